Source: an optimization exercise on an open RTL-to-GDS flow (aim: small area, a short achievable clock period and few clock cycles). Production flows keep margins and buffers that such runs may drop.
Only simulation tests tie the RTL to the original design; equivalence was not proved.
Order is by start time. A run may have started before the one above it ended, and the first run may already hold edits.
Not every run is shown, and edits may drop behaviour that the tests do not exercise.
Power and IR drop assume default switching activity.

## design/flow/config.mk

```make
export PLATFORM = sky130hd
export DESIGN_NAME = cosinos_core
export DESIGN_NICKNAME = cosinos_core
export VERILOG_FILES = /design/flow/design.v
export SDC_FILE = /design/flow/constraint.sdc
export NUM_CORES = 4
export LEC_CHECK = 0
export CAP_MARGIN = 20
export CORE_MARGIN = 2
export CORE_UTILIZATION = 40
export SLEW_MARGIN = 20
```

## design/flow/constraint.sdc

```tcl
create_clock -name core_clock -period 11.0 [get_ports {clk}]
set_input_delay 2.2000 -clock core_clock [delete_from_list [all_inputs] [get_ports {clk}]]
set_output_delay 2.2000 -clock core_clock [all_outputs]
set_load 0.01 [all_outputs]
```

## design/flow/design.v

```verilog
package cosinos_pkg;
  typedef enum logic [2:0] {
    S_IDLE,
    S_ARMED,
    S_LOAD,
    S_MUL,
    S_SCALE,
    S_FINISH
  } state_t;
  localparam int X_W    = 10;
  localparam int Y_W    = 8;
  localparam int INT_W  = 24;
  localparam int X2_W   = 20;
  localparam int FRAC_W = 16;
  localparam logic [255:0] RECIP = {
    16'd0,    16'd0,   16'd0,   16'd0,    16'd0,    16'd0,    16'd0,     16'd273,
    16'd360,  16'd496, 16'd728, 16'd1170, 16'd2185, 16'd5461, 16'd32768, 16'd0
  };
endpackage
module cosinos_datapath
#(
  parameter int MAX_TERMS = 8
) (
  input  logic                     clk,
  input  logic                     rst,
  input  logic                     load,
  input  logic                     mul_en,
  input  logic                     scale_en,
  input  logic [cosinos_pkg::X_W-1:0]           x,
  input  logic [cosinos_pkg::Y_W-1:0]           y,
  output logic                     stop,
  output logic                     last,
  output logic signed [cosinos_pkg::INT_W-1:0]  sum
);
  logic [cosinos_pkg::Y_W-1:0]                  y_r;
  logic [cosinos_pkg::X2_W-1:0]                 x2;
  logic signed [cosinos_pkg::INT_W-1:0]         term;
  logic signed [cosinos_pkg::INT_W-1:0]         p;
  logic [3:0]                      n;
  logic signed [cosinos_pkg::INT_W+cosinos_pkg::X2_W:0]      prod_mul;
  logic signed [cosinos_pkg::INT_W+cosinos_pkg::FRAC_W:0]    prod_scale;
  logic signed [cosinos_pkg::INT_W-1:0]         t_pos;
  logic signed [cosinos_pkg::INT_W-1:0]         t;
  logic [cosinos_pkg::INT_W-1:0]                t_mag;
  logic [cosinos_pkg::INT_W-1:0]                thr;
  logic                            unused_bits;
  always_comb begin
    prod_mul   = (cosinos_pkg::INT_W+cosinos_pkg::X2_W+1)'(term) * (cosinos_pkg::INT_W+cosinos_pkg::X2_W+1)'($signed({1'b0, x2}));
    prod_scale = (cosinos_pkg::INT_W+cosinos_pkg::FRAC_W+1)'(p) * (cosinos_pkg::INT_W+cosinos_pkg::FRAC_W+1)'($signed({1'b0, cosinos_pkg::RECIP[16*n +: 16]}));
    t_pos      = prod_scale[cosinos_pkg::INT_W+cosinos_pkg::FRAC_W-1:cosinos_pkg::FRAC_W];
    t          = -t_pos;
    t_mag      = t[cosinos_pkg::INT_W-1] ? -t : t;
    thr        = {{(cosinos_pkg::INT_W-cosinos_pkg::Y_W-8){1'b0}}, y_r, 8'd0};
    stop       = (t_mag < thr);
    last       = (n == 4'(MAX_TERMS));
  end
  assign unused_bits = ^{prod_mul[cosinos_pkg::INT_W+cosinos_pkg::X2_W:cosinos_pkg::INT_W+cosinos_pkg::FRAC_W], prod_mul[cosinos_pkg::FRAC_W-1:0],
                         prod_scale[cosinos_pkg::INT_W+cosinos_pkg::FRAC_W], prod_scale[cosinos_pkg::FRAC_W-1:0]};
  always_ff @(posedge clk) begin
    if (rst) begin
      y_r  <= '0;
      x2   <= '0;
      term <= '0;
      sum  <= '0;
      p    <= '0;
      n    <= '0;
    end else if (load) begin
      y_r  <= y;
      x2   <= cosinos_pkg::X2_W'(x) * cosinos_pkg::X2_W'(x);
      term <= 24'sh010000;
      sum  <= 24'sh010000;
      n    <= 4'd1;
    end else if (mul_en) begin
      p    <= prod_mul[cosinos_pkg::INT_W+cosinos_pkg::FRAC_W-1:cosinos_pkg::FRAC_W];
    end else if (scale_en && !stop) begin
      sum  <= sum + t;
      term <= t;
      if (!last) n <= n + 4'd1;
    end
  end
endmodule
module cosinos_core
#(
  parameter int MAX_TERMS = 8
) (
  input  logic            clk,
  input  logic            rst,
  input  logic            start,
  input  logic [cosinos_pkg::X_W-1:0]  x,
  input  logic [cosinos_pkg::Y_W-1:0]  y,
  output logic [1:0]      intpart,
  output logic [7:0]      fracpart,
  output logic            done
);
  cosinos_pkg::state_t     state;
  logic                    load;
  logic                    mul_en;
  logic                    scale_en;
  logic                    stop;
  logic                    last;
  logic signed [cosinos_pkg::INT_W-1:0] sum;
  function automatic logic [9:0] reduce_q28(input logic signed [15:0] sh);
    reduce_q28 = sh[9:0];
  endfunction
  assign load     = (state == cosinos_pkg::S_LOAD);
  assign mul_en   = (state == cosinos_pkg::S_MUL);
  assign scale_en = (state == cosinos_pkg::S_SCALE);
  cosinos_datapath #(.MAX_TERMS(MAX_TERMS)) u_dp (
    .clk      (clk),
    .rst      (rst),
    .load     (load),
    .mul_en   (mul_en),
    .scale_en (scale_en),
    .x        (x),
    .y        (y),
    .stop     (stop),
    .last     (last),
    .sum      (sum)
  );
  always_ff @(posedge clk) begin
    if (rst) begin
      state    <= cosinos_pkg::S_IDLE;
      intpart  <= '0;
      fracpart <= '0;
      done     <= 1'b0;
    end else begin
      case (state)
        cosinos_pkg::S_IDLE: begin
          if (start) begin
            done  <= 1'b0;
            state <= cosinos_pkg::S_ARMED;
          end
        end
        cosinos_pkg::S_ARMED:  if (!start) state <= cosinos_pkg::S_LOAD;
        cosinos_pkg::S_LOAD: begin
          done  <= 1'b0;
          state <= cosinos_pkg::S_MUL;
        end
        cosinos_pkg::S_MUL:    state <= cosinos_pkg::S_SCALE;
        cosinos_pkg::S_SCALE:  state <= (stop || last) ? cosinos_pkg::S_FINISH : cosinos_pkg::S_MUL;
        cosinos_pkg::S_FINISH: begin
          {intpart, fracpart} <= reduce_q28(16'(sum >>> 8));
          done  <= 1'b1;
          state <= cosinos_pkg::S_IDLE;
        end
        default:  state <= cosinos_pkg::S_IDLE;
      endcase
    end
  end
endmodule
```

## design/flow/run.sh

```bash
#!/bin/bash
# synth_recipe.tcl (not shown) runs the flow's synth.tcl, then flattens the netlist and writes it again
# the make line also repeats each setting of config.mk as NAME=value (left out here)
make -C /OpenROAD-flow-scripts/flow DESIGN_CONFIG=/design/flow/config.mk WORK_HOME=/design/flow/orfs CLKGATE_MAP_FILE= SYNTH_SCRIPT=/design/flow/synth_recipe.tcl finish
```

==> impl_metrics.py, run 1 <==
metrics = {
    "synthesis": {
        "avgSynthCellArea_um2": 8.79,
        "yosysTopAreaCell": "fa_1",
        "syn-cell-area_um2": 37100,
        "yosys-top-cells-area": "fa_1 43%, ha_1 11%, inv_1 9.3%",
        "synthArstFlopShare": 0,
        "ys_types": 89,
        "synth_edf_count": 0,
        "seq_area_frac_synth": 0.0599,
        "synth_top_area_share": 0.426,
        "yosys_warnings": 2,
        "synth.most_common_cell": "inv_1",
        "synth_commonest_cells": "918 x inv_1, 789 x fa_1, 588 x nand2_1",
        "postSynthCellCount": 4222,
        "dominantRegCellSynth": "dfxtp_1",
        "ys_ff_latch": 111,
    },
    "global_routing": {
        "grt_first_pass_wirelength_um": 160000,
        "grtUsageTotal": 0.214,
        "globalRouteOverflowTotal": 0,
        "grt_pass1_vias": 29400,
        "grt_max_degree": 75,
        "antenna_found_initial": 1,
    },
    "floorplanning": {
        "row_count": 111,
        "core_um2": 91800,
        "start_util": 0.404,
        "die_height_um": 309,
        "io_pins": 32,
        "dieArea_um2": 95200,
        "die_x_um": 309,
    },
    "setup_path": {
        "cp-start-kind": "register",
        "cp_slowest_stage_delay_ps": 560,
        "critPathSlowestCell": "fa_1",
        "startpoint": "u_dp.n[1]",
        "reg2reg_from": "u_dp.n[1]",
        "worstPathArrival_ps": 10820,
        "cpMostUsedCell": "fa_1",
        "cp_max_fo": 19,
        "cp.required_ps": 11310,
        "crit_path_end_kind": "register",
        "critPathKind": "reg2reg",
    },
    "power": {
        "pwr-share-clk": 0.256,
        "vdd_ir_drop_max_mv": 0.0739,
        "power.leakage_nw": 19.8,
        "power_switching_w": 0.000525,
        "intPower_w": 0.000798,
        "p_total_w": 0.00132,
        "power_density_nw_per_um2": 33.2,
        "comb_power_share": 0.393,
        "p_sw_frac": 0.397,
        "seq_power_share": 0.351,
    },
    "job": {
        "cap_viol_max_count": 0,
    },
    "place": {
        "place_congestion": 0.927,
        "dp_hpwl_um": 80000,
        "port-buffer-count": 31,
    },
    "cells_and_area": {
        "area_growth_pct": 7.44,
        "nNetsFinal": 5359,
        "drive_above_1_share": 0.0533,
        "fill_cells": 9138,
    },
    "timing": {
        "setup_viol": 0,
        "fmax_mhz": 95.1,
        "holdWs_ps": 458,
        "fin_crit_sh": 0.955,
        "fin_skew_ps": 19.7,
        "finalHoldViolCount": 0,
        "slew_headroom": 0.243,
        "final.setup.tns_ps": 0,
        "tightest_slew_ps": 1130,
        "fin_crit_ps": 10510,
        "drv_slew": 0,
    },
    "drt": {
        "drt_pass1_iterations": 5,
        "ant_nets": 0,
        "drt_iter0_markers": 1771,
        "viasPerCell": 5.06,
        "wire_per_inst_um": 17.8,
        "drc_errors": 0,
        "drt_wl_total_um": 97100,
        "vias": 27700,
    },
    "clock_tree": {
        "cts_tree": "built",
        "cts_root_buffer": "clkbuf_16",
        "cts_buffers": 9,
        "insertion_delay_ps": 380,
        "cts.sinks": 111,
        "cts_hold_buffers": 0,
        "clkSlewWorstSetupHoldPaths_ps": 90,
        "cts-htree-levels": 3,
        "clk_path_buf_depth": 2,
    },
    "min_path": {
        "hold_start": "u_dp.x2[0]",
        "hold_path_class": "reg2reg",
    },
    "run_status": {
        "status": "complete, no violations",
    },
}
worst paths after layout:
path	slack, ps	cells after the start	to
setup / recovery	490	40	u_dp.sum[8]
hold / removal	460	2	u_dp.x2[0]
setup reg to reg	490	40	u_dp.sum[8]
hold reg to reg	460	2	u_dp.x2[0]
metrics by stage:
stage / cell area, um^2 / utilization / instances / worst slack (ps)
finish: 39900 / 0.434 / 5467 / 490
global route: 39900 / 0.434 / 5465 / -12.3
CTS: 39700 / 0.433 / 5459 / 59.8
detailed placement: 39400 / 0.429 / 5443 / -12.7
global placement: 39400 / 0.429 / 5443 / 235
floorplan: 37100 / - / 4222 / 246
state kept, by name (all words and copies together) (netlist names):
register / flops
u_dp.y_r: 8
u_dp.p: 24
u_dp.sum: 18
done: 1
state: 3
u_dp.x2: 19
u_dp.n: 4
intpart: 2
fracpart: 8
u_dp.term: 24
final cells by class:
| class | count | area [um^2] | share of cell area |
|---|---|---|---|
| timing repair buffer | 180 | 1560 | 0.0391 |
| sequential | 111 | 2220 | 0.0558 |
| inverter | 918 | 3450 | 0.0864 |
| tap | 1243 | 1560 | 0.0390 |
| multi-input combinational | 2997 | 30800 | 0.772 |
| antenna | 2 | 5.00 | 0.000126 |
| clock inverter | 7 | 75.1 | 0.00188 |
| clock buffer | 9 | 225 | 0.00565 |
per-layer routing:
metal / share of wire / wire length (um) / global-route usage / vias up
li1: - / - / - / 12800
met1: 0.45 / 44100 / 0.300 / 14000
met2: 0.47 / 46100 / 0.358 / 721
met3: 0.044 / 4320 / 0.0173 / 120
met4: 0.027 / 2620 / 0.0515 / 0
met5: 0 / 0 / 0 / -
placed cells by master (no fill, tap or decap), types with 39 or more instances in the layout:
cell type	n
nand3_1	39
o21ai_0	70
inv_1	918
fa_1	789
mux2i_1	45
dfxtp_1	109
a21oi_1	132
xnor2_1	73
and2_1	406
ha_1	331
buf_4	136
nor2_1	77
nand2_1	587
xor2_1	40
power by group through the flow:
stage	Sequential [W]	Clock, W	Combinational, W
6_report	0.000464	0.000339	0.000520
5_1_grt	0.000466	0.000358	0.000601
4_1_cts	0.000462	0.000346	0.000523
3_5_place_dp	0.000471	0	0.000517
3_3_place_gp	0.000471	0	0.000515
2_1_floorplan	0.000430	0	0.000403
kinds of logic after synthesis:
group,share of synthesized area
compound gates,0.0742
xor+xnor,0.0273
fa+ha+maj,0.538
buf+inv,0.114
flops,0.0599
mux,0.0124
other cells,0.000101
simple gates,0.175
worst max-delay path, delay by kind of cell, from the launching register on:
family / cells / cell delay, ps
buf+inv: 6 / 990
flops: 1 / 370
compound gates: 15 / 3430
fa+ha+maj: 9 / 3830
mux: 2 / 290
simple gates: 7 / 1360
xor+xnor: 1 / 170
timing repair:
action                     in CTS  in global routing
setup endpoints to repair      16                 48
resized for setup               1                 27
setup buffers                   0                  4
cloned                          0                  2
pin swaps                       0                  7
Testbench counts, summed over its fixed seeds: cycles 35,660.
==> run 2, diff against run 1 <==
==> design/flow/design.v (replaced) <==
package cosinos_pkg;
  localparam int X_W    = 10;
  localparam int Y_W    = 8;
  localparam int INT_W  = 24;
  localparam int X2_W   = 20;
  localparam int FRAC_W = 16;
  localparam int SUM_W  = 18;    
endpackage
module cosinos_datapath (
  input  logic                                 clk,
  input  logic                                 start,
  input  logic                                 step,    
  input  logic [cosinos_pkg::X_W-1:0]          x,
  input  logic [cosinos_pkg::Y_W-1:0]          y,
  input  logic [2:0]                           n,       
  output logic                                 stop1,   
  output logic                                 stop,    
  output logic [cosinos_pkg::SUM_W-1:0]        sum
);
  localparam int W = cosinos_pkg::INT_W;
  logic [cosinos_pkg::Y_W-1:0]   y_r;
  logic [cosinos_pkg::X2_W-1:0]  x2;
  logic signed [W-1:0]           term;
  logic [cosinos_pkg::X2_W-1:0]  x2_in;
  logic signed [W-1:0]           t1;
  logic signed [W+cosinos_pkg::X2_W:0] prod_mul;
  logic signed [W-1:0]           p;
  logic [12:0]                   r;
  logic signed [39:0]            prod_scale;
  logic signed [W-1:0]           tp;
  logic signed [W-1:0]           t;
  logic [W-1:0]                  mag;
  always_comb begin
    x2_in = {10'd0, x} * {10'd0, x};
    t1    = -{5'd0, x2_in[19:1]};
    stop1 = (x2_in[19:9] < {3'd0, y});
    case (n)
      3'd1:    r = 13'd5461;
      3'd2:    r = 13'd2185;
      3'd3:    r = 13'd1170;
      3'd4:    r = 13'd728;
      3'd5:    r = 13'd496;
      3'd6:    r = 13'd360;
      3'd7:    r = 13'd273;
      default: r = 13'd0;
    endcase
    prod_mul   = term * $signed({1'b0, x2});
    p          = prod_mul[W+15:16];
    prod_scale = p * $signed({1'b0, r});
    tp         = prod_scale[W+15:16];
    t          = -tp;
    mag        = tp[W-1] ? -tp : tp;
    stop       = (mag[23:8] < {8'd0, y_r});
  end
  always_ff @(posedge clk) begin
    if (start) begin
      y_r  <= y;
      x2   <= x2_in;
      term <= t1;
      sum  <= stop1 ? 18'h10000 : 18'h10000 + t1[17:0];
    end else if (step) begin
      term <= t;
      sum  <= sum + t[17:0];
    end
  end
endmodule
module cosinos_core (
  input  logic            clk,
  input  logic            rst,
  input  logic            start,
  input  logic [cosinos_pkg::X_W-1:0]  x,
  input  logic [cosinos_pkg::Y_W-1:0]  y,
  output logic [1:0]      intpart,
  output logic [7:0]      fracpart,
  output logic            done
);
  logic       busy;     
  logic       fin;      
  logic       have;     
  logic [2:0] n;        
  logic       stop1;
  logic       stop;
  logic       finish;
  logic [cosinos_pkg::SUM_W-1:0] sum;
  assign finish = fin | stop;
  cosinos_datapath u_dp (
    .clk   (clk),
    .start (start),
    .step  (busy & ~finish),
    .x     (x),
    .y     (y),
    .n     (n),
    .stop1 (stop1),
    .stop  (stop),
    .sum   (sum)
  );
  assign done     = have | (busy & finish);
  assign intpart  = sum[17:16];
  assign fracpart = sum[15:8];
  always_ff @(posedge clk) begin
    if (rst) begin
      busy <= 1'b0;
      have <= 1'b0;
    end else if (start) begin
      busy <= 1'b1;
      have <= 1'b0;
    end else if (busy & finish) begin
      busy <= 1'b0;
      have <= 1'b1;
    end
  end
  always_ff @(posedge clk) begin
    if (start) begin
      n   <= 3'd1;
      fin <= stop1;
    end else begin
      n   <= n + 3'd1;
      fin <= (n == 3'd7);
    end
  end
endmodule
==> impl_metrics.py, run 2 <==
metrics = {
    "setup_path": {
        "reg2reg_from": "u_dp.x2[11]",
        "startpoint": "u_dp.x2[11]",
        "crit_path_end_kind": "output pin",
        "critPathSlowestCell": "fa_1",
        "critPathKind": "reg2out",
        "ff2ff_setup_slack_ps": -5160,
        "r2r_end": "u_dp.sum[17]",
        "cp_slowest_stage_delay_ps": 580,
        "crit_path_end": "done",
        "ff2ff_path_depth": 69,
        "cp.required_ps": 8800,
        "cpMostUsedCell": "fa_1",
        "cp-start-kind": "register",
        "worstPathArrival_ps": 15290,
        "cp_max_fo": 10,
    },
    "place": {
        "port-buffer-count": 31,
        "dp_hpwl_um": 80200,
        "place_congestion": 0.926,
        "placed_cell_area_um2": 40500,
    },
    "timing": {
        "slew_headroom": 0.281,
        "drv_slew": 0,
        "fin_crit_ps": 17490,
        "rsz0062_at_grt": "true",
        "fin_skew_ps": 12.4,
        "fin_ws_ps": -6490,
        "tightest_slew_ps": 1070,
        "final.setup.tns_ps": -329590,
        "finalHoldViolCount": 0,
        "fmax_mhz": 57.2,
        "fin_crit_sh": 1.59,
        "setup_viol": 87,
    },
    "cells_and_area": {
        "layout_common_cells": "879 x inv_1, 746 x fa_1, 623 x buf_4, 359 x nand2_1, 338 x and2_1",
        "nNetsFinal": 5473,
        "diodes": 0,
        "fill_cells": 7952,
        "drive_above_1_share": 0.230,
        "largest_reg_flops": 24,
        "fin_util": 0.510,
        "final_common_cell": "inv_1",
        "top_register": "u_dp.term",
        "reg_top3": "u_dp.term (24), u_dp.x2 (19), u_dp.sum (18)",
        "area_growth_pct": 26.7,
        "fin_area_um2": 43300,
    },
    "floorplanning": {
        "die_x_um": 296,
        "row_count": 107,
        "io_pins": 32,
        "start_util": 0.402,
        "dieArea_um2": 87700,
        "die_height_um": 296,
        "core_um2": 84900,
    },
    "drt": {
        "drc_errors": 0,
        "ant_nets": 0,
        "wire_per_inst_um": 17.1,
        "vias": 26900,
        "drt_iter0_markers": 1403,
        "viasPerCell": 4.86,
        "drt_wl_total_um": 94300,
        "drt_pass1_iterations": 5,
    },
    "synthesis": {
        "synth_commonest_cells": "898 x inv_1, 757 x fa_1, 374 x nand2_1",
        "dominantRegCellSynth": "edfxtp_1",
        "syn-cell-area_um2": 34100,
        "synth_edf_count": 69,
        "synth_comb_area_leader": "adder cells",
        "yosys_warnings": 2,
        "yosysTopAreaCell": "fa_1",
        "synthAdderAreaFrac": 0.558,
        "synthArstFlopShare": 0,
        "synth.most_common_cell": "inv_1",
        "yosys-top-cells-area": "fa_1 44%, ha_1 11%, inv_1 9.9%",
        "synth-compound-area-share": 0.0563,
        "ys_types": 81,
        "synth-simple-area-share": 0.162,
        "synth_xor_area_frac": 0.0426,
        "muxShareOfSynthArea": 0.00290,
        "ys_ff_latch": 75,
        "avgSynthCellArea_um2": 9.12,
        "seq_area_frac_synth": 0.0642,
        "postSynthCellCount": 3743,
        "synth_top_area_share": 0.444,
    },
    "global_routing": {
        "grtUsageTotal": 0.225,
        "grt_pass1_vias": 29300,
        "globalRouteOverflowTotal": 0,
        "grt_max_degree": 87,
        "grt_first_pass_wirelength_um": 154000,
        "antenna_found_initial": 0,
    },
    "run_status": {
        "status": "finished with violations",
        "so_faults": "setup timing",
    },
    "clock_tree": {
        "cts_root_buffer": "clkbuf_16",
        "insertion_delay_ps": 370,
        "clk_path_buf_depth": 2,
        "clkSlewWorstSetupHoldPaths_ps": 70,
        "cts_buffers": 9,
        "cts-htree-levels": 3,
        "cts.sinks": 75,
        "cts_hold_buffers": 0,
        "cts_tree": "built",
    },
    "min_path": {
        "hold_path_class": "reg2reg",
        "min_path_cells": 1,
    },
    "job": {
        "cap_viol_max_count": 0,
    },
}
-- run 2: cell count changes in the layout (fill, tap and decap cells not counted), sizes merged, moves of 21 or more --
cell,delta
edfxtp,+69
xnor2,+38
buf,+573
o21ai,-21
a21oi,-56
mux2i,-40
nand2,-214
nor2,+116
dfxtp,-105
fa,-32
and2,-59
-- run 2: what timing repair did --
action	in CTS	in global routing
setup buffers	75	42
resized for setup	185	164
cloned	5	2
pin swaps	61	83
endpoints found under the setup margin	87	87
-- run 2: cells by family after synthesis --
family / Yosys count
AND/OR/NAND/NOR: 1108
adder cells (fa/ha/maj): 1069
buffers and inverters: 1022
AO/OA/AOI/OAI: 294
XOR/XNOR: 166
flip-flops: 75
multiplexers: 9
-- run 2: worst min path at each step --
stage	startpoint	endpoint	slack (ps)
global route	have	have	480
CTS	have	have	450
detailed placement	have	have	440
finish	have	have	450
floorplan	have	have	420
global placement	have	have	440
-- run 2: area by class of cell --
| cell class | instances | area (um^2) | share of cell area |
|---|---|---|---|
| Clock buffer | 10 | 229 | 0.00529 |
| Timing Repair Buffer | 752 | 6380 | 0.148 |
| Tap cell | 1144 | 1430 | 0.0331 |
| Multi-Input combinational cell | 2646 | 29600 | 0.684 |
| Sequential cell | 75 | 2190 | 0.0507 |
| Clock inverter | 6 | 50.0 | 0.00116 |
| Inverter | 899 | 3380 | 0.0781 |
-- run 2: per-stage QoR --
step	setup slack, ps	hold WS [ps]	cells
finish	-6490	452	5532
global route	-7020	477	5532
CTS	-6370	454	5493
detailed placement	-6940	437	5407
global placement	-6810	436	5407
floorplan	-5690	420	3743
-- run 2: per-layer routing --
layer	global-route usage	up-vias	wire length (um)	share of wire
met1	0.293	13600	39800	0.42
met4	0.0696	0	3170	0.034
met5	0	-	0	0
li1	-	12500	-	-
met3	0.0290	162	4170	0.044
met2	0.391	583	47200	0.50
-- run 2: critical path, delay by kind of cell, from the launching register on --
kind / cells / cell delay [ps]
simple gates: 18 / 3550
flops: 1 / 380
compound gates: 14 / 2190
buf+inv: 14 / 1210
fa+ha+maj: 16 / 7370
xor+xnor: 2 / 210
Testbench counts for the RTL of run 2, summed over its fixed seeds: cycles 8,722.
Power of run 2 is not shown: default switching activity piles up to over one toggle a cycle in this logic, so the estimate is an artifact.
--- run 3: outline of the changes from run 2 ---
design/flow/design.v: 121 -> 2429 lines; modules unchanged: 0
  cosinos_datapath: edited, 58 -> 2376 lines, shown in part
  cosinos_core: edited, 55 -> 45 lines
==> module cosinos_datapath, changes in run 3, first 47 of 2424 lines <==
@@ -1,58 +1,2376 @@
 module cosinos_datapath (
-  input  logic                                 clk,
-  input  logic                                 start,
-  input  logic                                 step,    
-  input  logic [cosinos_pkg::X_W-1:0]          x,
-  input  logic [cosinos_pkg::Y_W-1:0]          y,
-  input  logic [2:0]                           n,       
-  output logic                                 stop1,   
-  output logic                                 stop,    
-  output logic [cosinos_pkg::SUM_W-1:0]        sum
+  input  logic        clk,
+  input  logic        start,    
+  input  logic        step,     
+  input  logic [9:0]  x,
+  input  logic [7:0]  y,
+  input  logic [2:0]  n,        
+  output logic        stop1,    
+  output logic        stop,     
+  output logic [17:0] sum
 );
-  localparam int W = cosinos_pkg::INT_W;
-  logic [cosinos_pkg::Y_W-1:0]   y_r;
-  logic [cosinos_pkg::X2_W-1:0]  x2;
-  logic signed [W-1:0]           term;
-  logic [cosinos_pkg::X2_W-1:0]  x2_in;
-  logic signed [W-1:0]           t1;
-  logic signed [W+cosinos_pkg::X2_W:0] prod_mul;
-  logic signed [W-1:0]           p;
-  logic [12:0]                   r;
-  logic signed [39:0]            prod_scale;
-  logic signed [W-1:0]           tp;
-  logic signed [W-1:0]           t;
-  logic [W-1:0]                  mag;
+  logic [7:0]         y_r;
+  logic [19:0]        x2;
+  logic signed [20:0] u;
+  logic [19:0]        x2_in;
+  logic [18:0]        tp1;
+  logic [39:0]        a_s, a_c, a_sum;
+  logic signed [23:0] p;
+  logic [36:0]        b_s, b_c, b_sum;
+  logic signed [20:0] tp;
+  logic [10:0]        m1_one, m1_two, m1_neg;
+  logic [6:0]         m2_one, m2_two, m2_neg;
+  logic               lt_pos, gt_neg;
   always_comb begin
==> module cosinos_core as of run 3 <==
module cosinos_core (
  input  logic            clk,
  input  logic            rst,
  input  logic            start,
  input  logic [cosinos_pkg::X_W-1:0]  x,
  input  logic [cosinos_pkg::Y_W-1:0]  y,
  output logic [1:0]      intpart,
  output logic [7:0]      fracpart,
  output logic            done
);
  logic       busy;     
  logic [2:0] n;        
  logic       stop1;
  logic       stop;
  logic [cosinos_pkg::SUM_W-1:0] sum;
  cosinos_datapath u_dp (
    .clk   (clk),
    .start (start),
    .step  (busy),
    .x     (x),
    .y     (y),
    .n     (n),
    .stop1 (stop1),
    .stop  (stop),
    .sum   (sum)
  );
  assign intpart  = sum[17:16];
  assign fracpart = sum[15:8];
  always_ff @(posedge clk) begin
    if (rst) begin
      busy <= 1'b0;
      done <= 1'b0;
    end else if (start) begin
      busy <= ~stop1;
      done <= stop1;
    end else if (busy && (stop || n == 3'd7)) begin
      busy <= 1'b0;
      done <= 1'b1;
    end
  end
  always_ff @(posedge clk) begin
    if (start) n <= 3'd1;
    else       n <= n + 3'd1;
  end
endmodule
==> impl_metrics.py, run 3 <==
metrics = {
    "clock_tree": {
        "insertion_delay_ps": 350,
        "clkSlewWorstSetupHoldPaths_ps": 70,
        "cts_root_buffer": "clkbuf_16",
        "clk_path_buf_depth": 2,
        "cts_tree": "built",
        "cts-htree-levels": 3,
        "cts.sinks": 71,
        "cts_buffers": 9,
    },
    "drt": {
        "drc_errors": 0,
        "drt_wl_total_um": 72600,
        "dr_wl_met3_um": 3520,
        "drt_pass1_iterations": 5,
        "ant_nets": 0,
        "m1WireLength_um": 30700,
        "drt_iter0_markers": 1501,
        "wl_met2_um": 36000,
        "wire_per_inst_um": 18.8,
        "viasPerCell": 5.53,
        "top_layer": "met4",
        "vias": 21400,
    },
    "timing": {
        "fin_ws_ps": -3170,
        "tightest_slew_ps": 1030,
        "rsz0062_at_grt": "true",
        "drv_slew": 0,
        "fin_skew_ps": 11.5,
        "finalHoldViolCount": 0,
        "fin_crit_sh": 1.29,
        "slew_headroom": 0.310,
        "setup_viol": 68,
        "fmax_mhz": 70.6,
        "fin_crit_ps": 14170,
    },
    "setup_path": {
        "cpMostUsedCell": "fa_1",
        "cp_slowest_stage_delay_ps": 570,
        "reg2reg_from": "u_dp.x2[3]",
        "ff2ff_setup_slack_ps": -3170,
        "worstPathArrival_ps": 14230,
        "cp-start-kind": "register",
        "cp_max_fo": 8,
        "worst-path-buf-inv": 13,
        "critPathKind": "reg2reg",
        "r2r_end": "u_dp.u[16]",
        "crit_path_end_kind": "register",
        "cp.required_ps": 11070,
        "path_delay_family": "adder cells",
        "ff2ff_path_depth": 62,
        "critPathSlowestCell": "or4b_4",
    },
    "synthesis": {
        "ys_ff_latch": 71,
        "yosys-top-cells-area": "fa_1 27%, ha_1 12%, xnor2_1 9.5%",
        "yosys_warnings": 2,
        "synth_edf_count": 64,
        "seq_area_frac_synth": 0.0859,
        "yosysTopAreaCell": "fa_1",
        "ys_types": 84,
        "syn-cell-area_um2": 24000,
        "synth_top_area_share": 0.269,
        "dominantRegCellSynth": "edfxtp_1",
        "postSynthCellCount": 2724,
        "avgSynthCellArea_um2": 8.81,
        "synthArstFlopShare": 0,
        "synth_commonest_cells": "426 x inv_1, 323 x fa_1, 260 x xnor2_1",
        "synth.most_common_cell": "inv_1",
    },
    "floorplanning": {
        "row_count": 89,
        "die_height_um": 249,
        "dieArea_um2": 62000,
        "core_um2": 59100,
        "start_util": 0.406,
        "die_x_um": 249,
        "io_pins": 32,
    },
    "cells_and_area": {
        "fill_cells": 5340,
        "nNetsFinal": 3670,
        "top_register": "u_dp.u",
        "diodes": 0,
        "fin_area_um2": 30600,
        "final_common_cell": "buf_4",
        "largest_reg_flops": 21,
        "layout_common_cells": "479 x buf_4, 398 x inv_1, 318 x fa_1, 236 x xnor2_1, 208 x ha_1",
        "area_growth_pct": 27.3,
        "drive_above_1_share": 0.267,
        "reg_top3": "u_dp.u (21), u_dp.x2 (19), u_dp.sum (18)",
        "fin_util": 0.517,
    },
    "global_routing": {
        "antenna_found_initial": 0,
        "grt_first_pass_wirelength_um": 116000,
        "grt_max_degree": 92,
        "globalRouteOverflowTotal": 0,
        "grt_pass1_vias": 22200,
        "grtUsageTotal": 0.231,
    },
    "place": {
        "dp_hpwl_um": 57000,
        "place_congestion": 0.880,
        "placed_cell_area_um2": 28300,
        "port-buffer-count": 31,
    },
    "min_path": {
        "hold_path_class": "reg2reg",
        "min_path_cells": 1,
        "whs_endpoint": "n[0]",
        "hold_start": "n[0]",
    },
    "run_status": {
        "status": "finished with violations",
        "so_faults": "setup timing",
    },
    "job": {
        "cap_viol_max_count": 0,
    },
}
-- run 3: cell types whose count changed after synthesis, sizes merged, moves of 149 or more --
| cell | delta |
|---|---|
| inv | -471 |
| fa | -434 |
| and2 | -311 |
| nand2 | -280 |
| a22oi | +161 |
| xnor2 | +149 |
-- run 3: cells by family after synthesis --
logic type,count (synthesis),synth area share
xor+xnor,351,0.128
compound gates,659,0.191
mux,19,0.00839
flops,71,0.0859
buf+inv,632,0.101
simple gates,430,0.0922
fa+ha+maj,562,0.394
-- run 3: how the worst max path moves through the flow --
stage                     start           to  slack, ps  cells after the start
finish               u_dp.x2[3]   u_dp.u[16]      -3170                     62
global route         u_dp.x2[5]  u_dp.sum[1]      -3710                     60
CTS                  u_dp.x2[5]    u_dp.u[3]      -3100                     62
detailed placement   u_dp.x2[3]    u_dp.u[3]      -3440                     58
global placement    u_dp.x2[10]    u_dp.u[7]      -3170                     59
floorplan            u_dp.x2[3]  u_dp.sum[0]      -2670                     62
-- run 3: metrics by stage --
step           setup TNS [ps]  hold WS (ps)  setup slack, ps  instances
2_1_floorplan         -117060           416            -2670       2724
5_1_grt               -190450           480            -3710       3865
3_3_place_gp          -165210           433            -3170       3760
4_1_cts               -154880           461            -3100       3820
6_report              -153740           464            -3170       3865
3_5_place_dp          -184200           443            -3440       3760
-- run 3: layout make-up --
cell class                 count  area, um^2  share of cell area
clock buffer                   9         225             0.00737
multi-input combinational   2021       21100               0.689
tap                          773         967              0.0316
timing repair buffer         555        4560               0.149
inverter                     429        1620              0.0529
sequential                    71        2060              0.0675
clock inverter                 7        63.8             0.00209
-- run 3: what timing repair did --
| action | CTS | global route |
|---|---|---|
| setup endpoints to repair | 76 | 76 |
| pin swaps | 35 | 118 |
| setup buffers | 43 | 44 |
| cloned | 1 | 1 |
| gates resized for setup | 115 | 162 |
| hold buffers | 0 | 0 |
-- run 3: metal layers --
metal	track usage	vias up
met5	0	-
met4	0.0791	0
met3	0.0200	122
met2	0.402	645
met1	0.302	10700
li1	-	9884
Testbench counts for the RTL of run 3, summed over its fixed seeds: cycles 11,434.
Power of run 3 is left out for the same reason.
==> run 4, diff against run 3 <==
--- a/design/flow/design.v
+++ b/design/flow/design.v
@@ -9,7 +9,7 @@
 module cosinos_datapath (
   input  logic        clk,
   input  logic        start,    
-  input  logic        step,     
+  input  logic        pend,     
   input  logic [9:0]  x,
   input  logic [7:0]  y,
   input  logic [2:0]  n,        
@@ -18,17 +18,16 @@
   output logic [17:0] sum
 );
   logic [7:0]         y_r;
-  logic [19:0]        x2;
   logic signed [20:0] u;
-  logic [19:0]        x2_in;
-  logic [18:0]        tp1;
+  logic [10:0]        m1_one, m1_two, m1_neg;
+  logic [19:0]        x2_in, sq_s, sq_c;
+  logic [10:0]        m1_one_in, m1_two_in, m1_neg_in;
   logic [39:0]        a_s, a_c, a_sum;
   logic signed [23:0] p;
-  logic [36:0]        b_s, b_c, b_sum;
-  logic signed [20:0] tp;
-  logic [10:0]        m1_one, m1_two, m1_neg;
+  logic [37:0]        b_s, b_c;
+  logic [16:0]        b_lo;
+  logic [21:0]        b_hi, lt_v, gt_v, thr_n, thr_pm1;
   logic [6:0]         m2_one, m2_two, m2_neg;
-  logic               lt_pos, gt_neg;
   always_comb begin
     case (n)
       3'd1: begin m2_one = 7'b1111111; m2_two = 7'b0000000; m2_neg = 7'b0000000; end
@@ -1182,39 +1181,140 @@
   logic w1139;
   logic w1140;
   logic w1141;
-  assign m1_one[0] = x2[0] ^ 1'b0;
-  assign m1_two[0] = (x2[1] & ~x2[0] & ~1'b0) | (~x2[1] & x2[0] & 1'b0);
-  assign m1_neg[0] = ~x2[1] & (x2[0] | 1'b0);
-  assign m1_one[1] = x2[2] ^ x2[1];
-  assign m1_two[1] = (x2[3] & ~x2[2] & ~x2[1]) | (~x2[3] & x2[2] & x2[1]);
-  assign m1_neg[1] = ~x2[3] & (x2[2] | x2[1]);
-  assign m1_one[2] = x2[4] ^ x2[3];
-  assign m1_two[2] = (x2[5] & ~x2[4] & ~x2[3]) | (~x2[5] & x2[4] & x2[3]);
-  assign m1_neg[2] = ~x2[5] & (x2[4] | x2[3]);
-  assign m1_one[3] = x2[6] ^ x2[5];
-  assign m1_two[3] = (x2[7] & ~x2[6] & ~x2[5]) | (~x2[7] & x2[6] & x2[5]);
-  assign m1_neg[3] = ~x2[7] & (x2[6] | x2[5]);
-  assign m1_one[4] = x2[8] ^ x2[7];
-  assign m1_two[4] = (x2[9] & ~x2[8] & ~x2[7]) | (~x2[9] & x2[8] & x2[7]);
-  assign m1_neg[4] = ~x2[9] & (x2[8] | x2[7]);
-  assign m1_one[5] = x2[10] ^ x2[9];
-  assign m1_two[5] = (x2[11] & ~x2[10] & ~x2[9]) | (~x2[11] & x2[10] & x2[9]);
-  assign m1_neg[5] = ~x2[11] & (x2[10] | x2[9]);
-  assign m1_one[6] = x2[12] ^ x2[11];
-  assign m1_two[6] = (x2[13] & ~x2[12] & ~x2[11]) | (~x2[13] & x2[12] & x2[11]);
-  assign m1_neg[6] = ~x2[13] & (x2[12] | x2[11]);
-  assign m1_one[7] = x2[14] ^ x2[13];
-  assign m1_two[7] = (x2[15] & ~x2[14] & ~x2[13]) | (~x2[15] & x2[14] & x2[13]);
-  assign m1_neg[7] = ~x2[15] & (x2[14] | x2[13]);
-  assign m1_one[8] = x2[16] ^ x2[15];
-  assign m1_two[8] = (x2[17] & ~x2[16] & ~x2[15]) | (~x2[17] & x2[16] & x2[15]);
-  assign m1_neg[8] = ~x2[17] & (x2[16] | x2[15]);
-  assign m1_one[9] = x2[18] ^ x2[17];
-  assign m1_two[9] = (x2[19] & ~x2[18] & ~x2[17]) | (~x2[19] & x2[18] & x2[17]);
-  assign m1_neg[9] = ~x2[19] & (x2[18] | x2[17]);
-  assign m1_one[10] = 1'b0 ^ x2[19];
-  assign m1_two[10] = (1'b0 & ~1'b0 & ~x2[19]) | (~1'b0 & 1'b0 & x2[19]);
-  assign m1_neg[10] = ~1'b0 & (1'b0 | x2[19]);
+  logic w1142;
+  logic w1143;
+  logic w1144;
+  logic w1145;
+  logic w1146;
+  logic w1147;
+  logic w1148;
+  logic w1149;
+  logic w1150;
+  logic w1151;
+  logic w1152;
+  logic w1153;
+  logic w1154;
+  logic w1155;
+  logic w1156;
+  logic w1157;
+  logic w1158;
+  logic w1159;
+  logic w1160;
+  logic w1161;
+  logic w1162;
+  logic w1163;
+  logic w1164;
+  logic w1165;
+  logic w1166;
+  logic w1167;
+  logic w1168;
+  logic w1169;
+  logic w1170;
+  logic w1171;
+  logic w1172;
+  logic w1173;
+  logic w1174;
+  logic w1175;
+  logic w1176;
+  logic w1177;
+  logic w1178;
+  logic w1179;
+  logic w1180;
+  logic w1181;
+  logic w1182;
+  logic w1183;
+  logic w1184;
+  logic w1185;
+  logic w1186;
+  logic w1187;
+  logic w1188;
+  logic w1189;
+  logic w1190;
+  logic w1191;
+  logic w1192;
+  logic w1193;
+  logic w1194;
+  logic w1195;
+  logic w1196;
+  logic w1197;
+  logic w1198;
+  logic w1199;
+  logic w1200;
+  logic w1201;
+  logic w1202;
+  logic w1203;
+  logic w1204;
+  logic w1205;
+  logic w1206;
+  logic w1207;
+  logic w1208;
+  logic w1209;
+  logic w1210;
+  logic w1211;
+  logic w1212;
+  logic w1213;
+  logic w1214;
+  logic w1215;
+  logic w1216;
+  logic w1217;
+  logic w1218;
+  logic w1219;
+  logic w1220;
+  logic w1221;
+  logic w1222;
+  logic w1223;
+  logic w1224;
+  logic w1225;
+  logic w1226;
+  logic w1227;
+  logic w1228;
+  logic w1229;
+  logic w1230;
+  logic w1231;
+  logic w1232;
+  logic w1233;
+  logic w1234;
+  logic w1235;
+  logic w1236;
+  logic w1237;
+  logic w1238;
+  logic w1239;
+  logic w1240;
+  logic w1241;
+  logic w1242;
+  assign m1_one_in[0] = x2_in[0] ^ 1'b0;
+  assign m1_two_in[0] = (x2_in[1] & ~x2_in[0] & ~1'b0) | (~x2_in[1] & x2_in[0] & 1'b0);
+  assign m1_neg_in[0] = ~x2_in[1] & (x2_in[0] | 1'b0);
+  assign m1_one_in[1] = x2_in[2] ^ x2_in[1];
+  assign m1_two_in[1] = (x2_in[3] & ~x2_in[2] & ~x2_in[1]) | (~x2_in[3] & x2_in[2] & x2_in[1]);
+  assign m1_neg_in[1] = ~x2_in[3] & (x2_in[2] | x2_in[1]);
+  assign m1_one_in[2] = x2_in[4] ^ x2_in[3];
+  assign m1_two_in[2] = (x2_in[5] & ~x2_in[4] & ~x2_in[3]) | (~x2_in[5] & x2_in[4] & x2_in[3]);
+  assign m1_neg_in[2] = ~x2_in[5] & (x2_in[4] | x2_in[3]);
+  assign m1_one_in[3] = x2_in[6] ^ x2_in[5];
+  assign m1_two_in[3] = (x2_in[7] & ~x2_in[6] & ~x2_in[5]) | (~x2_in[7] & x2_in[6] & x2_in[5]);
+  assign m1_neg_in[3] = ~x2_in[7] & (x2_in[6] | x2_in[5]);
+  assign m1_one_in[4] = x2_in[8] ^ x2_in[7];
+  assign m1_two_in[4] = (x2_in[9] & ~x2_in[8] & ~x2_in[7]) | (~x2_in[9] & x2_in[8] & x2_in[7]);
+  assign m1_neg_in[4] = ~x2_in[9] & (x2_in[8] | x2_in[7]);
+  assign m1_one_in[5] = x2_in[10] ^ x2_in[9];
+  assign m1_two_in[5] = (x2_in[11] & ~x2_in[10] & ~x2_in[9]) | (~x2_in[11] & x2_in[10] & x2_in[9]);
+  assign m1_neg_in[5] = ~x2_in[11] & (x2_in[10] | x2_in[9]);
+  assign m1_one_in[6] = x2_in[12] ^ x2_in[11];
+  assign m1_two_in[6] = (x2_in[13] & ~x2_in[12] & ~x2_in[11]) | (~x2_in[13] & x2_in[12] & x2_in[11]);
+  assign m1_neg_in[6] = ~x2_in[13] & (x2_in[12] | x2_in[11]);
+  assign m1_one_in[7] = x2_in[14] ^ x2_in[13];
+  assign m1_two_in[7] = (x2_in[15] & ~x2_in[14] & ~x2_in[13]) | (~x2_in[15] & x2_in[14] & x2_in[13]);
+  assign m1_neg_in[7] = ~x2_in[15] & (x2_in[14] | x2_in[13]);
+  assign m1_one_in[8] = x2_in[16] ^ x2_in[15];
+  assign m1_two_in[8] = (x2_in[17] & ~x2_in[16] & ~x2_in[15]) | (~x2_in[17] & x2_in[16] & x2_in[15]);
+  assign m1_neg_in[8] = ~x2_in[17] & (x2_in[16] | x2_in[15]);
+  assign m1_one_in[9] = x2_in[18] ^ x2_in[17];
+  assign m1_two_in[9] = (x2_in[19] & ~x2_in[18] & ~x2_in[17]) | (~x2_in[19] & x2_in[18] & x2_in[17]);
+  assign m1_neg_in[9] = ~x2_in[19] & (x2_in[18] | x2_in[17]);
+  assign m1_one_in[10] = 1'b0 ^ x2_in[19];
+  assign m1_two_in[10] = (1'b0 & ~1'b0 & ~x2_in[19]) | (~1'b0 & 1'b0 & x2_in[19]);
+  assign m1_neg_in[10] = ~1'b0 & (1'b0 | x2_in[19]);
   assign w1 = (m1_one[0] & u[0]) ^ m1_neg[0];
   assign w2 = ((m1_one[0] & u[1]) | (m1_two[0] & u[0])) ^ m1_neg[0];
   assign w3 = ((m1_one[0] & u[2]) | (m1_two[0] & u[1])) ^ m1_neg[0];
@@ -2360,27 +2460,136 @@
   assign w1139 = (w827 & w850) | (w827 & w1073) | (w850 & w1073);
   assign w1140 = w851 ^ 1'b1;
   assign w1141 = w851 & 1'b1;
-  assign b_s = {w853, w1140, w1138, w1136, w1134, w1132, w1130, w1128, w1126, w1124, w1122, w1120, w1118, w1116, w1114, w1112, w1110, w1108, w1106, w1104, w1102, w1100, w1098, w1096, w1094, w1092, w1090, w1088, w1086, w1084, w1082, w1080, w1078, w1076, w1074, w673, w672};
-  assign b_c = {w1141, w1139, w1137, w1135, w1133, w1131, w1129, w1127, w1125, w1123, w1121, w1119, w1117, w1115, w1113, w1111, w1109, w1107, w1105, w1103, w1101, w1099, w1097, w1095, w1093, w1091, w1089, w1087, w1085, w1083, w1081, w1079, w1077, w1075, m2_neg[1], 1'b0, m2_neg[0]};
-  assign b_sum = b_s + b_c;
-  assign tp = b_sum[36:16];
-  assign x2_in = {10'd0, x} * {10'd0, x};
-  assign tp1   = x2_in[19:1];
+  assign b_s = {1'b1, w853, w1140, w1138, w1136, w1134, w1132, w1130, w1128, w1126, w1124, w1122, w1120, w1118, w1116, w1114, w1112, w1110, w1108, w1106, w1104, w1102, w1100, w1098, w1096, w1094, w1092, w1090, w1088, w1086, w1084, w1082, w1080, w1078, w1076, w1074, w673, w672};
+  assign b_c = {1'b0, w1141, w1139, w1137, w1135, w1133, w1131, w1129, w1127, w1125, w1123, w1121, w1119, w1117, w1115, w1113, w1111, w1109, w1107, w1105, w1103, w1101, w1099, w1097, w1095, w1093, w1091, w1089, w1087, w1085, w1083, w1081, w1079, w1077, w1075, m2_neg[1], 1'b0, m2_neg[0]};
+  assign w1142 = x[0] & x[1];
+  assign w1143 = x[0] & x[2];
+  assign w1144 = x[0] & x[3];
+  assign w1145 = x[0] & x[4];
+  assign w1146 = x[0] & x[5];
+  assign w1147 = x[0] & x[6];
+  assign w1148 = x[0] & x[7];
+  assign w1149 = x[0] & x[8];
+  assign w1150 = x[0] & x[9];
+  assign w1151 = x[1] & x[2];
+  assign w1152 = x[1] & x[3];
+  assign w1153 = x[1] & x[4];
+  assign w1154 = x[1] & x[5];
+  assign w1155 = x[1] & x[6];
+  assign w1156 = x[1] & x[7];
+  assign w1157 = x[1] & x[8];
+  assign w1158 = x[1] & x[9];
+  assign w1159 = x[2] & x[3];
+  assign w1160 = x[2] & x[4];
+  assign w1161 = x[2] & x[5];
+  assign w1162 = x[2] & x[6];
+  assign w1163 = x[2] & x[7];
+  assign w1164 = x[2] & x[8];
+  assign w1165 = x[2] & x[9];
+  assign w1166 = x[3] & x[4];
+  assign w1167 = x[3] & x[5];
+  assign w1168 = x[3] & x[6];
+  assign w1169 = x[3] & x[7];
+  assign w1170 = x[3] & x[8];
+  assign w1171 = x[3] & x[9];
+  assign w1172 = x[4] & x[5];
+  assign w1173 = x[4] & x[6];
+  assign w1174 = x[4] & x[7];
+  assign w1175 = x[4] & x[8];
+  assign w1176 = x[4] & x[9];
+  assign w1177 = x[5] & x[6];
+  assign w1178 = x[5] & x[7];
+  assign w1179 = x[5] & x[8];
+  assign w1180 = x[5] & x[9];
+  assign w1181 = x[6] & x[7];
+  assign w1182 = x[6] & x[8];
+  assign w1183 = x[6] & x[9];
+  assign w1184 = x[7] & x[8];
+  assign w1185 = x[7] & x[9];
+  assign w1186 = x[8] & x[9];
+  assign w1187 = w1148 ^ w1155;
+  assign w1188 = w1148 & w1155;
+  assign w1189 = w1149 ^ w1156;
+  assign w1190 = w1149 & w1156;
+  assign w1191 = w1150 ^ w1157 ^ w1163;
+  assign w1192 = (w1150 & w1157) | (w1150 & w1163) | (w1157 & w1163);
+  assign w1193 = w1168 ^ w1172;
+  assign w1194 = w1168 & w1172;
+  assign w1195 = w1158 ^ w1164 ^ w1169;
+  assign w1196 = (w1158 & w1164) | (w1158 & w1169) | (w1164 & w1169);
+  assign w1197 = w1165 ^ w1170 ^ w1174;
+  assign w1198 = (w1165 & w1170) | (w1165 & w1174) | (w1170 & w1174);
+  assign w1199 = w1146 ^ w1153;
+  assign w1200 = w1146 & w1153;
+  assign w1201 = w1147 ^ w1154;
+  assign w1202 = w1147 & w1154;
+  assign w1203 = w1187 ^ w1161 ^ w1166;
+  assign w1204 = (w1187 & w1161) | (w1187 & w1166) | (w1161 & w1166);
+  assign w1205 = w1189 ^ w1162 ^ w1167;
+  assign w1206 = (w1189 & w1162) | (w1189 & w1167) | (w1162 & w1167);
+  assign w1207 = w1191 ^ w1193 ^ x[5];
+  assign w1208 = (w1191 & w1193) | (w1191 & x[5]) | (w1193 & x[5]);
+  assign w1209 = w1195 ^ w1173 ^ w1192;
+  assign w1210 = (w1195 & w1173) | (w1195 & w1192) | (w1173 & w1192);
+  assign w1211 = w1197 ^ w1177 ^ x[6];
+  assign w1212 = (w1197 & w1177) | (w1197 & x[6]) | (w1177 & x[6]);
+  assign w1213 = w1171 ^ w1175 ^ w1178;
+  assign w1214 = (w1171 & w1175) | (w1171 & w1178) | (w1175 & w1178);
+  assign w1215 = w1176 ^ w1179 ^ w1181;
+  assign w1216 = (w1176 & w1179) | (w1176 & w1181) | (w1179 & w1181);
+  assign w1217 = w1144 ^ w1151;
+  assign w1218 = w1144 & w1151;
+  assign w1219 = w1145 ^ w1152;
+  assign w1220 = w1145 & w1152;
+  assign w1221 = w1199 ^ w1159 ^ x[3];
+  assign w1222 = (w1199 & w1159) | (w1199 & x[3]) | (w1159 & x[3]);
+  assign w1223 = w1201 ^ w1160 ^ w1200;
+  assign w1224 = (w1201 & w1160) | (w1201 & w1200) | (w1160 & w1200);
+  assign w1225 = w1203 ^ x[4] ^ w1202;
+  assign w1226 = (w1203 & x[4]) | (w1203 & w1202) | (x[4] & w1202);
+  assign w1227 = w1205 ^ w1188 ^ w1204;
+  assign w1228 = (w1205 & w1188) | (w1205 & w1204) | (w1188 & w1204);
+  assign w1229 = w1207 ^ w1190 ^ w1206;
+  assign w1230 = (w1207 & w1190) | (w1207 & w1206) | (w1190 & w1206);
+  assign w1231 = w1209 ^ w1194 ^ w1208;
+  assign w1232 = (w1209 & w1194) | (w1209 & w1208) | (w1194 & w1208);
+  assign w1233 = w1211 ^ w1196 ^ w1210;
+  assign w1234 = (w1211 & w1196) | (w1211 & w1210) | (w1196 & w1210);
+  assign w1235 = w1213 ^ w1198 ^ w1212;
+  assign w1236 = (w1213 & w1198) | (w1213 & w1212) | (w1198 & w1212);
+  assign w1237 = w1215 ^ x[7] ^ w1214;
+  assign w1238 = (w1215 & x[7]) | (w1215 & w1214) | (x[7] & w1214);
+  assign w1239 = w1180 ^ w1182 ^ w1216;
+  assign w1240 = (w1180 & w1182) | (w1180 & w1216) | (w1182 & w1216);
+  assign w1241 = w1183 ^ w1184 ^ x[8];
+  assign w1242 = (w1183 & w1184) | (w1183 & x[8]) | (w1184 & x[8]);
+  assign sq_s = {1'b0, w1186, w1185, w1241, w1239, w1237, w1235, w1233, w1231, w1229, w1227, w1225, w1223, w1221, w1219, w1217, w1143, w1142, 1'b0, x[0]};
+  assign sq_c = {1'b0, x[9], w1242, w1240, w1238, w1236, w1234, w1232, w1230, w1228, w1226, w1224, w1222, w1220, w1218, x[2], 1'b0, x[1], 1'b0, 1'b0};
+  assign x2_in = sq_s + sq_c;
   assign stop1 = (x2_in[19:9] < {3'd0, y});
-  assign lt_pos = ($signed(tp[20:8]) < $signed({5'd0, y_r}));
-  assign gt_neg = ($signed(tp) + $signed({5'd0, y_r, 8'd0}) > 21'sd0);
-  assign stop   = lt_pos & gt_neg;
+  assign thr_n   = -{6'd0, y_r, 8'd0};
+  assign thr_pm1 = {6'd0, y_r, 8'd0} - 22'd1;
+  assign b_lo = {1'b0, b_s[15:0]} + {1'b0, b_c[15:0]};
+  assign b_hi = b_s[37:16] + b_c[37:16] + {21'd0, b_lo[16]};
+  assign lt_v = b_s[37:16] + b_c[37:16] + thr_n   + {21'd0, b_lo[16]};
+  assign gt_v = b_s[37:16] + b_c[37:16] + thr_pm1 + {21'd0, b_lo[16]};
+  assign stop = lt_v[21] & ~gt_v[21];
   always_ff @(posedge clk) begin
     if (start) begin
-      y_r <= y;
-      x2  <= x2_in;
-      u   <= {2'b00, tp1};
-      sum <= stop1 ? 18'h10000 : 18'h10000 - tp1[17:0];
-    end else if (step && !stop) begin
-      u   <= tp;
-      sum <= sum - tp[17:0];
+      y_r    <= y;
+      m1_one <= m1_one_in;
+      m1_two <= m1_two_in;
+      m1_neg <= m1_neg_in;
     end
   end
+  always_ff @(posedge clk) begin
+    if (start) u <= {2'b00, x2_in[19:1]};
+    else       u <= b_hi[20:0];
+  end
+  always_ff @(posedge clk) begin
+    if (start)     sum <= 18'h10000;
+    else if (pend) sum <= sum - u[17:0];
+  end
 endmodule
 module cosinos_core (
   input  logic            clk,
@@ -2393,6 +2602,7 @@
   output logic            done
 );
   logic       busy;     
+  logic       pend;     
   logic [2:0] n;        
   logic       stop1;
   logic       stop;
@@ -2400,7 +2610,7 @@
   cosinos_datapath u_dp (
     .clk   (clk),
     .start (start),
-    .step  (busy),
+    .pend  (pend),
     .x     (x),
     .y     (y),
     .n     (n),
@@ -2413,13 +2623,22 @@
   always_ff @(posedge clk) begin
     if (rst) begin
       busy <= 1'b0;
+      pend <= 1'b0;
       done <= 1'b0;
     end else if (start) begin
       busy <= ~stop1;
+      pend <= ~stop1;
       done <= stop1;
-    end else if (busy && (stop || n == 3'd7)) begin
-      busy <= 1'b0;
-      done <= 1'b1;
+    end else if (busy) begin
+      if (stop || n == 3'd0) begin
+        busy <= 1'b0;
+        pend <= 1'b0;
+        done <= 1'b1;
+      end else begin
+        pend <= 1'b1;
+      end
+    end else begin
+      pend <= 1'b0;
     end
   end
   always_ff @(posedge clk) begin
==> impl_metrics.py, run 4 <==
metrics = {
    "drt": {
        "ant_nets": 0,
        "drt_wl_total_um": 76500,
        "drc_errors": 0,
        "viasPerCell": 5.57,
        "drt_iter0_markers": 1580,
        "drt_pass1_iterations": 5,
        "wire_per_inst_um": 19.5,
        "vias": 21900,
    },
    "synthesis": {
        "yosys_warnings": 2,
        "avgSynthCellArea_um2": 8.50,
        "ys_types": 93,
        "dominantRegCellSynth": "dfxtp_1",
        "yosysTopAreaCell": "fa_1",
        "synth_commonest_cells": "421 x inv_1, 296 x fa_1, 261 x xnor2_1",
        "yosys-top-cells-area": "fa_1 24%, ha_1 13%, xnor2_1 9.4%",
        "synth.most_common_cell": "inv_1",
        "syn-cell-area_um2": 24300,
        "synth_top_area_share": 0.243,
        "ys_ff_latch": 81,
        "synth_edf_count": 37,
        "seq_area_frac_synth": 0.0818,
        "synthArstFlopShare": 0,
        "postSynthCellCount": 2865,
    },
    "cells_and_area": {
        "diodes": 0,
        "area_growth_pct": 22.3,
        "layout_common_cells": "413 x buf_4, 411 x inv_1, 289 x fa_1, 253 x xnor2_1, 222 x ha_1",
        "final_common_cell": "buf_4",
        "largest_reg_flops": 21,
        "seq_area_um2": 2000,
        "final_cells": 3924,
        "top_register": "u_dp.u",
        "drive_above_1_share": 0.226,
        "multiInputGateArea_um2": 21000,
        "reg_top3": "u_dp.u (21), u_dp.sum (18)",
        "fill_cells": 5706,
        "nNetsFinal": 3699,
    },
    "clock_tree": {
        "cts_buffers": 9,
        "cts-htree-levels": 3,
        "clk_path_buf_depth": 2,
        "cts_tree": "built",
        "cts_root_buffer": "clkbuf_16",
        "clkSlewWorstSetupHoldPaths_ps": 70,
        "insertion_delay_ps": 350,
        "cts.sinks": 81,
        "cts_hold_buffers": 0,
    },
    "setup_path": {
        "worstPathArrival_ps": 12070,
        "critPathKind": "reg2reg",
        "cp_slowest_stage_delay_ps": 550,
        "cp.required_ps": 11240,
        "cp_max_fo": 9,
        "cpMostUsedCell": "fa_1",
        "critPathSlowestCell": "fa_1",
        "cp-start-kind": "register",
        "crit_path_end_kind": "register",
    },
    "run_status": {
        "status": "finished with violations",
        "so_faults": "setup timing",
    },
    "timing": {
        "drv_slew": 0,
        "setup_viol": 5,
        "slew_headroom": 0.250,
        "fin_ws_ps": -833,
        "rsz0062_at_grt": "true",
        "fin_crit_ps": 11830,
        "tightest_slew_ps": 1130,
        "final.setup.tns_ps": -1700,
        "fin_crit_sh": 1.08,
        "fmax_mhz": 84.5,
        "finalHoldViolCount": 0,
        "fin_skew_ps": 8.42,
    },
    "global_routing": {
        "grt_first_pass_wirelength_um": 122000,
        "grt_max_degree": 66,
        "met2_usage": 0.412,
        "gr-usage-met1": 0.326,
        "grt_pass1_vias": 22200,
        "grtUsageTotal": 0.242,
        "antenna_found_initial": 1,
        "globalRouteOverflowTotal": 0,
        "use_met3": 0.0218,
        "grt.busiest_layer": "met2",
    },
    "floorplanning": {
        "die_x_um": 251,
        "dieArea_um2": 62800,
        "core_um2": 60200,
        "row_count": 90,
        "io_pins": 32,
        "start_util": 0.404,
        "die_height_um": 251,
    },
    "place": {
        "placed_cells": 3871,
        "port-buffer-count": 31,
        "dpl_worst_slack_ps": -1180,
        "place_congestion": 0.918,
        "dp_hpwl_um": 61400,
    },
    "job": {
        "cap_viol_max_count": 0,
    },
    "min_path": {
        "hold_path_class": "reg2reg",
    },
}
==> run 4: path summary, 6_finish.rpt <==
| kind | slack (ps) | end | start | depth (start not counted) |
|---|---|---|---|---|
| setup / recovery | -830 | pend | u_dp.m1_two[5] | 50 |
| hold / removal | 440 | n[0] | n[0] | 1 |
| setup reg to reg | -830 | pend | u_dp.m1_two[5] | 50 |
| hold reg to reg | 440 | n[0] | n[0] | 1 |
==> run 4: final cells by class <==
class,instances,area share
multi-input cells,2144,0.705
flip-flops and latches,81,0.0671
well taps,782,0.0329
repair buffers,476,0.133
clock inverters,7,0.00177
inverters,425,0.0536
clock buffers,9,0.00756
==> run 4: per-layer routing <==
| layer | part of all wire | vias to the layer above |
|---|---|---|
| met3 | 0.056 | 118 |
| met4 | 0.030 | 0 |
| met1 | 0.43 | 10900 |
| met5 | 0 | - |
| li1 | - | 10200 |
| met2 | 0.49 | 696 |
==> run 4: stage by stage <==
step	util	cell area, um^2	hold WS (ps)
global route	0.494	29800	465
finish	0.494	29800	442
floorplan	-	25000	404
detailed placement	0.473	28500	423
global placement	0.473	28500	423
CTS	0.490	29500	444
==> run 4: repair_timing <==
action / 4_1_cts / 5_1_grt
pin swaps: 98 / 40
hold endpoints to repair: 0 / 0
setup buffers: 29 / 9
setup endpoints to repair: 13 / 17
gates resized for setup: 106 / 42
==> run 4: cell families (layout without fill, tap and decap cells) <==
logic type,Yosys count,count (layout),synth area share
multiplexers,24,24,0.0102
AO/OA/AOI/OAI,705,705,0.198
XOR/XNOR,364,364,0.134
AND/OR/NAND/NOR,510,510,0.105
buffers and inverters,640,917,0.102
flip-flops,81,81,0.0818
adder cells (fa/ha/maj),541,541,0.369
==> run 4: critical path, delay by kind of cell, from the launching register on <==
kind                       cells  cell delay, ps
adders and majority gates     11            5000
AOI/OAI and AO/OA             20            3410
buffers and inverters         11            1310
xor gates and xnor gates       4             730
DFF                            1             520
and+or+nand+nor                3             460
muxes                          1             290
Testbench counts for the RTL of run 4, summed over its fixed seeds: cycles 11,515.
Power of run 4 is left out for the same reason.
==> run 5, diff against run 4 <==
--- a/design/flow/design.v
+++ b/design/flow/design.v
@@ -9,12 +9,11 @@
 module cosinos_datapath (
   input  logic        clk,
   input  logic        start,    
-  input  logic        pend,     
+  input  logic        add,      
   input  logic [9:0]  x,
   input  logic [7:0]  y,
   input  logic [2:0]  n,        
-  output logic        stop1,    
-  output logic        stop,     
+  output logic        stop_u,   
   output logic [17:0] sum
 );
   logic [7:0]         y_r;
@@ -24,9 +23,7 @@
   logic [10:0]        m1_one_in, m1_two_in, m1_neg_in;
   logic [39:0]        a_s, a_c, a_sum;
   logic signed [23:0] p;
-  logic [37:0]        b_s, b_c;
-  logic [16:0]        b_lo;
-  logic [21:0]        b_hi, lt_v, gt_v, thr_n, thr_pm1;
+  logic [36:0]        b_s, b_c, b_sum;
   logic [6:0]         m2_one, m2_two, m2_neg;
   always_comb begin
     case (n)
@@ -2460,8 +2457,8 @@
   assign w1139 = (w827 & w850) | (w827 & w1073) | (w850 & w1073);
   assign w1140 = w851 ^ 1'b1;
   assign w1141 = w851 & 1'b1;
-  assign b_s = {1'b1, w853, w1140, w1138, w1136, w1134, w1132, w1130, w1128, w1126, w1124, w1122, w1120, w1118, w1116, w1114, w1112, w1110, w1108, w1106, w1104, w1102, w1100, w1098, w1096, w1094, w1092, w1090, w1088, w1086, w1084, w1082, w1080, w1078, w1076, w1074, w673, w672};
-  assign b_c = {1'b0, w1141, w1139, w1137, w1135, w1133, w1131, w1129, w1127, w1125, w1123, w1121, w1119, w1117, w1115, w1113, w1111, w1109, w1107, w1105, w1103, w1101, w1099, w1097, w1095, w1093, w1091, w1089, w1087, w1085, w1083, w1081, w1079, w1077, w1075, m2_neg[1], 1'b0, m2_neg[0]};
+  assign b_s = {w853, w1140, w1138, w1136, w1134, w1132, w1130, w1128, w1126, w1124, w1122, w1120, w1118, w1116, w1114, w1112, w1110, w1108, w1106, w1104, w1102, w1100, w1098, w1096, w1094, w1092, w1090, w1088, w1086, w1084, w1082, w1080, w1078, w1076, w1074, w673, w672};
+  assign b_c = {w1141, w1139, w1137, w1135, w1133, w1131, w1129, w1127, w1125, w1123, w1121, w1119, w1117, w1115, w1113, w1111, w1109, w1107, w1105, w1103, w1101, w1099, w1097, w1095, w1093, w1091, w1089, w1087, w1085, w1083, w1081, w1079, w1077, w1075, m2_neg[1], 1'b0, m2_neg[0]};
   assign w1142 = x[0] & x[1];
   assign w1143 = x[0] & x[2];
   assign w1144 = x[0] & x[3];
@@ -2566,14 +2563,9 @@
   assign sq_s = {1'b0, w1186, w1185, w1241, w1239, w1237, w1235, w1233, w1231, w1229, w1227, w1225, w1223, w1221, w1219, w1217, w1143, w1142, 1'b0, x[0]};
   assign sq_c = {1'b0, x[9], w1242, w1240, w1238, w1236, w1234, w1232, w1230, w1228, w1226, w1224, w1222, w1220, w1218, x[2], 1'b0, x[1], 1'b0, 1'b0};
   assign x2_in = sq_s + sq_c;
-  assign stop1 = (x2_in[19:9] < {3'd0, y});
-  assign thr_n   = -{6'd0, y_r, 8'd0};
-  assign thr_pm1 = {6'd0, y_r, 8'd0} - 22'd1;
-  assign b_lo = {1'b0, b_s[15:0]} + {1'b0, b_c[15:0]};
-  assign b_hi = b_s[37:16] + b_c[37:16] + {21'd0, b_lo[16]};
-  assign lt_v = b_s[37:16] + b_c[37:16] + thr_n   + {21'd0, b_lo[16]};
-  assign gt_v = b_s[37:16] + b_c[37:16] + thr_pm1 + {21'd0, b_lo[16]};
-  assign stop = lt_v[21] & ~gt_v[21];
+  assign b_sum = b_s + b_c;
+  assign stop_u = ($signed(u[20:8]) < $signed({5'd0, y_r}))
+                & ($signed(u) + $signed({5'd0, y_r, 8'd0}) > 21'sd0);
   always_ff @(posedge clk) begin
     if (start) begin
       y_r    <= y;
@@ -2584,11 +2576,11 @@
   end
   always_ff @(posedge clk) begin
     if (start) u <= {2'b00, x2_in[19:1]};
-    else       u <= b_hi[20:0];
+    else       u <= b_sum[36:16];
   end
   always_ff @(posedge clk) begin
-    if (start)     sum <= 18'h10000;
-    else if (pend) sum <= sum - u[17:0];
+    if (start)    sum <= 18'h10000;
+    else if (add) sum <= sum - u[17:0];
   end
 endmodule
 module cosinos_core (
@@ -2602,43 +2594,41 @@
   output logic            done
 );
   logic       busy;     
-  logic       pend;     
+  logic       have;     
+  logic       fin;      
   logic [2:0] n;        
-  logic       stop1;
-  logic       stop;
+  logic       stop_u;
+  logic       last;
   logic [cosinos_pkg::SUM_W-1:0] sum;
+  assign last = stop_u | fin;
   cosinos_datapath u_dp (
-    .clk   (clk),
-    .start (start),
-    .pend  (pend),
-    .x     (x),
-    .y     (y),
-    .n     (n),
-    .stop1 (stop1),
-    .stop  (stop),
-    .sum   (sum)
+    .clk    (clk),
+    .start  (start),
+    .add    (busy & ~last),
+    .x      (x),
+    .y      (y),
+    .n      (n),
+    .stop_u (stop_u),
+    .sum    (sum)
   );
+  assign done     = have | (busy & last);
   assign intpart  = sum[17:16];
   assign fracpart = sum[15:8];
   always_ff @(posedge clk) begin
     if (rst) begin
       busy <= 1'b0;
-      pend <= 1'b0;
-      done <= 1'b0;
+      have <= 1'b0;
+      fin  <= 1'b0;
     end else if (start) begin
-      busy <= ~stop1;
-      pend <= ~stop1;
-      done <= stop1;
+      busy <= 1'b1;
+      have <= 1'b0;
+      fin  <= 1'b0;
     end else if (busy) begin
-      if (stop || n == 3'd0) begin
+      if (last) begin
         busy <= 1'b0;
-        pend <= 1'b0;
-        done <= 1'b1;
-      end else begin
-        pend <= 1'b1;
+        have <= 1'b1;
       end
-    end else begin
-      pend <= 1'b0;
+      fin <= ~last & (n == 3'd0);
     end
   end
   always_ff @(posedge clk) begin
==> impl_metrics.py, run 5 <==
metrics = {
    "run_status": {
        "status": "complete, no violations",
    },
    "synthesis": {
        "ys_ff_latch": 82,
        "postSynthCellCount": 2735,
        "synth.most_common_cell": "inv_1",
        "yosys_warnings": 2,
        "syn-cell-area_um2": 23400,
        "dominantRegCellSynth": "dfxtp_1",
        "avgSynthCellArea_um2": 8.56,
        "synthArstFlopShare": 0,
        "yosys-top-cells-area": "fa_1 25%, ha_1 11%, xnor2_1 9.0%",
        "yosysTopAreaCell": "fa_1",
        "synth_commonest_cells": "407 x inv_1, 295 x fa_1, 240 x xnor2_1",
        "ys_types": 87,
        "synth_top_area_share": 0.252,
        "seq_area_frac_synth": 0.0859,
        "synth_edf_count": 37,
    },
    "cells_and_area": {
        "reg_top3": "u_dp.u (21), u_dp.sum (18), u_dp.m1_neg (11)",
        "area_growth_pct": 10.7,
        "nNetsFinal": 3254,
        "largest_reg_flops": 21,
        "top_register": "u_dp.u",
        "layout_common_cells": "407 x inv_1, 293 x fa_1, 237 x xnor2_1, 198 x ha_1, 175 x a22oi_1",
        "final_cells": 3498,
        "diodes": 0,
        "fin_area_um2": 25900,
        "drive_above_1_share": 0.108,
        "final_common_cell": "inv_1",
    },
    "setup_path": {
        "cp_slowest_stage_delay_ps": 540,
        "critPathKind": "reg2reg",
        "worstPathArrival_ps": 10990,
        "ff2ff_setup_slack_ps": 310,
        "cp.required_ps": 11300,
        "cpMostUsedCell": "fa_1",
        "worst-path-buf-inv": 10,
        "crit_path_end_kind": "register",
        "path_delay_family": "adder cells",
        "cp_max_fo": 6,
        "critPathSlowestCell": "fa_1",
        "cp-start-kind": "register",
    },
    "drt": {
        "vias": 20500,
        "wire_per_inst_um": 20.8,
        "drc_errors": 0,
        "viasPerCell": 5.87,
        "drt_iter0_markers": 1502,
        "ant_nets": 0,
        "drt_pass1_iterations": 8,
        "drt_wl_total_um": 72900,
    },
    "clock_tree": {
        "cts-htree-levels": 3,
        "cts_tree": "built",
        "cts_root_buffer": "clkbuf_16",
        "clkSlewWorstSetupHoldPaths_ps": 70,
        "clk_path_buf_depth": 2,
        "cts.sinks": 82,
        "insertion_delay_ps": 370,
        "cts_buffers": 9,
    },
    "floorplanning": {
        "io_pins": 32,
        "dieArea_um2": 60500,
        "row_count": 88,
        "core_um2": 57800,
        "start_util": 0.405,
        "die_x_um": 246,
        "die_height_um": 246,
    },
    "timing": {
        "setup_viol": 0,
        "finalHoldViolCount": 0,
        "rsz0062_at_grt": "true",
        "fin_crit_sh": 0.972,
        "fin_skew_ps": 13.9,
        "tightest_slew_ps": 876,
        "drv_slew": 0,
        "fin_ws_ps": 306,
        "fin_crit_ps": 10690,
        "slew_headroom": 0.411,
        "holdWs_ps": 438,
        "fmax_mhz": 93.5,
    },
    "place": {
        "place_congestion": 0.909,
        "port-buffer-count": 31,
        "placed_cell_area_um2": 24900,
        "dp_hpwl_um": 54700,
        "dpl_worst_slack_ps": -225,
        "placed_cells": 3451,
    },
    "min_path": {
        "hold_path_class": "reg2reg",
    },
    "job": {
        "cap_viol_max_count": 0,
    },
    "global_routing": {
        "grt_first_pass_wirelength_um": 116000,
        "gr-usage-met1": 0.312,
        "antenna_found_initial": 1,
        "grt_max_degree": 66,
        "grt.busiest_layer": "met2",
        "use_met3": 0.0347,
        "grtUsageTotal": 0.242,
        "globalRouteOverflowTotal": 0,
        "met2_usage": 0.404,
        "grt_pass1_vias": 21200,
    },
}
run 5: cell count changes after synthesis, sizes merged, moves of 16 or more:
cell and change:
o211ai +38, o31ai +26, nand2 -39, o21ai -21, xnor2 -23, xor2 -23
ha -35, inv -16
run 5: worst register-to-register path, delay by kind of cell, from the launching register on:
kind                     cells  cell delay [ps]
adder cells (fa/ha/maj)     11             5210
AND/OR/NAND/NOR              3              400
XOR/XNOR                     1              140
AO/OA/AOI/OAI               17             3230
buffers and inverters       10             1130
flip-flops                   1              510
run 5: layout make-up:
cell class / instances / area [um^2]
multi-input cells: 2026 / 19400
fillers: 5618 / 31900
flip-flops and latches: 82 / 2020
well taps: 765 / 957
clock buffers: 9 / 225
clock inverters: 7 / 72.6
inverters: 409 / 1540
repair buffers: 200 / 1710
run 5: per-layer routing:
metal,vias to the layer above,routed length (um)
li1,9270,-
met1,10200,30000
met2,840,34700
met3,174,5120
met4,0,3080
met5,-,0
run 5: timing repair:
item,CTS,global route
hold buffers,0,0
gates resized for setup,9,85
setup buffers,0,30
endpoints found under the setup margin,10,16
pin swaps,0,39
gates cloned,0,0
run 5: cells by family after synthesis:
kind of cell | Yosys count | synth area share
buffers and inverters | 627 | 0.104
DFF | 82 | 0.0859
adders and majority gates | 505 | 0.364
AOI/OAI and AO/OA | 730 | 0.217
and+or+nand+nor | 447 | 0.0972
muxes | 26 | 0.0115
xor gates and xnor gates | 318 | 0.120
run 5: worst paths after layout:
path | from | end | cells after the start
hold / removal | n[0] | n[0] | 1
hold reg to reg | n[0] | n[0] | 1
setup reg to reg | u_dp.m1_one[1] | u_dp.u[20] | 42
setup / recovery | u_dp.m1_one[1] | u_dp.u[20] | 42
run 5: metrics by stage:
| stage | utilization | setup TNS [ps] |
|---|---|---|
| 4_1_cts | 0.437 | 0 |
| 3_3_place_gp | 0.431 | -64.0 |
| 3_5_place_dp | 0.431 | -592 |
| 2_1_floorplan | - | 0 |
| 6_report | 0.448 | 0 |
| 5_1_grt | 0.448 | -853 |
Testbench counts for the RTL of run 5, summed over its fixed seeds: cycles 11,515.
Power of run 5 is left out for the same reason.
==> run 6, diff against run 5 <==
--- a/design/flow/design.v
+++ b/design/flow/design.v
@@ -14,8 +14,16 @@
   input  logic [7:0]  y,
   input  logic [2:0]  n,        
   output logic        stop_u,   
-  output logic [17:0] sum
+  output logic        pstop,    
+  output logic [9:0]  res       
 );
+  logic [17:0]        sum;
+  logic [17:0]        diff;
+  logic               en_r;
+  logic signed [11:0] ylog_r;
+  logic [8:0]         ulog, xlog, ylog;
+  logic [20:0]        uabs;
+  logic signed [11:0] kn;
   logic [7:0]         y_r;
   logic signed [20:0] u;
   logic [10:0]        m1_one, m1_two, m1_neg;
@@ -2566,8 +2574,29 @@
   assign b_sum = b_s + b_c;
   assign stop_u = ($signed(u[20:8]) < $signed({5'd0, y_r}))
                 & ($signed(u) + $signed({5'd0, y_r, 8'd0}) > 21'sd0);
+  assign uabs = u ^ {21{u[20]}};
+  cosinos_log2 #(.W(21)) u_lu (.v(uabs), .l(ulog));
+  cosinos_log2 #(.W(10)) u_lx (.v(x),    .l(xlog));
+  cosinos_log2 #(.W(8))  u_ly (.v(y),    .l(ylog));
+  always_comb begin
+    case (n)
+      3'd1: kn = -12'sd435;
+      3'd2: kn = -12'sd456;
+      3'd3: kn = -12'sd470;
+      3'd4: kn = -12'sd481;
+      3'd5: kn = -12'sd490;
+      3'd6: kn = -12'sd498;
+      3'd7: kn = -12'sd504;
+      default: kn = 12'sd0;
+    endcase
+  end
+  assign pstop = en_r & ($signed({3'd0, ulog}) + kn < ylog_r);
+  assign diff = sum - u[17:0];
+  assign res  = add ? diff[17:8] : sum[17:8];
   always_ff @(posedge clk) begin
     if (start) begin
+      en_r   <= (y != 8'd0) & (x != 10'd0) & (x < 10'd977);
+      ylog_r <= $signed({3'd0, ylog}) - $signed({2'd0, xlog, 1'b0}) - 12'sd2;
       y_r    <= y;
       m1_one <= m1_one_in;
       m1_two <= m1_two_in;
@@ -2580,8 +2609,25 @@
   end
   always_ff @(posedge clk) begin
     if (start)    sum <= 18'h10000;
-    else if (add) sum <= sum - u[17:0];
+    else if (add) sum <= diff;
+  end
+endmodule
+module cosinos_log2 #(
+  parameter int W = 21
+) (
+  input  logic [W-1:0] v,
+  output logic [8:0]   l
+);
+  logic [4:0]   e;
+  logic [W+3:0] vx;
+  always_comb begin
+    e = 5'd0;
+    for (int i = 1; i < W; i++) begin
+      if (v[i]) e = 5'(i);
+    end
   end
+  assign vx = {v, 4'd0};
+  assign l  = {e, vx[e +: 4]};
 endmodule
 module cosinos_core (
   input  logic            clk,
@@ -2595,40 +2641,36 @@
 );
   logic       busy;     
   logic       have;     
-  logic       fin;      
   logic [2:0] n;        
   logic       stop_u;
+  logic       pstop;
   logic       last;
-  logic [cosinos_pkg::SUM_W-1:0] sum;
-  assign last = stop_u | fin;
+  logic [9:0] res;
+  assign last = stop_u | pstop | (n == 3'd0);
   cosinos_datapath u_dp (
     .clk    (clk),
     .start  (start),
-    .add    (busy & ~last),
+    .add    (busy & ~stop_u),
     .x      (x),
     .y      (y),
     .n      (n),
     .stop_u (stop_u),
-    .sum    (sum)
+    .pstop  (pstop),
+    .res    (res)
   );
   assign done     = have | (busy & last);
-  assign intpart  = sum[17:16];
-  assign fracpart = sum[15:8];
+  assign intpart  = res[9:8];
+  assign fracpart = res[7:0];
   always_ff @(posedge clk) begin
     if (rst) begin
       busy <= 1'b0;
       have <= 1'b0;
-      fin  <= 1'b0;
     end else if (start) begin
       busy <= 1'b1;
       have <= 1'b0;
-      fin  <= 1'b0;
-    end else if (busy) begin
-      if (last) begin
-        busy <= 1'b0;
-        have <= 1'b1;
-      end
-      fin <= ~last & (n == 3'd0);
+    end else if (busy && last) begin
+      busy <= 1'b0;
+      have <= 1'b1;
     end
   end
   always_ff @(posedge clk) begin
==> impl_metrics.py, run 6 <==
metrics = {
    "synthesis": {
        "synth_edf_count": 50,
        "postSynthCellCount": 3072,
        "syn-cell-area_um2": 25800,
        "dominantRegCellSynth": "edfxtp_1",
        "synth_top_area_share": 0.230,
        "yosys_warnings": 5,
        "synthArstFlopShare": 0,
        "ys_ff_latch": 94,
        "synth.most_common_cell": "inv_1",
        "synth_commonest_cells": "453 x inv_1, 297 x fa_1, 289 x xnor2_1",
        "yosysTopAreaCell": "fa_1",
        "seq_area_frac_synth": 0.0922,
        "avgSynthCellArea_um2": 8.41,
        "yosys-top-cells-area": "fa_1 23%, ha_1 11%, xnor2_1 9.8%",
        "ys_types": 83,
    },
    "place": {
        "dp_hpwl_um": 60400,
        "placed_cells": 3899,
        "place_congestion": 0.938,
        "port-buffer-count": 31,
    },
    "min_path": {
        "hold_path_class": "reg2reg",
        "hold_start": "n[0]",
    },
    "setup_path": {
        "cp_max_fo": 11,
        "worst-path-buf-inv": 8,
        "cp_slowest_stage_delay_ps": 550,
        "path_delay_family": "adder cells",
        "reg2reg_from": "u_dp.m1_two[2]",
        "critPathSlowestCell": "fa_1",
        "critPathKind": "reg2reg",
        "worstPathArrival_ps": 10760,
        "startpoint": "u_dp.m1_two[2]",
        "cp.required_ps": 11240,
        "cpMostUsedCell": "fa_1",
        "cp-start-kind": "register",
        "crit_path_end_kind": "register",
    },
    "timing": {
        "slew_headroom": 0.307,
        "fin_crit_sh": 0.957,
        "finalHoldViolCount": 0,
        "holdWs_ps": 487,
        "tightest_slew_ps": 1030,
        "fin_skew_ps": 17.2,
        "final.setup.tns_ps": 0,
        "fin_crit_ps": 10520,
        "drv_slew": 0,
        "fmax_mhz": 95.0,
        "setup_viol": 0,
    },
    "job": {
        "cap_viol_max_count": 0,
    },
    "floorplanning": {
        "row_count": 93,
        "dieArea_um2": 66600,
        "die_x_um": 258,
        "io_pins": 32,
        "core_um2": 64100,
        "start_util": 0.403,
        "die_height_um": 258,
    },
    "clock_tree": {
        "clk_path_buf_depth": 2,
        "cts_root_buffer": "clkbuf_16",
        "cts_buffers": 9,
        "cts_hold_buffers": 0,
        "cts_tree": "built",
        "clkSlewWorstSetupHoldPaths_ps": 90,
        "cts.sinks": 94,
        "cts-htree-levels": 3,
        "insertion_delay_ps": 370,
    },
    "drt": {
        "vias": 22200,
        "drt_pass1_iterations": 8,
        "drc_errors": 0,
        "drt_wl_total_um": 76900,
        "viasPerCell": 5.64,
        "drt_iter0_markers": 1976,
        "ant_nets": 0,
        "wire_per_inst_um": 19.5,
    },
    "cells_and_area": {
        "largest_reg_flops": 21,
        "final_cells": 3938,
        "top_register": "u_dp.u",
        "fin_util": 0.442,
        "final_common_cell": "inv_1",
        "seq_area_um2": 2390,
        "layout_common_cells": "453 x inv_1, 297 x fa_1, 288 x xnor2_1, 235 x ha_1, 182 x a22oi_1",
        "diodes": 0,
        "drive_above_1_share": 0.0911,
        "nNetsFinal": 3632,
        "fill_cells": 6390,
        "area_growth_pct": 9.76,
        "reg_top3": "u_dp.u (21), u_dp.sum (18), u_dp.ylog_r (12)",
        "multiInputGateArea_um2": 21000,
    },
    "global_routing": {
        "antenna_found_initial": 0,
        "grtUsageTotal": 0.228,
        "grt_max_degree": 59,
        "grt_first_pass_wirelength_um": 120000,
        "grt_pass1_vias": 21700,
        "globalRouteOverflowTotal": 0,
    },
    "run_status": {
        "status": "complete, no violations",
    },
}
## run 6: worst paths after layout
path	to	slack, ps	cells after the start
setup / recovery	u_dp.u[16]	480	38
hold / removal	n[0]	490	1
setup reg to reg	u_dp.u[16]	480	38
hold reg to reg	n[0]	490	1
## run 6: cell families (layout without fill, tap and decap cells)
group / Yosys count / in the layout / synth area share
compound gates: 801 / 801 / 0.210
buf+inv: 677 / 688 / 0.0993
fa+ha+maj: 533 / 533 / 0.344
simple gates: 531 / 531 / 0.101
xor+xnor: 370 / 370 / 0.126
flops: 94 / 94 / 0.0922
mux: 66 / 66 / 0.0264
## run 6: layout make-up
type,count,area share
clock buffer,9,0.00794
clock inverter,7,0.00304
inverter,456,0.0604
multi-input combinational,2301,0.741
sequential,94,0.0844
tap,855,0.0377
timing repair buffer,216,0.0658
## run 6: per-stage QoR
stage | cell area [um^2] | worst slack, ps
final | 28400 | 476
after global routing | 28400 | -17.5
after CTS | 28000 | 208
after detailed placement | 27700 | 249
after global placement | 27700 | 249
after floorplan | 25800 | 141
## run 6: routing by layer
metal  GRT usage  up-vias  routed length, um  part of all wire
li1            -    10400                  -                 -
met1       0.312    10900              34300              0.45
met2       0.370      773              35200              0.46
met3      0.0380      113               5300             0.069
met4      0.0660        2               1970             0.026
met5     0.00783        -                 71           0.00092
## run 6: repair_timing
item | in CTS | in global routing
resized for setup | 0 | 22
setup buffers | 0 | 23
setup endpoints to repair | 0 | 15
Testbench counts for the RTL of run 6, summed over its fixed seeds: cycles 9,086.
Power of run 6 is left out for the same reason.
==> run 7, diff against run 6 <==
--- a/design/flow/design.v
+++ b/design/flow/design.v
@@ -36,11 +36,11 @@
   always_comb begin
     case (n)
       3'd1: begin m2_one = 7'b1111111; m2_two = 7'b0000000; m2_neg = 7'b0000000; end
-      3'd2: begin m2_one = 7'b1010101; m2_two = 7'b0101010; m2_neg = 7'b0101010; end
-      3'd3: begin m2_one = 7'b0110110; m2_two = 7'b0001001; m2_neg = 7'b0001001; end
-      3'd4: begin m2_one = 7'b0111000; m2_two = 7'b0000110; m2_neg = 7'b0011010; end
+      3'd2: begin m2_one = 7'b0000001; m2_two = 7'b0101010; m2_neg = 7'b0000000; end
+      3'd3: begin m2_one = 7'b0100100; m2_two = 7'b0001001; m2_neg = 7'b0000000; end
+      3'd4: begin m2_one = 7'b0111100; m2_two = 7'b0000010; m2_neg = 7'b0011000; end
       3'd5: begin m2_one = 7'b0000100; m2_two = 7'b0010000; m2_neg = 7'b0000100; end
-      3'd6: begin m2_one = 7'b0010100; m2_two = 7'b0001010; m2_neg = 7'b0000110; end
+      3'd6: begin m2_one = 7'b0011000; m2_two = 7'b0000110; m2_neg = 7'b0000000; end
       3'd7: begin m2_one = 7'b0010101; m2_two = 7'b0000000; m2_neg = 7'b0000000; end
       default: begin m2_one = 7'b0; m2_two = 7'b0; m2_neg = 7'b0; end
     endcase
@@ -1255,38 +1255,6 @@
   logic w1208;
   logic w1209;
   logic w1210;
-  logic w1211;
-  logic w1212;
-  logic w1213;
-  logic w1214;
-  logic w1215;
-  logic w1216;
-  logic w1217;
-  logic w1218;
-  logic w1219;
-  logic w1220;
-  logic w1221;
-  logic w1222;
-  logic w1223;
-  logic w1224;
-  logic w1225;
-  logic w1226;
-  logic w1227;
-  logic w1228;
-  logic w1229;
-  logic w1230;
-  logic w1231;
-  logic w1232;
-  logic w1233;
-  logic w1234;
-  logic w1235;
-  logic w1236;
-  logic w1237;
-  logic w1238;
-  logic w1239;
-  logic w1240;
-  logic w1241;
-  logic w1242;
   assign m1_one_in[0] = x2_in[0] ^ 1'b0;
   assign m1_two_in[0] = (x2_in[1] & ~x2_in[0] & ~1'b0) | (~x2_in[1] & x2_in[0] & 1'b0);
   assign m1_neg_in[0] = ~x2_in[1] & (x2_in[0] | 1'b0);
@@ -1995,57 +1963,57 @@
   assign a_c = {w669, w667, w665, w663, w661, w659, w657, w655, w653, w651, w649, w647, w645, w643, w641, w639, w637, w635, w633, w631, w629, w627, w625, w623, w621, w619, w617, w615, w613, w611, w609, w607, w605, w603, w601, w599, w597, m1_neg[1], 1'b0, m1_neg[0]};
   assign a_sum = a_s + a_c;
   assign p = a_sum[39:16];
-  assign w672 = (m2_one[0] & p[0]) ^ m2_neg[0];
-  assign w673 = ((m2_one[0] & p[1]) | (m2_two[0] & p[0])) ^ m2_neg[0];
-  assign w674 = ((m2_one[0] & p[2]) | (m2_two[0] & p[1])) ^ m2_neg[0];
-  assign w675 = ((m2_one[0] & p[3]) | (m2_two[0] & p[2])) ^ m2_neg[0];
-  assign w676 = ((m2_one[0] & p[4]) | (m2_two[0] & p[3])) ^ m2_neg[0];
-  assign w677 = ((m2_one[0] & p[5]) | (m2_two[0] & p[4])) ^ m2_neg[0];
-  assign w678 = ((m2_one[0] & p[6]) | (m2_two[0] & p[5])) ^ m2_neg[0];
-  assign w679 = ((m2_one[0] & p[7]) | (m2_two[0] & p[6])) ^ m2_neg[0];
-  assign w680 = ((m2_one[0] & p[8]) | (m2_two[0] & p[7])) ^ m2_neg[0];
-  assign w681 = ((m2_one[0] & p[9]) | (m2_two[0] & p[8])) ^ m2_neg[0];
-  assign w682 = ((m2_one[0] & p[10]) | (m2_two[0] & p[9])) ^ m2_neg[0];
-  assign w683 = ((m2_one[0] & p[11]) | (m2_two[0] & p[10])) ^ m2_neg[0];
-  assign w684 = ((m2_one[0] & p[12]) | (m2_two[0] & p[11])) ^ m2_neg[0];
-  assign w685 = ((m2_one[0] & p[13]) | (m2_two[0] & p[12])) ^ m2_neg[0];
-  assign w686 = ((m2_one[0] & p[14]) | (m2_two[0] & p[13])) ^ m2_neg[0];
-  assign w687 = ((m2_one[0] & p[15]) | (m2_two[0] & p[14])) ^ m2_neg[0];
-  assign w688 = ((m2_one[0] & p[16]) | (m2_two[0] & p[15])) ^ m2_neg[0];
-  assign w689 = ((m2_one[0] & p[17]) | (m2_two[0] & p[16])) ^ m2_neg[0];
-  assign w690 = ((m2_one[0] & p[18]) | (m2_two[0] & p[17])) ^ m2_neg[0];
-  assign w691 = ((m2_one[0] & p[19]) | (m2_two[0] & p[18])) ^ m2_neg[0];
-  assign w692 = ((m2_one[0] & p[20]) | (m2_two[0] & p[19])) ^ m2_neg[0];
-  assign w693 = ((m2_one[0] & p[21]) | (m2_two[0] & p[20])) ^ m2_neg[0];
-  assign w694 = ((m2_one[0] & p[22]) | (m2_two[0] & p[21])) ^ m2_neg[0];
-  assign w695 = ((m2_one[0] & p[23]) | (m2_two[0] & p[22])) ^ m2_neg[0];
-  assign w696 = ((m2_one[0] & p[23]) | (m2_two[0] & p[23])) ^ m2_neg[0];
+  assign w672 = (m2_one[0] & p[0]);
+  assign w673 = ((m2_one[0] & p[1]) | (m2_two[0] & p[0]));
+  assign w674 = ((m2_one[0] & p[2]) | (m2_two[0] & p[1]));
+  assign w675 = ((m2_one[0] & p[3]) | (m2_two[0] & p[2]));
+  assign w676 = ((m2_one[0] & p[4]) | (m2_two[0] & p[3]));
+  assign w677 = ((m2_one[0] & p[5]) | (m2_two[0] & p[4]));
+  assign w678 = ((m2_one[0] & p[6]) | (m2_two[0] & p[5]));
+  assign w679 = ((m2_one[0] & p[7]) | (m2_two[0] & p[6]));
+  assign w680 = ((m2_one[0] & p[8]) | (m2_two[0] & p[7]));
+  assign w681 = ((m2_one[0] & p[9]) | (m2_two[0] & p[8]));
+  assign w682 = ((m2_one[0] & p[10]) | (m2_two[0] & p[9]));
+  assign w683 = ((m2_one[0] & p[11]) | (m2_two[0] & p[10]));
+  assign w684 = ((m2_one[0] & p[12]) | (m2_two[0] & p[11]));
+  assign w685 = ((m2_one[0] & p[13]) | (m2_two[0] & p[12]));
+  assign w686 = ((m2_one[0] & p[14]) | (m2_two[0] & p[13]));
+  assign w687 = ((m2_one[0] & p[15]) | (m2_two[0] & p[14]));
+  assign w688 = ((m2_one[0] & p[16]) | (m2_two[0] & p[15]));
+  assign w689 = ((m2_one[0] & p[17]) | (m2_two[0] & p[16]));
+  assign w690 = ((m2_one[0] & p[18]) | (m2_two[0] & p[17]));
+  assign w691 = ((m2_one[0] & p[19]) | (m2_two[0] & p[18]));
+  assign w692 = ((m2_one[0] & p[20]) | (m2_two[0] & p[19]));
+  assign w693 = ((m2_one[0] & p[21]) | (m2_two[0] & p[20]));
+  assign w694 = ((m2_one[0] & p[22]) | (m2_two[0] & p[21]));
+  assign w695 = ((m2_one[0] & p[23]) | (m2_two[0] & p[22]));
+  assign w696 = ((m2_one[0] & p[23]) | (m2_two[0] & p[23]));
   assign w697 = ~w696;
-  assign w698 = (m2_one[1] & p[0]) ^ m2_neg[1];
-  assign w699 = ((m2_one[1] & p[1]) | (m2_two[1] & p[0])) ^ m2_neg[1];
-  assign w700 = ((m2_one[1] & p[2]) | (m2_two[1] & p[1])) ^ m2_neg[1];
-  assign w701 = ((m2_one[1] & p[3]) | (m2_two[1] & p[2])) ^ m2_neg[1];
-  assign w702 = ((m2_one[1] & p[4]) | (m2_two[1] & p[3])) ^ m2_neg[1];
-  assign w703 = ((m2_one[1] & p[5]) | (m2_two[1] & p[4])) ^ m2_neg[1];
-  assign w704 = ((m2_one[1] & p[6]) | (m2_two[1] & p[5])) ^ m2_neg[1];
-  assign w705 = ((m2_one[1] & p[7]) | (m2_two[1] & p[6])) ^ m2_neg[1];
-  assign w706 = ((m2_one[1] & p[8]) | (m2_two[1] & p[7])) ^ m2_neg[1];
-  assign w707 = ((m2_one[1] & p[9]) | (m2_two[1] & p[8])) ^ m2_neg[1];
-  assign w708 = ((m2_one[1] & p[10]) | (m2_two[1] & p[9])) ^ m2_neg[1];
-  assign w709 = ((m2_one[1] & p[11]) | (m2_two[1] & p[10])) ^ m2_neg[1];
-  assign w710 = ((m2_one[1] & p[12]) | (m2_two[1] & p[11])) ^ m2_neg[1];
-  assign w711 = ((m2_one[1] & p[13]) | (m2_two[1] & p[12])) ^ m2_neg[1];
-  assign w712 = ((m2_one[1] & p[14]) | (m2_two[1] & p[13])) ^ m2_neg[1];
-  assign w713 = ((m2_one[1] & p[15]) | (m2_two[1] & p[14])) ^ m2_neg[1];
-  assign w714 = ((m2_one[1] & p[16]) | (m2_two[1] & p[15])) ^ m2_neg[1];
-  assign w715 = ((m2_one[1] & p[17]) | (m2_two[1] & p[16])) ^ m2_neg[1];
-  assign w716 = ((m2_one[1] & p[18]) | (m2_two[1] & p[17])) ^ m2_neg[1];
-  assign w717 = ((m2_one[1] & p[19]) | (m2_two[1] & p[18])) ^ m2_neg[1];
-  assign w718 = ((m2_one[1] & p[20]) | (m2_two[1] & p[19])) ^ m2_neg[1];
-  assign w719 = ((m2_one[1] & p[21]) | (m2_two[1] & p[20])) ^ m2_neg[1];
-  assign w720 = ((m2_one[1] & p[22]) | (m2_two[1] & p[21])) ^ m2_neg[1];
-  assign w721 = ((m2_one[1] & p[23]) | (m2_two[1] & p[22])) ^ m2_neg[1];
-  assign w722 = ((m2_one[1] & p[23]) | (m2_two[1] & p[23])) ^ m2_neg[1];
+  assign w698 = (m2_one[1] & p[0]);
+  assign w699 = ((m2_one[1] & p[1]) | (m2_two[1] & p[0]));
+  assign w700 = ((m2_one[1] & p[2]) | (m2_two[1] & p[1]));
+  assign w701 = ((m2_one[1] & p[3]) | (m2_two[1] & p[2]));
+  assign w702 = ((m2_one[1] & p[4]) | (m2_two[1] & p[3]));
+  assign w703 = ((m2_one[1] & p[5]) | (m2_two[1] & p[4]));
+  assign w704 = ((m2_one[1] & p[6]) | (m2_two[1] & p[5]));
+  assign w705 = ((m2_one[1] & p[7]) | (m2_two[1] & p[6]));
+  assign w706 = ((m2_one[1] & p[8]) | (m2_two[1] & p[7]));
+  assign w707 = ((m2_one[1] & p[9]) | (m2_two[1] & p[8]));
+  assign w708 = ((m2_one[1] & p[10]) | (m2_two[1] & p[9]));
+  assign w709 = ((m2_one[1] & p[11]) | (m2_two[1] & p[10]));
+  assign w710 = ((m2_one[1] & p[12]) | (m2_two[1] & p[11]));
+  assign w711 = ((m2_one[1] & p[13]) | (m2_two[1] & p[12]));
+  assign w712 = ((m2_one[1] & p[14]) | (m2_two[1] & p[13]));
+  assign w713 = ((m2_one[1] & p[15]) | (m2_two[1] & p[14]));
+  assign w714 = ((m2_one[1] & p[16]) | (m2_two[1] & p[15]));
+  assign w715 = ((m2_one[1] & p[17]) | (m2_two[1] & p[16]));
+  assign w716 = ((m2_one[1] & p[18]) | (m2_two[1] & p[17]));
+  assign w717 = ((m2_one[1] & p[19]) | (m2_two[1] & p[18]));
+  assign w718 = ((m2_one[1] & p[20]) | (m2_two[1] & p[19]));
+  assign w719 = ((m2_one[1] & p[21]) | (m2_two[1] & p[20]));
+  assign w720 = ((m2_one[1] & p[22]) | (m2_two[1] & p[21]));
+  assign w721 = ((m2_one[1] & p[23]) | (m2_two[1] & p[22]));
+  assign w722 = ((m2_one[1] & p[23]) | (m2_two[1] & p[23]));
   assign w723 = ~w722;
   assign w724 = (m2_one[2] & p[0]) ^ m2_neg[2];
   assign w725 = ((m2_one[2] & p[1]) | (m2_two[2] & p[0])) ^ m2_neg[2];
@@ -2125,451 +2093,419 @@
   assign w799 = ((m2_one[4] & p[23]) | (m2_two[4] & p[22])) ^ m2_neg[4];
   assign w800 = ((m2_one[4] & p[23]) | (m2_two[4] & p[23])) ^ m2_neg[4];
   assign w801 = ~w800;
-  assign w802 = (m2_one[5] & p[0]) ^ m2_neg[5];
-  assign w803 = ((m2_one[5] & p[1]) | (m2_two[5] & p[0])) ^ m2_neg[5];
-  assign w804 = ((m2_one[5] & p[2]) | (m2_two[5] & p[1])) ^ m2_neg[5];
-  assign w805 = ((m2_one[5] & p[3]) | (m2_two[5] & p[2])) ^ m2_neg[5];
-  assign w806 = ((m2_one[5] & p[4]) | (m2_two[5] & p[3])) ^ m2_neg[5];
-  assign w807 = ((m2_one[5] & p[5]) | (m2_two[5] & p[4])) ^ m2_neg[5];
-  assign w808 = ((m2_one[5] & p[6]) | (m2_two[5] & p[5])) ^ m2_neg[5];
-  assign w809 = ((m2_one[5] & p[7]) | (m2_two[5] & p[6])) ^ m2_neg[5];
-  assign w810 = ((m2_one[5] & p[8]) | (m2_two[5] & p[7])) ^ m2_neg[5];
-  assign w811 = ((m2_one[5] & p[9]) | (m2_two[5] & p[8])) ^ m2_neg[5];
-  assign w812 = ((m2_one[5] & p[10]) | (m2_two[5] & p[9])) ^ m2_neg[5];
-  assign w813 = ((m2_one[5] & p[11]) | (m2_two[5] & p[10])) ^ m2_neg[5];
-  assign w814 = ((m2_one[5] & p[12]) | (m2_two[5] & p[11])) ^ m2_neg[5];
-  assign w815 = ((m2_one[5] & p[13]) | (m2_two[5] & p[12])) ^ m2_neg[5];
-  assign w816 = ((m2_one[5] & p[14]) | (m2_two[5] & p[13])) ^ m2_neg[5];
-  assign w817 = ((m2_one[5] & p[15]) | (m2_two[5] & p[14])) ^ m2_neg[5];
-  assign w818 = ((m2_one[5] & p[16]) | (m2_two[5] & p[15])) ^ m2_neg[5];
-  assign w819 = ((m2_one[5] & p[17]) | (m2_two[5] & p[16])) ^ m2_neg[5];
-  assign w820 = ((m2_one[5] & p[18]) | (m2_two[5] & p[17])) ^ m2_neg[5];
-  assign w821 = ((m2_one[5] & p[19]) | (m2_two[5] & p[18])) ^ m2_neg[5];
-  assign w822 = ((m2_one[5] & p[20]) | (m2_two[5] & p[19])) ^ m2_neg[5];
-  assign w823 = ((m2_one[5] & p[21]) | (m2_two[5] & p[20])) ^ m2_neg[5];
-  assign w824 = ((m2_one[5] & p[22]) | (m2_two[5] & p[21])) ^ m2_neg[5];
-  assign w825 = ((m2_one[5] & p[23]) | (m2_two[5] & p[22])) ^ m2_neg[5];
-  assign w826 = ((m2_one[5] & p[23]) | (m2_two[5] & p[23])) ^ m2_neg[5];
+  assign w802 = (m2_one[5] & p[0]);
+  assign w803 = ((m2_one[5] & p[1]) | (m2_two[5] & p[0]));
+  assign w804 = ((m2_one[5] & p[2]) | (m2_two[5] & p[1]));
+  assign w805 = ((m2_one[5] & p[3]) | (m2_two[5] & p[2]));
+  assign w806 = ((m2_one[5] & p[4]) | (m2_two[5] & p[3]));
+  assign w807 = ((m2_one[5] & p[5]) | (m2_two[5] & p[4]));
+  assign w808 = ((m2_one[5] & p[6]) | (m2_two[5] & p[5]));
+  assign w809 = ((m2_one[5] & p[7]) | (m2_two[5] & p[6]));
+  assign w810 = ((m2_one[5] & p[8]) | (m2_two[5] & p[7]));
+  assign w811 = ((m2_one[5] & p[9]) | (m2_two[5] & p[8]));
+  assign w812 = ((m2_one[5] & p[10]) | (m2_two[5] & p[9]));
+  assign w813 = ((m2_one[5] & p[11]) | (m2_two[5] & p[10]));
+  assign w814 = ((m2_one[5] & p[12]) | (m2_two[5] & p[11]));
+  assign w815 = ((m2_one[5] & p[13]) | (m2_two[5] & p[12]));
+  assign w816 = ((m2_one[5] & p[14]) | (m2_two[5] & p[13]));
+  assign w817 = ((m2_one[5] & p[15]) | (m2_two[5] & p[14]));
+  assign w818 = ((m2_one[5] & p[16]) | (m2_two[5] & p[15]));
+  assign w819 = ((m2_one[5] & p[17]) | (m2_two[5] & p[16]));
+  assign w820 = ((m2_one[5] & p[18]) | (m2_two[5] & p[17]));
+  assign w821 = ((m2_one[5] & p[19]) | (m2_two[5] & p[18]));
+  assign w822 = ((m2_one[5] & p[20]) | (m2_two[5] & p[19]));
+  assign w823 = ((m2_one[5] & p[21]) | (m2_two[5] & p[20]));
+  assign w824 = ((m2_one[5] & p[22]) | (m2_two[5] & p[21]));
+  assign w825 = ((m2_one[5] & p[23]) | (m2_two[5] & p[22]));
+  assign w826 = ((m2_one[5] & p[23]) | (m2_two[5] & p[23]));
   assign w827 = ~w826;
-  assign w828 = (m2_one[6] & p[0]) ^ m2_neg[6];
-  assign w829 = ((m2_one[6] & p[1]) | (m2_two[6] & p[0])) ^ m2_neg[6];
-  assign w830 = ((m2_one[6] & p[2]) | (m2_two[6] & p[1])) ^ m2_neg[6];
-  assign w831 = ((m2_one[6] & p[3]) | (m2_two[6] & p[2])) ^ m2_neg[6];
-  assign w832 = ((m2_one[6] & p[4]) | (m2_two[6] & p[3])) ^ m2_neg[6];
-  assign w833 = ((m2_one[6] & p[5]) | (m2_two[6] & p[4])) ^ m2_neg[6];
-  assign w834 = ((m2_one[6] & p[6]) | (m2_two[6] & p[5])) ^ m2_neg[6];
-  assign w835 = ((m2_one[6] & p[7]) | (m2_two[6] & p[6])) ^ m2_neg[6];
-  assign w836 = ((m2_one[6] & p[8]) | (m2_two[6] & p[7])) ^ m2_neg[6];
-  assign w837 = ((m2_one[6] & p[9]) | (m2_two[6] & p[8])) ^ m2_neg[6];
-  assign w838 = ((m2_one[6] & p[10]) | (m2_two[6] & p[9])) ^ m2_neg[6];
-  assign w839 = ((m2_one[6] & p[11]) | (m2_two[6] & p[10])) ^ m2_neg[6];
-  assign w840 = ((m2_one[6] & p[12]) | (m2_two[6] & p[11])) ^ m2_neg[6];
-  assign w841 = ((m2_one[6] & p[13]) | (m2_two[6] & p[12])) ^ m2_neg[6];
-  assign w842 = ((m2_one[6] & p[14]) | (m2_two[6] & p[13])) ^ m2_neg[6];
-  assign w843 = ((m2_one[6] & p[15]) | (m2_two[6] & p[14])) ^ m2_neg[6];
-  assign w844 = ((m2_one[6] & p[16]) | (m2_two[6] & p[15])) ^ m2_neg[6];
-  assign w845 = ((m2_one[6] & p[17]) | (m2_two[6] & p[16])) ^ m2_neg[6];
-  assign w846 = ((m2_one[6] & p[18]) | (m2_two[6] & p[17])) ^ m2_neg[6];
-  assign w847 = ((m2_one[6] & p[19]) | (m2_two[6] & p[18])) ^ m2_neg[6];
-  assign w848 = ((m2_one[6] & p[20]) | (m2_two[6] & p[19])) ^ m2_neg[6];
-  assign w849 = ((m2_one[6] & p[21]) | (m2_two[6] & p[20])) ^ m2_neg[6];
-  assign w850 = ((m2_one[6] & p[22]) | (m2_two[6] & p[21])) ^ m2_neg[6];
-  assign w851 = ((m2_one[6] & p[23]) | (m2_two[6] & p[22])) ^ m2_neg[6];
-  assign w852 = ((m2_one[6] & p[23]) | (m2_two[6] & p[23])) ^ m2_neg[6];
+  assign w828 = (m2_one[6] & p[0]);
+  assign w829 = (m2_one[6] & p[1]);
+  assign w830 = (m2_one[6] & p[2]);
+  assign w831 = (m2_one[6] & p[3]);
+  assign w832 = (m2_one[6] & p[4]);
+  assign w833 = (m2_one[6] & p[5]);
+  assign w834 = (m2_one[6] & p[6]);
+  assign w835 = (m2_one[6] & p[7]);
+  assign w836 = (m2_one[6] & p[8]);
+  assign w837 = (m2_one[6] & p[9]);
+  assign w838 = (m2_one[6] & p[10]);
+  assign w839 = (m2_one[6] & p[11]);
+  assign w840 = (m2_one[6] & p[12]);
+  assign w841 = (m2_one[6] & p[13]);
+  assign w842 = (m2_one[6] & p[14]);
+  assign w843 = (m2_one[6] & p[15]);
+  assign w844 = (m2_one[6] & p[16]);
+  assign w845 = (m2_one[6] & p[17]);
+  assign w846 = (m2_one[6] & p[18]);
+  assign w847 = (m2_one[6] & p[19]);
+  assign w848 = (m2_one[6] & p[20]);
+  assign w849 = (m2_one[6] & p[21]);
+  assign w850 = (m2_one[6] & p[22]);
+  assign w851 = (m2_one[6] & p[23]);
+  assign w852 = (m2_one[6] & p[23]);
   assign w853 = ~w852;
-  assign w854 = w682 ^ w706;
-  assign w855 = w682 & w706;
-  assign w856 = w683 ^ w707;
-  assign w857 = w683 & w707;
-  assign w858 = w684 ^ w708 ^ w732;
-  assign w859 = (w684 & w708) | (w684 & w732) | (w708 & w732);
-  assign w860 = w756 ^ w780;
-  assign w861 = w756 & w780;
-  assign w862 = w685 ^ w709 ^ w733;
-  assign w863 = (w685 & w709) | (w685 & w733) | (w709 & w733);
-  assign w864 = w757 ^ w781;
-  assign w865 = w757 & w781;
-  assign w866 = w686 ^ w710 ^ w734;
-  assign w867 = (w686 & w710) | (w686 & w734) | (w710 & w734);
-  assign w868 = w758 ^ w782;
-  assign w869 = w758 & w782;
-  assign w870 = w687 ^ w711 ^ w735;
-  assign w871 = (w687 & w711) | (w687 & w735) | (w711 & w735);
-  assign w872 = w759 ^ w783;
-  assign w873 = w759 & w783;
-  assign w874 = w688 ^ w712 ^ w736;
-  assign w875 = (w688 & w712) | (w688 & w736) | (w712 & w736);
-  assign w876 = w760 ^ w784;
-  assign w877 = w760 & w784;
-  assign w878 = w689 ^ w713 ^ w737;
-  assign w879 = (w689 & w713) | (w689 & w737) | (w713 & w737);
-  assign w880 = w761 ^ w785;
-  assign w881 = w761 & w785;
-  assign w882 = w690 ^ w714 ^ w738;
-  assign w883 = (w690 & w714) | (w690 & w738) | (w714 & w738);
-  assign w884 = w762 ^ w786;
-  assign w885 = w762 & w786;
-  assign w886 = w691 ^ w715 ^ w739;
-  assign w887 = (w691 & w715) | (w691 & w739) | (w715 & w739);
-  assign w888 = w763 ^ w787;
-  assign w889 = w763 & w787;
-  assign w890 = w692 ^ w716 ^ w740;
-  assign w891 = (w692 & w716) | (w692 & w740) | (w716 & w740);
-  assign w892 = w764 ^ w788;
-  assign w893 = w764 & w788;
-  assign w894 = w693 ^ w717 ^ w741;
-  assign w895 = (w693 & w717) | (w693 & w741) | (w717 & w741);
-  assign w896 = w765 ^ w789;
-  assign w897 = w765 & w789;
-  assign w898 = w694 ^ w718 ^ w742;
-  assign w899 = (w694 & w718) | (w694 & w742) | (w718 & w742);
-  assign w900 = w766 ^ w790;
-  assign w901 = w766 & w790;
-  assign w902 = w695 ^ w719 ^ w743;
-  assign w903 = (w695 & w719) | (w695 & w743) | (w719 & w743);
-  assign w904 = w767 ^ w791;
-  assign w905 = w767 & w791;
-  assign w906 = w697 ^ w720 ^ w744;
-  assign w907 = (w697 & w720) | (w697 & w744) | (w720 & w744);
-  assign w908 = w768 ^ w792 ^ w816;
-  assign w909 = (w768 & w792) | (w768 & w816) | (w792 & w816);
-  assign w910 = w721 ^ w745 ^ w769;
-  assign w911 = (w721 & w745) | (w721 & w769) | (w745 & w769);
-  assign w912 = w793 ^ w817;
-  assign w913 = w793 & w817;
-  assign w914 = w723 ^ w746 ^ w770;
-  assign w915 = (w723 & w746) | (w723 & w770) | (w746 & w770);
-  assign w916 = w747 ^ w771;
-  assign w917 = w747 & w771;
-  assign w918 = w678 ^ w702;
-  assign w919 = w678 & w702;
-  assign w920 = w679 ^ w703;
-  assign w921 = w679 & w703;
-  assign w922 = w680 ^ w704 ^ w728;
-  assign w923 = (w680 & w704) | (w680 & w728) | (w704 & w728);
-  assign w924 = w752 ^ w776;
-  assign w925 = w752 & w776;
-  assign w926 = w681 ^ w705 ^ w729;
-  assign w927 = (w681 & w705) | (w681 & w729) | (w705 & w729);
-  assign w928 = w753 ^ w777;
-  assign w929 = w753 & w777;
-  assign w930 = w854 ^ w730 ^ w754;
-  assign w931 = (w854 & w730) | (w854 & w754) | (w730 & w754);
-  assign w932 = w778 ^ w802 ^ m2_neg[5];
-  assign w933 = (w778 & w802) | (w778 & m2_neg[5]) | (w802 & m2_neg[5]);
-  assign w934 = w856 ^ w731 ^ w755;
-  assign w935 = (w856 & w731) | (w856 & w755) | (w731 & w755);
-  assign w936 = w779 ^ w803 ^ w855;
-  assign w937 = (w779 & w803) | (w779 & w855) | (w803 & w855);
-  assign w938 = w858 ^ w860 ^ w804;
-  assign w939 = (w858 & w860) | (w858 & w804) | (w860 & w804);
-  assign w940 = w828 ^ m2_neg[6] ^ w857;
-  assign w941 = (w828 & m2_neg[6]) | (w828 & w857) | (m2_neg[6] & w857);
-  assign w942 = w862 ^ w864 ^ w805;
-  assign w943 = (w862 & w864) | (w862 & w805) | (w864 & w805);
-  assign w944 = w829 ^ w859 ^ w861;
-  assign w945 = (w829 & w859) | (w829 & w861) | (w859 & w861);
-  assign w946 = w866 ^ w868 ^ w806;
-  assign w947 = (w866 & w868) | (w866 & w806) | (w868 & w806);
-  assign w948 = w830 ^ w863 ^ w865;
-  assign w949 = (w830 & w863) | (w830 & w865) | (w863 & w865);
-  assign w950 = w870 ^ w872 ^ w807;
-  assign w951 = (w870 & w872) | (w870 & w807) | (w872 & w807);
-  assign w952 = w831 ^ w867 ^ w869;
-  assign w953 = (w831 & w867) | (w831 & w869) | (w867 & w869);
-  assign w954 = w874 ^ w876 ^ w808;
-  assign w955 = (w874 & w876) | (w874 & w808) | (w876 & w808);
-  assign w956 = w832 ^ w871 ^ w873;
-  assign w957 = (w832 & w871) | (w832 & w873) | (w871 & w873);
-  assign w958 = w878 ^ w880 ^ w809;
-  assign w959 = (w878 & w880) | (w878 & w809) | (w880 & w809);
-  assign w960 = w833 ^ w875 ^ w877;
-  assign w961 = (w833 & w875) | (w833 & w877) | (w875 & w877);
-  assign w962 = w882 ^ w884 ^ w810;
-  assign w963 = (w882 & w884) | (w882 & w810) | (w884 & w810);
-  assign w964 = w834 ^ w879 ^ w881;
-  assign w965 = (w834 & w879) | (w834 & w881) | (w879 & w881);
-  assign w966 = w886 ^ w888 ^ w811;
-  assign w967 = (w886 & w888) | (w886 & w811) | (w888 & w811);
-  assign w968 = w835 ^ w883 ^ w885;
-  assign w969 = (w835 & w883) | (w835 & w885) | (w883 & w885);
-  assign w970 = w890 ^ w892 ^ w812;
-  assign w971 = (w890 & w892) | (w890 & w812) | (w892 & w812);
-  assign w972 = w836 ^ w887 ^ w889;
-  assign w973 = (w836 & w887) | (w836 & w889) | (w887 & w889);
-  assign w974 = w894 ^ w896 ^ w813;
-  assign w975 = (w894 & w896) | (w894 & w813) | (w896 & w813);
-  assign w976 = w837 ^ w891 ^ w893;
-  assign w977 = (w837 & w891) | (w837 & w893) | (w891 & w893);
-  assign w978 = w898 ^ w900 ^ w814;
-  assign w979 = (w898 & w900) | (w898 & w814) | (w900 & w814);
-  assign w980 = w838 ^ w895 ^ w897;
-  assign w981 = (w838 & w895) | (w838 & w897) | (w895 & w897);
-  assign w982 = w902 ^ w904 ^ w815;
-  assign w983 = (w902 & w904) | (w902 & w815) | (w904 & w815);
-  assign w984 = w839 ^ w899 ^ w901;
-  assign w985 = (w839 & w899) | (w839 & w901) | (w899 & w901);
-  assign w986 = w906 ^ w908 ^ w840;
-  assign w987 = (w906 & w908) | (w906 & w840) | (w908 & w840);
-  assign w988 = 1'b1 ^ w903 ^ w905;
-  assign w989 = (1'b1 & w903) | (1'b1 & w905) | (w903 & w905);
-  assign w990 = w910 ^ w912 ^ w841;
-  assign w991 = (w910 & w912) | (w910 & w841) | (w912 & w841);
-  assign w992 = 1'b1 ^ w907 ^ w909;
-  assign w993 = (1'b1 & w907) | (1'b1 & w909) | (w907 & w909);
-  assign w994 = w914 ^ w794 ^ w818;
-  assign w995 = (w914 & w794) | (w914 & w818) | (w794 & w818);
-  assign w996 = w842 ^ w911 ^ w913;
-  assign w997 = (w842 & w911) | (w842 & w913) | (w911 & w913);
-  assign w998 = w916 ^ w795 ^ w819;
-  assign w999 = (w916 & w795) | (w916 & w819) | (w795 & w819);
-  assign w1000 = w843 ^ 1'b1 ^ w915;
-  assign w1001 = (w843 & 1'b1) | (w843 & w915) | (1'b1 & w915);
-  assign w1002 = w749 ^ w772 ^ w796;
-  assign w1003 = (w749 & w772) | (w749 & w796) | (w772 & w796);
-  assign w1004 = w820 ^ w844 ^ w917;
-  assign w1005 = (w820 & w844) | (w820 & w917) | (w844 & w917);
-  assign w1006 = w773 ^ w797 ^ w821;
-  assign w1007 = (w773 & w797) | (w773 & w821) | (w797 & w821);
-  assign w1008 = w845 ^ 1'b1;
-  assign w1009 = w845 & 1'b1;
-  assign w1010 = w775 ^ w798 ^ w822;
-  assign w1011 = (w775 & w798) | (w775 & w822) | (w798 & w822);
-  assign w1012 = w799 ^ w823;
-  assign w1013 = w799 & w823;
-  assign w1014 = w676 ^ w700;
-  assign w1015 = w676 & w700;
-  assign w1016 = w677 ^ w701;
-  assign w1017 = w677 & w701;
-  assign w1018 = w918 ^ w726 ^ w750;
-  assign w1019 = (w918 & w726) | (w918 & w750) | (w726 & w750);
-  assign w1020 = w920 ^ w727 ^ w751;
-  assign w1021 = (w920 & w727) | (w920 & w751) | (w727 & w751);
-  assign w1022 = w922 ^ w924 ^ m2_neg[4];
-  assign w1023 = (w922 & w924) | (w922 & m2_neg[4]) | (w924 & m2_neg[4]);
-  assign w1024 = w926 ^ w928 ^ w923;
-  assign w1025 = (w926 & w928) | (w926 & w923) | (w928 & w923);
-  assign w1026 = w930 ^ w932 ^ w927;
-  assign w1027 = (w930 & w932) | (w930 & w927) | (w932 & w927);
-  assign w1028 = w934 ^ w936 ^ w931;
-  assign w1029 = (w934 & w936) | (w934 & w931) | (w936 & w931);
-  assign w1030 = w938 ^ w940 ^ w935;
-  assign w1031 = (w938 & w940) | (w938 & w935) | (w940 & w935);
-  assign w1032 = w942 ^ w944 ^ w939;
-  assign w1033 = (w942 & w944) | (w942 & w939) | (w944 & w939);
-  assign w1034 = w946 ^ w948 ^ w943;
-  assign w1035 = (w946 & w948) | (w946 & w943) | (w948 & w943);
-  assign w1036 = w950 ^ w952 ^ w947;
-  assign w1037 = (w950 & w952) | (w950 & w947) | (w952 & w947);
-  assign w1038 = w954 ^ w956 ^ w951;
-  assign w1039 = (w954 & w956) | (w954 & w951) | (w956 & w951);
-  assign w1040 = w958 ^ w960 ^ w955;
-  assign w1041 = (w958 & w960) | (w958 & w955) | (w960 & w955);
-  assign w1042 = w962 ^ w964 ^ w959;
-  assign w1043 = (w962 & w964) | (w962 & w959) | (w964 & w959);
-  assign w1044 = w966 ^ w968 ^ w963;
-  assign w1045 = (w966 & w968) | (w966 & w963) | (w968 & w963);
-  assign w1046 = w970 ^ w972 ^ w967;
-  assign w1047 = (w970 & w972) | (w970 & w967) | (w972 & w967);
-  assign w1048 = w974 ^ w976 ^ w971;
-  assign w1049 = (w974 & w976) | (w974 & w971) | (w976 & w971);
-  assign w1050 = w978 ^ w980 ^ w975;
-  assign w1051 = (w978 & w980) | (w978 & w975) | (w980 & w975);
-  assign w1052 = w982 ^ w984 ^ w979;
-  assign w1053 = (w982 & w984) | (w982 & w979) | (w984 & w979);
-  assign w1054 = w986 ^ w988 ^ w983;
-  assign w1055 = (w986 & w988) | (w986 & w983) | (w988 & w983);
-  assign w1056 = w990 ^ w992 ^ w987;
-  assign w1057 = (w990 & w992) | (w990 & w987) | (w992 & w987);
-  assign w1058 = w994 ^ w996 ^ w991;
-  assign w1059 = (w994 & w996) | (w994 & w991) | (w996 & w991);
-  assign w1060 = w998 ^ w1000 ^ w995;
-  assign w1061 = (w998 & w1000) | (w998 & w995) | (w1000 & w995);
-  assign w1062 = w1002 ^ w1004 ^ w999;
-  assign w1063 = (w1002 & w1004) | (w1002 & w999) | (w1004 & w999);
-  assign w1064 = w1006 ^ w1008 ^ w1003;
-  assign w1065 = (w1006 & w1008) | (w1006 & w1003) | (w1008 & w1003);
-  assign w1066 = w1010 ^ w846 ^ w1007;
-  assign w1067 = (w1010 & w846) | (w1010 & w1007) | (w846 & w1007);
-  assign w1068 = w1012 ^ w847 ^ 1'b1;
-  assign w1069 = (w1012 & w847) | (w1012 & 1'b1) | (w847 & 1'b1);
-  assign w1070 = w801 ^ w824 ^ w848;
-  assign w1071 = (w801 & w824) | (w801 & w848) | (w824 & w848);
-  assign w1072 = w825 ^ w849;
-  assign w1073 = w825 & w849;
-  assign w1074 = w674 ^ w698;
-  assign w1075 = w674 & w698;
-  assign w1076 = w675 ^ w699;
-  assign w1077 = w675 & w699;
-  assign w1078 = w1014 ^ w724 ^ m2_neg[2];
-  assign w1079 = (w1014 & w724) | (w1014 & m2_neg[2]) | (w724 & m2_neg[2]);
-  assign w1080 = w1016 ^ w725 ^ w1015;
-  assign w1081 = (w1016 & w725) | (w1016 & w1015) | (w725 & w1015);
-  assign w1082 = w1018 ^ m2_neg[3] ^ w1017;
-  assign w1083 = (w1018 & m2_neg[3]) | (w1018 & w1017) | (m2_neg[3] & w1017);
-  assign w1084 = w1020 ^ w919 ^ w1019;
-  assign w1085 = (w1020 & w919) | (w1020 & w1019) | (w919 & w1019);
-  assign w1086 = w1022 ^ w921 ^ w1021;
-  assign w1087 = (w1022 & w921) | (w1022 & w1021) | (w921 & w1021);
-  assign w1088 = w1024 ^ w925 ^ w1023;
-  assign w1089 = (w1024 & w925) | (w1024 & w1023) | (w925 & w1023);
-  assign w1090 = w1026 ^ w929 ^ w1025;
-  assign w1091 = (w1026 & w929) | (w1026 & w1025) | (w929 & w1025);
-  assign w1092 = w1028 ^ w933 ^ w1027;
-  assign w1093 = (w1028 & w933) | (w1028 & w1027) | (w933 & w1027);
-  assign w1094 = w1030 ^ w937 ^ w1029;
-  assign w1095 = (w1030 & w937) | (w1030 & w1029) | (w937 & w1029);
-  assign w1096 = w1032 ^ w941 ^ w1031;
-  assign w1097 = (w1032 & w941) | (w1032 & w1031) | (w941 & w1031);
-  assign w1098 = w1034 ^ w945 ^ w1033;
-  assign w1099 = (w1034 & w945) | (w1034 & w1033) | (w945 & w1033);
-  assign w1100 = w1036 ^ w949 ^ w1035;
-  assign w1101 = (w1036 & w949) | (w1036 & w1035) | (w949 & w1035);
-  assign w1102 = w1038 ^ w953 ^ w1037;
-  assign w1103 = (w1038 & w953) | (w1038 & w1037) | (w953 & w1037);
-  assign w1104 = w1040 ^ w957 ^ w1039;
-  assign w1105 = (w1040 & w957) | (w1040 & w1039) | (w957 & w1039);
-  assign w1106 = w1042 ^ w961 ^ w1041;
-  assign w1107 = (w1042 & w961) | (w1042 & w1041) | (w961 & w1041);
-  assign w1108 = w1044 ^ w965 ^ w1043;
-  assign w1109 = (w1044 & w965) | (w1044 & w1043) | (w965 & w1043);
-  assign w1110 = w1046 ^ w969 ^ w1045;
-  assign w1111 = (w1046 & w969) | (w1046 & w1045) | (w969 & w1045);
-  assign w1112 = w1048 ^ w973 ^ w1047;
-  assign w1113 = (w1048 & w973) | (w1048 & w1047) | (w973 & w1047);
-  assign w1114 = w1050 ^ w977 ^ w1049;
-  assign w1115 = (w1050 & w977) | (w1050 & w1049) | (w977 & w1049);
-  assign w1116 = w1052 ^ w981 ^ w1051;
-  assign w1117 = (w1052 & w981) | (w1052 & w1051) | (w981 & w1051);
-  assign w1118 = w1054 ^ w985 ^ w1053;
-  assign w1119 = (w1054 & w985) | (w1054 & w1053) | (w985 & w1053);
-  assign w1120 = w1056 ^ w989 ^ w1055;
-  assign w1121 = (w1056 & w989) | (w1056 & w1055) | (w989 & w1055);
-  assign w1122 = w1058 ^ w993 ^ w1057;
-  assign w1123 = (w1058 & w993) | (w1058 & w1057) | (w993 & w1057);
-  assign w1124 = w1060 ^ w997 ^ w1059;
-  assign w1125 = (w1060 & w997) | (w1060 & w1059) | (w997 & w1059);
-  assign w1126 = w1062 ^ w1001 ^ w1061;
-  assign w1127 = (w1062 & w1001) | (w1062 & w1061) | (w1001 & w1061);
-  assign w1128 = w1064 ^ w1005 ^ w1063;
-  assign w1129 = (w1064 & w1005) | (w1064 & w1063) | (w1005 & w1063);
-  assign w1130 = w1066 ^ w1009 ^ w1065;
-  assign w1131 = (w1066 & w1009) | (w1066 & w1065) | (w1009 & w1065);
-  assign w1132 = w1068 ^ w1011 ^ w1067;
-  assign w1133 = (w1068 & w1011) | (w1068 & w1067) | (w1011 & w1067);
-  assign w1134 = w1070 ^ w1013 ^ w1069;
-  assign w1135 = (w1070 & w1013) | (w1070 & w1069) | (w1013 & w1069);
-  assign w1136 = w1072 ^ 1'b1 ^ w1071;
-  assign w1137 = (w1072 & 1'b1) | (w1072 & w1071) | (1'b1 & w1071);
-  assign w1138 = w827 ^ w850 ^ w1073;
-  assign w1139 = (w827 & w850) | (w827 & w1073) | (w850 & w1073);
-  assign w1140 = w851 ^ 1'b1;
-  assign w1141 = w851 & 1'b1;
-  assign b_s = {w853, w1140, w1138, w1136, w1134, w1132, w1130, w1128, w1126, w1124, w1122, w1120, w1118, w1116, w1114, w1112, w1110, w1108, w1106, w1104, w1102, w1100, w1098, w1096, w1094, w1092, w1090, w1088, w1086, w1084, w1082, w1080, w1078, w1076, w1074, w673, w672};
-  assign b_c = {w1141, w1139, w1137, w1135, w1133, w1131, w1129, w1127, w1125, w1123, w1121, w1119, w1117, w1115, w1113, w1111, w1109, w1107, w1105, w1103, w1101, w1099, w1097, w1095, w1093, w1091, w1089, w1087, w1085, w1083, w1081, w1079, w1077, w1075, m2_neg[1], 1'b0, m2_neg[0]};
-  assign w1142 = x[0] & x[1];
-  assign w1143 = x[0] & x[2];
-  assign w1144 = x[0] & x[3];
-  assign w1145 = x[0] & x[4];
-  assign w1146 = x[0] & x[5];
-  assign w1147 = x[0] & x[6];
-  assign w1148 = x[0] & x[7];
-  assign w1149 = x[0] & x[8];
-  assign w1150 = x[0] & x[9];
-  assign w1151 = x[1] & x[2];
-  assign w1152 = x[1] & x[3];
-  assign w1153 = x[1] & x[4];
-  assign w1154 = x[1] & x[5];
-  assign w1155 = x[1] & x[6];
-  assign w1156 = x[1] & x[7];
-  assign w1157 = x[1] & x[8];
-  assign w1158 = x[1] & x[9];
-  assign w1159 = x[2] & x[3];
-  assign w1160 = x[2] & x[4];
-  assign w1161 = x[2] & x[5];
-  assign w1162 = x[2] & x[6];
-  assign w1163 = x[2] & x[7];
-  assign w1164 = x[2] & x[8];
-  assign w1165 = x[2] & x[9];
-  assign w1166 = x[3] & x[4];
-  assign w1167 = x[3] & x[5];
-  assign w1168 = x[3] & x[6];
-  assign w1169 = x[3] & x[7];
-  assign w1170 = x[3] & x[8];
-  assign w1171 = x[3] & x[9];
-  assign w1172 = x[4] & x[5];
-  assign w1173 = x[4] & x[6];
-  assign w1174 = x[4] & x[7];
-  assign w1175 = x[4] & x[8];
-  assign w1176 = x[4] & x[9];
-  assign w1177 = x[5] & x[6];
-  assign w1178 = x[5] & x[7];
-  assign w1179 = x[5] & x[8];
-  assign w1180 = x[5] & x[9];
-  assign w1181 = x[6] & x[7];
-  assign w1182 = x[6] & x[8];
-  assign w1183 = x[6] & x[9];
-  assign w1184 = x[7] & x[8];
-  assign w1185 = x[7] & x[9];
-  assign w1186 = x[8] & x[9];
-  assign w1187 = w1148 ^ w1155;
-  assign w1188 = w1148 & w1155;
-  assign w1189 = w1149 ^ w1156;
-  assign w1190 = w1149 & w1156;
-  assign w1191 = w1150 ^ w1157 ^ w1163;
-  assign w1192 = (w1150 & w1157) | (w1150 & w1163) | (w1157 & w1163);
-  assign w1193 = w1168 ^ w1172;
-  assign w1194 = w1168 & w1172;
-  assign w1195 = w1158 ^ w1164 ^ w1169;
-  assign w1196 = (w1158 & w1164) | (w1158 & w1169) | (w1164 & w1169);
-  assign w1197 = w1165 ^ w1170 ^ w1174;
-  assign w1198 = (w1165 & w1170) | (w1165 & w1174) | (w1170 & w1174);
-  assign w1199 = w1146 ^ w1153;
-  assign w1200 = w1146 & w1153;
-  assign w1201 = w1147 ^ w1154;
-  assign w1202 = w1147 & w1154;
-  assign w1203 = w1187 ^ w1161 ^ w1166;
-  assign w1204 = (w1187 & w1161) | (w1187 & w1166) | (w1161 & w1166);
-  assign w1205 = w1189 ^ w1162 ^ w1167;
-  assign w1206 = (w1189 & w1162) | (w1189 & w1167) | (w1162 & w1167);
-  assign w1207 = w1191 ^ w1193 ^ x[5];
-  assign w1208 = (w1191 & w1193) | (w1191 & x[5]) | (w1193 & x[5]);
-  assign w1209 = w1195 ^ w1173 ^ w1192;
-  assign w1210 = (w1195 & w1173) | (w1195 & w1192) | (w1173 & w1192);
-  assign w1211 = w1197 ^ w1177 ^ x[6];
-  assign w1212 = (w1197 & w1177) | (w1197 & x[6]) | (w1177 & x[6]);
-  assign w1213 = w1171 ^ w1175 ^ w1178;
-  assign w1214 = (w1171 & w1175) | (w1171 & w1178) | (w1175 & w1178);
-  assign w1215 = w1176 ^ w1179 ^ w1181;
-  assign w1216 = (w1176 & w1179) | (w1176 & w1181) | (w1179 & w1181);
-  assign w1217 = w1144 ^ w1151;
-  assign w1218 = w1144 & w1151;
-  assign w1219 = w1145 ^ w1152;
-  assign w1220 = w1145 & w1152;
-  assign w1221 = w1199 ^ w1159 ^ x[3];
-  assign w1222 = (w1199 & w1159) | (w1199 & x[3]) | (w1159 & x[3]);
-  assign w1223 = w1201 ^ w1160 ^ w1200;
-  assign w1224 = (w1201 & w1160) | (w1201 & w1200) | (w1160 & w1200);
-  assign w1225 = w1203 ^ x[4] ^ w1202;
-  assign w1226 = (w1203 & x[4]) | (w1203 & w1202) | (x[4] & w1202);
-  assign w1227 = w1205 ^ w1188 ^ w1204;
-  assign w1228 = (w1205 & w1188) | (w1205 & w1204) | (w1188 & w1204);
-  assign w1229 = w1207 ^ w1190 ^ w1206;
-  assign w1230 = (w1207 & w1190) | (w1207 & w1206) | (w1190 & w1206);
-  assign w1231 = w1209 ^ w1194 ^ w1208;
-  assign w1232 = (w1209 & w1194) | (w1209 & w1208) | (w1194 & w1208);
-  assign w1233 = w1211 ^ w1196 ^ w1210;
-  assign w1234 = (w1211 & w1196) | (w1211 & w1210) | (w1196 & w1210);
-  assign w1235 = w1213 ^ w1198 ^ w1212;
-  assign w1236 = (w1213 & w1198) | (w1213 & w1212) | (w1198 & w1212);
-  assign w1237 = w1215 ^ x[7] ^ w1214;
-  assign w1238 = (w1215 & x[7]) | (w1215 & w1214) | (x[7] & w1214);
-  assign w1239 = w1180 ^ w1182 ^ w1216;
-  assign w1240 = (w1180 & w1182) | (w1180 & w1216) | (w1182 & w1216);
-  assign w1241 = w1183 ^ w1184 ^ x[8];
-  assign w1242 = (w1183 & w1184) | (w1183 & x[8]) | (w1184 & x[8]);
-  assign sq_s = {1'b0, w1186, w1185, w1241, w1239, w1237, w1235, w1233, w1231, w1229, w1227, w1225, w1223, w1221, w1219, w1217, w1143, w1142, 1'b0, x[0]};
-  assign sq_c = {1'b0, x[9], w1242, w1240, w1238, w1236, w1234, w1232, w1230, w1228, w1226, w1224, w1222, w1220, w1218, x[2], 1'b0, x[1], 1'b0, 1'b0};
+  assign w854 = w684 ^ w708;
+  assign w855 = w684 & w708;
+  assign w856 = w685 ^ w709 ^ w733;
+  assign w857 = (w685 & w709) | (w685 & w733) | (w709 & w733);
+  assign w858 = w686 ^ w710 ^ w734;
+  assign w859 = (w686 & w710) | (w686 & w734) | (w710 & w734);
+  assign w860 = w687 ^ w711 ^ w735;
+  assign w861 = (w687 & w711) | (w687 & w735) | (w711 & w735);
+  assign w862 = w688 ^ w712 ^ w736;
+  assign w863 = (w688 & w712) | (w688 & w736) | (w712 & w736);
+  assign w864 = w689 ^ w713 ^ w737;
+  assign w865 = (w689 & w713) | (w689 & w737) | (w713 & w737);
+  assign w866 = w690 ^ w714 ^ w738;
+  assign w867 = (w690 & w714) | (w690 & w738) | (w714 & w738);
+  assign w868 = w691 ^ w715 ^ w739;
+  assign w869 = (w691 & w715) | (w691 & w739) | (w715 & w739);
+  assign w870 = w692 ^ w716 ^ w740;
+  assign w871 = (w692 & w716) | (w692 & w740) | (w716 & w740);
+  assign w872 = w693 ^ w717 ^ w741;
+  assign w873 = (w693 & w717) | (w693 & w741) | (w717 & w741);
+  assign w874 = w694 ^ w718 ^ w742;
+  assign w875 = (w694 & w718) | (w694 & w742) | (w718 & w742);
+  assign w876 = w695 ^ w719 ^ w743;
+  assign w877 = (w695 & w719) | (w695 & w743) | (w719 & w743);
+  assign w878 = w697 ^ w720 ^ w744;
+  assign w879 = (w697 & w720) | (w697 & w744) | (w720 & w744);
+  assign w880 = w768 ^ w792;
+  assign w881 = w768 & w792;
+  assign w882 = w721 ^ w745 ^ w769;
+  assign w883 = (w721 & w745) | (w721 & w769) | (w745 & w769);
+  assign w884 = w793 ^ w817;
+  assign w885 = w793 & w817;
+  assign w886 = w723 ^ w746 ^ w770;
+  assign w887 = (w723 & w746) | (w723 & w770) | (w746 & w770);
+  assign w888 = w747 ^ w771;
+  assign w889 = w747 & w771;
+  assign w890 = w678 ^ w702;
+  assign w891 = w678 & w702;
+  assign w892 = w679 ^ w703;
+  assign w893 = w679 & w703;
+  assign w894 = w680 ^ w704 ^ w728;
+  assign w895 = (w680 & w704) | (w680 & w728) | (w704 & w728);
+  assign w896 = w752 ^ w776;
+  assign w897 = w752 & w776;
+  assign w898 = w681 ^ w705 ^ w729;
+  assign w899 = (w681 & w705) | (w681 & w729) | (w705 & w729);
+  assign w900 = w753 ^ w777;
+  assign w901 = w753 & w777;
+  assign w902 = w682 ^ w706 ^ w730;
+  assign w903 = (w682 & w706) | (w682 & w730) | (w706 & w730);
+  assign w904 = w754 ^ w778 ^ w802;
+  assign w905 = (w754 & w778) | (w754 & w802) | (w778 & w802);
+  assign w906 = w683 ^ w707 ^ w731;
+  assign w907 = (w683 & w707) | (w683 & w731) | (w707 & w731);
+  assign w908 = w755 ^ w779 ^ w803;
+  assign w909 = (w755 & w779) | (w755 & w803) | (w779 & w803);
+  assign w910 = w854 ^ w732 ^ w756;
+  assign w911 = (w854 & w732) | (w854 & w756) | (w732 & w756);
+  assign w912 = w780 ^ w804 ^ w828;
+  assign w913 = (w780 & w804) | (w780 & w828) | (w804 & w828);
+  assign w914 = w856 ^ w757 ^ w781;
+  assign w915 = (w856 & w757) | (w856 & w781) | (w757 & w781);
+  assign w916 = w805 ^ w829 ^ w855;
+  assign w917 = (w805 & w829) | (w805 & w855) | (w829 & w855);
+  assign w918 = w858 ^ w758 ^ w782;
+  assign w919 = (w858 & w758) | (w858 & w782) | (w758 & w782);
+  assign w920 = w806 ^ w830 ^ w857;
+  assign w921 = (w806 & w830) | (w806 & w857) | (w830 & w857);
+  assign w922 = w860 ^ w759 ^ w783;
+  assign w923 = (w860 & w759) | (w860 & w783) | (w759 & w783);
+  assign w924 = w807 ^ w831 ^ w859;
+  assign w925 = (w807 & w831) | (w807 & w859) | (w831 & w859);
+  assign w926 = w862 ^ w760 ^ w784;
+  assign w927 = (w862 & w760) | (w862 & w784) | (w760 & w784);
+  assign w928 = w808 ^ w832 ^ w861;
+  assign w929 = (w808 & w832) | (w808 & w861) | (w832 & w861);
+  assign w930 = w864 ^ w761 ^ w785;
+  assign w931 = (w864 & w761) | (w864 & w785) | (w761 & w785);
+  assign w932 = w809 ^ w833 ^ w863;
+  assign w933 = (w809 & w833) | (w809 & w863) | (w833 & w863);
+  assign w934 = w866 ^ w762 ^ w786;
+  assign w935 = (w866 & w762) | (w866 & w786) | (w762 & w786);
+  assign w936 = w810 ^ w834 ^ w865;
+  assign w937 = (w810 & w834) | (w810 & w865) | (w834 & w865);
+  assign w938 = w868 ^ w763 ^ w787;
+  assign w939 = (w868 & w763) | (w868 & w787) | (w763 & w787);
+  assign w940 = w811 ^ w835 ^ w867;
+  assign w941 = (w811 & w835) | (w811 & w867) | (w835 & w867);
+  assign w942 = w870 ^ w764 ^ w788;
+  assign w943 = (w870 & w764) | (w870 & w788) | (w764 & w788);
+  assign w944 = w812 ^ w836 ^ w869;
+  assign w945 = (w812 & w836) | (w812 & w869) | (w836 & w869);
+  assign w946 = w872 ^ w765 ^ w789;
+  assign w947 = (w872 & w765) | (w872 & w789) | (w765 & w789);
+  assign w948 = w813 ^ w837 ^ w871;
+  assign w949 = (w813 & w837) | (w813 & w871) | (w837 & w871);
+  assign w950 = w874 ^ w766 ^ w790;
+  assign w951 = (w874 & w766) | (w874 & w790) | (w766 & w790);
+  assign w952 = w814 ^ w838 ^ w873;
+  assign w953 = (w814 & w838) | (w814 & w873) | (w838 & w873);
+  assign w954 = w876 ^ w767 ^ w791;
+  assign w955 = (w876 & w767) | (w876 & w791) | (w767 & w791);
+  assign w956 = w815 ^ w839 ^ w875;
+  assign w957 = (w815 & w839) | (w815 & w875) | (w839 & w875);
+  assign w958 = w878 ^ w880 ^ w816;
+  assign w959 = (w878 & w880) | (w878 & w816) | (w880 & w816);
+  assign w960 = w840 ^ 1'b1 ^ w877;
+  assign w961 = (w840 & 1'b1) | (w840 & w877) | (1'b1 & w877);
+  assign w962 = w882 ^ w884 ^ w841;
+  assign w963 = (w882 & w884) | (w882 & w841) | (w884 & w841);
+  assign w964 = 1'b1 ^ w879 ^ w881;
+  assign w965 = (1'b1 & w879) | (1'b1 & w881) | (w879 & w881);
+  assign w966 = w886 ^ w794 ^ w818;
+  assign w967 = (w886 & w794) | (w886 & w818) | (w794 & w818);
+  assign w968 = w842 ^ w883 ^ w885;
+  assign w969 = (w842 & w883) | (w842 & w885) | (w883 & w885);
+  assign w970 = w888 ^ w795 ^ w819;
+  assign w971 = (w888 & w795) | (w888 & w819) | (w795 & w819);
+  assign w972 = w843 ^ 1'b1 ^ w887;
+  assign w973 = (w843 & 1'b1) | (w843 & w887) | (1'b1 & w887);
+  assign w974 = w749 ^ w772 ^ w796;
+  assign w975 = (w749 & w772) | (w749 & w796) | (w772 & w796);
+  assign w976 = w820 ^ w844 ^ w889;
+  assign w977 = (w820 & w844) | (w820 & w889) | (w844 & w889);
+  assign w978 = w773 ^ w797 ^ w821;
+  assign w979 = (w773 & w797) | (w773 & w821) | (w797 & w821);
+  assign w980 = w845 ^ 1'b1;
+  assign w981 = w845 & 1'b1;
+  assign w982 = w775 ^ w798 ^ w822;
+  assign w983 = (w775 & w798) | (w775 & w822) | (w798 & w822);
+  assign w984 = w799 ^ w823;
+  assign w985 = w799 & w823;
+  assign w986 = w676 ^ w700;
+  assign w987 = w676 & w700;
+  assign w988 = w677 ^ w701;
+  assign w989 = w677 & w701;
+  assign w990 = w890 ^ w726 ^ w750;
+  assign w991 = (w890 & w726) | (w890 & w750) | (w726 & w750);
+  assign w992 = w892 ^ w727 ^ w751;
+  assign w993 = (w892 & w727) | (w892 & w751) | (w727 & w751);
+  assign w994 = w894 ^ w896 ^ m2_neg[4];
+  assign w995 = (w894 & w896) | (w894 & m2_neg[4]) | (w896 & m2_neg[4]);
+  assign w996 = w898 ^ w900 ^ w895;
+  assign w997 = (w898 & w900) | (w898 & w895) | (w900 & w895);
+  assign w998 = w902 ^ w904 ^ w899;
+  assign w999 = (w902 & w904) | (w902 & w899) | (w904 & w899);
+  assign w1000 = w906 ^ w908 ^ w903;
+  assign w1001 = (w906 & w908) | (w906 & w903) | (w908 & w903);
+  assign w1002 = w910 ^ w912 ^ w907;
+  assign w1003 = (w910 & w912) | (w910 & w907) | (w912 & w907);
+  assign w1004 = w914 ^ w916 ^ w911;
+  assign w1005 = (w914 & w916) | (w914 & w911) | (w916 & w911);
+  assign w1006 = w918 ^ w920 ^ w915;
+  assign w1007 = (w918 & w920) | (w918 & w915) | (w920 & w915);
+  assign w1008 = w922 ^ w924 ^ w919;
+  assign w1009 = (w922 & w924) | (w922 & w919) | (w924 & w919);
+  assign w1010 = w926 ^ w928 ^ w923;
+  assign w1011 = (w926 & w928) | (w926 & w923) | (w928 & w923);
+  assign w1012 = w930 ^ w932 ^ w927;
+  assign w1013 = (w930 & w932) | (w930 & w927) | (w932 & w927);
+  assign w1014 = w934 ^ w936 ^ w931;
+  assign w1015 = (w934 & w936) | (w934 & w931) | (w936 & w931);
+  assign w1016 = w938 ^ w940 ^ w935;
+  assign w1017 = (w938 & w940) | (w938 & w935) | (w940 & w935);
+  assign w1018 = w942 ^ w944 ^ w939;
+  assign w1019 = (w942 & w944) | (w942 & w939) | (w944 & w939);
+  assign w1020 = w946 ^ w948 ^ w943;
+  assign w1021 = (w946 & w948) | (w946 & w943) | (w948 & w943);
+  assign w1022 = w950 ^ w952 ^ w947;
+  assign w1023 = (w950 & w952) | (w950 & w947) | (w952 & w947);
+  assign w1024 = w954 ^ w956 ^ w951;
+  assign w1025 = (w954 & w956) | (w954 & w951) | (w956 & w951);
+  assign w1026 = w958 ^ w960 ^ w955;
+  assign w1027 = (w958 & w960) | (w958 & w955) | (w960 & w955);
+  assign w1028 = w962 ^ w964 ^ w959;
+  assign w1029 = (w962 & w964) | (w962 & w959) | (w964 & w959);
+  assign w1030 = w966 ^ w968 ^ w963;
+  assign w1031 = (w966 & w968) | (w966 & w963) | (w968 & w963);
+  assign w1032 = w970 ^ w972 ^ w967;
+  assign w1033 = (w970 & w972) | (w970 & w967) | (w972 & w967);
+  assign w1034 = w974 ^ w976 ^ w971;
+  assign w1035 = (w974 & w976) | (w974 & w971) | (w976 & w971);
+  assign w1036 = w978 ^ w980 ^ w975;
+  assign w1037 = (w978 & w980) | (w978 & w975) | (w980 & w975);
+  assign w1038 = w982 ^ w846 ^ w979;
+  assign w1039 = (w982 & w846) | (w982 & w979) | (w846 & w979);
+  assign w1040 = w984 ^ w847 ^ 1'b1;
+  assign w1041 = (w984 & w847) | (w984 & 1'b1) | (w847 & 1'b1);
+  assign w1042 = w801 ^ w824 ^ w848;
+  assign w1043 = (w801 & w824) | (w801 & w848) | (w824 & w848);
+  assign w1044 = w825 ^ w849;
+  assign w1045 = w825 & w849;
+  assign w1046 = w986 ^ w724;
+  assign w1047 = w986 & w724;
+  assign w1048 = w988 ^ w725 ^ w987;
+  assign w1049 = (w988 & w725) | (w988 & w987) | (w725 & w987);
+  assign w1050 = w990 ^ m2_neg[3] ^ w989;
+  assign w1051 = (w990 & m2_neg[3]) | (w990 & w989) | (m2_neg[3] & w989);
+  assign w1052 = w992 ^ w891 ^ w991;
+  assign w1053 = (w992 & w891) | (w992 & w991) | (w891 & w991);
+  assign w1054 = w994 ^ w893 ^ w993;
+  assign w1055 = (w994 & w893) | (w994 & w993) | (w893 & w993);
+  assign w1056 = w996 ^ w897 ^ w995;
+  assign w1057 = (w996 & w897) | (w996 & w995) | (w897 & w995);
+  assign w1058 = w998 ^ w901 ^ w997;
+  assign w1059 = (w998 & w901) | (w998 & w997) | (w901 & w997);
+  assign w1060 = w1000 ^ w905 ^ w999;
+  assign w1061 = (w1000 & w905) | (w1000 & w999) | (w905 & w999);
+  assign w1062 = w1002 ^ w909 ^ w1001;
+  assign w1063 = (w1002 & w909) | (w1002 & w1001) | (w909 & w1001);
+  assign w1064 = w1004 ^ w913 ^ w1003;
+  assign w1065 = (w1004 & w913) | (w1004 & w1003) | (w913 & w1003);
+  assign w1066 = w1006 ^ w917 ^ w1005;
+  assign w1067 = (w1006 & w917) | (w1006 & w1005) | (w917 & w1005);
+  assign w1068 = w1008 ^ w921 ^ w1007;
+  assign w1069 = (w1008 & w921) | (w1008 & w1007) | (w921 & w1007);
+  assign w1070 = w1010 ^ w925 ^ w1009;
+  assign w1071 = (w1010 & w925) | (w1010 & w1009) | (w925 & w1009);
+  assign w1072 = w1012 ^ w929 ^ w1011;
+  assign w1073 = (w1012 & w929) | (w1012 & w1011) | (w929 & w1011);
+  assign w1074 = w1014 ^ w933 ^ w1013;
+  assign w1075 = (w1014 & w933) | (w1014 & w1013) | (w933 & w1013);
+  assign w1076 = w1016 ^ w937 ^ w1015;
+  assign w1077 = (w1016 & w937) | (w1016 & w1015) | (w937 & w1015);
+  assign w1078 = w1018 ^ w941 ^ w1017;
+  assign w1079 = (w1018 & w941) | (w1018 & w1017) | (w941 & w1017);
+  assign w1080 = w1020 ^ w945 ^ w1019;
+  assign w1081 = (w1020 & w945) | (w1020 & w1019) | (w945 & w1019);
+  assign w1082 = w1022 ^ w949 ^ w1021;
+  assign w1083 = (w1022 & w949) | (w1022 & w1021) | (w949 & w1021);
+  assign w1084 = w1024 ^ w953 ^ w1023;
+  assign w1085 = (w1024 & w953) | (w1024 & w1023) | (w953 & w1023);
+  assign w1086 = w1026 ^ w957 ^ w1025;
+  assign w1087 = (w1026 & w957) | (w1026 & w1025) | (w957 & w1025);
+  assign w1088 = w1028 ^ w961 ^ w1027;
+  assign w1089 = (w1028 & w961) | (w1028 & w1027) | (w961 & w1027);
+  assign w1090 = w1030 ^ w965 ^ w1029;
+  assign w1091 = (w1030 & w965) | (w1030 & w1029) | (w965 & w1029);
+  assign w1092 = w1032 ^ w969 ^ w1031;
+  assign w1093 = (w1032 & w969) | (w1032 & w1031) | (w969 & w1031);
+  assign w1094 = w1034 ^ w973 ^ w1033;
+  assign w1095 = (w1034 & w973) | (w1034 & w1033) | (w973 & w1033);
+  assign w1096 = w1036 ^ w977 ^ w1035;
+  assign w1097 = (w1036 & w977) | (w1036 & w1035) | (w977 & w1035);
+  assign w1098 = w1038 ^ w981 ^ w1037;
+  assign w1099 = (w1038 & w981) | (w1038 & w1037) | (w981 & w1037);
+  assign w1100 = w1040 ^ w983 ^ w1039;
+  assign w1101 = (w1040 & w983) | (w1040 & w1039) | (w983 & w1039);
+  assign w1102 = w1042 ^ w985 ^ w1041;
+  assign w1103 = (w1042 & w985) | (w1042 & w1041) | (w985 & w1041);
+  assign w1104 = w1044 ^ 1'b1 ^ w1043;
+  assign w1105 = (w1044 & 1'b1) | (w1044 & w1043) | (1'b1 & w1043);
+  assign w1106 = w827 ^ w850 ^ w1045;
+  assign w1107 = (w827 & w850) | (w827 & w1045) | (w850 & w1045);
+  assign w1108 = w851 ^ 1'b1;
+  assign w1109 = w851 & 1'b1;
+  assign b_s = {w853, w1108, w1106, w1104, w1102, w1100, w1098, w1096, w1094, w1092, w1090, w1088, w1086, w1084, w1082, w1080, w1078, w1076, w1074, w1072, w1070, w1068, w1066, w1064, w1062, w1060, w1058, w1056, w1054, w1052, w1050, w1048, w1046, w675, w674, w673, w672};
+  assign b_c = {w1109, w1107, w1105, w1103, w1101, w1099, w1097, w1095, w1093, w1091, w1089, w1087, w1085, w1083, w1081, w1079, w1077, w1075, w1073, w1071, w1069, w1067, w1065, w1063, w1061, w1059, w1057, w1055, w1053, w1051, w1049, w1047, m2_neg[2], w699, w698, 1'b0, 1'b0};
+  assign w1110 = x[0] & x[1];
+  assign w1111 = x[0] & x[2];
+  assign w1112 = x[0] & x[3];
+  assign w1113 = x[0] & x[4];
+  assign w1114 = x[0] & x[5];
+  assign w1115 = x[0] & x[6];
+  assign w1116 = x[0] & x[7];
+  assign w1117 = x[0] & x[8];
+  assign w1118 = x[0] & x[9];
+  assign w1119 = x[1] & x[2];
+  assign w1120 = x[1] & x[3];
+  assign w1121 = x[1] & x[4];
+  assign w1122 = x[1] & x[5];
+  assign w1123 = x[1] & x[6];
+  assign w1124 = x[1] & x[7];
+  assign w1125 = x[1] & x[8];
+  assign w1126 = x[1] & x[9];
+  assign w1127 = x[2] & x[3];
+  assign w1128 = x[2] & x[4];
+  assign w1129 = x[2] & x[5];
+  assign w1130 = x[2] & x[6];
+  assign w1131 = x[2] & x[7];
+  assign w1132 = x[2] & x[8];
+  assign w1133 = x[2] & x[9];
+  assign w1134 = x[3] & x[4];
+  assign w1135 = x[3] & x[5];
+  assign w1136 = x[3] & x[6];
+  assign w1137 = x[3] & x[7];
+  assign w1138 = x[3] & x[8];
+  assign w1139 = x[3] & x[9];
+  assign w1140 = x[4] & x[5];
+  assign w1141 = x[4] & x[6];
+  assign w1142 = x[4] & x[7];
+  assign w1143 = x[4] & x[8];
+  assign w1144 = x[4] & x[9];
+  assign w1145 = x[5] & x[6];
+  assign w1146 = x[5] & x[7];
+  assign w1147 = x[5] & x[8];
+  assign w1148 = x[5] & x[9];
+  assign w1149 = x[6] & x[7];
+  assign w1150 = x[6] & x[8];
+  assign w1151 = x[6] & x[9];
+  assign w1152 = x[7] & x[8];
+  assign w1153 = x[7] & x[9];
+  assign w1154 = x[8] & x[9];
+  assign w1155 = w1116 ^ w1123;
+  assign w1156 = w1116 & w1123;
+  assign w1157 = w1117 ^ w1124;
+  assign w1158 = w1117 & w1124;
+  assign w1159 = w1118 ^ w1125 ^ w1131;
+  assign w1160 = (w1118 & w1125) | (w1118 & w1131) | (w1125 & w1131);
+  assign w1161 = w1136 ^ w1140;
+  assign w1162 = w1136 & w1140;
+  assign w1163 = w1126 ^ w1132 ^ w1137;
+  assign w1164 = (w1126 & w1132) | (w1126 & w1137) | (w1132 & w1137);
+  assign w1165 = w1133 ^ w1138 ^ w1142;
+  assign w1166 = (w1133 & w1138) | (w1133 & w1142) | (w1138 & w1142);
+  assign w1167 = w1114 ^ w1121;
+  assign w1168 = w1114 & w1121;
+  assign w1169 = w1115 ^ w1122;
+  assign w1170 = w1115 & w1122;
+  assign w1171 = w1155 ^ w1129 ^ w1134;
+  assign w1172 = (w1155 & w1129) | (w1155 & w1134) | (w1129 & w1134);
+  assign w1173 = w1157 ^ w1130 ^ w1135;
+  assign w1174 = (w1157 & w1130) | (w1157 & w1135) | (w1130 & w1135);
+  assign w1175 = w1159 ^ w1161 ^ x[5];
+  assign w1176 = (w1159 & w1161) | (w1159 & x[5]) | (w1161 & x[5]);
+  assign w1177 = w1163 ^ w1141 ^ w1160;
+  assign w1178 = (w1163 & w1141) | (w1163 & w1160) | (w1141 & w1160);
+  assign w1179 = w1165 ^ w1145 ^ x[6];
+  assign w1180 = (w1165 & w1145) | (w1165 & x[6]) | (w1145 & x[6]);
+  assign w1181 = w1139 ^ w1143 ^ w1146;
+  assign w1182 = (w1139 & w1143) | (w1139 & w1146) | (w1143 & w1146);
+  assign w1183 = w1144 ^ w1147 ^ w1149;
+  assign w1184 = (w1144 & w1147) | (w1144 & w1149) | (w1147 & w1149);
+  assign w1185 = w1112 ^ w1119;
+  assign w1186 = w1112 & w1119;
+  assign w1187 = w1113 ^ w1120;
+  assign w1188 = w1113 & w1120;
+  assign w1189 = w1167 ^ w1127 ^ x[3];
+  assign w1190 = (w1167 & w1127) | (w1167 & x[3]) | (w1127 & x[3]);
+  assign w1191 = w1169 ^ w1128 ^ w1168;
+  assign w1192 = (w1169 & w1128) | (w1169 & w1168) | (w1128 & w1168);
+  assign w1193 = w1171 ^ x[4] ^ w1170;
+  assign w1194 = (w1171 & x[4]) | (w1171 & w1170) | (x[4] & w1170);
+  assign w1195 = w1173 ^ w1156 ^ w1172;
+  assign w1196 = (w1173 & w1156) | (w1173 & w1172) | (w1156 & w1172);
+  assign w1197 = w1175 ^ w1158 ^ w1174;
+  assign w1198 = (w1175 & w1158) | (w1175 & w1174) | (w1158 & w1174);
+  assign w1199 = w1177 ^ w1162 ^ w1176;
+  assign w1200 = (w1177 & w1162) | (w1177 & w1176) | (w1162 & w1176);
+  assign w1201 = w1179 ^ w1164 ^ w1178;
+  assign w1202 = (w1179 & w1164) | (w1179 & w1178) | (w1164 & w1178);
+  assign w1203 = w1181 ^ w1166 ^ w1180;
+  assign w1204 = (w1181 & w1166) | (w1181 & w1180) | (w1166 & w1180);
+  assign w1205 = w1183 ^ x[7] ^ w1182;
+  assign w1206 = (w1183 & x[7]) | (w1183 & w1182) | (x[7] & w1182);
+  assign w1207 = w1148 ^ w1150 ^ w1184;
+  assign w1208 = (w1148 & w1150) | (w1148 & w1184) | (w1150 & w1184);
+  assign w1209 = w1151 ^ w1152 ^ x[8];
+  assign w1210 = (w1151 & w1152) | (w1151 & x[8]) | (w1152 & x[8]);
+  assign sq_s = {1'b0, w1154, w1153, w1209, w1207, w1205, w1203, w1201, w1199, w1197, w1195, w1193, w1191, w1189, w1187, w1185, w1111, w1110, 1'b0, x[0]};
+  assign sq_c = {1'b0, x[9], w1210, w1208, w1206, w1204, w1202, w1200, w1198, w1196, w1194, w1192, w1190, w1188, w1186, x[2], 1'b0, x[1], 1'b0, 1'b0};
   assign x2_in = sq_s + sq_c;
   assign b_sum = b_s + b_c;
   assign stop_u = ($signed(u[20:8]) < $signed({5'd0, y_r}))
==> impl_metrics.py, run 7 <==
metrics = {
    "floorplanning": {
        "start_util": 0.402,
        "die_height_um": 255,
        "dieArea_um2": 65100,
        "io_pins": 32,
        "core_um2": 62700,
        "row_count": 92,
        "die_x_um": 255,
    },
    "global_routing": {
        "grt_max_degree": 78,
        "globalRouteOverflowTotal": 0,
        "grt_first_pass_wirelength_um": 128000,
        "antenna_found_initial": 2,
        "grtUsageTotal": 0.255,
        "grt_pass1_vias": 22800,
    },
    "synthesis": {
        "synth_top_area_share": 0.236,
        "seq_area_frac_synth": 0.0945,
        "avgSynthCellArea_um2": 8.41,
        "synthArstFlopShare": 0,
        "yosys-top-cells-area": "fa_1 24%, ha_1 11%, xnor2_1 9.4%",
        "yosysTopAreaCell": "fa_1",
        "syn-cell-area_um2": 25200,
        "postSynthCellCount": 2998,
        "ys_ff_latch": 94,
        "synth_edf_count": 50,
        "synth.most_common_cell": "inv_1",
        "dominantRegCellSynth": "edfxtp_1",
        "synth_commonest_cells": "409 x inv_1, 297 x fa_1, 271 x xnor2_1",
        "yosys_warnings": 5,
        "ys_types": 78,
    },
    "cells_and_area": {
        "area_growth_pct": 11.3,
        "layout_common_cells": "409 x inv_1, 296 x fa_1, 265 x xnor2_1, 216 x ha_1, 206 x a22oi_1",
        "fill_cells": 6060,
        "diodes": 0,
        "final_common_cell": "inv_1",
        "fin_util": 0.447,
        "reg_top3": "u_dp.u (21), u_dp.sum (18), u_dp.ylog_r (12)",
        "drive_above_1_share": 0.104,
        "nNetsFinal": 3555,
        "largest_reg_flops": 21,
        "top_register": "u_dp.u",
        "fin_area_um2": 28100,
    },
    "clock_tree": {
        "cts_buffers": 9,
        "cts_root_buffer": "clkbuf_16",
        "insertion_delay_ps": 380,
        "cts_hold_buffers": 0,
        "cts-htree-levels": 3,
        "clkSlewWorstSetupHoldPaths_ps": 70,
        "cts_tree": "built",
        "clk_path_buf_depth": 2,
        "cts.sinks": 94,
    },
    "timing": {
        "finalHoldViolCount": 0,
        "tightest_slew_ps": 1040,
        "fin_crit_sh": 0.974,
        "drv_slew": 0,
        "fin_crit_ps": 10710,
        "fin_skew_ps": 11.9,
        "slew_headroom": 0.300,
        "setup_viol": 0,
        "fmax_mhz": 93.4,
        "rsz0062_at_grt": "true",
    },
    "setup_path": {
        "r2r_end": "u_dp.u[13]",
        "ff2ff_path_depth": 43,
        "critPathKind": "reg2reg",
        "critPathSlowestCell": "fa_1",
        "reg2reg_from": "u_dp.m1_two[1]",
        "cp.required_ps": 11270,
        "cp_slowest_stage_delay_ps": 590,
        "cp_max_fo": 6,
        "worstPathArrival_ps": 10980,
        "cpMostUsedCell": "fa_1",
        "cp-start-kind": "register",
        "ff2ff_setup_slack_ps": 290,
        "crit_path_end_kind": "register",
    },
    "drt": {
        "drt_iter0_markers": 1942,
        "wl_met2_um": 38500,
        "drt_wl_total_um": 82500,
        "dr_wl_met3_um": 6230,
        "top_layer": "met5",
        "viasPerCell": 5.76,
        "m1WireLength_um": 34200,
        "vias": 22300,
        "ant_nets": 0,
        "drc_errors": 0,
        "drt_pass1_iterations": 8,
        "wire_per_inst_um": 21.3,
    },
    "place": {
        "port-buffer-count": 31,
        "dp_hpwl_um": 64600,
        "place_congestion": 0.955,
        "placed_cell_area_um2": 27100,
    },
    "min_path": {
        "min_path_cells": 1,
        "whs_endpoint": "n[0]",
        "hold_path_class": "reg2reg",
        "hold_start": "n[0]",
    },
    "job": {
        "cap_viol_max_count": 0,
    },
    "run_status": {
        "status": "complete, no violations",
    },
}
run 7: cell types whose count changed after synthesis, sizes merged, moves of 9 or more:
cell,previous run,this run
inv,456,412
o211ai,64,14
a22oi,182,218
nor3,27,43
and2,32,47
o31ai,53,12
ha,236,221
xor2,80,90
xnor2,290,271
and3,18,9
run 7: area by class of cell:
type,count,area (um^2),area share
Multi-Input combinational cell,2267,20800,0.740
Sequential cell,94,2390,0.0851
Timing Repair Buffer,227,1960,0.0700
Inverter,417,1570,0.0558
Tap cell,846,1060,0.0377
Clock buffer,11,233,0.00829
Clock inverter,5,75.1,0.00267
run 7: worst max-delay path: cells and delay by family (launching register included):
| kind | cells | cell delay (ps) |
|---|---|---|
| xor+xnor | 3 | 540 |
| simple gates | 8 | 1300 |
| buf+inv | 8 | 940 |
| flops | 1 | 550 |
| fa+ha+maj | 11 | 5140 |
| compound gates | 13 | 2110 |
run 7: kinds of logic after synthesis:
kind of cell	count (synthesis)	synth area share
compound gates	757	0.201
buf+inv	637	0.0964
simple gates	572	0.112
fa+ha+maj	518	0.345
xor+xnor	361	0.126
flops	94	0.0945
mux	59	0.0242
run 7: metrics by stage:
step	TNS, ps	cells	hold WS (ps)	worst slack (ps)
after floorplan	0	2998	404	46.5
after global placement	0	3818	419	16.1
after detailed placement	-221	3818	429	-149
after CTS	0	3840	445	17.9
after global routing	-510	3867	473	-142
final	0	3867	440	289
run 7: worst max path at each step:
stage,startpoint,to,slack (ps),depth (start not counted)
floorplan,u_dp.u[20],u_dp.u[18],50,41
global placement,u_dp.m1_two[4],u_dp.u[15],20,39
detailed placement,u_dp.m1_two[4],u_dp.u[15],-150,39
CTS,u_dp.m1_one[1],u_dp.u[15],20,41
global route,u_dp.m1_one[1],u_dp.u[13],-140,43
finish,u_dp.m1_two[1],u_dp.u[13],290,43
run 7: timing repair:
item / in CTS / in global routing
resized for setup: 8 / 76
setup buffers: 6 / 25
cloned: 0 / 2
setup endpoints to repair: 4 / 16
pin swaps: 2 / 38
run 7: layer usage:
metal | track usage | vias to the layer above
met2 | 0.417 | 868
met5 | 0 | -
li1 | - | 10200
met1 | 0.331 | 11000
met4 | 0.102 | 2
met3 | 0.0496 | 182
Testbench counts for the RTL of run 7, summed over its fixed seeds: cycles 9,086.
Power of run 7 is left out for the same reason.
## Run 8: large edit since run 7, in outline
design/flow/design.v: 2616 -> 2287 lines; modules unchanged: 2
  cosinos_datapath: edited, 2542 -> 2194 lines, shown in part
  cosinos_fa: new, 10 lines
  cosinos_ha: new, 9 lines
==> module cosinos_datapath as of run 8, first 57 of 2194 lines <==
module cosinos_datapath (
  input  logic        clk,
  input  logic        start,    
  input  logic        add,      
  input  logic [9:0]  x,
  input  logic [7:0]  y,
  input  logic [2:0]  n,        
  output logic        stop_u,   
  output logic        pstop,    
  output logic [9:0]  res       
);
  logic [17:0]        sum;
  logic [17:0]        diff;
  logic               en_r;
  logic signed [11:0] ylog_r;
  logic [8:0]         ulog, xlog, ylog;
  logic [20:0]        uabs;
  logic signed [11:0] kn;
  logic [7:0]         y_r;
  logic signed [20:0] u;
  logic [10:0]        m1_one, m1_two, m1_neg;
  logic [19:0]        x2_in, sq_s, sq_c;
  logic [10:0]        m1_one_in, m1_two_in, m1_neg_in;
  logic [39:0]        a_s, a_c, a_sum;
  logic signed [23:0] p;
  logic [36:0]        b_s, b_c, b_sum;
  logic [6:0]         m2_one, m2_two, m2_neg;
  always_comb begin
    case (n)
      3'd1: begin m2_one = 7'b1111111; m2_two = 7'b0000000; m2_neg = 7'b0000000; end
      3'd2: begin m2_one = 7'b0000001; m2_two = 7'b0101010; m2_neg = 7'b0000000; end
      3'd3: begin m2_one = 7'b0100100; m2_two = 7'b0001001; m2_neg = 7'b0000000; end
      3'd4: begin m2_one = 7'b0111100; m2_two = 7'b0000010; m2_neg = 7'b0011000; end
      3'd5: begin m2_one = 7'b0000100; m2_two = 7'b0010000; m2_neg = 7'b0000100; end
      3'd6: begin m2_one = 7'b0011000; m2_two = 7'b0000110; m2_neg = 7'b0000000; end
      3'd7: begin m2_one = 7'b0010101; m2_two = 7'b0000000; m2_neg = 7'b0000000; end
      default: begin m2_one = 7'b0; m2_two = 7'b0; m2_neg = 7'b0; end
    endcase
  end
  logic w1;
  logic w2;
  logic w3;
  logic w4;
  logic w5;
  logic w6;
  logic w7;
  logic w8;
  logic w9;
  logic w10;
  logic w11;
  logic w12;
  logic w13;
  logic w14;
  logic w15;
  logic w16;
  logic w17;
  logic w18;
==> module cosinos_fa as of run 8 <==
module cosinos_fa (
  input  logic a,
  input  logic b,
  input  logic c,
  output logic s,
  output logic co
);
  assign s  = a ^ b ^ c;
  assign co = (a & b) | (a & c) | (b & c);
endmodule
==> module cosinos_ha as of run 8 <==
module cosinos_ha (
  input  logic a,
  input  logic b,
  output logic s,
  output logic co
);
  assign s  = a ^ b;
  assign co = a & b;
endmodule
--- a/design/flow/config.mk
+++ b/design/flow/config.mk
@@ -9,3 +9,4 @@
 export CORE_MARGIN = 2
 export CORE_UTILIZATION = 40
 export SLEW_MARGIN = 20
+export SYNTH_HIERARCHICAL = 1
==> impl_metrics.py, run 8 <==
metrics = {
    "run_status": {
        "status": "complete, no violations",
    },
    "global_routing": {
        "grt_first_pass_wirelength_um": 132000,
        "grt.busiest_layer": "met2",
        "grt_max_degree": 71,
        "use_met3": 0.0319,
        "met2_usage": 0.423,
        "grtUsageTotal": 0.252,
        "gr-usage-met1": 0.329,
        "antenna_found_initial": 0,
        "grt_pass1_vias": 23500,
        "globalRouteOverflowTotal": 0,
    },
    "clock_tree": {
        "cts_buffers": 9,
        "insertion_delay_ps": 380,
        "cts.sinks": 94,
        "cts_tree": "built",
        "cts_root_buffer": "clkbuf_16",
        "cts_hold_buffers": 0,
        "clk_path_buf_depth": 2,
        "cts-htree-levels": 3,
        "clkSlewWorstSetupHoldPaths_ps": 70,
    },
    "floorplanning": {
        "start_util": 0.406,
        "die_height_um": 257,
        "row_count": 92,
        "die_x_um": 257,
        "dieArea_um2": 66200,
        "core_um2": 63200,
        "io_pins": 32,
    },
    "setup_path": {
        "cp_slowest_stage_delay_ps": 550,
        "cp_max_fo": 22,
        "startpoint": "u_dp.u[10]",
        "reg2reg_from": "u_dp.u[10]",
        "critPathSlowestCell": "fa_1",
        "path_delay_family": "adder cells",
        "cp.required_ps": 11270,
        "ff2ff_path_depth": 33,
        "cp-start-kind": "register",
        "crit_path_end_kind": "register",
        "critPathKind": "reg2reg",
        "worstPathArrival_ps": 11010,
        "path_depth": 33,
        "worst-path-buf-inv": 3,
        "cpMostUsedCell": "fa_1",
    },
    "cells_and_area": {
        "largest_reg_flops": 21,
        "fill_cells": 6143,
        "top_register": "u_dp.u",
        "area_growth_pct": 8.47,
        "nNetsFinal": 3484,
        "diodes": 0,
        "multiInputGateArea_um2": 21800,
        "layout_common_cells": "310 x fa_1, 265 x xnor2_1, 211 x nor2_1, 200 x ha_1, 192 x a22oi_1",
        "fin_util": 0.440,
        "final_common_cell": "fa_1",
        "reg_top3": "u_dp.u (21), u_dp.sum (18), u_dp.ylog_r (12)",
        "seq_area_um2": 2400,
        "drive_above_1_share": 0.0919,
    },
    "synthesis": {
        "dominantRegCellSynth": "edfxtp_1",
        "syn-cell-area_um2": 25700,
        "postSynthCellCount": 2970,
        "seq_area_frac_synth": 0.0929,
        "synthArstFlopShare": 0,
        "ys_types": 105,
        "yosys-top-cells-area": "fa_1 24%, ha_1 10%, xnor2_1 9.1%",
        "synth.most_common_cell": "fa_1",
        "avgSynthCellArea_um2": 8.64,
        "ys_ff_latch": 94,
        "synth_edf_count": 50,
        "synth_top_area_share": 0.242,
        "yosys_warnings": 11,
        "synth_commonest_cells": "310 x fa_1, 267 x xnor2_1, 214 x nor2_1",
        "yosysTopAreaCell": "fa_1",
    },
    "job": {
        "cap_viol_max_count": 0,
    },
    "timing": {
        "fmax_mhz": 93.1,
        "fin_crit_sh": 0.977,
        "tightest_slew_ps": 1130,
        "rsz0062_at_grt": "true",
        "slew_headroom": 0.244,
        "fin_skew_ps": 12.5,
        "fin_crit_ps": 10750,
        "drv_slew": 0,
        "finalHoldViolCount": 0,
        "setup_viol": 0,
    },
    "place": {
        "port-buffer-count": 31,
        "place_congestion": 0.946,
        "dp_hpwl_um": 64900,
    },
    "min_path": {
        "hold_start": "u_dp.sum[3]",
        "min_path_cells": 2,
        "hold_path_class": "reg2reg",
    },
    "drt": {
        "drt_pass1_iterations": 7,
        "drt_wl_total_um": 84300,
        "wire_per_inst_um": 22.2,
        "vias": 23400,
        "drt_iter0_markers": 2043,
        "ant_nets": 0,
        "drc_errors": 0,
        "viasPerCell": 6.16,
    },
}
==> run 8: layer usage <==
metal  vias up  share of wire
met4         0          0.039
met3       186          0.067
met1     11700           0.41
li1      10500              -
met5         -              0
met2      1042           0.48
==> run 8: kinds of logic (layout without fill, tap and decap cells) <==
family | after synthesis | in the layout | synth area share
buffers and inverters | 402 | 380 | 0.0610
adder cells (fa/ha/maj) | 518 | 518 | 0.343
other | 3 | 5 | 0.000439
XOR/XNOR | 335 | 335 | 0.116
flip-flops | 94 | 94 | 0.0929
AO/OA/AOI/OAI | 874 | 874 | 0.231
AND/OR/NAND/NOR | 704 | 704 | 0.139
multiplexers | 40 | 40 | 0.0162
==> run 8: path summary, 6_finish.rpt <==
kind,endpoint,slack (ps)
setup / recovery,u_dp.u[17],250
hold / removal,u_dp.sum[3],480
setup reg to reg,u_dp.u[17],250
hold reg to reg,u_dp.sum[3],480
==> run 8: cell type report <==
class | instances | share of cell area
Multi-Input combinational cell | 2476 | 0.785
Clock inverter | 3 | 0.00171
Clock buffer | 13 | 0.0105
Timing Repair Buffer | 190 | 0.0547
Inverter | 174 | 0.0238
Sequential cell | 94 | 0.0861
Tap cell | 846 | 0.0380
==> run 8: Yosys stat by module (local to each module, per instance), excerpt <==
module            copies in the design  flip-flops and latches  cells
cosinos_fa                         306                       0      1
cosinos_core                         1                       5     23
cosinos_ha                          42                       0      1
cosinos_datapath                     1                      89   2352
==> run 8: through the flow <==
| step | cell area, um^2 | TNS (ps) | cells | hold slack (ps) | setup WS [ps] |
|---|---|---|---|---|---|
| 6_report | 27800 | 0 | 3796 | 475 | 254 |
| 4_1_cts | 27500 | 0 | 3770 | 477 | 15.1 |
| 3_5_place_dp | 27100 | 0 | 3754 | 468 | 19.3 |
| 2_1_floorplan | 25700 | 0 | 2972 | 433 | 318 |
| 5_1_grt | 27800 | -50.9 | 3796 | 509 | -42.1 |
| 3_3_place_gp | 27100 | 0 | 3754 | 442 | 63.7 |
==> run 8: what timing repair did <==
| item | CTS | global route |
|---|---|---|
| gates cloned | 0 | 0 |
| gates resized for setup | 1 | 37 |
| setup buffers | 0 | 26 |
| setup endpoints to repair | 2 | 16 |
| pin swaps | 0 | 1 |
==> run 8: tightest hold or removal path: cells and delay by family (launching register included) <==
family | cells | cell delay (ps)
simple gates | 1 | 70
flops | 1 | 310
compound gates | 1 | 50
Testbench counts for the RTL of run 8, summed over its fixed seeds: cycles 9,086.
Power of run 8 is left out for the same reason.
--- run 9: outline of the changes from run 8 ---
design/flow/design.v: 2287 -> 1685 lines; modules unchanged: 3
  cosinos_datapath: edited, 2194 -> 1585 lines, shown in part
  cosinos_core: edited, 49 -> 56 lines
==> module cosinos_datapath, changes in run 9, first 47 of 1963 lines <==
@@ -1,42 +1,47 @@
 module cosinos_datapath (
   input  logic        clk,
   input  logic        start,    
+  input  logic        pha,      
   input  logic        add,      
   input  logic [9:0]  x,
   input  logic [7:0]  y,
   input  logic [2:0]  n,        
-  output logic        stop_u,   
+  output logic        stop_m,   
   output logic        pstop,    
   output logic [9:0]  res       
 );
+  logic signed [23:0] m;
   logic [17:0]        sum;
   logic [17:0]        diff;
-  logic               en_r;
-  logic signed [11:0] ylog_r;
-  logic [8:0]         ulog, xlog, ylog;
-  logic [20:0]        uabs;
-  logic signed [11:0] kn;
   logic [7:0]         y_r;
-  logic signed [20:0] u;
   logic [10:0]        m1_one, m1_two, m1_neg;
+  logic               en_r;
+  logic signed [11:0] ylog_r;
+  logic               pst_r;
   logic [19:0]        x2_in, sq_s, sq_c;
   logic [10:0]        m1_one_in, m1_two_in, m1_neg_in;
+  logic [10:0]        r_one, r_two, r_neg;
+  logic [10:0]        d_one, d_two, d_neg;
   logic [39:0]        a_s, a_c, a_sum;
-  logic signed [23:0] p;
-  logic [36:0]        b_s, b_c, b_sum;
-  logic [6:0]         m2_one, m2_two, m2_neg;
+  logic [8:0]         mlog, xlog, ylog;
+  logic [23:0]        mabs;
+  logic signed [11:0] kb;
+  logic               pst_in, pst0;
   always_comb begin
     case (n)
-      3'd1: begin m2_one = 7'b1111111; m2_two = 7'b0000000; m2_neg = 7'b0000000; end
-      3'd2: begin m2_one = 7'b0000001; m2_two = 7'b0101010; m2_neg = 7'b0000000; end
-      3'd3: begin m2_one = 7'b0100100; m2_two = 7'b0001001; m2_neg = 7'b0000000; end
-      3'd4: begin m2_one = 7'b0111100; m2_two = 7'b0000010; m2_neg = 7'b0011000; end
-      3'd5: begin m2_one = 7'b0000100; m2_two = 7'b0010000; m2_neg = 7'b0000100; end
==> module cosinos_core as of run 9 <==
module cosinos_core (
  input  logic            clk,
  input  logic            rst,
  input  logic            start,
  input  logic [cosinos_pkg::X_W-1:0]  x,
  input  logic [cosinos_pkg::Y_W-1:0]  y,
  output logic [1:0]      intpart,
  output logic [7:0]      fracpart,
  output logic            done
);
  logic       busy;     
  logic       have;     
  logic       pha;      
  logic [2:0] n;        
  logic       stop_m;
  logic       pstop;
  logic       last;
  logic [9:0] res;
  assign last = stop_m | pstop | (n == 3'd0);
  cosinos_datapath u_dp (
    .clk    (clk),
    .start  (start),
    .pha    (pha),
    .add    (busy & pha & ~stop_m),
    .x      (x),
    .y      (y),
    .n      (n),
    .stop_m (stop_m),
    .pstop  (pstop),
    .res    (res)
  );
  assign done     = have | (busy & pha & last);
  assign intpart  = res[9:8];
  assign fracpart = res[7:0];
  always_ff @(posedge clk) begin
    if (rst) begin
      busy <= 1'b0;
      have <= 1'b0;
    end else if (start) begin
      busy <= 1'b1;
      have <= 1'b0;
    end else if (busy && pha && last) begin
      busy <= 1'b0;
      have <= 1'b1;
    end
  end
  always_ff @(posedge clk) begin
    if (start) begin
      pha <= 1'b1;
      n   <= 3'd1;
    end else begin
      pha <= ~pha;
      if (!pha) n <= n + 3'd1;
    end
  end
endmodule
--- a/design/flow/config.mk
+++ b/design/flow/config.mk
@@ -8,5 +8,6 @@
 export CAP_MARGIN = 20
 export CORE_MARGIN = 2
 export CORE_UTILIZATION = 40
+export SETUP_SLACK_MARGIN = 5
 export SLEW_MARGIN = 20
 export SYNTH_HIERARCHICAL = 1
==> impl_metrics.py, run 9 <==
metrics = {
    "run_status": {
        "status": "complete, no violations",
    },
    "timing": {
        "fin_crit_sh": 0.596,
        "finalHoldViolCount": 0,
        "fin_ws_ps": 4450,
        "holdWs_ps": 462,
        "setup_viol": 0,
        "rsz0062_at_grt": "true",
        "fin_crit_ps": 6550,
        "drv_slew": 0,
        "slew_headroom": 0.370,
        "tightest_slew_ps": 944,
        "fin_skew_ps": 20.3,
        "final.setup.tns_ps": 0,
        "fmax_mhz": 153,
    },
    "floorplanning": {
        "start_util": 0.404,
        "core_um2": 52600,
        "io_pins": 32,
        "dieArea_um2": 55000,
        "die_height_um": 234,
        "die_x_um": 234,
        "row_count": 84,
    },
    "global_routing": {
        "grtUsageTotal": 0.282,
        "grt_first_pass_wirelength_um": 118000,
        "antenna_found_initial": 0,
        "globalRouteOverflowTotal": 0,
        "grt_pass1_vias": 19600,
        "grt_max_degree": 72,
    },
    "place": {
        "place_congestion": 0.991,
        "port-buffer-count": 31,
        "dp_hpwl_um": 49400,
        "dpl_worst_slack_ps": 3620,
    },
    "setup_path": {
        "ff2ff_setup_slack_ps": 4450,
        "critPathSlowestCell": "fa_1",
        "r2r_end": "u_dp.m[23]",
        "worstPathArrival_ps": 6850,
        "crit_path_end_kind": "register",
        "critPathKind": "reg2reg",
        "path_delay_family": "adder cells",
        "cpMostUsedCell": "fa_1",
        "cp.required_ps": 11300,
        "worst-path-buf-inv": 5,
        "cp_slowest_stage_delay_ps": 570,
        "cp_max_fo": 26,
        "reg2reg_from": "n[0]",
        "ff2ff_path_depth": 23,
        "crit_chain": "clkinvlp_4, ha_4, buf_4, a211oi_4, buf_4, a21oi_4, buf_6, xnor2_2, fa_1, fa_1, fa_1, fa_1, fa_1, ha_4, and3_4, nor3b_4, nand3_1, o32ai_2, o32a_1, buf_4, nand3_2, a211o_1, o21ai_1",
        "cp-start-kind": "register",
    },
    "synthesis": {
        "ys_ff_latch": 99,
        "yosys_warnings": 11,
        "ys_types": 109,
        "yosys-top-cells-area": "fa_1 21%, ha_1 11%, xnor2_1 10%",
        "yosysTopAreaCell": "fa_1",
        "seq_area_frac_synth": 0.117,
        "avgSynthCellArea_um2": 8.94,
        "synth.most_common_cell": "xnor2_1",
        "syn-cell-area_um2": 21300,
        "synthArstFlopShare": 0,
        "dominantRegCellSynth": "edfxtp_1",
        "synth_commonest_cells": "249 x xnor2_1, 223 x fa_1, 215 x a22oi_1",
        "synth_edf_count": 51,
        "postSynthCellCount": 2377,
        "synth_top_area_share": 0.210,
    },
    "drt": {
        "drt_wl_total_um": 79500,
        "drt_iter0_markers": 2145,
        "ant_nets": 0,
        "vias": 20100,
        "drt_pass1_iterations": 6,
        "wire_per_inst_um": 25.3,
        "drc_errors": 0,
        "viasPerCell": 6.38,
    },
    "cells_and_area": {
        "layout_common_cells": "228 x xnor2_1, 202 x fa_1, 189 x a22oi_1, 154 x ha_1, 141 x buf_4",
        "area_growth_pct": 20.9,
        "fin_util": 0.489,
        "largest_reg_flops": 24,
        "final_common_cell": "xnor2_1",
        "reg_top3": "u_dp.m (24), u_dp.sum (18), u_dp.ylog_r (12)",
        "top_register": "u_dp.m",
        "diodes": 0,
        "drive_above_1_share": 0.213,
        "nNetsFinal": 2873,
    },
    "clock_tree": {
        "clkSlewWorstSetupHoldPaths_ps": 80,
        "cts_hold_buffers": 0,
        "cts_tree": "built",
        "cts.sinks": 99,
        "clk_path_buf_depth": 2,
        "insertion_delay_ps": 380,
        "cts_buffers": 9,
        "cts-htree-levels": 3,
        "cts_root_buffer": "clkbuf_16",
    },
    "min_path": {
        "whs_endpoint": "have",
        "hold_path_class": "reg2reg",
        "hold_start": "have",
        "min_path_cells": 1,
    },
    "job": {
        "cap_viol_max_count": 0,
    },
}
[run 9: cell types whose count changed after synthesis, moves of 28 or more]
| cell | previous run | this run |
|---|---|---|
| a21oi_1 | 145 | 102 |
| buf_1 | 53 | 15 |
| clkbuf_1 | 159 | 127 |
| fa_1 | 310 | 223 |
| ha_1 | 208 | 179 |
| inv_1 | 167 | 138 |
| nand2_1 | 137 | 109 |
| nor2_1 | 214 | 139 |
| nor2b_1 | 62 | 31 |
| o21ai_0 | 134 | 66 |
| o22ai_1 | 111 | 9 |
[run 9: final cells by class]
cell class	count	area, um^2
Clock buffer	9	225
Clock inverter	7	56.3
Fill cell	4802	26900
Inverter	146	599
Multi-Input combinational cell	1969	19100
Sequential cell	99	2540
Tap cell	688	861
Timing Repair Buffer	224	2340
Timing Repair inverter	1	8.76
[run 9: stage by stage]
step	area, um^2	instances
2_1_floorplan	21700	2384
3_3_place_gp	22400	2985
3_5_place_dp	22400	2985
4_1_cts	24300	3073
5_1_grt	25700	3143
6_report	25700	3143
[run 9: logic make-up after synthesis]
family,Yosys count,synth area share
xor+xnor,313,0.129
fa+ha+maj,402,0.315
compound gates,656,0.220
mux,51,0.0270
buf+inv,319,0.0618
flops,99,0.117
simple gates,534,0.128
other cells,3,0.000530
[run 9: routing by layer]
layer,vias to the layer above,share of wire,global-route usage
met5,-,0,0
met4,0,0.055,0.142
met3,299,0.11,0.0740
met2,1311,0.45,0.442
met1,9863,0.39,0.359
li1,8583,-,-
[run 9: per-module statistics from Yosys (local to each module, per instance), excerpt]
module,cells,copies in the design,flip-flops and latches
cosinos_core,29,1,6
cosinos_fa,1,219,0
cosinos_ha,1,34,0
cosinos_datapath,1842,1,93
[run 9: what timing repair did]
| item | in CTS | in global routing |
|---|---|---|
| gates cloned | 13 | 5 |
| pin swaps | 52 | 112 |
| resized for setup | 254 | 181 |
| setup buffers | 59 | 65 |
| setup endpoints to repair | 58 | 45 |
[run 9: worst reg2reg max path: cells and delay by family, from the launching register on]
| family | cells | cell delay [ps] |
|---|---|---|
| DFF | 1 | 390 |
| xor gates and xnor gates | 1 | 310 |
| and+or+nand+nor | 4 | 600 |
| buffers and inverters | 5 | 840 |
| adders and majority gates | 7 | 3030 |
| AOI/OAI and AO/OA | 6 | 1280 |
[run 9: worst max path at each step]
stage               from             end  slack [ps]  cells after the start
finish              n[0]      u_dp.m[23]        4450                     23
global route        n[0]      u_dp.m[23]        4360                     23
CTS                 n[0]      u_dp.m[20]        4650                     22
detailed placement   pha      u_dp.m[17]        3620                     18
global placement    n[2]      u_dp.m[17]        3670                     17
floorplan           x[2]  u_dp.m1_one[9]        4830                     13
Testbench counts for the RTL of run 9, summed over its fixed seeds: cycles 14,976.
Power of run 9 is left out for the same reason.
==> run 10, diff against run 9 <==
--- a/design/flow/design.v
+++ b/design/flow/design.v
@@ -22,14 +22,15 @@
   logic [17:0]        sum;
   logic [17:0]        diff;
   logic [7:0]         y_r;
-  logic [10:0]        m1_one, m1_two, m1_neg;
+  logic [19:0]        x2_r;
+  logic [10:0]        sel_one, sel_two, sel_neg;
   logic               en_r;
   logic signed [11:0] ylog_r;
   logic               pst_r;
   logic [19:0]        x2_in, sq_s, sq_c;
-  logic [10:0]        m1_one_in, m1_two_in, m1_neg_in;
+  logic [10:0]        xi_one, xi_two, xi_neg;    
+  logic [10:0]        xr_one, xr_two, xr_neg;    
   logic [10:0]        r_one, r_two, r_neg;
-  logic [10:0]        d_one, d_two, d_neg;
   logic [39:0]        a_s, a_c, a_sum;
   logic [8:0]         mlog, xlog, ylog;
   logic [23:0]        mabs;
@@ -47,9 +48,23 @@
       default: begin r_one = 11'b0; r_two = 11'b0; r_neg = 11'b0; end
     endcase
   end
-  assign d_one = pha ? m1_one : r_one;
-  assign d_two = pha ? m1_two : r_two;
-  assign d_neg = pha ? m1_neg : r_neg;
+  cosinos_nbooth u_bi (.v(x2_in), .one(xi_one), .two(xi_two), .neg(xi_neg));
+  cosinos_nbooth u_br (.v(x2_r),  .one(xr_one), .two(xr_two), .neg(xr_neg));
+  always_ff @(posedge clk) begin
+    if (start) begin
+      sel_one <= xi_one;
+      sel_two <= xi_two;
+      sel_neg <= xi_neg;
+    end else if (pha) begin
+      sel_one <= r_one;
+      sel_two <= r_two;
+      sel_neg <= r_neg;
+    end else begin
+      sel_one <= xr_one;
+      sel_two <= xr_two;
+      sel_neg <= xr_neg;
+    end
+  end
   logic w1;
   logic w2;
   logic w3;
@@ -905,324 +920,291 @@
   logic w853;
   logic w854;
   logic w855;
-  assign m1_one_in[0] = x2_in[0] ^ 1'b0;
-  assign m1_two_in[0] = (x2_in[1] & ~x2_in[0] & ~1'b0) | (~x2_in[1] & x2_in[0] & 1'b0);
-  assign m1_neg_in[0] = ~x2_in[1] & (x2_in[0] | 1'b0);
-  assign m1_one_in[1] = x2_in[2] ^ x2_in[1];
-  assign m1_two_in[1] = (x2_in[3] & ~x2_in[2] & ~x2_in[1]) | (~x2_in[3] & x2_in[2] & x2_in[1]);
-  assign m1_neg_in[1] = ~x2_in[3] & (x2_in[2] | x2_in[1]);
-  assign m1_one_in[2] = x2_in[4] ^ x2_in[3];
-  assign m1_two_in[2] = (x2_in[5] & ~x2_in[4] & ~x2_in[3]) | (~x2_in[5] & x2_in[4] & x2_in[3]);
-  assign m1_neg_in[2] = ~x2_in[5] & (x2_in[4] | x2_in[3]);
-  assign m1_one_in[3] = x2_in[6] ^ x2_in[5];
-  assign m1_two_in[3] = (x2_in[7] & ~x2_in[6] & ~x2_in[5]) | (~x2_in[7] & x2_in[6] & x2_in[5]);
-  assign m1_neg_in[3] = ~x2_in[7] & (x2_in[6] | x2_in[5]);
-  assign m1_one_in[4] = x2_in[8] ^ x2_in[7];
-  assign m1_two_in[4] = (x2_in[9] & ~x2_in[8] & ~x2_in[7]) | (~x2_in[9] & x2_in[8] & x2_in[7]);
-  assign m1_neg_in[4] = ~x2_in[9] & (x2_in[8] | x2_in[7]);
-  assign m1_one_in[5] = x2_in[10] ^ x2_in[9];
-  assign m1_two_in[5] = (x2_in[11] & ~x2_in[10] & ~x2_in[9]) | (~x2_in[11] & x2_in[10] & x2_in[9]);
-  assign m1_neg_in[5] = ~x2_in[11] & (x2_in[10] | x2_in[9]);
-  assign m1_one_in[6] = x2_in[12] ^ x2_in[11];
-  assign m1_two_in[6] = (x2_in[13] & ~x2_in[12] & ~x2_in[11]) | (~x2_in[13] & x2_in[12] & x2_in[11]);
-  assign m1_neg_in[6] = ~x2_in[13] & (x2_in[12] | x2_in[11]);
-  assign m1_one_in[7] = x2_in[14] ^ x2_in[13];
-  assign m1_two_in[7] = (x2_in[15] & ~x2_in[14] & ~x2_in[13]) | (~x2_in[15] & x2_in[14] & x2_in[13]);
-  assign m1_neg_in[7] = ~x2_in[15] & (x2_in[14] | x2_in[13]);
-  assign m1_one_in[8] = x2_in[16] ^ x2_in[15];
-  assign m1_two_in[8] = (x2_in[17] & ~x2_in[16] & ~x2_in[15]) | (~x2_in[17] & x2_in[16] & x2_in[15]);
-  assign m1_neg_in[8] = ~x2_in[17] & (x2_in[16] | x2_in[15]);
-  assign m1_one_in[9] = x2_in[18] ^ x2_in[17];
-  assign m1_two_in[9] = (x2_in[19] & ~x2_in[18] & ~x2_in[17]) | (~x2_in[19] & x2_in[18] & x2_in[17]);
-  assign m1_neg_in[9] = ~x2_in[19] & (x2_in[18] | x2_in[17]);
-  assign m1_one_in[10] = 1'b0 ^ x2_in[19];
-  assign m1_two_in[10] = (1'b0 & ~1'b0 & ~x2_in[19]) | (~1'b0 & 1'b0 & x2_in[19]);
-  assign m1_neg_in[10] = ~1'b0 & (1'b0 | x2_in[19]);
-  assign w1 = (d_one[0] & m[0]) ^ d_neg[0];
-  assign w2 = ((d_one[0] & m[1]) | (d_two[0] & m[0])) ^ d_neg[0];
-  assign w3 = ((d_one[0] & m[2]) | (d_two[0] & m[1])) ^ d_neg[0];
-  assign w4 = ((d_one[0] & m[3]) | (d_two[0] & m[2])) ^ d_neg[0];
-  assign w5 = ((d_one[0] & m[4]) | (d_two[0] & m[3])) ^ d_neg[0];
-  assign w6 = ((d_one[0] & m[5]) | (d_two[0] & m[4])) ^ d_neg[0];
-  assign w7 = ((d_one[0] & m[6]) | (d_two[0] & m[5])) ^ d_neg[0];
-  assign w8 = ((d_one[0] & m[7]) | (d_two[0] & m[6])) ^ d_neg[0];
-  assign w9 = ((d_one[0] & m[8]) | (d_two[0] & m[7])) ^ d_neg[0];
-  assign w10 = ((d_one[0] & m[9]) | (d_two[0] & m[8])) ^ d_neg[0];
-  assign w11 = ((d_one[0] & m[10]) | (d_two[0] & m[9])) ^ d_neg[0];
-  assign w12 = ((d_one[0] & m[11]) | (d_two[0] & m[10])) ^ d_neg[0];
-  assign w13 = ((d_one[0] & m[12]) | (d_two[0] & m[11])) ^ d_neg[0];
-  assign w14 = ((d_one[0] & m[13]) | (d_two[0] & m[12])) ^ d_neg[0];
-  assign w15 = ((d_one[0] & m[14]) | (d_two[0] & m[13])) ^ d_neg[0];
-  assign w16 = ((d_one[0] & m[15]) | (d_two[0] & m[14])) ^ d_neg[0];
-  assign w17 = ((d_one[0] & m[16]) | (d_two[0] & m[15])) ^ d_neg[0];
-  assign w18 = ((d_one[0] & m[17]) | (d_two[0] & m[16])) ^ d_neg[0];
-  assign w19 = ((d_one[0] & m[18]) | (d_two[0] & m[17])) ^ d_neg[0];
-  assign w20 = ((d_one[0] & m[19]) | (d_two[0] & m[18])) ^ d_neg[0];
-  assign w21 = ((d_one[0] & m[20]) | (d_two[0] & m[19])) ^ d_neg[0];
-  assign w22 = ((d_one[0] & m[21]) | (d_two[0] & m[20])) ^ d_neg[0];
-  assign w23 = ((d_one[0] & m[22]) | (d_two[0] & m[21])) ^ d_neg[0];
-  assign w24 = ((d_one[0] & m[23]) | (d_two[0] & m[22])) ^ d_neg[0];
-  assign w25 = ((d_one[0] & m[23]) | (d_two[0] & m[23])) ^ d_neg[0];
+  assign w1 = (sel_one[0] & m[0]) ^ sel_neg[0];
+  assign w2 = ((sel_one[0] & m[1]) | (sel_two[0] & m[0])) ^ sel_neg[0];
+  assign w3 = ((sel_one[0] & m[2]) | (sel_two[0] & m[1])) ^ sel_neg[0];
+  assign w4 = ((sel_one[0] & m[3]) | (sel_two[0] & m[2])) ^ sel_neg[0];
+  assign w5 = ((sel_one[0] & m[4]) | (sel_two[0] & m[3])) ^ sel_neg[0];
+  assign w6 = ((sel_one[0] & m[5]) | (sel_two[0] & m[4])) ^ sel_neg[0];
+  assign w7 = ((sel_one[0] & m[6]) | (sel_two[0] & m[5])) ^ sel_neg[0];
+  assign w8 = ((sel_one[0] & m[7]) | (sel_two[0] & m[6])) ^ sel_neg[0];
+  assign w9 = ((sel_one[0] & m[8]) | (sel_two[0] & m[7])) ^ sel_neg[0];
+  assign w10 = ((sel_one[0] & m[9]) | (sel_two[0] & m[8])) ^ sel_neg[0];
+  assign w11 = ((sel_one[0] & m[10]) | (sel_two[0] & m[9])) ^ sel_neg[0];
+  assign w12 = ((sel_one[0] & m[11]) | (sel_two[0] & m[10])) ^ sel_neg[0];
+  assign w13 = ((sel_one[0] & m[12]) | (sel_two[0] & m[11])) ^ sel_neg[0];
+  assign w14 = ((sel_one[0] & m[13]) | (sel_two[0] & m[12])) ^ sel_neg[0];
+  assign w15 = ((sel_one[0] & m[14]) | (sel_two[0] & m[13])) ^ sel_neg[0];
+  assign w16 = ((sel_one[0] & m[15]) | (sel_two[0] & m[14])) ^ sel_neg[0];
+  assign w17 = ((sel_one[0] & m[16]) | (sel_two[0] & m[15])) ^ sel_neg[0];
+  assign w18 = ((sel_one[0] & m[17]) | (sel_two[0] & m[16])) ^ sel_neg[0];
+  assign w19 = ((sel_one[0] & m[18]) | (sel_two[0] & m[17])) ^ sel_neg[0];
+  assign w20 = ((sel_one[0] & m[19]) | (sel_two[0] & m[18])) ^ sel_neg[0];
+  assign w21 = ((sel_one[0] & m[20]) | (sel_two[0] & m[19])) ^ sel_neg[0];
+  assign w22 = ((sel_one[0] & m[21]) | (sel_two[0] & m[20])) ^ sel_neg[0];
+  assign w23 = ((sel_one[0] & m[22]) | (sel_two[0] & m[21])) ^ sel_neg[0];
+  assign w24 = ((sel_one[0] & m[23]) | (sel_two[0] & m[22])) ^ sel_neg[0];
+  assign w25 = ((sel_one[0] & m[23]) | (sel_two[0] & m[23])) ^ sel_neg[0];
   assign w26 = ~w25;
-  assign w27 = (d_one[1] & m[0]) ^ d_neg[1];
-  assign w28 = ((d_one[1] & m[1]) | (d_two[1] & m[0])) ^ d_neg[1];
-  assign w29 = ((d_one[1] & m[2]) | (d_two[1] & m[1])) ^ d_neg[1];
-  assign w30 = ((d_one[1] & m[3]) | (d_two[1] & m[2])) ^ d_neg[1];
-  assign w31 = ((d_one[1] & m[4]) | (d_two[1] & m[3])) ^ d_neg[1];
-  assign w32 = ((d_one[1] & m[5]) | (d_two[1] & m[4])) ^ d_neg[1];
-  assign w33 = ((d_one[1] & m[6]) | (d_two[1] & m[5])) ^ d_neg[1];
-  assign w34 = ((d_one[1] & m[7]) | (d_two[1] & m[6])) ^ d_neg[1];
-  assign w35 = ((d_one[1] & m[8]) | (d_two[1] & m[7])) ^ d_neg[1];
-  assign w36 = ((d_one[1] & m[9]) | (d_two[1] & m[8])) ^ d_neg[1];
-  assign w37 = ((d_one[1] & m[10]) | (d_two[1] & m[9])) ^ d_neg[1];
-  assign w38 = ((d_one[1] & m[11]) | (d_two[1] & m[10])) ^ d_neg[1];
-  assign w39 = ((d_one[1] & m[12]) | (d_two[1] & m[11])) ^ d_neg[1];
-  assign w40 = ((d_one[1] & m[13]) | (d_two[1] & m[12])) ^ d_neg[1];
-  assign w41 = ((d_one[1] & m[14]) | (d_two[1] & m[13])) ^ d_neg[1];
-  assign w42 = ((d_one[1] & m[15]) | (d_two[1] & m[14])) ^ d_neg[1];
-  assign w43 = ((d_one[1] & m[16]) | (d_two[1] & m[15])) ^ d_neg[1];
-  assign w44 = ((d_one[1] & m[17]) | (d_two[1] & m[16])) ^ d_neg[1];
-  assign w45 = ((d_one[1] & m[18]) | (d_two[1] & m[17])) ^ d_neg[1];
-  assign w46 = ((d_one[1] & m[19]) | (d_two[1] & m[18])) ^ d_neg[1];
-  assign w47 = ((d_one[1] & m[20]) | (d_two[1] & m[19])) ^ d_neg[1];
-  assign w48 = ((d_one[1] & m[21]) | (d_two[1] & m[20])) ^ d_neg[1];
-  assign w49 = ((d_one[1] & m[22]) | (d_two[1] & m[21])) ^ d_neg[1];
-  assign w50 = ((d_one[1] & m[23]) | (d_two[1] & m[22])) ^ d_neg[1];
-  assign w51 = ((d_one[1] & m[23]) | (d_two[1] & m[23])) ^ d_neg[1];
+  assign w27 = (sel_one[1] & m[0]) ^ sel_neg[1];
+  assign w28 = ((sel_one[1] & m[1]) | (sel_two[1] & m[0])) ^ sel_neg[1];
+  assign w29 = ((sel_one[1] & m[2]) | (sel_two[1] & m[1])) ^ sel_neg[1];
+  assign w30 = ((sel_one[1] & m[3]) | (sel_two[1] & m[2])) ^ sel_neg[1];
+  assign w31 = ((sel_one[1] & m[4]) | (sel_two[1] & m[3])) ^ sel_neg[1];
+  assign w32 = ((sel_one[1] & m[5]) | (sel_two[1] & m[4])) ^ sel_neg[1];
+  assign w33 = ((sel_one[1] & m[6]) | (sel_two[1] & m[5])) ^ sel_neg[1];
+  assign w34 = ((sel_one[1] & m[7]) | (sel_two[1] & m[6])) ^ sel_neg[1];
+  assign w35 = ((sel_one[1] & m[8]) | (sel_two[1] & m[7])) ^ sel_neg[1];
+  assign w36 = ((sel_one[1] & m[9]) | (sel_two[1] & m[8])) ^ sel_neg[1];
+  assign w37 = ((sel_one[1] & m[10]) | (sel_two[1] & m[9])) ^ sel_neg[1];
+  assign w38 = ((sel_one[1] & m[11]) | (sel_two[1] & m[10])) ^ sel_neg[1];
+  assign w39 = ((sel_one[1] & m[12]) | (sel_two[1] & m[11])) ^ sel_neg[1];
+  assign w40 = ((sel_one[1] & m[13]) | (sel_two[1] & m[12])) ^ sel_neg[1];
+  assign w41 = ((sel_one[1] & m[14]) | (sel_two[1] & m[13])) ^ sel_neg[1];
+  assign w42 = ((sel_one[1] & m[15]) | (sel_two[1] & m[14])) ^ sel_neg[1];
+  assign w43 = ((sel_one[1] & m[16]) | (sel_two[1] & m[15])) ^ sel_neg[1];
+  assign w44 = ((sel_one[1] & m[17]) | (sel_two[1] & m[16])) ^ sel_neg[1];
+  assign w45 = ((sel_one[1] & m[18]) | (sel_two[1] & m[17])) ^ sel_neg[1];
+  assign w46 = ((sel_one[1] & m[19]) | (sel_two[1] & m[18])) ^ sel_neg[1];
+  assign w47 = ((sel_one[1] & m[20]) | (sel_two[1] & m[19])) ^ sel_neg[1];
+  assign w48 = ((sel_one[1] & m[21]) | (sel_two[1] & m[20])) ^ sel_neg[1];
+  assign w49 = ((sel_one[1] & m[22]) | (sel_two[1] & m[21])) ^ sel_neg[1];
+  assign w50 = ((sel_one[1] & m[23]) | (sel_two[1] & m[22])) ^ sel_neg[1];
+  assign w51 = ((sel_one[1] & m[23]) | (sel_two[1] & m[23])) ^ sel_neg[1];
   assign w52 = ~w51;
-  assign w53 = (d_one[2] & m[0]) ^ d_neg[2];
-  assign w54 = ((d_one[2] & m[1]) | (d_two[2] & m[0])) ^ d_neg[2];
-  assign w55 = ((d_one[2] & m[2]) | (d_two[2] & m[1])) ^ d_neg[2];
-  assign w56 = ((d_one[2] & m[3]) | (d_two[2] & m[2])) ^ d_neg[2];
-  assign w57 = ((d_one[2] & m[4]) | (d_two[2] & m[3])) ^ d_neg[2];
-  assign w58 = ((d_one[2] & m[5]) | (d_two[2] & m[4])) ^ d_neg[2];
-  assign w59 = ((d_one[2] & m[6]) | (d_two[2] & m[5])) ^ d_neg[2];
-  assign w60 = ((d_one[2] & m[7]) | (d_two[2] & m[6])) ^ d_neg[2];
-  assign w61 = ((d_one[2] & m[8]) | (d_two[2] & m[7])) ^ d_neg[2];
-  assign w62 = ((d_one[2] & m[9]) | (d_two[2] & m[8])) ^ d_neg[2];
-  assign w63 = ((d_one[2] & m[10]) | (d_two[2] & m[9])) ^ d_neg[2];
-  assign w64 = ((d_one[2] & m[11]) | (d_two[2] & m[10])) ^ d_neg[2];
-  assign w65 = ((d_one[2] & m[12]) | (d_two[2] & m[11])) ^ d_neg[2];
-  assign w66 = ((d_one[2] & m[13]) | (d_two[2] & m[12])) ^ d_neg[2];
-  assign w67 = ((d_one[2] & m[14]) | (d_two[2] & m[13])) ^ d_neg[2];
-  assign w68 = ((d_one[2] & m[15]) | (d_two[2] & m[14])) ^ d_neg[2];
-  assign w69 = ((d_one[2] & m[16]) | (d_two[2] & m[15])) ^ d_neg[2];
-  assign w70 = ((d_one[2] & m[17]) | (d_two[2] & m[16])) ^ d_neg[2];
-  assign w71 = ((d_one[2] & m[18]) | (d_two[2] & m[17])) ^ d_neg[2];
-  assign w72 = ((d_one[2] & m[19]) | (d_two[2] & m[18])) ^ d_neg[2];
-  assign w73 = ((d_one[2] & m[20]) | (d_two[2] & m[19])) ^ d_neg[2];
-  assign w74 = ((d_one[2] & m[21]) | (d_two[2] & m[20])) ^ d_neg[2];
-  assign w75 = ((d_one[2] & m[22]) | (d_two[2] & m[21])) ^ d_neg[2];
-  assign w76 = ((d_one[2] & m[23]) | (d_two[2] & m[22])) ^ d_neg[2];
-  assign w77 = ((d_one[2] & m[23]) | (d_two[2] & m[23])) ^ d_neg[2];
+  assign w53 = (sel_one[2] & m[0]) ^ sel_neg[2];
+  assign w54 = ((sel_one[2] & m[1]) | (sel_two[2] & m[0])) ^ sel_neg[2];
+  assign w55 = ((sel_one[2] & m[2]) | (sel_two[2] & m[1])) ^ sel_neg[2];
+  assign w56 = ((sel_one[2] & m[3]) | (sel_two[2] & m[2])) ^ sel_neg[2];
+  assign w57 = ((sel_one[2] & m[4]) | (sel_two[2] & m[3])) ^ sel_neg[2];
+  assign w58 = ((sel_one[2] & m[5]) | (sel_two[2] & m[4])) ^ sel_neg[2];
+  assign w59 = ((sel_one[2] & m[6]) | (sel_two[2] & m[5])) ^ sel_neg[2];
+  assign w60 = ((sel_one[2] & m[7]) | (sel_two[2] & m[6])) ^ sel_neg[2];
+  assign w61 = ((sel_one[2] & m[8]) | (sel_two[2] & m[7])) ^ sel_neg[2];
+  assign w62 = ((sel_one[2] & m[9]) | (sel_two[2] & m[8])) ^ sel_neg[2];
+  assign w63 = ((sel_one[2] & m[10]) | (sel_two[2] & m[9])) ^ sel_neg[2];
+  assign w64 = ((sel_one[2] & m[11]) | (sel_two[2] & m[10])) ^ sel_neg[2];
+  assign w65 = ((sel_one[2] & m[12]) | (sel_two[2] & m[11])) ^ sel_neg[2];
+  assign w66 = ((sel_one[2] & m[13]) | (sel_two[2] & m[12])) ^ sel_neg[2];
+  assign w67 = ((sel_one[2] & m[14]) | (sel_two[2] & m[13])) ^ sel_neg[2];
+  assign w68 = ((sel_one[2] & m[15]) | (sel_two[2] & m[14])) ^ sel_neg[2];
+  assign w69 = ((sel_one[2] & m[16]) | (sel_two[2] & m[15])) ^ sel_neg[2];
+  assign w70 = ((sel_one[2] & m[17]) | (sel_two[2] & m[16])) ^ sel_neg[2];
+  assign w71 = ((sel_one[2] & m[18]) | (sel_two[2] & m[17])) ^ sel_neg[2];
+  assign w72 = ((sel_one[2] & m[19]) | (sel_two[2] & m[18])) ^ sel_neg[2];
+  assign w73 = ((sel_one[2] & m[20]) | (sel_two[2] & m[19])) ^ sel_neg[2];
+  assign w74 = ((sel_one[2] & m[21]) | (sel_two[2] & m[20])) ^ sel_neg[2];
+  assign w75 = ((sel_one[2] & m[22]) | (sel_two[2] & m[21])) ^ sel_neg[2];
+  assign w76 = ((sel_one[2] & m[23]) | (sel_two[2] & m[22])) ^ sel_neg[2];
+  assign w77 = ((sel_one[2] & m[23]) | (sel_two[2] & m[23])) ^ sel_neg[2];
   assign w78 = ~w77;
-  assign w79 = (d_one[3] & m[0]) ^ d_neg[3];
-  assign w80 = ((d_one[3] & m[1]) | (d_two[3] & m[0])) ^ d_neg[3];
-  assign w81 = ((d_one[3] & m[2]) | (d_two[3] & m[1])) ^ d_neg[3];
-  assign w82 = ((d_one[3] & m[3]) | (d_two[3] & m[2])) ^ d_neg[3];
-  assign w83 = ((d_one[3] & m[4]) | (d_two[3] & m[3])) ^ d_neg[3];
-  assign w84 = ((d_one[3] & m[5]) | (d_two[3] & m[4])) ^ d_neg[3];
-  assign w85 = ((d_one[3] & m[6]) | (d_two[3] & m[5])) ^ d_neg[3];
-  assign w86 = ((d_one[3] & m[7]) | (d_two[3] & m[6])) ^ d_neg[3];
-  assign w87 = ((d_one[3] & m[8]) | (d_two[3] & m[7])) ^ d_neg[3];
-  assign w88 = ((d_one[3] & m[9]) | (d_two[3] & m[8])) ^ d_neg[3];
-  assign w89 = ((d_one[3] & m[10]) | (d_two[3] & m[9])) ^ d_neg[3];
-  assign w90 = ((d_one[3] & m[11]) | (d_two[3] & m[10])) ^ d_neg[3];
-  assign w91 = ((d_one[3] & m[12]) | (d_two[3] & m[11])) ^ d_neg[3];
-  assign w92 = ((d_one[3] & m[13]) | (d_two[3] & m[12])) ^ d_neg[3];
-  assign w93 = ((d_one[3] & m[14]) | (d_two[3] & m[13])) ^ d_neg[3];
-  assign w94 = ((d_one[3] & m[15]) | (d_two[3] & m[14])) ^ d_neg[3];
-  assign w95 = ((d_one[3] & m[16]) | (d_two[3] & m[15])) ^ d_neg[3];
-  assign w96 = ((d_one[3] & m[17]) | (d_two[3] & m[16])) ^ d_neg[3];
-  assign w97 = ((d_one[3] & m[18]) | (d_two[3] & m[17])) ^ d_neg[3];
-  assign w98 = ((d_one[3] & m[19]) | (d_two[3] & m[18])) ^ d_neg[3];
-  assign w99 = ((d_one[3] & m[20]) | (d_two[3] & m[19])) ^ d_neg[3];
-  assign w100 = ((d_one[3] & m[21]) | (d_two[3] & m[20])) ^ d_neg[3];
-  assign w101 = ((d_one[3] & m[22]) | (d_two[3] & m[21])) ^ d_neg[3];
-  assign w102 = ((d_one[3] & m[23]) | (d_two[3] & m[22])) ^ d_neg[3];
-  assign w103 = ((d_one[3] & m[23]) | (d_two[3] & m[23])) ^ d_neg[3];
+  assign w79 = (sel_one[3] & m[0]) ^ sel_neg[3];
+  assign w80 = ((sel_one[3] & m[1]) | (sel_two[3] & m[0])) ^ sel_neg[3];
+  assign w81 = ((sel_one[3] & m[2]) | (sel_two[3] & m[1])) ^ sel_neg[3];
+  assign w82 = ((sel_one[3] & m[3]) | (sel_two[3] & m[2])) ^ sel_neg[3];
+  assign w83 = ((sel_one[3] & m[4]) | (sel_two[3] & m[3])) ^ sel_neg[3];
+  assign w84 = ((sel_one[3] & m[5]) | (sel_two[3] & m[4])) ^ sel_neg[3];
+  assign w85 = ((sel_one[3] & m[6]) | (sel_two[3] & m[5])) ^ sel_neg[3];
+  assign w86 = ((sel_one[3] & m[7]) | (sel_two[3] & m[6])) ^ sel_neg[3];
+  assign w87 = ((sel_one[3] & m[8]) | (sel_two[3] & m[7])) ^ sel_neg[3];
+  assign w88 = ((sel_one[3] & m[9]) | (sel_two[3] & m[8])) ^ sel_neg[3];
+  assign w89 = ((sel_one[3] & m[10]) | (sel_two[3] & m[9])) ^ sel_neg[3];
+  assign w90 = ((sel_one[3] & m[11]) | (sel_two[3] & m[10])) ^ sel_neg[3];
+  assign w91 = ((sel_one[3] & m[12]) | (sel_two[3] & m[11])) ^ sel_neg[3];
+  assign w92 = ((sel_one[3] & m[13]) | (sel_two[3] & m[12])) ^ sel_neg[3];
+  assign w93 = ((sel_one[3] & m[14]) | (sel_two[3] & m[13])) ^ sel_neg[3];
+  assign w94 = ((sel_one[3] & m[15]) | (sel_two[3] & m[14])) ^ sel_neg[3];
+  assign w95 = ((sel_one[3] & m[16]) | (sel_two[3] & m[15])) ^ sel_neg[3];
+  assign w96 = ((sel_one[3] & m[17]) | (sel_two[3] & m[16])) ^ sel_neg[3];
+  assign w97 = ((sel_one[3] & m[18]) | (sel_two[3] & m[17])) ^ sel_neg[3];
+  assign w98 = ((sel_one[3] & m[19]) | (sel_two[3] & m[18])) ^ sel_neg[3];
+  assign w99 = ((sel_one[3] & m[20]) | (sel_two[3] & m[19])) ^ sel_neg[3];
+  assign w100 = ((sel_one[3] & m[21]) | (sel_two[3] & m[20])) ^ sel_neg[3];
+  assign w101 = ((sel_one[3] & m[22]) | (sel_two[3] & m[21])) ^ sel_neg[3];
+  assign w102 = ((sel_one[3] & m[23]) | (sel_two[3] & m[22])) ^ sel_neg[3];
+  assign w103 = ((sel_one[3] & m[23]) | (sel_two[3] & m[23])) ^ sel_neg[3];
   assign w104 = ~w103;
-  assign w105 = (d_one[4] & m[0]) ^ d_neg[4];
-  assign w106 = ((d_one[4] & m[1]) | (d_two[4] & m[0])) ^ d_neg[4];
-  assign w107 = ((d_one[4] & m[2]) | (d_two[4] & m[1])) ^ d_neg[4];
-  assign w108 = ((d_one[4] & m[3]) | (d_two[4] & m[2])) ^ d_neg[4];
-  assign w109 = ((d_one[4] & m[4]) | (d_two[4] & m[3])) ^ d_neg[4];
-  assign w110 = ((d_one[4] & m[5]) | (d_two[4] & m[4])) ^ d_neg[4];
-  assign w111 = ((d_one[4] & m[6]) | (d_two[4] & m[5])) ^ d_neg[4];
-  assign w112 = ((d_one[4] & m[7]) | (d_two[4] & m[6])) ^ d_neg[4];
-  assign w113 = ((d_one[4] & m[8]) | (d_two[4] & m[7])) ^ d_neg[4];
-  assign w114 = ((d_one[4] & m[9]) | (d_two[4] & m[8])) ^ d_neg[4];
-  assign w115 = ((d_one[4] & m[10]) | (d_two[4] & m[9])) ^ d_neg[4];
-  assign w116 = ((d_one[4] & m[11]) | (d_two[4] & m[10])) ^ d_neg[4];
-  assign w117 = ((d_one[4] & m[12]) | (d_two[4] & m[11])) ^ d_neg[4];
-  assign w118 = ((d_one[4] & m[13]) | (d_two[4] & m[12])) ^ d_neg[4];
-  assign w119 = ((d_one[4] & m[14]) | (d_two[4] & m[13])) ^ d_neg[4];
-  assign w120 = ((d_one[4] & m[15]) | (d_two[4] & m[14])) ^ d_neg[4];
-  assign w121 = ((d_one[4] & m[16]) | (d_two[4] & m[15])) ^ d_neg[4];
-  assign w122 = ((d_one[4] & m[17]) | (d_two[4] & m[16])) ^ d_neg[4];
-  assign w123 = ((d_one[4] & m[18]) | (d_two[4] & m[17])) ^ d_neg[4];
-  assign w124 = ((d_one[4] & m[19]) | (d_two[4] & m[18])) ^ d_neg[4];
-  assign w125 = ((d_one[4] & m[20]) | (d_two[4] & m[19])) ^ d_neg[4];
-  assign w126 = ((d_one[4] & m[21]) | (d_two[4] & m[20])) ^ d_neg[4];
-  assign w127 = ((d_one[4] & m[22]) | (d_two[4] & m[21])) ^ d_neg[4];
-  assign w128 = ((d_one[4] & m[23]) | (d_two[4] & m[22])) ^ d_neg[4];
-  assign w129 = ((d_one[4] & m[23]) | (d_two[4] & m[23])) ^ d_neg[4];
+  assign w105 = (sel_one[4] & m[0]) ^ sel_neg[4];
+  assign w106 = ((sel_one[4] & m[1]) | (sel_two[4] & m[0])) ^ sel_neg[4];
+  assign w107 = ((sel_one[4] & m[2]) | (sel_two[4] & m[1])) ^ sel_neg[4];
+  assign w108 = ((sel_one[4] & m[3]) | (sel_two[4] & m[2])) ^ sel_neg[4];
+  assign w109 = ((sel_one[4] & m[4]) | (sel_two[4] & m[3])) ^ sel_neg[4];
+  assign w110 = ((sel_one[4] & m[5]) | (sel_two[4] & m[4])) ^ sel_neg[4];
+  assign w111 = ((sel_one[4] & m[6]) | (sel_two[4] & m[5])) ^ sel_neg[4];
+  assign w112 = ((sel_one[4] & m[7]) | (sel_two[4] & m[6])) ^ sel_neg[4];
+  assign w113 = ((sel_one[4] & m[8]) | (sel_two[4] & m[7])) ^ sel_neg[4];
+  assign w114 = ((sel_one[4] & m[9]) | (sel_two[4] & m[8])) ^ sel_neg[4];
+  assign w115 = ((sel_one[4] & m[10]) | (sel_two[4] & m[9])) ^ sel_neg[4];
+  assign w116 = ((sel_one[4] & m[11]) | (sel_two[4] & m[10])) ^ sel_neg[4];
+  assign w117 = ((sel_one[4] & m[12]) | (sel_two[4] & m[11])) ^ sel_neg[4];
+  assign w118 = ((sel_one[4] & m[13]) | (sel_two[4] & m[12])) ^ sel_neg[4];
+  assign w119 = ((sel_one[4] & m[14]) | (sel_two[4] & m[13])) ^ sel_neg[4];
+  assign w120 = ((sel_one[4] & m[15]) | (sel_two[4] & m[14])) ^ sel_neg[4];
+  assign w121 = ((sel_one[4] & m[16]) | (sel_two[4] & m[15])) ^ sel_neg[4];
+  assign w122 = ((sel_one[4] & m[17]) | (sel_two[4] & m[16])) ^ sel_neg[4];
+  assign w123 = ((sel_one[4] & m[18]) | (sel_two[4] & m[17])) ^ sel_neg[4];
+  assign w124 = ((sel_one[4] & m[19]) | (sel_two[4] & m[18])) ^ sel_neg[4];
+  assign w125 = ((sel_one[4] & m[20]) | (sel_two[4] & m[19])) ^ sel_neg[4];
+  assign w126 = ((sel_one[4] & m[21]) | (sel_two[4] & m[20])) ^ sel_neg[4];
+  assign w127 = ((sel_one[4] & m[22]) | (sel_two[4] & m[21])) ^ sel_neg[4];
+  assign w128 = ((sel_one[4] & m[23]) | (sel_two[4] & m[22])) ^ sel_neg[4];
+  assign w129 = ((sel_one[4] & m[23]) | (sel_two[4] & m[23])) ^ sel_neg[4];
   assign w130 = ~w129;
-  assign w131 = (d_one[5] & m[0]) ^ d_neg[5];
-  assign w132 = ((d_one[5] & m[1]) | (d_two[5] & m[0])) ^ d_neg[5];
-  assign w133 = ((d_one[5] & m[2]) | (d_two[5] & m[1])) ^ d_neg[5];
-  assign w134 = ((d_one[5] & m[3]) | (d_two[5] & m[2])) ^ d_neg[5];
-  assign w135 = ((d_one[5] & m[4]) | (d_two[5] & m[3])) ^ d_neg[5];
-  assign w136 = ((d_one[5] & m[5]) | (d_two[5] & m[4])) ^ d_neg[5];
-  assign w137 = ((d_one[5] & m[6]) | (d_two[5] & m[5])) ^ d_neg[5];
-  assign w138 = ((d_one[5] & m[7]) | (d_two[5] & m[6])) ^ d_neg[5];
-  assign w139 = ((d_one[5] & m[8]) | (d_two[5] & m[7])) ^ d_neg[5];
-  assign w140 = ((d_one[5] & m[9]) | (d_two[5] & m[8])) ^ d_neg[5];
-  assign w141 = ((d_one[5] & m[10]) | (d_two[5] & m[9])) ^ d_neg[5];
-  assign w142 = ((d_one[5] & m[11]) | (d_two[5] & m[10])) ^ d_neg[5];
-  assign w143 = ((d_one[5] & m[12]) | (d_two[5] & m[11])) ^ d_neg[5];
-  assign w144 = ((d_one[5] & m[13]) | (d_two[5] & m[12])) ^ d_neg[5];
-  assign w145 = ((d_one[5] & m[14]) | (d_two[5] & m[13])) ^ d_neg[5];
-  assign w146 = ((d_one[5] & m[15]) | (d_two[5] & m[14])) ^ d_neg[5];
-  assign w147 = ((d_one[5] & m[16]) | (d_two[5] & m[15])) ^ d_neg[5];
-  assign w148 = ((d_one[5] & m[17]) | (d_two[5] & m[16])) ^ d_neg[5];
-  assign w149 = ((d_one[5] & m[18]) | (d_two[5] & m[17])) ^ d_neg[5];
-  assign w150 = ((d_one[5] & m[19]) | (d_two[5] & m[18])) ^ d_neg[5];
-  assign w151 = ((d_one[5] & m[20]) | (d_two[5] & m[19])) ^ d_neg[5];
-  assign w152 = ((d_one[5] & m[21]) | (d_two[5] & m[20])) ^ d_neg[5];
-  assign w153 = ((d_one[5] & m[22]) | (d_two[5] & m[21])) ^ d_neg[5];
-  assign w154 = ((d_one[5] & m[23]) | (d_two[5] & m[22])) ^ d_neg[5];
-  assign w155 = ((d_one[5] & m[23]) | (d_two[5] & m[23])) ^ d_neg[5];
+  assign w131 = (sel_one[5] & m[0]) ^ sel_neg[5];
+  assign w132 = ((sel_one[5] & m[1]) | (sel_two[5] & m[0])) ^ sel_neg[5];
+  assign w133 = ((sel_one[5] & m[2]) | (sel_two[5] & m[1])) ^ sel_neg[5];
+  assign w134 = ((sel_one[5] & m[3]) | (sel_two[5] & m[2])) ^ sel_neg[5];
+  assign w135 = ((sel_one[5] & m[4]) | (sel_two[5] & m[3])) ^ sel_neg[5];
+  assign w136 = ((sel_one[5] & m[5]) | (sel_two[5] & m[4])) ^ sel_neg[5];
+  assign w137 = ((sel_one[5] & m[6]) | (sel_two[5] & m[5])) ^ sel_neg[5];
+  assign w138 = ((sel_one[5] & m[7]) | (sel_two[5] & m[6])) ^ sel_neg[5];
+  assign w139 = ((sel_one[5] & m[8]) | (sel_two[5] & m[7])) ^ sel_neg[5];
+  assign w140 = ((sel_one[5] & m[9]) | (sel_two[5] & m[8])) ^ sel_neg[5];
+  assign w141 = ((sel_one[5] & m[10]) | (sel_two[5] & m[9])) ^ sel_neg[5];
+  assign w142 = ((sel_one[5] & m[11]) | (sel_two[5] & m[10])) ^ sel_neg[5];
+  assign w143 = ((sel_one[5] & m[12]) | (sel_two[5] & m[11])) ^ sel_neg[5];
+  assign w144 = ((sel_one[5] & m[13]) | (sel_two[5] & m[12])) ^ sel_neg[5];
+  assign w145 = ((sel_one[5] & m[14]) | (sel_two[5] & m[13])) ^ sel_neg[5];
+  assign w146 = ((sel_one[5] & m[15]) | (sel_two[5] & m[14])) ^ sel_neg[5];
+  assign w147 = ((sel_one[5] & m[16]) | (sel_two[5] & m[15])) ^ sel_neg[5];
+  assign w148 = ((sel_one[5] & m[17]) | (sel_two[5] & m[16])) ^ sel_neg[5];
+  assign w149 = ((sel_one[5] & m[18]) | (sel_two[5] & m[17])) ^ sel_neg[5];
+  assign w150 = ((sel_one[5] & m[19]) | (sel_two[5] & m[18])) ^ sel_neg[5];
+  assign w151 = ((sel_one[5] & m[20]) | (sel_two[5] & m[19])) ^ sel_neg[5];
+  assign w152 = ((sel_one[5] & m[21]) | (sel_two[5] & m[20])) ^ sel_neg[5];
+  assign w153 = ((sel_one[5] & m[22]) | (sel_two[5] & m[21])) ^ sel_neg[5];
+  assign w154 = ((sel_one[5] & m[23]) | (sel_two[5] & m[22])) ^ sel_neg[5];
+  assign w155 = ((sel_one[5] & m[23]) | (sel_two[5] & m[23])) ^ sel_neg[5];
   assign w156 = ~w155;
-  assign w157 = (d_one[6] & m[0]) ^ d_neg[6];
-  assign w158 = ((d_one[6] & m[1]) | (d_two[6] & m[0])) ^ d_neg[6];
-  assign w159 = ((d_one[6] & m[2]) | (d_two[6] & m[1])) ^ d_neg[6];
-  assign w160 = ((d_one[6] & m[3]) | (d_two[6] & m[2])) ^ d_neg[6];
-  assign w161 = ((d_one[6] & m[4]) | (d_two[6] & m[3])) ^ d_neg[6];
-  assign w162 = ((d_one[6] & m[5]) | (d_two[6] & m[4])) ^ d_neg[6];
-  assign w163 = ((d_one[6] & m[6]) | (d_two[6] & m[5])) ^ d_neg[6];
-  assign w164 = ((d_one[6] & m[7]) | (d_two[6] & m[6])) ^ d_neg[6];
-  assign w165 = ((d_one[6] & m[8]) | (d_two[6] & m[7])) ^ d_neg[6];
-  assign w166 = ((d_one[6] & m[9]) | (d_two[6] & m[8])) ^ d_neg[6];
-  assign w167 = ((d_one[6] & m[10]) | (d_two[6] & m[9])) ^ d_neg[6];
-  assign w168 = ((d_one[6] & m[11]) | (d_two[6] & m[10])) ^ d_neg[6];
-  assign w169 = ((d_one[6] & m[12]) | (d_two[6] & m[11])) ^ d_neg[6];
-  assign w170 = ((d_one[6] & m[13]) | (d_two[6] & m[12])) ^ d_neg[6];
-  assign w171 = ((d_one[6] & m[14]) | (d_two[6] & m[13])) ^ d_neg[6];
-  assign w172 = ((d_one[6] & m[15]) | (d_two[6] & m[14])) ^ d_neg[6];
-  assign w173 = ((d_one[6] & m[16]) | (d_two[6] & m[15])) ^ d_neg[6];
-  assign w174 = ((d_one[6] & m[17]) | (d_two[6] & m[16])) ^ d_neg[6];
-  assign w175 = ((d_one[6] & m[18]) | (d_two[6] & m[17])) ^ d_neg[6];
-  assign w176 = ((d_one[6] & m[19]) | (d_two[6] & m[18])) ^ d_neg[6];
-  assign w177 = ((d_one[6] & m[20]) | (d_two[6] & m[19])) ^ d_neg[6];
-  assign w178 = ((d_one[6] & m[21]) | (d_two[6] & m[20])) ^ d_neg[6];
-  assign w179 = ((d_one[6] & m[22]) | (d_two[6] & m[21])) ^ d_neg[6];
-  assign w180 = ((d_one[6] & m[23]) | (d_two[6] & m[22])) ^ d_neg[6];
-  assign w181 = ((d_one[6] & m[23]) | (d_two[6] & m[23])) ^ d_neg[6];
+  assign w157 = (sel_one[6] & m[0]) ^ sel_neg[6];
+  assign w158 = ((sel_one[6] & m[1]) | (sel_two[6] & m[0])) ^ sel_neg[6];
+  assign w159 = ((sel_one[6] & m[2]) | (sel_two[6] & m[1])) ^ sel_neg[6];
+  assign w160 = ((sel_one[6] & m[3]) | (sel_two[6] & m[2])) ^ sel_neg[6];
+  assign w161 = ((sel_one[6] & m[4]) | (sel_two[6] & m[3])) ^ sel_neg[6];
+  assign w162 = ((sel_one[6] & m[5]) | (sel_two[6] & m[4])) ^ sel_neg[6];
+  assign w163 = ((sel_one[6] & m[6]) | (sel_two[6] & m[5])) ^ sel_neg[6];
+  assign w164 = ((sel_one[6] & m[7]) | (sel_two[6] & m[6])) ^ sel_neg[6];
+  assign w165 = ((sel_one[6] & m[8]) | (sel_two[6] & m[7])) ^ sel_neg[6];
+  assign w166 = ((sel_one[6] & m[9]) | (sel_two[6] & m[8])) ^ sel_neg[6];
+  assign w167 = ((sel_one[6] & m[10]) | (sel_two[6] & m[9])) ^ sel_neg[6];
+  assign w168 = ((sel_one[6] & m[11]) | (sel_two[6] & m[10])) ^ sel_neg[6];
+  assign w169 = ((sel_one[6] & m[12]) | (sel_two[6] & m[11])) ^ sel_neg[6];
+  assign w170 = ((sel_one[6] & m[13]) | (sel_two[6] & m[12])) ^ sel_neg[6];
+  assign w171 = ((sel_one[6] & m[14]) | (sel_two[6] & m[13])) ^ sel_neg[6];
+  assign w172 = ((sel_one[6] & m[15]) | (sel_two[6] & m[14])) ^ sel_neg[6];
+  assign w173 = ((sel_one[6] & m[16]) | (sel_two[6] & m[15])) ^ sel_neg[6];
+  assign w174 = ((sel_one[6] & m[17]) | (sel_two[6] & m[16])) ^ sel_neg[6];
+  assign w175 = ((sel_one[6] & m[18]) | (sel_two[6] & m[17])) ^ sel_neg[6];
+  assign w176 = ((sel_one[6] & m[19]) | (sel_two[6] & m[18])) ^ sel_neg[6];
+  assign w177 = ((sel_one[6] & m[20]) | (sel_two[6] & m[19])) ^ sel_neg[6];
+  assign w178 = ((sel_one[6] & m[21]) | (sel_two[6] & m[20])) ^ sel_neg[6];
+  assign w179 = ((sel_one[6] & m[22]) | (sel_two[6] & m[21])) ^ sel_neg[6];
+  assign w180 = ((sel_one[6] & m[23]) | (sel_two[6] & m[22])) ^ sel_neg[6];
+  assign w181 = ((sel_one[6] & m[23]) | (sel_two[6] & m[23])) ^ sel_neg[6];
   assign w182 = ~w181;
-  assign w183 = (d_one[7] & m[0]) ^ d_neg[7];
-  assign w184 = ((d_one[7] & m[1]) | (d_two[7] & m[0])) ^ d_neg[7];
-  assign w185 = ((d_one[7] & m[2]) | (d_two[7] & m[1])) ^ d_neg[7];
-  assign w186 = ((d_one[7] & m[3]) | (d_two[7] & m[2])) ^ d_neg[7];
-  assign w187 = ((d_one[7] & m[4]) | (d_two[7] & m[3])) ^ d_neg[7];
-  assign w188 = ((d_one[7] & m[5]) | (d_two[7] & m[4])) ^ d_neg[7];
-  assign w189 = ((d_one[7] & m[6]) | (d_two[7] & m[5])) ^ d_neg[7];
-  assign w190 = ((d_one[7] & m[7]) | (d_two[7] & m[6])) ^ d_neg[7];
-  assign w191 = ((d_one[7] & m[8]) | (d_two[7] & m[7])) ^ d_neg[7];
-  assign w192 = ((d_one[7] & m[9]) | (d_two[7] & m[8])) ^ d_neg[7];
-  assign w193 = ((d_one[7] & m[10]) | (d_two[7] & m[9])) ^ d_neg[7];
-  assign w194 = ((d_one[7] & m[11]) | (d_two[7] & m[10])) ^ d_neg[7];
-  assign w195 = ((d_one[7] & m[12]) | (d_two[7] & m[11])) ^ d_neg[7];
-  assign w196 = ((d_one[7] & m[13]) | (d_two[7] & m[12])) ^ d_neg[7];
-  assign w197 = ((d_one[7] & m[14]) | (d_two[7] & m[13])) ^ d_neg[7];
-  assign w198 = ((d_one[7] & m[15]) | (d_two[7] & m[14])) ^ d_neg[7];
-  assign w199 = ((d_one[7] & m[16]) | (d_two[7] & m[15])) ^ d_neg[7];
-  assign w200 = ((d_one[7] & m[17]) | (d_two[7] & m[16])) ^ d_neg[7];
-  assign w201 = ((d_one[7] & m[18]) | (d_two[7] & m[17])) ^ d_neg[7];
-  assign w202 = ((d_one[7] & m[19]) | (d_two[7] & m[18])) ^ d_neg[7];
-  assign w203 = ((d_one[7] & m[20]) | (d_two[7] & m[19])) ^ d_neg[7];
-  assign w204 = ((d_one[7] & m[21]) | (d_two[7] & m[20])) ^ d_neg[7];
-  assign w205 = ((d_one[7] & m[22]) | (d_two[7] & m[21])) ^ d_neg[7];
-  assign w206 = ((d_one[7] & m[23]) | (d_two[7] & m[22])) ^ d_neg[7];
-  assign w207 = ((d_one[7] & m[23]) | (d_two[7] & m[23])) ^ d_neg[7];
+  assign w183 = (sel_one[7] & m[0]) ^ sel_neg[7];
+  assign w184 = ((sel_one[7] & m[1]) | (sel_two[7] & m[0])) ^ sel_neg[7];
+  assign w185 = ((sel_one[7] & m[2]) | (sel_two[7] & m[1])) ^ sel_neg[7];
+  assign w186 = ((sel_one[7] & m[3]) | (sel_two[7] & m[2])) ^ sel_neg[7];
+  assign w187 = ((sel_one[7] & m[4]) | (sel_two[7] & m[3])) ^ sel_neg[7];
+  assign w188 = ((sel_one[7] & m[5]) | (sel_two[7] & m[4])) ^ sel_neg[7];
+  assign w189 = ((sel_one[7] & m[6]) | (sel_two[7] & m[5])) ^ sel_neg[7];
+  assign w190 = ((sel_one[7] & m[7]) | (sel_two[7] & m[6])) ^ sel_neg[7];
+  assign w191 = ((sel_one[7] & m[8]) | (sel_two[7] & m[7])) ^ sel_neg[7];
+  assign w192 = ((sel_one[7] & m[9]) | (sel_two[7] & m[8])) ^ sel_neg[7];
+  assign w193 = ((sel_one[7] & m[10]) | (sel_two[7] & m[9])) ^ sel_neg[7];
+  assign w194 = ((sel_one[7] & m[11]) | (sel_two[7] & m[10])) ^ sel_neg[7];
+  assign w195 = ((sel_one[7] & m[12]) | (sel_two[7] & m[11])) ^ sel_neg[7];
+  assign w196 = ((sel_one[7] & m[13]) | (sel_two[7] & m[12])) ^ sel_neg[7];
+  assign w197 = ((sel_one[7] & m[14]) | (sel_two[7] & m[13])) ^ sel_neg[7];
+  assign w198 = ((sel_one[7] & m[15]) | (sel_two[7] & m[14])) ^ sel_neg[7];
+  assign w199 = ((sel_one[7] & m[16]) | (sel_two[7] & m[15])) ^ sel_neg[7];
+  assign w200 = ((sel_one[7] & m[17]) | (sel_two[7] & m[16])) ^ sel_neg[7];
+  assign w201 = ((sel_one[7] & m[18]) | (sel_two[7] & m[17])) ^ sel_neg[7];
+  assign w202 = ((sel_one[7] & m[19]) | (sel_two[7] & m[18])) ^ sel_neg[7];
+  assign w203 = ((sel_one[7] & m[20]) | (sel_two[7] & m[19])) ^ sel_neg[7];
+  assign w204 = ((sel_one[7] & m[21]) | (sel_two[7] & m[20])) ^ sel_neg[7];
+  assign w205 = ((sel_one[7] & m[22]) | (sel_two[7] & m[21])) ^ sel_neg[7];
+  assign w206 = ((sel_one[7] & m[23]) | (sel_two[7] & m[22])) ^ sel_neg[7];
+  assign w207 = ((sel_one[7] & m[23]) | (sel_two[7] & m[23])) ^ sel_neg[7];
   assign w208 = ~w207;
-  assign w209 = (d_one[8] & m[0]) ^ d_neg[8];
-  assign w210 = ((d_one[8] & m[1]) | (d_two[8] & m[0])) ^ d_neg[8];
-  assign w211 = ((d_one[8] & m[2]) | (d_two[8] & m[1])) ^ d_neg[8];
-  assign w212 = ((d_one[8] & m[3]) | (d_two[8] & m[2])) ^ d_neg[8];
-  assign w213 = ((d_one[8] & m[4]) | (d_two[8] & m[3])) ^ d_neg[8];
-  assign w214 = ((d_one[8] & m[5]) | (d_two[8] & m[4])) ^ d_neg[8];
-  assign w215 = ((d_one[8] & m[6]) | (d_two[8] & m[5])) ^ d_neg[8];
-  assign w216 = ((d_one[8] & m[7]) | (d_two[8] & m[6])) ^ d_neg[8];
-  assign w217 = ((d_one[8] & m[8]) | (d_two[8] & m[7])) ^ d_neg[8];
-  assign w218 = ((d_one[8] & m[9]) | (d_two[8] & m[8])) ^ d_neg[8];
-  assign w219 = ((d_one[8] & m[10]) | (d_two[8] & m[9])) ^ d_neg[8];
-  assign w220 = ((d_one[8] & m[11]) | (d_two[8] & m[10])) ^ d_neg[8];
-  assign w221 = ((d_one[8] & m[12]) | (d_two[8] & m[11])) ^ d_neg[8];
-  assign w222 = ((d_one[8] & m[13]) | (d_two[8] & m[12])) ^ d_neg[8];
-  assign w223 = ((d_one[8] & m[14]) | (d_two[8] & m[13])) ^ d_neg[8];
-  assign w224 = ((d_one[8] & m[15]) | (d_two[8] & m[14])) ^ d_neg[8];
-  assign w225 = ((d_one[8] & m[16]) | (d_two[8] & m[15])) ^ d_neg[8];
-  assign w226 = ((d_one[8] & m[17]) | (d_two[8] & m[16])) ^ d_neg[8];
-  assign w227 = ((d_one[8] & m[18]) | (d_two[8] & m[17])) ^ d_neg[8];
-  assign w228 = ((d_one[8] & m[19]) | (d_two[8] & m[18])) ^ d_neg[8];
-  assign w229 = ((d_one[8] & m[20]) | (d_two[8] & m[19])) ^ d_neg[8];
-  assign w230 = ((d_one[8] & m[21]) | (d_two[8] & m[20])) ^ d_neg[8];
-  assign w231 = ((d_one[8] & m[22]) | (d_two[8] & m[21])) ^ d_neg[8];
-  assign w232 = ((d_one[8] & m[23]) | (d_two[8] & m[22])) ^ d_neg[8];
-  assign w233 = ((d_one[8] & m[23]) | (d_two[8] & m[23])) ^ d_neg[8];
+  assign w209 = (sel_one[8] & m[0]) ^ sel_neg[8];
+  assign w210 = ((sel_one[8] & m[1]) | (sel_two[8] & m[0])) ^ sel_neg[8];
+  assign w211 = ((sel_one[8] & m[2]) | (sel_two[8] & m[1])) ^ sel_neg[8];
+  assign w212 = ((sel_one[8] & m[3]) | (sel_two[8] & m[2])) ^ sel_neg[8];
+  assign w213 = ((sel_one[8] & m[4]) | (sel_two[8] & m[3])) ^ sel_neg[8];
+  assign w214 = ((sel_one[8] & m[5]) | (sel_two[8] & m[4])) ^ sel_neg[8];
+  assign w215 = ((sel_one[8] & m[6]) | (sel_two[8] & m[5])) ^ sel_neg[8];
+  assign w216 = ((sel_one[8] & m[7]) | (sel_two[8] & m[6])) ^ sel_neg[8];
+  assign w217 = ((sel_one[8] & m[8]) | (sel_two[8] & m[7])) ^ sel_neg[8];
+  assign w218 = ((sel_one[8] & m[9]) | (sel_two[8] & m[8])) ^ sel_neg[8];
+  assign w219 = ((sel_one[8] & m[10]) | (sel_two[8] & m[9])) ^ sel_neg[8];
+  assign w220 = ((sel_one[8] & m[11]) | (sel_two[8] & m[10])) ^ sel_neg[8];
+  assign w221 = ((sel_one[8] & m[12]) | (sel_two[8] & m[11])) ^ sel_neg[8];
+  assign w222 = ((sel_one[8] & m[13]) | (sel_two[8] & m[12])) ^ sel_neg[8];
+  assign w223 = ((sel_one[8] & m[14]) | (sel_two[8] & m[13])) ^ sel_neg[8];
+  assign w224 = ((sel_one[8] & m[15]) | (sel_two[8] & m[14])) ^ sel_neg[8];
+  assign w225 = ((sel_one[8] & m[16]) | (sel_two[8] & m[15])) ^ sel_neg[8];
+  assign w226 = ((sel_one[8] & m[17]) | (sel_two[8] & m[16])) ^ sel_neg[8];
+  assign w227 = ((sel_one[8] & m[18]) | (sel_two[8] & m[17])) ^ sel_neg[8];
+  assign w228 = ((sel_one[8] & m[19]) | (sel_two[8] & m[18])) ^ sel_neg[8];
+  assign w229 = ((sel_one[8] & m[20]) | (sel_two[8] & m[19])) ^ sel_neg[8];
+  assign w230 = ((sel_one[8] & m[21]) | (sel_two[8] & m[20])) ^ sel_neg[8];
+  assign w231 = ((sel_one[8] & m[22]) | (sel_two[8] & m[21])) ^ sel_neg[8];
+  assign w232 = ((sel_one[8] & m[23]) | (sel_two[8] & m[22])) ^ sel_neg[8];
+  assign w233 = ((sel_one[8] & m[23]) | (sel_two[8] & m[23])) ^ sel_neg[8];
   assign w234 = ~w233;
-  assign w235 = (d_one[9] & m[0]) ^ d_neg[9];
-  assign w236 = ((d_one[9] & m[1]) | (d_two[9] & m[0])) ^ d_neg[9];
-  assign w237 = ((d_one[9] & m[2]) | (d_two[9] & m[1])) ^ d_neg[9];
-  assign w238 = ((d_one[9] & m[3]) | (d_two[9] & m[2])) ^ d_neg[9];
-  assign w239 = ((d_one[9] & m[4]) | (d_two[9] & m[3])) ^ d_neg[9];
-  assign w240 = ((d_one[9] & m[5]) | (d_two[9] & m[4])) ^ d_neg[9];
-  assign w241 = ((d_one[9] & m[6]) | (d_two[9] & m[5])) ^ d_neg[9];
-  assign w242 = ((d_one[9] & m[7]) | (d_two[9] & m[6])) ^ d_neg[9];
-  assign w243 = ((d_one[9] & m[8]) | (d_two[9] & m[7])) ^ d_neg[9];
-  assign w244 = ((d_one[9] & m[9]) | (d_two[9] & m[8])) ^ d_neg[9];
-  assign w245 = ((d_one[9] & m[10]) | (d_two[9] & m[9])) ^ d_neg[9];
-  assign w246 = ((d_one[9] & m[11]) | (d_two[9] & m[10])) ^ d_neg[9];
-  assign w247 = ((d_one[9] & m[12]) | (d_two[9] & m[11])) ^ d_neg[9];
-  assign w248 = ((d_one[9] & m[13]) | (d_two[9] & m[12])) ^ d_neg[9];
-  assign w249 = ((d_one[9] & m[14]) | (d_two[9] & m[13])) ^ d_neg[9];
-  assign w250 = ((d_one[9] & m[15]) | (d_two[9] & m[14])) ^ d_neg[9];
-  assign w251 = ((d_one[9] & m[16]) | (d_two[9] & m[15])) ^ d_neg[9];
-  assign w252 = ((d_one[9] & m[17]) | (d_two[9] & m[16])) ^ d_neg[9];
-  assign w253 = ((d_one[9] & m[18]) | (d_two[9] & m[17])) ^ d_neg[9];
-  assign w254 = ((d_one[9] & m[19]) | (d_two[9] & m[18])) ^ d_neg[9];
-  assign w255 = ((d_one[9] & m[20]) | (d_two[9] & m[19])) ^ d_neg[9];
-  assign w256 = ((d_one[9] & m[21]) | (d_two[9] & m[20])) ^ d_neg[9];
-  assign w257 = ((d_one[9] & m[22]) | (d_two[9] & m[21])) ^ d_neg[9];
-  assign w258 = ((d_one[9] & m[23]) | (d_two[9] & m[22])) ^ d_neg[9];
-  assign w259 = ((d_one[9] & m[23]) | (d_two[9] & m[23])) ^ d_neg[9];
+  assign w235 = (sel_one[9] & m[0]) ^ sel_neg[9];
+  assign w236 = ((sel_one[9] & m[1]) | (sel_two[9] & m[0])) ^ sel_neg[9];
+  assign w237 = ((sel_one[9] & m[2]) | (sel_two[9] & m[1])) ^ sel_neg[9];
+  assign w238 = ((sel_one[9] & m[3]) | (sel_two[9] & m[2])) ^ sel_neg[9];
+  assign w239 = ((sel_one[9] & m[4]) | (sel_two[9] & m[3])) ^ sel_neg[9];
+  assign w240 = ((sel_one[9] & m[5]) | (sel_two[9] & m[4])) ^ sel_neg[9];
+  assign w241 = ((sel_one[9] & m[6]) | (sel_two[9] & m[5])) ^ sel_neg[9];
+  assign w242 = ((sel_one[9] & m[7]) | (sel_two[9] & m[6])) ^ sel_neg[9];
+  assign w243 = ((sel_one[9] & m[8]) | (sel_two[9] & m[7])) ^ sel_neg[9];
+  assign w244 = ((sel_one[9] & m[9]) | (sel_two[9] & m[8])) ^ sel_neg[9];
+  assign w245 = ((sel_one[9] & m[10]) | (sel_two[9] & m[9])) ^ sel_neg[9];
+  assign w246 = ((sel_one[9] & m[11]) | (sel_two[9] & m[10])) ^ sel_neg[9];
+  assign w247 = ((sel_one[9] & m[12]) | (sel_two[9] & m[11])) ^ sel_neg[9];
+  assign w248 = ((sel_one[9] & m[13]) | (sel_two[9] & m[12])) ^ sel_neg[9];
+  assign w249 = ((sel_one[9] & m[14]) | (sel_two[9] & m[13])) ^ sel_neg[9];
+  assign w250 = ((sel_one[9] & m[15]) | (sel_two[9] & m[14])) ^ sel_neg[9];
+  assign w251 = ((sel_one[9] & m[16]) | (sel_two[9] & m[15])) ^ sel_neg[9];
+  assign w252 = ((sel_one[9] & m[17]) | (sel_two[9] & m[16])) ^ sel_neg[9];
+  assign w253 = ((sel_one[9] & m[18]) | (sel_two[9] & m[17])) ^ sel_neg[9];
+  assign w254 = ((sel_one[9] & m[19]) | (sel_two[9] & m[18])) ^ sel_neg[9];
+  assign w255 = ((sel_one[9] & m[20]) | (sel_two[9] & m[19])) ^ sel_neg[9];
+  assign w256 = ((sel_one[9] & m[21]) | (sel_two[9] & m[20])) ^ sel_neg[9];
+  assign w257 = ((sel_one[9] & m[22]) | (sel_two[9] & m[21])) ^ sel_neg[9];
+  assign w258 = ((sel_one[9] & m[23]) | (sel_two[9] & m[22])) ^ sel_neg[9];
+  assign w259 = ((sel_one[9] & m[23]) | (sel_two[9] & m[23])) ^ sel_neg[9];
   assign w260 = ~w259;
-  assign w261 = (d_one[10] & m[0]) ^ d_neg[10];
-  assign w262 = ((d_one[10] & m[1]) | (d_two[10] & m[0])) ^ d_neg[10];
-  assign w263 = ((d_one[10] & m[2]) | (d_two[10] & m[1])) ^ d_neg[10];
-  assign w264 = ((d_one[10] & m[3]) | (d_two[10] & m[2])) ^ d_neg[10];
-  assign w265 = ((d_one[10] & m[4]) | (d_two[10] & m[3])) ^ d_neg[10];
-  assign w266 = ((d_one[10] & m[5]) | (d_two[10] & m[4])) ^ d_neg[10];
-  assign w267 = ((d_one[10] & m[6]) | (d_two[10] & m[5])) ^ d_neg[10];
-  assign w268 = ((d_one[10] & m[7]) | (d_two[10] & m[6])) ^ d_neg[10];
-  assign w269 = ((d_one[10] & m[8]) | (d_two[10] & m[7])) ^ d_neg[10];
-  assign w270 = ((d_one[10] & m[9]) | (d_two[10] & m[8])) ^ d_neg[10];
-  assign w271 = ((d_one[10] & m[10]) | (d_two[10] & m[9])) ^ d_neg[10];
-  assign w272 = ((d_one[10] & m[11]) | (d_two[10] & m[10])) ^ d_neg[10];
-  assign w273 = ((d_one[10] & m[12]) | (d_two[10] & m[11])) ^ d_neg[10];
-  assign w274 = ((d_one[10] & m[13]) | (d_two[10] & m[12])) ^ d_neg[10];
-  assign w275 = ((d_one[10] & m[14]) | (d_two[10] & m[13])) ^ d_neg[10];
-  assign w276 = ((d_one[10] & m[15]) | (d_two[10] & m[14])) ^ d_neg[10];
-  assign w277 = ((d_one[10] & m[16]) | (d_two[10] & m[15])) ^ d_neg[10];
-  assign w278 = ((d_one[10] & m[17]) | (d_two[10] & m[16])) ^ d_neg[10];
-  assign w279 = ((d_one[10] & m[18]) | (d_two[10] & m[17])) ^ d_neg[10];
-  assign w280 = ((d_one[10] & m[19]) | (d_two[10] & m[18])) ^ d_neg[10];
-  assign w281 = ((d_one[10] & m[20]) | (d_two[10] & m[19])) ^ d_neg[10];
-  assign w282 = ((d_one[10] & m[21]) | (d_two[10] & m[20])) ^ d_neg[10];
-  assign w283 = ((d_one[10] & m[22]) | (d_two[10] & m[21])) ^ d_neg[10];
-  assign w284 = ((d_one[10] & m[23]) | (d_two[10] & m[22])) ^ d_neg[10];
-  assign w285 = ((d_one[10] & m[23]) | (d_two[10] & m[23])) ^ d_neg[10];
+  assign w261 = (sel_one[10] & m[0]) ^ sel_neg[10];
+  assign w262 = ((sel_one[10] & m[1]) | (sel_two[10] & m[0])) ^ sel_neg[10];
+  assign w263 = ((sel_one[10] & m[2]) | (sel_two[10] & m[1])) ^ sel_neg[10];
+  assign w264 = ((sel_one[10] & m[3]) | (sel_two[10] & m[2])) ^ sel_neg[10];
+  assign w265 = ((sel_one[10] & m[4]) | (sel_two[10] & m[3])) ^ sel_neg[10];
+  assign w266 = ((sel_one[10] & m[5]) | (sel_two[10] & m[4])) ^ sel_neg[10];
+  assign w267 = ((sel_one[10] & m[6]) | (sel_two[10] & m[5])) ^ sel_neg[10];
+  assign w268 = ((sel_one[10] & m[7]) | (sel_two[10] & m[6])) ^ sel_neg[10];
+  assign w269 = ((sel_one[10] & m[8]) | (sel_two[10] & m[7])) ^ sel_neg[10];
+  assign w270 = ((sel_one[10] & m[9]) | (sel_two[10] & m[8])) ^ sel_neg[10];
+  assign w271 = ((sel_one[10] & m[10]) | (sel_two[10] & m[9])) ^ sel_neg[10];
+  assign w272 = ((sel_one[10] & m[11]) | (sel_two[10] & m[10])) ^ sel_neg[10];
+  assign w273 = ((sel_one[10] & m[12]) | (sel_two[10] & m[11])) ^ sel_neg[10];
+  assign w274 = ((sel_one[10] & m[13]) | (sel_two[10] & m[12])) ^ sel_neg[10];
+  assign w275 = ((sel_one[10] & m[14]) | (sel_two[10] & m[13])) ^ sel_neg[10];
+  assign w276 = ((sel_one[10] & m[15]) | (sel_two[10] & m[14])) ^ sel_neg[10];
+  assign w277 = ((sel_one[10] & m[16]) | (sel_two[10] & m[15])) ^ sel_neg[10];
+  assign w278 = ((sel_one[10] & m[17]) | (sel_two[10] & m[16])) ^ sel_neg[10];
+  assign w279 = ((sel_one[10] & m[18]) | (sel_two[10] & m[17])) ^ sel_neg[10];
+  assign w280 = ((sel_one[10] & m[19]) | (sel_two[10] & m[18])) ^ sel_neg[10];
+  assign w281 = ((sel_one[10] & m[20]) | (sel_two[10] & m[19])) ^ sel_neg[10];
+  assign w282 = ((sel_one[10] & m[21]) | (sel_two[10] & m[20])) ^ sel_neg[10];
+  assign w283 = ((sel_one[10] & m[22]) | (sel_two[10] & m[21])) ^ sel_neg[10];
+  assign w284 = ((sel_one[10] & m[23]) | (sel_two[10] & m[22])) ^ sel_neg[10];
+  assign w285 = ((sel_one[10] & m[23]) | (sel_two[10] & m[23])) ^ sel_neg[10];
   assign w286 = ~w285;
   cosinos_ha u_w287 (.a(w17), .b(w41), .s(w287), .co(w288));
   cosinos_ha u_w289 (.a(w18), .b(w42), .s(w289), .co(w290));
@@ -1272,19 +1254,19 @@
   cosinos_ha u_w369 (.a(w160), .b(w184), .s(w369), .co(w370));
   cosinos_fa u_w371 (.a(w287), .b(w65), .c(w89), .s(w371), .co(w372));
   cosinos_fa u_w373 (.a(w113), .b(w137), .c(w161), .s(w373), .co(w374));
-  cosinos_fa u_w375 (.a(w185), .b(w209), .c(d_neg[8]), .s(w375), .co(w376));
+  cosinos_fa u_w375 (.a(w185), .b(w209), .c(sel_neg[8]), .s(w375), .co(w376));
   cosinos_fa u_w377 (.a(w289), .b(w66), .c(w90), .s(w377), .co(w378));
   cosinos_fa u_w379 (.a(w114), .b(w138), .c(w162), .s(w379), .co(w380));
   cosinos_fa u_w381 (.a(w186), .b(w210), .c(w288), .s(w381), .co(w382));
   cosinos_fa u_w383 (.a(w291), .b(w293), .c(w139), .s(w383), .co(w384));
   cosinos_fa u_w385 (.a(w163), .b(w187), .c(w211), .s(w385), .co(w386));
-  cosinos_fa u_w387 (.a(w235), .b(d_neg[9]), .c(w290), .s(w387), .co(w388));
+  cosinos_fa u_w387 (.a(w235), .b(sel_neg[9]), .c(w290), .s(w387), .co(w388));
   cosinos_fa u_w389 (.a(w295), .b(w297), .c(w140), .s(w389), .co(w390));
   cosinos_fa u_w391 (.a(w164), .b(w188), .c(w212), .s(w391), .co(w392));
   cosinos_fa u_w393 (.a(w236), .b(w292), .c(w294), .s(w393), .co(w394));
   cosinos_fa u_w395 (.a(w299), .b(w301), .c(w303), .s(w395), .co(w396));
   cosinos_fa u_w397 (.a(w213), .b(w237), .c(w261), .s(w397), .co(w398));
-  cosinos_fa u_w399 (.a(d_neg[10]), .b(w296), .c(w298), .s(w399), .co(w400));
+  cosinos_fa u_w399 (.a(sel_neg[10]), .b(w296), .c(w298), .s(w399), .co(w400));
   cosinos_fa u_w401 (.a(w305), .b(w307), .c(w309), .s(w401), .co(w402));
   cosinos_fa u_w403 (.a(w214), .b(w238), .c(w262), .s(w403), .co(w404));
   cosinos_fa u_w405 (.a(w300), .b(w302), .c(w304), .s(w405), .co(w406));
@@ -1334,15 +1316,15 @@
   cosinos_fa u_w487 (.a(w10), .b(w34), .c(w58), .s(w487), .co(w488));
   cosinos_ha u_w489 (.a(w82), .b(w106), .s(w489), .co(w490));
   cosinos_fa u_w491 (.a(w347), .b(w59), .c(w83), .s(w491), .co(w492));
-  cosinos_fa u_w493 (.a(w107), .b(w131), .c(d_neg[5]), .s(w493), .co(w494));
+  cosinos_fa u_w493 (.a(w107), .b(w131), .c(sel_neg[5]), .s(w493), .co(w494));
   cosinos_fa u_w495 (.a(w349), .b(w60), .c(w84), .s(w495), .co(w496));
   cosinos_fa u_w497 (.a(w108), .b(w132), .c(w348), .s(w497), .co(w498));
   cosinos_fa u_w499 (.a(w351), .b(w353), .c(w133), .s(w499), .co(w500));
-  cosinos_fa u_w501 (.a(w157), .b(d_neg[6]), .c(w350), .s(w501), .co(w502));
+  cosinos_fa u_w501 (.a(w157), .b(sel_neg[6]), .c(w350), .s(w501), .co(w502));
   cosinos_fa u_w503 (.a(w355), .b(w357), .c(w134), .s(w503), .co(w504));
   cosinos_fa u_w505 (.a(w158), .b(w352), .c(w354), .s(w505), .co(w506));
   cosinos_fa u_w507 (.a(w359), .b(w361), .c(w363), .s(w507), .co(w508));
-  cosinos_fa u_w509 (.a(d_neg[7]), .b(w356), .c(w358), .s(w509), .co(w510));
+  cosinos_fa u_w509 (.a(sel_neg[7]), .b(w356), .c(w358), .s(w509), .co(w510));
   cosinos_fa u_w511 (.a(w365), .b(w367), .c(w369), .s(w511), .co(w512));
   cosinos_fa u_w513 (.a(w360), .b(w362), .c(w364), .s(w513), .co(w514));
   cosinos_fa u_w515 (.a(w371), .b(w373), .c(w375), .s(w515), .co(w516));
@@ -1397,7 +1379,7 @@
   cosinos_ha u_w609 (.a(w6), .b(w30), .s(w609), .co(w610));
   cosinos_fa u_w611 (.a(w479), .b(w55), .c(w79), .s(w611), .co(w612));
   cosinos_fa u_w613 (.a(w481), .b(w56), .c(w80), .s(w613), .co(w614));
-  cosinos_fa u_w615 (.a(w483), .b(w485), .c(d_neg[4]), .s(w615), .co(w616));
+  cosinos_fa u_w615 (.a(w483), .b(w485), .c(sel_neg[4]), .s(w615), .co(w616));
   cosinos_fa u_w617 (.a(w487), .b(w489), .c(w484), .s(w617), .co(w618));
   cosinos_fa u_w619 (.a(w491), .b(w493), .c(w488), .s(w619), .co(w620));
   cosinos_fa u_w621 (.a(w495), .b(w497), .c(w492), .s(w621), .co(w622));
@@ -1431,9 +1413,9 @@
   cosinos_fa u_w677 (.a(w605), .b(w256), .c(w280), .s(w677), .co(w678));
   cosinos_ha u_w679 (.a(w3), .b(w27), .s(w679), .co(w680));
   cosinos_ha u_w681 (.a(w4), .b(w28), .s(w681), .co(w682));
-  cosinos_fa u_w683 (.a(w607), .b(w53), .c(d_neg[2]), .s(w683), .co(w684));
+  cosinos_fa u_w683 (.a(w607), .b(w53), .c(sel_neg[2]), .s(w683), .co(w684));
   cosinos_fa u_w685 (.a(w609), .b(w54), .c(w608), .s(w685), .co(w686));
-  cosinos_fa u_w687 (.a(w611), .b(d_neg[3]), .c(w610), .s(w687), .co(w688));
+  cosinos_fa u_w687 (.a(w611), .b(sel_neg[3]), .c(w610), .s(w687), .co(w688));
   cosinos_fa u_w689 (.a(w613), .b(w480), .c(w612), .s(w689), .co(w690));
   cosinos_fa u_w691 (.a(w615), .b(w482), .c(w614), .s(w691), .co(w692));
   cosinos_fa u_w693 (.a(w617), .b(w486), .c(w616), .s(w693), .co(w694));
@@ -1468,7 +1450,7 @@
   cosinos_fa u_w751 (.a(w675), .b(w602), .c(w674), .s(w751), .co(w752));
   cosinos_fa u_w753 (.a(w677), .b(w604), .c(w676), .s(w753), .co(w754));
   assign a_s = {w753, w751, w749, w747, w745, w743, w741, w739, w737, w735, w733, w731, w729, w727, w725, w723, w721, w719, w717, w715, w713, w711, w709, w707, w705, w703, w701, w699, w697, w695, w693, w691, w689, w687, w685, w683, w681, w679, w2, w1};
-  assign a_c = {w752, w750, w748, w746, w744, w742, w740, w738, w736, w734, w732, w730, w728, w726, w724, w722, w720, w718, w716, w714, w712, w710, w708, w706, w704, w702, w700, w698, w696, w694, w692, w690, w688, w686, w684, w682, w680, d_neg[1], 1'b0, d_neg[0]};
+  assign a_c = {w752, w750, w748, w746, w744, w742, w740, w738, w736, w734, w732, w730, w728, w726, w724, w722, w720, w718, w716, w714, w712, w710, w708, w706, w704, w702, w700, w698, w696, w694, w692, w690, w688, w686, w684, w682, w680, sel_neg[1], 1'b0, sel_neg[0]};
   assign a_sum = a_s + a_c;
   assign w755 = x[0] & x[1];
   assign w756 = x[0] & x[2];
@@ -1573,9 +1555,7 @@
       en_r   <= (y != 8'd0) & (x != 10'd0) & (x < 10'd977);
       ylog_r <= $signed({3'd0, ylog}) - $signed({2'd0, xlog, 1'b0}) - 12'sd2;
       y_r    <= y;
-      m1_one <= m1_one_in;
-      m1_two <= m1_two_in;
-      m1_neg <= m1_neg_in;
+      x2_r   <= x2_in;
     end
   end
   always_ff @(posedge clk) begin
@@ -1591,6 +1571,22 @@
     else if (add) sum <= diff;
   end
 endmodule
+module cosinos_nbooth (
+  input  logic [19:0] v,
+  output logic [10:0] one,
+  output logic [10:0] two,
+  output logic [10:0] neg
+);
+  logic [22:0] b;    
+  assign b = {2'b00, v, 1'b0};
+  always_comb begin
+    for (int i = 0; i < 11; i++) begin
+      one[i] = b[2*i+1] ^ b[2*i];
+      two[i] = (b[2*i+2] & ~b[2*i+1] & ~b[2*i]) | (~b[2*i+2] & b[2*i+1] & b[2*i]);
+      neg[i] = ~b[2*i+2] & (b[2*i+1] | b[2*i]);
+    end
+  end
+endmodule
 module cosinos_log2 #(
   parameter int W = 21
 ) (
==> impl_metrics.py, run 10 <==
metrics = {
    "clock_tree": {
        "cts_tree": "built",
        "cts_buffers": 17,
        "insertion_delay_ps": 440,
        "cts.sinks": 122,
        "clk_path_buf_depth": 2,
        "clkSlewWorstSetupHoldPaths_ps": 70,
        "cts_root_buffer": "clkbuf_16",
        "cts-htree-levels": 4,
    },
    "synthesis": {
        "synth_top_area_share": 0.201,
        "postSynthCellCount": 2490,
        "avgSynthCellArea_um2": 8.93,
        "ys_types": 101,
        "yosys_warnings": 12,
        "ys_ff_latch": 122,
        "dominantRegCellSynth": "dfxtp_1",
        "yosys-top-cells-area": "fa_1 20%, xnor2_1 12%, ha_1 11%",
        "syn-cell-area_um2": 22200,
        "synth_edf_count": 41,
        "seq_area_frac_synth": 0.128,
        "yosysTopAreaCell": "fa_1",
        "synthArstFlopShare": 0,
        "synth_commonest_cells": "296 x xnor2_1, 249 x a22oi_1, 223 x fa_1",
        "synth.most_common_cell": "xnor2_1",
    },
    "global_routing": {
        "met2_usage": 0.401,
        "use_met3": 0.0423,
        "antenna_found_initial": 0,
        "gr-usage-met1": 0.332,
        "globalRouteOverflowTotal": 0,
        "grtUsageTotal": 0.249,
        "grt.busiest_layer": "met2",
        "grt_first_pass_wirelength_um": 112000,
        "grt_max_degree": 74,
        "grt_pass1_vias": 19700,
    },
    "cells_and_area": {
        "fill_cells": 5195,
        "reg_top3": "u_dp.m (24), u_dp.x2_r (19), u_dp.sum (18)",
        "final_common_cell": "xnor2_1",
        "area_growth_pct": 15.4,
        "layout_common_cells": "285 x xnor2_1, 236 x a22oi_1, 219 x fa_1, 174 x ha_1, 153 x inv_1",
        "top_register": "u_dp.m",
        "diodes": 0,
        "nNetsFinal": 2916,
        "drive_above_1_share": 0.141,
        "seq_area_um2": 2930,
        "largest_reg_flops": 24,
        "multiInputGateArea_um2": 18600,
    },
    "setup_path": {
        "r2r_end": "u_dp.m[17]",
        "critPathKind": "reg2reg",
        "worstPathArrival_ps": 6350,
        "path_delay_family": "adder cells",
        "cp.required_ps": 11330,
        "ff2ff_setup_slack_ps": 4970,
        "path_depth": 18,
        "worst-path-buf-inv": 2,
        "crit_chain": "buf_12, a22oi_1, xnor2_1, fa_1, fa_1, fa_1, fa_1, fa_1, ha_4, nand4_1, a2111o_1, o22ai_4, a211oi_4, buf_6, o21bai_4, a41oi_2, xnor2_2, mux2_2",
        "cp_slowest_stage_delay_ps": 580,
        "cp_max_fo": 13,
        "reg2reg_from": "u_dp.m[15]",
        "cpMostUsedCell": "fa_1",
        "cp-start-kind": "register",
        "startpoint": "u_dp.m[15]",
        "critPathSlowestCell": "fa_1",
        "crit_path_end": "u_dp.m[17]",
        "ff2ff_path_depth": 18,
        "crit_path_end_kind": "register",
    },
    "drt": {
        "drt_iter0_markers": 2135,
        "ant_nets": 0,
        "vias": 19600,
        "viasPerCell": 6.04,
        "wire_per_inst_um": 22.7,
        "drt_pass1_iterations": 7,
        "drc_errors": 0,
        "drt_wl_total_um": 73700,
    },
    "timing": {
        "drv_slew": 0,
        "slew_headroom": 0.300,
        "setup_viol": 0,
        "fin_crit_ps": 6030,
        "fmax_mhz": 166,
        "tightest_slew_ps": 1050,
        "finalHoldViolCount": 0,
        "fin_crit_sh": 0.548,
        "fin_skew_ps": 15.7,
        "final.setup.tns_ps": 0,
        "rsz0062_at_grt": "true",
    },
    "floorplanning": {
        "core_um2": 55000,
        "die_height_um": 240,
        "row_count": 86,
        "die_x_um": 240,
        "start_util": 0.405,
        "dieArea_um2": 57500,
        "io_pins": 32,
    },
    "place": {
        "dp_hpwl_um": 47400,
        "port-buffer-count": 31,
        "place_congestion": 0.880,
    },
    "run_status": {
        "status": "complete, no violations",
    },
    "job": {
        "cap_viol_max_count": 0,
    },
    "min_path": {
        "min_path_cells": 1,
        "hold_path_class": "reg2reg",
    },
}
-- run 10: worst min-delay path by stage --
stage          endpoint  from  slack (ps)
2_1_floorplan      have  have         430
3_3_place_gp       have  have         440
3_5_place_dp       have  have         450
4_1_cts            have  have         470
5_1_grt            have  have         490
6_report           have  have         460
-- run 10: layout make-up --
cell class              instances  area share
clock buffers                  17      0.0166
clock inverters                15     0.00595
inverters                     157      0.0232
multi-input cells            2027       0.727
flip-flops and latches        122       0.114
well taps                     748      0.0365
repair buffers                159      0.0770
-- run 10: cells by family (layout without fill, tap and decap cells) --
logic type,Yosys count,count (layout),synth area share
xor gates and xnor gates,361,361,0.142
adders and majority gates,411,411,0.306
other,5,20,0.000844
buffers and inverters,356,348,0.0659
muxes,60,60,0.0300
AOI/OAI and AO/OA,675,675,0.213
DFF,122,122,0.128
and+or+nand+nor,500,500,0.114
-- run 10: worst reg2reg max path, stage by stage, from the launching register on --
cell and delay, ps:
dfxtp_4 390, buf_12 170, a22oi_1 240, xnor2_1 130, fa_1 530, fa_1 540, fa_1 540, fa_1 580
fa_1 480, ha_4 330, nand4_1 180, a2111o_1 470, o22ai_4 250, a211oi_4 110, buf_6 160, o21bai_4 180
a41oi_2 160, xnor2_2 220, mux2_2 280
-- run 10: through the flow --
stage	setup WS (ps)	utilization	instance area [um^2]	hold WS, ps	std cells
finish	4970	0.467	25700	460	3245
global placement	3810	0.421	23200	443	3144
CTS	4900	0.446	24500	467	3201
floorplan	4960	-	22400	433	2505
global route	4890	0.467	25700	486	3245
detailed placement	3740	0.421	23200	451	3144
-- run 10: per-module statistics from Yosys (local to each module, per instance), excerpt --
module	flops+latches	area, um^2	cells	times used
cosinos_datapath	116	14500	1815	1
cosinos_nbooth	0	418	70	2
cosinos_core	6	272	29	1
cosinos_fa	0	20.0	1	219
cosinos_ha	0	12.5	1	34
-- run 10: routing by layer --
metal,vias up,wire length (um),share of wire
li1,8693,-,-
met1,9565,30600,0.41
met2,1095,33200,0.45
met3,234,7160,0.097
met4,0,2770,0.038
met5,-,0,0
-- run 10: timing repair --
| action | 4_1_cts | 5_1_grt |
|---|---|---|
| hold buffers | 0 | 0 |
| setup buffers | 18 | 34 |
| endpoints found under the hold margin | 0 | 0 |
| pin swaps | 25 | 60 |
| cloned | 7 | 10 |
| gates resized for setup | 171 | 166 |
| setup endpoints to repair | 63 | 43 |
Testbench counts for the RTL of run 10, summed over its fixed seeds: cycles 14,976.
Power of run 10 is left out for the same reason.
==> run 11, diff against run 10 <==
--- a/design/flow/config.mk
+++ b/design/flow/config.mk
@@ -8,6 +8,6 @@
 export CAP_MARGIN = 20
 export CORE_MARGIN = 2
 export CORE_UTILIZATION = 40
-export SETUP_SLACK_MARGIN = 5
+export SETUP_SLACK_MARGIN = 4
 export SLEW_MARGIN = 20
 export SYNTH_HIERARCHICAL = 1
==> impl_metrics.py, run 11 <==
metrics = {
    "run_status": {
        "status": "complete, no violations",
    },
    "floorplanning": {
        "row_count": 86,
        "die_x_um": 240,
        "core_um2": 55000,
        "die_height_um": 240,
        "start_util": 0.405,
        "dieArea_um2": 57500,
        "io_pins": 32,
    },
    "synthesis": {
        "yosys_warnings": 12,
        "synth_edf_count": 41,
        "synth_top_area_share": 0.201,
        "synth_commonest_cells": "296 x xnor2_1, 249 x a22oi_1, 223 x fa_1",
        "yosys-top-cells-area": "fa_1 20%, xnor2_1 12%, ha_1 11%",
        "syn-cell-area_um2": 22200,
        "seq_area_frac_synth": 0.128,
        "postSynthCellCount": 2490,
        "dominantRegCellSynth": "dfxtp_1",
        "synthArstFlopShare": 0,
        "ys_ff_latch": 122,
        "synth.most_common_cell": "xnor2_1",
        "ys_types": 101,
        "avgSynthCellArea_um2": 8.93,
        "yosysTopAreaCell": "fa_1",
    },
    "timing": {
        "rsz0062_at_grt": "true",
        "drv_slew": 0,
        "final.setup.tns_ps": 0,
        "finalHoldViolCount": 0,
        "slew_headroom": 0.300,
        "fin_crit_sh": 0.615,
        "fin_crit_ps": 6770,
        "fmax_mhz": 148,
        "setup_viol": 0,
        "fin_skew_ps": 13.3,
        "tightest_slew_ps": 1050,
    },
    "drt": {
        "viasPerCell": 5.97,
        "drt_wl_total_um": 69000,
        "vias": 19000,
        "wire_per_inst_um": 21.7,
        "ant_nets": 0,
        "drt_iter0_markers": 1805,
        "drc_errors": 0,
        "drt_pass1_iterations": 6,
    },
    "cells_and_area": {
        "final_cells": 3187,
        "reg_top3": "u_dp.m (24), u_dp.x2_r (19), u_dp.sum (18)",
        "area_growth_pct": 7.17,
        "multiInputGateArea_um2": 18000,
        "fill_cells": 5430,
        "diodes": 0,
        "largest_reg_flops": 24,
        "final_common_cell": "xnor2_1",
        "seq_area_um2": 2860,
        "layout_common_cells": "293 x xnor2_1, 249 x a22oi_1, 223 x fa_1, 188 x ha_1, 155 x inv_1",
        "nNetsFinal": 2858,
        "drive_above_1_share": 0.0648,
        "top_register": "u_dp.m",
    },
    "global_routing": {
        "grt_first_pass_wirelength_um": 109000,
        "antenna_found_initial": 0,
        "grt_max_degree": 69,
        "grt_pass1_vias": 19400,
        "grtUsageTotal": 0.242,
        "globalRouteOverflowTotal": 0,
    },
    "clock_tree": {
        "cts_root_buffer": "clkbuf_16",
        "cts.sinks": 122,
        "insertion_delay_ps": 430,
        "clkSlewWorstSetupHoldPaths_ps": 60,
        "cts_tree": "built",
        "clk_path_buf_depth": 2,
        "cts_hold_buffers": 0,
        "cts-htree-levels": 4,
        "cts_buffers": 17,
    },
    "setup_path": {
        "crit_chain": "buf_4, a22oi_1, xnor2_1, fa_1, fa_1, fa_1, fa_1, fa_1, ha_1, and3_1, and3_1, and3_1, a32o_1, a211oi_4, o21bai_4, a21o_1, xnor2_1, o21ai_1",
        "path_delay_family": "adder cells",
        "worst-path-buf-inv": 1,
        "crit_path_end_kind": "register",
        "cp_slowest_stage_delay_ps": 550,
        "cp_max_fo": 34,
        "critPathKind": "reg2reg",
        "cpMostUsedCell": "fa_1",
        "cp-start-kind": "register",
        "critPathSlowestCell": "fa_1",
        "worstPathArrival_ps": 7060,
        "cp.required_ps": 11290,
    },
    "place": {
        "place_congestion": 0.879,
        "placed_cells": 3143,
        "port-buffer-count": 31,
        "dp_hpwl_um": 47200,
    },
    "job": {
        "cap_viol_max_count": 0,
    },
    "min_path": {
        "hold_path_class": "reg2reg",
    },
}
-- run 11: per-layer routing --
| metal | global-route usage | wire (um) |
|---|---|---|
| met5 | 0 | 0 |
| met4 | 0.0935 | 2400 |
| met3 | 0.0469 | 6240 |
| met2 | 0.388 | 31400 |
| met1 | 0.321 | 28900 |
-- run 11: cell families (layout without fill, tap and decap cells) --
logic type,after synthesis,after routing,share of synthesized area
AOI/OAI and AO/OA,675,675,0.213
and+or+nand+nor,500,501,0.114
adders and majority gates,411,411,0.306
xor gates and xnor gates,361,361,0.142
buffers and inverters,356,289,0.0659
DFF,122,122,0.128
muxes,60,60,0.0300
other,5,20,0.000844
-- run 11: cell type report --
type | instances | area share
Clock inverter | 8 | 0.00499
Timing Repair Buffer | 100 | 0.0355
Clock buffer | 24 | 0.0194
Sequential cell | 122 | 0.120
Inverter | 157 | 0.0249
Multi-Input combinational cell | 2028 | 0.756
Tap cell | 748 | 0.0393
-- run 11: final timing paths --
path                            slack, ps  cells past startpoint         end       start
worst min register to register        460                      1        have        have
worst max-delay path                 4230                     18  u_dp.m[15]  u_dp.m[23]
worst max register to register       4230                     18  u_dp.m[15]  u_dp.m[23]
worst min-delay path                  460                      1        have        have
-- run 11: Yosys stat by module (local to each module, per instance), a selection --
module            flip-flops and latches  cells  area (um^2)  copies in the design
cosinos_nbooth                         0     70          418                     2
cosinos_ha                             0      1         12.5                    34
cosinos_fa                             0      1         20.0                   219
cosinos_datapath                     116   1815        14500                     1
cosinos_core                           6     29          272                     1
-- run 11: timing repair --
item / CTS / global route
setup endpoints to repair: 0 / 18
setup buffers: 0 / 11
resized for setup: 0 / 15
-- run 11: metrics by stage --
stage / util / area [um^2] / hold slack [ps] / worst slack (ps)
3_3_place_gp: 0.420 / 23100 / 445 / 3660
3_5_place_dp: 0.420 / 23100 / 455 / 3560
2_1_floorplan: - / 22300 / 433 / 4820
5_1_grt: 0.434 / 23800 / 487 / 3980
4_1_cts: 0.431 / 23700 / 469 / 4030
6_report: 0.434 / 23800 / 463 / 4230
Power of run 11 is left out for the same reason.
==> run 12, diff against run 11 <==
--- a/design/flow/design.v
+++ b/design/flow/design.v
@@ -30,6 +30,8 @@
   logic [19:0]        x2_in, sq_s, sq_c;
   logic [10:0]        xi_one, xi_two, xi_neg;    
   logic [10:0]        xr_one, xr_two, xr_neg;    
+  logic [22:0]        bi, br;
+  logic signed [11:0] thr;
   logic [10:0]        r_one, r_two, r_neg;
   logic [39:0]        a_s, a_c, a_sum;
   logic [8:0]         mlog, xlog, ylog;
@@ -48,8 +50,18 @@
       default: begin r_one = 11'b0; r_two = 11'b0; r_neg = 11'b0; end
     endcase
   end
-  cosinos_nbooth u_bi (.v(x2_in), .one(xi_one), .two(xi_two), .neg(xi_neg));
-  cosinos_nbooth u_br (.v(x2_r),  .one(xr_one), .two(xr_two), .neg(xr_neg));
+  assign bi = {2'b00, x2_in, 1'b0};
+  assign br = {2'b00, x2_r, 1'b0};
+  always_comb begin
+    for (int i = 0; i < 11; i++) begin
+      xi_one[i] = bi[2*i+1] ^ bi[2*i];
+      xi_two[i] = (bi[2*i+2] & ~bi[2*i+1] & ~bi[2*i]) | (~bi[2*i+2] & bi[2*i+1] & bi[2*i]);
+      xi_neg[i] = ~bi[2*i+2] & (bi[2*i+1] | bi[2*i]);
+      xr_one[i] = br[2*i+1] ^ br[2*i];
+      xr_two[i] = (br[2*i+2] & ~br[2*i+1] & ~br[2*i]) | (~br[2*i+2] & br[2*i+1] & br[2*i]);
+      xr_neg[i] = ~br[2*i+2] & (br[2*i+1] | br[2*i]);
+    end
+  end
   always_ff @(posedge clk) begin
     if (start) begin
       sel_one <= xi_one;
@@ -1252,48 +1264,48 @@
   cosinos_fa u_w365 (.a(w16), .b(w40), .c(w64), .s(w365), .co(w366));
   cosinos_fa u_w367 (.a(w88), .b(w112), .c(w136), .s(w367), .co(w368));
   cosinos_ha u_w369 (.a(w160), .b(w184), .s(w369), .co(w370));
-  cosinos_fa u_w371 (.a(w287), .b(w65), .c(w89), .s(w371), .co(w372));
-  cosinos_fa u_w373 (.a(w113), .b(w137), .c(w161), .s(w373), .co(w374));
-  cosinos_fa u_w375 (.a(w185), .b(w209), .c(sel_neg[8]), .s(w375), .co(w376));
-  cosinos_fa u_w377 (.a(w289), .b(w66), .c(w90), .s(w377), .co(w378));
-  cosinos_fa u_w379 (.a(w114), .b(w138), .c(w162), .s(w379), .co(w380));
-  cosinos_fa u_w381 (.a(w186), .b(w210), .c(w288), .s(w381), .co(w382));
-  cosinos_fa u_w383 (.a(w291), .b(w293), .c(w139), .s(w383), .co(w384));
-  cosinos_fa u_w385 (.a(w163), .b(w187), .c(w211), .s(w385), .co(w386));
-  cosinos_fa u_w387 (.a(w235), .b(sel_neg[9]), .c(w290), .s(w387), .co(w388));
-  cosinos_fa u_w389 (.a(w295), .b(w297), .c(w140), .s(w389), .co(w390));
-  cosinos_fa u_w391 (.a(w164), .b(w188), .c(w212), .s(w391), .co(w392));
-  cosinos_fa u_w393 (.a(w236), .b(w292), .c(w294), .s(w393), .co(w394));
-  cosinos_fa u_w395 (.a(w299), .b(w301), .c(w303), .s(w395), .co(w396));
-  cosinos_fa u_w397 (.a(w213), .b(w237), .c(w261), .s(w397), .co(w398));
-  cosinos_fa u_w399 (.a(sel_neg[10]), .b(w296), .c(w298), .s(w399), .co(w400));
-  cosinos_fa u_w401 (.a(w305), .b(w307), .c(w309), .s(w401), .co(w402));
-  cosinos_fa u_w403 (.a(w214), .b(w238), .c(w262), .s(w403), .co(w404));
-  cosinos_fa u_w405 (.a(w300), .b(w302), .c(w304), .s(w405), .co(w406));
-  cosinos_fa u_w407 (.a(w311), .b(w313), .c(w315), .s(w407), .co(w408));
-  cosinos_fa u_w409 (.a(w215), .b(w239), .c(w263), .s(w409), .co(w410));
-  cosinos_fa u_w411 (.a(w306), .b(w308), .c(w310), .s(w411), .co(w412));
-  cosinos_fa u_w413 (.a(w317), .b(w319), .c(w321), .s(w413), .co(w414));
-  cosinos_fa u_w415 (.a(w216), .b(w240), .c(w264), .s(w415), .co(w416));
-  cosinos_fa u_w417 (.a(w312), .b(w314), .c(w316), .s(w417), .co(w418));
-  cosinos_fa u_w419 (.a(w323), .b(w325), .c(w327), .s(w419), .co(w420));
-  cosinos_fa u_w421 (.a(w217), .b(w241), .c(w265), .s(w421), .co(w422));
-  cosinos_fa u_w423 (.a(w318), .b(w320), .c(w322), .s(w423), .co(w424));
-  cosinos_fa u_w425 (.a(w329), .b(w331), .c(w333), .s(w425), .co(w426));
-  cosinos_fa u_w427 (.a(w218), .b(w242), .c(w266), .s(w427), .co(w428));
-  cosinos_fa u_w429 (.a(w324), .b(w326), .c(w328), .s(w429), .co(w430));
-  cosinos_fa u_w431 (.a(w335), .b(w337), .c(w195), .s(w431), .co(w432));
-  cosinos_fa u_w433 (.a(w219), .b(w243), .c(w267), .s(w433), .co(w434));
-  cosinos_fa u_w435 (.a(w330), .b(w332), .c(w334), .s(w435), .co(w436));
-  cosinos_fa u_w437 (.a(w339), .b(w341), .c(w172), .s(w437), .co(w438));
-  cosinos_fa u_w439 (.a(w196), .b(w220), .c(w244), .s(w439), .co(w440));
-  cosinos_fa u_w441 (.a(w268), .b(w336), .c(w338), .s(w441), .co(w442));
-  cosinos_fa u_w443 (.a(w343), .b(w149), .c(w173), .s(w443), .co(w444));
-  cosinos_fa u_w445 (.a(w197), .b(w221), .c(w245), .s(w445), .co(w446));
-  cosinos_fa u_w447 (.a(w269), .b(w340), .c(w342), .s(w447), .co(w448));
-  cosinos_fa u_w449 (.a(w345), .b(w126), .c(w150), .s(w449), .co(w450));
-  cosinos_fa u_w451 (.a(w174), .b(w198), .c(w222), .s(w451), .co(w452));
-  cosinos_fa u_w453 (.a(w246), .b(w270), .c(w344), .s(w453), .co(w454));
+  cosinos_fa u_w371 (.a(w65), .b(w89), .c(w113), .s(w371), .co(w372));
+  cosinos_fa u_w373 (.a(w137), .b(w161), .c(w185), .s(w373), .co(w374));
+  cosinos_fa u_w375 (.a(w209), .b(sel_neg[8]), .c(w287), .s(w375), .co(w376));
+  cosinos_fa u_w377 (.a(w66), .b(w90), .c(w114), .s(w377), .co(w378));
+  cosinos_fa u_w379 (.a(w138), .b(w162), .c(w186), .s(w379), .co(w380));
+  cosinos_fa u_w381 (.a(w210), .b(w288), .c(w289), .s(w381), .co(w382));
+  cosinos_fa u_w383 (.a(w139), .b(w163), .c(w187), .s(w383), .co(w384));
+  cosinos_fa u_w385 (.a(w211), .b(w235), .c(sel_neg[9]), .s(w385), .co(w386));
+  cosinos_fa u_w387 (.a(w290), .b(w293), .c(w291), .s(w387), .co(w388));
+  cosinos_fa u_w389 (.a(w140), .b(w164), .c(w188), .s(w389), .co(w390));
+  cosinos_fa u_w391 (.a(w212), .b(w236), .c(w294), .s(w391), .co(w392));
+  cosinos_fa u_w393 (.a(w297), .b(w292), .c(w295), .s(w393), .co(w394));
+  cosinos_fa u_w395 (.a(w213), .b(w237), .c(w261), .s(w395), .co(w396));
+  cosinos_fa u_w397 (.a(sel_neg[10]), .b(w298), .c(w303), .s(w397), .co(w398));
+  cosinos_fa u_w399 (.a(w296), .b(w299), .c(w301), .s(w399), .co(w400));
+  cosinos_fa u_w401 (.a(w214), .b(w238), .c(w262), .s(w401), .co(w402));
+  cosinos_fa u_w403 (.a(w304), .b(w309), .c(w300), .s(w403), .co(w404));
+  cosinos_fa u_w405 (.a(w302), .b(w305), .c(w307), .s(w405), .co(w406));
+  cosinos_fa u_w407 (.a(w215), .b(w239), .c(w263), .s(w407), .co(w408));
+  cosinos_fa u_w409 (.a(w310), .b(w315), .c(w306), .s(w409), .co(w410));
+  cosinos_fa u_w411 (.a(w308), .b(w311), .c(w313), .s(w411), .co(w412));
+  cosinos_fa u_w413 (.a(w216), .b(w240), .c(w264), .s(w413), .co(w414));
+  cosinos_fa u_w415 (.a(w316), .b(w321), .c(w312), .s(w415), .co(w416));
+  cosinos_fa u_w417 (.a(w314), .b(w317), .c(w319), .s(w417), .co(w418));
+  cosinos_fa u_w419 (.a(w217), .b(w241), .c(w265), .s(w419), .co(w420));
+  cosinos_fa u_w421 (.a(w323), .b(w322), .c(w318), .s(w421), .co(w422));
+  cosinos_fa u_w423 (.a(w320), .b(w325), .c(w327), .s(w423), .co(w424));
+  cosinos_fa u_w425 (.a(w218), .b(w242), .c(w266), .s(w425), .co(w426));
+  cosinos_fa u_w427 (.a(w324), .b(w329), .c(w333), .s(w427), .co(w428));
+  cosinos_fa u_w429 (.a(w326), .b(w328), .c(w331), .s(w429), .co(w430));
+  cosinos_fa u_w431 (.a(w195), .b(w219), .c(w243), .s(w431), .co(w432));
+  cosinos_fa u_w433 (.a(w267), .b(w330), .c(w334), .s(w433), .co(w434));
+  cosinos_fa u_w435 (.a(w332), .b(w335), .c(w337), .s(w435), .co(w436));
+  cosinos_fa u_w437 (.a(w172), .b(w196), .c(w220), .s(w437), .co(w438));
+  cosinos_fa u_w439 (.a(w244), .b(w268), .c(w339), .s(w439), .co(w440));
+  cosinos_fa u_w441 (.a(w341), .b(w336), .c(w338), .s(w441), .co(w442));
+  cosinos_fa u_w443 (.a(w149), .b(w173), .c(w197), .s(w443), .co(w444));
+  cosinos_fa u_w445 (.a(w221), .b(w245), .c(w269), .s(w445), .co(w446));
+  cosinos_fa u_w447 (.a(w340), .b(w342), .c(w343), .s(w447), .co(w448));
+  cosinos_fa u_w449 (.a(w126), .b(w150), .c(w174), .s(w449), .co(w450));
+  cosinos_fa u_w451 (.a(w198), .b(w222), .c(w246), .s(w451), .co(w452));
+  cosinos_fa u_w453 (.a(w270), .b(w345), .c(w344), .s(w453), .co(w454));
   cosinos_fa u_w455 (.a(w104), .b(w127), .c(w151), .s(w455), .co(w456));
   cosinos_fa u_w457 (.a(w175), .b(w199), .c(w223), .s(w457), .co(w458));
   cosinos_fa u_w459 (.a(w247), .b(w271), .c(w346), .s(w459), .co(w460));
@@ -1315,58 +1327,58 @@
   cosinos_ha u_w485 (.a(w81), .b(w105), .s(w485), .co(w486));
   cosinos_fa u_w487 (.a(w10), .b(w34), .c(w58), .s(w487), .co(w488));
   cosinos_ha u_w489 (.a(w82), .b(w106), .s(w489), .co(w490));
-  cosinos_fa u_w491 (.a(w347), .b(w59), .c(w83), .s(w491), .co(w492));
-  cosinos_fa u_w493 (.a(w107), .b(w131), .c(sel_neg[5]), .s(w493), .co(w494));
-  cosinos_fa u_w495 (.a(w349), .b(w60), .c(w84), .s(w495), .co(w496));
-  cosinos_fa u_w497 (.a(w108), .b(w132), .c(w348), .s(w497), .co(w498));
-  cosinos_fa u_w499 (.a(w351), .b(w353), .c(w133), .s(w499), .co(w500));
-  cosinos_fa u_w501 (.a(w157), .b(sel_neg[6]), .c(w350), .s(w501), .co(w502));
-  cosinos_fa u_w503 (.a(w355), .b(w357), .c(w134), .s(w503), .co(w504));
-  cosinos_fa u_w505 (.a(w158), .b(w352), .c(w354), .s(w505), .co(w506));
-  cosinos_fa u_w507 (.a(w359), .b(w361), .c(w363), .s(w507), .co(w508));
-  cosinos_fa u_w509 (.a(sel_neg[7]), .b(w356), .c(w358), .s(w509), .co(w510));
-  cosinos_fa u_w511 (.a(w365), .b(w367), .c(w369), .s(w511), .co(w512));
-  cosinos_fa u_w513 (.a(w360), .b(w362), .c(w364), .s(w513), .co(w514));
-  cosinos_fa u_w515 (.a(w371), .b(w373), .c(w375), .s(w515), .co(w516));
-  cosinos_fa u_w517 (.a(w366), .b(w368), .c(w370), .s(w517), .co(w518));
-  cosinos_fa u_w519 (.a(w377), .b(w379), .c(w381), .s(w519), .co(w520));
-  cosinos_fa u_w521 (.a(w372), .b(w374), .c(w376), .s(w521), .co(w522));
-  cosinos_fa u_w523 (.a(w383), .b(w385), .c(w387), .s(w523), .co(w524));
-  cosinos_fa u_w525 (.a(w378), .b(w380), .c(w382), .s(w525), .co(w526));
-  cosinos_fa u_w527 (.a(w389), .b(w391), .c(w393), .s(w527), .co(w528));
-  cosinos_fa u_w529 (.a(w384), .b(w386), .c(w388), .s(w529), .co(w530));
-  cosinos_fa u_w531 (.a(w395), .b(w397), .c(w399), .s(w531), .co(w532));
-  cosinos_fa u_w533 (.a(w390), .b(w392), .c(w394), .s(w533), .co(w534));
-  cosinos_fa u_w535 (.a(w401), .b(w403), .c(w405), .s(w535), .co(w536));
-  cosinos_fa u_w537 (.a(w396), .b(w398), .c(w400), .s(w537), .co(w538));
-  cosinos_fa u_w539 (.a(w407), .b(w409), .c(w411), .s(w539), .co(w540));
-  cosinos_fa u_w541 (.a(w402), .b(w404), .c(w406), .s(w541), .co(w542));
-  cosinos_fa u_w543 (.a(w413), .b(w415), .c(w417), .s(w543), .co(w544));
-  cosinos_fa u_w545 (.a(w408), .b(w410), .c(w412), .s(w545), .co(w546));
-  cosinos_fa u_w547 (.a(w419), .b(w421), .c(w423), .s(w547), .co(w548));
-  cosinos_fa u_w549 (.a(w414), .b(w416), .c(w418), .s(w549), .co(w550));
-  cosinos_fa u_w551 (.a(w425), .b(w427), .c(w429), .s(w551), .co(w552));
-  cosinos_fa u_w553 (.a(w420), .b(w422), .c(w424), .s(w553), .co(w554));
-  cosinos_fa u_w555 (.a(w431), .b(w433), .c(w435), .s(w555), .co(w556));
-  cosinos_fa u_w557 (.a(w426), .b(w428), .c(w430), .s(w557), .co(w558));
-  cosinos_fa u_w559 (.a(w437), .b(w439), .c(w441), .s(w559), .co(w560));
-  cosinos_fa u_w561 (.a(w432), .b(w434), .c(w436), .s(w561), .co(w562));
-  cosinos_fa u_w563 (.a(w443), .b(w445), .c(w447), .s(w563), .co(w564));
-  cosinos_fa u_w565 (.a(w438), .b(w440), .c(w442), .s(w565), .co(w566));
-  cosinos_fa u_w567 (.a(w449), .b(w451), .c(w453), .s(w567), .co(w568));
-  cosinos_fa u_w569 (.a(w444), .b(w446), .c(w448), .s(w569), .co(w570));
-  cosinos_fa u_w571 (.a(w455), .b(w457), .c(w459), .s(w571), .co(w572));
-  cosinos_fa u_w573 (.a(w450), .b(w452), .c(w454), .s(w573), .co(w574));
-  cosinos_fa u_w575 (.a(w461), .b(w463), .c(w465), .s(w575), .co(w576));
-  cosinos_fa u_w577 (.a(w456), .b(w458), .c(w460), .s(w577), .co(w578));
-  cosinos_fa u_w579 (.a(w467), .b(w469), .c(w273), .s(w579), .co(w580));
-  cosinos_fa u_w581 (.a(w462), .b(w464), .c(w466), .s(w581), .co(w582));
-  cosinos_fa u_w583 (.a(w471), .b(w473), .c(w250), .s(w583), .co(w584));
-  cosinos_fa u_w585 (.a(w274), .b(w468), .c(w470), .s(w585), .co(w586));
-  cosinos_fa u_w587 (.a(w475), .b(w227), .c(w251), .s(w587), .co(w588));
-  cosinos_fa u_w589 (.a(w275), .b(w472), .c(w474), .s(w589), .co(w590));
-  cosinos_fa u_w591 (.a(w477), .b(w204), .c(w228), .s(w591), .co(w592));
-  cosinos_fa u_w593 (.a(w252), .b(w276), .c(w476), .s(w593), .co(w594));
+  cosinos_fa u_w491 (.a(w59), .b(w83), .c(w107), .s(w491), .co(w492));
+  cosinos_fa u_w493 (.a(w131), .b(sel_neg[5]), .c(w347), .s(w493), .co(w494));
+  cosinos_fa u_w495 (.a(w60), .b(w84), .c(w108), .s(w495), .co(w496));
+  cosinos_fa u_w497 (.a(w132), .b(w348), .c(w349), .s(w497), .co(w498));
+  cosinos_fa u_w499 (.a(w133), .b(w157), .c(sel_neg[6]), .s(w499), .co(w500));
+  cosinos_fa u_w501 (.a(w350), .b(w353), .c(w351), .s(w501), .co(w502));
+  cosinos_fa u_w503 (.a(w134), .b(w158), .c(w354), .s(w503), .co(w504));
+  cosinos_fa u_w505 (.a(w357), .b(w352), .c(w355), .s(w505), .co(w506));
+  cosinos_fa u_w507 (.a(sel_neg[7]), .b(w358), .c(w363), .s(w507), .co(w508));
+  cosinos_fa u_w509 (.a(w356), .b(w359), .c(w361), .s(w509), .co(w510));
+  cosinos_fa u_w511 (.a(w364), .b(w369), .c(w360), .s(w511), .co(w512));
+  cosinos_fa u_w513 (.a(w362), .b(w365), .c(w367), .s(w513), .co(w514));
+  cosinos_fa u_w515 (.a(w370), .b(w366), .c(w368), .s(w515), .co(w516));
+  cosinos_fa u_w517 (.a(w371), .b(w373), .c(w375), .s(w517), .co(w518));
+  cosinos_fa u_w519 (.a(w372), .b(w374), .c(w377), .s(w519), .co(w520));
+  cosinos_fa u_w521 (.a(w379), .b(w376), .c(w381), .s(w521), .co(w522));
+  cosinos_fa u_w523 (.a(w378), .b(w380), .c(w383), .s(w523), .co(w524));
+  cosinos_fa u_w525 (.a(w385), .b(w382), .c(w387), .s(w525), .co(w526));
+  cosinos_fa u_w527 (.a(w384), .b(w386), .c(w389), .s(w527), .co(w528));
+  cosinos_fa u_w529 (.a(w391), .b(w388), .c(w393), .s(w529), .co(w530));
+  cosinos_fa u_w531 (.a(w390), .b(w395), .c(w392), .s(w531), .co(w532));
+  cosinos_fa u_w533 (.a(w397), .b(w394), .c(w399), .s(w533), .co(w534));
+  cosinos_fa u_w535 (.a(w396), .b(w401), .c(w398), .s(w535), .co(w536));
+  cosinos_fa u_w537 (.a(w403), .b(w400), .c(w405), .s(w537), .co(w538));
+  cosinos_fa u_w539 (.a(w402), .b(w407), .c(w404), .s(w539), .co(w540));
+  cosinos_fa u_w541 (.a(w409), .b(w406), .c(w411), .s(w541), .co(w542));
+  cosinos_fa u_w543 (.a(w408), .b(w413), .c(w410), .s(w543), .co(w544));
+  cosinos_fa u_w545 (.a(w415), .b(w412), .c(w417), .s(w545), .co(w546));
+  cosinos_fa u_w547 (.a(w414), .b(w419), .c(w416), .s(w547), .co(w548));
+  cosinos_fa u_w549 (.a(w421), .b(w418), .c(w423), .s(w549), .co(w550));
+  cosinos_fa u_w551 (.a(w420), .b(w425), .c(w427), .s(w551), .co(w552));
+  cosinos_fa u_w553 (.a(w422), .b(w429), .c(w424), .s(w553), .co(w554));
+  cosinos_fa u_w555 (.a(w426), .b(w431), .c(w428), .s(w555), .co(w556));
+  cosinos_fa u_w557 (.a(w433), .b(w430), .c(w435), .s(w557), .co(w558));
+  cosinos_fa u_w559 (.a(w432), .b(w437), .c(w434), .s(w559), .co(w560));
+  cosinos_fa u_w561 (.a(w439), .b(w441), .c(w436), .s(w561), .co(w562));
+  cosinos_fa u_w563 (.a(w438), .b(w443), .c(w445), .s(w563), .co(w564));
+  cosinos_fa u_w565 (.a(w440), .b(w442), .c(w447), .s(w565), .co(w566));
+  cosinos_fa u_w567 (.a(w444), .b(w446), .c(w449), .s(w567), .co(w568));
+  cosinos_fa u_w569 (.a(w451), .b(w453), .c(w448), .s(w569), .co(w570));
+  cosinos_fa u_w571 (.a(w450), .b(w452), .c(w455), .s(w571), .co(w572));
+  cosinos_fa u_w573 (.a(w457), .b(w459), .c(w454), .s(w573), .co(w574));
+  cosinos_fa u_w575 (.a(w461), .b(w465), .c(w456), .s(w575), .co(w576));
+  cosinos_fa u_w577 (.a(w458), .b(w460), .c(w463), .s(w577), .co(w578));
+  cosinos_fa u_w579 (.a(w273), .b(w462), .c(w466), .s(w579), .co(w580));
+  cosinos_fa u_w581 (.a(w464), .b(w467), .c(w469), .s(w581), .co(w582));
+  cosinos_fa u_w583 (.a(w250), .b(w274), .c(w471), .s(w583), .co(w584));
+  cosinos_fa u_w585 (.a(w473), .b(w468), .c(w470), .s(w585), .co(w586));
+  cosinos_fa u_w587 (.a(w227), .b(w251), .c(w275), .s(w587), .co(w588));
+  cosinos_fa u_w589 (.a(w472), .b(w474), .c(w475), .s(w589), .co(w590));
+  cosinos_fa u_w591 (.a(w204), .b(w228), .c(w252), .s(w591), .co(w592));
+  cosinos_fa u_w593 (.a(w276), .b(w477), .c(w476), .s(w593), .co(w594));
   cosinos_fa u_w595 (.a(w182), .b(w205), .c(w229), .s(w595), .co(w596));
   cosinos_fa u_w597 (.a(w253), .b(w277), .c(w478), .s(w597), .co(w598));
   assign w599 = ~(w206 ^ w230);
@@ -1377,78 +1389,78 @@
   assign w606 = w232;
   cosinos_ha u_w607 (.a(w5), .b(w29), .s(w607), .co(w608));
   cosinos_ha u_w609 (.a(w6), .b(w30), .s(w609), .co(w610));
-  cosinos_fa u_w611 (.a(w479), .b(w55), .c(w79), .s(w611), .co(w612));
-  cosinos_fa u_w613 (.a(w481), .b(w56), .c(w80), .s(w613), .co(w614));
-  cosinos_fa u_w615 (.a(w483), .b(w485), .c(sel_neg[4]), .s(w615), .co(w616));
-  cosinos_fa u_w617 (.a(w487), .b(w489), .c(w484), .s(w617), .co(w618));
-  cosinos_fa u_w619 (.a(w491), .b(w493), .c(w488), .s(w619), .co(w620));
-  cosinos_fa u_w621 (.a(w495), .b(w497), .c(w492), .s(w621), .co(w622));
-  cosinos_fa u_w623 (.a(w499), .b(w501), .c(w496), .s(w623), .co(w624));
-  cosinos_fa u_w625 (.a(w503), .b(w505), .c(w500), .s(w625), .co(w626));
-  cosinos_fa u_w627 (.a(w507), .b(w509), .c(w504), .s(w627), .co(w628));
-  cosinos_fa u_w629 (.a(w511), .b(w513), .c(w508), .s(w629), .co(w630));
-  cosinos_fa u_w631 (.a(w515), .b(w517), .c(w512), .s(w631), .co(w632));
-  cosinos_fa u_w633 (.a(w519), .b(w521), .c(w516), .s(w633), .co(w634));
-  cosinos_fa u_w635 (.a(w523), .b(w525), .c(w520), .s(w635), .co(w636));
-  cosinos_fa u_w637 (.a(w527), .b(w529), .c(w524), .s(w637), .co(w638));
-  cosinos_fa u_w639 (.a(w531), .b(w533), .c(w528), .s(w639), .co(w640));
-  cosinos_fa u_w641 (.a(w535), .b(w537), .c(w532), .s(w641), .co(w642));
-  cosinos_fa u_w643 (.a(w539), .b(w541), .c(w536), .s(w643), .co(w644));
-  cosinos_fa u_w645 (.a(w543), .b(w545), .c(w540), .s(w645), .co(w646));
-  cosinos_fa u_w647 (.a(w547), .b(w549), .c(w544), .s(w647), .co(w648));
-  cosinos_fa u_w649 (.a(w551), .b(w553), .c(w548), .s(w649), .co(w650));
-  cosinos_fa u_w651 (.a(w555), .b(w557), .c(w552), .s(w651), .co(w652));
-  cosinos_fa u_w653 (.a(w559), .b(w561), .c(w556), .s(w653), .co(w654));
-  cosinos_fa u_w655 (.a(w563), .b(w565), .c(w560), .s(w655), .co(w656));
-  cosinos_fa u_w657 (.a(w567), .b(w569), .c(w564), .s(w657), .co(w658));
-  cosinos_fa u_w659 (.a(w571), .b(w573), .c(w568), .s(w659), .co(w660));
-  cosinos_fa u_w661 (.a(w575), .b(w577), .c(w572), .s(w661), .co(w662));
-  cosinos_fa u_w663 (.a(w579), .b(w581), .c(w576), .s(w663), .co(w664));
-  cosinos_fa u_w665 (.a(w583), .b(w585), .c(w580), .s(w665), .co(w666));
-  cosinos_fa u_w667 (.a(w587), .b(w589), .c(w584), .s(w667), .co(w668));
-  cosinos_fa u_w669 (.a(w591), .b(w593), .c(w588), .s(w669), .co(w670));
-  cosinos_fa u_w671 (.a(w595), .b(w597), .c(w592), .s(w671), .co(w672));
+  cosinos_fa u_w611 (.a(w55), .b(w79), .c(sel_neg[3]), .s(w611), .co(w612));
+  cosinos_fa u_w613 (.a(w56), .b(w80), .c(w480), .s(w613), .co(w614));
+  cosinos_fa u_w615 (.a(sel_neg[4]), .b(w482), .c(w485), .s(w615), .co(w616));
+  cosinos_fa u_w617 (.a(w486), .b(w489), .c(w484), .s(w617), .co(w618));
+  cosinos_fa u_w619 (.a(w490), .b(w488), .c(w491), .s(w619), .co(w620));
+  cosinos_fa u_w621 (.a(w492), .b(w495), .c(w494), .s(w621), .co(w622));
+  cosinos_fa u_w623 (.a(w496), .b(w499), .c(w498), .s(w623), .co(w624));
+  cosinos_fa u_w625 (.a(w500), .b(w503), .c(w502), .s(w625), .co(w626));
+  cosinos_fa u_w627 (.a(w504), .b(w507), .c(w506), .s(w627), .co(w628));
+  cosinos_fa u_w629 (.a(w508), .b(w511), .c(w510), .s(w629), .co(w630));
+  cosinos_fa u_w631 (.a(w512), .b(w515), .c(w514), .s(w631), .co(w632));
+  cosinos_fa u_w633 (.a(w516), .b(w519), .c(w518), .s(w633), .co(w634));
+  cosinos_fa u_w635 (.a(w520), .b(w523), .c(w522), .s(w635), .co(w636));
+  cosinos_fa u_w637 (.a(w524), .b(w527), .c(w526), .s(w637), .co(w638));
+  cosinos_fa u_w639 (.a(w528), .b(w531), .c(w530), .s(w639), .co(w640));
+  cosinos_fa u_w641 (.a(w532), .b(w535), .c(w534), .s(w641), .co(w642));
+  cosinos_fa u_w643 (.a(w536), .b(w539), .c(w538), .s(w643), .co(w644));
+  cosinos_fa u_w645 (.a(w540), .b(w543), .c(w542), .s(w645), .co(w646));
+  cosinos_fa u_w647 (.a(w544), .b(w547), .c(w546), .s(w647), .co(w648));
+  cosinos_fa u_w649 (.a(w551), .b(w548), .c(w550), .s(w649), .co(w650));
+  cosinos_fa u_w651 (.a(w555), .b(w552), .c(w554), .s(w651), .co(w652));
+  cosinos_fa u_w653 (.a(w559), .b(w556), .c(w558), .s(w653), .co(w654));
+  cosinos_fa u_w655 (.a(w560), .b(w563), .c(w562), .s(w655), .co(w656));
+  cosinos_fa u_w657 (.a(w567), .b(w564), .c(w566), .s(w657), .co(w658));
+  cosinos_fa u_w659 (.a(w568), .b(w571), .c(w573), .s(w659), .co(w660));
+  cosinos_fa u_w661 (.a(w575), .b(w572), .c(w577), .s(w661), .co(w662));
+  cosinos_fa u_w663 (.a(w579), .b(w576), .c(w578), .s(w663), .co(w664));
+  cosinos_fa u_w665 (.a(w580), .b(w583), .c(w585), .s(w665), .co(w666));
+  cosinos_fa u_w667 (.a(w587), .b(w584), .c(w586), .s(w667), .co(w668));
+  cosinos_fa u_w669 (.a(w588), .b(w591), .c(w593), .s(w669), .co(w670));
+  cosinos_fa u_w671 (.a(w592), .b(w595), .c(w597), .s(w671), .co(w672));
   cosinos_fa u_w673 (.a(w599), .b(w601), .c(w596), .s(w673), .co(w674));
-  cosinos_fa u_w675 (.a(w603), .b(w279), .c(w600), .s(w675), .co(w676));
-  cosinos_fa u_w677 (.a(w605), .b(w256), .c(w280), .s(w677), .co(w678));
+  cosinos_fa u_w675 (.a(w279), .b(w600), .c(w602), .s(w675), .co(w676));
+  cosinos_fa u_w677 (.a(w256), .b(w280), .c(w605), .s(w677), .co(w678));
   cosinos_ha u_w679 (.a(w3), .b(w27), .s(w679), .co(w680));
   cosinos_ha u_w681 (.a(w4), .b(w28), .s(w681), .co(w682));
-  cosinos_fa u_w683 (.a(w607), .b(w53), .c(sel_neg[2]), .s(w683), .co(w684));
-  cosinos_fa u_w685 (.a(w609), .b(w54), .c(w608), .s(w685), .co(w686));
-  cosinos_fa u_w687 (.a(w611), .b(sel_neg[3]), .c(w610), .s(w687), .co(w688));
-  cosinos_fa u_w689 (.a(w613), .b(w480), .c(w612), .s(w689), .co(w690));
-  cosinos_fa u_w691 (.a(w615), .b(w482), .c(w614), .s(w691), .co(w692));
-  cosinos_fa u_w693 (.a(w617), .b(w486), .c(w616), .s(w693), .co(w694));
-  cosinos_fa u_w695 (.a(w619), .b(w490), .c(w618), .s(w695), .co(w696));
-  cosinos_fa u_w697 (.a(w621), .b(w494), .c(w620), .s(w697), .co(w698));
-  cosinos_fa u_w699 (.a(w623), .b(w498), .c(w622), .s(w699), .co(w700));
-  cosinos_fa u_w701 (.a(w625), .b(w502), .c(w624), .s(w701), .co(w702));
-  cosinos_fa u_w703 (.a(w627), .b(w506), .c(w626), .s(w703), .co(w704));
-  cosinos_fa u_w705 (.a(w629), .b(w510), .c(w628), .s(w705), .co(w706));
-  cosinos_fa u_w707 (.a(w631), .b(w514), .c(w630), .s(w707), .co(w708));
-  cosinos_fa u_w709 (.a(w633), .b(w518), .c(w632), .s(w709), .co(w710));
-  cosinos_fa u_w711 (.a(w635), .b(w522), .c(w634), .s(w711), .co(w712));
-  cosinos_fa u_w713 (.a(w637), .b(w526), .c(w636), .s(w713), .co(w714));
-  cosinos_fa u_w715 (.a(w639), .b(w530), .c(w638), .s(w715), .co(w716));
-  cosinos_fa u_w717 (.a(w641), .b(w534), .c(w640), .s(w717), .co(w718));
-  cosinos_fa u_w719 (.a(w643), .b(w538), .c(w642), .s(w719), .co(w720));
-  cosinos_fa u_w721 (.a(w645), .b(w542), .c(w644), .s(w721), .co(w722));
-  cosinos_fa u_w723 (.a(w647), .b(w546), .c(w646), .s(w723), .co(w724));
-  cosinos_fa u_w725 (.a(w649), .b(w550), .c(w648), .s(w725), .co(w726));
-  cosinos_fa u_w727 (.a(w651), .b(w554), .c(w650), .s(w727), .co(w728));
-  cosinos_fa u_w729 (.a(w653), .b(w558), .c(w652), .s(w729), .co(w730));
-  cosinos_fa u_w731 (.a(w655), .b(w562), .c(w654), .s(w731), .co(w732));
-  cosinos_fa u_w733 (.a(w657), .b(w566), .c(w656), .s(w733), .co(w734));
-  cosinos_fa u_w735 (.a(w659), .b(w570), .c(w658), .s(w735), .co(w736));
-  cosinos_fa u_w737 (.a(w661), .b(w574), .c(w660), .s(w737), .co(w738));
-  cosinos_fa u_w739 (.a(w663), .b(w578), .c(w662), .s(w739), .co(w740));
-  cosinos_fa u_w741 (.a(w665), .b(w582), .c(w664), .s(w741), .co(w742));
-  cosinos_fa u_w743 (.a(w667), .b(w586), .c(w666), .s(w743), .co(w744));
-  cosinos_fa u_w745 (.a(w669), .b(w590), .c(w668), .s(w745), .co(w746));
-  cosinos_fa u_w747 (.a(w671), .b(w594), .c(w670), .s(w747), .co(w748));
-  cosinos_fa u_w749 (.a(w673), .b(w598), .c(w672), .s(w749), .co(w750));
-  cosinos_fa u_w751 (.a(w675), .b(w602), .c(w674), .s(w751), .co(w752));
-  cosinos_fa u_w753 (.a(w677), .b(w604), .c(w676), .s(w753), .co(w754));
+  cosinos_fa u_w683 (.a(w53), .b(sel_neg[2]), .c(w607), .s(w683), .co(w684));
+  cosinos_fa u_w685 (.a(w54), .b(w608), .c(w609), .s(w685), .co(w686));
+  cosinos_fa u_w687 (.a(w610), .b(w479), .c(w611), .s(w687), .co(w688));
+  cosinos_fa u_w689 (.a(w481), .b(w612), .c(w613), .s(w689), .co(w690));
+  cosinos_fa u_w691 (.a(w483), .b(w614), .c(w615), .s(w691), .co(w692));
+  cosinos_fa u_w693 (.a(w487), .b(w616), .c(w617), .s(w693), .co(w694));
+  cosinos_fa u_w695 (.a(w493), .b(w618), .c(w619), .s(w695), .co(w696));
+  cosinos_fa u_w697 (.a(w497), .b(w620), .c(w621), .s(w697), .co(w698));
+  cosinos_fa u_w699 (.a(w501), .b(w622), .c(w623), .s(w699), .co(w700));
+  cosinos_fa u_w701 (.a(w505), .b(w624), .c(w625), .s(w701), .co(w702));
+  cosinos_fa u_w703 (.a(w509), .b(w626), .c(w627), .s(w703), .co(w704));
+  cosinos_fa u_w705 (.a(w513), .b(w628), .c(w629), .s(w705), .co(w706));
+  cosinos_fa u_w707 (.a(w517), .b(w630), .c(w631), .s(w707), .co(w708));
+  cosinos_fa u_w709 (.a(w521), .b(w632), .c(w633), .s(w709), .co(w710));
+  cosinos_fa u_w711 (.a(w525), .b(w634), .c(w635), .s(w711), .co(w712));
+  cosinos_fa u_w713 (.a(w529), .b(w636), .c(w637), .s(w713), .co(w714));
+  cosinos_fa u_w715 (.a(w533), .b(w638), .c(w639), .s(w715), .co(w716));
+  cosinos_fa u_w717 (.a(w537), .b(w640), .c(w641), .s(w717), .co(w718));
+  cosinos_fa u_w719 (.a(w541), .b(w642), .c(w643), .s(w719), .co(w720));
+  cosinos_fa u_w721 (.a(w545), .b(w644), .c(w645), .s(w721), .co(w722));
+  cosinos_fa u_w723 (.a(w549), .b(w646), .c(w647), .s(w723), .co(w724));
+  cosinos_fa u_w725 (.a(w553), .b(w648), .c(w649), .s(w725), .co(w726));
+  cosinos_fa u_w727 (.a(w557), .b(w651), .c(w650), .s(w727), .co(w728));
+  cosinos_fa u_w729 (.a(w561), .b(w652), .c(w653), .s(w729), .co(w730));
+  cosinos_fa u_w731 (.a(w565), .b(w655), .c(w654), .s(w731), .co(w732));
+  cosinos_fa u_w733 (.a(w569), .b(w657), .c(w656), .s(w733), .co(w734));
+  cosinos_fa u_w735 (.a(w570), .b(w659), .c(w658), .s(w735), .co(w736));
+  cosinos_fa u_w737 (.a(w574), .b(w661), .c(w660), .s(w737), .co(w738));
+  cosinos_fa u_w739 (.a(w581), .b(w663), .c(w662), .s(w739), .co(w740));
+  cosinos_fa u_w741 (.a(w582), .b(w664), .c(w665), .s(w741), .co(w742));
+  cosinos_fa u_w743 (.a(w589), .b(w667), .c(w666), .s(w743), .co(w744));
+  cosinos_fa u_w745 (.a(w590), .b(w668), .c(w669), .s(w745), .co(w746));
+  cosinos_fa u_w747 (.a(w594), .b(w671), .c(w670), .s(w747), .co(w748));
+  cosinos_fa u_w749 (.a(w598), .b(w673), .c(w672), .s(w749), .co(w750));
+  cosinos_fa u_w751 (.a(w603), .b(w675), .c(w674), .s(w751), .co(w752));
+  cosinos_fa u_w753 (.a(w604), .b(w677), .c(w676), .s(w753), .co(w754));
   assign a_s = {w753, w751, w749, w747, w745, w743, w741, w739, w737, w735, w733, w731, w729, w727, w725, w723, w721, w719, w717, w715, w713, w711, w709, w707, w705, w703, w701, w699, w697, w695, w693, w691, w689, w687, w685, w683, w681, w679, w2, w1};
   assign a_c = {w752, w750, w748, w746, w744, w742, w740, w738, w736, w734, w732, w730, w728, w726, w724, w722, w720, w718, w716, w714, w712, w710, w708, w706, w704, w702, w700, w698, w696, w694, w692, w690, w688, w686, w684, w682, w680, sel_neg[1], 1'b0, sel_neg[0]};
   assign a_sum = a_s + a_c;
@@ -1505,24 +1517,24 @@
   cosinos_fa u_w810 (.a(w778), .b(w783), .c(w787), .s(w810), .co(w811));
   cosinos_ha u_w812 (.a(w759), .b(w766), .s(w812), .co(w813));
   cosinos_ha u_w814 (.a(w760), .b(w767), .s(w814), .co(w815));
-  cosinos_fa u_w816 (.a(w800), .b(w774), .c(w779), .s(w816), .co(w817));
-  cosinos_fa u_w818 (.a(w802), .b(w775), .c(w780), .s(w818), .co(w819));
-  cosinos_fa u_w820 (.a(w804), .b(w806), .c(x[5]), .s(w820), .co(w821));
-  cosinos_fa u_w822 (.a(w808), .b(w786), .c(w805), .s(w822), .co(w823));
-  cosinos_fa u_w824 (.a(w810), .b(w790), .c(x[6]), .s(w824), .co(w825));
+  cosinos_fa u_w816 (.a(w774), .b(w779), .c(x[4]), .s(w816), .co(w817));
+  cosinos_fa u_w818 (.a(w775), .b(w780), .c(w801), .s(w818), .co(w819));
+  cosinos_fa u_w820 (.a(x[5]), .b(w803), .c(w806), .s(w820), .co(w821));
+  cosinos_fa u_w822 (.a(w786), .b(w807), .c(w805), .s(w822), .co(w823));
+  cosinos_fa u_w824 (.a(w790), .b(x[6]), .c(w809), .s(w824), .co(w825));
   cosinos_fa u_w826 (.a(w784), .b(w788), .c(w791), .s(w826), .co(w827));
   cosinos_fa u_w828 (.a(w789), .b(w792), .c(w794), .s(w828), .co(w829));
   cosinos_ha u_w830 (.a(w757), .b(w764), .s(w830), .co(w831));
   cosinos_ha u_w832 (.a(w758), .b(w765), .s(w832), .co(w833));
-  cosinos_fa u_w834 (.a(w812), .b(w772), .c(x[3]), .s(w834), .co(w835));
-  cosinos_fa u_w836 (.a(w814), .b(w773), .c(w813), .s(w836), .co(w837));
-  cosinos_fa u_w838 (.a(w816), .b(x[4]), .c(w815), .s(w838), .co(w839));
-  cosinos_fa u_w840 (.a(w818), .b(w801), .c(w817), .s(w840), .co(w841));
-  cosinos_fa u_w842 (.a(w820), .b(w803), .c(w819), .s(w842), .co(w843));
-  cosinos_fa u_w844 (.a(w822), .b(w807), .c(w821), .s(w844), .co(w845));
-  cosinos_fa u_w846 (.a(w824), .b(w809), .c(w823), .s(w846), .co(w847));
-  cosinos_fa u_w848 (.a(w826), .b(w811), .c(w825), .s(w848), .co(w849));
-  cosinos_fa u_w850 (.a(w828), .b(x[7]), .c(w827), .s(w850), .co(w851));
+  cosinos_fa u_w834 (.a(w772), .b(x[3]), .c(w812), .s(w834), .co(w835));
+  cosinos_fa u_w836 (.a(w773), .b(w813), .c(w814), .s(w836), .co(w837));
+  cosinos_fa u_w838 (.a(w815), .b(w800), .c(w816), .s(w838), .co(w839));
+  cosinos_fa u_w840 (.a(w802), .b(w817), .c(w818), .s(w840), .co(w841));
+  cosinos_fa u_w842 (.a(w804), .b(w819), .c(w820), .s(w842), .co(w843));
+  cosinos_fa u_w844 (.a(w808), .b(w821), .c(w822), .s(w844), .co(w845));
+  cosinos_fa u_w846 (.a(w810), .b(w823), .c(w824), .s(w846), .co(w847));
+  cosinos_fa u_w848 (.a(w811), .b(w826), .c(w825), .s(w848), .co(w849));
+  cosinos_fa u_w850 (.a(x[7]), .b(w827), .c(w828), .s(w850), .co(w851));
   cosinos_fa u_w852 (.a(w793), .b(w795), .c(w829), .s(w852), .co(w853));
   cosinos_fa u_w854 (.a(w796), .b(w797), .c(x[8]), .s(w854), .co(w855));
   assign sq_s = {1'b0, w799, w798, w854, w852, w850, w848, w846, w844, w842, w840, w838, w836, w834, w832, w830, w756, w755, 1'b0, x[0]};
@@ -1545,7 +1557,8 @@
       default: kb = 12'sd0;
     endcase
   end
-  assign pst_in = en_r & (n != 3'd7) & (n != 3'd0) & ($signed({3'd0, mlog}) + kb < ylog_r);
+  assign thr    = ylog_r - kb;
+  assign pst_in = en_r & (n != 3'd7) & (n != 3'd0) & ($signed({3'd0, mlog}) < thr);
   assign pst0   = ($signed({1'b0, xlog, 2'b0}) + 12'sd4 - 12'sd451 < $signed({3'd0, ylog}));
   assign pstop  = pst_r;
   assign diff = sum - m[17:0];
@@ -1571,22 +1584,6 @@
     else if (add) sum <= diff;
   end
 endmodule
-module cosinos_nbooth (
-  input  logic [19:0] v,
-  output logic [10:0] one,
-  output logic [10:0] two,
-  output logic [10:0] neg
-);
-  logic [22:0] b;    
-  assign b = {2'b00, v, 1'b0};
-  always_comb begin
-    for (int i = 0; i < 11; i++) begin
-      one[i] = b[2*i+1] ^ b[2*i];
-      two[i] = (b[2*i+2] & ~b[2*i+1] & ~b[2*i]) | (~b[2*i+2] & b[2*i+1] & b[2*i]);
-      neg[i] = ~b[2*i+2] & (b[2*i+1] | b[2*i]);
-    end
-  end
-endmodule
 module cosinos_log2 #(
   parameter int W = 21
 ) (
--- a/design/flow/config.mk
+++ b/design/flow/config.mk
@@ -8,6 +8,6 @@
 export CAP_MARGIN = 20
 export CORE_MARGIN = 2
 export CORE_UTILIZATION = 40
-export SETUP_SLACK_MARGIN = 4
+export SETUP_SLACK_MARGIN = 5
 export SLEW_MARGIN = 20
 export SYNTH_HIERARCHICAL = 1
==> impl_metrics.py, run 12 <==
metrics = {
    "run_status": {
        "status": "complete, no violations",
    },
    "cells_and_area": {
        "area_growth_pct": 10.3,
        "final_common_cell": "xnor2_1",
        "final_cells": 3111,
        "nNetsFinal": 2826,
        "top_register": "u_dp.m",
        "largest_reg_flops": 24,
        "reg_top3": "u_dp.m (24), u_dp.x2_r (19), u_dp.sum (18)",
        "diodes": 0,
        "fill_cells": 5214,
        "layout_common_cells": "264 x xnor2_1, 229 x a22oi_1, 221 x fa_1, 178 x ha_1, 139 x inv_1",
        "drive_above_1_share": 0.106,
    },
    "timing": {
        "drv_slew": 0,
        "setup_viol": 0,
        "tightest_slew_ps": 998,
        "final.setup.tns_ps": 0,
        "slew_headroom": 0.334,
        "fin_crit_ps": 6130,
        "fin_crit_sh": 0.557,
        "rsz0062_at_grt": "true",
        "fin_skew_ps": 9.90,
        "finalHoldViolCount": 0,
        "fmax_mhz": 163,
    },
    "clock_tree": {
        "cts_hold_buffers": 0,
        "insertion_delay_ps": 440,
        "cts-htree-levels": 4,
        "clk_path_buf_depth": 2,
        "cts_root_buffer": "clkbuf_16",
        "cts.sinks": 120,
        "cts_tree": "built",
        "cts_buffers": 17,
        "clkSlewWorstSetupHoldPaths_ps": 60,
    },
    "drt": {
        "drt_wl_total_um": 68200,
        "vias": 18700,
        "drt_pass1_iterations": 6,
        "viasPerCell": 6.02,
        "wire_per_inst_um": 21.9,
        "drt_iter0_markers": 1748,
        "ant_nets": 0,
        "drc_errors": 0,
    },
    "setup_path": {
        "crit_path_end_kind": "output pin",
        "ff2ff_setup_slack_ps": 4900,
        "cp-start-kind": "register",
        "cp_slowest_stage_delay_ps": 360,
        "critPathKind": "reg2out",
        "critPathSlowestCell": "fa_2",
        "path_delay_family": "compound AO/OA/AOI/OAI gates",
        "cp.required_ps": 8800,
        "worst-path-buf-inv": 5,
        "cpMostUsedCell": "a21oi_2",
        "cp_max_fo": 5,
        "worstPathArrival_ps": 3930,
        "crit_chain": "buf_12, ha_4, inv_2, fa_2, o21bai_4, a21oi_2, o21bai_1, a21oi_2, o21bai_1, a21oi_2, buf_4, o21ai_0, o2111a_1, a21oi_2, nor2_2, buf_12, nand3b_1, a21oi_1, a21oi_2, nand3_1, buf_2",
    },
    "min_path": {
        "hold_path_class": "reg2reg",
    },
    "synthesis": {
        "synth_edf_count": 41,
        "synth_top_area_share": 0.207,
        "postSynthCellCount": 2427,
        "ys_ff_latch": 120,
        "syn-cell-area_um2": 21600,
        "dominantRegCellSynth": "dfxtp_1",
        "ys_types": 103,
        "yosys-top-cells-area": "fa_1 21%, xnor2_1 11%, ha_1 10%",
        "seq_area_frac_synth": 0.130,
        "synth_commonest_cells": "265 x xnor2_1, 229 x a22oi_1, 223 x fa_1",
        "yosysTopAreaCell": "fa_1",
        "synth.most_common_cell": "xnor2_1",
        "yosys_warnings": 11,
        "avgSynthCellArea_um2": 8.89,
        "synthArstFlopShare": 0,
    },
    "global_routing": {
        "antenna_found_initial": 1,
        "grt_max_degree": 97,
        "grtUsageTotal": 0.239,
        "grt_pass1_vias": 18800,
        "grt_first_pass_wirelength_um": 105000,
        "globalRouteOverflowTotal": 0,
    },
    "floorplanning": {
        "start_util": 0.402,
        "io_pins": 32,
        "die_x_um": 236,
        "row_count": 85,
        "die_height_um": 236,
        "core_um2": 53600,
        "dieArea_um2": 55800,
    },
    "place": {
        "port-buffer-count": 31,
        "dp_hpwl_um": 46100,
        "placed_cells": 3024,
        "place_congestion": 0.924,
    },
    "job": {
        "cap_viol_max_count": 0,
    },
}
-- run 12: cell types whose count changed in the layout (fill, tap and decap cells not counted), sizes merged, moves of 15 or more --
cell and delta:
a22oi -20, buf +49, clkdlybuf4s50 -21, inv -15, nand2b -20, nand3 +16
nor2 -18, nor2b +29, o21ai +24, xnor2 -31
-- run 12: layer usage --
metal	part of all wire	GRT usage	up-vias
li1	-	-	8472
met1	0.42	0.315	9220
met2	0.46	0.389	887
met3	0.082	0.0415	150
met4	0.036	0.0984	2
met5	0.00010	0	-
-- run 12: cell families (layout without fill, tap and decap cells) --
kind of cell	after synthesis	count (layout)	share of synthesized area
mux	41	41	0.0217
simple gates	518	518	0.122
flops	120	120	0.130
fa+ha+maj	403	403	0.311
buf+inv	334	315	0.0628
compound gates	674	674	0.216
other cells	3	10	0.000522
xor+xnor	334	334	0.136
-- run 12: final timing paths --
| path | from | to | cells past startpoint |
|---|---|---|---|
| setup reg to reg | u_dp.m[8] | u_dp.sum[17] | 44 |
| setup / recovery | u_dp.m[8] | intpart[1] | 21 |
| hold reg to reg | have | have | 1 |
| hold / removal | have | have | 1 |
-- run 12: cell type report --
class | instances | area, um^2 | share of cell area
tap | 696 | 871 | 0.0366
clock buffer | 24 | 482 | 0.0202
sequential | 120 | 2840 | 0.119
inverter | 143 | 542 | 0.0228
timing repair buffer | 140 | 1290 | 0.0544
clock inverter | 8 | 71.3 | 0.00300
multi-input combinational | 1980 | 17700 | 0.744
-- run 12: per-stage QoR --
step	utilization	instance area, um^2	setup WS, ps	hold WS (ps)
after floorplan	-	21600	5030	433
after global placement	0.417	22400	3930	442
after detailed placement	0.417	22400	3780	462
after CTS	0.438	23500	4960	475
after global routing	0.444	23800	4720	486
final	0.444	23800	4870	471
-- run 12: what timing repair did --
action,in CTS,in global routing
setup buffers,44,8
pin swaps,20,21
cloned,2,1
endpoints found under the setup margin,47,36
gates resized for setup,149,82
-- run 12: worst register-to-register path, delay by kind of cell (launching register included) --
family / cells / cell delay (ps)
flops: 1 / 350
fa+ha+maj: 2 / 490
simple gates: 2 / 420
buf+inv: 29 / 3260
compound gates: 11 / 1530
-- run 12: per-module statistics from Yosys, one instance, submodules excluded, a selection --
module | copies in the design | flops+latches | cells | area [um^2]
cosinos_fa | 219 | 0 | 1 | 20.0
cosinos_core | 1 | 6 | 29 | 272
cosinos_ha | 34 | 0 | 1 | 12.5
cosinos_datapath | 1 | 114 | 1892 | 14700
Testbench counts for the RTL of run 12, summed over its fixed seeds: cycles 14,976.
Power of run 12 is left out for the same reason.
==> run 13, diff against run 12 <==
--- a/design/flow/config.mk
+++ b/design/flow/config.mk
@@ -7,7 +7,8 @@
 export LEC_CHECK = 0
 export CAP_MARGIN = 20
 export CORE_MARGIN = 2
-export CORE_UTILIZATION = 40
+export CORE_UTILIZATION = 55
+export PLACE_DENSITY = 0.7
 export SETUP_SLACK_MARGIN = 5
 export SLEW_MARGIN = 20
 export SYNTH_HIERARCHICAL = 1
==> impl_metrics.py, run 13 <==
metrics = {
    "cells_and_area": {
        "drive_above_1_share": 0.0936,
        "fill_cells": 3307,
        "diodes": 0,
        "top_register": "u_dp.m",
        "area_growth_pct": 7.81,
        "largest_reg_flops": 24,
        "layout_common_cells": "263 x xnor2_1, 229 x a22oi_1, 222 x fa_1, 178 x ha_1, 139 x inv_1",
        "final_common_cell": "xnor2_1",
        "nNetsFinal": 2794,
        "reg_top3": "u_dp.m (24), u_dp.x2_r (19), u_dp.sum (18)",
    },
    "clock_tree": {
        "insertion_delay_ps": 430,
        "clkSlewWorstSetupHoldPaths_ps": 50,
        "cts_root_buffer": "clkbuf_16",
        "cts_buffers": 17,
        "cts.sinks": 120,
        "clk_path_buf_depth": 2,
        "cts-htree-levels": 4,
        "cts_tree": "built",
    },
    "drt": {
        "drc_errors": 0,
        "vias": 18700,
        "drt_wl_total_um": 63700,
        "drt_iter0_markers": 1693,
        "viasPerCell": 6.45,
        "drt_pass1_iterations": 6,
        "wire_per_inst_um": 21.9,
        "ant_nets": 0,
    },
    "place": {
        "port-buffer-count": 31,
        "place_congestion": 0.924,
        "dp_hpwl_um": 43600,
    },
    "global_routing": {
        "globalRouteOverflowTotal": 0,
        "grt_max_degree": 98,
        "grt_first_pass_wirelength_um": 102000,
        "antenna_found_initial": 0,
        "grt_pass1_vias": 19000,
        "grtUsageTotal": 0.314,
    },
    "floorplanning": {
        "core_um2": 38600,
        "start_util": 0.558,
        "io_pins": 32,
        "row_count": 72,
        "die_x_um": 202,
        "dieArea_um2": 40800,
        "die_height_um": 202,
    },
    "run_status": {
        "status": "complete, no violations",
    },
    "synthesis": {
        "synth_edf_count": 41,
        "yosys_warnings": 11,
        "yosysTopAreaCell": "fa_1",
        "ys_types": 103,
        "synth_top_area_share": 0.207,
        "synthArstFlopShare": 0,
        "ys_ff_latch": 120,
        "avgSynthCellArea_um2": 8.89,
        "dominantRegCellSynth": "dfxtp_1",
        "seq_area_frac_synth": 0.130,
        "syn-cell-area_um2": 21600,
        "synth_commonest_cells": "265 x xnor2_1, 229 x a22oi_1, 223 x fa_1",
        "postSynthCellCount": 2427,
        "synth.most_common_cell": "xnor2_1",
        "yosys-top-cells-area": "fa_1 21%, xnor2_1 11%, ha_1 10%",
    },
    "timing": {
        "finalHoldViolCount": 0,
        "drv_slew": 0,
        "final.setup.tns_ps": 0,
        "fin_crit_ps": 6110,
        "tightest_slew_ps": 1060,
        "fin_crit_sh": 0.555,
        "setup_viol": 0,
        "fin_skew_ps": 11.0,
        "rsz0062_at_grt": "true",
        "slew_headroom": 0.295,
        "fmax_mhz": 164,
    },
    "setup_path": {
        "critPathKind": "reg2out",
        "ff2ff_path_depth": 18,
        "cp_slowest_stage_delay_ps": 380,
        "worstPathArrival_ps": 3910,
        "worst-path-buf-inv": 5,
        "cp-start-kind": "register",
        "critPathSlowestCell": "edfxtp_1",
        "crit_path_end_kind": "output pin",
        "crit_chain": "ha_2, inv_2, fa_2, o21bai_4, a21oi_2, o21bai_1, a21oi_2, o21bai_1, a21oi_2, xor2_1, and4_1, o2111a_1, a21oi_4, nor2_4, buf_6, buf_6, buf_6, mux2_4, buf_6",
        "cp.required_ps": 8800,
        "cp_max_fo": 6,
        "path_depth": 19,
        "cpMostUsedCell": "buf_6",
        "path_delay_family": "compound AO/OA/AOI/OAI gates",
    },
    "job": {
        "cap_viol_max_count": 0,
    },
    "min_path": {
        "min_path_cells": 1,
        "hold_path_class": "reg2reg",
    },
}
## run 13: final timing paths
kind	startpoint	endpoint	slack, ps
worst min register to register	have	have	460
worst max-delay path	u_dp.y_r[0]	fracpart[1]	4890
worst max register to register	u_dp.m[10]	u_dp.m[17]	5120
worst min-delay path	have	have	460
## run 13: repair_timing
| item | in CTS | in global routing |
|---|---|---|
| setup buffers | 16 | 3 |
| hold buffers | 0 | 0 |
| setup endpoints to repair | 48 | 33 |
| resized for setup | 146 | 81 |
| cloned | 1 | 0 |
| pin swaps | 18 | 21 |
## run 13: stage by stage
step	cell area, um^2	hold slack, ps	worst slack (ps)	instances	utilization
global route	23300	491	4760	2901	0.602
CTS	23000	476	4830	2898	0.596
detailed placement	22200	464	3170	2849	0.574
global placement	22200	438	3490	2849	0.574
floorplan	21600	433	5030	2434	-
finish	23300	464	4890	2901	0.602
## run 13: cells by family (layout without fill, tap and decap cells)
logic type | count (synthesis) | count (layout) | share of synthesized area
and+or+nand+nor | 518 | 519 | 0.122
xor gates and xnor gates | 334 | 334 | 0.136
adders and majority gates | 403 | 403 | 0.311
other | 3 | 10 | 0.000522
AOI/OAI and AO/OA | 674 | 674 | 0.216
muxes | 41 | 41 | 0.0217
DFF | 120 | 120 | 0.130
buffers and inverters | 334 | 282 | 0.0628
## run 13: final cells by class
class / instances / area, um^2 / area share
multi-input combinational: 1981 / 17700 / 0.761
sequential: 120 / 2830 / 0.122
timing repair buffer: 107 / 991 / 0.0426
tap: 518 / 648 / 0.0279
inverter: 143 / 542 / 0.0233
clock buffer: 26 / 510 / 0.0220
clock inverter: 6 / 37.5 / 0.00161
## run 13: worst reg2reg max path, stage by stage, from the launching register on
cell and delay [ps]:
dfxtp_2 430, buf_8 250, a22oi_1 150, xnor2_1 250
fa_1 500, fa_1 420, fa_1 420, fa_1 510
fa_1 420, ha_1 370, a21o_1 210, a21o_1 170
a21oi_1 160, a21boi_1 160, o31a_4 410, a31o_4 280
a41oi_2 220, xor2_2 290, o21ai_1 110
## run 13: Yosys stat by module (local to each module, per instance), excerpt
module / flops+latches / copies in the design
cosinos_datapath: 114 / 1
cosinos_core: 6 / 1
cosinos_fa: 0 / 219
cosinos_ha: 0 / 34
## run 13: per-layer routing
layer  vias to the layer above  GRT usage  share of wire
li1                       8419          -              -
met1                      9079      0.415           0.40
met2                      1040      0.499           0.46
met3                       173     0.0569          0.097
met4                         0      0.151          0.042
met5                         -          0              0
Power of run 13 is left out for the same reason.
==> run 14, diff against run 13 <==
--- a/design/flow/design.v
+++ b/design/flow/design.v
@@ -35,7 +35,8 @@
   logic [10:0]        r_one, r_two, r_neg;
   logic [39:0]        a_s, a_c, a_sum;
   logic [8:0]         mlog, xlog, ylog;
-  logic [23:0]        mabs;
+  logic [23:0]        mabs, magm;
+  logic [7:0]         ym1;
   logic signed [11:0] kb;
   logic               pst_in, pst0;
   always_comb begin
@@ -1540,8 +1541,10 @@
   assign sq_s = {1'b0, w799, w798, w854, w852, w850, w848, w846, w844, w842, w840, w838, w836, w834, w832, w830, w756, w755, 1'b0, x[0]};
   assign sq_c = {1'b0, x[9], w855, w853, w851, w849, w847, w845, w843, w841, w839, w837, w835, w833, w831, x[2], 1'b0, x[1], 1'b0, 1'b0};
   assign x2_in = sq_s + sq_c;
-  assign stop_m = ($signed(m[23:8]) < $signed({8'd0, y_r}))
-                & ($signed(m) + $signed({8'd0, y_r, 8'd0}) > 24'sd0);
+  assign magm   = m ^ {24{m[23]}};
+  assign ym1    = y_r - 8'd1;
+  assign stop_m = (magm[23:16] == 8'd0) & (magm[15:8] < y_r)
+                & ~(m[23] & (magm[15:8] == ym1) & (&magm[7:0]));
   assign mabs = m ^ {24{m[23]}};
   cosinos_log2 #(.W(24)) u_lm (.v(mabs), .l(mlog));
   cosinos_log2 #(.W(10)) u_lx (.v(x),    .l(xlog));
--- a/design/flow/config.mk
+++ b/design/flow/config.mk
@@ -7,8 +7,7 @@
 export LEC_CHECK = 0
 export CAP_MARGIN = 20
 export CORE_MARGIN = 2
-export CORE_UTILIZATION = 55
-export PLACE_DENSITY = 0.7
+export CORE_UTILIZATION = 40
 export SETUP_SLACK_MARGIN = 5
 export SLEW_MARGIN = 20
 export SYNTH_HIERARCHICAL = 1
==> impl_metrics.py, run 14 <==
metrics = {
    "run_status": {
        "status": "complete, no violations",
    },
    "setup_path": {
        "ff2ff_path_depth": 18,
        "startpoint": "u_dp.m[23]",
        "cp_slowest_stage_delay_ps": 390,
        "crit_chain": "buf_12, xor2_4, ha_1, nor2b_1, o21a_1, o21a_1, o21ai_0, nand2b_1, a21oi_2, o2111ai_2, a41oi_2, nor2_4, buf_12, inv_8, nor2_1, a221oi_2, nand3_1, clkbuf_2",
        "path_delay_family": "compound AO/OA/AOI/OAI gates",
        "cp.required_ps": 8800,
        "cp-start-kind": "register",
        "path_depth": 18,
        "crit_path_end_kind": "output pin",
        "cp_max_fo": 12,
        "critPathKind": "reg2out",
        "worstPathArrival_ps": 3680,
        "reg2reg_from": "u_dp.m[23]",
        "worst-path-buf-inv": 4,
        "critPathSlowestCell": "dfxtp_4",
    },
    "cells_and_area": {
        "largest_reg_flops": 24,
        "area_growth_pct": 10.5,
        "nNetsFinal": 2767,
        "layout_common_cells": "267 x xnor2_1, 228 x a22oi_1, 221 x fa_1, 170 x ha_1, 134 x inv_1",
        "top_register": "u_dp.m",
        "diodes": 0,
        "final_common_cell": "xnor2_1",
        "drive_above_1_share": 0.0989,
        "reg_top3": "u_dp.m (24), u_dp.x2_r (19), u_dp.sum (18)",
        "fill_cells": 5155,
    },
    "timing": {
        "setup_viol": 0,
        "fin_skew_ps": 12.0,
        "fin_crit_sh": 0.534,
        "final.setup.tns_ps": 0,
        "finalHoldViolCount": 0,
        "rsz0062_at_grt": "true",
        "drv_slew": 0,
        "tightest_slew_ps": 895,
        "slew_headroom": 0.401,
        "fmax_mhz": 170,
        "fin_crit_ps": 5880,
    },
    "clock_tree": {
        "clkSlewWorstSetupHoldPaths_ps": 60,
        "cts-htree-levels": 4,
        "clk_path_buf_depth": 2,
        "cts.sinks": 120,
        "cts_buffers": 17,
        "cts_tree": "built",
        "cts_root_buffer": "clkbuf_16",
        "insertion_delay_ps": 430,
    },
    "floorplanning": {
        "die_height_um": 236,
        "row_count": 85,
        "io_pins": 32,
        "die_x_um": 236,
        "core_um2": 53500,
        "start_util": 0.402,
        "dieArea_um2": 55700,
    },
    "synthesis": {
        "synth.most_common_cell": "xnor2_1",
        "syn-cell-area_um2": 21500,
        "synth-simple-area-share": 0.126,
        "ys_ff_latch": 120,
        "muxShareOfSynthArea": 0.0237,
        "synthArstFlopShare": 0,
        "synth-compound-area-share": 0.217,
        "dominantRegCellSynth": "dfxtp_1",
        "seq_area_frac_synth": 0.131,
        "synth_commonest_cells": "269 x xnor2_1, 228 x a22oi_1, 222 x fa_1",
        "synth_comb_area_leader": "adder cells",
        "synthAdderAreaFrac": 0.306,
        "yosysTopAreaCell": "fa_1",
        "synth_edf_count": 41,
        "yosys_warnings": 11,
        "synth_xor_area_frac": 0.136,
        "ys_types": 110,
        "synth_top_area_share": 0.207,
        "avgSynthCellArea_um2": 8.97,
        "yosys-top-cells-area": "fa_1 21%, xnor2_1 11%, ha_1 9.9%",
        "postSynthCellCount": 2398,
    },
    "place": {
        "place_congestion": 0.967,
        "port-buffer-count": 31,
        "dp_hpwl_um": 46300,
    },
    "drt": {
        "ant_nets": 0,
        "wire_per_inst_um": 22.5,
        "drt_iter0_markers": 1942,
        "viasPerCell": 6.13,
        "drt_pass1_iterations": 6,
        "vias": 18800,
        "drt_wl_total_um": 68900,
        "drc_errors": 0,
    },
    "min_path": {
        "hold_path_class": "reg2reg",
        "hold_start": "have",
        "min_path_cells": 1,
    },
    "global_routing": {
        "grtUsageTotal": 0.245,
        "antenna_found_initial": 1,
        "grt_max_degree": 78,
        "grt_first_pass_wirelength_um": 109000,
        "grt_pass1_vias": 19300,
        "globalRouteOverflowTotal": 0,
    },
    "job": {
        "cap_viol_max_count": 0,
    },
}
-- run 14: cell types whose count changed in the layout (fill, tap and decap cells not counted), moves of 8 or more --
cell,before,now
dlymetal6s2s_1,5,15
nor2b_1,51,36
a21oi_1,92,83
nand2_1,128,116
o21ai_0,108,91
o31ai_1,13,22
ha_1,178,170
o21a_1,22,36
nor3_1,30,42
buf_6,25,9
xor2_1,67,54
a21o_1,45,31
-- run 14: per-stage QoR --
stage / std cells / setup slack, ps / util / cell area [um^2] / hold WS (ps)
floorplan: 2405 / 5090 / - / 21600 / 433
global placement: 3005 / 3920 / 0.418 / 22400 / 440
detailed placement: 3005 / 3850 / 0.418 / 22400 / 450
CTS: 3052 / 4950 / 0.439 / 23500 / 464
global route: 3062 / 4850 / 0.444 / 23800 / 484
finish: 3062 / 5120 / 0.444 / 23800 / 464
-- run 14: timing repair --
item | 4_1_cts | 5_1_grt
gates resized for setup | 101 | 83
hold buffers | 0 | 0
gates cloned | 5 | 1
pin swaps | 11 | 11
setup endpoints to repair | 47 | 36
setup buffers | 10 | 9
-- run 14: Yosys stat by module (local to each module, per instance), excerpt --
module | cells | copies in the design | flops+latches | area, um^2
cosinos_core | 29 | 1 | 6 | 272
cosinos_datapath | 1863 | 1 | 114 | 14700
cosinos_fa | 1 | 219 | 0 | 20.0
cosinos_ha | 1 | 34 | 0 | 12.5
-- run 14: path summary, 6_finish.rpt --
path	endpoint	slack, ps
worst max-delay path	fracpart[6]	5120
worst max register to register	u_dp.m[18]	5140
worst min-delay path	have	460
worst min register to register	have	460
-- run 14: kinds of logic after synthesis --
group           Yosys count
compound gates          659
xor+xnor                332
fa+ha+maj               393
buf+inv                 322
flops                   120
mux                      45
other cells               3
simple gates            524
-- run 14: final cells by class --
| cell class | instances | area, um^2 | share of cell area |
|---|---|---|---|
| sequential | 120 | 2850 | 0.120 |
| tap | 696 | 871 | 0.0366 |
| timing repair buffer | 111 | 1210 | 0.0508 |
| inverter | 140 | 537 | 0.0226 |
| clock inverter | 12 | 104 | 0.00437 |
| multi-input combinational | 1963 | 17800 | 0.747 |
| clock buffer | 20 | 437 | 0.0184 |
-- run 14: routing by layer --
| metal | track usage | routed length, um |
|---|---|---|
| met5 | 0 | 13 |
| met1 | 0.333 | 29600 |
| met3 | 0.0322 | 5160 |
| met2 | 0.404 | 32200 |
| met4 | 0.0803 | 1890 |
Testbench counts for the RTL of run 14, summed over its fixed seeds: cycles 14,976.
Power of run 14 is left out for the same reason.
==> run 15, diff against run 14 <==
--- a/design/flow/config.mk
+++ b/design/flow/config.mk
@@ -7,7 +7,8 @@
 export LEC_CHECK = 0
 export CAP_MARGIN = 20
 export CORE_MARGIN = 2
-export CORE_UTILIZATION = 40
+export CORE_UTILIZATION = 60
+export PLACE_DENSITY = 0.75
 export SETUP_SLACK_MARGIN = 5
 export SLEW_MARGIN = 20
 export SYNTH_HIERARCHICAL = 1
==> impl_metrics.py, run 15 <==
metrics = {
    "timing": {
        "fin_crit_sh": 0.541,
        "tightest_slew_ps": 1020,
        "fin_skew_ps": 9.43,
        "rsz0062_at_grt": "true",
        "final.setup.tns_ps": 0,
        "drv_slew": 0,
        "fin_crit_ps": 5950,
        "setup_viol": 0,
        "finalHoldViolCount": 0,
        "slew_headroom": 0.321,
        "fmax_mhz": 168,
    },
    "drt": {
        "drt_pass1_iterations": 6,
        "ant_nets": 0,
        "drt_iter0_markers": 2196,
        "drc_errors": 0,
        "vias": 19200,
        "wire_per_inst_um": 23.1,
        "drt_wl_total_um": 65300,
        "viasPerCell": 6.79,
    },
    "setup_path": {
        "cp_slowest_stage_delay_ps": 580,
        "cpMostUsedCell": "fa_1",
        "crit_chain": "buf_6, a22oi_1, xnor2_1, fa_1, fa_1, fa_1, fa_1, fa_1, ha_1, o21a_1, o2111ai_1, o21ai_0, or3_1, o21ai_4, o211ai_1, buf_4, o21a_1, nor3_1",
        "ff2ff_setup_slack_ps": 5050,
        "r2r_end": "u_dp.m[19]",
        "reg2reg_from": "u_dp.m[11]",
        "critPathKind": "reg2reg",
        "cp.required_ps": 11340,
        "crit_path_end_kind": "register",
        "ff2ff_path_depth": 18,
        "critPathSlowestCell": "fa_1",
        "cp_max_fo": 22,
        "worstPathArrival_ps": 6290,
        "cp-start-kind": "register",
    },
    "synthesis": {
        "yosys_warnings": 11,
        "ys_types": 110,
        "synth_edf_count": 41,
        "seq_area_frac_synth": 0.131,
        "yosys-top-cells-area": "fa_1 21%, xnor2_1 11%, ha_1 9.9%",
        "postSynthCellCount": 2398,
        "synth_commonest_cells": "269 x xnor2_1, 228 x a22oi_1, 222 x fa_1",
        "synthArstFlopShare": 0,
        "avgSynthCellArea_um2": 8.97,
        "yosysTopAreaCell": "fa_1",
        "synth.most_common_cell": "xnor2_1",
        "synth_top_area_share": 0.207,
        "syn-cell-area_um2": 21500,
        "ys_ff_latch": 120,
        "dominantRegCellSynth": "dfxtp_1",
    },
    "clock_tree": {
        "cts_buffers": 17,
        "insertion_delay_ps": 420,
        "cts.sinks": 120,
        "cts_root_buffer": "clkbuf_16",
        "cts_tree": "built",
        "clk_path_buf_depth": 2,
        "clkSlewWorstSetupHoldPaths_ps": 60,
        "cts-htree-levels": 4,
        "cts_hold_buffers": 0,
    },
    "min_path": {
        "whs_endpoint": "have",
        "hold_path_class": "reg2reg",
        "hold_start": "have",
        "min_path_cells": 1,
    },
    "cells_and_area": {
        "largest_reg_flops": 24,
        "top_register": "u_dp.m",
        "layout_common_cells": "268 x xnor2_1, 228 x a22oi_1, 222 x fa_1, 169 x ha_1, 134 x inv_1",
        "reg_top3": "u_dp.m (24), u_dp.x2_r (19), u_dp.sum (18)",
        "fill_cells": 2871,
        "nNetsFinal": 2770,
        "area_growth_pct": 8.82,
        "drive_above_1_share": 0.0975,
        "diodes": 0,
        "fin_util": 0.660,
        "final_common_cell": "xnor2_1",
        "fin_area_um2": 23400,
    },
    "run_status": {
        "status": "complete, no violations",
    },
    "floorplanning": {
        "start_util": 0.606,
        "dieArea_um2": 37400,
        "die_height_um": 193,
        "io_pins": 32,
        "row_count": 69,
        "core_um2": 35500,
        "die_x_um": 193,
    },
    "place": {
        "place_congestion": 0.951,
        "dp_hpwl_um": 44300,
        "placed_cell_area_um2": 22100,
        "port-buffer-count": 31,
    },
    "global_routing": {
        "grt_max_degree": 98,
        "grt_pass1_vias": 19400,
        "antenna_found_initial": 1,
        "grt_first_pass_wirelength_um": 105000,
        "grtUsageTotal": 0.347,
        "globalRouteOverflowTotal": 0,
    },
    "job": {
        "cap_viol_max_count": 0,
    },
}
## run 15: cell families after synthesis
| logic type | synth area share |
|---|---|
| buf+inv | 0.0607 |
| flops | 0.131 |
| mux | 0.0237 |
| fa+ha+maj | 0.306 |
| simple gates | 0.126 |
| compound gates | 0.217 |
| other cells | 0.000523 |
| xor+xnor | 0.136 |
## run 15: what timing repair did
action / CTS / global route
endpoints found under the hold margin: 0 / 0
gates cloned: 2 / 1
pin swaps: 3 / 8
setup buffers: 10 / 10
setup endpoints to repair: 43 / 32
resized for setup: 103 / 56
## run 15: worst max path at each step
stage	from	to	slack, ps
2_1_floorplan	u_dp.m[23]	fracpart[7]	5090
3_3_place_gp	x[3]	u_dp.sel_one[8]	4000
3_5_place_dp	x[3]	u_dp.sel_one[8]	3790
4_1_cts	u_dp.m[23]	fracpart[6]	4890
5_1_grt	u_dp.m[11]	u_dp.m[19]	4970
6_report	u_dp.m[11]	u_dp.m[19]	5050
## run 15: layout make-up
cell class                 instances  area (um^2)  share of cell area
multi-input combinational       1963        17800               0.758
sequential                       120         2840               0.121
timing repair buffer             114         1130              0.0481
tap                              461          577              0.0246
inverter                         140          533              0.0228
clock buffer                      20          458              0.0196
clock inverter                    12          124             0.00529
## run 15: critical path: cells and delay by family, from the launching register on
family	cells	cell delay, ps
compound gates	7	1280
xor+xnor	1	160
fa+ha+maj	6	2810
buf+inv	2	490
flops	1	520
simple gates	2	590
## run 15: metal layers
layer / up-vias / wire [um] / global-route usage
li1: 8439 / - / -
met1: 9411 / 25900 / 0.452
met2: 1136 / 30400 / 0.563
met3: 221 / 6410 / 0.0659
met4: 2 / 2610 / 0.153
met5: - / 13 / 0
## run 15: per-module statistics from Yosys, one instance, submodules excluded, excerpt
module            copies in the design  cells  cell area (um^2)  flip-flops and latches
cosinos_datapath                     1   1863             14700                     114
cosinos_ha                          34      1              12.5                       0
cosinos_fa                         219      1              20.0                       0
cosinos_core                         1     29               272                       6
## run 15: per-stage QoR
step	setup slack [ps]	hold WS, ps	cells
2_1_floorplan	5090	433	2405
3_3_place_gp	4000	440	2775
3_5_place_dp	3790	453	2775
4_1_cts	4890	466	2819
5_1_grt	4970	497	2830
6_report	5050	463	2830
Power of run 15 is left out for the same reason.
==> run 16, diff against run 15 <==
--- a/design/flow/config.mk
+++ b/design/flow/config.mk
@@ -5,10 +5,10 @@
 export SDC_FILE = /design/flow/constraint.sdc
 export NUM_CORES = 4
 export LEC_CHECK = 0
-export CAP_MARGIN = 20
+export CAP_MARGIN = 5
 export CORE_MARGIN = 2
 export CORE_UTILIZATION = 60
 export PLACE_DENSITY = 0.75
 export SETUP_SLACK_MARGIN = 5
-export SLEW_MARGIN = 20
+export SLEW_MARGIN = 5
 export SYNTH_HIERARCHICAL = 1
==> impl_metrics.py, run 16 <==
metrics = {
    "run_status": {
        "status": "complete, no violations",
    },
    "cells_and_area": {
        "fill_cells": 2871,
        "drive_above_1_share": 0.0975,
        "reg_top3": "u_dp.m (24), u_dp.x2_r (19), u_dp.sum (18)",
        "nNetsFinal": 2770,
        "largest_reg_flops": 24,
        "diodes": 0,
        "top_register": "u_dp.m",
        "layout_common_cells": "268 x xnor2_1, 228 x a22oi_1, 222 x fa_1, 169 x ha_1, 134 x inv_1",
        "final_cells": 2830,
        "area_growth_pct": 8.82,
        "final_common_cell": "xnor2_1",
    },
    "global_routing": {
        "grt_first_pass_wirelength_um": 105000,
        "antenna_found_initial": 1,
        "grt_max_degree": 98,
        "globalRouteOverflowTotal": 0,
        "grt_pass1_vias": 19400,
        "grtUsageTotal": 0.347,
    },
    "timing": {
        "fmax_mhz": 168,
        "tightest_slew_ps": 1020,
        "final.setup.tns_ps": 0,
        "slew_headroom": 0.321,
        "rsz0062_at_grt": "true",
        "fin_crit_ps": 5950,
        "fin_skew_ps": 9.43,
        "drv_slew": 0,
        "fin_crit_sh": 0.541,
        "setup_viol": 0,
        "holdWs_ps": 463,
        "fin_ws_ps": 5050,
        "finalHoldViolCount": 0,
    },
    "synthesis": {
        "synthArstFlopShare": 0,
        "yosysTopAreaCell": "fa_1",
        "yosys_warnings": 11,
        "postSynthCellCount": 2398,
        "synth-simple-area-share": 0.126,
        "ys_types": 110,
        "synthAdderAreaFrac": 0.306,
        "yosys-top-cells-area": "fa_1 21%, xnor2_1 11%, ha_1 9.9%",
        "avgSynthCellArea_um2": 8.97,
        "synth_edf_count": 41,
        "ys_ff_latch": 120,
        "synth_commonest_cells": "269 x xnor2_1, 228 x a22oi_1, 222 x fa_1",
        "synth_top_area_share": 0.207,
        "dominantRegCellSynth": "dfxtp_1",
        "seq_area_frac_synth": 0.131,
        "syn-cell-area_um2": 21500,
        "synth_xor_area_frac": 0.136,
        "muxShareOfSynthArea": 0.0237,
        "synth.most_common_cell": "xnor2_1",
        "synth_comb_area_leader": "adder cells",
        "synth-compound-area-share": 0.217,
    },
    "drt": {
        "wire_per_inst_um": 23.1,
        "drt_wl_total_um": 65300,
        "vias": 19200,
        "drt_iter0_markers": 2196,
        "ant_nets": 0,
        "drt_pass1_iterations": 6,
        "drc_errors": 0,
        "viasPerCell": 6.79,
    },
    "setup_path": {
        "critPathSlowestCell": "fa_1",
        "worstPathArrival_ps": 6290,
        "crit_path_end_kind": "register",
        "cp.required_ps": 11340,
        "path_delay_family": "adder cells",
        "cp_slowest_stage_delay_ps": 580,
        "cpMostUsedCell": "fa_1",
        "crit_chain": "buf_6, a22oi_1, xnor2_1, fa_1, fa_1, fa_1, fa_1, fa_1, ha_1, o21a_1, o2111ai_1, o21ai_0, or3_1, o21ai_4, o211ai_1, buf_4, o21a_1, nor3_1",
        "worst-path-buf-inv": 2,
        "cp_max_fo": 22,
        "critPathKind": "reg2reg",
        "cp-start-kind": "register",
    },
    "clock_tree": {
        "cts_tree": "built",
        "cts_buffers": 17,
        "clk_path_buf_depth": 2,
        "cts_hold_buffers": 0,
        "insertion_delay_ps": 420,
        "cts.sinks": 120,
        "cts-htree-levels": 4,
        "clkSlewWorstSetupHoldPaths_ps": 60,
        "cts_root_buffer": "clkbuf_16",
    },
    "floorplanning": {
        "io_pins": 32,
        "core_um2": 35500,
        "row_count": 69,
        "die_x_um": 193,
        "dieArea_um2": 37400,
        "start_util": 0.606,
        "die_height_um": 193,
    },
    "job": {
        "cap_viol_max_count": 0,
    },
    "place": {
        "port-buffer-count": 31,
        "place_congestion": 0.951,
        "dp_hpwl_um": 44300,
        "placed_cells": 2775,
        "dpl_worst_slack_ps": 3790,
    },
    "min_path": {
        "hold_path_class": "reg2reg",
    },
}
[run 16: path summary, 6_finish.rpt]
check / depth (start not counted) / to / start / slack, ps
setup / recovery: 18 / u_dp.m[19] / u_dp.m[11] / 5050
hold / removal: 1 / have / have / 460
setup reg to reg: 18 / u_dp.m[19] / u_dp.m[11] / 5050
hold reg to reg: 1 / have / have / 460
[run 16: logic make-up after synthesis]
| family | Yosys count |
|---|---|
| other cells | 3 |
| xor+xnor | 332 |
| buf+inv | 322 |
| fa+ha+maj | 393 |
| simple gates | 524 |
| flops | 120 |
| compound gates | 659 |
| mux | 45 |
[run 16: cell type report]
cell class              count  area, um^2  area share
clock buffers              20         458      0.0196
clock inverters            12         124     0.00529
inverters                 140         533      0.0228
multi-input cells        1963       17800       0.758
flip-flops and latches    120        2840       0.121
well taps                 461         577      0.0246
repair buffers            114        1130      0.0481
[run 16: modules after synthesis, one instance, submodules excluded, excerpt]
module,cell area [um^2],times used
cosinos_ha,12.5,34
cosinos_core,272,1
cosinos_datapath,14700,1
cosinos_fa,20.0,219
[run 16: worst reg2reg max path: stages, from the launching register on]
cell       delay [ps]
dfxtp_1           520
buf_6             330
a22oi_1           160
xnor2_1           160
fa_1              580
fa_1              490
fa_1              420
fa_1              520
fa_1              430
ha_1              370
o21a_1            200
o2111ai_1         180
o21ai_0           150
or3_1             440
o21ai_4           310
o211ai_1          130
buf_4             170
o21a_1            160
nor3_1            150
[run 16: metal layers]
metal	part of all wire	global-route usage	up-vias	wire length, um
met4	0.040	0.153	2	2610
met1	0.40	0.452	9411	25900
met3	0.098	0.0659	221	6410
li1	-	-	8439	-
met5	0.00020	0	-	13
met2	0.47	0.563	1136	30400
[run 16: timing repair]
item | 4_1_cts | 5_1_grt
setup buffers | 10 | 10
cloned | 2 | 1
pin swaps | 3 | 8
setup endpoints to repair | 43 | 32
gates resized for setup | 103 | 56
[run 16: metrics by stage]
stage,util,instance area (um^2)
floorplan,-,21600
global placement,0.623,22100
detailed placement,0.623,22100
CTS,0.652,23200
global route,0.660,23400
finish,0.660,23400
Power of run 16 is left out for the same reason.
==> run 17, diff against run 16 <==
--- a/design/flow/design.v
+++ b/design/flow/design.v
@@ -16,6 +16,7 @@
   input  logic [2:0]  n,        
   output logic        stop_m,   
   output logic        pstop,    
+  output logic        pzero,    
   output logic [9:0]  res       
 );
   logic signed [23:0] m;
@@ -36,7 +37,7 @@
   logic [39:0]        a_s, a_c, a_sum;
   logic [8:0]         mlog, xlog, ylog;
   logic [23:0]        mabs, magm;
-  logic [7:0]         ym1;
+  logic [7:0]         ym1, pmax;
   logic signed [11:0] kb;
   logic               pst_in, pst0;
   always_comb begin
@@ -1543,8 +1544,22 @@
   assign x2_in = sq_s + sq_c;
   assign magm   = m ^ {24{m[23]}};
   assign ym1    = y_r - 8'd1;
-  assign stop_m = (magm[23:16] == 8'd0) & (magm[15:8] < y_r)
-                & ~(m[23] & (magm[15:8] == ym1) & (&magm[7:0]));
+  assign stop_m = ((magm[23:16] == 8'd0) & (magm[15:8] < y_r)
+                   & ~(m[23] & (magm[15:8] == ym1) & (&magm[7:0])))
+                | (m == 24'sd0);
+  always_comb begin
+    case (n)
+      3'd1: pmax = 8'd12;
+      3'd2: pmax = 8'd29;
+      3'd3: pmax = 8'd56;
+      3'd4: pmax = 8'd90;
+      3'd5: pmax = 8'd132;
+      3'd6: pmax = 8'd182;
+      3'd7: pmax = 8'd240;
+      default: pmax = 8'd0;
+    endcase
+  end
+  assign pzero = (m[23:8] == 16'd0) & (m[7:0] <= pmax);
   assign mabs = m ^ {24{m[23]}};
   cosinos_log2 #(.W(24)) u_lm (.v(mabs), .l(mlog));
   cosinos_log2 #(.W(10)) u_lx (.v(x),    .l(xlog));
@@ -1639,7 +1654,9 @@
   logic [2:0] n;        
   logic       stop_m;
   logic       pstop;
+  logic       pzero;
   logic       last;
+  logic       fin;      
   logic [9:0] res;
   assign last = stop_m | pstop | (n == 3'd0);
   cosinos_datapath u_dp (
@@ -1652,9 +1669,11 @@
     .n      (n),
     .stop_m (stop_m),
     .pstop  (pstop),
+    .pzero  (pzero),
     .res    (res)
   );
-  assign done     = have | (busy & pha & last);
+  assign fin      = pha ? last : pzero;
+  assign done     = have | (busy & fin);
   assign intpart  = res[9:8];
   assign fracpart = res[7:0];
   always_ff @(posedge clk) begin
@@ -1664,7 +1683,7 @@
     end else if (start) begin
       busy <= 1'b1;
       have <= 1'b0;
-    end else if (busy && pha && last) begin
+    end else if (busy && fin) begin
       busy <= 1'b0;
       have <= 1'b1;
     end
==> design/flow/config.mk (replaced) <==
export PLATFORM = sky130hd
export DESIGN_NAME = cosinos_core
export DESIGN_NICKNAME = cosinos_core
export VERILOG_FILES = /design/flow/design.v
export SDC_FILE = /design/flow/constraint.sdc
export NUM_CORES = 4
export LEC_CHECK = 0
export CAP_MARGIN = 20
export CORE_MARGIN = 2
export CORE_UTILIZATION = 40
export SETUP_SLACK_MARGIN = 5
export SLEW_MARGIN = 20
export SYNTH_HIERARCHICAL = 1
==> impl_metrics.py, run 17 <==
metrics = {
    "setup_path": {
        "worstPathArrival_ps": 6070,
        "crit_chain": "clkdlybuf4s50_1, inv_2, a211o_1, a21oi_2, mux2i_1, o21ai_1, ha_1, nor2b_1, o21ai_0, a21boi_1, o31a_1, o21ai_0, nand2b_1, xnor2_1, nor4_1, xnor2_1",
        "cp_slowest_stage_delay_ps": 620,
        "critPathKind": "in2reg",
        "crit_path_end_kind": "register",
        "cp-start-kind": "primary input",
        "critPathSlowestCell": "clkdlybuf4s50_1",
        "cp.required_ps": 11170,
        "cp_max_fo": 7,
    },
    "synthesis": {
        "synthArstFlopShare": 0,
        "seq_area_frac_synth": 0.130,
        "synth_edf_count": 41,
        "yosysTopAreaCell": "fa_1",
        "synth_top_area_share": 0.205,
        "yosys-top-cells-area": "fa_1 21%, xnor2_1 11%, ha_1 11%",
        "ys_types": 110,
        "ys_ff_latch": 120,
        "syn-cell-area_um2": 21700,
        "synth_commonest_cells": "272 x xnor2_1, 229 x a22oi_1, 222 x fa_1",
        "dominantRegCellSynth": "dfxtp_1",
        "postSynthCellCount": 2415,
        "avgSynthCellArea_um2": 8.98,
        "yosys_warnings": 11,
        "synth.most_common_cell": "xnor2_1",
    },
    "global_routing": {
        "antenna_found_initial": 0,
        "globalRouteOverflowTotal": 0,
        "grt.busiest_layer": "met2",
        "gr-usage-met1": 0.326,
        "met2_usage": 0.394,
        "grt_first_pass_wirelength_um": 106000,
        "use_met3": 0.0321,
        "grtUsageTotal": 0.239,
        "grt_pass1_vias": 18900,
        "grt_max_degree": 81,
    },
    "drt": {
        "drt_pass1_iterations": 9,
        "drc_errors": 0,
        "vias": 18600,
        "drt_wl_total_um": 67100,
        "wire_per_inst_um": 21.8,
        "ant_nets": 0,
        "drt_iter0_markers": 1619,
        "viasPerCell": 6.04,
    },
    "clock_tree": {
        "cts-htree-levels": 4,
        "clk_path_buf_depth": 2,
        "clkSlewWorstSetupHoldPaths_ps": 60,
        "cts_tree": "built",
        "insertion_delay_ps": 440,
        "cts.sinks": 120,
        "cts_buffers": 17,
        "cts_root_buffer": "clkbuf_16",
    },
    "timing": {
        "finalHoldViolCount": 0,
        "slew_headroom": 0.417,
        "rsz0062_at_grt": "true",
        "drv_slew": 0,
        "final.setup.tns_ps": 0,
        "fmax_mhz": 170,
        "setup_viol": 0,
        "fin_crit_ps": 5890,
        "tightest_slew_ps": 874,
        "fin_crit_sh": 0.536,
        "fin_skew_ps": 10.9,
    },
    "place": {
        "dp_hpwl_um": 45800,
        "place_congestion": 0.879,
        "port-buffer-count": 31,
    },
    "cells_and_area": {
        "layout_common_cells": "271 x xnor2_1, 229 x a22oi_1, 222 x fa_1, 183 x ha_1, 141 x inv_1",
        "reg_top3": "u_dp.m (24), u_dp.x2_r (19), u_dp.sum (18)",
        "top_register": "u_dp.m",
        "diodes": 0,
        "area_growth_pct": 9.36,
        "largest_reg_flops": 24,
        "final_common_cell": "xnor2_1",
        "nNetsFinal": 2794,
        "drive_above_1_share": 0.0929,
    },
    "floorplanning": {
        "dieArea_um2": 56100,
        "io_pins": 32,
        "die_x_um": 237,
        "die_height_um": 237,
        "start_util": 0.404,
        "core_um2": 53700,
        "row_count": 85,
    },
    "min_path": {
        "hold_path_class": "reg2reg",
    },
    "run_status": {
        "status": "complete, no violations",
    },
    "job": {
        "cap_viol_max_count": 0,
    },
}
[run 17: cell count changes after synthesis, sizes merged, moves of 9 or more]
| cell | previous run | this run |
|---|---|---|
| a21oi | 92 | 104 |
| nor2 | 106 | 125 |
| clkbuf | 136 | 145 |
| ha | 171 | 184 |
| nand2 | 117 | 104 |
[run 17: kinds of logic (layout without fill, tap and decap cells)]
kind of cell               count (synthesis)  count (layout)  synth area share
buffers and inverters                    334             292            0.0629
other                                      3              10          0.000519
AOI/OAI and AO/OA                        657             657             0.213
adders and majority gates                406             406             0.311
xor gates and xnor gates                 339             339             0.138
muxes                                     46              46            0.0241
DFF                                      120             120             0.130
and+or+nand+nor                          510             510             0.121
[run 17: final cells by class]
cell class	instances	area [um^2]
clock buffer	17	425
tap	696	871
clock inverter	15	153
multi-input combinational	1968	17800
timing repair buffer	115	1070
sequential	120	2840
inverter	145	553
fill	5171	30000
[run 17: stage by stage]
stage               utilization  instances  setup slack [ps]  hold WS [ps]  area [um^2]
finish                    0.441       3076              5110           463        23700
global route              0.441       3076              4740           485        23700
CTS                       0.438       3068              4880           464        23500
detailed placement        0.419       3017              3880           451        22500
global placement          0.419       3017              4080           445        22500
floorplan                     -       2422              5010           433        21700
[run 17: Yosys stat by module, one instance, submodules excluded, excerpt]
| module | cell area (um^2) | cells | flops+latches |
|---|---|---|---|
| cosinos_core | 305 | 32 | 6 |
| cosinos_ha | 12.5 | 1 | 0 |
| cosinos_datapath | 14800 | 1877 | 114 |
| cosinos_fa | 20.0 | 1 | 0 |
[run 17: what timing repair did]
item,in CTS,in global routing
setup buffers,18,7
pin swaps,5,5
setup endpoints to repair,45,32
resized for setup,74,62
hold buffers,0,0
cloned,1,1
[run 17: path summary, 6_finish.rpt]
kind,depth (start not counted),slack (ps),start,endpoint
worst max-delay path,16,5110,y[2],u_dp.ylog_r[9]
worst min-delay path,1,460,have,have
worst max register to register,18,5120,u_dp.m[9],u_dp.m[22]
worst min register to register,1,460,have,have
[run 17: critical path: cells and delay by family]
family                     cells  cell delay (ps)
and+or+nand+nor                3              700
AOI/OAI and AO/OA              7             1670
buffers and inverters          2              720
adders and majority gates      1              310
xor gates and xnor gates       2              300
muxes                          1              140
[run 17: routing by layer]
layer	routed length (um)	up-vias
met4	1630	0
met5	0	-
met3	4960	131
met2	31300	777
met1	29200	9256
li1	-	8410
Testbench counts for the RTL of run 17, summed over its fixed seeds: cycles 14,628.
Power of run 17 is left out for the same reason.
==> run 18, diff against run 17 <==
--- a/design/flow/design.v
+++ b/design/flow/design.v
@@ -17,6 +17,7 @@
   output logic        stop_m,   
   output logic        pstop,    
   output logic        pzero,    
+  output logic        pdone,    
   output logic [9:0]  res       
 );
   logic signed [23:0] m;
@@ -26,19 +27,20 @@
   logic [19:0]        x2_r;
   logic [10:0]        sel_one, sel_two, sel_neg;
   logic               en_r;
-  logic signed [11:0] ylog_r;
+  logic [6:0]         my_r;      
+  logic [8:0]         xw_r;      
   logic               pst_r;
   logic [19:0]        x2_in, sq_s, sq_c;
   logic [10:0]        xi_one, xi_two, xi_neg;    
   logic [10:0]        xr_one, xr_two, xr_neg;    
   logic [22:0]        bi, br;
-  logic signed [11:0] thr;
+  logic signed [11:0] thr, thrw, thr1;
   logic [10:0]        r_one, r_two, r_neg;
   logic [39:0]        a_s, a_c, a_sum;
   logic [8:0]         mlog, xlog, ylog;
   logic [23:0]        mabs, magm;
   logic [7:0]         ym1, pmax;
-  logic signed [11:0] kb;
+  logic signed [11:0] kb, kw, kb1;
   logic               pst_in, pst0;
   always_comb begin
     case (n)
@@ -1566,31 +1568,37 @@
   cosinos_log2 #(.W(8))  u_ly (.v(y),    .l(ylog));
   always_comb begin
     case (n)
-      3'd1: kb = -12'sd513;
-      3'd2: kb = -12'sd549;
-      3'd3: kb = -12'sd574;
-      3'd4: kb = -12'sd594;
-      3'd5: kb = -12'sd610;
-      3'd6: kb = -12'sd624;
-      default: kb = 12'sd0;
+      3'd1: begin kb = -12'sd513; kw = -12'sd307; kb1 = -12'sd182; end
+      3'd2: begin kb = -12'sd549; kw = -12'sd328; kb1 = -12'sd203; end
+      3'd3: begin kb = -12'sd574; kw = -12'sd342; kb1 = -12'sd217; end
+      3'd4: begin kb = -12'sd594; kw = -12'sd353; kb1 = -12'sd228; end
+      3'd5: begin kb = -12'sd610; kw = -12'sd362; kb1 = -12'sd237; end
+      3'd6: begin kb = -12'sd624; kw = -12'sd370; kb1 = -12'sd245; end
+      3'd7: begin kb = 12'sd0; kw = 12'sd0; kb1 = -12'sd251; end
+      default: begin kb = 12'sd0; kw = 12'sd0; kb1 = 12'sd0; end
     endcase
   end
-  assign thr    = ylog_r - kb;
-  assign pst_in = en_r & (n != 3'd7) & (n != 3'd0) & ($signed({3'd0, mlog}) < thr);
+  assign thr    = $signed({5'd0, my_r}) - $signed({3'd0, xw_r}) - kb;
+  assign thrw   = 12'sd368 - $signed({3'd0, xw_r}) - kw;
+  assign thr1   = $signed({5'd0, my_r}) - kb1;
+  assign pst_in = en_r & (n != 3'd7) & (n != 3'd0)
+                & ($signed({3'd0, mlog}) < thr) & ($signed({3'd0, mlog}) < thrw);
+  assign pdone  = en_r & ($signed({3'd0, mlog}) < thr1);
   assign pst0   = ($signed({1'b0, xlog, 2'b0}) + 12'sd4 - 12'sd451 < $signed({3'd0, ylog}));
   assign pstop  = pst_r;
   assign diff = sum - m[17:0];
   assign res  = add ? diff[17:8] : sum[17:8];
   always_ff @(posedge clk) begin
     if (start) begin
-      en_r   <= (y != 8'd0) & (x != 10'd0) & (x < 10'd977);
-      ylog_r <= $signed({3'd0, ylog}) - $signed({2'd0, xlog, 1'b0}) - 12'sd2;
+      en_r   <= (y != 8'd0);
+      my_r   <= ylog[6:0];
+      xw_r   <= {xlog[7:0], 1'b0} + 9'd2;
       y_r    <= y;
       x2_r   <= x2_in;
     end
   end
   always_ff @(posedge clk) begin
-    if (start)    pst_r <= pst0 & (y != 8'd0) & (x != 10'd0) & (x < 10'd977);
+    if (start)    pst_r <= pst0 & (y != 8'd0);
     else if (!pha) pst_r <= pst_in;
   end
   always_ff @(posedge clk) begin
@@ -1655,6 +1663,7 @@
   logic       stop_m;
   logic       pstop;
   logic       pzero;
+  logic       pdone;
   logic       last;
   logic       fin;      
   logic [9:0] res;
@@ -1670,9 +1679,10 @@
     .stop_m (stop_m),
     .pstop  (pstop),
     .pzero  (pzero),
+    .pdone  (pdone),
     .res    (res)
   );
-  assign fin      = pha ? last : pzero;
+  assign fin      = pha ? last : (pzero | pdone);
   assign done     = have | (busy & fin);
   assign intpart  = res[9:8];
   assign fracpart = res[7:0];
==> impl_metrics.py, run 18 <==
metrics = {
    "cells_and_area": {
        "nNetsFinal": 2925,
        "final_common_cell": "xnor2_1",
        "largest_reg_flops": 24,
        "fin_area_um2": 25100,
        "reg_top3": "u_dp.m (24), u_dp.x2_r (19), u_dp.sum (18)",
        "drive_above_1_share": 0.109,
        "top_register": "u_dp.m",
        "area_growth_pct": 11.9,
        "diodes": 0,
        "layout_common_cells": "281 x xnor2_1, 228 x a22oi_1, 224 x fa_1, 206 x ha_1, 140 x inv_1",
    },
    "floorplanning": {
        "row_count": 86,
        "start_util": 0.406,
        "dieArea_um2": 58000,
        "io_pins": 32,
        "die_height_um": 241,
        "core_um2": 55300,
        "die_x_um": 241,
    },
    "setup_path": {
        "cpMostUsedCell": "o21ai_1",
        "cp_max_fo": 6,
        "worst-path-buf-inv": 7,
        "critPathSlowestCell": "or3_4",
        "cp-start-kind": "register",
        "crit_path_end_kind": "output pin",
        "worstPathArrival_ps": 5050,
        "critPathKind": "reg2out",
        "cp_slowest_stage_delay_ps": 420,
        "cp.required_ps": 8800,
        "path_delay_family": "simple AND/OR/NAND/NOR gates",
    },
    "synthesis": {
        "ys_ff_latch": 123,
        "synth_edf_count": 44,
        "dominantRegCellSynth": "dfxtp_1",
        "synth_commonest_cells": "282 x xnor2_1, 228 x a22oi_1, 224 x fa_1",
        "ys_types": 109,
        "yosys-top-cells-area": "fa_1 20%, ha_1 12%, xnor2_1 11%",
        "yosys_warnings": 11,
        "avgSynthCellArea_um2": 9.01,
        "postSynthCellCount": 2493,
        "synth.most_common_cell": "xnor2_1",
        "seq_area_frac_synth": 0.129,
        "syn-cell-area_um2": 22500,
        "yosysTopAreaCell": "fa_1",
        "synth_top_area_share": 0.200,
        "synthArstFlopShare": 0,
    },
    "global_routing": {
        "grt_first_pass_wirelength_um": 110000,
        "grt_max_degree": 57,
        "antenna_found_initial": 1,
        "grtUsageTotal": 0.244,
        "grt_pass1_vias": 19600,
        "globalRouteOverflowTotal": 0,
    },
    "place": {
        "dp_hpwl_um": 49800,
        "placed_cell_area_um2": 23400,
        "dpl_worst_slack_ps": 2620,
        "place_congestion": 0.882,
        "port-buffer-count": 31,
    },
    "timing": {
        "fin_crit_sh": 0.659,
        "tightest_slew_ps": 799,
        "fmax_mhz": 138,
        "rsz0062_at_grt": "true",
        "finalHoldViolCount": 0,
        "final.setup.tns_ps": 0,
        "setup_viol": 0,
        "fin_crit_ps": 7250,
        "fin_skew_ps": 12.5,
        "drv_slew": 0,
        "slew_headroom": 0.453,
        "fin_ws_ps": 3750,
    },
    "clock_tree": {
        "cts_root_buffer": "clkbuf_16",
        "cts_tree": "built",
        "clk_path_buf_depth": 2,
        "clkSlewWorstSetupHoldPaths_ps": 60,
        "insertion_delay_ps": 430,
        "cts.sinks": 123,
        "cts-htree-levels": 4,
        "cts_buffers": 17,
    },
    "drt": {
        "drt_pass1_iterations": 6,
        "drt_wl_total_um": 70800,
        "drc_errors": 0,
        "vias": 19300,
        "ant_nets": 0,
        "viasPerCell": 5.98,
        "drt_iter0_markers": 1886,
        "wire_per_inst_um": 21.9,
    },
    "min_path": {
        "hold_path_class": "reg2reg",
    },
    "run_status": {
        "status": "complete, no violations",
    },
    "job": {
        "cap_viol_max_count": 0,
    },
}
==> run 18: cell types whose count changed after synthesis, moves of 10 or more <==
| cell | previous run | this run |
|---|---|---|
| xor2_1 | 65 | 77 |
| ha_1 | 184 | 210 |
| nand2_1 | 104 | 124 |
| nor2_1 | 123 | 100 |
| xnor2_1 | 272 | 282 |
| nor3_1 | 39 | 27 |
==> run 18: modules after synthesis, one instance, submodules excluded, a selection <==
module,cells,copies in the design
cosinos_datapath,1957,1
cosinos_core,30,1
cosinos_ha,1,34
cosinos_fa,1,219
==> run 18: cell type report <==
| type | count | area [um^2] |
|---|---|---|
| Multi-Input combinational cell | 2043 | 18800 |
| Inverter | 146 | 559 |
| Tap cell | 748 | 936 |
| Sequential cell | 123 | 2920 |
| Clock buffer | 19 | 464 |
| Timing Repair Buffer | 139 | 1300 |
| Fill cell | 5297 | 30200 |
| Clock inverter | 13 | 115 |
==> run 18: logic make-up (layout without fill, tap and decap cells) <==
kind of cell,after synthesis,in the layout,synth area share
compound gates,664,664,0.206
fa+ha+maj,434,434,0.317
mux,48,48,0.0241
xor+xnor,360,360,0.141
simple gates,527,527,0.122
other cells,3,10,0.000502
buf+inv,334,317,0.0604
flops,123,123,0.129
==> run 18: path summary, 6_finish.rpt <==
path                    from          to  slack, ps  depth (start not counted)
hold / removal          have        have        470                          1
hold reg to reg         have        have        470                          1
setup / recovery  u_dp.m[23]        done       3750                         26
setup reg to reg   u_dp.m[8]  u_dp.m[12]       5030                         19
==> run 18: per-stage QoR <==
stage	std cells	hold slack, ps	util
3_5_place_dp	3149	453	0.424
4_1_cts	3222	466	0.451
3_3_place_gp	3149	452	0.424
2_1_floorplan	2500	433	-
6_report	3231	466	0.454
5_1_grt	3231	493	0.454
==> run 18: metal layers <==
layer / vias up / routed length, um / share of wire / track usage
met3: 158 / 5130 / 0.072 / 0.0351
met4: 0 / 2530 / 0.036 / 0.0967
li1: 8741 / - / - / -
met5: - / 0 / 0 / 0
met1: 9561 / 30200 / 0.43 / 0.327
met2: 870 / 32900 / 0.46 / 0.398
==> run 18: what timing repair did <==
action                                  in CTS  in global routing
hold buffers                                 0                  0
gates resized for setup                    149                 44
setup buffers                               36                  9
cloned                                       5                  0
endpoints found under the setup margin      48                 31
pin swaps                                   27                 20
Testbench counts for the RTL of run 18, summed over its fixed seeds: cycles 14,277.
Power of run 18 is left out for the same reason.
==> run 19, diff against run 18 <==
--- a/design/flow/design.v
+++ b/design/flow/design.v
@@ -17,7 +17,6 @@
   output logic        stop_m,   
   output logic        pstop,    
   output logic        pzero,    
-  output logic        pdone,    
   output logic [9:0]  res       
 );
   logic signed [23:0] m;
@@ -34,13 +33,13 @@
   logic [10:0]        xi_one, xi_two, xi_neg;    
   logic [10:0]        xr_one, xr_two, xr_neg;    
   logic [22:0]        bi, br;
-  logic signed [11:0] thr, thrw, thr1;
+  logic signed [11:0] thr, thrw;
   logic [10:0]        r_one, r_two, r_neg;
   logic [39:0]        a_s, a_c, a_sum;
   logic [8:0]         mlog, xlog, ylog;
   logic [23:0]        mabs, magm;
   logic [7:0]         ym1, pmax;
-  logic signed [11:0] kb, kw, kb1;
+  logic signed [11:0] kb, kw;
   logic               pst_in, pst0;
   always_comb begin
     case (n)
@@ -1568,22 +1567,19 @@
   cosinos_log2 #(.W(8))  u_ly (.v(y),    .l(ylog));
   always_comb begin
     case (n)
-      3'd1: begin kb = -12'sd513; kw = -12'sd307; kb1 = -12'sd182; end
-      3'd2: begin kb = -12'sd549; kw = -12'sd328; kb1 = -12'sd203; end
-      3'd3: begin kb = -12'sd574; kw = -12'sd342; kb1 = -12'sd217; end
-      3'd4: begin kb = -12'sd594; kw = -12'sd353; kb1 = -12'sd228; end
-      3'd5: begin kb = -12'sd610; kw = -12'sd362; kb1 = -12'sd237; end
-      3'd6: begin kb = -12'sd624; kw = -12'sd370; kb1 = -12'sd245; end
-      3'd7: begin kb = 12'sd0; kw = 12'sd0; kb1 = -12'sd251; end
-      default: begin kb = 12'sd0; kw = 12'sd0; kb1 = 12'sd0; end
+      3'd1: begin kb = -12'sd513; kw = -12'sd307; end
+      3'd2: begin kb = -12'sd549; kw = -12'sd328; end
+      3'd3: begin kb = -12'sd574; kw = -12'sd342; end
+      3'd4: begin kb = -12'sd594; kw = -12'sd353; end
+      3'd5: begin kb = -12'sd610; kw = -12'sd362; end
+      3'd6: begin kb = -12'sd624; kw = -12'sd370; end
+      default: begin kb = 12'sd0; kw = 12'sd0; end
     endcase
   end
   assign thr    = $signed({5'd0, my_r}) - $signed({3'd0, xw_r}) - kb;
   assign thrw   = 12'sd368 - $signed({3'd0, xw_r}) - kw;
-  assign thr1   = $signed({5'd0, my_r}) - kb1;
   assign pst_in = en_r & (n != 3'd7) & (n != 3'd0)
                 & ($signed({3'd0, mlog}) < thr) & ($signed({3'd0, mlog}) < thrw);
-  assign pdone  = en_r & ($signed({3'd0, mlog}) < thr1);
   assign pst0   = ($signed({1'b0, xlog, 2'b0}) + 12'sd4 - 12'sd451 < $signed({3'd0, ylog}));
   assign pstop  = pst_r;
   assign diff = sum - m[17:0];
@@ -1663,7 +1659,6 @@
   logic       stop_m;
   logic       pstop;
   logic       pzero;
-  logic       pdone;
   logic       last;
   logic       fin;      
   logic [9:0] res;
@@ -1679,10 +1674,9 @@
     .stop_m (stop_m),
     .pstop  (pstop),
     .pzero  (pzero),
-    .pdone  (pdone),
     .res    (res)
   );
-  assign fin      = pha ? last : (pzero | pdone);
+  assign fin      = pha ? last : pzero;
   assign done     = have | (busy & fin);
   assign intpart  = res[9:8];
   assign fracpart = res[7:0];
==> impl_metrics.py, run 19 <==
metrics = {
    "clock_tree": {
        "cts-htree-levels": 4,
        "cts_hold_buffers": 0,
        "insertion_delay_ps": 440,
        "clk_path_buf_depth": 2,
        "clkSlewWorstSetupHoldPaths_ps": 60,
        "cts_root_buffer": "clkbuf_16",
        "cts.sinks": 123,
        "cts_tree": "built",
        "cts_buffers": 17,
    },
    "global_routing": {
        "grtUsageTotal": 0.240,
        "grt_first_pass_wirelength_um": 107000,
        "grt_pass1_vias": 18800,
        "globalRouteOverflowTotal": 0,
        "grt_max_degree": 86,
        "antenna_found_initial": 1,
    },
    "floorplanning": {
        "row_count": 86,
        "dieArea_um2": 57200,
        "die_x_um": 239,
        "core_um2": 54900,
        "start_util": 0.403,
        "die_height_um": 239,
        "io_pins": 32,
    },
    "setup_path": {
        "ff2ff_path_depth": 18,
        "cp_slowest_stage_delay_ps": 630,
        "cp-start-kind": "register",
        "cp_max_fo": 23,
        "cpMostUsedCell": "fa_1",
        "crit_path_end_kind": "register",
        "critPathSlowestCell": "fa_1",
        "crit_chain": "buf_12, a22oi_1, xnor2_1, fa_1, fa_1, fa_1, fa_1, fa_1, ha_1, a21o_1, a21o_1, a2111oi_2, a31oi_1, a311oi_2, o21ai_1, a21o_1, xor2_1, mux2_2",
        "reg2reg_from": "u_dp.m[18]",
        "r2r_end": "u_dp.m[18]",
        "worstPathArrival_ps": 6350,
        "critPathKind": "reg2reg",
        "ff2ff_setup_slack_ps": 4970,
        "cp.required_ps": 11320,
    },
    "synthesis": {
        "yosys_warnings": 11,
        "synth.most_common_cell": "xnor2_1",
        "postSynthCellCount": 2460,
        "ys_types": 104,
        "yosys-top-cells-area": "fa_1 20%, ha_1 11%, xnor2_1 11%",
        "seq_area_frac_synth": 0.131,
        "synth_top_area_share": 0.202,
        "yosysTopAreaCell": "fa_1",
        "dominantRegCellSynth": "dfxtp_1",
        "synthArstFlopShare": 0,
        "synth_edf_count": 44,
        "syn-cell-area_um2": 22100,
        "avgSynthCellArea_um2": 8.99,
        "ys_ff_latch": 123,
        "synth_commonest_cells": "275 x xnor2_1, 230 x a22oi_1, 223 x fa_1",
    },
    "cells_and_area": {
        "top_register": "u_dp.m",
        "area_growth_pct": 15.9,
        "nNetsFinal": 2918,
        "drive_above_1_share": 0.138,
        "layout_common_cells": "268 x xnor2_1, 219 x fa_1, 215 x a22oi_1, 188 x ha_1, 141 x inv_1",
        "reg_top3": "u_dp.m (24), u_dp.x2_r (19), u_dp.sum (18)",
        "largest_reg_flops": 24,
        "fill_cells": 5135,
        "final_common_cell": "xnor2_1",
    },
    "timing": {
        "fmax_mhz": 166,
        "rsz0062_at_grt": "true",
        "fin_crit_ps": 6030,
        "final.setup.tns_ps": 0,
        "drv_slew": 0,
        "slew_headroom": 0.340,
        "fin_crit_sh": 0.548,
        "fin_skew_ps": 15.3,
        "finalHoldViolCount": 0,
        "tightest_slew_ps": 988,
        "setup_viol": 0,
    },
    "drt": {
        "wire_per_inst_um": 22.5,
        "drt_wl_total_um": 71800,
        "drt_iter0_markers": 1417,
        "ant_nets": 0,
        "drc_errors": 0,
        "drt_pass1_iterations": 6,
        "viasPerCell": 6.00,
        "vias": 19200,
    },
    "min_path": {
        "whs_endpoint": "have",
        "hold_path_class": "reg2reg",
        "min_path_cells": 1,
        "hold_start": "have",
    },
    "job": {
        "cap_viol_max_count": 0,
    },
    "place": {
        "dp_hpwl_um": 47500,
        "port-buffer-count": 31,
        "place_congestion": 0.900,
    },
    "run_status": {
        "status": "complete, no violations",
    },
}
run 19: cell families after synthesis:
group | synth area share
compound gates | 0.211
simple gates | 0.119
fa+ha+maj | 0.314
xor+xnor | 0.139
buf+inv | 0.0611
flops | 0.131
mux | 0.0227
other cells | 0.000509
run 19: how the worst max path moves through the flow:
stage / startpoint / to / slack (ps)
after global routing: u_dp.y_r[0] / intpart[1] / 4830
final: u_dp.m[18] / u_dp.m[18] / 4970
after detailed placement: x[6] / u_dp.sel_one[9] / 4050
after CTS: u_dp.m[23] / intpart[1] / 4990
after global placement: u_dp.m[23] / intpart[1] / 4160
after floorplan: u_dp.sel_one[5] / u_dp.m[23] / 5000
run 19: repair_timing:
item                                    4_1_cts  5_1_grt
resized for setup                           182      143
setup buffers                                34       28
cloned                                        7       14
endpoints found under the setup margin       42       31
pin swaps                                    16       57
run 19: layout make-up:
cell class              count  area (um^2)  share of cell area
inverters                 147          559              0.0218
diodes                      1         2.50           0.0000976
repair buffers            172         2210              0.0861
well taps                 704          881              0.0344
clock inverters            15          125             0.00488
clock buffers              17          425              0.0166
flip-flops and latches    123         2980               0.116
multi-input cells        2014        18500               0.720
run 19: per-module statistics from Yosys (local to each module, per instance), a selection:
module	flops+latches	cell area (um^2)	copies in the design	cells inside
cosinos_fa	0	20.0	219	1
cosinos_core	6	305	1	32
cosinos_datapath	117	15200	1	1922
cosinos_ha	0	12.5	34	1
run 19: through the flow:
stage,instance area (um^2),util,hold slack (ps),std cells,setup WS (ps)
detailed placement,23000,0.419,451,3077,4050
finish,25600,0.467,461,3193,4970
floorplan,22200,-,433,2467,5000
CTS,24600,0.449,465,3150,4990
global placement,23000,0.419,442,3077,4160
global route,25600,0.467,491,3192,4830
run 19: per-layer routing:
| metal | wire [um] | GRT usage |
|---|---|---|
| met5 | 77 | 0 |
| met2 | 33700 | 0.396 |
| met4 | 2060 | 0.0839 |
| met3 | 6090 | 0.0379 |
| met1 | 29800 | 0.319 |
run 19: worst max-delay path, delay by kind of cell (launching register included):
| kind | cells | cell delay, ps |
|---|---|---|
| fa+ha+maj | 6 | 2770 |
| flops | 1 | 360 |
| buf+inv | 1 | 200 |
| xor+xnor | 2 | 340 |
| mux | 1 | 280 |
| compound gates | 8 | 1920 |
Testbench counts for the RTL of run 19, summed over its fixed seeds: cycles 14,374.
Power of run 19 is left out for the same reason.
==> run 20, diff against run 19 <==
--- a/design/flow/design.v
+++ b/design/flow/design.v
@@ -35,7 +35,7 @@
   logic [22:0]        bi, br;
   logic signed [11:0] thr, thrw;
   logic [10:0]        r_one, r_two, r_neg;
-  logic [39:0]        a_s, a_c, a_sum;
+  logic [23:0]        mq;
   logic [8:0]         mlog, xlog, ylog;
   logic [23:0]        mabs, magm;
   logic [7:0]         ym1, pmax;
@@ -80,6 +80,291 @@
       sel_neg <= xr_neg;
     end
   end
+  cosinos_mul u_mul (.m(m), .sel_one(sel_one), .sel_two(sel_two), .sel_neg(sel_neg), .q(mq));
+  logic w755;
+  logic w756;
+  logic w757;
+  logic w758;
+  logic w759;
+  logic w760;
+  logic w761;
+  logic w762;
+  logic w763;
+  logic w764;
+  logic w765;
+  logic w766;
+  logic w767;
+  logic w768;
+  logic w769;
+  logic w770;
+  logic w771;
+  logic w772;
+  logic w773;
+  logic w774;
+  logic w775;
+  logic w776;
+  logic w777;
+  logic w778;
+  logic w779;
+  logic w780;
+  logic w781;
+  logic w782;
+  logic w783;
+  logic w784;
+  logic w785;
+  logic w786;
+  logic w787;
+  logic w788;
+  logic w789;
+  logic w790;
+  logic w791;
+  logic w792;
+  logic w793;
+  logic w794;
+  logic w795;
+  logic w796;
+  logic w797;
+  logic w798;
+  logic w799;
+  logic w800;
+  logic w801;
+  logic w802;
+  logic w803;
+  logic w804;
+  logic w805;
+  logic w806;
+  logic w807;
+  logic w808;
+  logic w809;
+  logic w810;
+  logic w811;
+  logic w812;
+  logic w813;
+  logic w814;
+  logic w815;
+  logic w816;
+  logic w817;
+  logic w818;
+  logic w819;
+  logic w820;
+  logic w821;
+  logic w822;
+  logic w823;
+  logic w824;
+  logic w825;
+  logic w826;
+  logic w827;
+  logic w828;
+  logic w829;
+  logic w830;
+  logic w831;
+  logic w832;
+  logic w833;
+  logic w834;
+  logic w835;
+  logic w836;
+  logic w837;
+  logic w838;
+  logic w839;
+  logic w840;
+  logic w841;
+  logic w842;
+  logic w843;
+  logic w844;
+  logic w845;
+  logic w846;
+  logic w847;
+  logic w848;
+  logic w849;
+  logic w850;
+  logic w851;
+  logic w852;
+  logic w853;
+  logic w854;
+  logic w855;
+  assign w755 = x[0] & x[1];
+  assign w756 = x[0] & x[2];
+  assign w757 = x[0] & x[3];
+  assign w758 = x[0] & x[4];
+  assign w759 = x[0] & x[5];
+  assign w760 = x[0] & x[6];
+  assign w761 = x[0] & x[7];
+  assign w762 = x[0] & x[8];
+  assign w763 = x[0] & x[9];
+  assign w764 = x[1] & x[2];
+  assign w765 = x[1] & x[3];
+  assign w766 = x[1] & x[4];
+  assign w767 = x[1] & x[5];
+  assign w768 = x[1] & x[6];
+  assign w769 = x[1] & x[7];
+  assign w770 = x[1] & x[8];
+  assign w771 = x[1] & x[9];
+  assign w772 = x[2] & x[3];
+  assign w773 = x[2] & x[4];
+  assign w774 = x[2] & x[5];
+  assign w775 = x[2] & x[6];
+  assign w776 = x[2] & x[7];
+  assign w777 = x[2] & x[8];
+  assign w778 = x[2] & x[9];
+  assign w779 = x[3] & x[4];
+  assign w780 = x[3] & x[5];
+  assign w781 = x[3] & x[6];
+  assign w782 = x[3] & x[7];
+  assign w783 = x[3] & x[8];
+  assign w784 = x[3] & x[9];
+  assign w785 = x[4] & x[5];
+  assign w786 = x[4] & x[6];
+  assign w787 = x[4] & x[7];
+  assign w788 = x[4] & x[8];
+  assign w789 = x[4] & x[9];
+  assign w790 = x[5] & x[6];
+  assign w791 = x[5] & x[7];
+  assign w792 = x[5] & x[8];
+  assign w793 = x[5] & x[9];
+  assign w794 = x[6] & x[7];
+  assign w795 = x[6] & x[8];
+  assign w796 = x[6] & x[9];
+  assign w797 = x[7] & x[8];
+  assign w798 = x[7] & x[9];
+  assign w799 = x[8] & x[9];
+  cosinos_ha u_w800 (.a(w761), .b(w768), .s(w800), .co(w801));
+  cosinos_ha u_w802 (.a(w762), .b(w769), .s(w802), .co(w803));
+  cosinos_fa u_w804 (.a(w763), .b(w770), .c(w776), .s(w804), .co(w805));
+  cosinos_ha u_w806 (.a(w781), .b(w785), .s(w806), .co(w807));
+  cosinos_fa u_w808 (.a(w771), .b(w777), .c(w782), .s(w808), .co(w809));
+  cosinos_fa u_w810 (.a(w778), .b(w783), .c(w787), .s(w810), .co(w811));
+  cosinos_ha u_w812 (.a(w759), .b(w766), .s(w812), .co(w813));
+  cosinos_ha u_w814 (.a(w760), .b(w767), .s(w814), .co(w815));
+  cosinos_fa u_w816 (.a(w774), .b(w779), .c(x[4]), .s(w816), .co(w817));
+  cosinos_fa u_w818 (.a(w775), .b(w780), .c(w801), .s(w818), .co(w819));
+  cosinos_fa u_w820 (.a(x[5]), .b(w803), .c(w806), .s(w820), .co(w821));
+  cosinos_fa u_w822 (.a(w786), .b(w807), .c(w805), .s(w822), .co(w823));
+  cosinos_fa u_w824 (.a(w790), .b(x[6]), .c(w809), .s(w824), .co(w825));
+  cosinos_fa u_w826 (.a(w784), .b(w788), .c(w791), .s(w826), .co(w827));
+  cosinos_fa u_w828 (.a(w789), .b(w792), .c(w794), .s(w828), .co(w829));
+  cosinos_ha u_w830 (.a(w757), .b(w764), .s(w830), .co(w831));
+  cosinos_ha u_w832 (.a(w758), .b(w765), .s(w832), .co(w833));
+  cosinos_fa u_w834 (.a(w772), .b(x[3]), .c(w812), .s(w834), .co(w835));
+  cosinos_fa u_w836 (.a(w773), .b(w813), .c(w814), .s(w836), .co(w837));
+  cosinos_fa u_w838 (.a(w815), .b(w800), .c(w816), .s(w838), .co(w839));
+  cosinos_fa u_w840 (.a(w802), .b(w817), .c(w818), .s(w840), .co(w841));
+  cosinos_fa u_w842 (.a(w804), .b(w819), .c(w820), .s(w842), .co(w843));
+  cosinos_fa u_w844 (.a(w808), .b(w821), .c(w822), .s(w844), .co(w845));
+  cosinos_fa u_w846 (.a(w810), .b(w823), .c(w824), .s(w846), .co(w847));
+  cosinos_fa u_w848 (.a(w811), .b(w826), .c(w825), .s(w848), .co(w849));
+  cosinos_fa u_w850 (.a(x[7]), .b(w827), .c(w828), .s(w850), .co(w851));
+  cosinos_fa u_w852 (.a(w793), .b(w795), .c(w829), .s(w852), .co(w853));
+  cosinos_fa u_w854 (.a(w796), .b(w797), .c(x[8]), .s(w854), .co(w855));
+  assign sq_s = {1'b0, w799, w798, w854, w852, w850, w848, w846, w844, w842, w840, w838, w836, w834, w832, w830, w756, w755, 1'b0, x[0]};
+  assign sq_c = {1'b0, x[9], w855, w853, w851, w849, w847, w845, w843, w841, w839, w837, w835, w833, w831, x[2], 1'b0, x[1], 1'b0, 1'b0};
+  assign x2_in = sq_s + sq_c;
+  assign magm   = m ^ {24{m[23]}};
+  assign ym1    = y_r - 8'd1;
+  assign stop_m = ((magm[23:16] == 8'd0) & (magm[15:8] < y_r)
+                   & ~(m[23] & (magm[15:8] == ym1) & (&magm[7:0])))
+                | (m == 24'sd0);
+  always_comb begin
+    case (n)
+      3'd1: pmax = 8'd12;
+      3'd2: pmax = 8'd29;
+      3'd3: pmax = 8'd56;
+      3'd4: pmax = 8'd90;
+      3'd5: pmax = 8'd132;
+      3'd6: pmax = 8'd182;
+      3'd7: pmax = 8'd240;
+      default: pmax = 8'd0;
+    endcase
+  end
+  assign pzero = (m[23:8] == 16'd0) & (m[7:0] <= pmax);
+  assign mabs = m ^ {24{m[23]}};
+  cosinos_log2 #(.W(24)) u_lm (.v(mabs), .l(mlog));
+  cosinos_log2 #(.W(10)) u_lx (.v(x),    .l(xlog));
+  cosinos_log2 #(.W(8))  u_ly (.v(y),    .l(ylog));
+  always_comb begin
+    case (n)
+      3'd1: begin kb = -12'sd513; kw = -12'sd307; end
+      3'd2: begin kb = -12'sd549; kw = -12'sd328; end
+      3'd3: begin kb = -12'sd574; kw = -12'sd342; end
+      3'd4: begin kb = -12'sd594; kw = -12'sd353; end
+      3'd5: begin kb = -12'sd610; kw = -12'sd362; end
+      3'd6: begin kb = -12'sd624; kw = -12'sd370; end
+      default: begin kb = 12'sd0; kw = 12'sd0; end
+    endcase
+  end
+  assign thr    = $signed({5'd0, my_r}) - $signed({3'd0, xw_r}) - kb;
+  assign thrw   = 12'sd368 - $signed({3'd0, xw_r}) - kw;
+  assign pst_in = en_r & (n != 3'd7) & (n != 3'd0)
+                & ($signed({3'd0, mlog}) < thr) & ($signed({3'd0, mlog}) < thrw);
+  assign pst0   = ($signed({1'b0, xlog, 2'b0}) + 12'sd4 - 12'sd451 < $signed({3'd0, ylog}));
+  assign pstop  = pst_r;
+  assign diff = sum - m[17:0];
+  assign res  = add ? diff[17:8] : sum[17:8];
+  always_ff @(posedge clk) begin
+    if (start) begin
+      en_r   <= (y != 8'd0);
+      my_r   <= ylog[6:0];
+      xw_r   <= {xlog[7:0], 1'b0} + 9'd2;
+      y_r    <= y;
+      x2_r   <= x2_in;
+    end
+  end
+  always_ff @(posedge clk) begin
+    if (start)    pst_r <= pst0 & (y != 8'd0);
+    else if (!pha) pst_r <= pst_in;
+  end
+  always_ff @(posedge clk) begin
+    if (start) m <= {5'd0, x2_in[19:1]};
+    else       m <= mq;
+  end
+  always_ff @(posedge clk) begin
+    if (start)    sum <= 18'h10000;
+    else if (add) sum <= diff;
+  end
+endmodule
+module cosinos_log2 #(
+  parameter int W = 21
+) (
+  input  logic [W-1:0] v,
+  output logic [8:0]   l
+);
+  logic [4:0]   e;
+  logic [W+3:0] vx;
+  always_comb begin
+    e = 5'd0;
+    for (int i = 1; i < W; i++) begin
+      if (v[i]) e = 5'(i);
+    end
+  end
+  assign vx = {v, 4'd0};
+  assign l  = {e, vx[e +: 4]};
+endmodule
+module cosinos_fa (
+  input  logic a,
+  input  logic b,
+  input  logic c,
+  output logic s,
+  output logic co
+);
+  assign s  = a ^ b ^ c;
+  assign co = (a & b) | (a & c) | (b & c);
+endmodule
+module cosinos_ha (
+  input  logic a,
+  input  logic b,
+  output logic s,
+  output logic co
+);
+  assign s  = a ^ b;
+  assign co = a & b;
+endmodule
+module cosinos_mul (
+  input  logic [23:0] m,
+  input  logic [10:0] sel_one,
+  input  logic [10:0] sel_two,
+  input  logic [10:0] sel_neg,
+  output logic [23:0] q
+);
+  logic [39:0] a_s, a_c, a_sum;
   logic w1;
   logic w2;
   logic w3;
@@ -834,107 +1119,6 @@
   logic w752;
   logic w753;
   logic w754;
-  logic w755;
-  logic w756;
-  logic w757;
-  logic w758;
-  logic w759;
-  logic w760;
-  logic w761;
-  logic w762;
-  logic w763;
-  logic w764;
-  logic w765;
-  logic w766;
-  logic w767;
-  logic w768;
-  logic w769;
-  logic w770;
-  logic w771;
-  logic w772;
-  logic w773;
-  logic w774;
-  logic w775;
-  logic w776;
-  logic w777;
-  logic w778;
-  logic w779;
-  logic w780;
-  logic w781;
-  logic w782;
-  logic w783;
-  logic w784;
-  logic w785;
-  logic w786;
-  logic w787;
-  logic w788;
-  logic w789;
-  logic w790;
-  logic w791;
-  logic w792;
-  logic w793;
-  logic w794;
-  logic w795;
-  logic w796;
-  logic w797;
-  logic w798;
-  logic w799;
-  logic w800;
-  logic w801;
-  logic w802;
-  logic w803;
-  logic w804;
-  logic w805;
-  logic w806;
-  logic w807;
-  logic w808;
-  logic w809;
-  logic w810;
-  logic w811;
-  logic w812;
-  logic w813;
-  logic w814;
-  logic w815;
-  logic w816;
-  logic w817;
-  logic w818;
-  logic w819;
-  logic w820;
-  logic w821;
-  logic w822;
-  logic w823;
-  logic w824;
-  logic w825;
-  logic w826;
-  logic w827;
-  logic w828;
-  logic w829;
-  logic w830;
-  logic w831;
-  logic w832;
-  logic w833;
-  logic w834;
-  logic w835;
-  logic w836;
-  logic w837;
-  logic w838;
-  logic w839;
-  logic w840;
-  logic w841;
-  logic w842;
-  logic w843;
-  logic w844;
-  logic w845;
-  logic w846;
-  logic w847;
-  logic w848;
-  logic w849;
-  logic w850;
-  logic w851;
-  logic w852;
-  logic w853;
-  logic w854;
-  logic w855;
   assign w1 = (sel_one[0] & m[0]) ^ sel_neg[0];
   assign w2 = ((sel_one[0] & m[1]) | (sel_two[0] & m[0])) ^ sel_neg[0];
   assign w3 = ((sel_one[0] & m[2]) | (sel_two[0] & m[1])) ^ sel_neg[0];
@@ -1467,180 +1651,7 @@
   assign a_s = {w753, w751, w749, w747, w745, w743, w741, w739, w737, w735, w733, w731, w729, w727, w725, w723, w721, w719, w717, w715, w713, w711, w709, w707, w705, w703, w701, w699, w697, w695, w693, w691, w689, w687, w685, w683, w681, w679, w2, w1};
   assign a_c = {w752, w750, w748, w746, w744, w742, w740, w738, w736, w734, w732, w730, w728, w726, w724, w722, w720, w718, w716, w714, w712, w710, w708, w706, w704, w702, w700, w698, w696, w694, w692, w690, w688, w686, w684, w682, w680, sel_neg[1], 1'b0, sel_neg[0]};
   assign a_sum = a_s + a_c;
-  assign w755 = x[0] & x[1];
-  assign w756 = x[0] & x[2];
-  assign w757 = x[0] & x[3];
-  assign w758 = x[0] & x[4];
-  assign w759 = x[0] & x[5];
-  assign w760 = x[0] & x[6];
-  assign w761 = x[0] & x[7];
-  assign w762 = x[0] & x[8];
-  assign w763 = x[0] & x[9];
-  assign w764 = x[1] & x[2];
-  assign w765 = x[1] & x[3];
-  assign w766 = x[1] & x[4];
-  assign w767 = x[1] & x[5];
-  assign w768 = x[1] & x[6];
-  assign w769 = x[1] & x[7];
-  assign w770 = x[1] & x[8];
-  assign w771 = x[1] & x[9];
-  assign w772 = x[2] & x[3];
-  assign w773 = x[2] & x[4];
-  assign w774 = x[2] & x[5];
-  assign w775 = x[2] & x[6];
-  assign w776 = x[2] & x[7];
-  assign w777 = x[2] & x[8];
-  assign w778 = x[2] & x[9];
-  assign w779 = x[3] & x[4];
-  assign w780 = x[3] & x[5];
-  assign w781 = x[3] & x[6];
-  assign w782 = x[3] & x[7];
-  assign w783 = x[3] & x[8];
-  assign w784 = x[3] & x[9];
-  assign w785 = x[4] & x[5];
-  assign w786 = x[4] & x[6];
-  assign w787 = x[4] & x[7];
-  assign w788 = x[4] & x[8];
-  assign w789 = x[4] & x[9];
-  assign w790 = x[5] & x[6];
-  assign w791 = x[5] & x[7];
-  assign w792 = x[5] & x[8];
-  assign w793 = x[5] & x[9];
-  assign w794 = x[6] & x[7];
-  assign w795 = x[6] & x[8];
-  assign w796 = x[6] & x[9];
-  assign w797 = x[7] & x[8];
-  assign w798 = x[7] & x[9];
-  assign w799 = x[8] & x[9];
-  cosinos_ha u_w800 (.a(w761), .b(w768), .s(w800), .co(w801));
-  cosinos_ha u_w802 (.a(w762), .b(w769), .s(w802), .co(w803));
-  cosinos_fa u_w804 (.a(w763), .b(w770), .c(w776), .s(w804), .co(w805));
-  cosinos_ha u_w806 (.a(w781), .b(w785), .s(w806), .co(w807));
-  cosinos_fa u_w808 (.a(w771), .b(w777), .c(w782), .s(w808), .co(w809));
-  cosinos_fa u_w810 (.a(w778), .b(w783), .c(w787), .s(w810), .co(w811));
-  cosinos_ha u_w812 (.a(w759), .b(w766), .s(w812), .co(w813));
-  cosinos_ha u_w814 (.a(w760), .b(w767), .s(w814), .co(w815));
-  cosinos_fa u_w816 (.a(w774), .b(w779), .c(x[4]), .s(w816), .co(w817));
-  cosinos_fa u_w818 (.a(w775), .b(w780), .c(w801), .s(w818), .co(w819));
-  cosinos_fa u_w820 (.a(x[5]), .b(w803), .c(w806), .s(w820), .co(w821));
-  cosinos_fa u_w822 (.a(w786), .b(w807), .c(w805), .s(w822), .co(w823));
-  cosinos_fa u_w824 (.a(w790), .b(x[6]), .c(w809), .s(w824), .co(w825));
-  cosinos_fa u_w826 (.a(w784), .b(w788), .c(w791), .s(w826), .co(w827));
-  cosinos_fa u_w828 (.a(w789), .b(w792), .c(w794), .s(w828), .co(w829));
-  cosinos_ha u_w830 (.a(w757), .b(w764), .s(w830), .co(w831));
-  cosinos_ha u_w832 (.a(w758), .b(w765), .s(w832), .co(w833));
-  cosinos_fa u_w834 (.a(w772), .b(x[3]), .c(w812), .s(w834), .co(w835));
-  cosinos_fa u_w836 (.a(w773), .b(w813), .c(w814), .s(w836), .co(w837));
-  cosinos_fa u_w838 (.a(w815), .b(w800), .c(w816), .s(w838), .co(w839));
-  cosinos_fa u_w840 (.a(w802), .b(w817), .c(w818), .s(w840), .co(w841));
-  cosinos_fa u_w842 (.a(w804), .b(w819), .c(w820), .s(w842), .co(w843));
-  cosinos_fa u_w844 (.a(w808), .b(w821), .c(w822), .s(w844), .co(w845));
-  cosinos_fa u_w846 (.a(w810), .b(w823), .c(w824), .s(w846), .co(w847));
-  cosinos_fa u_w848 (.a(w811), .b(w826), .c(w825), .s(w848), .co(w849));
-  cosinos_fa u_w850 (.a(x[7]), .b(w827), .c(w828), .s(w850), .co(w851));
-  cosinos_fa u_w852 (.a(w793), .b(w795), .c(w829), .s(w852), .co(w853));
-  cosinos_fa u_w854 (.a(w796), .b(w797), .c(x[8]), .s(w854), .co(w855));
-  assign sq_s = {1'b0, w799, w798, w854, w852, w850, w848, w846, w844, w842, w840, w838, w836, w834, w832, w830, w756, w755, 1'b0, x[0]};
-  assign sq_c = {1'b0, x[9], w855, w853, w851, w849, w847, w845, w843, w841, w839, w837, w835, w833, w831, x[2], 1'b0, x[1], 1'b0, 1'b0};
-  assign x2_in = sq_s + sq_c;
-  assign magm   = m ^ {24{m[23]}};
-  assign ym1    = y_r - 8'd1;
-  assign stop_m = ((magm[23:16] == 8'd0) & (magm[15:8] < y_r)
-                   & ~(m[23] & (magm[15:8] == ym1) & (&magm[7:0])))
-                | (m == 24'sd0);
-  always_comb begin
-    case (n)
-      3'd1: pmax = 8'd12;
-      3'd2: pmax = 8'd29;
-      3'd3: pmax = 8'd56;
-      3'd4: pmax = 8'd90;
-      3'd5: pmax = 8'd132;
-      3'd6: pmax = 8'd182;
-      3'd7: pmax = 8'd240;
-      default: pmax = 8'd0;
-    endcase
-  end
-  assign pzero = (m[23:8] == 16'd0) & (m[7:0] <= pmax);
-  assign mabs = m ^ {24{m[23]}};
-  cosinos_log2 #(.W(24)) u_lm (.v(mabs), .l(mlog));
-  cosinos_log2 #(.W(10)) u_lx (.v(x),    .l(xlog));
-  cosinos_log2 #(.W(8))  u_ly (.v(y),    .l(ylog));
-  always_comb begin
-    case (n)
-      3'd1: begin kb = -12'sd513; kw = -12'sd307; end
-      3'd2: begin kb = -12'sd549; kw = -12'sd328; end
-      3'd3: begin kb = -12'sd574; kw = -12'sd342; end
-      3'd4: begin kb = -12'sd594; kw = -12'sd353; end
-      3'd5: begin kb = -12'sd610; kw = -12'sd362; end
-      3'd6: begin kb = -12'sd624; kw = -12'sd370; end
-      default: begin kb = 12'sd0; kw = 12'sd0; end
-    endcase
-  end
-  assign thr    = $signed({5'd0, my_r}) - $signed({3'd0, xw_r}) - kb;
-  assign thrw   = 12'sd368 - $signed({3'd0, xw_r}) - kw;
-  assign pst_in = en_r & (n != 3'd7) & (n != 3'd0)
-                & ($signed({3'd0, mlog}) < thr) & ($signed({3'd0, mlog}) < thrw);
-  assign pst0   = ($signed({1'b0, xlog, 2'b0}) + 12'sd4 - 12'sd451 < $signed({3'd0, ylog}));
-  assign pstop  = pst_r;
-  assign diff = sum - m[17:0];
-  assign res  = add ? diff[17:8] : sum[17:8];
-  always_ff @(posedge clk) begin
-    if (start) begin
-      en_r   <= (y != 8'd0);
-      my_r   <= ylog[6:0];
-      xw_r   <= {xlog[7:0], 1'b0} + 9'd2;
-      y_r    <= y;
-      x2_r   <= x2_in;
-    end
-  end
-  always_ff @(posedge clk) begin
-    if (start)    pst_r <= pst0 & (y != 8'd0);
-    else if (!pha) pst_r <= pst_in;
-  end
-  always_ff @(posedge clk) begin
-    if (start) m <= {5'd0, x2_in[19:1]};
-    else       m <= a_sum[39:16];
-  end
-  always_ff @(posedge clk) begin
-    if (start)    sum <= 18'h10000;
-    else if (add) sum <= diff;
-  end
-endmodule
-module cosinos_log2 #(
-  parameter int W = 21
-) (
-  input  logic [W-1:0] v,
-  output logic [8:0]   l
-);
-  logic [4:0]   e;
-  logic [W+3:0] vx;
-  always_comb begin
-    e = 5'd0;
-    for (int i = 1; i < W; i++) begin
-      if (v[i]) e = 5'(i);
-    end
-  end
-  assign vx = {v, 4'd0};
-  assign l  = {e, vx[e +: 4]};
-endmodule
-module cosinos_fa (
-  input  logic a,
-  input  logic b,
-  input  logic c,
-  output logic s,
-  output logic co
-);
-  assign s  = a ^ b ^ c;
-  assign co = (a & b) | (a & c) | (b & c);
-endmodule
-module cosinos_ha (
-  input  logic a,
-  input  logic b,
-  output logic s,
-  output logic co
-);
-  assign s  = a ^ b;
-  assign co = a & b;
+  assign q = a_sum[39:16];
 endmodule
 module cosinos_core (
   input  logic            clk,
==> impl_metrics.py, run 20 <==
metrics = {
    "run_status": {
        "status": "complete, no violations",
    },
    "clock_tree": {
        "cts_root_buffer": "clkbuf_16",
        "cts.sinks": 123,
        "cts_hold_buffers": 0,
        "cts-htree-levels": 4,
        "cts_tree": "built",
        "cts_buffers": 17,
        "insertion_delay_ps": 440,
        "clk_path_buf_depth": 2,
        "clkSlewWorstSetupHoldPaths_ps": 60,
    },
    "cells_and_area": {
        "reg_top3": "u_dp.m (24), u_dp.x2_r (19), u_dp.sum (18)",
        "largest_reg_flops": 24,
        "layout_common_cells": "290 x xnor2_1, 248 x a22oi_1, 222 x fa_1, 192 x ha_1, 141 x inv_1",
        "top_register": "u_dp.m",
        "nNetsFinal": 2943,
        "diodes": 0,
        "multiInputGateArea_um2": 19100,
        "area_growth_pct": 9.45,
        "final_common_cell": "xnor2_1",
        "fill_cells": 5551,
        "seq_area_um2": 2940,
        "drive_above_1_share": 0.109,
    },
    "synthesis": {
        "syn-cell-area_um2": 23000,
        "synth_commonest_cells": "293 x xnor2_1, 248 x a22oi_1, 223 x fa_1",
        "avgSynthCellArea_um2": 9.02,
        "synth-simple-area-share": 0.114,
        "yosys_warnings": 11,
        "ys_ff_latch": 123,
        "muxShareOfSynthArea": 0.0280,
        "synth_edf_count": 44,
        "synth-compound-area-share": 0.226,
        "yosys-top-cells-area": "fa_1 19%, xnor2_1 11%, ha_1 11%",
        "synth_xor_area_frac": 0.143,
        "postSynthCellCount": 2544,
        "ys_types": 111,
        "synth_top_area_share": 0.194,
        "synth_comb_area_leader": "adder cells",
        "synthAdderAreaFrac": 0.303,
        "dominantRegCellSynth": "dfxtp_1",
        "synthArstFlopShare": 0,
        "seq_area_frac_synth": 0.126,
        "yosysTopAreaCell": "fa_1",
        "synth.most_common_cell": "xnor2_1",
    },
    "global_routing": {
        "grt_pass1_vias": 20200,
        "grtUsageTotal": 0.249,
        "grt_first_pass_wirelength_um": 117000,
        "globalRouteOverflowTotal": 0,
        "antenna_found_initial": 0,
        "grt_max_degree": 78,
    },
    "min_path": {
        "hold_start": "have",
        "hold_path_class": "reg2reg",
        "min_path_cells": 1,
        "whs_endpoint": "have",
    },
    "job": {
        "cap_viol_max_count": 0,
    },
    "floorplanning": {
        "core_um2": 56600,
        "die_height_um": 244,
        "die_x_um": 244,
        "dieArea_um2": 59300,
        "row_count": 87,
        "io_pins": 32,
        "start_util": 0.406,
    },
    "setup_path": {
        "ff2ff_path_depth": 15,
        "critPathKind": "reg2out",
        "cp.required_ps": 8800,
        "crit_path_end_kind": "output pin",
        "r2r_end": "u_dp.m[6]",
        "ff2ff_setup_slack_ps": 5100,
        "cp_max_fo": 15,
        "cp-start-kind": "register",
        "reg2reg_from": "u_dp.m[1]",
        "worstPathArrival_ps": 3710,
    },
    "place": {
        "dp_hpwl_um": 53200,
        "place_congestion": 1.03,
        "port-buffer-count": 31,
    },
    "timing": {
        "slew_headroom": 0.260,
        "rsz0062_at_grt": "false",
        "tightest_slew_ps": 1110,
        "fin_crit_sh": 0.537,
        "fin_crit_ps": 5910,
        "finalHoldViolCount": 0,
        "fin_skew_ps": 14.0,
        "setup_viol": 0,
        "final.setup.tns_ps": 0,
        "fmax_mhz": 169,
        "drv_slew": 0,
    },
    "drt": {
        "drt_iter0_markers": 1926,
        "wire_per_inst_um": 22.8,
        "viasPerCell": 6.12,
        "vias": 20000,
        "drc_errors": 0,
        "drt_pass1_iterations": 8,
        "drt_wl_total_um": 74400,
        "ant_nets": 0,
    },
}
run 20: cell count changes after synthesis, sizes merged, moves of 14 or more:
cell,change
buf,+15
a22oi,+18
a21oi,+23
xnor2,+17
nor2b,-15
nor2,-17
o21ai,-14
run 20: cell type report:
type | count | area share
Clock buffer | 23 | 0.0195
Clock inverter | 9 | 0.00244
Inverter | 144 | 0.0217
Multi-Input combinational cell | 2096 | 0.759
Sequential cell | 123 | 0.117
Tap cell | 756 | 0.0376
Timing Repair Buffer | 118 | 0.0428
run 20: through the flow:
step | util | instances | hold WS (ps) | area [um^2] | setup slack [ps]
after floorplan | - | 2552 | 433 | 23000 | 5010
after global placement | 0.422 | 3212 | 440 | 23900 | 3970
after detailed placement | 0.422 | 3212 | 450 | 23900 | 3950
after CTS | 0.442 | 3262 | 463 | 25000 | 4950
after global routing | 0.444 | 3269 | 498 | 25100 | 4960
final | 0.444 | 3269 | 460 | 25100 | 5090
run 20: modules after synthesis, one instance, submodules excluded, excerpt:
module            times used  cell area [um^2]  flops+latches
cosinos_ha                34              12.5              0
cosinos_fa               219              20.0              0
cosinos_datapath           1              9270            117
cosinos_mul                1              6790              0
cosinos_core               1               305              6
run 20: routing by layer:
metal,GRT usage,share of wire,up-vias,routed length (um)
met5,0,0,-,0
met4,0.0931,0.032,0,2420
met3,0.0382,0.076,151,5650
met2,0.406,0.47,932,35000
met1,0.332,0.42,9906,31400
li1,-,-,9002,-
run 20: worst max-delay path by stage:
stage,end,cells after the start,slack (ps),start
floorplan,u_dp.sel_one[9],15,5010,x[8]
global placement,fracpart[0],14,3970,u_dp.m[23]
detailed placement,intpart[1],16,3950,u_dp.m[23]
CTS,fracpart[5],15,4950,u_dp.m[23]
global route,intpart[0],13,4960,u_dp.m[23]
finish,intpart[0],13,5090,u_dp.m[23]
run 20: cell families after synthesis:
logic type	after synthesis
buffers and inverters	333
adder cells (fa/ha/maj)	422
XOR/XNOR	373
multiplexers	57
flip-flops	123
AO/OA/AOI/OAI	738
AND/OR/NAND/NOR	495
other	3
run 20: critical path, cell delays in order, from the launching register on:
cell	delay, ps
dfxtp_4	400
buf_12	160
buf_4	160
xor2_1	160
buf_4	210
ha_1	280
a2111oi_2	310
nand3_1	170
o32ai_4	420
nor2_4	70
buf_4	160
bufbuf_16	290
a21o_1	160
dlygate4sd2_1	280
run 20: repair_timing:
item,CTS,global route
setup buffers,15,7
pin swaps,6,7
gates cloned,3,0
gates resized for setup,107,56
endpoints found under the setup margin,40,26
Testbench counts for the RTL of run 20, summed over its fixed seeds: cycles 14,374.
Power of run 20 is left out for the same reason.
==> run 21, diff against run 20 <==
--- a/design/flow/design.v
+++ b/design/flow/design.v
@@ -26,20 +26,19 @@
   logic [19:0]        x2_r;
   logic [10:0]        sel_one, sel_two, sel_neg;
   logic               en_r;
-  logic [6:0]         my_r;      
-  logic [8:0]         xw_r;      
+  logic signed [11:0] ylog_r;
   logic               pst_r;
   logic [19:0]        x2_in, sq_s, sq_c;
   logic [10:0]        xi_one, xi_two, xi_neg;    
   logic [10:0]        xr_one, xr_two, xr_neg;    
   logic [22:0]        bi, br;
-  logic signed [11:0] thr, thrw;
+  logic signed [11:0] thr;
   logic [10:0]        r_one, r_two, r_neg;
   logic [23:0]        mq;
   logic [8:0]         mlog, xlog, ylog;
   logic [23:0]        mabs, magm;
   logic [7:0]         ym1, pmax;
-  logic signed [11:0] kb, kw;
+  logic signed [11:0] kb;
   logic               pst_in, pst0;
   always_comb begin
     case (n)
@@ -282,34 +281,31 @@
   cosinos_log2 #(.W(8))  u_ly (.v(y),    .l(ylog));
   always_comb begin
     case (n)
-      3'd1: begin kb = -12'sd513; kw = -12'sd307; end
-      3'd2: begin kb = -12'sd549; kw = -12'sd328; end
-      3'd3: begin kb = -12'sd574; kw = -12'sd342; end
-      3'd4: begin kb = -12'sd594; kw = -12'sd353; end
-      3'd5: begin kb = -12'sd610; kw = -12'sd362; end
-      3'd6: begin kb = -12'sd624; kw = -12'sd370; end
-      default: begin kb = 12'sd0; kw = 12'sd0; end
+      3'd1: kb = -12'sd513;
+      3'd2: kb = -12'sd549;
+      3'd3: kb = -12'sd574;
+      3'd4: kb = -12'sd594;
+      3'd5: kb = -12'sd610;
+      3'd6: kb = -12'sd624;
+      default: kb = 12'sd0;
     endcase
   end
-  assign thr    = $signed({5'd0, my_r}) - $signed({3'd0, xw_r}) - kb;
-  assign thrw   = 12'sd368 - $signed({3'd0, xw_r}) - kw;
-  assign pst_in = en_r & (n != 3'd7) & (n != 3'd0)
-                & ($signed({3'd0, mlog}) < thr) & ($signed({3'd0, mlog}) < thrw);
+  assign thr    = ylog_r - kb;
+  assign pst_in = en_r & (n != 3'd7) & (n != 3'd0) & ($signed({3'd0, mlog}) < thr);
   assign pst0   = ($signed({1'b0, xlog, 2'b0}) + 12'sd4 - 12'sd451 < $signed({3'd0, ylog}));
   assign pstop  = pst_r;
   assign diff = sum - m[17:0];
   assign res  = add ? diff[17:8] : sum[17:8];
   always_ff @(posedge clk) begin
     if (start) begin
-      en_r   <= (y != 8'd0);
-      my_r   <= ylog[6:0];
-      xw_r   <= {xlog[7:0], 1'b0} + 9'd2;
+      en_r   <= (y != 8'd0) & (x != 10'd0) & (x < 10'd977);
+      ylog_r <= $signed({3'd0, ylog}) - $signed({2'd0, xlog, 1'b0}) - 12'sd2;
       y_r    <= y;
       x2_r   <= x2_in;
     end
   end
   always_ff @(posedge clk) begin
-    if (start)    pst_r <= pst0 & (y != 8'd0);
+    if (start)    pst_r <= pst0 & (y != 8'd0) & (x != 10'd0) & (x < 10'd977);
     else if (!pha) pst_r <= pst_in;
   end
   always_ff @(posedge clk) begin
==> impl_metrics.py, run 21 <==
metrics = {
    "job": {
        "cap_viol_max_count": 0,
    },
    "drt": {
        "ant_nets": 0,
        "drt_iter0_markers": 1879,
        "drc_errors": 0,
        "drt_pass1_iterations": 5,
        "wire_per_inst_um": 21.9,
        "viasPerCell": 6.16,
        "vias": 20300,
        "drt_wl_total_um": 72300,
    },
    "cells_and_area": {
        "diodes": 0,
        "final_common_cell": "xnor2_1",
        "area_growth_pct": 10.9,
        "seq_area_um2": 2850,
        "layout_common_cells": "286 x xnor2_1, 246 x a22oi_1, 222 x fa_1, 174 x ha_1, 142 x inv_1",
        "top_register": "u_dp.m",
        "fill_cells": 5508,
        "multiInputGateArea_um2": 18900,
        "reg_top3": "u_dp.m (24), u_dp.x2_r (19), u_dp.sum (18)",
        "largest_reg_flops": 24,
        "nNetsFinal": 2960,
        "drive_above_1_share": 0.102,
    },
    "timing": {
        "fmax_mhz": 168,
        "rsz0062_at_grt": "true",
        "fin_crit_sh": 0.542,
        "final.setup.tns_ps": 0,
        "setup_viol": 0,
        "tightest_slew_ps": 1020,
        "slew_headroom": 0.321,
        "drv_slew": 0,
        "fin_ws_ps": 5030,
        "fin_crit_ps": 5970,
        "fin_skew_ps": 11.5,
        "finalHoldViolCount": 0,
    },
    "synthesis": {
        "synthArstFlopShare": 0,
        "synth.most_common_cell": "xnor2_1",
        "yosys-top-cells-area": "fa_1 20%, xnor2_1 11%, ha_1 10%",
        "ys_ff_latch": 120,
        "synthAdderAreaFrac": 0.296,
        "synth-simple-area-share": 0.124,
        "synth_commonest_cells": "287 x xnor2_1, 247 x a22oi_1, 222 x fa_1",
        "dominantRegCellSynth": "dfxtp_1",
        "muxShareOfSynthArea": 0.0252,
        "ys_types": 114,
        "yosys_warnings": 11,
        "synth_xor_area_frac": 0.136,
        "syn-cell-area_um2": 22800,
        "yosysTopAreaCell": "fa_1",
        "avgSynthCellArea_um2": 8.83,
        "synth_comb_area_leader": "adder cells",
        "postSynthCellCount": 2580,
        "synth_top_area_share": 0.195,
        "synth_edf_count": 41,
        "seq_area_frac_synth": 0.123,
        "synth-compound-area-share": 0.233,
    },
    "setup_path": {
        "cp-start-kind": "register",
        "ff2ff_setup_slack_ps": 5030,
        "critPathKind": "reg2reg",
        "ff2ff_path_depth": 18,
        "crit_path_end_kind": "register",
        "worstPathArrival_ps": 6310,
        "reg2reg_from": "u_dp.m[16]",
        "cp.required_ps": 11340,
        "r2r_end": "u_dp.m[18]",
        "cp_max_fo": 25,
    },
    "floorplanning": {
        "die_x_um": 243,
        "dieArea_um2": 58900,
        "start_util": 0.404,
        "core_um2": 56400,
        "io_pins": 32,
        "die_height_um": 243,
        "row_count": 87,
    },
    "global_routing": {
        "grt_first_pass_wirelength_um": 114000,
        "grtUsageTotal": 0.242,
        "globalRouteOverflowTotal": 0,
        "grt_max_degree": 94,
        "antenna_found_initial": 0,
        "grt_pass1_vias": 20300,
    },
    "clock_tree": {
        "insertion_delay_ps": 430,
        "cts_hold_buffers": 0,
        "cts_root_buffer": "clkbuf_16",
        "cts.sinks": 120,
        "cts-htree-levels": 4,
        "cts_buffers": 17,
        "clk_path_buf_depth": 2,
        "clkSlewWorstSetupHoldPaths_ps": 60,
        "cts_tree": "built",
    },
    "run_status": {
        "status": "complete, no violations",
    },
    "min_path": {
        "whs_endpoint": "have",
        "min_path_cells": 1,
        "hold_start": "have",
        "hold_path_class": "reg2reg",
    },
    "place": {
        "place_congestion": 0.910,
        "port-buffer-count": 31,
        "dpl_worst_slack_ps": 3710,
        "dp_hpwl_um": 49500,
    },
}
## run 21: cell count changes after synthesis, moves of 15 or more
cell | before | now
nand2b_1 | 29 | 14
xor2_1 | 79 | 64
nand2_1 | 104 | 130
o21ai_0 | 83 | 99
ha_1 | 199 | 184
and2_1 | 38 | 56
## run 21: logic make-up after synthesis
logic type / Yosys count
XOR/XNOR: 353
other: 3
multiplexers: 50
adder cells (fa/ha/maj): 406
AND/OR/NAND/NOR: 550
AO/OA/AOI/OAI: 753
flip-flops: 120
buffers and inverters: 345
## run 21: worst max-delay path by stage
stage	from	endpoint	cells past startpoint
finish	u_dp.m[16]	u_dp.m[18]	18
global route	u_dp.sel_one[3]	u_dp.m[18]	18
global placement	u_dp.m[23]	intpart[1]	16
floorplan	x[9]	u_dp.sel_one[7]	15
detailed placement	u_dp.m[23]	intpart[1]	16
CTS	u_dp.m[23]	fracpart[3]	14
## run 21: through the flow
| step | instances | hold WS, ps | area (um^2) | util |
|---|---|---|---|---|
| 2_1_floorplan | 2588 | 433 | 22800 | - |
| 3_3_place_gp | 3238 | 439 | 23700 | 0.420 |
| 3_5_place_dp | 3238 | 453 | 23700 | 0.420 |
| 4_1_cts | 3288 | 465 | 24800 | 0.439 |
| 5_1_grt | 3302 | 470 | 25300 | 0.448 |
| 6_report | 3302 | 465 | 25300 | 0.448 |
## run 21: per-module statistics from Yosys (local to each module, per instance), excerpt
module	cells	times used	area, um^2
cosinos_datapath	1085	1	9090
cosinos_mul	957	1	6790
cosinos_core	32	1	305
cosinos_fa	1	219	20.0
cosinos_ha	1	34	12.5
## run 21: cell type report
class                      count  area share
clock buffer                  20      0.0194
clock inverter                12     0.00525
inverter                     150      0.0224
multi-input combinational   2123       0.750
sequential                   120       0.113
tap                          756      0.0374
timing repair buffer         121      0.0529
## run 21: routing by layer
metal / vias up / GRT usage / share of wire
met2: 974 / 0.396 / 0.46
met1: 10100 / 0.322 / 0.43
met3: 159 / 0.0312 / 0.078
met4: 0 / 0.0987 / 0.032
met5: - / 0 / 0
li1: 9136 / - / -
## run 21: timing repair
item                                    4_1_cts  5_1_grt
cloned                                        2        1
endpoints found under the setup margin       41       32
pin swaps                                     5       18
gates resized for setup                      86      126
endpoints found under the hold margin         0        0
setup buffers                                16       13
## run 21: critical path, stage by stage, from the launching register on
cell	delay, ps
dfxtp_1	320
clkbuf_8	310
a22oi_1	160
xnor2_1	160
fa_1	600
fa_1	440
fa_1	410
fa_1	520
fa_1	480
ha_2	440
nand4_1	250
nor4_4	240
nand3_1	210
a311oi_4	440
a311oi_2	150
o31ai_1	350
xor2_1	220
inv_1	50
o21ai_0	120
Testbench counts for the RTL of run 21, summed over its fixed seeds: cycles 14,628.
Power of run 21 is left out for the same reason.
==> run 22, diff against run 21 <==
--- a/design/flow/design.v
+++ b/design/flow/design.v
@@ -26,19 +26,21 @@
   logic [19:0]        x2_r;
   logic [10:0]        sel_one, sel_two, sel_neg;
   logic               en_r;
-  logic signed [11:0] ylog_r;
+  logic [6:0]         my_r;      
+  logic [8:0]         xw_r;      
   logic               pst_r;
   logic [19:0]        x2_in, sq_s, sq_c;
   logic [10:0]        xi_one, xi_two, xi_neg;    
   logic [10:0]        xr_one, xr_two, xr_neg;    
   logic [22:0]        bi, br;
-  logic signed [11:0] thr;
+  logic signed [11:0] thr, thrw;
   logic [10:0]        r_one, r_two, r_neg;
-  logic [23:0]        mq;
+  logic [39:0]        a_s, a_c;
+  logic [23:0]        a_sum;
   logic [8:0]         mlog, xlog, ylog;
   logic [23:0]        mabs, magm;
   logic [7:0]         ym1, pmax;
-  logic signed [11:0] kb;
+  logic signed [11:0] kb, kw;
   logic               pst_in, pst0;
   always_comb begin
     case (n)
@@ -79,288 +81,6 @@
       sel_neg <= xr_neg;
     end
   end
-  cosinos_mul u_mul (.m(m), .sel_one(sel_one), .sel_two(sel_two), .sel_neg(sel_neg), .q(mq));
-  logic w755;
-  logic w756;
-  logic w757;
-  logic w758;
-  logic w759;
-  logic w760;
-  logic w761;
-  logic w762;
-  logic w763;
-  logic w764;
-  logic w765;
-  logic w766;
-  logic w767;
-  logic w768;
-  logic w769;
-  logic w770;
-  logic w771;
-  logic w772;
-  logic w773;
-  logic w774;
-  logic w775;
-  logic w776;
-  logic w777;
-  logic w778;
-  logic w779;
-  logic w780;
-  logic w781;
-  logic w782;
-  logic w783;
-  logic w784;
-  logic w785;
-  logic w786;
-  logic w787;
-  logic w788;
-  logic w789;
-  logic w790;
-  logic w791;
-  logic w792;
-  logic w793;
-  logic w794;
-  logic w795;
-  logic w796;
-  logic w797;
-  logic w798;
-  logic w799;
-  logic w800;
-  logic w801;
-  logic w802;
-  logic w803;
-  logic w804;
-  logic w805;
-  logic w806;
-  logic w807;
-  logic w808;
-  logic w809;
-  logic w810;
-  logic w811;
-  logic w812;
-  logic w813;
-  logic w814;
-  logic w815;
-  logic w816;
-  logic w817;
-  logic w818;
-  logic w819;
-  logic w820;
-  logic w821;
-  logic w822;
-  logic w823;
-  logic w824;
-  logic w825;
-  logic w826;
-  logic w827;
-  logic w828;
-  logic w829;
-  logic w830;
-  logic w831;
-  logic w832;
-  logic w833;
-  logic w834;
-  logic w835;
-  logic w836;
-  logic w837;
-  logic w838;
-  logic w839;
-  logic w840;
-  logic w841;
-  logic w842;
-  logic w843;
-  logic w844;
-  logic w845;
-  logic w846;
-  logic w847;
-  logic w848;
-  logic w849;
-  logic w850;
-  logic w851;
-  logic w852;
-  logic w853;
-  logic w854;
-  logic w855;
-  assign w755 = x[0] & x[1];
-  assign w756 = x[0] & x[2];
-  assign w757 = x[0] & x[3];
-  assign w758 = x[0] & x[4];
-  assign w759 = x[0] & x[5];
-  assign w760 = x[0] & x[6];
-  assign w761 = x[0] & x[7];
-  assign w762 = x[0] & x[8];
-  assign w763 = x[0] & x[9];
-  assign w764 = x[1] & x[2];
-  assign w765 = x[1] & x[3];
-  assign w766 = x[1] & x[4];
-  assign w767 = x[1] & x[5];
-  assign w768 = x[1] & x[6];
-  assign w769 = x[1] & x[7];
-  assign w770 = x[1] & x[8];
-  assign w771 = x[1] & x[9];
-  assign w772 = x[2] & x[3];
-  assign w773 = x[2] & x[4];
-  assign w774 = x[2] & x[5];
-  assign w775 = x[2] & x[6];
-  assign w776 = x[2] & x[7];
-  assign w777 = x[2] & x[8];
-  assign w778 = x[2] & x[9];
-  assign w779 = x[3] & x[4];
-  assign w780 = x[3] & x[5];
-  assign w781 = x[3] & x[6];
-  assign w782 = x[3] & x[7];
-  assign w783 = x[3] & x[8];
-  assign w784 = x[3] & x[9];
-  assign w785 = x[4] & x[5];
-  assign w786 = x[4] & x[6];
-  assign w787 = x[4] & x[7];
-  assign w788 = x[4] & x[8];
-  assign w789 = x[4] & x[9];
-  assign w790 = x[5] & x[6];
-  assign w791 = x[5] & x[7];
-  assign w792 = x[5] & x[8];
-  assign w793 = x[5] & x[9];
-  assign w794 = x[6] & x[7];
-  assign w795 = x[6] & x[8];
-  assign w796 = x[6] & x[9];
-  assign w797 = x[7] & x[8];
-  assign w798 = x[7] & x[9];
-  assign w799 = x[8] & x[9];
-  cosinos_ha u_w800 (.a(w761), .b(w768), .s(w800), .co(w801));
-  cosinos_ha u_w802 (.a(w762), .b(w769), .s(w802), .co(w803));
-  cosinos_fa u_w804 (.a(w763), .b(w770), .c(w776), .s(w804), .co(w805));
-  cosinos_ha u_w806 (.a(w781), .b(w785), .s(w806), .co(w807));
-  cosinos_fa u_w808 (.a(w771), .b(w777), .c(w782), .s(w808), .co(w809));
-  cosinos_fa u_w810 (.a(w778), .b(w783), .c(w787), .s(w810), .co(w811));
-  cosinos_ha u_w812 (.a(w759), .b(w766), .s(w812), .co(w813));
-  cosinos_ha u_w814 (.a(w760), .b(w767), .s(w814), .co(w815));
-  cosinos_fa u_w816 (.a(w774), .b(w779), .c(x[4]), .s(w816), .co(w817));
-  cosinos_fa u_w818 (.a(w775), .b(w780), .c(w801), .s(w818), .co(w819));
-  cosinos_fa u_w820 (.a(x[5]), .b(w803), .c(w806), .s(w820), .co(w821));
-  cosinos_fa u_w822 (.a(w786), .b(w807), .c(w805), .s(w822), .co(w823));
-  cosinos_fa u_w824 (.a(w790), .b(x[6]), .c(w809), .s(w824), .co(w825));
-  cosinos_fa u_w826 (.a(w784), .b(w788), .c(w791), .s(w826), .co(w827));
-  cosinos_fa u_w828 (.a(w789), .b(w792), .c(w794), .s(w828), .co(w829));
-  cosinos_ha u_w830 (.a(w757), .b(w764), .s(w830), .co(w831));
-  cosinos_ha u_w832 (.a(w758), .b(w765), .s(w832), .co(w833));
-  cosinos_fa u_w834 (.a(w772), .b(x[3]), .c(w812), .s(w834), .co(w835));
-  cosinos_fa u_w836 (.a(w773), .b(w813), .c(w814), .s(w836), .co(w837));
-  cosinos_fa u_w838 (.a(w815), .b(w800), .c(w816), .s(w838), .co(w839));
-  cosinos_fa u_w840 (.a(w802), .b(w817), .c(w818), .s(w840), .co(w841));
-  cosinos_fa u_w842 (.a(w804), .b(w819), .c(w820), .s(w842), .co(w843));
-  cosinos_fa u_w844 (.a(w808), .b(w821), .c(w822), .s(w844), .co(w845));
-  cosinos_fa u_w846 (.a(w810), .b(w823), .c(w824), .s(w846), .co(w847));
-  cosinos_fa u_w848 (.a(w811), .b(w826), .c(w825), .s(w848), .co(w849));
-  cosinos_fa u_w850 (.a(x[7]), .b(w827), .c(w828), .s(w850), .co(w851));
-  cosinos_fa u_w852 (.a(w793), .b(w795), .c(w829), .s(w852), .co(w853));
-  cosinos_fa u_w854 (.a(w796), .b(w797), .c(x[8]), .s(w854), .co(w855));
-  assign sq_s = {1'b0, w799, w798, w854, w852, w850, w848, w846, w844, w842, w840, w838, w836, w834, w832, w830, w756, w755, 1'b0, x[0]};
-  assign sq_c = {1'b0, x[9], w855, w853, w851, w849, w847, w845, w843, w841, w839, w837, w835, w833, w831, x[2], 1'b0, x[1], 1'b0, 1'b0};
-  assign x2_in = sq_s + sq_c;
-  assign magm   = m ^ {24{m[23]}};
-  assign ym1    = y_r - 8'd1;
-  assign stop_m = ((magm[23:16] == 8'd0) & (magm[15:8] < y_r)
-                   & ~(m[23] & (magm[15:8] == ym1) & (&magm[7:0])))
-                | (m == 24'sd0);
-  always_comb begin
-    case (n)
-      3'd1: pmax = 8'd12;
-      3'd2: pmax = 8'd29;
-      3'd3: pmax = 8'd56;
-      3'd4: pmax = 8'd90;
-      3'd5: pmax = 8'd132;
-      3'd6: pmax = 8'd182;
-      3'd7: pmax = 8'd240;
-      default: pmax = 8'd0;
-    endcase
-  end
-  assign pzero = (m[23:8] == 16'd0) & (m[7:0] <= pmax);
-  assign mabs = m ^ {24{m[23]}};
-  cosinos_log2 #(.W(24)) u_lm (.v(mabs), .l(mlog));
-  cosinos_log2 #(.W(10)) u_lx (.v(x),    .l(xlog));
-  cosinos_log2 #(.W(8))  u_ly (.v(y),    .l(ylog));
-  always_comb begin
-    case (n)
-      3'd1: kb = -12'sd513;
-      3'd2: kb = -12'sd549;
-      3'd3: kb = -12'sd574;
-      3'd4: kb = -12'sd594;
-      3'd5: kb = -12'sd610;
-      3'd6: kb = -12'sd624;
-      default: kb = 12'sd0;
-    endcase
-  end
-  assign thr    = ylog_r - kb;
-  assign pst_in = en_r & (n != 3'd7) & (n != 3'd0) & ($signed({3'd0, mlog}) < thr);
-  assign pst0   = ($signed({1'b0, xlog, 2'b0}) + 12'sd4 - 12'sd451 < $signed({3'd0, ylog}));
-  assign pstop  = pst_r;
-  assign diff = sum - m[17:0];
-  assign res  = add ? diff[17:8] : sum[17:8];
-  always_ff @(posedge clk) begin
-    if (start) begin
-      en_r   <= (y != 8'd0) & (x != 10'd0) & (x < 10'd977);
-      ylog_r <= $signed({3'd0, ylog}) - $signed({2'd0, xlog, 1'b0}) - 12'sd2;
-      y_r    <= y;
-      x2_r   <= x2_in;
-    end
-  end
-  always_ff @(posedge clk) begin
-    if (start)    pst_r <= pst0 & (y != 8'd0) & (x != 10'd0) & (x < 10'd977);
-    else if (!pha) pst_r <= pst_in;
-  end
-  always_ff @(posedge clk) begin
-    if (start) m <= {5'd0, x2_in[19:1]};
-    else       m <= mq;
-  end
-  always_ff @(posedge clk) begin
-    if (start)    sum <= 18'h10000;
-    else if (add) sum <= diff;
-  end
-endmodule
-module cosinos_log2 #(
-  parameter int W = 21
-) (
-  input  logic [W-1:0] v,
-  output logic [8:0]   l
-);
-  logic [4:0]   e;
-  logic [W+3:0] vx;
-  always_comb begin
-    e = 5'd0;
-    for (int i = 1; i < W; i++) begin
-      if (v[i]) e = 5'(i);
-    end
-  end
-  assign vx = {v, 4'd0};
-  assign l  = {e, vx[e +: 4]};
-endmodule
-module cosinos_fa (
-  input  logic a,
-  input  logic b,
-  input  logic c,
-  output logic s,
-  output logic co
-);
-  assign s  = a ^ b ^ c;
-  assign co = (a & b) | (a & c) | (b & c);
-endmodule
-module cosinos_ha (
-  input  logic a,
-  input  logic b,
-  output logic s,
-  output logic co
-);
-  assign s  = a ^ b;
-  assign co = a & b;
-endmodule
-module cosinos_mul (
-  input  logic [23:0] m,
-  input  logic [10:0] sel_one,
-  input  logic [10:0] sel_two,
-  input  logic [10:0] sel_neg,
-  output logic [23:0] q
-);
-  logic [39:0] a_s, a_c, a_sum;
   logic w1;
   logic w2;
   logic w3;
@@ -1115,6 +835,107 @@
   logic w752;
   logic w753;
   logic w754;
+  logic w755;
+  logic w756;
+  logic w757;
+  logic w758;
+  logic w759;
+  logic w760;
+  logic w761;
+  logic w762;
+  logic w763;
+  logic w764;
+  logic w765;
+  logic w766;
+  logic w767;
+  logic w768;
+  logic w769;
+  logic w770;
+  logic w771;
+  logic w772;
+  logic w773;
+  logic w774;
+  logic w775;
+  logic w776;
+  logic w777;
+  logic w778;
+  logic w779;
+  logic w780;
+  logic w781;
+  logic w782;
+  logic w783;
+  logic w784;
+  logic w785;
+  logic w786;
+  logic w787;
+  logic w788;
+  logic w789;
+  logic w790;
+  logic w791;
+  logic w792;
+  logic w793;
+  logic w794;
+  logic w795;
+  logic w796;
+  logic w797;
+  logic w798;
+  logic w799;
+  logic w800;
+  logic w801;
+  logic w802;
+  logic w803;
+  logic w804;
+  logic w805;
+  logic w806;
+  logic w807;
+  logic w808;
+  logic w809;
+  logic w810;
+  logic w811;
+  logic w812;
+  logic w813;
+  logic w814;
+  logic w815;
+  logic w816;
+  logic w817;
+  logic w818;
+  logic w819;
+  logic w820;
+  logic w821;
+  logic w822;
+  logic w823;
+  logic w824;
+  logic w825;
+  logic w826;
+  logic w827;
+  logic w828;
+  logic w829;
+  logic w830;
+  logic w831;
+  logic w832;
+  logic w833;
+  logic w834;
+  logic w835;
+  logic w836;
+  logic w837;
+  logic w838;
+  logic w839;
+  logic w840;
+  logic w841;
+  logic w842;
+  logic w843;
+  logic w844;
+  logic w845;
+  logic w846;
+  logic w847;
+  logic w848;
+  logic w849;
+  logic w850;
+  logic w851;
+  logic w852;
+  logic w853;
+  logic w854;
+  logic w855;
   assign w1 = (sel_one[0] & m[0]) ^ sel_neg[0];
   assign w2 = ((sel_one[0] & m[1]) | (sel_two[0] & m[0])) ^ sel_neg[0];
   assign w3 = ((sel_one[0] & m[2]) | (sel_two[0] & m[1])) ^ sel_neg[0];
@@ -1646,8 +1467,190 @@
   cosinos_fa u_w753 (.a(w604), .b(w677), .c(w676), .s(w753), .co(w754));
   assign a_s = {w753, w751, w749, w747, w745, w743, w741, w739, w737, w735, w733, w731, w729, w727, w725, w723, w721, w719, w717, w715, w713, w711, w709, w707, w705, w703, w701, w699, w697, w695, w693, w691, w689, w687, w685, w683, w681, w679, w2, w1};
   assign a_c = {w752, w750, w748, w746, w744, w742, w740, w738, w736, w734, w732, w730, w728, w726, w724, w722, w720, w718, w716, w714, w712, w710, w708, w706, w704, w702, w700, w698, w696, w694, w692, w690, w688, w686, w684, w682, w680, sel_neg[1], 1'b0, sel_neg[0]};
-  assign a_sum = a_s + a_c;
-  assign q = a_sum[39:16];
+  cosinos_cpa u_cpa (.a(a_s), .b(a_c), .q(a_sum));
+  assign w755 = x[0] & x[1];
+  assign w756 = x[0] & x[2];
+  assign w757 = x[0] & x[3];
+  assign w758 = x[0] & x[4];
+  assign w759 = x[0] & x[5];
+  assign w760 = x[0] & x[6];
+  assign w761 = x[0] & x[7];
+  assign w762 = x[0] & x[8];
+  assign w763 = x[0] & x[9];
+  assign w764 = x[1] & x[2];
+  assign w765 = x[1] & x[3];
+  assign w766 = x[1] & x[4];
+  assign w767 = x[1] & x[5];
+  assign w768 = x[1] & x[6];
+  assign w769 = x[1] & x[7];
+  assign w770 = x[1] & x[8];
+  assign w771 = x[1] & x[9];
+  assign w772 = x[2] & x[3];
+  assign w773 = x[2] & x[4];
+  assign w774 = x[2] & x[5];
+  assign w775 = x[2] & x[6];
+  assign w776 = x[2] & x[7];
+  assign w777 = x[2] & x[8];
+  assign w778 = x[2] & x[9];
+  assign w779 = x[3] & x[4];
+  assign w780 = x[3] & x[5];
+  assign w781 = x[3] & x[6];
+  assign w782 = x[3] & x[7];
+  assign w783 = x[3] & x[8];
+  assign w784 = x[3] & x[9];
+  assign w785 = x[4] & x[5];
+  assign w786 = x[4] & x[6];
+  assign w787 = x[4] & x[7];
+  assign w788 = x[4] & x[8];
+  assign w789 = x[4] & x[9];
+  assign w790 = x[5] & x[6];
+  assign w791 = x[5] & x[7];
+  assign w792 = x[5] & x[8];
+  assign w793 = x[5] & x[9];
+  assign w794 = x[6] & x[7];
+  assign w795 = x[6] & x[8];
+  assign w796 = x[6] & x[9];
+  assign w797 = x[7] & x[8];
+  assign w798 = x[7] & x[9];
+  assign w799 = x[8] & x[9];
+  cosinos_ha u_w800 (.a(w761), .b(w768), .s(w800), .co(w801));
+  cosinos_ha u_w802 (.a(w762), .b(w769), .s(w802), .co(w803));
+  cosinos_fa u_w804 (.a(w763), .b(w770), .c(w776), .s(w804), .co(w805));
+  cosinos_ha u_w806 (.a(w781), .b(w785), .s(w806), .co(w807));
+  cosinos_fa u_w808 (.a(w771), .b(w777), .c(w782), .s(w808), .co(w809));
+  cosinos_fa u_w810 (.a(w778), .b(w783), .c(w787), .s(w810), .co(w811));
+  cosinos_ha u_w812 (.a(w759), .b(w766), .s(w812), .co(w813));
+  cosinos_ha u_w814 (.a(w760), .b(w767), .s(w814), .co(w815));
+  cosinos_fa u_w816 (.a(w774), .b(w779), .c(x[4]), .s(w816), .co(w817));
+  cosinos_fa u_w818 (.a(w775), .b(w780), .c(w801), .s(w818), .co(w819));
+  cosinos_fa u_w820 (.a(x[5]), .b(w803), .c(w806), .s(w820), .co(w821));
+  cosinos_fa u_w822 (.a(w786), .b(w807), .c(w805), .s(w822), .co(w823));
+  cosinos_fa u_w824 (.a(w790), .b(x[6]), .c(w809), .s(w824), .co(w825));
+  cosinos_fa u_w826 (.a(w784), .b(w788), .c(w791), .s(w826), .co(w827));
+  cosinos_fa u_w828 (.a(w789), .b(w792), .c(w794), .s(w828), .co(w829));
+  cosinos_ha u_w830 (.a(w757), .b(w764), .s(w830), .co(w831));
+  cosinos_ha u_w832 (.a(w758), .b(w765), .s(w832), .co(w833));
+  cosinos_fa u_w834 (.a(w772), .b(x[3]), .c(w812), .s(w834), .co(w835));
+  cosinos_fa u_w836 (.a(w773), .b(w813), .c(w814), .s(w836), .co(w837));
+  cosinos_fa u_w838 (.a(w815), .b(w800), .c(w816), .s(w838), .co(w839));
+  cosinos_fa u_w840 (.a(w802), .b(w817), .c(w818), .s(w840), .co(w841));
+  cosinos_fa u_w842 (.a(w804), .b(w819), .c(w820), .s(w842), .co(w843));
+  cosinos_fa u_w844 (.a(w808), .b(w821), .c(w822), .s(w844), .co(w845));
+  cosinos_fa u_w846 (.a(w810), .b(w823), .c(w824), .s(w846), .co(w847));
+  cosinos_fa u_w848 (.a(w811), .b(w826), .c(w825), .s(w848), .co(w849));
+  cosinos_fa u_w850 (.a(x[7]), .b(w827), .c(w828), .s(w850), .co(w851));
+  cosinos_fa u_w852 (.a(w793), .b(w795), .c(w829), .s(w852), .co(w853));
+  cosinos_fa u_w854 (.a(w796), .b(w797), .c(x[8]), .s(w854), .co(w855));
+  assign sq_s = {1'b0, w799, w798, w854, w852, w850, w848, w846, w844, w842, w840, w838, w836, w834, w832, w830, w756, w755, 1'b0, x[0]};
+  assign sq_c = {1'b0, x[9], w855, w853, w851, w849, w847, w845, w843, w841, w839, w837, w835, w833, w831, x[2], 1'b0, x[1], 1'b0, 1'b0};
+  assign x2_in = sq_s + sq_c;
+  assign magm   = m ^ {24{m[23]}};
+  assign ym1    = y_r - 8'd1;
+  assign stop_m = ((magm[23:16] == 8'd0) & (magm[15:8] < y_r)
+                   & ~(m[23] & (magm[15:8] == ym1) & (&magm[7:0])))
+                | (m == 24'sd0);
+  always_comb begin
+    case (n)
+      3'd1: pmax = 8'd12;
+      3'd2: pmax = 8'd29;
+      3'd3: pmax = 8'd56;
+      3'd4: pmax = 8'd90;
+      3'd5: pmax = 8'd132;
+      3'd6: pmax = 8'd182;
+      3'd7: pmax = 8'd240;
+      default: pmax = 8'd0;
+    endcase
+  end
+  assign pzero = (m[23:8] == 16'd0) & (m[7:0] <= pmax);
+  assign mabs = m ^ {24{m[23]}};
+  cosinos_log2 #(.W(24)) u_lm (.v(mabs), .l(mlog));
+  cosinos_log2 #(.W(10)) u_lx (.v(x),    .l(xlog));
+  cosinos_log2 #(.W(8))  u_ly (.v(y),    .l(ylog));
+  always_comb begin
+    case (n)
+      3'd1: begin kb = -12'sd513; kw = -12'sd307; end
+      3'd2: begin kb = -12'sd549; kw = -12'sd328; end
+      3'd3: begin kb = -12'sd574; kw = -12'sd342; end
+      3'd4: begin kb = -12'sd594; kw = -12'sd353; end
+      3'd5: begin kb = -12'sd610; kw = -12'sd362; end
+      3'd6: begin kb = -12'sd624; kw = -12'sd370; end
+      default: begin kb = 12'sd0; kw = 12'sd0; end
+    endcase
+  end
+  assign thr    = $signed({5'd0, my_r}) - $signed({3'd0, xw_r}) - kb;
+  assign thrw   = 12'sd368 - $signed({3'd0, xw_r}) - kw;
+  assign pst_in = en_r & (n != 3'd7) & (n != 3'd0)
+                & ($signed({3'd0, mlog}) < thr) & ($signed({3'd0, mlog}) < thrw);
+  assign pst0   = ($signed({1'b0, xlog, 2'b0}) + 12'sd4 - 12'sd451 < $signed({3'd0, ylog}));
+  assign pstop  = pst_r;
+  assign diff = sum - m[17:0];
+  assign res  = add ? diff[17:8] : sum[17:8];
+  always_ff @(posedge clk) begin
+    if (start) begin
+      en_r   <= (y != 8'd0);
+      my_r   <= ylog[6:0];
+      xw_r   <= {xlog[7:0], 1'b0} + 9'd2;
+      y_r    <= y;
+      x2_r   <= x2_in;
+    end
+  end
+  always_ff @(posedge clk) begin
+    if (start)    pst_r <= pst0 & (y != 8'd0);
+    else if (!pha) pst_r <= pst_in;
+  end
+  always_ff @(posedge clk) begin
+    if (start) m <= {5'd0, x2_in[19:1]};
+    else       m <= a_sum;
+  end
+  always_ff @(posedge clk) begin
+    if (start)    sum <= 18'h10000;
+    else if (add) sum <= diff;
+  end
+endmodule
+module cosinos_log2 #(
+  parameter int W = 21
+) (
+  input  logic [W-1:0] v,
+  output logic [8:0]   l
+);
+  logic [4:0]   e;
+  logic [W+3:0] vx;
+  always_comb begin
+    e = 5'd0;
+    for (int i = 1; i < W; i++) begin
+      if (v[i]) e = 5'(i);
+    end
+  end
+  assign vx = {v, 4'd0};
+  assign l  = {e, vx[e +: 4]};
+endmodule
+module cosinos_fa (
+  input  logic a,
+  input  logic b,
+  input  logic c,
+  output logic s,
+  output logic co
+);
+  assign s  = a ^ b ^ c;
+  assign co = (a & b) | (a & c) | (b & c);
+endmodule
+module cosinos_ha (
+  input  logic a,
+  input  logic b,
+  output logic s,
+  output logic co
+);
+  assign s  = a ^ b;
+  assign co = a & b;
+endmodule
+module cosinos_cpa (
+  input  logic [39:0] a,
+  input  logic [39:0] b,
+  output logic [23:0] q
+);
+  logic [39:0] s;
+  assign s = a + b;
+  assign q = s[39:16];
 endmodule
 module cosinos_core (
   input  logic            clk,
==> impl_metrics.py, run 22 <==
metrics = {
    "clock_tree": {
        "clkSlewWorstSetupHoldPaths_ps": 60,
        "cts_tree": "built",
        "cts_buffers": 17,
        "clk_path_buf_depth": 2,
        "insertion_delay_ps": 440,
        "cts_hold_buffers": 0,
        "cts-htree-levels": 4,
        "cts_root_buffer": "clkbuf_16",
        "cts.sinks": 123,
    },
    "setup_path": {
        "cp-start-kind": "register",
        "worstPathArrival_ps": 6290,
        "crit_chain": "buf_6, a22oi_1, xnor2_1, fa_1, fa_1, fa_1, fa_1, fa_1, ha_1, a21oi_1, o21ba_1, o22ai_1, a211o_1, a31oi_1, o21ai_1, xor2_1, nand2_1, o21ai_0",
        "critPathSlowestCell": "fa_1",
        "crit_path_end_kind": "register",
        "cpMostUsedCell": "fa_1",
        "ff2ff_setup_slack_ps": 5080,
        "startpoint": "u_dp.m[11]",
        "cp_slowest_stage_delay_ps": 610,
        "r2r_end": "u_dp.m[16]",
        "ff2ff_path_depth": 18,
        "path_delay_family": "adder cells",
        "critPathKind": "reg2reg",
        "cp_max_fo": 23,
        "reg2reg_from": "u_dp.m[11]",
        "crit_path_end": "u_dp.m[16]",
        "worst-path-buf-inv": 1,
        "cp.required_ps": 11370,
        "path_depth": 18,
    },
    "timing": {
        "tightest_slew_ps": 991,
        "rsz0062_at_grt": "false",
        "finalHoldViolCount": 0,
        "fmax_mhz": 169,
        "setup_viol": 0,
        "drv_slew": 0,
        "fin_skew_ps": 12.7,
        "final.setup.tns_ps": 0,
        "fin_crit_sh": 0.538,
        "fin_crit_ps": 5920,
        "slew_headroom": 0.338,
    },
    "floorplanning": {
        "die_height_um": 243,
        "start_util": 0.404,
        "dieArea_um2": 58900,
        "io_pins": 32,
        "row_count": 87,
        "die_x_um": 243,
        "core_um2": 56400,
    },
    "cells_and_area": {
        "final_common_cell": "xnor2_1",
        "reg_top3": "u_dp.m (24), u_dp.x2_r (19), u_dp.sum (18)",
        "diodes": 0,
        "seq_area_um2": 2950,
        "fill_cells": 5552,
        "multiInputGateArea_um2": 18700,
        "drive_above_1_share": 0.0950,
        "nNetsFinal": 2956,
        "top_register": "u_dp.m",
        "layout_common_cells": "274 x xnor2_1, 230 x a22oi_1, 223 x fa_1, 196 x ha_1, 149 x inv_1",
        "area_growth_pct": 9.66,
        "largest_reg_flops": 24,
    },
    "drt": {
        "drc_errors": 0,
        "viasPerCell": 6.03,
        "drt_iter0_markers": 1865,
        "ant_nets": 0,
        "wire_per_inst_um": 22.5,
        "vias": 19800,
        "drt_pass1_iterations": 6,
        "drt_wl_total_um": 73900,
    },
    "synthesis": {
        "yosysTopAreaCell": "fa_1",
        "yosys-top-cells-area": "fa_1 20%, ha_1 11%, xnor2_1 11%",
        "synth_commonest_cells": "274 x xnor2_1, 230 x a22oi_1, 223 x fa_1",
        "synth_top_area_share": 0.196,
        "syn-cell-area_um2": 22800,
        "avgSynthCellArea_um2": 8.89,
        "synth_edf_count": 44,
        "ys_types": 112,
        "dominantRegCellSynth": "dfxtp_1",
        "ys_ff_latch": 123,
        "postSynthCellCount": 2565,
        "synthArstFlopShare": 0,
        "yosys_warnings": 11,
        "synth.most_common_cell": "xnor2_1",
        "seq_area_frac_synth": 0.127,
    },
    "place": {
        "dp_hpwl_um": 51400,
        "place_congestion": 0.950,
        "port-buffer-count": 31,
    },
    "global_routing": {
        "grt_pass1_vias": 20200,
        "grtUsageTotal": 0.245,
        "grt_max_degree": 67,
        "antenna_found_initial": 1,
        "globalRouteOverflowTotal": 0,
        "grt_first_pass_wirelength_um": 115000,
    },
    "min_path": {
        "hold_path_class": "reg2reg",
        "hold_start": "have",
    },
    "run_status": {
        "status": "complete, no violations",
    },
    "job": {
        "cap_viol_max_count": 0,
    },
}
run 22: changes by cell type after synthesis, sizes merged, moves of 9 or more:
cell    previous run  this run
buf               59        40
clkbuf           136       155
o21ai            105       123
xor2              65        83
a22oi            247       230
nor2b             31        48
ha               184       200
nand2b            15        31
xnor2            288       275
nor4              26        14
a21oi            126       115
a211o             12         2
and3              18         9
o21a              29        20
run 22: per-module statistics from Yosys (local to each module, per instance), a selection:
module            flops+latches  cells inside  times used  cell area [um^2]
cosinos_datapath            117          1744           1             13900
cosinos_cpa                   0           283           1              1960
cosinos_core                  6            32           1               305
cosinos_fa                    0             1         219              20.0
cosinos_ha                    0             1          34              12.5
run 22: layout make-up:
class                      instances  share of cell area
clock buffer                      20              0.0200
clock inverter                    12             0.00390
inverter                         153              0.0232
multi-input combinational       2102               0.749
sequential                       123               0.118
tap                              756              0.0378
timing repair buffer             115              0.0477
run 22: worst min-delay path by stage:
| stage | cells past startpoint | slack, ps | to |
|---|---|---|---|
| after floorplan | 1 | 430 | have |
| after global placement | 1 | 440 | have |
| after detailed placement | 1 | 450 | have |
| after CTS | 1 | 460 | have |
| after global routing | 1 | 480 | have |
| final | 1 | 470 | have |
run 22: timing repair:
action,CTS,global route
setup buffers,7,12
gates resized for setup,103,47
pin swaps,6,6
cloned,4,1
endpoints found under the setup margin,37,26
run 22: metrics by stage:
stage	cell area [um^2]	setup slack (ps)	utilization	instances	hold WS, ps
after floorplan	22900	5040	-	2573	433
after global placement	23700	3960	0.421	3225	440
after detailed placement	23700	3930	0.421	3225	451
after CTS	24700	4850	0.439	3268	464
after global routing	25000	4990	0.443	3281	480
final	25000	5080	0.443	3281	465
run 22: logic make-up (layout without fill, tap and decap cells):
group / count (synthesis) / count (layout) / synth area share
fa+ha+maj: 423 / 423 / 0.306
compound gates: 704 / 704 / 0.214
xor+xnor: 358 / 358 / 0.138
other cells: 3 / 11 / 0.000494
mux: 55 / 55 / 0.0273
flops: 123 / 123 / 0.127
simple gates: 551 / 551 / 0.125
buf+inv: 348 / 300 / 0.0620
run 22: per-layer routing:
metal  GRT usage  up-vias  wire [um]
met5           0        -         13
met2       0.405      807      34400
li1            -     8954          -
met4      0.0830        2       2190
met3      0.0395      137       5470
met1       0.327     9897      31900
Testbench counts for the RTL of run 22, summed over its fixed seeds: cycles 14,374.
Power of run 22 is left out for the same reason.
==> run 23, diff against run 22 <==
--- a/design/flow/design.v
+++ b/design/flow/design.v
@@ -26,21 +26,20 @@
   logic [19:0]        x2_r;
   logic [10:0]        sel_one, sel_two, sel_neg;
   logic               en_r;
-  logic [6:0]         my_r;      
-  logic [8:0]         xw_r;      
+  logic signed [11:0] ylog_r;
   logic               pst_r;
   logic [19:0]        x2_in, sq_s, sq_c;
   logic [10:0]        xi_one, xi_two, xi_neg;    
   logic [10:0]        xr_one, xr_two, xr_neg;    
   logic [22:0]        bi, br;
-  logic signed [11:0] thr, thrw;
+  logic signed [11:0] thr;
   logic [10:0]        r_one, r_two, r_neg;
   logic [39:0]        a_s, a_c;
   logic [23:0]        a_sum;
   logic [8:0]         mlog, xlog, ylog;
   logic [23:0]        mabs, magm;
   logic [7:0]         ym1, pmax;
-  logic signed [11:0] kb, kw;
+  logic signed [11:0] kb;
   logic               pst_in, pst0;
   always_comb begin
     case (n)
@@ -1568,34 +1567,31 @@
   cosinos_log2 #(.W(8))  u_ly (.v(y),    .l(ylog));
   always_comb begin
     case (n)
-      3'd1: begin kb = -12'sd513; kw = -12'sd307; end
-      3'd2: begin kb = -12'sd549; kw = -12'sd328; end
-      3'd3: begin kb = -12'sd574; kw = -12'sd342; end
-      3'd4: begin kb = -12'sd594; kw = -12'sd353; end
-      3'd5: begin kb = -12'sd610; kw = -12'sd362; end
-      3'd6: begin kb = -12'sd624; kw = -12'sd370; end
-      default: begin kb = 12'sd0; kw = 12'sd0; end
+      3'd1: kb = -12'sd513;
+      3'd2: kb = -12'sd549;
+      3'd3: kb = -12'sd574;
+      3'd4: kb = -12'sd594;
+      3'd5: kb = -12'sd610;
+      3'd6: kb = -12'sd624;
+      default: kb = 12'sd0;
     endcase
   end
-  assign thr    = $signed({5'd0, my_r}) - $signed({3'd0, xw_r}) - kb;
-  assign thrw   = 12'sd368 - $signed({3'd0, xw_r}) - kw;
-  assign pst_in = en_r & (n != 3'd7) & (n != 3'd0)
-                & ($signed({3'd0, mlog}) < thr) & ($signed({3'd0, mlog}) < thrw);
+  assign thr    = ylog_r - kb;
+  assign pst_in = en_r & (n != 3'd7) & (n != 3'd0) & ($signed({3'd0, mlog}) < thr);
   assign pst0   = ($signed({1'b0, xlog, 2'b0}) + 12'sd4 - 12'sd451 < $signed({3'd0, ylog}));
   assign pstop  = pst_r;
   assign diff = sum - m[17:0];
   assign res  = add ? diff[17:8] : sum[17:8];
   always_ff @(posedge clk) begin
     if (start) begin
-      en_r   <= (y != 8'd0);
-      my_r   <= ylog[6:0];
-      xw_r   <= {xlog[7:0], 1'b0} + 9'd2;
+      en_r   <= (y != 8'd0) & (x != 10'd0) & (x < 10'd977);
+      ylog_r <= $signed({3'd0, ylog}) - $signed({2'd0, xlog, 1'b0}) - 12'sd2;
       y_r    <= y;
       x2_r   <= x2_in;
     end
   end
   always_ff @(posedge clk) begin
-    if (start)    pst_r <= pst0 & (y != 8'd0);
+    if (start)    pst_r <= pst0 & (y != 8'd0) & (x != 10'd0) & (x < 10'd977);
     else if (!pha) pst_r <= pst_in;
   end
   always_ff @(posedge clk) begin
==> impl_metrics.py, run 23 <==
metrics = {
    "synthesis": {
        "dominantRegCellSynth": "dfxtp_1",
        "ys_types": 125,
        "syn-cell-area_um2": 22700,
        "avgSynthCellArea_um2": 8.85,
        "yosys_warnings": 11,
        "seq_area_frac_synth": 0.124,
        "yosysTopAreaCell": "fa_1",
        "synth.most_common_cell": "xnor2_1",
        "synth_edf_count": 41,
        "synth_commonest_cells": "268 x xnor2_1, 229 x a22oi_1, 222 x fa_1",
        "yosys-top-cells-area": "fa_1 20%, xnor2_1 10%, ha_1 10%",
        "ys_ff_latch": 120,
        "synthArstFlopShare": 0,
        "postSynthCellCount": 2567,
        "synth_top_area_share": 0.196,
    },
    "cells_and_area": {
        "layout_common_cells": "266 x xnor2_1, 228 x a22oi_1, 222 x fa_1, 179 x ha_1, 141 x inv_1",
        "diodes": 0,
        "largest_reg_flops": 24,
        "area_growth_pct": 10.2,
        "final_common_cell": "xnor2_1",
        "top_register": "u_dp.m",
        "drive_above_1_share": 0.103,
        "nNetsFinal": 2948,
        "reg_top3": "u_dp.m (24), u_dp.x2_r (19), u_dp.sum (18)",
        "fin_area_um2": 25000,
    },
    "place": {
        "dp_hpwl_um": 50200,
        "port-buffer-count": 31,
        "place_congestion": 0.931,
        "placed_cell_area_um2": 23600,
    },
    "floorplanning": {
        "row_count": 87,
        "io_pins": 32,
        "die_x_um": 242,
        "start_util": 0.404,
        "core_um2": 56300,
        "dieArea_um2": 58700,
        "die_height_um": 242,
    },
    "setup_path": {
        "crit_chain": "buf_6, buf_4, buf_6, a22oi_2, xnor2_1, fa_1, fa_1, fa_1, fa_1, fa_1, ha_1, a21oi_2, o21ai_1, nor2_1, o211ai_1, a21oi_2, o21bai_1, xor2_1, nor2_1, a21oi_1",
        "cp-start-kind": "register",
        "worst-path-buf-inv": 3,
        "cp_max_fo": 11,
        "ff2ff_path_depth": 20,
        "critPathKind": "reg2reg",
        "reg2reg_from": "u_dp.m[23]",
        "critPathSlowestCell": "fa_1",
        "path_delay_family": "adder cells",
        "cpMostUsedCell": "fa_1",
        "cp_slowest_stage_delay_ps": 590,
        "crit_path_end_kind": "register",
        "cp.required_ps": 11360,
        "r2r_end": "u_dp.m[17]",
        "worstPathArrival_ps": 6280,
        "ff2ff_setup_slack_ps": 5080,
    },
    "global_routing": {
        "grt_first_pass_wirelength_um": 116000,
        "grt_max_degree": 89,
        "grt_pass1_vias": 20400,
        "globalRouteOverflowTotal": 0,
        "antenna_found_initial": 0,
        "grtUsageTotal": 0.247,
    },
    "clock_tree": {
        "clk_path_buf_depth": 2,
        "cts.sinks": 120,
        "cts_root_buffer": "clkbuf_16",
        "cts-htree-levels": 4,
        "clkSlewWorstSetupHoldPaths_ps": 60,
        "insertion_delay_ps": 430,
        "cts_tree": "built",
        "cts_buffers": 17,
    },
    "timing": {
        "fin_crit_ps": 5920,
        "setup_viol": 0,
        "tightest_slew_ps": 1020,
        "fin_skew_ps": 8.49,
        "slew_headroom": 0.313,
        "drv_slew": 0,
        "final.setup.tns_ps": 0,
        "rsz0062_at_grt": "true",
        "fin_crit_sh": 0.538,
        "fmax_mhz": 169,
        "finalHoldViolCount": 0,
    },
    "min_path": {
        "min_path_cells": 1,
        "whs_endpoint": "have",
        "hold_path_class": "reg2reg",
        "hold_start": "have",
    },
    "drt": {
        "drc_errors": 0,
        "vias": 20300,
        "drt_iter0_markers": 1830,
        "viasPerCell": 6.17,
        "ant_nets": 0,
        "drt_wl_total_um": 74500,
        "wire_per_inst_um": 22.7,
        "drt_pass1_iterations": 6,
    },
    "run_status": {
        "status": "complete, no violations",
    },
    "job": {
        "cap_viol_max_count": 0,
    },
}
==> run 23: cell count changes after synthesis, moves of 5 or more <==
cell       change
o21ai_0       -16
ha_1          -15
xor2_1        -13
o21a_1        +11
a21oi_1        +9
nand2b_1       -9
inv_1          -7
o2111ai_1      +7
nor4_1         +6
xnor2_1        -6
mux2_2         -5
nand2_1        +5
==> run 23: metrics by stage <==
step / hold WS [ps] / cells / utilization / setup slack (ps)
after floorplan: 433 / 2575 / - / 5010
after global placement: 440 / 3219 / 0.419 / 3870
after detailed placement: 457 / 3220 / 0.419 / 3730
after CTS: 471 / 3282 / 0.441 / 5000
after global routing: 483 / 3289 / 0.445 / 4820
final: 470 / 3289 / 0.445 / 5080
==> run 23: worst max-delay path by stage <==
stage                     slack [ps]        from  depth (start not counted)               to
after CTS                       5000  u_dp.m[23]                         17      fracpart[2]
after global placement          3870        x[9]                         15  u_dp.sel_one[9]
after floorplan                 5010  u_dp.m[23]                         15      fracpart[4]
final                           5080  u_dp.m[23]                         20       u_dp.m[17]
after detailed placement        3730  u_dp.m[23]                         12      fracpart[2]
after global routing            4820        y[2]                         14  u_dp.ylog_r[10]
==> run 23: what timing repair did <==
item | 4_1_cts | 5_1_grt
setup buffers | 27 | 6
pin swaps | 10 | 10
gates resized for setup | 99 | 68
endpoints found under the setup margin | 45 | 33
gates cloned | 3 | 1
hold buffers | 0 | 0
==> run 23: layout make-up <==
type	instances	area, um^2
Timing Repair Buffer	126	1200
Fill cell	5391	31200
Sequential cell	120	2850
Clock buffer	20	479
Clock inverter	12	138
Tap cell	756	946
Timing Repair inverter	1	5.00
Inverter	147	556
Multi-Input combinational cell	2107	18900
==> run 23: metal layers <==
| layer | share of wire | GRT usage |
|---|---|---|
| met1 | 0.42 | 0.330 |
| met2 | 0.47 | 0.405 |
| met4 | 0.034 | 0.0931 |
| met3 | 0.077 | 0.0378 |
| met5 | 0 | 0 |
==> run 23: logic make-up after synthesis <==
logic type,after synthesis,share of synthesized area
buffers and inverters,348,0.0623
xor gates and xnor gates,338,0.131
other,3,0.000496
muxes,54,0.0268
DFF,120,0.124
AOI/OAI and AO/OA,719,0.225
and+or+nand+nor,578,0.134
adders and majority gates,407,0.298
==> run 23: per-module statistics from Yosys, one instance, submodules excluded, excerpt <==
| module | flip-flops and latches | cells inside | copies in the design |
|---|---|---|---|
| cosinos_ha | 0 | 1 | 34 |
| cosinos_core | 6 | 32 | 1 |
| cosinos_fa | 0 | 1 | 219 |
| cosinos_cpa | 0 | 283 | 1 |
| cosinos_datapath | 114 | 1746 | 1 |
Testbench counts for the RTL of run 23, summed over its fixed seeds: cycles 14,628.
Power of run 23 is left out for the same reason.

afterwards: timing with drivers on the ports:
No port has a modelled driver above. Below, the same layouts with a new extraction and two added sets of constraints. Step 1 assumes that a clkbuf_16 drives the clock port and a buf_2 every other input. Step 2, shift: input delay + t, output delay - t, t = (earliest + latest rising clock arrival at the registers) / 2. This alone moves slack from input paths to output paths. a / b / c = no drivers / after step 1 / after step 2; a / b = the first two.
| run | t (ns) | setup slack, ns | worst register clock-pin slew, ns | worst data-port slew with drivers (ns) | cell pins on the clock port's net |
|---|---|---|---|---|---|
| run 1 | 0.420 | 0.490 / 0.490 / 0.490 | 0.09 / 0.09 | 0.05 | 1 |
| run 2 | 0.422 | -6.489 / -6.544 / -6.122 | 0.07 / 0.07 | 0.04 | 1 |
| run 3 | 0.395 | -3.165 / -3.165 / -3.165 | 0.07 / 0.07 | 0.05 | 1 |
| run 4 | 0.397 | -0.833 / -0.833 / -0.833 | 0.07 / 0.07 | 0.07 | 1 |
| run 5 | 0.412 | 0.306 / 0.306 / 0.306 | 0.08 / 0.08 | 0.05 | 1 |
| run 6 | 0.413 | 0.476 / 0.476 / 0.476 | 0.09 / 0.09 | 0.04 | 1 |
| run 7 | 0.419 | 0.289 / 0.289 / 0.289 | 0.07 / 0.07 | 0.06 | 1 |
| run 8 | 0.431 | 0.254 / 0.254 / 0.254 | 0.08 / 0.08 | 0.03 | 1 |
| run 9 | 0.419 | 4.448 / 4.448 / 4.448 | 0.09 / 0.09 | 0.14 | 1 |
| run 10 | 0.480 | 4.973 / 4.973 / 4.700 | 0.07 / 0.07 | 0.04 | 1 |
| run 11 | 0.473 | 4.233 / 4.224 / 3.975 | 0.06 / 0.06 | 0.04 | 1 |
| run 12 | 0.491 | 4.874 / 4.815 / 4.777 | 0.06 / 0.06 | 0.03 | 1 |
| run 13 | 0.479 | 4.890 / 4.840 / 4.756 | 0.06 / 0.06 | 0.03 | 1 |
| run 14 | 0.477 | 5.122 / 5.070 / 4.758 | 0.06 / 0.06 | 0.03 | 1 |
| run 15 | 0.466 | 5.052 / 5.052 / 4.792 | 0.06 / 0.06 | 0.04 | 1 |
| run 16 | 0.466 | 5.052 / 5.052 / 4.792 | 0.06 / 0.06 | 0.04 | 1 |
| run 17 | 0.478 | 5.107 / 5.080 / 4.650 | 0.06 / 0.06 | 0.03 | 1 |
| run 18 | 0.469 | 3.754 / 3.712 / 4.181 | 0.06 / 0.06 | 0.04 | 1 |
| run 19 | 0.475 | 4.973 / 4.973 / 4.767 | 0.07 / 0.07 | 0.05 | 1 |
| run 20 | 0.479 | 5.092 / 5.042 / 4.768 | 0.07 / 0.07 | 0.03 | 1 |
| run 21 | 0.474 | 5.034 / 5.034 / 4.667 | 0.06 / 0.06 | 0.04 | 1 |
| run 22 | 0.480 | 5.079 / 5.079 / 4.733 | 0.06 / 0.06 | 0.03 | 1 |
| run 23 | 0.473 | 5.082 / 5.082 / 4.637 | 0.06 / 0.06 | 0.07 | 1 |
For run 17, which loses most, drivers alone change the setup slack by -0.027 ns; drivers and shift together by -0.457 ns.
